Background: an optimization exercise with open tools, aiming at small area, a short achievable clock period and few clock cycles. Do not read the settings as production practice. Where RTL was checked, it was by simulation tests only, not by an equivalence proof against the original. Order is by start time. A run may have started before the one above it ended, and the first run may already hold edits. Some runs may be left out. An edit can pass the tests and still lose a function that they never use. No functional check of the RTL was part of runs 3, 4, 7, 10, 15, 23 and 24.

`design/flow/design.v`:
```
`default_nettype none
package rbm_pkg;
  typedef struct packed {
    logic signed [12-1:0] feature;
    logic                          last;
  } feature_beat_t;
  typedef struct packed {
    logic signed [12-1:0] feature;
    logic [3:0]                    index;
    logic                          last;
  } feature_bcast_t;
  typedef struct packed {
    logic signed [20-1:0] score1;
    logic signed [20-1:0] score0;
    logic                           class_id;
  } rbm_result_t;
  typedef enum logic [1:0] {
    CL_IDLE,
    CL_ACCUMULATE,
    CL_HOLD
  } class_state_t;
  function automatic logic signed [8-1:0] hidden_weight(input int i, input int j);
    hidden_weight = ((7 * i + 13 * j) % 31) - 15;
  endfunction
  function automatic logic signed [24-1:0] hidden_bias(input int j);
    hidden_bias = 64 * j - 128;
  endfunction
  function automatic logic signed [8-1:0] class_weight(input int j, input int k);
    class_weight = ((5 * j + 11 * k) % 17) - 8;
  endfunction
  function automatic logic signed [20-1:0] class_bias(input int k);
    class_bias = 512 * k - 256;
  endfunction
endpackage
`default_nettype wire
`default_nettype none
module feature_sequencer (
  input  logic           finish,
  input  logic           rst_n,
  input  rbm_pkg::feature_beat_t  in_beat,
  input  logic           in_valid,
  output logic           in_ready,
  output rbm_pkg::feature_bcast_t bcast,
  output logic           bcast_valid,
  input  logic           units_ready
);
  logic [3:0] index_q;
  logic       xfer;
  assign in_ready    = units_ready;
  assign bcast_valid = in_valid;
  assign xfer        = in_valid & units_ready;
  always_comb begin
    bcast.feature = in_beat.feature;
    bcast.index   = index_q;
    bcast.last    = in_beat.last;
  end
  always_ff @(posedge finish or negedge rst_n) begin
    if (!rst_n) begin
      index_q <= '0;
    end else if (xfer) begin
      if (in_beat.last) begin
        index_q <= '0;
      end else begin
        index_q <= index_q + 4'd1;
      end
    end
  end
endmodule
`default_nettype wire
`default_nettype none
module hidden_unit #(
  parameter int UNIT_INDEX = 0
) (
  input  logic                   finish,
  input  logic                   rst_n,
  input  rbm_pkg::feature_bcast_t         bcast,
  input  logic                   bcast_valid,
  output logic                   ready,
  output logic [8-1:0] prob,
  output logic                   prob_valid,
  input  logic                   take
);
  localparam int ROM_DEPTH = 16;
  localparam logic signed [24-1:0] BIAS    = rbm_pkg::hidden_bias(UNIT_INDEX);
  localparam logic signed [24-1:0] SIG_MID = 128;
  localparam logic signed [24-1:0] PROB_MAX = (1 << 8) - 1;
  logic signed [8-1:0] weight_rom [ROM_DEPTH];
  logic signed [24-1:0]    acc;
  logic signed [24-1:0]    product;
  logic signed [24-1:0]    acc_next;
  logic signed [24-1:0]    z;
  logic signed [24-1:0]    sig_lin;
  logic [8-1:0]          sig_clamped;
  logic                            accept;
  for (genvar i = 0; i < ROM_DEPTH; i++) begin : g_rom
    if (i < 15) begin : g_used
      assign weight_rom[i] = rbm_pkg::hidden_weight(i, UNIT_INDEX);
    end else begin : g_unused
      assign weight_rom[i] = '0;
    end
  end
  assign ready  = ~prob_valid | take;
  assign accept = bcast_valid & ready;
  assign product  = $signed(bcast.feature) * weight_rom[bcast.index];
  assign acc_next = acc + product;
  assign z       = acc_next >>> 8;
  assign sig_lin = SIG_MID + (z >>> 2);
  always_comb begin
    if (sig_lin < 0) begin
      sig_clamped = '0;
    end else if (sig_lin > PROB_MAX) begin
      sig_clamped = '1;
    end else begin
      sig_clamped = sig_lin[8-1:0];
    end
  end
  always_ff @(posedge finish or negedge rst_n) begin
    if (!rst_n) begin
      acc        <= BIAS;
      prob_valid <= 1'b0;
    end else begin
      if (accept) begin
        acc <= bcast.last ? BIAS : acc_next;
      end
      if (accept && bcast.last) begin
        prob_valid <= 1'b1;
      end else if (take) begin
        prob_valid <= 1'b0;
      end
    end
  end
  always_ff @(posedge finish) begin
    if (accept && bcast.last) begin
      prob <= sig_clamped;
    end
  end
endmodule
`default_nettype wire
`default_nettype none
module class_layer (
  input  logic                                         finish,
  input  logic                                         rst_n,
  input  logic [5-1:0][8-1:0] probs,
  input  logic [5-1:0]                   probs_valid,
  output logic                                         take,
  output rbm_pkg::rbm_result_t                                  out_result,
  output logic                                         out_valid,
  input  logic                                         out_ready
);
  localparam int CNT_W = $clog2(5);
  localparam logic [CNT_W-1:0] LAST_UNIT = 5 - 1;
  rbm_pkg::class_state_t                    state;
  logic [CNT_W-1:0]                unit_cnt;
  logic [8-1:0]          prob_q [5];
  logic signed [8-1:0] weight_rom [2][5];
  logic signed [20-1:0]  score_q [2];
  logic signed [8:0]     prob_ext;
  for (genvar k = 0; k < 2; k++) begin : g_out
    for (genvar j = 0; j < 5; j++) begin : g_hid
      assign weight_rom[k][j] = rbm_pkg::class_weight(j, k);
    end
  end
  assign take      = (state == rbm_pkg::CL_IDLE) & (&probs_valid);
  assign out_valid = (state == rbm_pkg::CL_HOLD);
  assign prob_ext = $signed({1'b0, prob_q[unit_cnt]});
  always_comb begin
    out_result.score0   = score_q[0];
    out_result.score1   = score_q[1];
    out_result.class_id = (score_q[1] > score_q[0]);
  end
  always_ff @(posedge finish or negedge rst_n) begin
    if (!rst_n) begin
      state    <= rbm_pkg::CL_IDLE;
      unit_cnt <= '0;
    end else begin
      case (state)
        rbm_pkg::CL_IDLE: begin
          if (take) begin
            state    <= rbm_pkg::CL_ACCUMULATE;
            unit_cnt <= '0;
          end
        end
        rbm_pkg::CL_ACCUMULATE: begin
          unit_cnt <= unit_cnt + 1'b1;
          if (unit_cnt == LAST_UNIT) begin
            state <= rbm_pkg::CL_HOLD;
          end
        end
        rbm_pkg::CL_HOLD: begin
          if (out_ready) begin
            state <= rbm_pkg::CL_IDLE;
          end
        end
        default: state <= rbm_pkg::CL_IDLE;
      endcase
    end
  end
  always_ff @(posedge finish) begin
    if (take) begin
      for (int j = 0; j < 5; j++) begin
        prob_q[j] <= probs[j];
      end
      for (int k = 0; k < 2; k++) begin
        score_q[k] <= rbm_pkg::class_bias(k);
      end
    end else if (state == rbm_pkg::CL_ACCUMULATE) begin
      for (int k = 0; k < 2; k++) begin
        score_q[k] <= score_q[k] + prob_ext * weight_rom[k][unit_cnt];
      end
    end
  end
endmodule
`default_nettype wire
`default_nettype none
module rbm_top (
  input  logic          finish,
  input  logic          rst_n,
  input  rbm_pkg::feature_beat_t in_beat,
  input  logic          in_valid,
  output logic          in_ready,
  output rbm_pkg::rbm_result_t   out_result,
  output logic          out_valid,
  input  logic          out_ready
);
  rbm_pkg::feature_bcast_t                              bcast;
  logic                                        bcast_valid;
  logic                                        units_ready;
  logic [5-1:0]                  unit_ready;
  logic [5-1:0][8-1:0] probs;
  logic [5-1:0]                  probs_valid;
  logic                                        take;
  assign units_ready = &unit_ready;
  feature_sequencer u_seq (
    .finish      (finish),
    .rst_n       (rst_n),
    .in_beat     (in_beat),
    .in_valid    (in_valid),
    .in_ready    (in_ready),
    .bcast       (bcast),
    .bcast_valid (bcast_valid),
    .units_ready (units_ready)
  );
  for (genvar j = 0; j < 5; j++) begin : g_hidden
    hidden_unit #(
      .UNIT_INDEX (j)
    ) u_hidden (
      .finish      (finish),
      .rst_n       (rst_n),
      .bcast       (bcast),
      .bcast_valid (bcast_valid),
      .ready       (unit_ready[j]),
      .prob        (probs[j]),
      .prob_valid  (probs_valid[j]),
      .take        (take)
    );
  end
  class_layer u_class (
    .finish      (finish),
    .rst_n       (rst_n),
    .probs       (probs),
    .probs_valid (probs_valid),
    .take        (take),
    .out_result  (out_result),
    .out_valid   (out_valid),
    .out_ready   (out_ready)
  );
endmodule
`default_nettype wire
```
`design/flow/run.sh`:
```
#!/bin/bash
# synth_recipe.tcl (not shown) runs the flow's synth.tcl, then flattens the netlist and writes it again
# the make line also repeats each setting of config.mk as NAME=value (left out here)
make -C /OpenROAD-flow-scripts/flow DESIGN_CONFIG=/design/flow/config.mk WORK_HOME=/design/flow/orfs CLKGATE_MAP_FILE= SYNTH_SCRIPT=/design/flow/synth_recipe.tcl finish
```
`design/flow/config.mk`:
```
export PLATFORM = sky130hd
export DESIGN_NAME = rbm_top
export DESIGN_NICKNAME = rbm_top
export VERILOG_FILES = /design/flow/design.v
export SDC_FILE = /design/flow/constraint.sdc
export NUM_CORES = 4
export LEC_CHECK = 0
export CAP_MARGIN = 20
export CORE_MARGIN = 2
export CORE_UTILIZATION = 40
export SLEW_MARGIN = 20
```
`design/flow/constraint.sdc`:
```
create_clock -name core_clock -period 10.0 [get_ports {finish}]
set_input_delay 2.0000 -clock core_clock [delete_from_list [all_inputs] [get_ports {finish}]]
set_output_delay 2.0000 -clock core_clock [all_outputs]
set_load 0.01 [all_outputs]
```
==> results.sh, run 1 <==
export IMPL_status="complete, no violations"
export IMPL_wl_um=92160
export IMPL_vias=27695
export IMPL_synth_edff_count=80
export IMPL_utilization_pct=43.85
export IMPL_cts_htree_levels=2
export IMPL_finish_instance_area_um2=42410
export IMPL_insertedDiodeCount=0
export IMPL_io_buffers=59
export IMPL_nets=5168
export IMPL_path_max_fanout=19
export IMPL_finalCriticalPeriod_ns=9.096
export IMPL_ioPinCount=60
export IMPL_clk_path_buf_depth=3
export IMPL_synth_seq_cells=254
export IMPL_die_w_um=316.4
export IMPL_routabilityCongestion=0.8540
export IMPL_grtUsageMet3_pct=2.485
export IMPL_worstSetupPathType="in -> reg"
export IMPL_path_clk_slew_ns=0.06
export IMPL_grt_use_met2_pct=32.35
export IMPL_clock_sinks=254
export IMPL_grt_max_degree=54
export IMPL_synthFlopType="dfrtp_1"
export IMPL_gr_total_overflow=0
export IMPL_tns_ns=0
export IMPL_finalCritPeriodShare_pct=90.96
export IMPL_syn_inst=4065
export IMPL_syn_to_final_growth_pct=8.641
export IMPL_syn_area_um2=39040
export IMPL_cap_violations=0
export IMPL_yosysSeqAreaShare_pct=16.91
export IMPL_fp_row_count=114
export IMPL_first_global_vias=29394
export IMPL_synth_top_area_cell="fa_1"
export IMPL_core_area_um2=96710
export IMPL_max_freq_mhz=109.9
export IMPL_dr_pass1_iters=5
export IMPL_postCtsHoldBufs=0
export IMPL_via_per_inst=5.138
export IMPL_drcViolationCount=0
export IMPL_maxSlewHeadroom_pct=29.04
export IMPL_cts_tree="built"
export IMPL_synthTopCellsByArea="fa_1 32%, ha_1 14%, inv_1 6.7%"
export IMPL_worst_pin_slew_ns=1.060
export IMPL_hold_class="reg -> reg"
export IMPL_drt_iter0_drc=1352
export IMPL_initial_core_util_pct=40.37
export IMPL_place_area_um2=41240
export IMPL_arrival_ns=9.38
export IMPL_ant_nets=0
export IMPL_critPathLaunchType="primary input"
export IMPL_crit_path_end_kind="flop"
export IMPL_async_flop_share_pct=52.76
export IMPL_grt_usage_pct=19.24
export IMPL_hold_violations=0
export IMPL_dp_hpwl_um=75380
export IMPL_top_usage_layer="met2"
export IMPL_synth_cell_type_count=79
export IMPL_cts_resized_gates=0
export IMPL_maxSlewViolCount=0
export IMPL_cts_setup_buffers=0
export IMPL_layout_drive_gt1_share_pct=5.299
export IMPL_rsz0062_at_grt="no"
export IMPL_final_setup_viol_count=0
export IMPL_insertion_delay_ns=0.57
export IMPL_clock_skew_final_ns=0.03403
export IMPL_mostFrequentLayoutCell="inv_1"
export IMPL_yosysWarnings=15
export IMPL_layout_common_cells="701 x inv_1, 631 x fa_1, 432 x ha_1"
export IMPL_synth_top_cell_area_share_pct=32.36
export IMPL_cp_required_ns=10.29
export IMPL_synth_fp_nets=5145
export IMPL_dieArea_um2=100100
export IMPL_wl_per_cell_um=17.10
export IMPL_cts_buffers=35
export IMPL_die_h_um=316.4
export IMPL_grtUsageMet1_pct=26.42
export IMPL_grt_pass1_wl_um=155100
export IMPL_timing_hold_ws_ns=0.4155
export IMPL_antenna_found_initial=4
export IMPL_cts_root_buf="clkbuf_16"
export IMPL_avgSynthCellArea_um2=9.603
[metrics by stage]
stage          worst slack (ns)  cells
3_5_place_dp             0.4170   5327
4_1_cts                   1.006   5390
6_report                 0.9043   5390
2_1_floorplan             1.448   4065
3_3_place_gp             0.5842   5326
5_1_grt                  0.3573   5390
[logic make-up after synthesis]
kind of cell	Yosys count	synth area share [%]
compound gates	685	11.69
xor+xnor	175	3.926
fa+ha+maj	1064	46.23
buf+inv	851	8.183
flops	254	16.91
mux	21	0.5609
simple gates	1015	12.50
[flip-flops by register name, indices dropped and copies added (netlist names)]
| name | flops |
|---|---|
| g_hidden.u_hidden.prob | 40 |
| g_hidden.u_hidden.prob_valid | 5 |
| g_hidden.u_hidden.acc | 120 |
| u_class.unit_cnt | 3 |
| u_class.prob_q | 40 |
| u_seq.index_q | 4 |
| u_class.state | 2 |
| u_class.score_q | 40 |
[final cells by class]
type                            count  area [um^2]
Fill cell                        9396        54300
Multi-Input combinational cell   2960        29270
Sequential cell                   254         6603
Inverter                          703         2639
Tap cell                         1276         1597
Timing Repair Buffer              134         1147
Clock buffer                       45        963.4
Clock inverter                     18        196.4
[synth_stat cells, types with 21 or more instances]
cell type	count
nand2_1	295
inv_1	702
ha_1	432
edfxtp_1	80
clkbuf_1	142
a21o_1	59
fa_1	631
nor3_1	50
dfstp_2	37
and2_1	163
a22oi_1	27
nand2b_1	47
o31ai_1	28
o21a_1	25
nor2_1	265
xor2_1	56
nor2b_1	34
o21bai_1	25
a31oi_1	31
a211oi_1	21
o21ai_0	143
xnor2_1	119
nand3_1	55
a21oi_1	163
a22o_1	38
or2_2	22
dfxtp_1	40
dfrtp_1	97
[per-layer routing]
layer	share of wire, %	routed length (um)
met4	2.2	2021
met3	3.8	3464
met1	47	43250
met2	47	43380
met5	0.059	54
[final timing paths]
| kind | from | to | slack (ns) | cells past startpoint |
|---|---|---|---|---|
| min in group asynchronous | rst_n | g_hidden[3].u_hidden.acc[21] | 1.37 | 1 |
| max in group asynchronous | rst_n | g_hidden[1].u_hidden.acc[5] | 6.88 | 3 |
| worst min register to register | g_hidden[1].u_hidden.prob[6] | u_class.prob_q[1][6] | 0.42 | 0 |
| worst max-delay path | in_beat[4] | g_hidden[1].u_hidden.prob[5] | 0.90 | 21 |
| worst min-delay path | g_hidden[1].u_hidden.prob[6] | u_class.prob_q[1][6] | 0.42 | 0 |
| worst max register to register | u_seq.index_q[0] | g_hidden[0].u_hidden.prob[4] | 1.19 | 27 |
[worst max-delay path: stages]
cell	delay, ns
clkdlybuf4s50_1	1.01
inv_1	0.36
nor4_1	0.52
fa_1	0.50
ha_1	0.28
inv_1	0.05
fa_1	0.53
inv_1	0.05
fa_1	0.47
ha_1	0.31
ha_1	0.34
nor2b_1	0.14
o21ai_0	0.20
a21oi_1	0.13
o21ai_0	0.45
o21ai_0	0.18
o41ai_1	0.64
o311ai_0	0.35
and4_1	0.26
a21oi_1	0.49
a21oi_1	0.10
Testbench counts, summed over its fixed seeds: cycles 5,816.
Power of run 1 is left out: the tool's default activity adds up to more than one toggle a clock period on the data nets, which glitch-free logic cannot reach.
==> inputs of run 2 (changes only) <==
==> design/flow/design.v (replaced) <==
`default_nettype none
package rbm_pkg;
  typedef struct packed {
    logic signed [12-1:0] feature;
    logic                          last;
  } feature_beat_t;
  typedef struct packed {
    logic signed [12-1:0] feature;
    logic [3:0]                    index;
    logic                          last;
  } feature_bcast_t;
  typedef struct packed {
    logic signed [20-1:0] score1;
    logic signed [20-1:0] score0;
    logic                           class_id;
  } rbm_result_t;
  typedef enum logic [1:0] {
    CL_IDLE,
    CL_ACCUMULATE,
    CL_HOLD
  } class_state_t;
  function automatic logic signed [8-1:0] hidden_weight(input int i, input int j);
    hidden_weight = ((7 * i + 13 * j) % 31) - 15;
  endfunction
  function automatic logic signed [24-1:0] hidden_bias(input int j);
    hidden_bias = 64 * j - 128;
  endfunction
  function automatic logic signed [8-1:0] class_weight(input int j, input int k);
    class_weight = ((5 * j + 11 * k) % 17) - 8;
  endfunction
  function automatic logic signed [20-1:0] class_bias(input int k);
    class_bias = 512 * k - 256;
  endfunction
endpackage
`default_nettype wire
`default_nettype none
module rbm_top (
  input  logic                   finish,
  input  logic                   rst_n,
  input  rbm_pkg::feature_beat_t in_beat,
  input  logic                   in_valid,
  output logic                   in_ready,
  output rbm_pkg::rbm_result_t   out_result,
  output logic                   out_valid,
  input  logic                   out_ready
);
  localparam logic [13:0] WRAP0 = 14'b10000100010000;
  localparam logic [13:0] WRAP1 = 14'b00100001000100;
  localparam logic [13:0] WRAP2 = 14'b10001000100001;
  localparam logic [13:0] WRAP3 = 14'b01000010001000;
  localparam logic [13:0] WRAP4 = 14'b00010000100010;
  logic [3:0]  cnt;           
  logic [1:0]  npend;         
  logic        in_xfer, out_xfer, inc, dec;
  logic [1:0]  npend_nx;
  assign in_xfer  = in_valid & in_ready;
  assign out_xfer = out_valid & out_ready;
  assign inc      = in_xfer & (cnt == 4'd14);
  assign dec      = out_xfer;
  assign npend_nx = npend + {1'b0, inc} - {1'b0, dec};
  always_ff @(posedge finish or negedge rst_n) begin
    if (!rst_n) begin
      cnt      <= '0;
      npend    <= '0;
      in_ready <= 1'b1;
    end else begin
      if (in_xfer) cnt <= (cnt == 4'd14) ? 4'd0 : cnt + 4'd1;
      npend    <= npend_nx;
      in_ready <= ~npend_nx[1];
    end
  end
  logic signed [11:0] x0;
  logic [3:0]         i0;
  logic               v0;
  always_ff @(posedge finish) begin
    x0 <= in_beat.feature;
    i0 <= cnt;
  end
  logic signed [15:0] r;
  logic [3:0]         i1;
  logic               v1;
  logic               first0;
  assign first0 = v0 & (i0 == 4'd0);
  always_ff @(posedge finish) begin
    r  <= (first0 ? 16'sd0 : r) + (v0 ? {{4{x0[11]}}, x0} : 16'sd0);
    i1 <= i0;
  end
  always_ff @(posedge finish or negedge rst_n) begin
    if (!rst_n) begin
      v0 <= 1'b0;
      v1 <= 1'b0;
    end else begin
      v0 <= in_xfer;
      v1 <= v0;
    end
  end
  logic [19:0] re, n7, t3, p24, t10, f2, f4;
  assign re  = {{4{r[15]}}, r};
  assign n7  = re - (re << 3);                  
  assign t3  = re + (re << 1);                  
  assign p24 = t3 << 3;                         
  assign t10 = (re << 1) + (re << 3);           
  assign f2  = re - (re << 4);                  
  assign f4  = (re << 3) + (re << 1) + re;      
  logic        first1, last1;
  logic [13:0] step1;
  assign first1 = v1 & (i1 == 4'd0);
  assign last1  = v1 & (i1 == 4'd14);
  always_comb begin
    step1 = '0;
    if (v1 && i1 < 4'd14) step1[i1] = 1'b1;
  end
  logic [4:0]  sel_n, sel_p;
  assign sel_n[0] = |(step1 & ~WRAP0);
  assign sel_n[1] = |(step1 & ~WRAP1);
  assign sel_n[2] = |(step1 & ~WRAP2);
  assign sel_n[3] = |(step1 & ~WRAP3);
  assign sel_n[4] = |(step1 & ~WRAP4);
  assign sel_p[0] = |(step1 & WRAP0);
  assign sel_p[1] = |(step1 & WRAP1);
  assign sel_p[2] = |(step1 & WRAP2);
  assign sel_p[3] = |(step1 & WRAP3);
  assign sel_p[4] = |(step1 & WRAP4);
  logic [19:0] frow [5];
  logic [4:0]  fcin;
  assign frow[0] = ~t10;          assign fcin[0] = 1'b1;
  assign frow[1] = t3;            assign fcin[1] = 1'b0;
  assign frow[2] = f2;            assign fcin[2] = 1'b0;
  assign frow[3] = ~(re << 1);    assign fcin[3] = 1'b1;
  assign frow[4] = f4;            assign fcin[4] = 1'b0;
  logic [19:0] acc [5];
  logic [19:0] bias [5];
  assign bias[0] = 20'hfff80;      
  assign bias[1] = 20'hfffc0;      
  assign bias[2] = 20'h00000;
  assign bias[3] = 20'h00040;      
  assign bias[4] = 20'h00080;      
  for (genvar j = 0; j < 5; j++) begin : g_unit
    logic [19:0] row, base;
    assign row  = ({20{sel_n[j]}} & n7) | ({20{sel_p[j]}} & p24) |
                  ({20{last1}} & frow[j]);
    assign base = first1 ? bias[j] : acc[j];
    always_ff @(posedge finish) begin
      acc[j] <= base + row + {19'd0, last1 & fcin[j]};
    end
  end
  logic [7:0] pc [5];
  for (genvar j = 0; j < 5; j++) begin : g_clamp
    wire [9:0] h = acc[j][19:10];
    assign pc[j] = (h[9:7] == 3'b000 || h[9:7] == 3'b111) ? {~h[7], h[6:0]} :
                   (h[9] ? 8'd0 : 8'd255);
  end
  logic afull;
  typedef enum logic [1:0] {C_IDLE, C_STEP, C_CMP, C_OUT} cstate_t;
  cstate_t cstate;
  logic [2:0] hcnt;
  logic       cap;
  assign cap = afull & (cstate == C_IDLE);
  logic [6:0] pr [5];               
  logic [4:0] bits;
  for (genvar j = 0; j < 5; j++) begin : g_bits
    assign bits[j] = cap ? pc[j][7] : pr[j][6];
    always_ff @(posedge finish) begin
      pr[j] <= cap ? pc[j][6:0] : {pr[j][5:0], 1'b0};
    end
  end
  logic signed [5:0] d0, d1;
  always_comb begin
    d0 = 6'sd0;
    d1 = 6'sd0;
    case (bits)
      5'd0: begin d0 = 6'sd0; d1 = 6'sd0; end
      5'd1: begin d0 = -6'sd8; d1 = 6'sd3; end
      5'd2: begin d0 = -6'sd3; d1 = 6'sd8; end
      5'd3: begin d0 = -6'sd11; d1 = 6'sd11; end
      5'd4: begin d0 = 6'sd2; d1 = -6'sd4; end
      5'd5: begin d0 = -6'sd6; d1 = -6'sd1; end
      5'd6: begin d0 = -6'sd1; d1 = 6'sd4; end
      5'd7: begin d0 = -6'sd9; d1 = 6'sd7; end
      5'd8: begin d0 = 6'sd7; d1 = 6'sd1; end
      5'd9: begin d0 = -6'sd1; d1 = 6'sd4; end
      5'd10: begin d0 = 6'sd4; d1 = 6'sd9; end
      5'd11: begin d0 = -6'sd4; d1 = 6'sd12; end
      5'd12: begin d0 = 6'sd9; d1 = -6'sd3; end
      5'd13: begin d0 = 6'sd1; d1 = 6'sd0; end
      5'd14: begin d0 = 6'sd6; d1 = 6'sd5; end
      5'd15: begin d0 = -6'sd2; d1 = 6'sd8; end
      5'd16: begin d0 = -6'sd5; d1 = 6'sd6; end
      5'd17: begin d0 = -6'sd13; d1 = 6'sd9; end
      5'd18: begin d0 = -6'sd8; d1 = 6'sd14; end
      5'd19: begin d0 = -6'sd16; d1 = 6'sd17; end
      5'd20: begin d0 = -6'sd3; d1 = 6'sd2; end
      5'd21: begin d0 = -6'sd11; d1 = 6'sd5; end
      5'd22: begin d0 = -6'sd6; d1 = 6'sd10; end
      5'd23: begin d0 = -6'sd14; d1 = 6'sd13; end
      5'd24: begin d0 = 6'sd2; d1 = 6'sd7; end
      5'd25: begin d0 = -6'sd6; d1 = 6'sd10; end
      5'd26: begin d0 = -6'sd1; d1 = 6'sd15; end
      5'd27: begin d0 = -6'sd9; d1 = 6'sd18; end
      5'd28: begin d0 = 6'sd4; d1 = 6'sd3; end
      5'd29: begin d0 = -6'sd4; d1 = 6'sd6; end
      5'd30: begin d0 = 6'sd1; d1 = 6'sd11; end
      5'd31: begin d0 = -6'sd7; d1 = 6'sd14; end
      default: ;
    endcase
  end
  logic signed [13:0] s0, s1;
  logic               cls;
  logic signed [13:0] s0b, s1b;
  assign s0b = cap ? -14'sd2 : (s0 <<< 1);
  assign s1b = cap ?  14'sd2 : (s1 <<< 1);
  always_ff @(posedge finish) begin
    if (cap || cstate == C_STEP) begin
      s0 <= s0b + {{8{d0[5]}}, d0};
      s1 <= s1b + {{8{d1[5]}}, d1};
    end
    if (cstate == C_CMP) cls <= (s1 > s0);
  end
  always_ff @(posedge finish or negedge rst_n) begin
    if (!rst_n) begin
      afull  <= 1'b0;
      out_valid <= 1'b0;
      cstate <= C_IDLE;
      hcnt   <= '0;
    end else begin
      afull <= last1 | (afull & ~cap);
      case (cstate)
        C_IDLE: if (cap) begin
          cstate <= C_STEP;
          hcnt   <= 3'd1;
        end
        C_STEP: begin
          hcnt <= hcnt + 3'd1;
          if (hcnt == 3'd7) cstate <= C_CMP;
        end
        C_CMP: begin
          cstate    <= C_OUT;
          out_valid <= 1'b1;
        end
        C_OUT: if (out_ready) begin
          cstate    <= C_IDLE;
          out_valid <= 1'b0;
        end
        default: cstate <= C_IDLE;
      endcase
    end
  end
  always_comb begin
    out_result.score1   = {{6{s1[13]}}, s1};
    out_result.score0   = {{6{s0[13]}}, s0};
    out_result.class_id = cls;
  end
endmodule
`default_nettype wire
==> run 2 against run 1 <==
Net effect:
- sequential cell count decreased by 38
- register-to-register slack gained 3.0 ns
- first-iteration DRC count decreased by 24%
- die area is 52% lower
- core utilization grew 1.2 points
- sequential share of layout area increased by 7.3 points
- synthesized cell count shrank 42%
- maximum frequency grew 55%
- setup slack improved by 3.2 ns
- critical endpoint is now s1[13]
- largest cell class unchanged
==> results.sh, run 2 <==
export IMPL_synth_cell_type_count=89
export IMPL_synthFlopType="dfxtp_1"
export IMPL_io_buffers=58
export IMPL_worstSetupPathType="reg -> reg"
export IMPL_vias=16310
export IMPL_ant_nets=0
export IMPL_maxSlewHeadroom_pct=35.05
export IMPL_max_freq_mhz=170.7
export IMPL_path_max_fanout=73
export IMPL_ioPinCount=60
export IMPL_layout_drive_gt1_share_pct=4.298
export IMPL_cts_htree_levels=1
export IMPL_die_w_um=219.4
export IMPL_hold_violations=0
export IMPL_synth_top_cell_area_share_pct=18.44
export IMPL_top_register="acc"
export IMPL_gr_total_overflow=0
export IMPL_place_area_um2=19600
export IMPL_clock_sinks=216
export IMPL_cts_buffers=27
export IMPL_insertedDiodeCount=0
export IMPL_layout_common_cells="276 x nand2_1, 239 x ha_1, 212 x nor2_1"
export IMPL_cts_setup_buffers=0
export IMPL_syn_to_final_growth_pct=10.60
export IMPL_worst_pin_slew_ns=0.9742
export IMPL_yosysSeqAreaShare_pct=25.30
export IMPL_cts_tree="built"
export IMPL_clk_path_buf_depth=3
export IMPL_largest_reg_flops=100
export IMPL_reg_largest_list="acc x100, pr x35, r x16"
export IMPL_tns_ns=0
export IMPL_netlist_top_cells_count="278 x nand2_1, 239 x ha_1, 212 x nor2_1"
export IMPL_synth_edff_count=29
export IMPL_final_setup_viol_count=0
export IMPL_nets=2622
export IMPL_drt_iter0_drc=1029
export IMPL_cap_violations=0
export IMPL_die_h_um=219.4
export IMPL_avgSynthCellArea_um2=7.935
export IMPL_finalCritPeriodShare_pct=58.59
export IMPL_synth_top_area_cell="dfxtp_1"
export IMPL_antenna_found_initial=0
export IMPL_r2r_slack_ns=4.14
export IMPL_syn_inst=2339
export IMPL_synthTopCellsByArea="dfxtp_1 18%, ha_1 16%, xnor2_1 6.7%"
export IMPL_status="complete, no violations"
export IMPL_core_area_um2=45580
export IMPL_ff2ff_path_depth=22
export IMPL_syn_area_um2=18560
export IMPL_layoutNonFillerInstCount=2973
export IMPL_grt_usage_pct=19.50
export IMPL_finish_instance_area_um2=20530
export IMPL_first_global_vias=14900
export IMPL_critPathLaunchType="flop"
export IMPL_whs_path_depth=0
export IMPL_yosysMostFrequentCell="nand2_1"
export IMPL_insertion_delay_ns=0.56
export IMPL_path_clk_slew_ns=0.06
export IMPL_cts_resized_gates=0
export IMPL_mostFrequentLayoutCell="nand2_1"
export IMPL_yosysWarnings=6
export IMPL_wl_um=47060
export IMPL_grt_max_degree=74
export IMPL_routabilityCongestion=0.9148
export IMPL_dp_cells=2922
export IMPL_maxSlewViolCount=0
export IMPL_via_per_inst=5.486
export IMPL_initial_core_util_pct=40.72
export IMPL_grt_pass1_wl_um=77100
export IMPL_timing_hold_ws_ns=0.3679
export IMPL_rsz0062_at_grt="no"
export IMPL_synth_fp_nets=2609
export IMPL_dieArea_um2=48140
export IMPL_synth_seq_cells=216
export IMPL_cp_required_ns=10.31
export IMPL_arrival_ns=6.17
export IMPL_finalCriticalPeriod_ns=5.859
export IMPL_dp_hpwl_um=36270
export IMPL_crit_path_end_kind="flop"
export IMPL_cts_root_buf="clkbuf_16"
export IMPL_clock_skew_final_ns=0.01305
export IMPL_drcViolationCount=0
export IMPL_async_flop_share_pct=7.407
export IMPL_wl_per_cell_um=15.83
export IMPL_dr_pass1_iters=5
export IMPL_hold_class="reg -> reg"
export IMPL_fp_row_count=78
export IMPL_postCtsHoldBufs=0
[run 2: cell types whose count changed after synthesis, moves of 38 or more]
| cell | previous run | this run |
|---|---|---|
| fa_1 | 631 | 14 |
| inv_1 | 702 | 114 |
| ha_1 | 432 | 239 |
| dfxtp_1 | 40 | 171 |
| dfrtp_1 | 97 | 15 |
| clkbuf_1 | 142 | 65 |
| and2_1 | 163 | 95 |
| nor2_1 | 265 | 212 |
| edfxtp_1 | 80 | 29 |
| o221ai_1 | 0 | 40 |
| a22o_1 | 38 | 0 |
[run 2: critical path, cell delays in order (launching register included)]
cell,delay (ns)
dfrtp_1,0.39
inv_1,0.08
ha_1,0.33
nand2_2,0.45
buf_4,0.60
nand2_1,0.11
o21a_1,0.29
inv_1,0.24
ha_1,0.22
nand2_1,0.09
a21oi_1,0.77
a31o_2,0.22
ha_1,0.25
inv_1,0.08
nor2_1,0.05
nor2_1,0.15
o21bai_1,0.09
a21oi_1,0.22
o21bai_1,0.10
a21oi_1,0.23
o21ai_1,0.14
o41a_1,0.34
xnor2_1,0.13
[run 2: per-layer routing]
metal	part of all wire [%]	routed length [um]	vias to the layer above	global-route usage, %
met5	0	0	-	0
met2	46	21500	350	32.48
met1	48	22370	7584	26.51
li1	-	-	8306	-
met3	4.2	1958	70	2.190
met4	2.6	1231	0	5.653
[run 2: final timing paths]
| check | startpoint | endpoint |
|---|---|---|
| worst max-delay path | cstate[0] | s1[13] |
| worst min-delay path | i0[2] | i1[2] |
| worst max register to register | cstate[0] | s1[13] |
| worst min register to register | i0[2] | i1[2] |
| max in group asynchronous | rst_n | cnt[2] |
| min in group asynchronous | rst_n | hcnt[0] |
[run 2: layout make-up]
class	instances	area, um^2
tap	600	750.7
timing repair buffer	73	690.7
multi-input combinational	1918	13030
fill	4453	25050
clock buffer	34	753.2
inverter	116	435.4
sequential	216	4696
clock inverter	16	170.2
[run 2: metrics by stage]
stage	util [%]	setup WS, ns
final	45.04	4.141
after global routing	45.04	3.508
after CTS	45.03	3.967
after detailed placement	43.00	3.962
after global placement	43.00	4.069
after floorplan	-	5.225
[run 2: cell families (layout without fill, tap and decap cells)]
kind of cell | Yosys count | after routing | synth area share (%)
simple gates | 814 | 814 | 20.41
compound gates | 659 | 659 | 23.09
fa+ha+maj | 253 | 253 | 17.62
flops | 216 | 216 | 25.30
buf+inv | 205 | 239 | 4.517
xor+xnor | 191 | 191 | 9.013
mux | 1 | 1 | 0.05393
Testbench counts for the RTL of run 2, summed over its fixed seeds: cycles 5,856.
Power of run 2 is left out for the same reason.
==> inputs of run 3 (changes only) <==
==> design/flow/design.v (replaced) <==
`default_nettype none
package rbm_pkg;
  typedef struct packed {
    logic signed [12-1:0] feature;
    logic                          last;
  } feature_beat_t;
  typedef struct packed {
    logic signed [12-1:0] feature;
    logic [3:0]                    index;
    logic                          last;
  } feature_bcast_t;
  typedef struct packed {
    logic signed [20-1:0] score1;
    logic signed [20-1:0] score0;
    logic                           class_id;
  } rbm_result_t;
  typedef enum logic [1:0] {
    CL_IDLE,
    CL_ACCUMULATE,
    CL_HOLD
  } class_state_t;
  function automatic logic signed [8-1:0] hidden_weight(input int i, input int j);
    hidden_weight = ((7 * i + 13 * j) % 31) - 15;
  endfunction
  function automatic logic signed [24-1:0] hidden_bias(input int j);
    hidden_bias = 64 * j - 128;
  endfunction
  function automatic logic signed [8-1:0] class_weight(input int j, input int k);
    class_weight = ((5 * j + 11 * k) % 17) - 8;
  endfunction
  function automatic logic signed [20-1:0] class_bias(input int k);
    class_bias = 512 * k - 256;
  endfunction
endpackage
`default_nettype wire
`default_nettype none
module rbm_top (
  input  logic                   finish,
  input  logic                   rst_n,
  input  rbm_pkg::feature_beat_t in_beat,
  input  logic                   in_valid,
  output logic                   in_ready,
  output rbm_pkg::rbm_result_t   out_result,
  output logic                   out_valid,
  input  logic                   out_ready
);
  localparam logic [13:0] WRAP0 = 14'b10000100010000;
  localparam logic [13:0] WRAP1 = 14'b00100001000100;
  localparam logic [13:0] WRAP2 = 14'b10001000100001;
  localparam logic [13:0] WRAP3 = 14'b01000010001000;
  localparam logic [13:0] WRAP4 = 14'b00010000100010;
  logic [3:0]  cnt;           
  logic [1:0]  npend;         
  logic        in_xfer, inc, dec;
  logic [1:0]  npend_nx;
  assign in_xfer  = in_valid & in_ready;
  assign inc      = in_xfer & (cnt == 4'd14);
  assign dec      = out_valid & out_ready;
  assign npend_nx = npend + {1'b0, inc} - {1'b0, dec};
  always_ff @(posedge finish or negedge rst_n) begin
    if (!rst_n) begin
      cnt      <= '0;
      npend    <= '0;
      in_ready <= 1'b1;
    end else begin
      if (in_xfer) cnt <= (cnt == 4'd14) ? 4'd0 : cnt + 4'd1;
      npend    <= npend_nx;
      in_ready <= ~npend_nx[1];
    end
  end
  logic [11:0] x0;
  logic [3:0]  i0;
  logic        v0;
  always_ff @(posedge finish) begin
    x0 <= in_beat.feature;
    i0 <= cnt;
  end
  logic [15:0] r;
  logic [4:0]  s7, s24;
  logic        first1, last1;
  logic        first0;
  logic [13:0] step0;
  assign first0 = v0 & (i0 == 4'd0);
  always_comb begin
    step0 = '0;
    if (v0 && i0 < 4'd14) step0[i0] = 1'b1;
  end
  logic [15:0] ra, rb, rsum;
  assign ra = first0 ? 16'd0 : r;
  assign rb = v0 ? {{4{x0[11]}}, x0} : 16'd0;
  wire raddg_1 = ra[0] & rb[0];
  wire raddp_2 = ra[0] ^ rb[0];
  wire raddg_3 = ra[1] & rb[1];
  wire raddp_4 = ra[1] ^ rb[1];
  wire raddg_5 = ra[2] & rb[2];
  wire raddp_6 = ra[2] ^ rb[2];
  wire raddg_7 = ra[3] & rb[3];
  wire raddp_8 = ra[3] ^ rb[3];
  wire raddg_9 = ra[4] & rb[4];
  wire raddp_10 = ra[4] ^ rb[4];
  wire raddg_11 = ra[5] & rb[5];
  wire raddp_12 = ra[5] ^ rb[5];
  wire raddg_13 = ra[6] & rb[6];
  wire raddp_14 = ra[6] ^ rb[6];
  wire raddg_15 = ra[7] & rb[7];
  wire raddp_16 = ra[7] ^ rb[7];
  wire raddg_17 = ra[8] & rb[8];
  wire raddp_18 = ra[8] ^ rb[8];
  wire raddg_19 = ra[9] & rb[9];
  wire raddp_20 = ra[9] ^ rb[9];
  wire raddg_21 = ra[10] & rb[10];
  wire raddp_22 = ra[10] ^ rb[10];
  wire raddg_23 = ra[11] & rb[11];
  wire raddp_24 = ra[11] ^ rb[11];
  wire raddg_25 = ra[12] & rb[12];
  wire raddp_26 = ra[12] ^ rb[12];
  wire raddg_27 = ra[13] & rb[13];
  wire raddp_28 = ra[13] ^ rb[13];
  wire raddg_29 = ra[14] & rb[14];
  wire raddp_30 = ra[14] ^ rb[14];
  wire raddg_31 = ra[15] & rb[15];
  wire raddp_32 = ra[15] ^ rb[15];
  wire raddG_33 = raddg_3 | (raddp_4 & raddg_1);
  wire raddP_34 = raddp_4 & raddp_2;
  wire raddG_35 = raddg_7 | (raddp_8 & raddg_5);
  wire raddP_36 = raddp_8 & raddp_6;
  wire raddG_37 = raddg_11 | (raddp_12 & raddg_9);
  wire raddP_38 = raddp_12 & raddp_10;
  wire raddG_39 = raddg_15 | (raddp_16 & raddg_13);
  wire raddP_40 = raddp_16 & raddp_14;
  wire raddG_41 = raddg_19 | (raddp_20 & raddg_17);
  wire raddP_42 = raddp_20 & raddp_18;
  wire raddG_43 = raddg_23 | (raddp_24 & raddg_21);
  wire raddP_44 = raddp_24 & raddp_22;
  wire raddG_45 = raddg_27 | (raddp_28 & raddg_25);
  wire raddP_46 = raddp_28 & raddp_26;
  wire raddG_47 = raddg_31 | (raddp_32 & raddg_29);
  wire raddP_48 = raddp_32 & raddp_30;
  wire raddG_49 = raddG_35 | (raddP_36 & raddG_33);
  wire raddP_50 = raddP_36 & raddP_34;
  wire raddG_51 = raddG_39 | (raddP_40 & raddG_37);
  wire raddP_52 = raddP_40 & raddP_38;
  wire raddG_53 = raddG_43 | (raddP_44 & raddG_41);
  wire raddP_54 = raddP_44 & raddP_42;
  wire raddG_55 = raddG_47 | (raddP_48 & raddG_45);
  wire raddP_56 = raddP_48 & raddP_46;
  wire raddG_57 = raddG_51 | (raddP_52 & raddG_49);
  wire raddP_58 = raddP_52 & raddP_50;
  wire raddG_59 = raddG_55 | (raddP_56 & raddG_53);
  wire raddP_60 = raddP_56 & raddP_54;
  wire raddG_61 = raddG_59 | (raddP_60 & raddG_57);
  wire raddP_62 = raddP_60 & raddP_58;
  wire raddG_63 = raddG_53 | (raddP_54 & raddG_57);
  wire raddP_64 = raddP_54 & raddP_58;
  wire raddG_65 = raddG_37 | (raddP_38 & raddG_49);
  wire raddP_66 = raddP_38 & raddP_50;
  wire raddG_67 = raddG_41 | (raddP_42 & raddG_57);
  wire raddP_68 = raddP_42 & raddP_58;
  wire raddG_69 = raddG_45 | (raddP_46 & raddG_63);
  wire raddP_70 = raddP_46 & raddP_64;
  wire raddG_71 = raddg_5 | (raddp_6 & raddG_33);
  wire raddP_72 = raddp_6 & raddP_34;
  wire raddG_73 = raddg_9 | (raddp_10 & raddG_49);
  wire raddP_74 = raddp_10 & raddP_50;
  wire raddG_75 = raddg_13 | (raddp_14 & raddG_65);
  wire raddP_76 = raddp_14 & raddP_66;
  wire raddG_77 = raddg_17 | (raddp_18 & raddG_57);
  wire raddP_78 = raddp_18 & raddP_58;
  wire raddG_79 = raddg_21 | (raddp_22 & raddG_67);
  wire raddP_80 = raddp_22 & raddP_68;
  wire raddG_81 = raddg_25 | (raddp_26 & raddG_63);
  wire raddP_82 = raddp_26 & raddP_64;
  wire raddG_83 = raddg_29 | (raddp_30 & raddG_69);
  wire raddP_84 = raddp_30 & raddP_70;
  wire radds_85 = raddp_4 ^ raddg_1;
  wire radds_86 = raddp_6 ^ raddG_33;
  wire radds_87 = raddp_8 ^ raddG_71;
  wire radds_88 = raddp_10 ^ raddG_49;
  wire radds_89 = raddp_12 ^ raddG_73;
  wire radds_90 = raddp_14 ^ raddG_65;
  wire radds_91 = raddp_16 ^ raddG_75;
  wire radds_92 = raddp_18 ^ raddG_57;
  wire radds_93 = raddp_20 ^ raddG_77;
  wire radds_94 = raddp_22 ^ raddG_67;
  wire radds_95 = raddp_24 ^ raddG_79;
  wire radds_96 = raddp_26 ^ raddG_63;
  wire radds_97 = raddp_28 ^ raddG_81;
  wire radds_98 = raddp_30 ^ raddG_69;
  wire radds_99 = raddp_32 ^ raddG_83;
  assign rsum[0] = raddp_2;
  assign rsum[1] = radds_85;
  assign rsum[2] = radds_86;
  assign rsum[3] = radds_87;
  assign rsum[4] = radds_88;
  assign rsum[5] = radds_89;
  assign rsum[6] = radds_90;
  assign rsum[7] = radds_91;
  assign rsum[8] = radds_92;
  assign rsum[9] = radds_93;
  assign rsum[10] = radds_94;
  assign rsum[11] = radds_95;
  assign rsum[12] = radds_96;
  assign rsum[13] = radds_97;
  assign rsum[14] = radds_98;
  assign rsum[15] = radds_99;
  always_ff @(posedge finish) r <= rsum;
  always_ff @(posedge finish or negedge rst_n) begin
    if (!rst_n) begin
      v0     <= 1'b0;
      s7     <= '0;
      s24    <= '0;
      first1 <= 1'b0;
      last1  <= 1'b0;
    end else begin
      v0     <= in_xfer;
      s7[0]  <= |(step0 & ~WRAP0);
      s24[0] <= |(step0 & WRAP0);
      s7[1]  <= |(step0 & ~WRAP1);
      s24[1] <= |(step0 & WRAP1);
      s7[2]  <= |(step0 & ~WRAP2);
      s24[2] <= |(step0 & WRAP2);
      s7[3]  <= |(step0 & ~WRAP3);
      s24[3] <= |(step0 & WRAP3);
      s7[4]  <= |(step0 & ~WRAP4);
      s24[4] <= |(step0 & WRAP4);
      first1 <= first0;
      last1  <= v0 & (i0 == 4'd14);
    end
  end
  logic [19:0] r1, r2, r8, r16;
  assign r1  = {{4{r[15]}}, r};
  assign r2  = r1 << 1;
  assign r8  = r1 << 3;
  assign r16 = r1 << 4;
  logic [19:0] acc [5];
  logic [19:0] a0_r1, a0_r2, a0_base, a0_sum;
  logic [3:0] a0_pend, a0_cin, a0_cout;
  assign a0_r1 = ({20{s7[0]}} & ~r8) | ({20{s24[0]}} & r16) | ({20{last1}} & ~r8);
  assign a0_r2 = ({20{s7[0]}} & r1) | ({20{s24[0]}} & r8) | ({20{last1}} & ~r2);
  assign a0_base = first1 ? 20'hfff8d : acc[0];
  assign a0_cin = first1 ? 4'd0 : a0_pend;
  wire u0xs_1 = a0_base[0] ^ a0_r1[0] ^ a0_r2[0];
  wire u0xc_2 = (a0_base[0] & a0_r1[0]) | (a0_base[0] & a0_r2[0]) | (a0_r1[0] & a0_r2[0]);
  wire u0xs_3 = a0_base[1] ^ a0_r1[1] ^ a0_r2[1];
  wire u0xc_4 = (a0_base[1] & a0_r1[1]) | (a0_base[1] & a0_r2[1]) | (a0_r1[1] & a0_r2[1]);
  wire u0xs_5 = a0_base[2] ^ a0_r1[2] ^ a0_r2[2];
  wire u0xc_6 = (a0_base[2] & a0_r1[2]) | (a0_base[2] & a0_r2[2]) | (a0_r1[2] & a0_r2[2]);
  wire u0xs_7 = a0_base[3] ^ a0_r1[3] ^ a0_r2[3];
  wire u0xc_8 = (a0_base[3] & a0_r1[3]) | (a0_base[3] & a0_r2[3]) | (a0_r1[3] & a0_r2[3]);
  wire u0xs_9 = a0_base[4] ^ a0_r1[4] ^ a0_r2[4];
  wire u0xc_10 = (a0_base[4] & a0_r1[4]) | (a0_base[4] & a0_r2[4]) | (a0_r1[4] & a0_r2[4]);
  wire u0xs_11 = a0_base[5] ^ a0_r1[5] ^ a0_r2[5];
  wire u0xc_12 = (a0_base[5] & a0_r1[5]) | (a0_base[5] & a0_r2[5]) | (a0_r1[5] & a0_r2[5]);
  wire u0xs_13 = a0_base[6] ^ a0_r1[6] ^ a0_r2[6];
  wire u0xc_14 = (a0_base[6] & a0_r1[6]) | (a0_base[6] & a0_r2[6]) | (a0_r1[6] & a0_r2[6]);
  wire u0xs_15 = a0_base[7] ^ a0_r1[7] ^ a0_r2[7];
  wire u0xc_16 = (a0_base[7] & a0_r1[7]) | (a0_base[7] & a0_r2[7]) | (a0_r1[7] & a0_r2[7]);
  wire u0xs_17 = a0_base[8] ^ a0_r1[8] ^ a0_r2[8];
  wire u0xc_18 = (a0_base[8] & a0_r1[8]) | (a0_base[8] & a0_r2[8]) | (a0_r1[8] & a0_r2[8]);
  wire u0xs_19 = a0_base[9] ^ a0_r1[9] ^ a0_r2[9];
  wire u0xc_20 = (a0_base[9] & a0_r1[9]) | (a0_base[9] & a0_r2[9]) | (a0_r1[9] & a0_r2[9]);
  wire u0xs_21 = a0_base[10] ^ a0_r1[10] ^ a0_r2[10];
  wire u0xc_22 = (a0_base[10] & a0_r1[10]) | (a0_base[10] & a0_r2[10]) | (a0_r1[10] & a0_r2[10]);
  wire u0xs_23 = a0_base[11] ^ a0_r1[11] ^ a0_r2[11];
  wire u0xc_24 = (a0_base[11] & a0_r1[11]) | (a0_base[11] & a0_r2[11]) | (a0_r1[11] & a0_r2[11]);
  wire u0xs_25 = a0_base[12] ^ a0_r1[12] ^ a0_r2[12];
  wire u0xc_26 = (a0_base[12] & a0_r1[12]) | (a0_base[12] & a0_r2[12]) | (a0_r1[12] & a0_r2[12]);
  wire u0xs_27 = a0_base[13] ^ a0_r1[13] ^ a0_r2[13];
  wire u0xc_28 = (a0_base[13] & a0_r1[13]) | (a0_base[13] & a0_r2[13]) | (a0_r1[13] & a0_r2[13]);
  wire u0xs_29 = a0_base[14] ^ a0_r1[14] ^ a0_r2[14];
  wire u0xc_30 = (a0_base[14] & a0_r1[14]) | (a0_base[14] & a0_r2[14]) | (a0_r1[14] & a0_r2[14]);
  wire u0xs_31 = a0_base[15] ^ a0_r1[15] ^ a0_r2[15];
  wire u0xc_32 = (a0_base[15] & a0_r1[15]) | (a0_base[15] & a0_r2[15]) | (a0_r1[15] & a0_r2[15]);
  wire u0xs_33 = a0_base[16] ^ a0_r1[16] ^ a0_r2[16];
  wire u0xc_34 = (a0_base[16] & a0_r1[16]) | (a0_base[16] & a0_r2[16]) | (a0_r1[16] & a0_r2[16]);
  wire u0xs_35 = a0_base[17] ^ a0_r1[17] ^ a0_r2[17];
  wire u0xc_36 = (a0_base[17] & a0_r1[17]) | (a0_base[17] & a0_r2[17]) | (a0_r1[17] & a0_r2[17]);
  wire u0xs_37 = a0_base[18] ^ a0_r1[18] ^ a0_r2[18];
  wire u0xc_38 = (a0_base[18] & a0_r1[18]) | (a0_base[18] & a0_r2[18]) | (a0_r1[18] & a0_r2[18]);
  wire u0xs_39 = a0_base[19] ^ a0_r1[19] ^ a0_r2[19];
  wire u0xc_40 = (a0_base[19] & a0_r1[19]) | (a0_base[19] & a0_r2[19]) | (a0_r1[19] & a0_r2[19]);
  wire u0zs_41 = u0xs_3 ^ u0xc_2;
  wire u0zc_42 = u0xs_3 & u0xc_2;
  wire u0zs_43 = u0xs_5 ^ u0xc_4 ^ u0zc_42;
  wire u0zc_44 = (u0xs_5 & u0xc_4) | (u0xs_5 & u0zc_42) | (u0xc_4 & u0zc_42);
  wire u0zs_45 = u0xs_7 ^ u0xc_6 ^ u0zc_44;
  wire u0zc_46 = (u0xs_7 & u0xc_6) | (u0xs_7 & u0zc_44) | (u0xc_6 & u0zc_44);
  assign a0_cout[0] = u0zc_46;
  wire u0zs_47 = u0xs_9 ^ u0xc_8 ^ a0_cin[0];
  wire u0zc_48 = (u0xs_9 & u0xc_8) | (u0xs_9 & a0_cin[0]) | (u0xc_8 & a0_cin[0]);
  wire u0zs_49 = u0xs_11 ^ u0xc_10 ^ u0zc_48;
  wire u0zc_50 = (u0xs_11 & u0xc_10) | (u0xs_11 & u0zc_48) | (u0xc_10 & u0zc_48);
  wire u0zs_51 = u0xs_13 ^ u0xc_12 ^ u0zc_50;
  wire u0zc_52 = (u0xs_13 & u0xc_12) | (u0xs_13 & u0zc_50) | (u0xc_12 & u0zc_50);
  wire u0zs_53 = u0xs_15 ^ u0xc_14 ^ u0zc_52;
  wire u0zc_54 = (u0xs_15 & u0xc_14) | (u0xs_15 & u0zc_52) | (u0xc_14 & u0zc_52);
  assign a0_cout[1] = u0zc_54;
  wire u0zs_55 = u0xs_17 ^ u0xc_16 ^ a0_cin[1];
  wire u0zc_56 = (u0xs_17 & u0xc_16) | (u0xs_17 & a0_cin[1]) | (u0xc_16 & a0_cin[1]);
  wire u0zs_57 = u0xs_19 ^ u0xc_18 ^ u0zc_56;
  wire u0zc_58 = (u0xs_19 & u0xc_18) | (u0xs_19 & u0zc_56) | (u0xc_18 & u0zc_56);
  wire u0zs_59 = u0xs_21 ^ u0xc_20 ^ u0zc_58;
  wire u0zc_60 = (u0xs_21 & u0xc_20) | (u0xs_21 & u0zc_58) | (u0xc_20 & u0zc_58);
  wire u0zs_61 = u0xs_23 ^ u0xc_22 ^ u0zc_60;
  wire u0zc_62 = (u0xs_23 & u0xc_22) | (u0xs_23 & u0zc_60) | (u0xc_22 & u0zc_60);
  assign a0_cout[2] = u0zc_62;
  wire u0zs_63 = u0xs_25 ^ u0xc_24 ^ a0_cin[2];
  wire u0zc_64 = (u0xs_25 & u0xc_24) | (u0xs_25 & a0_cin[2]) | (u0xc_24 & a0_cin[2]);
  wire u0zs_65 = u0xs_27 ^ u0xc_26 ^ u0zc_64;
  wire u0zc_66 = (u0xs_27 & u0xc_26) | (u0xs_27 & u0zc_64) | (u0xc_26 & u0zc_64);
  wire u0zs_67 = u0xs_29 ^ u0xc_28 ^ u0zc_66;
  wire u0zc_68 = (u0xs_29 & u0xc_28) | (u0xs_29 & u0zc_66) | (u0xc_28 & u0zc_66);
  wire u0zs_69 = u0xs_31 ^ u0xc_30 ^ u0zc_68;
  wire u0zc_70 = (u0xs_31 & u0xc_30) | (u0xs_31 & u0zc_68) | (u0xc_30 & u0zc_68);
  assign a0_cout[3] = u0zc_70;
  wire u0zs_71 = u0xs_33 ^ u0xc_32 ^ a0_cin[3];
  wire u0zc_72 = (u0xs_33 & u0xc_32) | (u0xs_33 & a0_cin[3]) | (u0xc_32 & a0_cin[3]);
  wire u0zs_73 = u0xs_35 ^ u0xc_34 ^ u0zc_72;
  wire u0zc_74 = (u0xs_35 & u0xc_34) | (u0xs_35 & u0zc_72) | (u0xc_34 & u0zc_72);
  wire u0zs_75 = u0xs_37 ^ u0xc_36 ^ u0zc_74;
  wire u0zc_76 = (u0xs_37 & u0xc_36) | (u0xs_37 & u0zc_74) | (u0xc_36 & u0zc_74);
  wire u0zs_77 = u0xs_39 ^ u0xc_38 ^ u0zc_76;
  wire u0zc_78 = (u0xs_39 & u0xc_38) | (u0xs_39 & u0zc_76) | (u0xc_38 & u0zc_76);
  assign a0_sum[0] = u0xs_1;
  assign a0_sum[1] = u0zs_41;
  assign a0_sum[2] = u0zs_43;
  assign a0_sum[3] = u0zs_45;
  assign a0_sum[4] = u0zs_47;
  assign a0_sum[5] = u0zs_49;
  assign a0_sum[6] = u0zs_51;
  assign a0_sum[7] = u0zs_53;
  assign a0_sum[8] = u0zs_55;
  assign a0_sum[9] = u0zs_57;
  assign a0_sum[10] = u0zs_59;
  assign a0_sum[11] = u0zs_61;
  assign a0_sum[12] = u0zs_63;
  assign a0_sum[13] = u0zs_65;
  assign a0_sum[14] = u0zs_67;
  assign a0_sum[15] = u0zs_69;
  assign a0_sum[16] = u0zs_71;
  assign a0_sum[17] = u0zs_73;
  assign a0_sum[18] = u0zs_75;
  assign a0_sum[19] = u0zs_77;
  always_ff @(posedge finish) begin
    acc[0] <= a0_sum;
    a0_pend <= a0_cout;
  end
  logic [19:0] a0_full;
  assign a0_full = acc[0] + (({19'd0, a0_pend[0]} << 4) | ({19'd0, a0_pend[1]} << 8) | ({19'd0, a0_pend[2]} << 12) | ({19'd0, a0_pend[3]} << 16));
  logic [19:0] a1_r1, a1_r2, a1_base, a1_sum;
  logic [3:0] a1_pend, a1_cin, a1_cout;
  assign a1_r1 = ({20{s7[1]}} & ~r8) | ({20{s24[1]}} & r16) | ({20{last1}} & r2);
  assign a1_r2 = ({20{s7[1]}} & r1) | ({20{s24[1]}} & r8) | ({20{last1}} & r1);
  assign a1_base = first1 ? 20'hfffcb : acc[1];
  assign a1_cin = first1 ? 4'd0 : a1_pend;
  wire u1xs_1 = a1_base[0] ^ a1_r1[0] ^ a1_r2[0];
  wire u1xc_2 = (a1_base[0] & a1_r1[0]) | (a1_base[0] & a1_r2[0]) | (a1_r1[0] & a1_r2[0]);
  wire u1xs_3 = a1_base[1] ^ a1_r1[1] ^ a1_r2[1];
  wire u1xc_4 = (a1_base[1] & a1_r1[1]) | (a1_base[1] & a1_r2[1]) | (a1_r1[1] & a1_r2[1]);
  wire u1xs_5 = a1_base[2] ^ a1_r1[2] ^ a1_r2[2];
  wire u1xc_6 = (a1_base[2] & a1_r1[2]) | (a1_base[2] & a1_r2[2]) | (a1_r1[2] & a1_r2[2]);
  wire u1xs_7 = a1_base[3] ^ a1_r1[3] ^ a1_r2[3];
  wire u1xc_8 = (a1_base[3] & a1_r1[3]) | (a1_base[3] & a1_r2[3]) | (a1_r1[3] & a1_r2[3]);
  wire u1xs_9 = a1_base[4] ^ a1_r1[4] ^ a1_r2[4];
  wire u1xc_10 = (a1_base[4] & a1_r1[4]) | (a1_base[4] & a1_r2[4]) | (a1_r1[4] & a1_r2[4]);
  wire u1xs_11 = a1_base[5] ^ a1_r1[5] ^ a1_r2[5];
  wire u1xc_12 = (a1_base[5] & a1_r1[5]) | (a1_base[5] & a1_r2[5]) | (a1_r1[5] & a1_r2[5]);
  wire u1xs_13 = a1_base[6] ^ a1_r1[6] ^ a1_r2[6];
  wire u1xc_14 = (a1_base[6] & a1_r1[6]) | (a1_base[6] & a1_r2[6]) | (a1_r1[6] & a1_r2[6]);
  wire u1xs_15 = a1_base[7] ^ a1_r1[7] ^ a1_r2[7];
  wire u1xc_16 = (a1_base[7] & a1_r1[7]) | (a1_base[7] & a1_r2[7]) | (a1_r1[7] & a1_r2[7]);
  wire u1xs_17 = a1_base[8] ^ a1_r1[8] ^ a1_r2[8];
  wire u1xc_18 = (a1_base[8] & a1_r1[8]) | (a1_base[8] & a1_r2[8]) | (a1_r1[8] & a1_r2[8]);
  wire u1xs_19 = a1_base[9] ^ a1_r1[9] ^ a1_r2[9];
  wire u1xc_20 = (a1_base[9] & a1_r1[9]) | (a1_base[9] & a1_r2[9]) | (a1_r1[9] & a1_r2[9]);
  wire u1xs_21 = a1_base[10] ^ a1_r1[10] ^ a1_r2[10];
  wire u1xc_22 = (a1_base[10] & a1_r1[10]) | (a1_base[10] & a1_r2[10]) | (a1_r1[10] & a1_r2[10]);
  wire u1xs_23 = a1_base[11] ^ a1_r1[11] ^ a1_r2[11];
  wire u1xc_24 = (a1_base[11] & a1_r1[11]) | (a1_base[11] & a1_r2[11]) | (a1_r1[11] & a1_r2[11]);
  wire u1xs_25 = a1_base[12] ^ a1_r1[12] ^ a1_r2[12];
  wire u1xc_26 = (a1_base[12] & a1_r1[12]) | (a1_base[12] & a1_r2[12]) | (a1_r1[12] & a1_r2[12]);
  wire u1xs_27 = a1_base[13] ^ a1_r1[13] ^ a1_r2[13];
  wire u1xc_28 = (a1_base[13] & a1_r1[13]) | (a1_base[13] & a1_r2[13]) | (a1_r1[13] & a1_r2[13]);
  wire u1xs_29 = a1_base[14] ^ a1_r1[14] ^ a1_r2[14];
  wire u1xc_30 = (a1_base[14] & a1_r1[14]) | (a1_base[14] & a1_r2[14]) | (a1_r1[14] & a1_r2[14]);
  wire u1xs_31 = a1_base[15] ^ a1_r1[15] ^ a1_r2[15];
  wire u1xc_32 = (a1_base[15] & a1_r1[15]) | (a1_base[15] & a1_r2[15]) | (a1_r1[15] & a1_r2[15]);
  wire u1xs_33 = a1_base[16] ^ a1_r1[16] ^ a1_r2[16];
  wire u1xc_34 = (a1_base[16] & a1_r1[16]) | (a1_base[16] & a1_r2[16]) | (a1_r1[16] & a1_r2[16]);
  wire u1xs_35 = a1_base[17] ^ a1_r1[17] ^ a1_r2[17];
  wire u1xc_36 = (a1_base[17] & a1_r1[17]) | (a1_base[17] & a1_r2[17]) | (a1_r1[17] & a1_r2[17]);
  wire u1xs_37 = a1_base[18] ^ a1_r1[18] ^ a1_r2[18];
  wire u1xc_38 = (a1_base[18] & a1_r1[18]) | (a1_base[18] & a1_r2[18]) | (a1_r1[18] & a1_r2[18]);
  wire u1xs_39 = a1_base[19] ^ a1_r1[19] ^ a1_r2[19];
  wire u1xc_40 = (a1_base[19] & a1_r1[19]) | (a1_base[19] & a1_r2[19]) | (a1_r1[19] & a1_r2[19]);
  wire u1zs_41 = u1xs_3 ^ u1xc_2;
  wire u1zc_42 = u1xs_3 & u1xc_2;
  wire u1zs_43 = u1xs_5 ^ u1xc_4 ^ u1zc_42;
  wire u1zc_44 = (u1xs_5 & u1xc_4) | (u1xs_5 & u1zc_42) | (u1xc_4 & u1zc_42);
  wire u1zs_45 = u1xs_7 ^ u1xc_6 ^ u1zc_44;
  wire u1zc_46 = (u1xs_7 & u1xc_6) | (u1xs_7 & u1zc_44) | (u1xc_6 & u1zc_44);
  assign a1_cout[0] = u1zc_46;
  wire u1zs_47 = u1xs_9 ^ u1xc_8 ^ a1_cin[0];
  wire u1zc_48 = (u1xs_9 & u1xc_8) | (u1xs_9 & a1_cin[0]) | (u1xc_8 & a1_cin[0]);
  wire u1zs_49 = u1xs_11 ^ u1xc_10 ^ u1zc_48;
  wire u1zc_50 = (u1xs_11 & u1xc_10) | (u1xs_11 & u1zc_48) | (u1xc_10 & u1zc_48);
  wire u1zs_51 = u1xs_13 ^ u1xc_12 ^ u1zc_50;
  wire u1zc_52 = (u1xs_13 & u1xc_12) | (u1xs_13 & u1zc_50) | (u1xc_12 & u1zc_50);
  wire u1zs_53 = u1xs_15 ^ u1xc_14 ^ u1zc_52;
  wire u1zc_54 = (u1xs_15 & u1xc_14) | (u1xs_15 & u1zc_52) | (u1xc_14 & u1zc_52);
  assign a1_cout[1] = u1zc_54;
  wire u1zs_55 = u1xs_17 ^ u1xc_16 ^ a1_cin[1];
  wire u1zc_56 = (u1xs_17 & u1xc_16) | (u1xs_17 & a1_cin[1]) | (u1xc_16 & a1_cin[1]);
  wire u1zs_57 = u1xs_19 ^ u1xc_18 ^ u1zc_56;
  wire u1zc_58 = (u1xs_19 & u1xc_18) | (u1xs_19 & u1zc_56) | (u1xc_18 & u1zc_56);
  wire u1zs_59 = u1xs_21 ^ u1xc_20 ^ u1zc_58;
  wire u1zc_60 = (u1xs_21 & u1xc_20) | (u1xs_21 & u1zc_58) | (u1xc_20 & u1zc_58);
  wire u1zs_61 = u1xs_23 ^ u1xc_22 ^ u1zc_60;
  wire u1zc_62 = (u1xs_23 & u1xc_22) | (u1xs_23 & u1zc_60) | (u1xc_22 & u1zc_60);
  assign a1_cout[2] = u1zc_62;
  wire u1zs_63 = u1xs_25 ^ u1xc_24 ^ a1_cin[2];
  wire u1zc_64 = (u1xs_25 & u1xc_24) | (u1xs_25 & a1_cin[2]) | (u1xc_24 & a1_cin[2]);
  wire u1zs_65 = u1xs_27 ^ u1xc_26 ^ u1zc_64;
  wire u1zc_66 = (u1xs_27 & u1xc_26) | (u1xs_27 & u1zc_64) | (u1xc_26 & u1zc_64);
  wire u1zs_67 = u1xs_29 ^ u1xc_28 ^ u1zc_66;
  wire u1zc_68 = (u1xs_29 & u1xc_28) | (u1xs_29 & u1zc_66) | (u1xc_28 & u1zc_66);
  wire u1zs_69 = u1xs_31 ^ u1xc_30 ^ u1zc_68;
  wire u1zc_70 = (u1xs_31 & u1xc_30) | (u1xs_31 & u1zc_68) | (u1xc_30 & u1zc_68);
  assign a1_cout[3] = u1zc_70;
  wire u1zs_71 = u1xs_33 ^ u1xc_32 ^ a1_cin[3];
  wire u1zc_72 = (u1xs_33 & u1xc_32) | (u1xs_33 & a1_cin[3]) | (u1xc_32 & a1_cin[3]);
  wire u1zs_73 = u1xs_35 ^ u1xc_34 ^ u1zc_72;
  wire u1zc_74 = (u1xs_35 & u1xc_34) | (u1xs_35 & u1zc_72) | (u1xc_34 & u1zc_72);
  wire u1zs_75 = u1xs_37 ^ u1xc_36 ^ u1zc_74;
  wire u1zc_76 = (u1xs_37 & u1xc_36) | (u1xs_37 & u1zc_74) | (u1xc_36 & u1zc_74);
  wire u1zs_77 = u1xs_39 ^ u1xc_38 ^ u1zc_76;
  wire u1zc_78 = (u1xs_39 & u1xc_38) | (u1xs_39 & u1zc_76) | (u1xc_38 & u1zc_76);
  assign a1_sum[0] = u1xs_1;
  assign a1_sum[1] = u1zs_41;
  assign a1_sum[2] = u1zs_43;
  assign a1_sum[3] = u1zs_45;
  assign a1_sum[4] = u1zs_47;
  assign a1_sum[5] = u1zs_49;
  assign a1_sum[6] = u1zs_51;
  assign a1_sum[7] = u1zs_53;
  assign a1_sum[8] = u1zs_55;
  assign a1_sum[9] = u1zs_57;
  assign a1_sum[10] = u1zs_59;
  assign a1_sum[11] = u1zs_61;
  assign a1_sum[12] = u1zs_63;
  assign a1_sum[13] = u1zs_65;
  assign a1_sum[14] = u1zs_67;
  assign a1_sum[15] = u1zs_69;
  assign a1_sum[16] = u1zs_71;
  assign a1_sum[17] = u1zs_73;
  assign a1_sum[18] = u1zs_75;
  assign a1_sum[19] = u1zs_77;
  always_ff @(posedge finish) begin
    acc[1] <= a1_sum;
    a1_pend <= a1_cout;
  end
  logic [19:0] a1_full;
  assign a1_full = acc[1] + (({19'd0, a1_pend[0]} << 4) | ({19'd0, a1_pend[1]} << 8) | ({19'd0, a1_pend[2]} << 12) | ({19'd0, a1_pend[3]} << 16));
  logic [19:0] a2_r1, a2_r2, a2_base, a2_sum;
  logic [3:0] a2_pend, a2_cin, a2_cout;
  assign a2_r1 = ({20{s7[2]}} & ~r8) | ({20{s24[2]}} & r16) | ({20{last1}} & ~r16);
  assign a2_r2 = ({20{s7[2]}} & r1) | ({20{s24[2]}} & r8) | ({20{last1}} & r1);
  assign a2_base = first1 ? 20'h0000b : acc[2];
  assign a2_cin = first1 ? 4'd0 : a2_pend;
  wire u2xs_1 = a2_base[0] ^ a2_r1[0] ^ a2_r2[0];
  wire u2xc_2 = (a2_base[0] & a2_r1[0]) | (a2_base[0] & a2_r2[0]) | (a2_r1[0] & a2_r2[0]);
  wire u2xs_3 = a2_base[1] ^ a2_r1[1] ^ a2_r2[1];
  wire u2xc_4 = (a2_base[1] & a2_r1[1]) | (a2_base[1] & a2_r2[1]) | (a2_r1[1] & a2_r2[1]);
  wire u2xs_5 = a2_base[2] ^ a2_r1[2] ^ a2_r2[2];
  wire u2xc_6 = (a2_base[2] & a2_r1[2]) | (a2_base[2] & a2_r2[2]) | (a2_r1[2] & a2_r2[2]);
  wire u2xs_7 = a2_base[3] ^ a2_r1[3] ^ a2_r2[3];
  wire u2xc_8 = (a2_base[3] & a2_r1[3]) | (a2_base[3] & a2_r2[3]) | (a2_r1[3] & a2_r2[3]);
  wire u2xs_9 = a2_base[4] ^ a2_r1[4] ^ a2_r2[4];
  wire u2xc_10 = (a2_base[4] & a2_r1[4]) | (a2_base[4] & a2_r2[4]) | (a2_r1[4] & a2_r2[4]);
  wire u2xs_11 = a2_base[5] ^ a2_r1[5] ^ a2_r2[5];
  wire u2xc_12 = (a2_base[5] & a2_r1[5]) | (a2_base[5] & a2_r2[5]) | (a2_r1[5] & a2_r2[5]);
  wire u2xs_13 = a2_base[6] ^ a2_r1[6] ^ a2_r2[6];
  wire u2xc_14 = (a2_base[6] & a2_r1[6]) | (a2_base[6] & a2_r2[6]) | (a2_r1[6] & a2_r2[6]);
  wire u2xs_15 = a2_base[7] ^ a2_r1[7] ^ a2_r2[7];
  wire u2xc_16 = (a2_base[7] & a2_r1[7]) | (a2_base[7] & a2_r2[7]) | (a2_r1[7] & a2_r2[7]);
  wire u2xs_17 = a2_base[8] ^ a2_r1[8] ^ a2_r2[8];
  wire u2xc_18 = (a2_base[8] & a2_r1[8]) | (a2_base[8] & a2_r2[8]) | (a2_r1[8] & a2_r2[8]);
  wire u2xs_19 = a2_base[9] ^ a2_r1[9] ^ a2_r2[9];
  wire u2xc_20 = (a2_base[9] & a2_r1[9]) | (a2_base[9] & a2_r2[9]) | (a2_r1[9] & a2_r2[9]);
  wire u2xs_21 = a2_base[10] ^ a2_r1[10] ^ a2_r2[10];
  wire u2xc_22 = (a2_base[10] & a2_r1[10]) | (a2_base[10] & a2_r2[10]) | (a2_r1[10] & a2_r2[10]);
  wire u2xs_23 = a2_base[11] ^ a2_r1[11] ^ a2_r2[11];
  wire u2xc_24 = (a2_base[11] & a2_r1[11]) | (a2_base[11] & a2_r2[11]) | (a2_r1[11] & a2_r2[11]);
  wire u2xs_25 = a2_base[12] ^ a2_r1[12] ^ a2_r2[12];
  wire u2xc_26 = (a2_base[12] & a2_r1[12]) | (a2_base[12] & a2_r2[12]) | (a2_r1[12] & a2_r2[12]);
  wire u2xs_27 = a2_base[13] ^ a2_r1[13] ^ a2_r2[13];
  wire u2xc_28 = (a2_base[13] & a2_r1[13]) | (a2_base[13] & a2_r2[13]) | (a2_r1[13] & a2_r2[13]);
  wire u2xs_29 = a2_base[14] ^ a2_r1[14] ^ a2_r2[14];
  wire u2xc_30 = (a2_base[14] & a2_r1[14]) | (a2_base[14] & a2_r2[14]) | (a2_r1[14] & a2_r2[14]);
  wire u2xs_31 = a2_base[15] ^ a2_r1[15] ^ a2_r2[15];
  wire u2xc_32 = (a2_base[15] & a2_r1[15]) | (a2_base[15] & a2_r2[15]) | (a2_r1[15] & a2_r2[15]);
  wire u2xs_33 = a2_base[16] ^ a2_r1[16] ^ a2_r2[16];
  wire u2xc_34 = (a2_base[16] & a2_r1[16]) | (a2_base[16] & a2_r2[16]) | (a2_r1[16] & a2_r2[16]);
  wire u2xs_35 = a2_base[17] ^ a2_r1[17] ^ a2_r2[17];
  wire u2xc_36 = (a2_base[17] & a2_r1[17]) | (a2_base[17] & a2_r2[17]) | (a2_r1[17] & a2_r2[17]);
  wire u2xs_37 = a2_base[18] ^ a2_r1[18] ^ a2_r2[18];
  wire u2xc_38 = (a2_base[18] & a2_r1[18]) | (a2_base[18] & a2_r2[18]) | (a2_r1[18] & a2_r2[18]);
  wire u2xs_39 = a2_base[19] ^ a2_r1[19] ^ a2_r2[19];
  wire u2xc_40 = (a2_base[19] & a2_r1[19]) | (a2_base[19] & a2_r2[19]) | (a2_r1[19] & a2_r2[19]);
  wire u2zs_41 = u2xs_3 ^ u2xc_2;
  wire u2zc_42 = u2xs_3 & u2xc_2;
  wire u2zs_43 = u2xs_5 ^ u2xc_4 ^ u2zc_42;
  wire u2zc_44 = (u2xs_5 & u2xc_4) | (u2xs_5 & u2zc_42) | (u2xc_4 & u2zc_42);
  wire u2zs_45 = u2xs_7 ^ u2xc_6 ^ u2zc_44;
  wire u2zc_46 = (u2xs_7 & u2xc_6) | (u2xs_7 & u2zc_44) | (u2xc_6 & u2zc_44);
  assign a2_cout[0] = u2zc_46;
  wire u2zs_47 = u2xs_9 ^ u2xc_8 ^ a2_cin[0];
  wire u2zc_48 = (u2xs_9 & u2xc_8) | (u2xs_9 & a2_cin[0]) | (u2xc_8 & a2_cin[0]);
  wire u2zs_49 = u2xs_11 ^ u2xc_10 ^ u2zc_48;
  wire u2zc_50 = (u2xs_11 & u2xc_10) | (u2xs_11 & u2zc_48) | (u2xc_10 & u2zc_48);
  wire u2zs_51 = u2xs_13 ^ u2xc_12 ^ u2zc_50;
  wire u2zc_52 = (u2xs_13 & u2xc_12) | (u2xs_13 & u2zc_50) | (u2xc_12 & u2zc_50);
  wire u2zs_53 = u2xs_15 ^ u2xc_14 ^ u2zc_52;
  wire u2zc_54 = (u2xs_15 & u2xc_14) | (u2xs_15 & u2zc_52) | (u2xc_14 & u2zc_52);
  assign a2_cout[1] = u2zc_54;
  wire u2zs_55 = u2xs_17 ^ u2xc_16 ^ a2_cin[1];
  wire u2zc_56 = (u2xs_17 & u2xc_16) | (u2xs_17 & a2_cin[1]) | (u2xc_16 & a2_cin[1]);
  wire u2zs_57 = u2xs_19 ^ u2xc_18 ^ u2zc_56;
  wire u2zc_58 = (u2xs_19 & u2xc_18) | (u2xs_19 & u2zc_56) | (u2xc_18 & u2zc_56);
  wire u2zs_59 = u2xs_21 ^ u2xc_20 ^ u2zc_58;
  wire u2zc_60 = (u2xs_21 & u2xc_20) | (u2xs_21 & u2zc_58) | (u2xc_20 & u2zc_58);
  wire u2zs_61 = u2xs_23 ^ u2xc_22 ^ u2zc_60;
  wire u2zc_62 = (u2xs_23 & u2xc_22) | (u2xs_23 & u2zc_60) | (u2xc_22 & u2zc_60);
  assign a2_cout[2] = u2zc_62;
  wire u2zs_63 = u2xs_25 ^ u2xc_24 ^ a2_cin[2];
  wire u2zc_64 = (u2xs_25 & u2xc_24) | (u2xs_25 & a2_cin[2]) | (u2xc_24 & a2_cin[2]);
  wire u2zs_65 = u2xs_27 ^ u2xc_26 ^ u2zc_64;
  wire u2zc_66 = (u2xs_27 & u2xc_26) | (u2xs_27 & u2zc_64) | (u2xc_26 & u2zc_64);
  wire u2zs_67 = u2xs_29 ^ u2xc_28 ^ u2zc_66;
  wire u2zc_68 = (u2xs_29 & u2xc_28) | (u2xs_29 & u2zc_66) | (u2xc_28 & u2zc_66);
  wire u2zs_69 = u2xs_31 ^ u2xc_30 ^ u2zc_68;
  wire u2zc_70 = (u2xs_31 & u2xc_30) | (u2xs_31 & u2zc_68) | (u2xc_30 & u2zc_68);
  assign a2_cout[3] = u2zc_70;
  wire u2zs_71 = u2xs_33 ^ u2xc_32 ^ a2_cin[3];
  wire u2zc_72 = (u2xs_33 & u2xc_32) | (u2xs_33 & a2_cin[3]) | (u2xc_32 & a2_cin[3]);
  wire u2zs_73 = u2xs_35 ^ u2xc_34 ^ u2zc_72;
  wire u2zc_74 = (u2xs_35 & u2xc_34) | (u2xs_35 & u2zc_72) | (u2xc_34 & u2zc_72);
  wire u2zs_75 = u2xs_37 ^ u2xc_36 ^ u2zc_74;
  wire u2zc_76 = (u2xs_37 & u2xc_36) | (u2xs_37 & u2zc_74) | (u2xc_36 & u2zc_74);
  wire u2zs_77 = u2xs_39 ^ u2xc_38 ^ u2zc_76;
  wire u2zc_78 = (u2xs_39 & u2xc_38) | (u2xs_39 & u2zc_76) | (u2xc_38 & u2zc_76);
  assign a2_sum[0] = u2xs_1;
  assign a2_sum[1] = u2zs_41;
  assign a2_sum[2] = u2zs_43;
  assign a2_sum[3] = u2zs_45;
  assign a2_sum[4] = u2zs_47;
  assign a2_sum[5] = u2zs_49;
  assign a2_sum[6] = u2zs_51;
  assign a2_sum[7] = u2zs_53;
  assign a2_sum[8] = u2zs_55;
  assign a2_sum[9] = u2zs_57;
  assign a2_sum[10] = u2zs_59;
  assign a2_sum[11] = u2zs_61;
  assign a2_sum[12] = u2zs_63;
  assign a2_sum[13] = u2zs_65;
  assign a2_sum[14] = u2zs_67;
  assign a2_sum[15] = u2zs_69;
  assign a2_sum[16] = u2zs_71;
  assign a2_sum[17] = u2zs_73;
  assign a2_sum[18] = u2zs_75;
  assign a2_sum[19] = u2zs_77;
  always_ff @(posedge finish) begin
    acc[2] <= a2_sum;
    a2_pend <= a2_cout;
  end
  logic [19:0] a2_full;
  assign a2_full = acc[2] + (({19'd0, a2_pend[0]} << 4) | ({19'd0, a2_pend[1]} << 8) | ({19'd0, a2_pend[2]} << 12) | ({19'd0, a2_pend[3]} << 16));
  logic [19:0] a3_r1, a3_r2, a3_base, a3_sum;
  logic [3:0] a3_pend, a3_cin, a3_cout;
  assign a3_r1 = ({20{s7[3]}} & ~r8) | ({20{s24[3]}} & r16) | ({20{last1}} & ~r2);
  assign a3_r2 = ({20{s7[3]}} & r1) | ({20{s24[3]}} & r8);
  assign a3_base = first1 ? 20'h0004c : acc[3];
  assign a3_cin = first1 ? 4'd0 : a3_pend;
  wire u3xs_1 = a3_base[0] ^ a3_r1[0] ^ a3_r2[0];
  wire u3xc_2 = (a3_base[0] & a3_r1[0]) | (a3_base[0] & a3_r2[0]) | (a3_r1[0] & a3_r2[0]);
  wire u3xs_3 = a3_base[1] ^ a3_r1[1] ^ a3_r2[1];
  wire u3xc_4 = (a3_base[1] & a3_r1[1]) | (a3_base[1] & a3_r2[1]) | (a3_r1[1] & a3_r2[1]);
  wire u3xs_5 = a3_base[2] ^ a3_r1[2] ^ a3_r2[2];
  wire u3xc_6 = (a3_base[2] & a3_r1[2]) | (a3_base[2] & a3_r2[2]) | (a3_r1[2] & a3_r2[2]);
  wire u3xs_7 = a3_base[3] ^ a3_r1[3] ^ a3_r2[3];
  wire u3xc_8 = (a3_base[3] & a3_r1[3]) | (a3_base[3] & a3_r2[3]) | (a3_r1[3] & a3_r2[3]);
  wire u3xs_9 = a3_base[4] ^ a3_r1[4] ^ a3_r2[4];
  wire u3xc_10 = (a3_base[4] & a3_r1[4]) | (a3_base[4] & a3_r2[4]) | (a3_r1[4] & a3_r2[4]);
  wire u3xs_11 = a3_base[5] ^ a3_r1[5] ^ a3_r2[5];
  wire u3xc_12 = (a3_base[5] & a3_r1[5]) | (a3_base[5] & a3_r2[5]) | (a3_r1[5] & a3_r2[5]);
  wire u3xs_13 = a3_base[6] ^ a3_r1[6] ^ a3_r2[6];
  wire u3xc_14 = (a3_base[6] & a3_r1[6]) | (a3_base[6] & a3_r2[6]) | (a3_r1[6] & a3_r2[6]);
  wire u3xs_15 = a3_base[7] ^ a3_r1[7] ^ a3_r2[7];
  wire u3xc_16 = (a3_base[7] & a3_r1[7]) | (a3_base[7] & a3_r2[7]) | (a3_r1[7] & a3_r2[7]);
  wire u3xs_17 = a3_base[8] ^ a3_r1[8] ^ a3_r2[8];
  wire u3xc_18 = (a3_base[8] & a3_r1[8]) | (a3_base[8] & a3_r2[8]) | (a3_r1[8] & a3_r2[8]);
  wire u3xs_19 = a3_base[9] ^ a3_r1[9] ^ a3_r2[9];
  wire u3xc_20 = (a3_base[9] & a3_r1[9]) | (a3_base[9] & a3_r2[9]) | (a3_r1[9] & a3_r2[9]);
  wire u3xs_21 = a3_base[10] ^ a3_r1[10] ^ a3_r2[10];
  wire u3xc_22 = (a3_base[10] & a3_r1[10]) | (a3_base[10] & a3_r2[10]) | (a3_r1[10] & a3_r2[10]);
  wire u3xs_23 = a3_base[11] ^ a3_r1[11] ^ a3_r2[11];
  wire u3xc_24 = (a3_base[11] & a3_r1[11]) | (a3_base[11] & a3_r2[11]) | (a3_r1[11] & a3_r2[11]);
  wire u3xs_25 = a3_base[12] ^ a3_r1[12] ^ a3_r2[12];
  wire u3xc_26 = (a3_base[12] & a3_r1[12]) | (a3_base[12] & a3_r2[12]) | (a3_r1[12] & a3_r2[12]);
  wire u3xs_27 = a3_base[13] ^ a3_r1[13] ^ a3_r2[13];
  wire u3xc_28 = (a3_base[13] & a3_r1[13]) | (a3_base[13] & a3_r2[13]) | (a3_r1[13] & a3_r2[13]);
  wire u3xs_29 = a3_base[14] ^ a3_r1[14] ^ a3_r2[14];
  wire u3xc_30 = (a3_base[14] & a3_r1[14]) | (a3_base[14] & a3_r2[14]) | (a3_r1[14] & a3_r2[14]);
  wire u3xs_31 = a3_base[15] ^ a3_r1[15] ^ a3_r2[15];
  wire u3xc_32 = (a3_base[15] & a3_r1[15]) | (a3_base[15] & a3_r2[15]) | (a3_r1[15] & a3_r2[15]);
  wire u3xs_33 = a3_base[16] ^ a3_r1[16] ^ a3_r2[16];
  wire u3xc_34 = (a3_base[16] & a3_r1[16]) | (a3_base[16] & a3_r2[16]) | (a3_r1[16] & a3_r2[16]);
  wire u3xs_35 = a3_base[17] ^ a3_r1[17] ^ a3_r2[17];
  wire u3xc_36 = (a3_base[17] & a3_r1[17]) | (a3_base[17] & a3_r2[17]) | (a3_r1[17] & a3_r2[17]);
  wire u3xs_37 = a3_base[18] ^ a3_r1[18] ^ a3_r2[18];
  wire u3xc_38 = (a3_base[18] & a3_r1[18]) | (a3_base[18] & a3_r2[18]) | (a3_r1[18] & a3_r2[18]);
  wire u3xs_39 = a3_base[19] ^ a3_r1[19] ^ a3_r2[19];
  wire u3xc_40 = (a3_base[19] & a3_r1[19]) | (a3_base[19] & a3_r2[19]) | (a3_r1[19] & a3_r2[19]);
  wire u3zs_41 = u3xs_3 ^ u3xc_2;
  wire u3zc_42 = u3xs_3 & u3xc_2;
  wire u3zs_43 = u3xs_5 ^ u3xc_4 ^ u3zc_42;
  wire u3zc_44 = (u3xs_5 & u3xc_4) | (u3xs_5 & u3zc_42) | (u3xc_4 & u3zc_42);
  wire u3zs_45 = u3xs_7 ^ u3xc_6 ^ u3zc_44;
  wire u3zc_46 = (u3xs_7 & u3xc_6) | (u3xs_7 & u3zc_44) | (u3xc_6 & u3zc_44);
  assign a3_cout[0] = u3zc_46;
  wire u3zs_47 = u3xs_9 ^ u3xc_8 ^ a3_cin[0];
  wire u3zc_48 = (u3xs_9 & u3xc_8) | (u3xs_9 & a3_cin[0]) | (u3xc_8 & a3_cin[0]);
  wire u3zs_49 = u3xs_11 ^ u3xc_10 ^ u3zc_48;
  wire u3zc_50 = (u3xs_11 & u3xc_10) | (u3xs_11 & u3zc_48) | (u3xc_10 & u3zc_48);
  wire u3zs_51 = u3xs_13 ^ u3xc_12 ^ u3zc_50;
  wire u3zc_52 = (u3xs_13 & u3xc_12) | (u3xs_13 & u3zc_50) | (u3xc_12 & u3zc_50);
  wire u3zs_53 = u3xs_15 ^ u3xc_14 ^ u3zc_52;
  wire u3zc_54 = (u3xs_15 & u3xc_14) | (u3xs_15 & u3zc_52) | (u3xc_14 & u3zc_52);
  assign a3_cout[1] = u3zc_54;
  wire u3zs_55 = u3xs_17 ^ u3xc_16 ^ a3_cin[1];
  wire u3zc_56 = (u3xs_17 & u3xc_16) | (u3xs_17 & a3_cin[1]) | (u3xc_16 & a3_cin[1]);
  wire u3zs_57 = u3xs_19 ^ u3xc_18 ^ u3zc_56;
  wire u3zc_58 = (u3xs_19 & u3xc_18) | (u3xs_19 & u3zc_56) | (u3xc_18 & u3zc_56);
  wire u3zs_59 = u3xs_21 ^ u3xc_20 ^ u3zc_58;
  wire u3zc_60 = (u3xs_21 & u3xc_20) | (u3xs_21 & u3zc_58) | (u3xc_20 & u3zc_58);
  wire u3zs_61 = u3xs_23 ^ u3xc_22 ^ u3zc_60;
  wire u3zc_62 = (u3xs_23 & u3xc_22) | (u3xs_23 & u3zc_60) | (u3xc_22 & u3zc_60);
  assign a3_cout[2] = u3zc_62;
  wire u3zs_63 = u3xs_25 ^ u3xc_24 ^ a3_cin[2];
  wire u3zc_64 = (u3xs_25 & u3xc_24) | (u3xs_25 & a3_cin[2]) | (u3xc_24 & a3_cin[2]);
  wire u3zs_65 = u3xs_27 ^ u3xc_26 ^ u3zc_64;
  wire u3zc_66 = (u3xs_27 & u3xc_26) | (u3xs_27 & u3zc_64) | (u3xc_26 & u3zc_64);
  wire u3zs_67 = u3xs_29 ^ u3xc_28 ^ u3zc_66;
  wire u3zc_68 = (u3xs_29 & u3xc_28) | (u3xs_29 & u3zc_66) | (u3xc_28 & u3zc_66);
  wire u3zs_69 = u3xs_31 ^ u3xc_30 ^ u3zc_68;
  wire u3zc_70 = (u3xs_31 & u3xc_30) | (u3xs_31 & u3zc_68) | (u3xc_30 & u3zc_68);
  assign a3_cout[3] = u3zc_70;
  wire u3zs_71 = u3xs_33 ^ u3xc_32 ^ a3_cin[3];
  wire u3zc_72 = (u3xs_33 & u3xc_32) | (u3xs_33 & a3_cin[3]) | (u3xc_32 & a3_cin[3]);
  wire u3zs_73 = u3xs_35 ^ u3xc_34 ^ u3zc_72;
  wire u3zc_74 = (u3xs_35 & u3xc_34) | (u3xs_35 & u3zc_72) | (u3xc_34 & u3zc_72);
  wire u3zs_75 = u3xs_37 ^ u3xc_36 ^ u3zc_74;
  wire u3zc_76 = (u3xs_37 & u3xc_36) | (u3xs_37 & u3zc_74) | (u3xc_36 & u3zc_74);
  wire u3zs_77 = u3xs_39 ^ u3xc_38 ^ u3zc_76;
  wire u3zc_78 = (u3xs_39 & u3xc_38) | (u3xs_39 & u3zc_76) | (u3xc_38 & u3zc_76);
  assign a3_sum[0] = u3xs_1;
  assign a3_sum[1] = u3zs_41;
  assign a3_sum[2] = u3zs_43;
  assign a3_sum[3] = u3zs_45;
  assign a3_sum[4] = u3zs_47;
  assign a3_sum[5] = u3zs_49;
  assign a3_sum[6] = u3zs_51;
  assign a3_sum[7] = u3zs_53;
  assign a3_sum[8] = u3zs_55;
  assign a3_sum[9] = u3zs_57;
  assign a3_sum[10] = u3zs_59;
  assign a3_sum[11] = u3zs_61;
  assign a3_sum[12] = u3zs_63;
  assign a3_sum[13] = u3zs_65;
  assign a3_sum[14] = u3zs_67;
  assign a3_sum[15] = u3zs_69;
  assign a3_sum[16] = u3zs_71;
  assign a3_sum[17] = u3zs_73;
  assign a3_sum[18] = u3zs_75;
  assign a3_sum[19] = u3zs_77;
  always_ff @(posedge finish) begin
    acc[3] <= a3_sum;
    a3_pend <= a3_cout;
  end
  logic [19:0] a3_full;
  assign a3_full = acc[3] + (({19'd0, a3_pend[0]} << 4) | ({19'd0, a3_pend[1]} << 8) | ({19'd0, a3_pend[2]} << 12) | ({19'd0, a3_pend[3]} << 16));
  logic [19:0] a4_r1, a4_r2, a4_base, a4_sum;
  logic [3:0] a4_pend, a4_cin, a4_cout;
  assign a4_r1 = ({20{s7[4]}} & ~r8) | ({20{s24[4]}} & r16) | ({20{last1}} & r8);
  assign a4_r2 = ({20{s7[4]}} & r1) | ({20{s24[4]}} & r8) | ({20{last1}} & r2);
  assign a4_base = first1 ? 20'h0008b : acc[4];
  assign a4_cin = first1 ? 4'd0 : a4_pend;
  logic [19:0] a4_r3;
  assign a4_r3 = {20{last1}} & r1;
  wire u4xs_1 = a4_base[0] ^ a4_r1[0] ^ a4_r2[0];
  wire u4xc_2 = (a4_base[0] & a4_r1[0]) | (a4_base[0] & a4_r2[0]) | (a4_r1[0] & a4_r2[0]);
  wire u4xs_3 = a4_base[1] ^ a4_r1[1] ^ a4_r2[1];
  wire u4xc_4 = (a4_base[1] & a4_r1[1]) | (a4_base[1] & a4_r2[1]) | (a4_r1[1] & a4_r2[1]);
  wire u4xs_5 = a4_base[2] ^ a4_r1[2] ^ a4_r2[2];
  wire u4xc_6 = (a4_base[2] & a4_r1[2]) | (a4_base[2] & a4_r2[2]) | (a4_r1[2] & a4_r2[2]);
  wire u4xs_7 = a4_base[3] ^ a4_r1[3] ^ a4_r2[3];
  wire u4xc_8 = (a4_base[3] & a4_r1[3]) | (a4_base[3] & a4_r2[3]) | (a4_r1[3] & a4_r2[3]);
  wire u4xs_9 = a4_base[4] ^ a4_r1[4] ^ a4_r2[4];
  wire u4xc_10 = (a4_base[4] & a4_r1[4]) | (a4_base[4] & a4_r2[4]) | (a4_r1[4] & a4_r2[4]);
  wire u4xs_11 = a4_base[5] ^ a4_r1[5] ^ a4_r2[5];
  wire u4xc_12 = (a4_base[5] & a4_r1[5]) | (a4_base[5] & a4_r2[5]) | (a4_r1[5] & a4_r2[5]);
  wire u4xs_13 = a4_base[6] ^ a4_r1[6] ^ a4_r2[6];
  wire u4xc_14 = (a4_base[6] & a4_r1[6]) | (a4_base[6] & a4_r2[6]) | (a4_r1[6] & a4_r2[6]);
  wire u4xs_15 = a4_base[7] ^ a4_r1[7] ^ a4_r2[7];
  wire u4xc_16 = (a4_base[7] & a4_r1[7]) | (a4_base[7] & a4_r2[7]) | (a4_r1[7] & a4_r2[7]);
  wire u4xs_17 = a4_base[8] ^ a4_r1[8] ^ a4_r2[8];
  wire u4xc_18 = (a4_base[8] & a4_r1[8]) | (a4_base[8] & a4_r2[8]) | (a4_r1[8] & a4_r2[8]);
  wire u4xs_19 = a4_base[9] ^ a4_r1[9] ^ a4_r2[9];
  wire u4xc_20 = (a4_base[9] & a4_r1[9]) | (a4_base[9] & a4_r2[9]) | (a4_r1[9] & a4_r2[9]);
  wire u4xs_21 = a4_base[10] ^ a4_r1[10] ^ a4_r2[10];
  wire u4xc_22 = (a4_base[10] & a4_r1[10]) | (a4_base[10] & a4_r2[10]) | (a4_r1[10] & a4_r2[10]);
  wire u4xs_23 = a4_base[11] ^ a4_r1[11] ^ a4_r2[11];
  wire u4xc_24 = (a4_base[11] & a4_r1[11]) | (a4_base[11] & a4_r2[11]) | (a4_r1[11] & a4_r2[11]);
  wire u4xs_25 = a4_base[12] ^ a4_r1[12] ^ a4_r2[12];
  wire u4xc_26 = (a4_base[12] & a4_r1[12]) | (a4_base[12] & a4_r2[12]) | (a4_r1[12] & a4_r2[12]);
  wire u4xs_27 = a4_base[13] ^ a4_r1[13] ^ a4_r2[13];
  wire u4xc_28 = (a4_base[13] & a4_r1[13]) | (a4_base[13] & a4_r2[13]) | (a4_r1[13] & a4_r2[13]);
  wire u4xs_29 = a4_base[14] ^ a4_r1[14] ^ a4_r2[14];
  wire u4xc_30 = (a4_base[14] & a4_r1[14]) | (a4_base[14] & a4_r2[14]) | (a4_r1[14] & a4_r2[14]);
  wire u4xs_31 = a4_base[15] ^ a4_r1[15] ^ a4_r2[15];
  wire u4xc_32 = (a4_base[15] & a4_r1[15]) | (a4_base[15] & a4_r2[15]) | (a4_r1[15] & a4_r2[15]);
  wire u4xs_33 = a4_base[16] ^ a4_r1[16] ^ a4_r2[16];
  wire u4xc_34 = (a4_base[16] & a4_r1[16]) | (a4_base[16] & a4_r2[16]) | (a4_r1[16] & a4_r2[16]);
  wire u4xs_35 = a4_base[17] ^ a4_r1[17] ^ a4_r2[17];
  wire u4xc_36 = (a4_base[17] & a4_r1[17]) | (a4_base[17] & a4_r2[17]) | (a4_r1[17] & a4_r2[17]);
  wire u4xs_37 = a4_base[18] ^ a4_r1[18] ^ a4_r2[18];
  wire u4xc_38 = (a4_base[18] & a4_r1[18]) | (a4_base[18] & a4_r2[18]) | (a4_r1[18] & a4_r2[18]);
  wire u4xs_39 = a4_base[19] ^ a4_r1[19] ^ a4_r2[19];
  wire u4xc_40 = (a4_base[19] & a4_r1[19]) | (a4_base[19] & a4_r2[19]) | (a4_r1[19] & a4_r2[19]);
  wire u4ys_41 = u4xs_1 ^ a4_r3[0];
  wire u4yc_42 = u4xs_1 & a4_r3[0];
  wire u4ys_43 = u4xs_3 ^ u4xc_2 ^ a4_r3[1];
  wire u4yc_44 = (u4xs_3 & u4xc_2) | (u4xs_3 & a4_r3[1]) | (u4xc_2 & a4_r3[1]);
  wire u4ys_45 = u4xs_5 ^ u4xc_4 ^ a4_r3[2];
  wire u4yc_46 = (u4xs_5 & u4xc_4) | (u4xs_5 & a4_r3[2]) | (u4xc_4 & a4_r3[2]);
  wire u4ys_47 = u4xs_7 ^ u4xc_6 ^ a4_r3[3];
  wire u4yc_48 = (u4xs_7 & u4xc_6) | (u4xs_7 & a4_r3[3]) | (u4xc_6 & a4_r3[3]);
  wire u4ys_49 = u4xs_9 ^ u4xc_8 ^ a4_r3[4];
  wire u4yc_50 = (u4xs_9 & u4xc_8) | (u4xs_9 & a4_r3[4]) | (u4xc_8 & a4_r3[4]);
  wire u4ys_51 = u4xs_11 ^ u4xc_10 ^ a4_r3[5];
  wire u4yc_52 = (u4xs_11 & u4xc_10) | (u4xs_11 & a4_r3[5]) | (u4xc_10 & a4_r3[5]);
  wire u4ys_53 = u4xs_13 ^ u4xc_12 ^ a4_r3[6];
  wire u4yc_54 = (u4xs_13 & u4xc_12) | (u4xs_13 & a4_r3[6]) | (u4xc_12 & a4_r3[6]);
  wire u4ys_55 = u4xs_15 ^ u4xc_14 ^ a4_r3[7];
  wire u4yc_56 = (u4xs_15 & u4xc_14) | (u4xs_15 & a4_r3[7]) | (u4xc_14 & a4_r3[7]);
  wire u4ys_57 = u4xs_17 ^ u4xc_16 ^ a4_r3[8];
  wire u4yc_58 = (u4xs_17 & u4xc_16) | (u4xs_17 & a4_r3[8]) | (u4xc_16 & a4_r3[8]);
  wire u4ys_59 = u4xs_19 ^ u4xc_18 ^ a4_r3[9];
  wire u4yc_60 = (u4xs_19 & u4xc_18) | (u4xs_19 & a4_r3[9]) | (u4xc_18 & a4_r3[9]);
  wire u4ys_61 = u4xs_21 ^ u4xc_20 ^ a4_r3[10];
  wire u4yc_62 = (u4xs_21 & u4xc_20) | (u4xs_21 & a4_r3[10]) | (u4xc_20 & a4_r3[10]);
  wire u4ys_63 = u4xs_23 ^ u4xc_22 ^ a4_r3[11];
  wire u4yc_64 = (u4xs_23 & u4xc_22) | (u4xs_23 & a4_r3[11]) | (u4xc_22 & a4_r3[11]);
  wire u4ys_65 = u4xs_25 ^ u4xc_24 ^ a4_r3[12];
  wire u4yc_66 = (u4xs_25 & u4xc_24) | (u4xs_25 & a4_r3[12]) | (u4xc_24 & a4_r3[12]);
  wire u4ys_67 = u4xs_27 ^ u4xc_26 ^ a4_r3[13];
  wire u4yc_68 = (u4xs_27 & u4xc_26) | (u4xs_27 & a4_r3[13]) | (u4xc_26 & a4_r3[13]);
  wire u4ys_69 = u4xs_29 ^ u4xc_28 ^ a4_r3[14];
  wire u4yc_70 = (u4xs_29 & u4xc_28) | (u4xs_29 & a4_r3[14]) | (u4xc_28 & a4_r3[14]);
  wire u4ys_71 = u4xs_31 ^ u4xc_30 ^ a4_r3[15];
  wire u4yc_72 = (u4xs_31 & u4xc_30) | (u4xs_31 & a4_r3[15]) | (u4xc_30 & a4_r3[15]);
  wire u4ys_73 = u4xs_33 ^ u4xc_32 ^ a4_r3[16];
  wire u4yc_74 = (u4xs_33 & u4xc_32) | (u4xs_33 & a4_r3[16]) | (u4xc_32 & a4_r3[16]);
  wire u4ys_75 = u4xs_35 ^ u4xc_34 ^ a4_r3[17];
  wire u4yc_76 = (u4xs_35 & u4xc_34) | (u4xs_35 & a4_r3[17]) | (u4xc_34 & a4_r3[17]);
  wire u4ys_77 = u4xs_37 ^ u4xc_36 ^ a4_r3[18];
  wire u4yc_78 = (u4xs_37 & u4xc_36) | (u4xs_37 & a4_r3[18]) | (u4xc_36 & a4_r3[18]);
  wire u4ys_79 = u4xs_39 ^ u4xc_38 ^ a4_r3[19];
  wire u4yc_80 = (u4xs_39 & u4xc_38) | (u4xs_39 & a4_r3[19]) | (u4xc_38 & a4_r3[19]);
  wire u4zs_81 = u4ys_43 ^ u4yc_42;
  wire u4zc_82 = u4ys_43 & u4yc_42;
  wire u4zs_83 = u4ys_45 ^ u4yc_44 ^ u4zc_82;
  wire u4zc_84 = (u4ys_45 & u4yc_44) | (u4ys_45 & u4zc_82) | (u4yc_44 & u4zc_82);
  wire u4zs_85 = u4ys_47 ^ u4yc_46 ^ u4zc_84;
  wire u4zc_86 = (u4ys_47 & u4yc_46) | (u4ys_47 & u4zc_84) | (u4yc_46 & u4zc_84);
  assign a4_cout[0] = u4zc_86;
  wire u4zs_87 = u4ys_49 ^ u4yc_48 ^ a4_cin[0];
  wire u4zc_88 = (u4ys_49 & u4yc_48) | (u4ys_49 & a4_cin[0]) | (u4yc_48 & a4_cin[0]);
  wire u4zs_89 = u4ys_51 ^ u4yc_50 ^ u4zc_88;
  wire u4zc_90 = (u4ys_51 & u4yc_50) | (u4ys_51 & u4zc_88) | (u4yc_50 & u4zc_88);
  wire u4zs_91 = u4ys_53 ^ u4yc_52 ^ u4zc_90;
  wire u4zc_92 = (u4ys_53 & u4yc_52) | (u4ys_53 & u4zc_90) | (u4yc_52 & u4zc_90);
  wire u4zs_93 = u4ys_55 ^ u4yc_54 ^ u4zc_92;
  wire u4zc_94 = (u4ys_55 & u4yc_54) | (u4ys_55 & u4zc_92) | (u4yc_54 & u4zc_92);
  assign a4_cout[1] = u4zc_94;
  wire u4zs_95 = u4ys_57 ^ u4yc_56 ^ a4_cin[1];
  wire u4zc_96 = (u4ys_57 & u4yc_56) | (u4ys_57 & a4_cin[1]) | (u4yc_56 & a4_cin[1]);
  wire u4zs_97 = u4ys_59 ^ u4yc_58 ^ u4zc_96;
  wire u4zc_98 = (u4ys_59 & u4yc_58) | (u4ys_59 & u4zc_96) | (u4yc_58 & u4zc_96);
  wire u4zs_99 = u4ys_61 ^ u4yc_60 ^ u4zc_98;
  wire u4zc_100 = (u4ys_61 & u4yc_60) | (u4ys_61 & u4zc_98) | (u4yc_60 & u4zc_98);
  wire u4zs_101 = u4ys_63 ^ u4yc_62 ^ u4zc_100;
  wire u4zc_102 = (u4ys_63 & u4yc_62) | (u4ys_63 & u4zc_100) | (u4yc_62 & u4zc_100);
  assign a4_cout[2] = u4zc_102;
  wire u4zs_103 = u4ys_65 ^ u4yc_64 ^ a4_cin[2];
  wire u4zc_104 = (u4ys_65 & u4yc_64) | (u4ys_65 & a4_cin[2]) | (u4yc_64 & a4_cin[2]);
  wire u4zs_105 = u4ys_67 ^ u4yc_66 ^ u4zc_104;
  wire u4zc_106 = (u4ys_67 & u4yc_66) | (u4ys_67 & u4zc_104) | (u4yc_66 & u4zc_104);
  wire u4zs_107 = u4ys_69 ^ u4yc_68 ^ u4zc_106;
  wire u4zc_108 = (u4ys_69 & u4yc_68) | (u4ys_69 & u4zc_106) | (u4yc_68 & u4zc_106);
  wire u4zs_109 = u4ys_71 ^ u4yc_70 ^ u4zc_108;
  wire u4zc_110 = (u4ys_71 & u4yc_70) | (u4ys_71 & u4zc_108) | (u4yc_70 & u4zc_108);
  assign a4_cout[3] = u4zc_110;
  wire u4zs_111 = u4ys_73 ^ u4yc_72 ^ a4_cin[3];
  wire u4zc_112 = (u4ys_73 & u4yc_72) | (u4ys_73 & a4_cin[3]) | (u4yc_72 & a4_cin[3]);
  wire u4zs_113 = u4ys_75 ^ u4yc_74 ^ u4zc_112;
  wire u4zc_114 = (u4ys_75 & u4yc_74) | (u4ys_75 & u4zc_112) | (u4yc_74 & u4zc_112);
  wire u4zs_115 = u4ys_77 ^ u4yc_76 ^ u4zc_114;
  wire u4zc_116 = (u4ys_77 & u4yc_76) | (u4ys_77 & u4zc_114) | (u4yc_76 & u4zc_114);
  wire u4zs_117 = u4ys_79 ^ u4yc_78 ^ u4zc_116;
  wire u4zc_118 = (u4ys_79 & u4yc_78) | (u4ys_79 & u4zc_116) | (u4yc_78 & u4zc_116);
  assign a4_sum[0] = u4ys_41;
  assign a4_sum[1] = u4zs_81;
  assign a4_sum[2] = u4zs_83;
  assign a4_sum[3] = u4zs_85;
  assign a4_sum[4] = u4zs_87;
  assign a4_sum[5] = u4zs_89;
  assign a4_sum[6] = u4zs_91;
  assign a4_sum[7] = u4zs_93;
  assign a4_sum[8] = u4zs_95;
  assign a4_sum[9] = u4zs_97;
  assign a4_sum[10] = u4zs_99;
  assign a4_sum[11] = u4zs_101;
  assign a4_sum[12] = u4zs_103;
  assign a4_sum[13] = u4zs_105;
  assign a4_sum[14] = u4zs_107;
  assign a4_sum[15] = u4zs_109;
  assign a4_sum[16] = u4zs_111;
  assign a4_sum[17] = u4zs_113;
  assign a4_sum[18] = u4zs_115;
  assign a4_sum[19] = u4zs_117;
  always_ff @(posedge finish) begin
    acc[4] <= a4_sum;
    a4_pend <= a4_cout;
  end
  logic [19:0] a4_full;
  assign a4_full = acc[4] + (({19'd0, a4_pend[0]} << 4) | ({19'd0, a4_pend[1]} << 8) | ({19'd0, a4_pend[2]} << 12) | ({19'd0, a4_pend[3]} << 16));
  logic [7:0] pc [5];
  logic [19:0] afull_v [5];
  assign afull_v[0] = a0_full;
  assign afull_v[1] = a1_full;
  assign afull_v[2] = a2_full;
  assign afull_v[3] = a3_full;
  assign afull_v[4] = a4_full;
  for (genvar j = 0; j < 5; j++) begin : g_clamp
    wire [9:0] h = afull_v[j][19:10];
    assign pc[j] = (h[9:7] == 3'b000 || h[9:7] == 3'b111) ? {~h[7], h[6:0]} :
                   (h[9] ? 8'd0 : 8'd255);
  end
  logic afull;        
  logic cidle;        
  logic cap;          
  logic hfirst;       
  logic hstep;        
  logic [2:0] hcnt;
  logic cmp;          
  assign cap = afull & cidle;
  always_ff @(posedge finish or negedge rst_n) begin
    if (!rst_n) begin
      afull     <= 1'b0;
      cidle     <= 1'b1;
      hfirst    <= 1'b0;
      hstep     <= 1'b0;
      hcnt      <= '0;
      cmp       <= 1'b0;
      out_valid <= 1'b0;
    end else begin
      afull     <= last1 | (afull & ~cap);
      cidle     <= (cidle & ~cap) | (out_valid & out_ready);
      hfirst    <= cap;
      hstep     <= cap | (hstep & (hcnt != 3'd7));
      hcnt      <= cap ? 3'd0 : hcnt + 3'd1;
      cmp       <= hstep & (hcnt == 3'd7);
      out_valid <= cmp | (out_valid & ~out_ready);
    end
  end
  logic [7:0] pr [5];               
  logic [4:0] bits;
  for (genvar j = 0; j < 5; j++) begin : g_bits
    assign bits[j] = pr[j][7];
    always_ff @(posedge finish) begin
      pr[j] <= cap ? pc[j] : {pr[j][6:0], 1'b0};
    end
  end
  logic [5:0] d0, d1;
  always_comb begin
    case (bits)
      5'd0: begin d0 = 6'h00; d1 = 6'h00; end
      5'd1: begin d0 = 6'h38; d1 = 6'h03; end
      5'd2: begin d0 = 6'h3d; d1 = 6'h08; end
      5'd3: begin d0 = 6'h35; d1 = 6'h0b; end
      5'd4: begin d0 = 6'h02; d1 = 6'h3c; end
      5'd5: begin d0 = 6'h3a; d1 = 6'h3f; end
      5'd6: begin d0 = 6'h3f; d1 = 6'h04; end
      5'd7: begin d0 = 6'h37; d1 = 6'h07; end
      5'd8: begin d0 = 6'h07; d1 = 6'h01; end
      5'd9: begin d0 = 6'h3f; d1 = 6'h04; end
      5'd10: begin d0 = 6'h04; d1 = 6'h09; end
      5'd11: begin d0 = 6'h3c; d1 = 6'h0c; end
      5'd12: begin d0 = 6'h09; d1 = 6'h3d; end
      5'd13: begin d0 = 6'h01; d1 = 6'h00; end
      5'd14: begin d0 = 6'h06; d1 = 6'h05; end
      5'd15: begin d0 = 6'h3e; d1 = 6'h08; end
      5'd16: begin d0 = 6'h3b; d1 = 6'h06; end
      5'd17: begin d0 = 6'h33; d1 = 6'h09; end
      5'd18: begin d0 = 6'h38; d1 = 6'h0e; end
      5'd19: begin d0 = 6'h30; d1 = 6'h11; end
      5'd20: begin d0 = 6'h3d; d1 = 6'h02; end
      5'd21: begin d0 = 6'h35; d1 = 6'h05; end
      5'd22: begin d0 = 6'h3a; d1 = 6'h0a; end
      5'd23: begin d0 = 6'h32; d1 = 6'h0d; end
      5'd24: begin d0 = 6'h02; d1 = 6'h07; end
      5'd25: begin d0 = 6'h3a; d1 = 6'h0a; end
      5'd26: begin d0 = 6'h3f; d1 = 6'h0f; end
      5'd27: begin d0 = 6'h37; d1 = 6'h12; end
      5'd28: begin d0 = 6'h04; d1 = 6'h03; end
      5'd29: begin d0 = 6'h3c; d1 = 6'h06; end
      5'd30: begin d0 = 6'h01; d1 = 6'h0b; end
      5'd31: begin d0 = 6'h39; d1 = 6'h0e; end
      default: begin d0 = 6'h00; d1 = 6'h00; end
    endcase
  end
  logic [13:0] s0, s1;
  logic        cls;
  logic [13:0] s0b, s1b;
  assign s0b = hfirst ? 14'h3ffe : {s0[12:0], 1'b0};
  assign s1b = hfirst ? 14'h0002 : {s1[12:0], 1'b0};
  logic [13:0] d0x, d1x, s0n, s1n;
  assign d0x = {{8{d0[5]}}, d0};
  assign d1x = {{8{d1[5]}}, d1};
  wire h0g_1 = s0b[0] & d0x[0];
  wire h0p_2 = s0b[0] ^ d0x[0];
  wire h0g_3 = s0b[1] & d0x[1];
  wire h0p_4 = s0b[1] ^ d0x[1];
  wire h0g_5 = s0b[2] & d0x[2];
  wire h0p_6 = s0b[2] ^ d0x[2];
  wire h0g_7 = s0b[3] & d0x[3];
  wire h0p_8 = s0b[3] ^ d0x[3];
  wire h0g_9 = s0b[4] & d0x[4];
  wire h0p_10 = s0b[4] ^ d0x[4];
  wire h0g_11 = s0b[5] & d0x[5];
  wire h0p_12 = s0b[5] ^ d0x[5];
  wire h0g_13 = s0b[6] & d0x[6];
  wire h0p_14 = s0b[6] ^ d0x[6];
  wire h0g_15 = s0b[7] & d0x[7];
  wire h0p_16 = s0b[7] ^ d0x[7];
  wire h0g_17 = s0b[8] & d0x[8];
  wire h0p_18 = s0b[8] ^ d0x[8];
  wire h0g_19 = s0b[9] & d0x[9];
  wire h0p_20 = s0b[9] ^ d0x[9];
  wire h0g_21 = s0b[10] & d0x[10];
  wire h0p_22 = s0b[10] ^ d0x[10];
  wire h0g_23 = s0b[11] & d0x[11];
  wire h0p_24 = s0b[11] ^ d0x[11];
  wire h0g_25 = s0b[12] & d0x[12];
  wire h0p_26 = s0b[12] ^ d0x[12];
  wire h0g_27 = s0b[13] & d0x[13];
  wire h0p_28 = s0b[13] ^ d0x[13];
  wire h0G_29 = h0g_3 | (h0p_4 & h0g_1);
  wire h0P_30 = h0p_4 & h0p_2;
  wire h0G_31 = h0g_7 | (h0p_8 & h0g_5);
  wire h0P_32 = h0p_8 & h0p_6;
  wire h0G_33 = h0g_11 | (h0p_12 & h0g_9);
  wire h0P_34 = h0p_12 & h0p_10;
  wire h0G_35 = h0g_15 | (h0p_16 & h0g_13);
  wire h0P_36 = h0p_16 & h0p_14;
  wire h0G_37 = h0g_19 | (h0p_20 & h0g_17);
  wire h0P_38 = h0p_20 & h0p_18;
  wire h0G_39 = h0g_23 | (h0p_24 & h0g_21);
  wire h0P_40 = h0p_24 & h0p_22;
  wire h0G_41 = h0g_27 | (h0p_28 & h0g_25);
  wire h0P_42 = h0p_28 & h0p_26;
  wire h0G_43 = h0G_31 | (h0P_32 & h0G_29);
  wire h0P_44 = h0P_32 & h0P_30;
  wire h0G_45 = h0G_35 | (h0P_36 & h0G_33);
  wire h0P_46 = h0P_36 & h0P_34;
  wire h0G_47 = h0G_39 | (h0P_40 & h0G_37);
  wire h0P_48 = h0P_40 & h0P_38;
  wire h0G_49 = h0G_45 | (h0P_46 & h0G_43);
  wire h0P_50 = h0P_46 & h0P_44;
  wire h0G_51 = h0G_47 | (h0P_48 & h0G_49);
  wire h0P_52 = h0P_48 & h0P_50;
  wire h0G_53 = h0G_33 | (h0P_34 & h0G_43);
  wire h0P_54 = h0P_34 & h0P_44;
  wire h0G_55 = h0G_37 | (h0P_38 & h0G_49);
  wire h0P_56 = h0P_38 & h0P_50;
  wire h0G_57 = h0G_41 | (h0P_42 & h0G_51);
  wire h0P_58 = h0P_42 & h0P_52;
  wire h0G_59 = h0g_5 | (h0p_6 & h0G_29);
  wire h0P_60 = h0p_6 & h0P_30;
  wire h0G_61 = h0g_9 | (h0p_10 & h0G_43);
  wire h0P_62 = h0p_10 & h0P_44;
  wire h0G_63 = h0g_13 | (h0p_14 & h0G_53);
  wire h0P_64 = h0p_14 & h0P_54;
  wire h0G_65 = h0g_17 | (h0p_18 & h0G_49);
  wire h0P_66 = h0p_18 & h0P_50;
  wire h0G_67 = h0g_21 | (h0p_22 & h0G_55);
  wire h0P_68 = h0p_22 & h0P_56;
  wire h0G_69 = h0g_25 | (h0p_26 & h0G_51);
  wire h0P_70 = h0p_26 & h0P_52;
  wire h0s_71 = h0p_4 ^ h0g_1;
  wire h0s_72 = h0p_6 ^ h0G_29;
  wire h0s_73 = h0p_8 ^ h0G_59;
  wire h0s_74 = h0p_10 ^ h0G_43;
  wire h0s_75 = h0p_12 ^ h0G_61;
  wire h0s_76 = h0p_14 ^ h0G_53;
  wire h0s_77 = h0p_16 ^ h0G_63;
  wire h0s_78 = h0p_18 ^ h0G_49;
  wire h0s_79 = h0p_20 ^ h0G_65;
  wire h0s_80 = h0p_22 ^ h0G_55;
  wire h0s_81 = h0p_24 ^ h0G_67;
  wire h0s_82 = h0p_26 ^ h0G_51;
  wire h0s_83 = h0p_28 ^ h0G_69;
  assign s0n[0] = h0p_2;
  assign s0n[1] = h0s_71;
  assign s0n[2] = h0s_72;
  assign s0n[3] = h0s_73;
  assign s0n[4] = h0s_74;
  assign s0n[5] = h0s_75;
  assign s0n[6] = h0s_76;
  assign s0n[7] = h0s_77;
  assign s0n[8] = h0s_78;
  assign s0n[9] = h0s_79;
  assign s0n[10] = h0s_80;
  assign s0n[11] = h0s_81;
  assign s0n[12] = h0s_82;
  assign s0n[13] = h0s_83;
  wire h1g_84 = s1b[0] & d1x[0];
  wire h1p_85 = s1b[0] ^ d1x[0];
  wire h1g_86 = s1b[1] & d1x[1];
  wire h1p_87 = s1b[1] ^ d1x[1];
  wire h1g_88 = s1b[2] & d1x[2];
  wire h1p_89 = s1b[2] ^ d1x[2];
  wire h1g_90 = s1b[3] & d1x[3];
  wire h1p_91 = s1b[3] ^ d1x[3];
  wire h1g_92 = s1b[4] & d1x[4];
  wire h1p_93 = s1b[4] ^ d1x[4];
  wire h1g_94 = s1b[5] & d1x[5];
  wire h1p_95 = s1b[5] ^ d1x[5];
  wire h1g_96 = s1b[6] & d1x[6];
  wire h1p_97 = s1b[6] ^ d1x[6];
  wire h1g_98 = s1b[7] & d1x[7];
  wire h1p_99 = s1b[7] ^ d1x[7];
  wire h1g_100 = s1b[8] & d1x[8];
  wire h1p_101 = s1b[8] ^ d1x[8];
  wire h1g_102 = s1b[9] & d1x[9];
  wire h1p_103 = s1b[9] ^ d1x[9];
  wire h1g_104 = s1b[10] & d1x[10];
  wire h1p_105 = s1b[10] ^ d1x[10];
  wire h1g_106 = s1b[11] & d1x[11];
  wire h1p_107 = s1b[11] ^ d1x[11];
  wire h1g_108 = s1b[12] & d1x[12];
  wire h1p_109 = s1b[12] ^ d1x[12];
  wire h1g_110 = s1b[13] & d1x[13];
  wire h1p_111 = s1b[13] ^ d1x[13];
  wire h1G_112 = h1g_86 | (h1p_87 & h1g_84);
  wire h1P_113 = h1p_87 & h1p_85;
  wire h1G_114 = h1g_90 | (h1p_91 & h1g_88);
  wire h1P_115 = h1p_91 & h1p_89;
  wire h1G_116 = h1g_94 | (h1p_95 & h1g_92);
  wire h1P_117 = h1p_95 & h1p_93;
  wire h1G_118 = h1g_98 | (h1p_99 & h1g_96);
  wire h1P_119 = h1p_99 & h1p_97;
  wire h1G_120 = h1g_102 | (h1p_103 & h1g_100);
  wire h1P_121 = h1p_103 & h1p_101;
  wire h1G_122 = h1g_106 | (h1p_107 & h1g_104);
  wire h1P_123 = h1p_107 & h1p_105;
  wire h1G_124 = h1g_110 | (h1p_111 & h1g_108);
  wire h1P_125 = h1p_111 & h1p_109;
  wire h1G_126 = h1G_114 | (h1P_115 & h1G_112);
  wire h1P_127 = h1P_115 & h1P_113;
  wire h1G_128 = h1G_118 | (h1P_119 & h1G_116);
  wire h1P_129 = h1P_119 & h1P_117;
  wire h1G_130 = h1G_122 | (h1P_123 & h1G_120);
  wire h1P_131 = h1P_123 & h1P_121;
  wire h1G_132 = h1G_128 | (h1P_129 & h1G_126);
  wire h1P_133 = h1P_129 & h1P_127;
  wire h1G_134 = h1G_130 | (h1P_131 & h1G_132);
  wire h1P_135 = h1P_131 & h1P_133;
  wire h1G_136 = h1G_116 | (h1P_117 & h1G_126);
  wire h1P_137 = h1P_117 & h1P_127;
  wire h1G_138 = h1G_120 | (h1P_121 & h1G_132);
  wire h1P_139 = h1P_121 & h1P_133;
  wire h1G_140 = h1G_124 | (h1P_125 & h1G_134);
  wire h1P_141 = h1P_125 & h1P_135;
  wire h1G_142 = h1g_88 | (h1p_89 & h1G_112);
  wire h1P_143 = h1p_89 & h1P_113;
  wire h1G_144 = h1g_92 | (h1p_93 & h1G_126);
  wire h1P_145 = h1p_93 & h1P_127;
  wire h1G_146 = h1g_96 | (h1p_97 & h1G_136);
  wire h1P_147 = h1p_97 & h1P_137;
  wire h1G_148 = h1g_100 | (h1p_101 & h1G_132);
  wire h1P_149 = h1p_101 & h1P_133;
  wire h1G_150 = h1g_104 | (h1p_105 & h1G_138);
  wire h1P_151 = h1p_105 & h1P_139;
  wire h1G_152 = h1g_108 | (h1p_109 & h1G_134);
  wire h1P_153 = h1p_109 & h1P_135;
  wire h1s_154 = h1p_87 ^ h1g_84;
  wire h1s_155 = h1p_89 ^ h1G_112;
  wire h1s_156 = h1p_91 ^ h1G_142;
  wire h1s_157 = h1p_93 ^ h1G_126;
  wire h1s_158 = h1p_95 ^ h1G_144;
  wire h1s_159 = h1p_97 ^ h1G_136;
  wire h1s_160 = h1p_99 ^ h1G_146;
  wire h1s_161 = h1p_101 ^ h1G_132;
  wire h1s_162 = h1p_103 ^ h1G_148;
  wire h1s_163 = h1p_105 ^ h1G_138;
  wire h1s_164 = h1p_107 ^ h1G_150;
  wire h1s_165 = h1p_109 ^ h1G_134;
  wire h1s_166 = h1p_111 ^ h1G_152;
  assign s1n[0] = h1p_85;
  assign s1n[1] = h1s_154;
  assign s1n[2] = h1s_155;
  assign s1n[3] = h1s_156;
  assign s1n[4] = h1s_157;
  assign s1n[5] = h1s_158;
  assign s1n[6] = h1s_159;
  assign s1n[7] = h1s_160;
  assign s1n[8] = h1s_161;
  assign s1n[9] = h1s_162;
  assign s1n[10] = h1s_163;
  assign s1n[11] = h1s_164;
  assign s1n[12] = h1s_165;
  assign s1n[13] = h1s_166;
  always_ff @(posedge finish) begin
    if (hstep) begin
      s0 <= s0n;
      s1 <= s1n;
    end
    if (cmp) cls <= ($signed(s1) > $signed(s0));
  end
  always_comb begin
    out_result.score1   = {{6{s1[13]}}, s1};
    out_result.score0   = {{6{s0[13]}}, s0};
    out_result.class_id = cls;
  end
endmodule
`default_nettype wire
==> run 3 against run 2 <==
Net effect:
- design area down 1.8%
- count of clock-buffer cells in the layout rose by 11
- critical path depth decreased by 14
- synthesized cell count is 22% lower
- non-clock buffer count shrank 6
- first-iteration DRC count decreased by 29%
- sequential cell count up 40
- synthesized area decreased by 2.8%
- via count shrank 23%
- critical path type unchanged
==> results.sh, run 3 <==
export IMPL_cts_tree="built"
export IMPL_synth_seq_cells=256
export IMPL_muxShareOfSynthArea_pct=0.6586
export IMPL_drcViolationCount=0
export IMPL_initial_core_util_pct=40.64
export IMPL_gr_total_overflow=0
export IMPL_cp_top_family="adder cells"
export IMPL_ioPinCount=60
export IMPL_wl_per_cell_um=16.03
export IMPL_synth_xor_area_share_pct=3.931
export IMPL_cts_setup_buffers=0
export IMPL_vias=12508
export IMPL_cts_resized_gates=0
export IMPL_dieArea_um2=46840
export IMPL_layout_common_cells="215 x fa_1, 199 x inv_1, 198 x dfxtp_1"
export IMPL_cts_buffers=31
export IMPL_dr_pass1_iters=5
export IMPL_synthSimpleGateAreaFrac_pct=14.33
export IMPL_cp_slowest_cell="dfrtp_1"
export IMPL_core_area_um2=44410
export IMPL_arrival_ns=5.34
export IMPL_path_clk_slew_ns=0.06
export IMPL_hold_violations=0
export IMPL_critPathLaunchType="flop"
export IMPL_die_h_um=216.4
export IMPL_insertion_delay_ns=0.58
export IMPL_via_per_inst=5.122
export IMPL_synth_edff_count=29
export IMPL_layout_drive_gt1_share_pct=6.432
export IMPL_status="complete, no violations"
export IMPL_wl_um=39150
export IMPL_synthTopCellsByArea="fa_1 24%, dfxtp_1 22%, ha_1 6.2%"
export IMPL_hold_class="reg -> reg"
export IMPL_final_setup_viol_count=0
export IMPL_maxSlewHeadroom_pct=35.57
export IMPL_rsz0062_at_grt="no"
export IMPL_grt_usage_pct=17.19
export IMPL_mostFrequentLayoutCell="fa_1"
export IMPL_layoutNonFillerInstCount=2442
export IMPL_grt_pass1_wl_um=66540
export IMPL_antenna_found_initial=0
export IMPL_ant_nets=0
export IMPL_tns_ns=0
export IMPL_crit_chain="clkinv_1 > o211ai_1 > fa_1 > fa_1 > fa_1 > fa_1 > fa_1 > fa_1"
export IMPL_dp_cells=2385
export IMPL_insertedDiodeCount=0
export IMPL_nets=2147
export IMPL_cap_violations=0
export IMPL_worstSetupPathType="reg -> reg"
export IMPL_grt_max_degree=73
export IMPL_max_stage_delay_ns=0.95
export IMPL_finalCritPeriodShare_pct=48.99
export IMPL_top_register="acc"
export IMPL_path_max_fanout=29
export IMPL_synth_compound_area_share_pct=13.59
export IMPL_drt_iter0_drc=732
export IMPL_max_freq_mhz=204.1
export IMPL_avgSynthCellArea_um2=9.879
export IMPL_yosysWarnings=5
export IMPL_die_w_um=216.4
export IMPL_cts_htree_levels=1
export IMPL_io_buffers=58
export IMPL_yosysSeqAreaShare_pct=30.82
export IMPL_maxSlewViolCount=0
export IMPL_setup_worst_path_start="s7[4]"
export IMPL_yosysMostFrequentCell="fa_1"
export IMPL_clk_path_buf_depth=3
export IMPL_synth_top_area_cell="fa_1"
export IMPL_synth_cell_type_count=79
export IMPL_synthFlopType="dfxtp_1"
export IMPL_worst_path_buf_inv=1
export IMPL_cts_root_buf="clkbuf_16"
export IMPL_syn_area_um2=18050
export IMPL_synth_comb_area_leader="adder cells"
export IMPL_reg2reg_from="s7[4]"
export IMPL_netlist_top_cells_count="215 x fa_1, 199 x inv_1, 198 x dfxtp_1"
export IMPL_synth_top_cell_area_share_pct=23.85
export IMPL_clock_skew_final_ns=0.008223
export IMPL_crit_top_cell="fa_1"
export IMPL_hp_start="d0x[0]"
export IMPL_routabilityCongestion=0.8418
export IMPL_timing_hold_ws_ns=0.4083
export IMPL_crit_path_end_kind="flop"
export IMPL_synthAdderAreaFrac_pct=30.02
export IMPL_postCtsHoldBufs=0
export IMPL_largest_reg_flops=100
export IMPL_dp_hpwl_um=29200
export IMPL_async_flop_share_pct=11.33
export IMPL_synth_fp_nets=2148
export IMPL_clock_sinks=256
export IMPL_first_global_vias=12941
export IMPL_cp_required_ns=10.44
export IMPL_syn_inst=1827
export IMPL_reg_largest_list="acc x100, pr x35, r x16"
export IMPL_syn_to_final_growth_pct=11.71
export IMPL_worst_pin_slew_ns=0.9665
export IMPL_fp_row_count=77
export IMPL_finalCriticalPeriod_ns=4.899
run 3: cells by family after synthesis:
kind of cell               count (synthesis)
and+or+nand+nor                          525
AOI/OAI and AO/OA                        347
adders and majority gates                304
buffers and inverters                    303
DFF                                      256
xor gates and xnor gates                  81
muxes                                     11
run 3: cell type report:
| cell class | instances | area [um^2] |
|---|---|---|
| Clock inverter | 12 | 214.0 |
| Multi-Input combinational cell | 1268 | 11290 |
| Sequential cell | 256 | 5567 |
| Inverter | 202 | 763.2 |
| Fill cell | 4175 | 24250 |
| Timing Repair Buffer | 67 | 648.1 |
| Tap cell | 592 | 740.7 |
| Clock buffer | 45 | 940.9 |
run 3: path summary, 6_finish.rpt:
check	cells past startpoint	slack (ns)	to
min	0	0.41	s0[0]
min reg2reg	0	0.41	s0[0]
max	8	5.10	acc[4][11]
max reg2reg	8	5.10	acc[4][11]
max in group asynchronous	2	7.82	cidle
min in group asynchronous	2	1.82	npend[1]
run 3: routing by layer:
layer | up-vias | global-route usage [%] | routed length [um]
met4 | 0 | 4.064 | 901
met5 | - | 0 | 0
li1 | 6073 | - | -
met3 | 49 | 2.049 | 1516
met1 | 6138 | 23.52 | 18290
met2 | 248 | 29.15 | 18440
run 3: metrics by stage:
step	area, um^2	util [%]	setup slack (ns)
after floorplan	18050	-	5.948
after global placement	19010	42.80	5.210
after detailed placement	19010	42.80	5.119
after CTS	20160	45.40	5.103
after global routing	20160	45.40	4.802
final	20160	45.40	5.101
Power of run 3 is not shown: the default activity estimate is doubtful for this run.
==> inputs of run 4 (changes only) <==
--- a/design/flow/config.mk
+++ b/design/flow/config.mk
@@ -6,6 +6,6 @@
 export NUM_CORES = 4
 export LEC_CHECK = 0
-export CAP_MARGIN = 20
+export CAP_MARGIN = 75
 export CORE_MARGIN = 2
 export CORE_UTILIZATION = 40
-export SLEW_MARGIN = 20
+export SLEW_MARGIN = 75
==> run 4 against run 3 <==
Net effect:
- core utilization up 1.3 points
- critical endpoint is now acc[4][7]
- synthesized cell count unchanged
- maximum frequency up 12%
- clock skew up 0.0076 ns
- non-clock buffer count up 26
- still clean on timing, DRC and antenna
- via count up 1.8%
- sequential cell count unchanged
- register-to-register slack better by 0.54 ns
- final cell count up 1.1%
==> results.sh, run 4 <==
export IMPL_status="complete, no violations"
export IMPL_clk_path_buf_depth=3
export IMPL_maxSlewHeadroom_pct=73.25
export IMPL_cap_violations=0
export IMPL_yosysMostFrequentCell="fa_1"
export IMPL_syn_inst=1827
export IMPL_largest_reg_flops=100
export IMPL_grtUsageMet3_pct=2.288
export IMPL_path_max_fanout=15
export IMPL_arrival_ns=4.82
export IMPL_io_buffers=58
export IMPL_cts_buffers=31
export IMPL_dr_pass1_iters=7
export IMPL_ioPinCount=60
export IMPL_drt_iter0_drc=751
export IMPL_rsz0062_at_grt="no"
export IMPL_reg_largest_list="acc x100, pr x35, r x16"
export IMPL_vias=12727
export IMPL_tns_ns=0
export IMPL_layout_drive_gt1_share_pct=10.39
export IMPL_first_global_vias=12902
export IMPL_routabilityCongestion=0.8418
export IMPL_insertedDiodeCount=0
export IMPL_synth_top_cell_area_share_pct=23.85
export IMPL_cts_tree="built"
export IMPL_die_w_um=216.4
export IMPL_synth_edff_count=29
export IMPL_grtUsageMet1_pct=23.20
export IMPL_synthTopCellsByArea="fa_1 24%, dfxtp_1 22%, ha_1 6.2%"
export IMPL_worstSetupPathType="reg -> reg"
export IMPL_netlist_top_cells_count="215 x fa_1, 199 x inv_1, 198 x dfxtp_1"
export IMPL_crit_path_end_kind="flop"
export IMPL_syn_to_final_growth_pct=14.92
export IMPL_maxSlewViolCount=0
export IMPL_postCtsHoldBufs=0
export IMPL_num_fill_cells=4180
export IMPL_finalCriticalPeriod_ns=4.363
export IMPL_cts_htree_levels=1
export IMPL_async_flop_share_pct=11.33
export IMPL_grt_usage_pct=17.20
export IMPL_ant_nets=0
export IMPL_cp_required_ns=10.45
export IMPL_antenna_found_initial=0
export IMPL_crit_chain="and2_1 > a221oi_1 > clkdlybuf4s50_1 > fa_1 > inv_1 > fa_1 > fa_1 > fa_1 > fa_1 > fa_1"
export IMPL_syn_area_um2=18050
export IMPL_synth_seq_cells=256
export IMPL_max_freq_mhz=229.2
export IMPL_gr_total_overflow=0
export IMPL_synthFlopType="dfxtp_1"
export IMPL_grt_use_met2_pct=29.31
export IMPL_clock_skew_final_ns=0.01584
export IMPL_clock_sinks=256
export IMPL_mostFrequentLayoutCell="fa_1"
export IMPL_core_area_um2=44410
export IMPL_max_stage_delay_ns=0.55
export IMPL_dieArea_um2=46840
export IMPL_cts_setup_buffers=0
export IMPL_dp_hpwl_um=29930
export IMPL_top_usage_layer="met2"
export IMPL_insertion_delay_ns=0.58
export IMPL_yosysWarnings=5
export IMPL_wl_per_cell_um=16.16
export IMPL_grt_pass1_wl_um=66340
export IMPL_drcViolationCount=0
export IMPL_synth_top_area_cell="fa_1"
export IMPL_path_clk_slew_ns=0.06
export IMPL_avgSynthCellArea_um2=9.879
export IMPL_cts_resized_gates=0
export IMPL_initial_core_util_pct=40.64
export IMPL_synth_cell_type_count=79
export IMPL_wl_um=39900
export IMPL_worst_pin_slew_ns=0.4012
export IMPL_crit_top_cell="fa_1"
export IMPL_hold_violations=0
export IMPL_via_per_inst=5.155
export IMPL_final_setup_viol_count=0
export IMPL_top_register="acc"
export IMPL_grt_max_degree=63
export IMPL_hold_class="reg -> reg"
export IMPL_layout_common_cells="215 x fa_1, 189 x inv_1, 182 x dfxtp_1"
export IMPL_die_h_um=216.4
export IMPL_cp_slowest_cell="dfxtp_2"
export IMPL_fp_row_count=77
export IMPL_finalCritPeriodShare_pct=43.63
export IMPL_synth_fp_nets=2148
export IMPL_yosysSeqAreaShare_pct=30.82
export IMPL_critPathLaunchType="flop"
export IMPL_nets=2173
export IMPL_cts_root_buf="clkbuf_16"
## run 4: cell counts after synthesis
No cell type changed its count.
## run 4: area by class of cell
cell class | count | area, um^2 | share of cell area (%)
multi-input cells | 1268 | 11510 | 55.51
clock buffers | 40 | 869.6 | 4.193
well taps | 592 | 740.7 | 3.571
inverters | 202 | 765.7 | 3.692
repair buffers | 93 | 970.9 | 4.681
clock inverters | 18 | 227.7 | 1.098
flip-flops and latches | 256 | 5653 | 27.25
## run 4: per-stage QoR
step / worst slack, ns / utilization [%] / hold slack [ns] / area (um^2) / std cells
floorplan: 5.948 / - / 0.3855 / 18050 / 1827
global placement: 5.210 / 42.80 / 0.3878 / 19010 / 2385
detailed placement: 5.456 / 43.84 / 0.3972 / 19470 / 2404
CTS: 5.459 / 46.31 / 0.4122 / 20570 / 2462
global route: 5.456 / 46.70 / 0.4200 / 20740 / 2469
finish: 5.637 / 46.70 / 0.4063 / 20740 / 2469
## run 4: critical path: cells and delay by family, from the launching register on
family / cells / cell delay (ns)
fa+ha+maj: 6 / 2.81
flops: 1 / 0.55
compound gates: 1 / 0.07
buf+inv: 2 / 0.53
simple gates: 1 / 0.28
## run 4: kinds of logic (layout without fill, tap and decap cells)
logic type | after synthesis | in the layout | synth area share (%)
xor+xnor | 81 | 81 | 3.931
compound gates | 347 | 347 | 13.59
fa+ha+maj | 304 | 304 | 30.02
mux | 11 | 11 | 0.6586
buf+inv | 303 | 353 | 6.648
flops | 256 | 256 | 30.82
simple gates | 525 | 525 | 14.33
## run 4: metal layers
| metal | share of wire [%] | up-vias |
|---|---|---|
| met2 | 48 | 282 |
| met3 | 4.0 | 59 |
| met5 | 0 | - |
| li1 | - | 6095 |
| met4 | 2.3 | 0 |
| met1 | 46 | 6291 |
## run 4: path summary, 6_finish.rpt
path / from / end / slack [ns] / depth (start not counted)
worst max-delay path: r[2] / acc[4][7] / 5.64 / 10
worst min-delay path: d0x[0] / s0[0] / 0.41 / 0
worst max register to register: r[2] / acc[4][7] / 5.64 / 10
worst min register to register: d0x[0] / s0[0] / 0.41 / 0
max in group asynchronous: rst_n / cidle / 7.88 / 2
min in group asynchronous: rst_n / npend[0] / 1.80 / 2
Power of run 4 is not shown: the default activity estimate is doubtful for this run.
==> run 5: too many edits to list; what changed since run 4 <==
design/flow/design.v: 1148 -> 1043 lines; modules unchanged: 0
  rbm_top: edited, 1111 -> 1006 lines, shown in part
==> module rbm_top, changes in run 5, first 59 of 840 lines <==
@@ -27,181 +27,67 @@
       npend    <= '0;
       in_ready <= 1'b1;
+      v0       <= 1'b0;
     end else begin
       if (in_xfer) cnt <= (cnt == 4'd14) ? 4'd0 : cnt + 4'd1;
       npend    <= npend_nx;
       in_ready <= ~npend_nx[1];
+      v0       <= in_xfer;
     end
   end
   logic [11:0] x0;
-  logic [3:0]  i0;
   logic        v0;
+  logic        f0;            
   always_ff @(posedge finish) begin
-    x0 <= in_beat.feature;
-    i0 <= cnt;
+    x0 <= in_xfer ? in_beat.feature : 12'd0;
+    f0 <= in_xfer & (cnt == 4'd0);
   end
   logic [15:0] r;
-  logic [4:0]  s7, s24;
-  logic        first1, last1;
-  logic        first0;
+  logic [4:0]  sa, s32;
+  logic        vn1, va1, first1, first1n, last1, last1n;
+  logic        first0, last0;
   logic [13:0] step0;
-  assign first0 = v0 & (i0 == 4'd0);
+  assign first0 = f0;
+  assign last0  = v0 & (cnt == 4'd0);
   always_comb begin
-    step0 = '0;
-    if (v0 && i0 < 4'd14) step0[i0] = 1'b1;
+    for (int i = 0; i < 14; i++) step0[i] = v0 & (cnt == 4'(i + 1));
   end
   logic [15:0] ra, rb, rsum;
-  assign ra = first0 ? 16'd0 : r;
-  assign rb = v0 ? {{4{x0[11]}}, x0} : 16'd0;
-  wire raddg_1 = ra[0] & rb[0];
-  wire raddp_2 = ra[0] ^ rb[0];
-  wire raddg_3 = ra[1] & rb[1];
-  wire raddp_4 = ra[1] ^ rb[1];
-  wire raddg_5 = ra[2] & rb[2];
-  wire raddp_6 = ra[2] ^ rb[2];
-  wire raddg_7 = ra[3] & rb[3];
-  wire raddp_8 = ra[3] ^ rb[3];
-  wire raddg_9 = ra[4] & rb[4];
-  wire raddp_10 = ra[4] ^ rb[4];
-  wire raddg_11 = ra[5] & rb[5];
-  wire raddp_12 = ra[5] ^ rb[5];
-  wire raddg_13 = ra[6] & rb[6];
-  wire raddp_14 = ra[6] ^ rb[6];
-  wire raddg_15 = ra[7] & rb[7];
-  wire raddp_16 = ra[7] ^ rb[7];
-  wire raddg_17 = ra[8] & rb[8];
-  wire raddp_18 = ra[8] ^ rb[8];
-  wire raddg_19 = ra[9] & rb[9];
==> run 5 against run 4 <==
Net effect:
- synthesized cell count is 0.33% lower
- sequential share of layout area is 0.64 points higher
- routed wire length is 7.2% higher
- maximum frequency is 15% higher
- die area is 0.35% higher
- global-route usage is 1.7 points higher
- synthesized area is 0.35% higher
- worst hold slack worse by 0.012 ns
- non-clock buffer count is 5 lower
- first-iteration DRC count is 18% lower
- design area hardly changed
- highest routed layer unchanged
==> results.sh, run 5 <==
export IMPL_grt_usage_pct=18.86
export IMPL_maxSlewViolCount=0
export IMPL_reg2reg_from="last1"
export IMPL_status="complete, no violations"
export IMPL_syn_area_um2=18110
export IMPL_critPathLaunchType="flop"
export IMPL_worst_pin_slew_ns=0.3819
export IMPL_r2r_end="acc[4][17]"
export IMPL_hp_start="d1x[0]"
export IMPL_synth_seq_cells=267
export IMPL_ioPinCount=60
export IMPL_r2r_slack_ns=6.21
export IMPL_grt_pass1_wl_um=71060
export IMPL_wl_per_cell_um=17.45
export IMPL_io_buffers=58
export IMPL_clk_path_buf_depth=3
export IMPL_rsz0062_at_grt="no"
export IMPL_hold_class="reg -> reg"
export IMPL_reg_largest_list="acc x100, pr x35, r x16"
export IMPL_final_setup_viol_count=0
export IMPL_syn_inst=1821
export IMPL_grt_max_degree=63
export IMPL_dp_cells=2384
export IMPL_cp_required_ns=10.39
export IMPL_via_per_inst=5.200
export IMPL_largest_reg_flops=100
export IMPL_whs_path_depth=0
export IMPL_routabilityCongestion=0.8250
export IMPL_cap_violations=0
export IMPL_cts_tree="built"
export IMPL_ant_nets=0
export IMPL_nets=2158
export IMPL_arrival_ns=4.18
export IMPL_synth_cell_type_count=81
export IMPL_clock_sinks=267
export IMPL_synth_top_area_cell="dfxtp_1"
export IMPL_synth_fp_nets=2143
export IMPL_layout_drive_gt1_share_pct=9.898
export IMPL_max_freq_mhz=263.9
export IMPL_path_clk_slew_ns=0.06
export IMPL_yosysMostFrequentCell="dfxtp_1"
export IMPL_finalCriticalPeriod_ns=3.790
export IMPL_async_flop_share_pct=4.494
export IMPL_cts_htree_levels=2
export IMPL_yosysSeqAreaShare_pct=31.46
export IMPL_path_max_fanout=23
export IMPL_fp_row_count=77
export IMPL_drt_iter0_drc=613
export IMPL_cts_resized_gates=0
export IMPL_worstSetupPathType="reg -> reg"
export IMPL_ff2ff_path_depth=9
export IMPL_min_to="s1[0]"
export IMPL_drcViolationCount=0
export IMPL_hold_violations=0
export IMPL_synth_edff_count=29
export IMPL_tns_ns=0
export IMPL_first_global_vias=13441
export IMPL_insertion_delay_ns=0.53
export IMPL_utilization_pct=46.67
export IMPL_cts_root_buf="clkbuf_16"
export IMPL_die_h_um=216.8
export IMPL_clock_skew_final_ns=0.03058
export IMPL_dieArea_um2=47000
export IMPL_yosysWarnings=5
export IMPL_vias=12746
export IMPL_synthFlopType="dfxtp_1"
export IMPL_core_area_um2=44410
export IMPL_initial_core_util_pct=40.78
export IMPL_fin_ws_ns=6.210
export IMPL_wl_um=42770
export IMPL_pre_cts_slack_ns=5.968
export IMPL_avgSynthCellArea_um2=9.946
export IMPL_syn_to_final_growth_pct=14.44
export IMPL_gr_total_overflow=0
export IMPL_finalCritPeriodShare_pct=37.90
export IMPL_layoutNonFillerInstCount=2451
export IMPL_maxSlewHeadroom_pct=74.27
export IMPL_top_register="acc"
export IMPL_antenna_found_initial=0
export IMPL_dr_pass1_iters=5
export IMPL_synthTopCellsByArea="dfxtp_1 25%, fa_1 23%, ha_1 6.8%"
export IMPL_netlist_top_cells_count="226 x dfxtp_1, 207 x fa_1, 160 x inv_1"
export IMPL_die_w_um=216.8
export IMPL_postCtsHoldBufs=0
export IMPL_synth_top_cell_area_share_pct=24.98
export IMPL_mostFrequentLayoutCell="fa_1"
export IMPL_cts_buffers=34
export IMPL_insertedDiodeCount=0
export IMPL_layout_common_cells="207 x fa_1, 201 x dfxtp_1, 156 x inv_1"
export IMPL_dp_hpwl_um=30620
export IMPL_crit_path_end_kind="flop"
export IMPL_cts_setup_buffers=0
-- run 5: cell types whose count changed after synthesis, sizes merged, moves of 32 or more --
cell / before / now
and2: 30 / 84
a21oi: 57 / 103
nor2b: 78 / 38
a21o: 20 / 52
o211ai: 40 / 5
inv: 200 / 162
nand2: 185 / 146
-- run 5: final cells by class --
cell class | instances | area [um^2]
tap | 592 | 740.7
fill | 4161 | 23690
inverter | 163 | 619.3
multi-input combinational | 1282 | 11530
sequential | 267 | 5783
clock inverter | 10 | 196.4
timing repair buffer | 88 | 883.3
clock buffer | 49 | 978.4
-- run 5: cells by family (layout without fill, tap and decap cells) --
logic type,Yosys count,count (layout),synth area share (%)
AO/OA/AOI/OAI,370,370,13.98
XOR/XNOR,90,90,4.352
adder cells (fa/ha/maj),305,305,29.65
buffers and inverters,272,310,6.051
flip-flops,267,267,31.46
multiplexers,8,8,0.4904
AND/OR/NAND/NOR,509,509,14.02
-- run 5: critical path: stages, from the launching register on --
cell     delay, ns
dfxtp_1       0.37
buf_4         0.36
or2_4         0.33
nand2_1       0.18
nand2_1       0.12
fa_1          0.47
fa_1          0.52
fa_1          0.45
fa_1          0.41
fa_1          0.43
-- run 5: per-layer routing --
layer | up-vias | wire (um) | GRT usage, %
li1 | 6085 | - | -
met1 | 6351 | 19470 | 24.95
met2 | 226 | 20470 | 31.74
met3 | 84 | 1491 | 2.600
met4 | 0 | 1343 | 6.598
met5 | - | 0 | 0
-- run 5: how the worst max path moves through the flow --
stage                         from          to  slack, ns
after floorplan              last1   acc[4][5]       6.41
after global placement    in_valid    in_ready       5.42
after detailed placement  in_valid    in_ready       5.97
after CTS                    last1  acc[4][17]       6.12
after global routing         last1  acc[4][17]       6.02
final                        last1  acc[4][17]       6.21
-- run 5: per-stage QoR --
stage	instance area, um^2	hold slack, ns
4_1_cts	20570	0.3965
2_1_floorplan	18110	0.3724
5_1_grt	20730	0.4026
3_5_place_dp	19390	0.3904
6_report	20730	0.3940
3_3_place_gp	19050	0.3871
Testbench counts for the RTL of run 5, summed over its fixed seeds: cycles 5,864.
Power of run 5 is not shown: the default activity estimate is doubtful for this run.
==> inputs of run 6 (changes only) <==
==> design/flow/flow/run.sh (new file) <==
#!/bin/bash
# The standard layout, with its timing repair aimed below the clock period:
# repair_timing keeps working until the setup slack reaches SETUP_SLACK_MARGIN.
set -euo pipefail
bash standard.sh SETUP_SLACK_MARGIN=6.7 finish > standard.log 2>&1
==> design/flow/standard.sh (new file) <==
#!/bin/bash
# synth_recipe.tcl (not shown) runs the flow's synth.tcl, then flattens the netlist and writes it again
# the make line also repeats each setting of config.mk as NAME=value (left out here)
make -C /OpenROAD-flow-scripts/flow DESIGN_CONFIG=/design/flow/config.mk WORK_HOME=/design/flow/orfs CLKGATE_MAP_FILE= SYNTH_SCRIPT=/design/flow/synth_recipe.tcl "${@:-finish}"
removed: design/flow/run.sh
==> run 6 against run 5 <==
Net effect:
- global-route usage up 0.46 points
- first-iteration DRC count increased by 6.5%
- core utilization grew 1.4 points
- routed wire length rose by 4.0%
- register-to-register slack gained 0.36 ns
- die area unchanged
- still clean on timing, DRC and antenna
- non-clock buffer count increased by 47
- sequential share of layout area decreased by 0.74 points
- critical path type unchanged
==> results.sh, run 6 <==
export IMPL_drt_iter0_drc=653
export IMPL_cap_violations=0
export IMPL_synthFlopType="dfxtp_1"
export IMPL_clock_sinks=267
export IMPL_dieArea_um2=47000
export IMPL_synth_cell_type_count=81
export IMPL_cts_htree_levels=2
export IMPL_cts_tree="built"
export IMPL_num_fill_cells=4119
export IMPL_layout_common_cells="198 x dfxtp_1, 176 x fa_1, 153 x inv_1"
export IMPL_io_buffers=58
export IMPL_avgSynthCellArea_um2=9.946
export IMPL_r2r_end="acc[4][8]"
export IMPL_wl_per_cell_um=17.80
export IMPL_dr_pass1_iters=5
export IMPL_vias=13065
export IMPL_maxSlewViolCount=0
export IMPL_worst_pin_slew_ns=0.3814
export IMPL_path_clk_slew_ns=0.06
export IMPL_synth_top_area_cell="dfxtp_1"
export IMPL_mostFrequentLayoutCell="dfxtp_1"
export IMPL_hold_violations=0
export IMPL_yosysMostFrequentCell="dfxtp_1"
export IMPL_cp_required_ns=10.46
export IMPL_layout_drive_gt1_share_pct=15.93
export IMPL_synthAdderAreaFrac_pct=29.65
export IMPL_die_w_um=216.8
export IMPL_initial_core_util_pct=40.78
export IMPL_clock_skew_final_ns=0.01554
export IMPL_muxShareOfSynthArea_pct=0.4905
export IMPL_synthTopCellsByArea="dfxtp_1 25%, fa_1 23%, ha_1 6.8%"
export IMPL_insertedDiodeCount=0
export IMPL_synth_top_cell_area_share_pct=24.98
export IMPL_reg2reg_from="last1"
export IMPL_maxSlewHeadroom_pct=74.57
export IMPL_antenna_found_initial=0
export IMPL_grt_max_degree=64
export IMPL_max_freq_mhz=291.5
export IMPL_min_to="s0[0]"
export IMPL_core_area_um2=44410
export IMPL_syn_inst=1821
export IMPL_r2r_slack_ns=6.57
export IMPL_synth_edff_count=29
export IMPL_die_h_um=216.8
export IMPL_synth_fp_nets=2143
export IMPL_crit_path_end_kind="flop"
export IMPL_clk_path_buf_depth=3
export IMPL_critPathLaunchType="flop"
export IMPL_worstSetupPathType="reg -> reg"
export IMPL_wl_um=44500
export IMPL_grt_pass1_wl_um=72950
export IMPL_cts_root_buf="clkbuf_16"
export IMPL_reg_largest_list="acc x100, pr x35, r x16"
export IMPL_finalCriticalPeriod_ns=3.431
export IMPL_path_max_fanout=6
export IMPL_status="complete, no violations"
export IMPL_nets=2206
export IMPL_syn_area_um2=18110
export IMPL_drcViolationCount=0
export IMPL_ant_nets=0
export IMPL_tns_ns=0
export IMPL_synth_compound_area_share_pct=13.98
export IMPL_async_flop_share_pct=4.494
export IMPL_yosysWarnings=5
export IMPL_hp_start="d0x[0]"
export IMPL_largest_reg_flops=100
export IMPL_top_register="acc"
export IMPL_cts_buffers=34
export IMPL_grt_usage_pct=19.32
export IMPL_synth_seq_cells=267
export IMPL_ioPinCount=60
export IMPL_final_setup_viol_count=0
export IMPL_netlist_top_cells_count="226 x dfxtp_1, 207 x fa_1, 160 x inv_1"
export IMPL_fp_row_count=77
export IMPL_dp_hpwl_um=30280
export IMPL_syn_to_final_growth_pct=17.82
export IMPL_via_per_inst=5.226
export IMPL_synthSimpleGateAreaFrac_pct=14.02
export IMPL_insertion_delay_ns=0.52
export IMPL_hold_class="reg -> reg"
export IMPL_routabilityCongestion=0.8108
export IMPL_yosysSeqAreaShare_pct=31.46
export IMPL_synth_comb_area_leader="adder cells"
export IMPL_finalCritPeriodShare_pct=34.31
export IMPL_timing_hold_ws_ns=0.4048
export IMPL_rsz0062_at_grt="yes"
export IMPL_ff2ff_path_depth=10
export IMPL_gr_total_overflow=0
export IMPL_first_global_vias=13716
export IMPL_arrival_ns=3.89
export IMPL_synth_xor_area_share_pct=4.352
export IMPL_whs_path_depth=0
[run 6: routing by layer]
metal	up-vias	track usage, %	part of all wire (%)	routed length [um]
met4	0	6.027	2.7	1193
met5	-	0	0	0
li1	6178	-	-	-
met3	78	2.474	3.9	1729
met2	260	32.79	48	21360
met1	6549	25.74	45	20220
[run 6: timing repair]
| item | in CTS | in global routing |
|---|---|---|
| cloned | 1 | 1 |
| hold buffers | 0 | 0 |
| pin swaps | 25 | 26 |
| setup buffers | 33 | 18 |
| resized for setup | 116 | 52 |
| endpoints found under the setup margin | 67 | 61 |
[run 6: metrics by stage]
step           std cells  instance area [um^2]  util [%]  setup slack (ns)
2_1_floorplan       1821                 18180         -             6.593
3_3_place_gp        2371                 19080     42.95             5.488
3_5_place_dp        2380                 19400     43.69             6.060
4_1_cts             2474                 20820     46.88             6.568
5_1_grt             2500                 21340     48.05             6.499
6_report            2500                 21340     48.05             6.569
[run 6: cell type report]
type                    count  area, um^2  area share, %
clock inverters            11       128.9         0.6039
clock buffers              49       958.4          4.491
multi-input cells        1283       11820          55.41
repair buffers            135        1266          5.933
flip-flops and latches    267        5796          27.16
well taps                 592       740.7          3.471
inverters                 163       626.9          2.937
[run 6: logic make-up after synthesis]
group	after synthesis
compound gates	370
fa+ha+maj	305
xor+xnor	90
flops	267
mux	8
buf+inv	272
simple gates	509
[run 6: critical path, stage by stage (launching register included)]
cell and delay, ns:
dfxtp_4 0.36, buf_12 0.12, or2_4 0.24, buf_8 0.14, buf_12 0.12, a22o_1 0.18, fa_1 0.52, fa_1 0.43
fa_2 0.36, fa_2 0.35, fa_2 0.52
[run 6: worst max-delay path by stage]
| stage | start | endpoint |
|---|---|---|
| after floorplan | in_valid | in_ready |
| after global placement | in_valid | in_ready |
| after detailed placement | in_valid | in_ready |
| after CTS | in_ready | in_ready |
| after global routing | last1 | acc[4][8] |
| final | last1 | acc[4][8] |
Power of run 6 is not shown: the default activity estimate is doubtful for this run.
==> inputs of run 7 (changes only) <==
--- a/design/flow/design.v
+++ b/design/flow/design.v
@@ -585,9 +585,9 @@
   assign a3_full = acc[3] + (({19'd0, a3_pend[0]} << 3) | ({19'd0, a3_pend[1]} << 6) | ({19'd0, a3_pend[2]} << 9) | ({19'd0, a3_pend[3]} << 12) | ({19'd0, a3_pend[4]} << 15) | ({19'd0, a3_pend[5]} << 18));
   logic [19:0] a4_r1, a4_r2, a4_base, a4_sum;
-  logic [5:0] a4_pend, a4_cin, a4_cout;
+  logic [8:0] a4_pend, a4_cin, a4_cout;
   assign a4_r1 = ({20{sa[4]}} & r1) | ({20{s32[4]}} & r32) | ({20{last1}} & r1);
   assign a4_r2 = nv | ({20{~last1n}} & r8);
   assign a4_base = (acc[4] & {20{first1n}}) | (20'h0008e & {20{first1}});
-  assign a4_cin = a4_pend & {6{first1n}};
+  assign a4_cin = a4_pend & {9{first1n}};
   logic [19:0] a4_r3;
   assign a4_r3 = {20{last1}} & r2;
@@ -674,44 +674,47 @@
   wire u4zs_81 = u4ys_43 ^ u4yc_42;
   wire u4zc_82 = u4ys_43 & u4yc_42;
-  wire u4zs_83 = u4ys_45 ^ u4yc_44 ^ u4zc_82;
-  wire u4zc_84 = (u4ys_45 & u4yc_44) | (u4ys_45 & u4zc_82) | (u4yc_44 & u4zc_82);
-  assign a4_cout[0] = u4zc_84;
-  wire u4zs_85 = u4ys_47 ^ u4yc_46 ^ a4_cin[0];
-  wire u4zc_86 = (u4ys_47 & u4yc_46) | (u4ys_47 & a4_cin[0]) | (u4yc_46 & a4_cin[0]);
-  wire u4zs_87 = u4ys_49 ^ u4yc_48 ^ u4zc_86;
-  wire u4zc_88 = (u4ys_49 & u4yc_48) | (u4ys_49 & u4zc_86) | (u4yc_48 & u4zc_86);
+  assign a4_cout[0] = u4zc_82;
+  wire u4zs_83 = u4ys_45 ^ u4yc_44 ^ a4_cin[0];
+  wire u4zc_84 = (u4ys_45 & u4yc_44) | (u4ys_45 & a4_cin[0]) | (u4yc_44 & a4_cin[0]);
+  wire u4zs_85 = u4ys_47 ^ u4yc_46 ^ u4zc_84;
+  wire u4zc_86 = (u4ys_47 & u4yc_46) | (u4ys_47 & u4zc_84) | (u4yc_46 & u4zc_84);
+  assign a4_cout[1] = u4zc_86;
+  wire u4zs_87 = u4ys_49 ^ u4yc_48 ^ a4_cin[1];
+  wire u4zc_88 = (u4ys_49 & u4yc_48) | (u4ys_49 & a4_cin[1]) | (u4yc_48 & a4_cin[1]);
   wire u4zs_89 = u4ys_51 ^ u4yc_50 ^ u4zc_88;
   wire u4zc_90 = (u4ys_51 & u4yc_50) | (u4ys_51 & u4zc_88) | (u4yc_50 & u4zc_88);
-  assign a4_cout[1] = u4zc_90;
-  wire u4zs_91 = u4ys_53 ^ u4yc_52 ^ a4_cin[1];
-  wire u4zc_92 = (u4ys_53 & u4yc_52) | (u4ys_53 & a4_cin[1]) | (u4yc_52 & a4_cin[1]);
+  assign a4_cout[2] = u4zc_90;
+  wire u4zs_91 = u4ys_53 ^ u4yc_52 ^ a4_cin[2];
+  wire u4zc_92 = (u4ys_53 & u4yc_52) | (u4ys_53 & a4_cin[2]) | (u4yc_52 & a4_cin[2]);
   wire u4zs_93 = u4ys_55 ^ u4yc_54 ^ u4zc_92;
   wire u4zc_94 = (u4ys_55 & u4yc_54) | (u4ys_55 & u4zc_92) | (u4yc_54 & u4zc_92);
-  wire u4zs_95 = u4ys_57 ^ u4yc_56 ^ u4zc_94;
-  wire u4zc_96 = (u4ys_57 & u4yc_56) | (u4ys_57 & u4zc_94) | (u4yc_56 & u4zc_94);
-  assign a4_cout[2] = u4zc_96;
-  wire u4zs_97 = u4ys_59 ^ u4yc_58 ^ a4_cin[2];
-  wire u4zc_98 = (u4ys_59 & u4yc_58) | (u4ys_59 & a4_cin[2]) | (u4yc_58 & a4_cin[2]);
-  wire u4zs_99 = u4ys_61 ^ u4yc_60 ^ u4zc_98;
-  wire u4zc_100 = (u4ys_61 & u4yc_60) | (u4ys_61 & u4zc_98) | (u4yc_60 & u4zc_98);
+  assign a4_cout[3] = u4zc_94;
+  wire u4zs_95 = u4ys_57 ^ u4yc_56 ^ a4_cin[3];
+  wire u4zc_96 = (u4ys_57 & u4yc_56) | (u4ys_57 & a4_cin[3]) | (u4yc_56 & a4_cin[3]);
+  wire u4zs_97 = u4ys_59 ^ u4yc_58 ^ u4zc_96;
+  wire u4zc_98 = (u4ys_59 & u4yc_58) | (u4ys_59 & u4zc_96) | (u4yc_58 & u4zc_96);
+  assign a4_cout[4] = u4zc_98;
+  wire u4zs_99 = u4ys_61 ^ u4yc_60 ^ a4_cin[4];
+  wire u4zc_100 = (u4ys_61 & u4yc_60) | (u4ys_61 & a4_cin[4]) | (u4yc_60 & a4_cin[4]);
   wire u4zs_101 = u4ys_63 ^ u4yc_62 ^ u4zc_100;
   wire u4zc_102 = (u4ys_63 & u4yc_62) | (u4ys_63 & u4zc_100) | (u4yc_62 & u4zc_100);
-  assign a4_cout[3] = u4zc_102;
-  wire u4zs_103 = u4ys_65 ^ u4yc_64 ^ a4_cin[3];
-  wire u4zc_104 = (u4ys_65 & u4yc_64) | (u4ys_65 & a4_cin[3]) | (u4yc_64 & a4_cin[3]);
+  assign a4_cout[5] = u4zc_102;
+  wire u4zs_103 = u4ys_65 ^ u4yc_64 ^ a4_cin[5];
+  wire u4zc_104 = (u4ys_65 & u4yc_64) | (u4ys_65 & a4_cin[5]) | (u4yc_64 & a4_cin[5]);
   wire u4zs_105 = u4ys_67 ^ u4yc_66 ^ u4zc_104;
   wire u4zc_106 = (u4ys_67 & u4yc_66) | (u4ys_67 & u4zc_104) | (u4yc_66 & u4zc_104);
-  wire u4zs_107 = u4ys_69 ^ u4yc_68 ^ u4zc_106;
-  wire u4zc_108 = (u4ys_69 & u4yc_68) | (u4ys_69 & u4zc_106) | (u4yc_68 & u4zc_106);
-  assign a4_cout[4] = u4zc_108;
-  wire u4zs_109 = u4ys_71 ^ u4yc_70 ^ a4_cin[4];
-  wire u4zc_110 = (u4ys_71 & u4yc_70) | (u4ys_71 & a4_cin[4]) | (u4yc_70 & a4_cin[4]);
-  wire u4zs_111 = u4ys_73 ^ u4yc_72 ^ u4zc_110;
-  wire u4zc_112 = (u4ys_73 & u4yc_72) | (u4ys_73 & u4zc_110) | (u4yc_72 & u4zc_110);
+  assign a4_cout[6] = u4zc_106;
+  wire u4zs_107 = u4ys_69 ^ u4yc_68 ^ a4_cin[6];
+  wire u4zc_108 = (u4ys_69 & u4yc_68) | (u4ys_69 & a4_cin[6]) | (u4yc_68 & a4_cin[6]);
+  wire u4zs_109 = u4ys_71 ^ u4yc_70 ^ u4zc_108;
+  wire u4zc_110 = (u4ys_71 & u4yc_70) | (u4ys_71 & u4zc_108) | (u4yc_70 & u4zc_108);
+  assign a4_cout[7] = u4zc_110;
+  wire u4zs_111 = u4ys_73 ^ u4yc_72 ^ a4_cin[7];
+  wire u4zc_112 = (u4ys_73 & u4yc_72) | (u4ys_73 & a4_cin[7]) | (u4yc_72 & a4_cin[7]);
   wire u4zs_113 = u4ys_75 ^ u4yc_74 ^ u4zc_112;
   wire u4zc_114 = (u4ys_75 & u4yc_74) | (u4ys_75 & u4zc_112) | (u4yc_74 & u4zc_112);
-  assign a4_cout[5] = u4zc_114;
-  wire u4zs_115 = u4ys_77 ^ u4yc_76 ^ a4_cin[5];
-  wire u4zc_116 = (u4ys_77 & u4yc_76) | (u4ys_77 & a4_cin[5]) | (u4yc_76 & a4_cin[5]);
+  assign a4_cout[8] = u4zc_114;
+  wire u4zs_115 = u4ys_77 ^ u4yc_76 ^ a4_cin[8];
+  wire u4zc_116 = (u4ys_77 & u4yc_76) | (u4ys_77 & a4_cin[8]) | (u4yc_76 & a4_cin[8]);
   wire u4zs_117 = u4ys_79 ^ u4yc_78 ^ u4zc_116;
   wire u4zc_118 = (u4ys_79 & u4yc_78) | (u4ys_79 & u4zc_116) | (u4yc_78 & u4zc_116);
@@ -741,5 +744,5 @@
   end
   logic [19:0] a4_full;      
-  assign a4_full = acc[4] + (({19'd0, a4_pend[0]} << 3) | ({19'd0, a4_pend[1]} << 6) | ({19'd0, a4_pend[2]} << 9) | ({19'd0, a4_pend[3]} << 12) | ({19'd0, a4_pend[4]} << 15) | ({19'd0, a4_pend[5]} << 18));
+  assign a4_full = acc[4] + (({19'd0, a4_pend[0]} << 2) | ({19'd0, a4_pend[1]} << 4) | ({19'd0, a4_pend[2]} << 6) | ({19'd0, a4_pend[3]} << 8) | ({19'd0, a4_pend[4]} << 10) | ({19'd0, a4_pend[5]} << 12) | ({19'd0, a4_pend[6]} << 14) | ({19'd0, a4_pend[7]} << 16) | ({19'd0, a4_pend[8]} << 18));
   logic [19:0] af [5];
   logic [7:0]  pc [5];
==> design/flow/flow/run.sh (replaced) <==
#!/bin/bash
# The standard layout, with its timing repair aimed below the clock period:
# repair_timing keeps working until the setup slack reaches SETUP_SLACK_MARGIN.
set -euo pipefail
bash standard.sh SETUP_SLACK_MARGIN=7.0 finish > standard.log 2>&1
==> run 7 against run 6 <==
Net effect:
- still clean on timing, DRC and antenna
- setup slack better by 0.15 ns
- via count is 5.5% higher
- synthesized cell count is 2.7% higher
- sequential cell count is 3 higher
- global-route usage is 1.8 points higher
- worst hold slack worse by 0.0032 ns
- register-to-register slack better by 0.25 ns
- highest routed layer unchanged
==> results.sh, run 7 <==
export IMPL_layout_common_cells="202 x dfxtp_1, 167 x inv_1, 148 x fa_1"
export IMPL_synth_cell_type_count=79
export IMPL_max_stage_delay_ns=0.45
export IMPL_largest_reg_flops=100
export IMPL_ioPinCount=60
export IMPL_critPathLaunchType="flop"
export IMPL_avgSynthCellArea_um2=9.825
export IMPL_hold_class="reg -> reg"
export IMPL_final_setup_viol_count=0
export IMPL_synth_seq_cells=270
export IMPL_grt_usage_pct=21.10
export IMPL_maxSlewViolCount=0
export IMPL_synthFlopType="dfxtp_1"
export IMPL_cp_required_ns=8.00
export IMPL_hp_start="d1x[0]"
export IMPL_mostFrequentLayoutCell="dfxtp_1"
export IMPL_crit_chain="buf_4 > buf_6"
export IMPL_crit_path_end_kind="output pin"
export IMPL_clk_path_buf_depth=3
export IMPL_synthTopCellsByArea="dfxtp_1 25%, fa_1 22%, ha_1 7.0%"
export IMPL_dieArea_um2=47660
export IMPL_layout_drive_gt1_share_pct=24.68
export IMPL_cts_tree="built"
export IMPL_cap_violations=0
export IMPL_r2r_end="s0[13]"
export IMPL_via_per_inst=5.224
export IMPL_min_to="s1[0]"
export IMPL_cp_top_family="flip-flops"
export IMPL_synth_top_cell_area_share_pct=24.95
export IMPL_yosysSeqAreaShare_pct=31.34
export IMPL_worst_path_buf_inv=2
export IMPL_rsz0062_at_grt="yes"
export IMPL_die_w_um=218.3
export IMPL_ff2ff_path_depth=15
export IMPL_ant_nets=0
export IMPL_first_global_vias=14379
export IMPL_insertion_delay_ns=0.55
export IMPL_vias=13785
export IMPL_syn_area_um2=18370
export IMPL_dr_pass1_iters=7
export IMPL_drcViolationCount=0
export IMPL_cts_htree_levels=2
export IMPL_reg_largest_list="acc x100, pr x35, r x16"
export IMPL_routabilityCongestion=0.8201
export IMPL_dp_hpwl_um=33070
export IMPL_wl_per_cell_um=18.50
export IMPL_whs_path_depth=0
export IMPL_finalCritPeriodShare_pct=32.78
export IMPL_syn_to_final_growth_pct=24.61
export IMPL_fp_row_count=78
export IMPL_status="complete, no violations"
export IMPL_path_max_fanout=3
export IMPL_max_freq_mhz=305.1
export IMPL_top_register="acc"
export IMPL_worst_pin_slew_ns=0.4209
export IMPL_synth_fp_nets=2193
export IMPL_io_buffers=58
export IMPL_num_fill_cells=4080
export IMPL_drt_iter0_drc=717
export IMPL_yosysMostFrequentCell="dfxtp_1"
export IMPL_wl_um=48830
export IMPL_cp_slowest_cell="edfxtp_1"
export IMPL_syn_inst=1870
export IMPL_initial_core_util_pct=40.49
export IMPL_cts_buffers=35
export IMPL_antenna_found_initial=0
export IMPL_grt_max_degree=45
export IMPL_core_area_um2=45380
export IMPL_cts_root_buf="clkbuf_16"
export IMPL_netlist_top_cells_count="229 x dfxtp_1, 203 x fa_1, 182 x inv_1"
export IMPL_grt_pass1_wl_um=78560
export IMPL_path_clk_slew_ns=0.06
export IMPL_clock_skew_final_ns=0.02288
export IMPL_arrival_ns=1.28
export IMPL_die_h_um=218.3
export IMPL_clock_sinks=270
export IMPL_synth_edff_count=29
export IMPL_async_flop_share_pct=4.444
export IMPL_worstSetupPathType="reg -> out"
export IMPL_gr_total_overflow=0
export IMPL_postCtsHoldBufs=0
export IMPL_reg2reg_from="s0[1]"
export IMPL_hold_violations=0
export IMPL_nets=2336
export IMPL_finalCriticalPeriod_ns=3.278
export IMPL_synth_top_area_cell="dfxtp_1"
export IMPL_maxSlewHeadroom_pct=71.75
export IMPL_yosysWarnings=5
export IMPL_tns_ns=0
export IMPL_r2r_slack_ns=6.82
[run 7: cell types whose count changed in the layout (fill, tap and decap cells not counted), sizes merged, moves of 6 or more]
cell / previous run / this run
buf: 86 / 192
o22a: 9 / 1
nand4: 22 / 16
a31oi: 4 / 11
nand2: 146 / 155
o21ai: 76 / 92
dlygate4sd2: 25 / 1
inv: 163 / 181
a221oi: 7 / 14
a21oi: 103 / 97
[run 7: layout make-up]
class                      count  area (um^2)  share of cell area (%)
multi-input combinational   1305        12390                   54.10
clock buffer                  53         1065                   4.651
sequential                   270         5852                   25.56
tap                          600        750.7                   3.279
timing repair buffer         218         2003                   8.750
clock inverter                 9        121.4                  0.5301
antenna                        1        2.502                 0.01093
inverter                     183        714.4                   3.121
[run 7: metal layers]
layer  track usage [%]  vias up  part of all wire (%)  routed length (um)
li1                  -     6512                     -                   -
met1             27.07     6873                    43               21160
met2             35.07      309                    48               23650
met3             3.688       91                   4.6                2243
met4             8.912        0                   3.6                1781
met5                 0        -                     0                   0
[run 7: what timing repair did]
item                       in CTS  in global routing
cloned                          4                  0
setup buffers                  83                 40
setup endpoints to repair     119                106
pin swaps                      61                 69
resized for setup             269                104
[run 7: worst max path at each step]
stage	startpoint	to	slack, ns	cells past startpoint
detailed placement	in_valid	in_ready	6.19	11
global placement	in_valid	in_ready	5.65	11
finish	s1[13]	out_result[38]	6.72	2
global route	s1[13]	out_result[38]	6.68	2
CTS	s1[13]	out_result[40]	6.73	2
floorplan	in_valid	in_ready	6.60	10
[run 7: metrics by stage]
step	std cells	area, um^2	hold WS (ns)	util [%]	setup WS [ns]
after floorplan	1870	18590	0.3712	-	6.596
after global placement	2427	19450	0.3877	42.87	5.648
after detailed placement	2446	19890	0.3911	43.83	6.190
after CTS	2595	22010	0.4015	48.50	6.735
after global routing	2638	22890	0.4002	50.44	6.681
final	2639	22890	0.4016	50.45	6.722
[run 7: kinds of logic (layout without fill, tap and decap cells)]
group / count (synthesis) / count (layout) / synth area share, %
compound gates: 394 / 394 / 14.53
other cells: 0 / 1 / 0
mux: 5 / 5 / 0.2860
fa+ha+maj: 306 / 306 / 29.13
flops: 270 / 270 / 31.34
xor+xnor: 96 / 96 / 4.576
buf+inv: 295 / 463 / 6.401
simple gates: 504 / 504 / 13.73
Power of run 7 is not shown: the default activity estimate is doubtful for this run.
==> inputs of run 8 (changes only) <==
--- a/design/flow/design.v
+++ b/design/flow/design.v
@@ -96,11 +96,11 @@
     sa[0]  <= |(step0 & ~WRAP0);
     s32[0] <= |(step0 & WRAP0);
-    sa[1]  <= |(step0 & ~WRAP1);
+    sa[1]  <= |(step0 & ~WRAP1) | last0;
     s32[1] <= |(step0 & WRAP1);
-    sa[2]  <= |(step0 & ~WRAP2);
+    sa[2]  <= |(step0 & ~WRAP2) | last0;
     s32[2] <= |(step0 & WRAP2);
     sa[3]  <= |(step0 & ~WRAP3);
     s32[3] <= |(step0 & WRAP3);
-    sa[4]  <= |(step0 & ~WRAP4);
+    sa[4]  <= |(step0 & ~WRAP4) | last0;
     s32[4] <= |(step0 & WRAP4);
     vn1    <= |step0;
@@ -238,5 +238,5 @@
   logic [19:0] a1_r1, a1_r2, a1_base, a1_sum;
   logic [5:0] a1_pend, a1_cin, a1_cout;
-  assign a1_r1 = ({20{sa[1]}} & r1) | ({20{s32[1]}} & r32) | ({20{last1}} & r1);
+  assign a1_r1 = ({20{sa[1]}} & r1) | ({20{s32[1]}} & r32);
   assign a1_r2 = nv | ({20{~last1n}} & r2);
   assign a1_base = (acc[1] & {20{first1n}}) | (20'hfffce & {20{first1}});
@@ -354,5 +354,5 @@
   logic [19:0] a2_r1, a2_r2, a2_base, a2_sum;
   logic [5:0] a2_pend, a2_cin, a2_cout;
-  assign a2_r1 = ({20{sa[2]}} & r1) | ({20{s32[2]}} & r32) | ({20{last1}} & r1);
+  assign a2_r1 = ({20{sa[2]}} & r1) | ({20{s32[2]}} & r32);
   assign a2_r2 = nv | ({20{~last1n}} & ~r16);
   assign a2_base = (acc[2] & {20{first1n}}) | (20'h0000f & {20{first1}});
@@ -586,5 +586,5 @@
   logic [19:0] a4_r1, a4_r2, a4_base, a4_sum;
   logic [8:0] a4_pend, a4_cin, a4_cout;
-  assign a4_r1 = ({20{sa[4]}} & r1) | ({20{s32[4]}} & r32) | ({20{last1}} & r1);
+  assign a4_r1 = ({20{sa[4]}} & r1) | ({20{s32[4]}} & r32);
   assign a4_r2 = nv | ({20{~last1n}} & r8);
   assign a4_base = (acc[4] & {20{first1n}}) | (20'h0008e & {20{first1}});
@@ -837,198 +837,6 @@
   assign d0x = {{8{d0[5]}}, d0};
   assign d1x = {{8{d1[5]}}, d1};
-  wire h0g_1 = s0b[0] & d0x[0];
-  wire h0p_2 = s0b[0] ^ d0x[0];
-  wire h0g_3 = s0b[1] & d0x[1];
-  wire h0p_4 = s0b[1] ^ d0x[1];
-  wire h0g_5 = s0b[2] & d0x[2];
-  wire h0p_6 = s0b[2] ^ d0x[2];
-  wire h0g_7 = s0b[3] & d0x[3];
-  wire h0p_8 = s0b[3] ^ d0x[3];
-  wire h0g_9 = s0b[4] & d0x[4];
-  wire h0p_10 = s0b[4] ^ d0x[4];
-  wire h0g_11 = s0b[5] & d0x[5];
-  wire h0p_12 = s0b[5] ^ d0x[5];
-  wire h0g_13 = s0b[6] & d0x[6];
-  wire h0p_14 = s0b[6] ^ d0x[6];
-  wire h0g_15 = s0b[7] & d0x[7];
-  wire h0p_16 = s0b[7] ^ d0x[7];
-  wire h0g_17 = s0b[8] & d0x[8];
-  wire h0p_18 = s0b[8] ^ d0x[8];
-  wire h0g_19 = s0b[9] & d0x[9];
-  wire h0p_20 = s0b[9] ^ d0x[9];
-  wire h0g_21 = s0b[10] & d0x[10];
-  wire h0p_22 = s0b[10] ^ d0x[10];
-  wire h0g_23 = s0b[11] & d0x[11];
-  wire h0p_24 = s0b[11] ^ d0x[11];
-  wire h0g_25 = s0b[12] & d0x[12];
-  wire h0p_26 = s0b[12] ^ d0x[12];
-  wire h0g_27 = s0b[13] & d0x[13];
-  wire h0p_28 = s0b[13] ^ d0x[13];
-  wire h0G_29 = h0g_3 | (h0p_4 & h0g_1);
-  wire h0P_30 = h0p_4 & h0p_2;
-  wire h0G_31 = h0g_7 | (h0p_8 & h0g_5);
-  wire h0P_32 = h0p_8 & h0p_6;
-  wire h0G_33 = h0g_11 | (h0p_12 & h0g_9);
-  wire h0P_34 = h0p_12 & h0p_10;
-  wire h0G_35 = h0g_15 | (h0p_16 & h0g_13);
-  wire h0P_36 = h0p_16 & h0p_14;
-  wire h0G_37 = h0g_19 | (h0p_20 & h0g_17);
-  wire h0P_38 = h0p_20 & h0p_18;
-  wire h0G_39 = h0g_23 | (h0p_24 & h0g_21);
-  wire h0P_40 = h0p_24 & h0p_22;
-  wire h0G_41 = h0g_27 | (h0p_28 & h0g_25);
-  wire h0P_42 = h0p_28 & h0p_26;
-  wire h0G_43 = h0G_31 | (h0P_32 & h0G_29);
-  wire h0P_44 = h0P_32 & h0P_30;
-  wire h0G_45 = h0G_35 | (h0P_36 & h0G_33);
-  wire h0P_46 = h0P_36 & h0P_34;
-  wire h0G_47 = h0G_39 | (h0P_40 & h0G_37);
-  wire h0P_48 = h0P_40 & h0P_38;
-  wire h0G_49 = h0G_45 | (h0P_46 & h0G_43);
-  wire h0P_50 = h0P_46 & h0P_44;
-  wire h0G_51 = h0G_47 | (h0P_48 & h0G_49);
-  wire h0P_52 = h0P_48 & h0P_50;
-  wire h0G_53 = h0G_33 | (h0P_34 & h0G_43);
-  wire h0P_54 = h0P_34 & h0P_44;
-  wire h0G_55 = h0G_37 | (h0P_38 & h0G_49);
-  wire h0P_56 = h0P_38 & h0P_50;
-  wire h0G_57 = h0G_41 | (h0P_42 & h0G_51);
-  wire h0P_58 = h0P_42 & h0P_52;
-  wire h0G_59 = h0g_5 | (h0p_6 & h0G_29);
-  wire h0P_60 = h0p_6 & h0P_30;
-  wire h0G_61 = h0g_9 | (h0p_10 & h0G_43);
-  wire h0P_62 = h0p_10 & h0P_44;
-  wire h0G_63 = h0g_13 | (h0p_14 & h0G_53);
-  wire h0P_64 = h0p_14 & h0P_54;
-  wire h0G_65 = h0g_17 | (h0p_18 & h0G_49);
-  wire h0P_66 = h0p_18 & h0P_50;
-  wire h0G_67 = h0g_21 | (h0p_22 & h0G_55);
-  wire h0P_68 = h0p_22 & h0P_56;
-  wire h0G_69 = h0g_25 | (h0p_26 & h0G_51);
-  wire h0P_70 = h0p_26 & h0P_52;
-  wire h0s_71 = h0p_4 ^ h0g_1;
-  wire h0s_72 = h0p_6 ^ h0G_29;
-  wire h0s_73 = h0p_8 ^ h0G_59;
-  wire h0s_74 = h0p_10 ^ h0G_43;
-  wire h0s_75 = h0p_12 ^ h0G_61;
-  wire h0s_76 = h0p_14 ^ h0G_53;
-  wire h0s_77 = h0p_16 ^ h0G_63;
-  wire h0s_78 = h0p_18 ^ h0G_49;
-  wire h0s_79 = h0p_20 ^ h0G_65;
-  wire h0s_80 = h0p_22 ^ h0G_55;
-  wire h0s_81 = h0p_24 ^ h0G_67;
-  wire h0s_82 = h0p_26 ^ h0G_51;
-  wire h0s_83 = h0p_28 ^ h0G_69;
-  assign s0n[0] = h0p_2;
-  assign s0n[1] = h0s_71;
-  assign s0n[2] = h0s_72;
-  assign s0n[3] = h0s_73;
-  assign s0n[4] = h0s_74;
-  assign s0n[5] = h0s_75;
-  assign s0n[6] = h0s_76;
-  assign s0n[7] = h0s_77;
-  assign s0n[8] = h0s_78;
-  assign s0n[9] = h0s_79;
-  assign s0n[10] = h0s_80;
-  assign s0n[11] = h0s_81;
-  assign s0n[12] = h0s_82;
-  assign s0n[13] = h0s_83;
-  wire h1g_84 = s1b[0] & d1x[0];
-  wire h1p_85 = s1b[0] ^ d1x[0];
-  wire h1g_86 = s1b[1] & d1x[1];
-  wire h1p_87 = s1b[1] ^ d1x[1];
-  wire h1g_88 = s1b[2] & d1x[2];
-  wire h1p_89 = s1b[2] ^ d1x[2];
-  wire h1g_90 = s1b[3] & d1x[3];
-  wire h1p_91 = s1b[3] ^ d1x[3];
-  wire h1g_92 = s1b[4] & d1x[4];
-  wire h1p_93 = s1b[4] ^ d1x[4];
-  wire h1g_94 = s1b[5] & d1x[5];
-  wire h1p_95 = s1b[5] ^ d1x[5];
-  wire h1g_96 = s1b[6] & d1x[6];
-  wire h1p_97 = s1b[6] ^ d1x[6];
-  wire h1g_98 = s1b[7] & d1x[7];
-  wire h1p_99 = s1b[7] ^ d1x[7];
-  wire h1g_100 = s1b[8] & d1x[8];
-  wire h1p_101 = s1b[8] ^ d1x[8];
-  wire h1g_102 = s1b[9] & d1x[9];
-  wire h1p_103 = s1b[9] ^ d1x[9];
-  wire h1g_104 = s1b[10] & d1x[10];
-  wire h1p_105 = s1b[10] ^ d1x[10];
-  wire h1g_106 = s1b[11] & d1x[11];
-  wire h1p_107 = s1b[11] ^ d1x[11];
-  wire h1g_108 = s1b[12] & d1x[12];
-  wire h1p_109 = s1b[12] ^ d1x[12];
-  wire h1g_110 = s1b[13] & d1x[13];
-  wire h1p_111 = s1b[13] ^ d1x[13];
-  wire h1G_112 = h1g_86 | (h1p_87 & h1g_84);
-  wire h1P_113 = h1p_87 & h1p_85;
-  wire h1G_114 = h1g_90 | (h1p_91 & h1g_88);
-  wire h1P_115 = h1p_91 & h1p_89;
-  wire h1G_116 = h1g_94 | (h1p_95 & h1g_92);
-  wire h1P_117 = h1p_95 & h1p_93;
-  wire h1G_118 = h1g_98 | (h1p_99 & h1g_96);
-  wire h1P_119 = h1p_99 & h1p_97;
-  wire h1G_120 = h1g_102 | (h1p_103 & h1g_100);
-  wire h1P_121 = h1p_103 & h1p_101;
-  wire h1G_122 = h1g_106 | (h1p_107 & h1g_104);
-  wire h1P_123 = h1p_107 & h1p_105;
-  wire h1G_124 = h1g_110 | (h1p_111 & h1g_108);
-  wire h1P_125 = h1p_111 & h1p_109;
-  wire h1G_126 = h1G_114 | (h1P_115 & h1G_112);
-  wire h1P_127 = h1P_115 & h1P_113;
-  wire h1G_128 = h1G_118 | (h1P_119 & h1G_116);
-  wire h1P_129 = h1P_119 & h1P_117;
-  wire h1G_130 = h1G_122 | (h1P_123 & h1G_120);
-  wire h1P_131 = h1P_123 & h1P_121;
-  wire h1G_132 = h1G_128 | (h1P_129 & h1G_126);
-  wire h1P_133 = h1P_129 & h1P_127;
-  wire h1G_134 = h1G_130 | (h1P_131 & h1G_132);
-  wire h1P_135 = h1P_131 & h1P_133;
-  wire h1G_136 = h1G_116 | (h1P_117 & h1G_126);
-  wire h1P_137 = h1P_117 & h1P_127;
-  wire h1G_138 = h1G_120 | (h1P_121 & h1G_132);
-  wire h1P_139 = h1P_121 & h1P_133;
-  wire h1G_140 = h1G_124 | (h1P_125 & h1G_134);
-  wire h1P_141 = h1P_125 & h1P_135;
-  wire h1G_142 = h1g_88 | (h1p_89 & h1G_112);
-  wire h1P_143 = h1p_89 & h1P_113;
-  wire h1G_144 = h1g_92 | (h1p_93 & h1G_126);
-  wire h1P_145 = h1p_93 & h1P_127;
-  wire h1G_146 = h1g_96 | (h1p_97 & h1G_136);
-  wire h1P_147 = h1p_97 & h1P_137;
-  wire h1G_148 = h1g_100 | (h1p_101 & h1G_132);
-  wire h1P_149 = h1p_101 & h1P_133;
-  wire h1G_150 = h1g_104 | (h1p_105 & h1G_138);
-  wire h1P_151 = h1p_105 & h1P_139;
-  wire h1G_152 = h1g_108 | (h1p_109 & h1G_134);
-  wire h1P_153 = h1p_109 & h1P_135;
-  wire h1s_154 = h1p_87 ^ h1g_84;
-  wire h1s_155 = h1p_89 ^ h1G_112;
-  wire h1s_156 = h1p_91 ^ h1G_142;
-  wire h1s_157 = h1p_93 ^ h1G_126;
-  wire h1s_158 = h1p_95 ^ h1G_144;
-  wire h1s_159 = h1p_97 ^ h1G_136;
-  wire h1s_160 = h1p_99 ^ h1G_146;
-  wire h1s_161 = h1p_101 ^ h1G_132;
-  wire h1s_162 = h1p_103 ^ h1G_148;
-  wire h1s_163 = h1p_105 ^ h1G_138;
-  wire h1s_164 = h1p_107 ^ h1G_150;
-  wire h1s_165 = h1p_109 ^ h1G_134;
-  wire h1s_166 = h1p_111 ^ h1G_152;
-  assign s1n[0] = h1p_85;
-  assign s1n[1] = h1s_154;
-  assign s1n[2] = h1s_155;
-  assign s1n[3] = h1s_156;
-  assign s1n[4] = h1s_157;
-  assign s1n[5] = h1s_158;
-  assign s1n[6] = h1s_159;
-  assign s1n[7] = h1s_160;
-  assign s1n[8] = h1s_161;
-  assign s1n[9] = h1s_162;
-  assign s1n[10] = h1s_163;
-  assign s1n[11] = h1s_164;
-  assign s1n[12] = h1s_165;
-  assign s1n[13] = h1s_166;
+  assign s0n = s0b + d0x;
+  assign s1n = s1b + d1x;
   always_ff @(posedge finish) begin
     if (hstep) begin
==> design/flow/flow/run.sh (replaced) <==
#!/bin/bash
# The standard layout, with its timing repair aimed below the clock period:
# repair_timing keeps working until the setup slack reaches SETUP_SLACK_MARGIN.
set -euo pipefail
bash standard.sh SETUP_SLACK_MARGIN=6.6 finish > standard.log 2>&1
--- a/design/flow/config.mk
+++ b/design/flow/config.mk
@@ -8,4 +8,4 @@
 export CAP_MARGIN = 75
 export CORE_MARGIN = 2
-export CORE_UTILIZATION = 40
+export CORE_UTILIZATION = 55
 export SLEW_MARGIN = 75
==> run 8 against run 7 <==
Net effect:
- still clean on timing, DRC and antenna
- non-clock buffer count is 100 lower
- sequential share of layout area grew 2.0 points
- count of clock-buffer cells in the layout down 8
- first-iteration DRC count decreased by 15%
- final cell count fell by 8.9%
- critical path type unchanged
- highest routed layer unchanged
==> results.sh, run 8 <==
export IMPL_synth_cell_type_count=70
export IMPL_insertion_delay_ns=0.52
export IMPL_wl_per_cell_um=18.09
export IMPL_top_register="acc"
export IMPL_worst_pin_slew_ns=0.3547
export IMPL_die_w_um=186.7
export IMPL_synth_top_cell_area_share_pct=24.97
export IMPL_yosysWarnings=5
export IMPL_fp_row_count=66
export IMPL_crit_path_end_kind="output pin"
export IMPL_syn_area_um2=18360
export IMPL_mostFrequentLayoutCell="dfxtp_1"
export IMPL_ant_nets=0
export IMPL_worstSetupPathType="reg -> out"
export IMPL_avgSynthCellArea_um2=9.697
export IMPL_max_stage_delay_ns=0.44
export IMPL_hold_violations=0
export IMPL_dieArea_um2=34850
export IMPL_reg_largest_list="acc x100, pr x35, r x16"
export IMPL_synthFlopType="dfxtp_1"
export IMPL_synth_seq_cells=270
export IMPL_grt_usage_pct=25.73
export IMPL_cap_violations=0
export IMPL_worst_path_buf_inv=2
export IMPL_max_freq_mhz=295.0
export IMPL_layoutNonFillerInstCount=2404
export IMPL_clock_skew_final_ns=0.02409
export IMPL_synth_compound_area_share_pct=13.77
export IMPL_critPathLaunchType="flop"
export IMPL_cp_required_ns=8.00
export IMPL_synth_fp_nets=2208
export IMPL_finish_instance_area_um2=21200
export IMPL_routabilityCongestion=0.8227
export IMPL_via_per_inst=5.551
export IMPL_cts_root_buf="clkbuf_16"
export IMPL_cp_slowest_cell="edfxtp_1"
export IMPL_die_h_um=186.7
export IMPL_hold_class="reg -> reg"
export IMPL_syn_to_final_growth_pct=15.47
export IMPL_io_buffers=58
export IMPL_insertedDiodeCount=0
export IMPL_cts_tree="built"
export IMPL_nets=2252
export IMPL_synth_comb_area_leader="adder cells"
export IMPL_finalCritPeriodShare_pct=33.90
export IMPL_utilization_pct=64.82
export IMPL_synthSimpleGateAreaFrac_pct=14.61
export IMPL_wl_um=43480
export IMPL_syn_inst=1893
export IMPL_maxSlewViolCount=0
export IMPL_clock_sinks=270
export IMPL_netlist_top_cells_count="229 x dfxtp_1, 200 x fa_1, 191 x inv_1"
export IMPL_maxSlewHeadroom_pct=76.10
export IMPL_dp_hpwl_um=30810
export IMPL_gr_total_overflow=0
export IMPL_async_flop_share_pct=4.444
export IMPL_finalCriticalPeriod_ns=3.390
export IMPL_largest_reg_flops=100
export IMPL_ioPinCount=60
export IMPL_final_setup_viol_count=0
export IMPL_clk_path_buf_depth=3
export IMPL_drcViolationCount=0
export IMPL_yosysSeqAreaShare_pct=31.37
export IMPL_synthTopCellsByArea="dfxtp_1 25%, fa_1 22%, ha_1 6.7%"
export IMPL_yosysMostFrequentCell="dfxtp_1"
export IMPL_layout_drive_gt1_share_pct=11.47
export IMPL_synth_edff_count=29
export IMPL_path_clk_slew_ns=0.06
export IMPL_cts_buffers=35
export IMPL_first_global_vias=13554
export IMPL_grt_max_degree=47
export IMPL_dp_cells=2309
export IMPL_synthAdderAreaFrac_pct=28.49
export IMPL_status="complete, no violations"
export IMPL_initial_core_util_pct=56.13
export IMPL_dr_pass1_iters=5
export IMPL_place_area_um2=19500
export IMPL_arrival_ns=1.39
export IMPL_antenna_found_initial=0
export IMPL_path_max_fanout=4
export IMPL_rsz0062_at_grt="yes"
export IMPL_synth_top_area_cell="dfxtp_1"
export IMPL_muxShareOfSynthArea_pct=0.4771
export IMPL_layout_common_cells="203 x dfxtp_1, 194 x fa_1, 188 x inv_1"
export IMPL_core_area_um2=32700
export IMPL_synth_xor_area_share_pct=4.717
export IMPL_cp_top_family="buffers and inverters"
export IMPL_drt_iter0_drc=606
export IMPL_vias=13344
export IMPL_crit_chain="buf_4 > dlygate4sd2_1"
export IMPL_cts_htree_levels=2
export IMPL_tns_ns=0
export IMPL_grt_pass1_wl_um=72140
run 8: worst register-to-register path: stages (launching register included):
cell	delay [ns]
dfxtp_4	0.35
buf_12	0.14
buf_12	0.15
buf_12	0.13
buf_16	0.12
buf_16	0.13
buf_4	0.16
a21oi_1	0.10
fa_1	0.54
inv_1	0.06
fa_1	0.44
fa_1	0.39
fa_1	0.44
run 8: path summary, 6_finish.rpt:
kind	start	end	cells after the start	slack, ns
min in group asynchronous	rst_n	v0	1	1.33
hold reg to reg	d1x[0]	s1[0]	0	0.41
hold / removal	d1x[0]	s1[0]	0	0.41
max in group asynchronous	rst_n	cidle	1	8.43
setup reg to reg	first1n	acc[1][5]	12	6.71
setup / recovery	s0[13]	out_result[20]	2	6.61
run 8: layer usage:
metal | wire length (um) | vias up | track usage (%)
li1 | - | 6358 | -
met1 | 19980 | 6614 | 35.76
met2 | 20480 | 314 | 42.25
met3 | 2206 | 58 | 4.156
met4 | 816 | 0 | 6.410
met5 | 0 | - | 0
run 8: repair_timing:
| item | in CTS | in global routing |
|---|---|---|
| gates resized for setup | 55 | 19 |
| setup endpoints to repair | 68 | 33 |
| hold buffers | 0 | 0 |
| cloned | 4 | 0 |
| pin swaps | 1 | 3 |
| setup buffers | 14 | 5 |
run 8: area by class of cell:
type	count	area, um^2
Sequential cell	270	5852
Tap cell	442	553.0
Multi-Input combinational cell	1318	11690
Inverter	194	734.5
Clock buffer	45	963.4
Clock inverter	17	195.2
Fill cell	2697	11500
Timing Repair Buffer	118	1209
run 8: cell families (layout without fill, tap and decap cells):
logic type	after synthesis	count (layout)
AOI/OAI and AO/OA	374	374
xor gates and xnor gates	98	98
adders and majority gates	298	298
buffers and inverters	305	374
DFF	270	270
muxes	8	8
and+or+nand+nor	540	540
run 8: stage by stage:
stage                     hold slack (ns)  setup WS (ns)
after floorplan                    0.3585          6.724
after global placement             0.3937          5.991
after detailed placement           0.3926          5.984
after CTS                          0.4056          6.417
after global routing               0.4077          6.474
final                              0.4052          6.610
Testbench counts for the RTL of run 8, summed over its fixed seeds: cycles 5,864.
Power of run 8 is not shown: the default activity estimate is doubtful for this run.
==> inputs of run 9 (changes only) <==
--- a/design/flow/config.mk
+++ b/design/flow/config.mk
@@ -8,4 +8,5 @@
 export CAP_MARGIN = 75
 export CORE_MARGIN = 2
-export CORE_UTILIZATION = 55
+export CORE_UTILIZATION = 70
+export PLACE_DENSITY = 0.8
 export SLEW_MARGIN = 75
==> run 9 against run 8 <==
Net effect:
- routed wire length down 0.10%
- synthesized cell count is the same
- still clean
- sequential share of layout area is 0.39 points higher
- critical path depth did not move
- final cell count down 5.0%
- highest routed layer unchanged
==> results.sh, run 9 <==
export IMPL_io_buffers=58
export IMPL_insertedDiodeCount=0
export IMPL_hold_class="reg -> reg"
export IMPL_wl_per_cell_um=19.01
export IMPL_met3_wirelength_um=2766
export IMPL_clk_path_buf_depth=3
export IMPL_finalCriticalPeriod_ns=3.385
export IMPL_layoutNonFillerInstCount=2285
export IMPL_grt_usage_pct=31.64
export IMPL_ant_nets=0
export IMPL_rsz0062_at_grt="yes"
export IMPL_synth_seq_cells=270
export IMPL_syn_to_final_growth_pct=13.73
export IMPL_max_freq_mhz=295.4
export IMPL_via_per_inst=6.032
export IMPL_finish_instance_area_um2=20880
export IMPL_cts_tree="built"
export IMPL_clock_skew_final_ns=0.02008
export IMPL_routed_top_layer="met4"
export IMPL_vias=13783
export IMPL_grt_max_degree=56
export IMPL_synthFlopType="dfxtp_1"
export IMPL_fp_row_count=59
export IMPL_dp_hpwl_um=30280
export IMPL_clock_sinks=270
export IMPL_grt_pass1_wl_um=71150
export IMPL_synth_fp_nets=2208
export IMPL_worst_pin_slew_ns=0.3811
export IMPL_dp_cells=2200
export IMPL_antenna_found_initial=0
export IMPL_crit_path_end_kind="output pin"
export IMPL_syn_inst=1893
export IMPL_synth_cell_type_count=70
export IMPL_utilization_pct=80.57
export IMPL_cts_root_buf="clkbuf_16"
export IMPL_cts_buffers=35
export IMPL_drt_iter0_drc=1197
export IMPL_critPathLaunchType="flop"
export IMPL_async_flop_share_pct=4.444
export IMPL_core_area_um2=25910
export IMPL_synth_edff_count=29
export IMPL_mostFrequentLayoutCell="dfxtp_1"
export IMPL_wl_met1_um=18070
export IMPL_ioPinCount=60
export IMPL_cap_violations=0
export IMPL_die_w_um=165.9
export IMPL_tns_ns=0
export IMPL_path_clk_slew_ns=0.06
export IMPL_top_register="acc"
export IMPL_gr_total_overflow=0
export IMPL_wl_um=43440
export IMPL_worstSetupPathType="reg -> out"
export IMPL_drcViolationCount=0
export IMPL_synth_top_cell_area_share_pct=24.97
export IMPL_arrival_ns=1.39
export IMPL_reg_largest_list="acc x100, pr x35, r x16"
export IMPL_die_h_um=165.9
export IMPL_cp_required_ns=8.00
export IMPL_layout_drive_gt1_share_pct=11.03
export IMPL_yosysWarnings=5
export IMPL_yosysSeqAreaShare_pct=31.37
export IMPL_cts_htree_levels=2
export IMPL_finalCritPeriodShare_pct=33.85
export IMPL_first_global_vias=14308
export IMPL_hold_violations=0
export IMPL_status="complete, no violations"
export IMPL_netlist_top_cells_count="229 x dfxtp_1, 200 x fa_1, 191 x inv_1"
export IMPL_largest_reg_flops=100
export IMPL_dr_wl_met2_um=21400
export IMPL_yosysMostFrequentCell="dfxtp_1"
export IMPL_nets=2240
export IMPL_layout_common_cells="200 x dfxtp_1, 199 x fa_1, 189 x inv_1"
export IMPL_place_area_um2=19380
export IMPL_syn_area_um2=18360
export IMPL_avgSynthCellArea_um2=9.697
export IMPL_dieArea_um2=27530
export IMPL_final_setup_viol_count=0
export IMPL_postCtsHoldBufs=0
export IMPL_maxSlewViolCount=0
export IMPL_synthTopCellsByArea="dfxtp_1 25%, fa_1 22%, ha_1 6.7%"
export IMPL_routabilityCongestion=0.8713
export IMPL_initial_core_util_pct=70.84
export IMPL_insertion_delay_ns=0.53
export IMPL_path_max_fanout=3
export IMPL_maxSlewHeadroom_pct=74.32
export IMPL_synth_top_area_cell="dfxtp_1"
export IMPL_dr_pass1_iters=6
-- run 9: worst paths after layout --
kind | startpoint | endpoint | slack (ns) | depth (start not counted)
setup / recovery | s0[13] | out_result[16] | 6.61 | 2
hold / removal | d1x[0] | s1[0] | 0.41 | 0
setup reg to reg | s0[0] | s0[13] | 6.71 | 12
hold reg to reg | d1x[0] | s1[0] | 0.41 | 0
min in group asynchronous | rst_n | afull | 1.35 | 1
max in group asynchronous | rst_n | in_ready | 8.36 | 1
-- run 9: cell type report --
class / count / area [um^2]
multi-input cells: 1318 / 11670
flip-flops and latches: 270 / 5846
fillers: 1616 / 5035
repair buffers: 106 / 1010
clock buffers: 47 / 992.2
inverters: 194 / 735.7
well taps: 335 / 419.2
clock inverters: 15 / 201.4
-- run 9: repair_timing --
item                                    CTS  global route
resized for setup                        44            25
setup buffers                             6            10
endpoints found under the setup margin   47            26
cloned                                    0             1
pin swaps                                 0             5
-- run 9: cells by family after synthesis --
group                    count (synthesis)  synth area share, %
XOR/XNOR                                98                4.717
multiplexers                             8               0.4771
adder cells (fa/ha/maj)                298                28.49
AO/OA/AOI/OAI                          374                13.77
AND/OR/NAND/NOR                        540                14.61
buffers and inverters                  305                6.571
flip-flops                             270                31.37
-- run 9: per-layer routing --
| metal | up-vias | GRT usage [%] |
|---|---|---|
| li1 | 6344 | - |
| met1 | 6827 | 42.16 |
| met4 | 0 | 10.25 |
| met3 | 98 | 4.528 |
| met5 | - | 0 |
| met2 | 514 | 53.89 |
-- run 9: critical path, stage by stage, from the launching register on --
cell and delay (ns):
edfxtp_1 0.43, buf_4 0.17, dlygate4sd2_1 0.27
-- run 9: metrics by stage --
step	setup WS (ns)	hold slack [ns]
CTS	6.384	0.4162
floorplan	6.724	0.3585
detailed placement	5.824	0.4023
finish	6.615	0.4116
global placement	5.895	0.3894
global route	6.515	0.4256
Power of run 9 is not shown: the default activity estimate is doubtful for this run.
==> inputs of run 10 (changes only) <==
--- a/design/flow/design.v
+++ b/design/flow/design.v
@@ -829,12 +829,12 @@
     endcase
   end
-  logic [13:0] s0, s1;
+  logic [15:0] s0, s1;
   logic        cls;
-  logic [13:0] s0b, s1b;
-  assign s0b = hfirst ? 14'h3ffe : {s0[12:0], 1'b0};
-  assign s1b = hfirst ? 14'h0002 : {s1[12:0], 1'b0};
-  logic [13:0] d0x, d1x, s0n, s1n;
-  assign d0x = {{8{d0[5]}}, d0};
-  assign d1x = {{8{d1[5]}}, d1};
+  logic [15:0] s0b, s1b;
+  assign s0b = hfirst ? 16'hfffe : {s0[14:0], 1'b0};
+  assign s1b = hfirst ? 16'h0002 : {s1[14:0], 1'b0};
+  logic [15:0] d0x, d1x, s0n, s1n;
+  assign d0x = {{10{d0[5]}}, d0};
+  assign d1x = {{10{d1[5]}}, d1};
   assign s0n = s0b + d0x;
   assign s1n = s1b + d1x;
@@ -844,9 +844,9 @@
       s1 <= s1n;
     end
-    if (cmp) cls <= ($signed(s1) > $signed(s0));
+    if (cmp) cls <= ($signed(s1[13:0]) > $signed(s0[13:0]));
   end
   always_comb begin
-    out_result.score1   = {{6{s1[13]}}, s1};
-    out_result.score0   = {{6{s0[13]}}, s0};
+    out_result.score1   = {{3{s1[15]}}, {2{s1[14]}}, {2{s1[13]}}, s1[12:0]};
+    out_result.score0   = {{3{s0[15]}}, {2{s0[14]}}, {2{s0[13]}}, s0[12:0]};
     out_result.class_id = cls;
   end
==> design/flow/flow/run.sh (replaced) <==
#!/bin/bash
# The standard layout with two changes: the port buffers are buf_4 cells,
# and timing repair keeps working until the setup slack reaches
# SETUP_SLACK_MARGIN (the clock period and constraints are unchanged).
set -euo pipefail
bash standard.sh SETUP_SLACK_MARGIN=6.7 "BUFFER_PORTS_ARGS=-buffer_cell sky130_fd_sc_hd__buf_4" finish > standard.log 2>&1
--- a/design/flow/config.mk
+++ b/design/flow/config.mk
@@ -8,5 +8,4 @@
 export CAP_MARGIN = 75
 export CORE_MARGIN = 2
-export CORE_UTILIZATION = 70
-export PLACE_DENSITY = 0.8
+export CORE_UTILIZATION = 55
 export SLEW_MARGIN = 75
==> run 10 against run 9 <==
Net effect:
- design area is 2.2% higher
- non-clock buffer count is 19 higher
- global-route usage is 6.0 points lower
- still clean
- count of clock-buffer cells in the layout is 1 higher
==> results.sh, run 10 <==
export IMPL_synth_top_area_cell="dfxtp_1"
export IMPL_mostFrequentLayoutCell="dfxtp_1"
export IMPL_rsz0062_at_grt="no"
export IMPL_syn_inst=1921
export IMPL_finalCritPeriodShare_pct=32.04
export IMPL_wl_per_cell_um=17.71
export IMPL_status="complete, no violations"
export IMPL_worstSetupPathType="reg -> out"
export IMPL_synth_edff_count=33
export IMPL_reg2reg_from="first1n"
export IMPL_ant_nets=0
export IMPL_synthFlopType="dfxtp_1"
export IMPL_crit_top_cell="buf_4"
export IMPL_path_max_fanout=3
export IMPL_crit_path_end_kind="output pin"
export IMPL_synth_seq_cells=274
export IMPL_layout_drive_gt1_share_pct=14.94
export IMPL_cts_buffers=35
export IMPL_gr_total_overflow=0
export IMPL_finalCriticalPeriod_ns=3.204
export IMPL_maxSlewHeadroom_pct=76.03
export IMPL_core_area_um2=33360
export IMPL_wl_met1_um=20480
export IMPL_cts_root_buf="clkbuf_16"
export IMPL_grt_usage_pct=25.60
export IMPL_hold_violations=0
export IMPL_dp_cells=2357
export IMPL_top_register="acc"
export IMPL_nets=2296
export IMPL_arrival_ns=1.20
export IMPL_layout_common_cells="201 x dfxtp_1, 194 x inv_1, 191 x fa_1"
export IMPL_insertion_delay_ns=0.53
export IMPL_via_per_inst=5.430
export IMPL_path_clk_slew_ns=0.06
export IMPL_routabilityCongestion=0.8085
export IMPL_critPathLaunchType="flop"
export IMPL_routed_top_layer="met4"
export IMPL_cp_slowest_cell="edfxtp_1"
export IMPL_cts_tree="built"
export IMPL_clk_path_buf_depth=3
export IMPL_dr_wl_met2_um=20230
export IMPL_antenna_found_initial=0
export IMPL_grt_max_degree=53
export IMPL_hp_start="d1x[0]"
export IMPL_vias=13299
export IMPL_clock_skew_final_ns=0.01736
export IMPL_timing_hold_ws_ns=0.4088
export IMPL_layoutNonFillerInstCount=2449
export IMPL_cts_htree_levels=2
export IMPL_hold_class="reg -> reg"
export IMPL_die_h_um=187.7
export IMPL_synth_top_cell_area_share_pct=24.70
export IMPL_num_fill_cells=2859
export IMPL_drcViolationCount=0
export IMPL_largest_reg_flops=100
export IMPL_cp_required_ns=8.00
export IMPL_met3_wirelength_um=1668
export IMPL_setup_worst_path_start="s1[0]"
export IMPL_synth_fp_nets=2240
export IMPL_dr_pass1_iters=4
export IMPL_clock_sinks=274
export IMPL_synth_cell_type_count=69
export IMPL_cap_violations=0
export IMPL_syn_to_final_growth_pct=14.91
export IMPL_fp_row_count=67
export IMPL_synthTopCellsByArea="dfxtp_1 25%, fa_1 22%, ha_1 6.9%"
export IMPL_syn_area_um2=18560
export IMPL_final_setup_viol_count=0
export IMPL_yosysWarnings=5
export IMPL_first_global_vias=13733
export IMPL_grt_pass1_wl_um=72050
export IMPL_ioPinCount=60
export IMPL_max_freq_mhz=312.1
export IMPL_die_w_um=187.7
export IMPL_netlist_top_cells_count="229 x dfxtp_1, 200 x fa_1, 197 x inv_1"
export IMPL_insertedDiodeCount=0
export IMPL_io_buffers=58
export IMPL_dp_hpwl_um=30780
export IMPL_drt_iter0_drc=619
export IMPL_reg_largest_list="acc x100, pr x35"
export IMPL_yosysSeqAreaShare_pct=31.67
export IMPL_dieArea_um2=35230
export IMPL_postCtsHoldBufs=0
export IMPL_async_flop_share_pct=4.380
export IMPL_max_stage_delay_ns=0.41
export IMPL_tns_ns=0
export IMPL_worst_pin_slew_ns=0.3550
export IMPL_maxSlewViolCount=0
export IMPL_crit_chain="buf_4 > buf_4"
export IMPL_initial_core_util_pct=55.62
export IMPL_wl_um=43360
export IMPL_avgSynthCellArea_um2=9.660
export IMPL_yosysMostFrequentCell="dfxtp_1"
==> run 10: changes by cell type in the layout (fill, tap and decap cells not counted), sizes merged, moves of 6 or more <==
| cell | delta |
|---|---|
| o21ai | -7 |
| a31oi | -8 |
| dlygate4sd2 | -36 |
| a21oi | +11 |
| nand2 | +18 |
| inv | +6 |
| buf | +75 |
| o211ai | -6 |
| o21a | -6 |
| xor2 | +6 |
| o21bai | +6 |
| clkdlybuf4s50 | -18 |
==> run 10: final timing paths <==
check	endpoint	slack, ns	cells past startpoint
setup / recovery	out_result[21]	6.80	2
min in group asynchronous	npend[0]	1.33	1
hold reg to reg	s1[0]	0.41	0
max in group asynchronous	cidle	8.43	1
setup reg to reg	acc[4][11]	6.80	11
hold / removal	s1[0]	0.41	0
==> run 10: repair_timing <==
item	in CTS	in global routing
gates resized for setup	15	32
setup buffers	7	15
endpoints found under the hold margin	0	0
setup endpoints to repair	22	42
pin swaps	5	30
cloned	3	2
==> run 10: layer usage <==
layer	track usage, %	vias to the layer above
met4	6.723	0
met2	41.87	257
li1	-	6450
met3	3.219	66
met1	36.21	6526
met5	0	-
==> run 10: cell type report <==
class                           instances  area (um^2)  share of cell area [%]
Inverter                              200        757.0                   3.550
Timing Repair Buffer                  125         1119                   5.245
Clock buffer                           48         1005                   4.711
Tap cell                              448        560.5                   2.628
Sequential cell                       274         5972                   28.00
Clock inverter                         13        92.59                  0.4342
Multi-Input combinational cell       1341        11820                   55.43
==> run 10: worst max-delay path: cells and delay by family (launching register included) <==
kind	cells	cell delay (ns)
flip-flops	1	0.41
buffers and inverters	2	0.28
==> run 10: logic make-up after synthesis <==
kind of cell	count (synthesis)	synth area share [%]
and+or+nand+nor	569	15.08
AOI/OAI and AO/OA	361	13.19
buffers and inverters	306	6.425
adders and majority gates	302	28.45
DFF	274	31.67
xor gates and xnor gates	105	4.956
muxes	4	0.2225
==> run 10: stage by stage <==
step                      area, um^2  utilization (%)  setup WS [ns]
after floorplan                18590                -          6.704
after global placement         19250            57.70          6.186
after detailed placement       19630            58.84          6.366
after CTS                      20930            62.72          6.709
after global routing           21330            63.92          6.686
final                          21330            63.92          6.796
Power of run 10 is not shown: the default activity estimate is doubtful for this run.
==> inputs of run 11 (changes only) <==
--- a/design/flow/design.v
+++ b/design/flow/design.v
@@ -829,12 +829,12 @@
     endcase
   end
-  logic [15:0] s0, s1;
+  logic [13:0] s0, s1;
   logic        cls;
-  logic [15:0] s0b, s1b;
-  assign s0b = hfirst ? 16'hfffe : {s0[14:0], 1'b0};
-  assign s1b = hfirst ? 16'h0002 : {s1[14:0], 1'b0};
-  logic [15:0] d0x, d1x, s0n, s1n;
-  assign d0x = {{10{d0[5]}}, d0};
-  assign d1x = {{10{d1[5]}}, d1};
+  logic [13:0] s0b, s1b;
+  assign s0b = hfirst ? 14'h3ffe : {s0[12:0], 1'b0};
+  assign s1b = hfirst ? 14'h0002 : {s1[12:0], 1'b0};
+  logic [13:0] d0x, d1x, s0n, s1n;
+  assign d0x = {{8{d0[5]}}, d0};
+  assign d1x = {{8{d1[5]}}, d1};
   assign s0n = s0b + d0x;
   assign s1n = s1b + d1x;
@@ -844,9 +844,9 @@
       s1 <= s1n;
     end
-    if (cmp) cls <= ($signed(s1[13:0]) > $signed(s0[13:0]));
+    if (cmp) cls <= ($signed(s1) > $signed(s0));
   end
   always_comb begin
-    out_result.score1   = {{3{s1[15]}}, {2{s1[14]}}, {2{s1[13]}}, s1[12:0]};
-    out_result.score0   = {{3{s0[15]}}, {2{s0[14]}}, {2{s0[13]}}, s0[12:0]};
+    out_result.score1   = {{6{s1[13]}}, s1};
+    out_result.score0   = {{6{s0[13]}}, s0};
     out_result.class_id = cls;
   end
==> run 11 against run 10 <==
Net effect:
- still clean
- count of clock-buffer cells in the layout up 1
- core utilization rose by 0.095 points
- register-to-register slack better by 0.04 ns
- routed wire length decreased by 2.2%
- largest cell class unchanged
==> results.sh, run 11 <==
export IMPL_finalCritPeriodShare_pct=31.94
export IMPL_initial_core_util_pct=56.13
export IMPL_num_fill_cells=2718
export IMPL_yosysSeqAreaShare_pct=31.37
export IMPL_layout_common_cells="202 x dfxtp_1, 199 x fa_1, 189 x inv_1"
export IMPL_syn_inst=1893
export IMPL_synth_fp_nets=2208
export IMPL_clock_skew_final_ns=0.02792
export IMPL_grt_usage_pct=25.13
export IMPL_cts_htree_levels=2
export IMPL_ioPinCount=60
export IMPL_layout_drive_gt1_share_pct=13.77
export IMPL_cp_top_family="flip-flops"
export IMPL_drt_iter0_drc=583
export IMPL_largest_reg_flops=100
export IMPL_cts_buffers=34
export IMPL_worst_pin_slew_ns=0.3813
export IMPL_rsz0062_at_grt="yes"
export IMPL_antenna_found_initial=0
export IMPL_reg_largest_list="acc x100, pr x35, r x16"
export IMPL_synthFlopType="dfxtp_1"
export IMPL_die_h_um=186.7
export IMPL_grt_pass1_wl_um=70680
export IMPL_top_register="acc"
export IMPL_arrival_ns=1.19
export IMPL_crit_path_end_kind="output pin"
export IMPL_finalCriticalPeriod_ns=3.194
export IMPL_core_area_um2=32700
export IMPL_critPathLaunchType="flop"
export IMPL_tns_ns=0
export IMPL_vias=13152
export IMPL_cts_root_buf="clkbuf_16"
export IMPL_ant_nets=0
export IMPL_routabilityCongestion=0.8026
export IMPL_synthTopCellsByArea="dfxtp_1 25%, fa_1 22%, ha_1 6.7%"
export IMPL_r2r_slack_ns=6.84
export IMPL_wl_per_cell_um=17.71
export IMPL_insertedDiodeCount=0
export IMPL_syn_area_um2=18360
export IMPL_hold_violations=0
export IMPL_max_stage_delay_ns=0.50
export IMPL_via_per_inst=5.491
export IMPL_status="complete, no violations"
export IMPL_drcViolationCount=0
export IMPL_cts_tree="built"
export IMPL_wl_um=42410
export IMPL_max_freq_mhz=313.1
export IMPL_mostFrequentLayoutCell="dfxtp_1"
export IMPL_synth_top_area_cell="dfxtp_1"
export IMPL_cap_violations=0
export IMPL_multiInputGateArea_um2=11640
export IMPL_yosysMostFrequentCell="dfxtp_1"
export IMPL_path_max_fanout=8
export IMPL_maxSlewViolCount=0
export IMPL_synth_seq_cells=270
export IMPL_path_clk_slew_ns=0.06
export IMPL_regArea_um2=5848
export IMPL_io_buffers=58
export IMPL_yosysWarnings=5
export IMPL_nets=2242
export IMPL_avgSynthCellArea_um2=9.697
export IMPL_synth_cell_type_count=70
export IMPL_hold_class="reg -> reg"
export IMPL_cp_required_ns=8.00
export IMPL_first_global_vias=13463
export IMPL_syn_to_final_growth_pct=14.03
export IMPL_clock_sinks=270
export IMPL_crit_chain="buf_4"
export IMPL_cp_slowest_cell="edfxtp_1"
export IMPL_dieArea_um2=34850
export IMPL_async_flop_share_pct=4.444
export IMPL_dr_pass1_iters=5
export IMPL_maxSlewHeadroom_pct=74.58
export IMPL_insertion_delay_ns=0.53
export IMPL_worstSetupPathType="reg -> out"
export IMPL_synth_edff_count=29
export IMPL_dp_hpwl_um=30520
export IMPL_fp_row_count=66
export IMPL_die_w_um=186.7
export IMPL_final_setup_viol_count=0
export IMPL_grt_max_degree=47
export IMPL_clk_path_buf_depth=3
export IMPL_netlist_top_cells_count="229 x dfxtp_1, 200 x fa_1, 191 x inv_1"
export IMPL_synth_top_cell_area_share_pct=24.97
export IMPL_gr_total_overflow=0
export IMPL_worst_path_buf_inv=1
[run 11: cell count changes in the layout (fill, tap and decap cells not counted), sizes merged, moves of 7 or more]
cell	before	now
a21oi	113	102
a31oi	5	13
buf	113	99
nand2	166	148
o21ai	63	70
[run 11: logic make-up after synthesis]
family	count (synthesis)	synth area share, %
flip-flops	270	31.37
AO/OA/AOI/OAI	374	13.77
XOR/XNOR	98	4.717
buffers and inverters	305	6.571
AND/OR/NAND/NOR	540	14.61
adder cells (fa/ha/maj)	298	28.49
multiplexers	8	0.4771
[run 11: cell type report]
| type | instances | share of cell area, % |
|---|---|---|
| multi-input cells | 1318 | 55.61 |
| flip-flops and latches | 270 | 27.94 |
| clock buffers | 49 | 4.871 |
| repair buffers | 108 | 4.453 |
| inverters | 194 | 3.580 |
| well taps | 442 | 2.642 |
| clock inverters | 13 | 0.8846 |
| repair inverters | 1 | 0.02391 |
[run 11: repair_timing]
action                                  in CTS  in global routing
hold buffers                                 0                  0
gates cloned                                 0                  1
gates resized for setup                      8                 15
pin swaps                                    4                  7
endpoints found under the setup margin       8                 18
setup buffers                                8                  7
[run 11: final timing paths]
path,start,endpoint,depth (start not counted)
worst max-delay path,s1[13],out_result[40],1
worst min-delay path,pr[1][1],pr[1][2],2
worst max register to register,acc[1][6],d0x[5],13
worst min register to register,pr[1][1],pr[1][2],2
max in group asynchronous,rst_n,cidle,1
min in group asynchronous,rst_n,afull,1
[run 11: through the flow]
step	hold slack [ns]	setup WS [ns]	utilization (%)	instances	cell area, um^2
global route	0.4235	6.658	64.01	2395	20930
finish	0.4144	6.806	64.01	2395	20930
detailed placement	0.3960	6.408	59.26	2310	19380
global placement	0.3894	6.255	58.03	2296	18980
CTS	0.4194	6.708	63.28	2380	20690
floorplan	0.3585	6.724	-	1893	18360
[run 11: routing by layer]
metal	wire, um	GRT usage, %
met1	19760	35.20
met2	19770	41.26
met3	1865	3.084
met4	1022	7.143
met5	0	0
Testbench counts for the RTL of run 11, summed over its fixed seeds: cycles 5,864.
Power of run 11 is not shown: the default activity estimate is doubtful for this run.
==> inputs of run 12 (changes only) <==
==> design/flow/flow/run.sh (replaced) <==
#!/bin/bash
# The standard layout with two changes: the port buffers are buf_4 cells,
# and timing repair keeps working until the setup slack reaches
# SETUP_SLACK_MARGIN (the clock period and constraints are unchanged).
set -euo pipefail
bash standard.sh SETUP_SLACK_MARGIN=6.55 "BUFFER_PORTS_ARGS=-buffer_cell sky130_fd_sc_hd__buf_4" finish > standard.log 2>&1
==> run 12 against run 11 <==
Net effect:
- still clean on timing, DRC and antenna
- sequential cell count did not move
- clock skew barely moved
- maximum frequency fell by 3.4%
- critical path depth rose by 9
- design area fell by 0.63%
- final cell count fell by 0.54%
- global-route usage fell by 0.23 points
- synthesized cell count did not move
==> results.sh, run 12 <==
export IMPL_status="complete, no violations"
export IMPL_mostFrequentLayoutCell="dfxtp_1"
export IMPL_dieArea_um2=34850
export IMPL_fin_ws_ns=6.695
export IMPL_top_usage_layer="met2"
export IMPL_finish_instance_area_um2=20800
export IMPL_synthAdderAreaFrac_pct=28.49
export IMPL_cts_root_buf="clkbuf_16"
export IMPL_worstSetupPathType="reg -> reg"
export IMPL_layout_drive_gt1_share_pct=12.94
export IMPL_maxSlewHeadroom_pct=75.24
export IMPL_synth_comb_area_leader="adder cells"
export IMPL_nets=2229
export IMPL_drt_iter0_drc=579
export IMPL_synth_cell_type_count=70
export IMPL_synth_top_area_cell="dfxtp_1"
export IMPL_dp_hpwl_um=30520
export IMPL_io_buffers=58
export IMPL_path_max_fanout=19
export IMPL_cp_required_ns=10.40
export IMPL_maxSlewViolCount=0
export IMPL_crit_top_cell="fa_1"
export IMPL_cts_buffers=34
export IMPL_final_setup_viol_count=0
export IMPL_path_clk_slew_ns=0.06
export IMPL_hold_class="reg -> reg"
export IMPL_avgSynthCellArea_um2=9.697
export IMPL_largest_reg_flops=100
export IMPL_multiInputGateArea_um2=11640
export IMPL_dr_pass1_iters=4
export IMPL_syn_to_final_growth_pct=13.31
export IMPL_muxShareOfSynthArea_pct=0.4771
export IMPL_core_area_um2=32700
export IMPL_arrival_ns=3.70
export IMPL_synthTopCellsByArea="dfxtp_1 25%, fa_1 22%, ha_1 6.7%"
export IMPL_grt_max_degree=47
export IMPL_grt_usage_pct=24.91
export IMPL_syn_inst=1893
export IMPL_reg_largest_list="acc x100, pr x35, r x16"
export IMPL_grt_pass1_wl_um=70120
export IMPL_wl_um=41910
export IMPL_layout_common_cells="203 x dfxtp_1, 200 x fa_1, 189 x inv_1"
export IMPL_worst_pin_slew_ns=0.3714
export IMPL_crit_path_end_kind="flop"
export IMPL_max_freq_mhz=302.6
export IMPL_async_flop_share_pct=4.444
export IMPL_yosysMostFrequentCell="dfxtp_1"
export IMPL_regArea_um2=5847
export IMPL_routabilityCongestion=0.8026
export IMPL_critPathLaunchType="flop"
export IMPL_synth_xor_area_share_pct=4.717
export IMPL_pre_cts_slack_ns=6.408
export IMPL_netlist_top_cells_count="229 x dfxtp_1, 200 x fa_1, 191 x inv_1"
export IMPL_wl_per_cell_um=17.59
export IMPL_tns_ns=0
export IMPL_place_area_um2=19380
export IMPL_fp_row_count=66
export IMPL_cp_slowest_cell="fa_1"
export IMPL_cp_top_family="adder cells"
export IMPL_hold_violations=0
export IMPL_synth_compound_area_share_pct=13.77
export IMPL_worst_path_buf_inv=4
export IMPL_yosysWarnings=5
export IMPL_cts_htree_levels=2
export IMPL_die_w_um=186.7
export IMPL_insertedDiodeCount=0
export IMPL_vias=13074
export IMPL_via_per_inst=5.489
export IMPL_synth_seq_cells=270
export IMPL_first_global_vias=13405
export IMPL_finalCritPeriodShare_pct=33.05
export IMPL_clock_sinks=270
export IMPL_cap_violations=0
export IMPL_synth_edff_count=29
export IMPL_grt_use_met2_pct=40.94
export IMPL_num_fill_cells=2730
export IMPL_ioPinCount=60
export IMPL_cts_tree="built"
export IMPL_ant_nets=0
export IMPL_postCtsHoldBufs=0
export IMPL_synth_top_cell_area_share_pct=24.97
export IMPL_synth_fp_nets=2208
export IMPL_max_stage_delay_ns=0.52
export IMPL_top_register="acc"
export IMPL_die_h_um=186.7
export IMPL_grtUsageMet3_pct=2.878
export IMPL_drcViolationCount=0
export IMPL_synthSimpleGateAreaFrac_pct=14.61
export IMPL_syn_area_um2=18360
export IMPL_yosysSeqAreaShare_pct=31.37
export IMPL_finalCriticalPeriod_ns=3.305
export IMPL_grtUsageMet1_pct=35.11
export IMPL_utilization_pct=63.61
export IMPL_synthFlopType="dfxtp_1"
export IMPL_gr_total_overflow=0
export IMPL_clk_path_buf_depth=3
export IMPL_insertion_delay_ns=0.53
export IMPL_crit_chain="buf_12 > inv_8 > nor2_1 > a221oi_1 > clkdlybuf4s50_1 > fa_1 > inv_1 > fa_1 > fa_1 > fa_1"
export IMPL_clock_skew_final_ns=0.02796
export IMPL_rsz0062_at_grt="no"
export IMPL_antenna_found_initial=0
export IMPL_initial_core_util_pct=56.13
## run 12: what timing repair did
action,CTS,global route
setup buffers,0,3
endpoints found under the hold margin,0,0
pin swaps,0,3
endpoints found under the setup margin,3,7
gates resized for setup,2,9
## run 12: layout make-up
| class | count | area share (%) |
|---|---|---|
| clock buffer | 49 | 4.903 |
| clock inverter | 13 | 0.8903 |
| inverter | 194 | 3.579 |
| multi-input combinational | 1318 | 55.94 |
| sequential | 270 | 28.11 |
| tap | 442 | 2.659 |
| timing repair buffer | 96 | 3.916 |
## run 12: kinds of logic after synthesis
kind of cell,after synthesis
flip-flops,270
multiplexers,8
AO/OA/AOI/OAI,374
AND/OR/NAND/NOR,540
XOR/XNOR,98
adder cells (fa/ha/maj),298
buffers and inverters,305
## run 12: routing by layer
layer | vias to the layer above | share of wire (%)
li1 | 6315 | -
met1 | 6456 | 47
met2 | 242 | 47
met3 | 61 | 3.9
met4 | 0 | 2.3
met5 | - | 0
## run 12: tightest hold or removal path, delay by kind of cell (launching register included)
family / cells / cell delay, ns
AND/OR/NAND/NOR: 1 / 0.04
flip-flops: 1 / 0.30
AO/OA/AOI/OAI: 1 / 0.05
## run 12: through the flow
| step | hold WS [ns] | cells |
|---|---|---|
| 2_1_floorplan | 0.3585 | 1893 |
| 5_1_grt | 0.4233 | 2382 |
| 6_report | 0.4133 | 2382 |
| 4_1_cts | 0.4194 | 2372 |
| 3_5_place_dp | 0.3960 | 2310 |
| 3_3_place_gp | 0.3894 | 2296 |
## run 12: final timing paths
check,start,to,slack (ns),depth (start not counted)
max in group asynchronous,rst_n,cidle,8.42,1
hold reg to reg,pr[1][1],pr[1][2],0.41,2
min in group asynchronous,rst_n,afull,1.32,1
setup / recovery,last1,acc[0][11],6.69,10
hold / removal,pr[1][1],pr[1][2],0.41,2
setup reg to reg,last1,acc[0][11],6.69,10
Power of run 12 is not shown: the default activity estimate is doubtful for this run.
==> inputs of run 13 (changes only) <==
==> design/flow/flow/run.sh (replaced) <==
#!/bin/bash
# The standard layout with two changes: the port buffers are buf_4 cells,
# and timing repair keeps working until the setup slack reaches
# SETUP_SLACK_MARGIN (the clock period and constraints are unchanged).
set -euo pipefail
bash standard.sh SETUP_SLACK_MARGIN=6.8 "BUFFER_PORTS_ARGS=-buffer_cell sky130_fd_sc_hd__buf_4" finish > standard.log 2>&1
==> run 13 against run 12 <==
Net effect:
- non-clock buffer count rose by 19
- setup slack improved by 0.097 ns
- design area rose by 1.5%
- count of clock-buffer cells in the layout fell by 3
- sequential share of layout area fell by 0.34 points
- via count rose by 0.92%
- worst hold slack got worse by 0.0071 ns
==> results.sh, run 13 <==
export IMPL_status="complete, no violations"
export IMPL_syn_area_um2=18360
export IMPL_ff2ff_path_depth=9
export IMPL_maxSlewViolCount=0
export IMPL_ant_nets=0
export IMPL_hp_start="d0x[0]"
export IMPL_min_to="s0[0]"
export IMPL_synthAdderAreaFrac_pct=28.49
export IMPL_arrival_ns=1.21
export IMPL_synth_edff_count=29
export IMPL_synth_top_cell_area_share_pct=24.97
export IMPL_finalCriticalPeriod_ns=3.208
export IMPL_r2r_end="acc[3][8]"
export IMPL_drt_iter0_drc=659
export IMPL_cap_violations=0
export IMPL_path_max_fanout=8
export IMPL_cts_buffers=35
export IMPL_dr_wl_met2_um=20180
export IMPL_crit_chain="buf_4"
export IMPL_syn_inst=1893
export IMPL_mostFrequentLayoutCell="dfxtp_1"
export IMPL_synthFlopType="dfxtp_1"
export IMPL_muxShareOfSynthArea_pct=0.4771
export IMPL_via_per_inst=5.491
export IMPL_initial_core_util_pct=56.13
export IMPL_max_stage_delay_ns=0.49
export IMPL_clk_path_buf_depth=3
export IMPL_io_buffers=58
export IMPL_clock_skew_final_ns=0.01766
export IMPL_synth_compound_area_share_pct=13.77
export IMPL_netlist_top_cells_count="229 x dfxtp_1, 200 x fa_1, 191 x inv_1"
export IMPL_synth_seq_cells=270
export IMPL_cp_top_family="flip-flops"
export IMPL_synth_fp_nets=2208
export IMPL_maxSlewHeadroom_pct=75.25
export IMPL_critPathLaunchType="flop"
export IMPL_avgSynthCellArea_um2=9.697
export IMPL_synthTopCellsByArea="dfxtp_1 25%, fa_1 22%, ha_1 6.7%"
export IMPL_reg2reg_from="first1n"
export IMPL_path_clk_slew_ns=0.06
export IMPL_whs_path_depth=0
export IMPL_first_global_vias=13280
export IMPL_synthSimpleGateAreaFrac_pct=14.61
export IMPL_wl_per_cell_um=17.93
export IMPL_syn_to_final_growth_pct=15.02
export IMPL_finalCritPeriodShare_pct=32.08
export IMPL_worst_path_buf_inv=1
export IMPL_cts_tree="built"
export IMPL_hold_class="reg -> reg"
export IMPL_postCtsHoldBufs=0
export IMPL_insertion_delay_ns=0.53
export IMPL_cp_slowest_cell="edfxtp_1"
export IMPL_r2r_slack_ns=6.91
export IMPL_wl_um=43090
export IMPL_gr_total_overflow=0
export IMPL_grt_usage_pct=25.13
export IMPL_routabilityCongestion=0.8131
export IMPL_top_register="acc"
export IMPL_dieArea_um2=34850
export IMPL_cp_required_ns=8.00
export IMPL_nets=2249
export IMPL_core_area_um2=32700
export IMPL_hold_violations=0
export IMPL_dr_pass1_iters=6
export IMPL_clock_sinks=270
export IMPL_async_flop_share_pct=4.444
export IMPL_cts_root_buf="clkbuf_16"
export IMPL_met3_wirelength_um=1927
export IMPL_synth_comb_area_leader="adder cells"
export IMPL_yosysWarnings=5
export IMPL_routed_top_layer="met4"
export IMPL_layout_common_cells="200 x dfxtp_1, 197 x fa_1, 189 x inv_1"
export IMPL_wl_met1_um=19910
export IMPL_synth_cell_type_count=70
export IMPL_cts_htree_levels=2
export IMPL_grt_max_degree=45
export IMPL_antenna_found_initial=0
export IMPL_die_w_um=186.7
export IMPL_crit_path_end_kind="output pin"
export IMPL_vias=13194
export IMPL_rsz0062_at_grt="yes"
export IMPL_die_h_um=186.7
export IMPL_synth_top_area_cell="dfxtp_1"
export IMPL_worstSetupPathType="reg -> out"
export IMPL_tns_ns=0
export IMPL_final_setup_viol_count=0
export IMPL_max_freq_mhz=311.8
export IMPL_grt_pass1_wl_um=70250
export IMPL_yosysMostFrequentCell="dfxtp_1"
export IMPL_dp_hpwl_um=30610
export IMPL_reg_largest_list="acc x100, pr x35, r x16"
export IMPL_ioPinCount=60
export IMPL_worst_pin_slew_ns=0.3701
export IMPL_insertedDiodeCount=0
export IMPL_synth_xor_area_share_pct=4.717
export IMPL_layout_drive_gt1_share_pct=14.99
export IMPL_largest_reg_flops=100
export IMPL_fp_row_count=66
export IMPL_drcViolationCount=0
export IMPL_yosysSeqAreaShare_pct=31.37
[run 13: changes by cell type in the layout (fill, tap and decap cells not counted), sizes merged, moves of 2 or more]
cell / before / now
dlymetal6s2s: 0 / 2
clkbuf: 53 / 48
bufbuf: 0 / 2
clkinvlp: 1 / 4
buf: 87 / 106
clkinv: 7 / 9
[run 13: cells by family (layout without fill, tap and decap cells)]
kind of cell             count (synthesis)  after routing
adder cells (fa/ha/maj)                298            298
XOR/XNOR                                98             98
buffers and inverters                  305            373
multiplexers                             8              8
AND/OR/NAND/NOR                        540            540
AO/OA/AOI/OAI                          374            374
flip-flops                             270            270
[run 13: worst max path at each step]
stage	startpoint	to	slack [ns]	depth (start not counted)
after CTS	last1	acc[0][11]	6.76	10
final	s0[13]	out_result[18]	6.79	1
after global placement	afull	d0x[2]	6.11	10
after detailed placement	last1	acc[0][11]	6.40	10
after floorplan	first1n	acc[4][5]	6.81	9
after global routing	s0[13]	out_result[20]	6.74	1
[run 13: area by class of cell]
class | instances | area (um^2)
multi-input cells | 1318 | 11720
flip-flops and latches | 270 | 5863
clock inverters | 18 | 211.5
well taps | 442 | 553.0
repair buffers | 115 | 1027
clock buffers | 46 | 987.2
fillers | 2704 | 11590
inverters | 194 | 747.0
[run 13: what timing repair did]
action | CTS | global route
pin swaps | 4 | 10
gates cloned | 2 | 0
setup endpoints to repair | 39 | 48
setup buffers | 11 | 13
gates resized for setup | 17 | 21
[run 13: metrics by stage]
stage / setup slack, ns / instance area (um^2) / utilization (%) / hold slack (ns) / instances
2_1_floorplan: 6.810 / 18370 / - / 0.3585 / 1893
3_5_place_dp: 6.397 / 19380 / 59.26 / 0.3952 / 2308
6_report: 6.792 / 21110 / 64.56 / 0.4062 / 2403
5_1_grt: 6.740 / 21110 / 64.56 / 0.4159 / 2403
4_1_cts: 6.763 / 20790 / 63.57 / 0.4080 / 2385
3_3_place_gp: 6.112 / 18960 / 57.99 / 0.3894 / 2293
[run 13: routing by layer]
metal	vias to the layer above	GRT usage, %
met2	303	41.44
li1	6355	-
met3	80	3.028
met1	6456	35.17
met5	-	0
met4	0	6.960
Power of run 13 is not shown: the default activity estimate is doubtful for this run.
==> inputs of run 14 (changes only) <==
==> design/flow/flow/run.sh (replaced) <==
#!/bin/bash
# The standard layout with two changes: the port buffers are buf_4 cells,
# and timing repair keeps working until the setup slack reaches
# SETUP_SLACK_MARGIN (the clock period and constraints are unchanged).
set -euo pipefail
bash standard.sh SETUP_SLACK_MARGIN=6.7 "BUFFER_PORTS_ARGS=-buffer_cell sky130_fd_sc_hd__buf_4" finish > standard.log 2>&1
--- a/design/flow/config.mk
+++ b/design/flow/config.mk
@@ -6,6 +6,6 @@
 export NUM_CORES = 4
 export LEC_CHECK = 0
-export CAP_MARGIN = 75
+export CAP_MARGIN = 20
 export CORE_MARGIN = 2
 export CORE_UTILIZATION = 55
-export SLEW_MARGIN = 75
+export SLEW_MARGIN = 20
==> run 14 against run 13 <==
Net effect:
- count of clock-buffer cells in the layout down 5
- routed wire length down 2.1%
- core utilization down 2.1 points
- sequential cell count unchanged
- sequential share of layout area up 0.56 points
- still clean on timing, DRC and antenna
- final cell count down 1.4%
- largest cell class unchanged
- setup slack worse by 0.043 ns
- global-route usage down 0.23 points
- die area unchanged
- maximum frequency down 1.3%
==> results.sh, run 14 <==
export IMPL_synth_fp_nets=2208
export IMPL_path_max_fanout=18
export IMPL_yosysSeqAreaShare_pct=31.37
export IMPL_first_global_vias=13335
export IMPL_dr_pass1_iters=5
export IMPL_via_per_inst=5.520
export IMPL_syn_area_um2=18360
export IMPL_syn_to_final_growth_pct=11.20
export IMPL_cts_buffers=34
export IMPL_maxSlewHeadroom_pct=38.14
export IMPL_clk_path_buf_depth=3
export IMPL_die_w_um=186.7
export IMPL_worst_pin_slew_ns=0.9267
export IMPL_grt_pass1_wl_um=70080
export IMPL_yosysMostFrequentCell="dfxtp_1"
export IMPL_cp_slowest_cell="dfxtp_1"
export IMPL_arrival_ns=3.64
export IMPL_drcViolationCount=0
export IMPL_initial_core_util_pct=56.13
export IMPL_synthFlopType="dfxtp_1"
export IMPL_antenna_found_initial=0
export IMPL_tns_ns=0
export IMPL_yosysWarnings=5
export IMPL_top_register="acc"
export IMPL_avgSynthCellArea_um2=9.697
export IMPL_crit_path_end_kind="flop"
export IMPL_crit_top_cell="fa_1"
export IMPL_dp_hpwl_um=29890
export IMPL_dieArea_um2=34850
export IMPL_multiInputGateArea_um2=11480
export IMPL_ant_nets=0
export IMPL_clock_skew_final_ns=0.01709
export IMPL_path_clk_slew_ns=0.06
export IMPL_cp_top_family="adder cells"
export IMPL_crit_chain="a221oi_1 > fa_1 > inv_1 > fa_1 > fa_1 > fa_1"
export IMPL_cts_tree="built"
export IMPL_drt_iter0_drc=707
export IMPL_synth_top_cell_area_share_pct=24.97
export IMPL_status="complete, no violations"
export IMPL_syn_inst=1893
export IMPL_hold_violations=0
export IMPL_wl_um=42180
export IMPL_layout_drive_gt1_share_pct=11.00
export IMPL_gr_total_overflow=0
export IMPL_hold_class="reg -> reg"
export IMPL_insertedDiodeCount=0
export IMPL_finalCriticalPeriod_ns=3.251
export IMPL_num_fill_cells=2776
export IMPL_final_setup_viol_count=0
export IMPL_place_area_um2=18980
export IMPL_layout_common_cells="215 x dfxtp_1, 199 x fa_1, 191 x inv_1"
export IMPL_mostFrequentLayoutCell="dfxtp_1"
export IMPL_max_freq_mhz=307.6
export IMPL_synth_cell_type_count=70
export IMPL_clock_sinks=270
export IMPL_cts_root_buf="clkbuf_16"
export IMPL_critPathLaunchType="flop"
export IMPL_worst_path_buf_inv=1
export IMPL_nets=2216
export IMPL_finalCritPeriodShare_pct=32.51
export IMPL_routabilityCongestion=0.8026
export IMPL_vias=13078
export IMPL_fp_row_count=66
export IMPL_wl_per_cell_um=17.80
export IMPL_max_stage_delay_ns=0.92
export IMPL_synth_top_area_cell="dfxtp_1"
export IMPL_cp_required_ns=10.39
export IMPL_io_buffers=58
export IMPL_cap_violations=0
export IMPL_die_h_um=186.7
export IMPL_insertion_delay_ns=0.52
export IMPL_finish_instance_area_um2=20410
export IMPL_core_area_um2=32700
export IMPL_reg_largest_list="acc x100, pr x35, r x16"
export IMPL_largest_reg_flops=100
export IMPL_synth_edff_count=29
export IMPL_timing_hold_ws_ns=0.4130
export IMPL_synth_seq_cells=270
export IMPL_cts_htree_levels=2
export IMPL_async_flop_share_pct=4.444
export IMPL_synthTopCellsByArea="dfxtp_1 25%, fa_1 22%, ha_1 6.7%"
export IMPL_ioPinCount=60
export IMPL_netlist_top_cells_count="229 x dfxtp_1, 200 x fa_1, 191 x inv_1"
export IMPL_worstSetupPathType="reg -> reg"
export IMPL_grt_usage_pct=24.91
export IMPL_grt_max_degree=81
export IMPL_rsz0062_at_grt="yes"
export IMPL_maxSlewViolCount=0
export IMPL_regArea_um2=5783
run 14: cell types whose count changed in the layout (fill, tap and decap cells not counted), sizes merged:
cell and delta:
dlymetal6s2s -2, bufbuf -2, buf -23, clkbuf -7, inv +3, bufinv +1, clkinvlp -1, clkdlybuf4s50 -3
run 14: final timing paths:
kind	from	endpoint	slack, ns	cells past startpoint
setup reg to reg	r[7]	acc[0][14]	6.75	6
setup / recovery	r[7]	acc[0][14]	6.75	6
hold / removal	d0x[0]	s0[0]	0.41	0
min in group asynchronous	rst_n	npend[1]	1.33	1
hold reg to reg	d0x[0]	s0[0]	0.41	0
max in group asynchronous	rst_n	cidle	8.42	1
run 14: cells by family (layout without fill, tap and decap cells):
| logic type | after synthesis | in the layout | synth area share (%) |
|---|---|---|---|
| AND/OR/NAND/NOR | 540 | 540 | 14.61 |
| AO/OA/AOI/OAI | 374 | 374 | 13.77 |
| buffers and inverters | 305 | 339 | 6.571 |
| adder cells (fa/ha/maj) | 298 | 298 | 28.49 |
| flip-flops | 270 | 270 | 31.37 |
| XOR/XNOR | 98 | 98 | 4.717 |
| multiplexers | 8 | 8 | 0.4771 |
run 14: cell type report:
class / instances / area share (%)
Timing Repair Buffer: 83 / 3.286
Sequential cell: 270 / 28.33
Clock buffer: 41 / 4.499
Inverter: 194 / 3.592
Tap cell: 442 / 2.709
Multi-Input combinational cell: 1318 / 56.26
Clock inverter: 21 / 1.318
run 14: repair_timing:
action,4_1_cts,5_1_grt
pin swaps,3,8
gates cloned,0,0
setup endpoints to repair,73,42
gates resized for setup,17,27
endpoints found under the hold margin,0,0
setup buffers,5,6
hold buffers,0,0
run 14: per-stage QoR:
| step | util (%) | cells | setup slack (ns) |
|---|---|---|---|
| 6_report | 62.42 | 2369 | 6.749 |
| 5_1_grt | 62.42 | 2369 | 6.589 |
| 4_1_cts | 62.03 | 2363 | 6.705 |
| 3_5_place_dp | 58.03 | 2296 | 6.215 |
| 3_3_place_gp | 58.03 | 2296 | 6.255 |
| 2_1_floorplan | - | 1893 | 6.724 |
run 14: layer usage:
metal  vias up  global-route usage, %  share of wire (%)
li1       6298                      -                  -
met1      6460                  35.23                 47
met2       250                  40.52                 46
met3        70                  2.389                3.5
met4         0                  8.089                2.8
met5         -                      0                  0
Power of run 14 is not shown: the default activity estimate is doubtful for this run.
==> inputs of run 15 (changes only) <==
--- a/design/flow/design.v
+++ b/design/flow/design.v
@@ -80,5 +80,5 @@
   logic [15:0] r;
   logic [4:0]  sa, s32;
-  logic        vn1, va1, first1, first1n, last1, last1n;
+  logic        vn1, first1, last1;
   logic        first0, last0;
   logic [13:0] step0;
@@ -105,9 +105,6 @@
     s32[4] <= |(step0 & WRAP4);
     vn1    <= |step0;
-    va1    <= v0;
     first1 <= first0;
-    first1n <= ~first0;
     last1  <= last0;
-    last1n <= ~last0;
   end
   logic [19:0] r1, r2, r8, r16, r32, nv, av;
@@ -118,5 +115,5 @@
   assign r32 = r1 << 5;
   assign nv  = {20{vn1}} & ~r8;              
-  assign av  = {20{va1}} & ~r8;
+  assign av  = {20{vn1 | last1}} & ~r8;
   logic [19:0] acc [5];
   logic [19:0] a0_r1, a0_r2, a0_base, a0_sum;
@@ -124,6 +121,6 @@
   assign a0_r1 = ({20{sa[0]}} & r1) | ({20{s32[0]}} & r32) | ({20{last1}} & ~r2);
   assign a0_r2 = av;
-  assign a0_base = (acc[0] & {20{first1n}}) | (20'hfff90 & {20{first1}});
-  assign a0_cin = a0_pend & {6{first1n}};
+  assign a0_base = (acc[0] & {20{~first1}}) | (20'hfff90 & {20{first1}});
+  assign a0_cin = a0_pend & {6{~first1}};
   wire u0xs_1 = a0_base[0] ^ a0_r1[0] ^ a0_r2[0];
   wire u0xc_2 = (a0_base[0] & a0_r1[0]) | (a0_base[0] & a0_r2[0]) | (a0_r1[0] & a0_r2[0]);
@@ -239,7 +236,7 @@
   logic [5:0] a1_pend, a1_cin, a1_cout;
   assign a1_r1 = ({20{sa[1]}} & r1) | ({20{s32[1]}} & r32);
-  assign a1_r2 = nv | ({20{~last1n}} & r2);
-  assign a1_base = (acc[1] & {20{first1n}}) | (20'hfffce & {20{first1}});
-  assign a1_cin = a1_pend & {6{first1n}};
+  assign a1_r2 = nv | ({20{last1}} & r2);
+  assign a1_base = (acc[1] & {20{~first1}}) | (20'hfffce & {20{first1}});
+  assign a1_cin = a1_pend & {6{~first1}};
   wire u1xs_1 = a1_base[0] ^ a1_r1[0] ^ a1_r2[0];
   wire u1xc_2 = (a1_base[0] & a1_r1[0]) | (a1_base[0] & a1_r2[0]) | (a1_r1[0] & a1_r2[0]);
@@ -355,7 +352,7 @@
   logic [5:0] a2_pend, a2_cin, a2_cout;
   assign a2_r1 = ({20{sa[2]}} & r1) | ({20{s32[2]}} & r32);
-  assign a2_r2 = nv | ({20{~last1n}} & ~r16);
-  assign a2_base = (acc[2] & {20{first1n}}) | (20'h0000f & {20{first1}});
-  assign a2_cin = a2_pend & {6{first1n}};
+  assign a2_r2 = nv | ({20{last1}} & ~r16);
+  assign a2_base = (acc[2] & {20{~first1}}) | (20'h0000f & {20{first1}});
+  assign a2_cin = a2_pend & {6{~first1}};
   wire u2xs_1 = a2_base[0] ^ a2_r1[0] ^ a2_r2[0];
   wire u2xc_2 = (a2_base[0] & a2_r1[0]) | (a2_base[0] & a2_r2[0]) | (a2_r1[0] & a2_r2[0]);
@@ -472,6 +469,6 @@
   assign a3_r1 = ({20{sa[3]}} & r1) | ({20{s32[3]}} & r32) | ({20{last1}} & ~r2);
   assign a3_r2 = nv;
-  assign a3_base = (acc[3] & {20{first1n}}) | (20'h0004f & {20{first1}});
-  assign a3_cin = a3_pend & {6{first1n}};
+  assign a3_base = (acc[3] & {20{~first1}}) | (20'h0004f & {20{first1}});
+  assign a3_cin = a3_pend & {6{~first1}};
   wire u3xs_1 = a3_base[0] ^ a3_r1[0] ^ a3_r2[0];
   wire u3xc_2 = (a3_base[0] & a3_r1[0]) | (a3_base[0] & a3_r2[0]) | (a3_r1[0] & a3_r2[0]);
@@ -587,7 +584,7 @@
   logic [8:0] a4_pend, a4_cin, a4_cout;
   assign a4_r1 = ({20{sa[4]}} & r1) | ({20{s32[4]}} & r32);
-  assign a4_r2 = nv | ({20{~last1n}} & r8);
-  assign a4_base = (acc[4] & {20{first1n}}) | (20'h0008e & {20{first1}});
-  assign a4_cin = a4_pend & {9{first1n}};
+  assign a4_r2 = nv | ({20{last1}} & r8);
+  assign a4_base = (acc[4] & {20{~first1}}) | (20'h0008e & {20{first1}});
+  assign a4_cin = a4_pend & {9{~first1}};
   logic [19:0] a4_r3;
   assign a4_r3 = {20{last1}} & r2;
@@ -832,16 +829,14 @@
   logic        cls;
   logic [13:0] s0b, s1b;
-  assign s0b = hfirst ? 14'h3ffe : {s0[12:0], 1'b0};
-  assign s1b = hfirst ? 14'h0002 : {s1[12:0], 1'b0};
+  assign s0b = hfirst ? 14'h3ffe : hstep ? {s0[12:0], 1'b0} : s0;
+  assign s1b = hfirst ? 14'h0002 : hstep ? {s1[12:0], 1'b0} : s1;
   logic [13:0] d0x, d1x, s0n, s1n;
-  assign d0x = {{8{d0[5]}}, d0};
-  assign d1x = {{8{d1[5]}}, d1};
+  assign d0x = hstep ? {{8{d0[5]}}, d0} : 14'd0;
+  assign d1x = hstep ? {{8{d1[5]}}, d1} : 14'd0;
   assign s0n = s0b + d0x;
   assign s1n = s1b + d1x;
   always_ff @(posedge finish) begin
-    if (hstep) begin
-      s0 <= s0n;
-      s1 <= s1n;
-    end
+    s0 <= s0n;
+    s1 <= s1n;
     if (cmp) cls <= ($signed(s1) > $signed(s0));
   end
--- a/design/flow/config.mk
+++ b/design/flow/config.mk
@@ -6,6 +6,6 @@
 export NUM_CORES = 4
 export LEC_CHECK = 0
-export CAP_MARGIN = 20
+export CAP_MARGIN = 75
 export CORE_MARGIN = 2
 export CORE_UTILIZATION = 55
-export SLEW_MARGIN = 20
+export SLEW_MARGIN = 75
==> run 15 against run 14 <==
Net effect:
- sequential share of layout area shrank 2.1 points
- non-clock buffer count grew 27
- core utilization grew 2.0 points
- first-iteration DRC count grew 3.8%
- register-to-register slack gained 0.04 ns
- critical endpoint is now d0[3]
- largest cell class unchanged
- highest routed layer unchanged
==> results.sh, run 15 <==
export IMPL_status="complete, no violations"
export IMPL_routabilityCongestion=0.8317
export IMPL_ff2ff_path_depth=15
export IMPL_layout_drive_gt1_share_pct=14.53
export IMPL_initial_core_util_pct=56.07
export IMPL_clock_skew_final_ns=0.01467
export IMPL_syn_to_final_growth_pct=14.89
export IMPL_reg_largest_list="acc x100, pr x35, r x16"
export IMPL_ant_nets=0
export IMPL_max_freq_mhz=311.1
export IMPL_grt_usage_pct=25.65
export IMPL_nets=2287
export IMPL_ioPinCount=60
export IMPL_wl_per_cell_um=17.70
export IMPL_grt_max_degree=53
export IMPL_synthFlopType="dfxtp_1"
export IMPL_via_per_inst=5.463
export IMPL_clock_sinks=267
export IMPL_synth_seq_cells=267
export IMPL_r2r_end="d0[3]"
export IMPL_first_global_vias=13867
export IMPL_reg2reg_from="acc[1][9]"
export IMPL_layout_common_cells="227 x dfxtp_1, 209 x inv_1, 194 x fa_1"
export IMPL_worstSetupPathType="reg -> reg"
export IMPL_synth_cell_type_count=75
export IMPL_place_area_um2=19430
export IMPL_gr_total_overflow=0
export IMPL_maxSlewHeadroom_pct=74.24
export IMPL_insertedDiodeCount=0
export IMPL_yosysSeqAreaShare_pct=29.62
export IMPL_cts_root_buf="clkbuf_16"
export IMPL_hold_class="reg -> reg"
export IMPL_io_buffers=58
export IMPL_drt_iter0_drc=734
export IMPL_largest_reg_flops=100
export IMPL_drcViolationCount=0
export IMPL_mostFrequentLayoutCell="dfxtp_1"
export IMPL_async_flop_share_pct=4.494
export IMPL_synth_edff_count=1
export IMPL_cts_buffers=34
export IMPL_avgSynthCellArea_um2=9.506
export IMPL_syn_inst=1924
export IMPL_worst_pin_slew_ns=0.3859
export IMPL_maxSlewViolCount=0
export IMPL_final_setup_viol_count=0
export IMPL_rsz0062_at_grt="yes"
export IMPL_cap_violations=0
export IMPL_crit_path_end_kind="flop"
export IMPL_netlist_top_cells_count="254 x dfxtp_1, 211 x inv_1, 196 x fa_1"
export IMPL_core_area_um2=32620
export IMPL_wl_um=43160
export IMPL_fp_row_count=66
export IMPL_finish_instance_area_um2=21010
export IMPL_critPathLaunchType="flop"
export IMPL_vias=13320
export IMPL_die_w_um=186.4
export IMPL_tns_ns=0
export IMPL_synth_fp_nets=2241
export IMPL_cp_required_ns=10.44
export IMPL_path_max_fanout=4
export IMPL_whs_path_depth=1
export IMPL_dp_hpwl_um=30730
export IMPL_dr_pass1_iters=5
export IMPL_cts_tree="built"
export IMPL_clk_path_buf_depth=3
export IMPL_syn_area_um2=18290
export IMPL_synthTopCellsByArea="dfxtp_1 28%, fa_1 21%, ha_1 7.1%"
export IMPL_min_to="hcnt[0]"
export IMPL_synth_top_area_cell="dfxtp_1"
export IMPL_yosysMostFrequentCell="dfxtp_1"
export IMPL_dieArea_um2=34730
export IMPL_yosysWarnings=5
export IMPL_r2r_slack_ns=6.79
export IMPL_hold_violations=0
export IMPL_antenna_found_initial=0
export IMPL_top_register="acc"
export IMPL_arrival_ns=3.66
export IMPL_insertion_delay_ns=0.53
export IMPL_path_clk_slew_ns=0.06
export IMPL_synth_top_cell_area_share_pct=27.80
export IMPL_grt_pass1_wl_um=72090
export IMPL_die_h_um=186.4
export IMPL_hp_start="hcnt[0]"
export IMPL_cts_htree_levels=2
export IMPL_finalCriticalPeriod_ns=3.215
export IMPL_finalCritPeriodShare_pct=32.15
## run 15: timing repair
item | CTS | global route
pin swaps | 6 | 4
setup buffers | 13 | 4
gates resized for setup | 10 | 19
hold buffers | 0 | 0
cloned | 2 | 0
endpoints found under the setup margin | 14 | 19
## run 15: routing by layer
| metal | up-vias | wire, um | track usage, % |
|---|---|---|---|
| met5 | - | 0 | 0 |
| met4 | 0 | 707 | 6.031 |
| met3 | 45 | 2481 | 5.116 |
| met2 | 295 | 20440 | 42.29 |
| met1 | 6514 | 19520 | 34.97 |
| li1 | 6466 | - | - |
## run 15: kinds of logic after synthesis
logic type,synth area share (%)
AOI/OAI and AO/OA,13.15
xor gates and xnor gates,5.165
adders and majority gates,28.57
buffers and inverters,6.739
DFF,29.62
muxes,1.184
and+or+nand+nor,15.57
## run 15: worst max path at each step
stage                          from          to
final                     acc[1][9]       d0[3]
after global routing      acc[1][9]       d1[3]
after CTS                     last1  acc[0][11]
after detailed placement  acc[1][9]       d0[3]
after global placement       hfirst      s0[12]
after floorplan               hstep      s1[12]
## run 15: worst max-delay path, stage by stage (launching register included)
cell and delay, ns:
dfxtp_1 0.32, ha_1 0.29, nand4_1 0.09, o211ai_1 0.25, buf_4 0.21, a41oi_4 0.15
o21ai_2 0.19, a31oi_1 0.12, xnor2_1 0.14, buf_4 0.16, o21ai_4 0.18, ha_1 0.29
or3_1 0.42, nor2_1 0.10, a311oi_1 0.05, o221ai_1 0.18
## run 15: area by class of cell
cell class                      count  area, um^2
Clock inverter                     15       175.2
Inverter                          211       792.0
Fill cell                        2780       11610
Timing Repair Buffer              110       985.9
Multi-Input combinational cell   1346       12020
Clock buffer                       47       969.7
Sequential cell                   267        5519
Tap cell                          442       553.0
## run 15: stage by stage
| stage | instances | util, % | worst slack [ns] | hold WS [ns] |
|---|---|---|---|---|
| 5_1_grt | 2438 | 64.42 | 6.631 | 0.4410 |
| 3_3_place_gp | 2336 | 58.08 | 6.070 | 0.4093 |
| 3_5_place_dp | 2354 | 59.56 | 6.462 | 0.4146 |
| 6_report | 2438 | 64.42 | 6.785 | 0.4200 |
| 2_1_floorplan | 1924 | - | 6.663 | 0.3918 |
| 4_1_cts | 2431 | 63.66 | 6.684 | 0.4253 |
Power of run 15 is not shown: the default activity estimate is doubtful for this run.
==> inputs of run 16 (changes only) <==
==> design/flow/design.v: back to that of run 8 <==
--- a/design/flow/config.mk
+++ b/design/flow/config.mk
@@ -8,4 +8,5 @@
 export CAP_MARGIN = 75
 export CORE_MARGIN = 2
-export CORE_UTILIZATION = 55
+export CORE_UTILIZATION = 70
+export PLACE_DENSITY = 0.8
 export SLEW_MARGIN = 75
==> run 16 against run 15 <==
Net effect:
- largest cell class unchanged
- global-route usage grew 5.3 points
- still clean
- maximum frequency is 1.1% lower
- die area decreased by 21%
==> results.sh, run 16 <==
export IMPL_status="complete, no violations"
export IMPL_r2r_slack_ns=6.77
export IMPL_path_max_fanout=8
export IMPL_max_freq_mhz=307.8
export IMPL_syn_area_um2=18360
export IMPL_antenna_found_initial=0
export IMPL_met3_wirelength_um=3269
export IMPL_cap_violations=0
export IMPL_mostFrequentLayoutCell="dfxtp_1"
export IMPL_synth_top_area_cell="dfxtp_1"
export IMPL_avgSynthCellArea_um2=9.697
export IMPL_synthFlopType="dfxtp_1"
export IMPL_reg_largest_list="acc x100, pr x35, r x16"
export IMPL_fp_row_count=59
export IMPL_worstSetupPathType="reg -> out"
export IMPL_syn_to_final_growth_pct=12.43
export IMPL_clock_skew_final_ns=0.01750
export IMPL_routed_top_layer="met4"
export IMPL_utilization_pct=79.65
export IMPL_whs_path_depth=0
export IMPL_layout_common_cells="201 x dfxtp_1, 198 x fa_1, 189 x inv_1"
export IMPL_crit_path_end_kind="output pin"
export IMPL_ioPinCount=60
export IMPL_cts_root_buf="clkbuf_16"
export IMPL_dr_wl_met2_um=21100
export IMPL_grt_usage_pct=30.99
export IMPL_worst_pin_slew_ns=0.4258
export IMPL_netlist_top_cells_count="229 x dfxtp_1, 200 x fa_1, 191 x inv_1"
export IMPL_maxSlewHeadroom_pct=71.61
export IMPL_cts_tree="built"
export IMPL_synth_cell_type_count=70
export IMPL_hold_violations=0
export IMPL_cts_htree_levels=1
export IMPL_nets=2233
export IMPL_synthTopCellsByArea="dfxtp_1 25%, fa_1 22%, ha_1 6.7%"
export IMPL_synth_top_cell_area_share_pct=24.97
export IMPL_hp_start="d1x[0]"
export IMPL_cp_slowest_cell="edfxtp_1"
export IMPL_wl_met1_um=17610
export IMPL_dp_hpwl_um=30250
export IMPL_finalCriticalPeriod_ns=3.249
export IMPL_async_flop_share_pct=4.444
export IMPL_cp_depth=1
export IMPL_grt_pass1_wl_um=69560
export IMPL_syn_inst=1893
export IMPL_final_setup_viol_count=0
export IMPL_path_clk_slew_ns=0.06
export IMPL_cp_required_ns=8.00
export IMPL_largest_reg_flops=100
export IMPL_top_register="acc"
export IMPL_grt_max_degree=47
export IMPL_reg2reg_from="first1n"
export IMPL_via_per_inst=6.040
export IMPL_yosysSeqAreaShare_pct=31.37
export IMPL_crit_chain="buf_4"
export IMPL_min_to="s1[0]"
export IMPL_synth_seq_cells=270
export IMPL_wl_per_cell_um=19.04
export IMPL_num_fill_cells=1647
export IMPL_wl_um=43270
export IMPL_hold_class="reg -> reg"
export IMPL_rsz0062_at_grt="no"
export IMPL_vias=13729
export IMPL_synth_edff_count=29
export IMPL_cp_top_family="flip-flops"
export IMPL_insertedDiodeCount=0
export IMPL_dr_pass1_iters=5
export IMPL_insertion_delay_ns=0.57
export IMPL_dp_cells=2199
export IMPL_initial_core_util_pct=70.84
export IMPL_first_global_vias=13879
export IMPL_synth_fp_nets=2208
export IMPL_clk_path_buf_depth=3
export IMPL_critPathLaunchType="flop"
export IMPL_layout_drive_gt1_share_pct=13.62
export IMPL_io_buffers=58
export IMPL_drcViolationCount=0
export IMPL_tns_ns=0
export IMPL_yosysMostFrequentCell="dfxtp_1"
export IMPL_ff2ff_path_depth=10
export IMPL_arrival_ns=1.25
export IMPL_routabilityCongestion=0.8417
export IMPL_gr_total_overflow=0
export IMPL_r2r_end="acc[4][7]"
export IMPL_die_w_um=165.9
export IMPL_layoutNonFillerInstCount=2273
export IMPL_yosysWarnings=5
export IMPL_ant_nets=0
export IMPL_worst_path_buf_inv=1
export IMPL_maxSlewViolCount=0
export IMPL_finalCritPeriodShare_pct=32.49
export IMPL_dieArea_um2=27530
export IMPL_postCtsHoldBufs=0
export IMPL_core_area_um2=25910
export IMPL_die_h_um=165.9
export IMPL_setup_worst_path_start="s0[13]"
export IMPL_cts_buffers=30
export IMPL_clock_sinks=270
export IMPL_drt_iter0_drc=1183
export IMPL_max_stage_delay_ns=0.48
[run 16: cell types whose count changed in the layout (fill, tap and decap cells not counted), moves of 23 or more]
cell | before | now
edfxtp_1 | 1 | 29
nor2b_1 | 81 | 41
a21o_1 | 20 | 43
and2_1 | 29 | 88
nor2_1 | 144 | 113
dfxtp_1 | 227 | 201
[run 16: kinds of logic (layout without fill, tap and decap cells)]
logic type	count (synthesis)	in the layout	share of synthesized area, %
fa+ha+maj	298	298	28.49
xor+xnor	98	98	4.717
buf+inv	305	350	6.571
simple gates	540	540	14.61
flops	270	270	31.37
mux	8	8	0.4771
compound gates	374	374	13.77
[run 16: area by class of cell]
class	count	area [um^2]	area share (%)
clock buffer	46	902.1	4.371
timing repair buffer	104	985.9	4.777
inverter	194	748.2	3.626
multi-input combinational	1318	11670	56.55
clock inverter	6	66.31	0.3213
sequential	270	5844	28.32
tap	335	419.2	2.031
[run 16: metrics by stage]
step                      worst slack, ns  hold slack [ns]  cell area [um^2]
final                               6.751           0.4030             20640
after global routing                6.685           0.4089             20640
after CTS                           6.682           0.4042             20280
after detailed placement            6.460           0.3897             19220
after global placement              6.282           0.3894             18830
after floorplan                     6.724           0.3585             18360
[run 16: how the worst max path moves through the flow]
stage	end	slack, ns
after floorplan	acc[1][8]	6.72
after global placement	acc[4][5]	6.28
after detailed placement	acc[0][11]	6.46
after CTS	acc[0][11]	6.68
after global routing	d1x[2]	6.69
final	out_result[19]	6.75
[run 16: per-layer routing]
metal / GRT usage, % / vias up
li1: - / 6338
met5: 0 / -
met3: 4.766 / 108
met1: 41.23 / 6687
met2: 52.41 / 596
met4: 10.40 / 0
[run 16: timing repair]
action / CTS / global route
endpoints found under the setup margin: 11 / 34
cloned: 1 / 4
pin swaps: 2 / 6
setup buffers: 3 / 11
gates resized for setup: 8 / 18
Testbench counts for the RTL of run 16, summed over its fixed seeds: cycles 5,864.
Power of run 16 is not shown: the default activity estimate is doubtful for this run.
==> inputs of run 17 (changes only) <==
==> design/flow/config.mk (replaced) <==
export PLATFORM = sky130hd
export DESIGN_NAME = rbm_top
export DESIGN_NICKNAME = rbm_top
export VERILOG_FILES = /design/flow/design.v
export SDC_FILE = /design/flow/constraint.sdc
export NUM_CORES = 4
export LEC_CHECK = 0
export CAP_MARGIN = 50
export CORE_MARGIN = 2
export CORE_UTILIZATION = 55
export SLEW_MARGIN = 50
==> run 17 against run 16 <==
Net effect:
- still clean
- critical path depth rose by 9
- register-to-register slack barely moved
- routed wire length fell by 2.9%
- count of clock-buffer cells in the layout rose by 1
- critical path type is now reg -> reg
- largest cell class unchanged
==> results.sh, run 17 <==
export IMPL_cts_root_buf="clkbuf_16"
export IMPL_r2r_slack_ns=6.77
export IMPL_netlist_top_cells_count="229 x dfxtp_1, 200 x fa_1, 191 x inv_1"
export IMPL_reg2reg_from="acc[3][9]"
export IMPL_wl_um=42020
export IMPL_syn_inst=1893
export IMPL_synthFlopType="dfxtp_1"
export IMPL_gr_total_overflow=0
export IMPL_max_freq_mhz=309.1
export IMPL_maxSlewViolCount=0
export IMPL_grt_use_met2_pct=40.59
export IMPL_finalCriticalPeriod_ns=3.235
export IMPL_fp_row_count=66
export IMPL_dieArea_um2=34850
export IMPL_crit_end="d0x[5]"
export IMPL_drt_iter0_drc=637
export IMPL_synth_top_cell_area_share_pct=24.97
export IMPL_synthTopCellsByArea="dfxtp_1 25%, fa_1 22%, ha_1 6.7%"
export IMPL_max_stage_delay_ns=0.50
export IMPL_worst_pin_slew_ns=0.7212
export IMPL_layout_drive_gt1_share_pct=11.36
export IMPL_synth_comb_area_leader="adder cells"
export IMPL_drcViolationCount=0
export IMPL_insertedDiodeCount=0
export IMPL_critPathLaunchType="flop"
export IMPL_via_per_inst=5.512
export IMPL_final_setup_viol_count=0
export IMPL_clock_skew_final_ns=0.01866
export IMPL_dr_pass1_iters=5
export IMPL_first_global_vias=13232
export IMPL_synth_fp_nets=2208
export IMPL_syn_area_um2=18360
export IMPL_cts_htree_levels=2
export IMPL_grtUsageMet1_pct=34.70
export IMPL_regArea_um2=5786
export IMPL_rsz0062_at_grt="yes"
export IMPL_cts_buffers=34
export IMPL_yosysSeqAreaShare_pct=31.37
export IMPL_cts_tree="built"
export IMPL_layout_common_cells="213 x dfxtp_1, 199 x fa_1, 191 x inv_1"
export IMPL_ff2ff_path_depth=10
export IMPL_synth_top_area_cell="dfxtp_1"
export IMPL_dp_hpwl_um=29930
export IMPL_ant_nets=0
export IMPL_yosysWarnings=5
export IMPL_finalCritPeriodShare_pct=32.35
export IMPL_postCtsHoldBufs=0
export IMPL_clock_sinks=270
export IMPL_synth_seq_cells=270
export IMPL_top_register="acc"
export IMPL_status="complete, no violations"
export IMPL_synth_compound_area_share_pct=13.77
export IMPL_layoutNonFillerInstCount=2370
export IMPL_muxShareOfSynthArea_pct=0.4771
export IMPL_synth_xor_area_share_pct=4.717
export IMPL_crit_path_end_kind="flop"
export IMPL_num_fill_cells=2814
export IMPL_grt_max_degree=81
export IMPL_core_area_um2=32700
export IMPL_multiInputGateArea_um2=11520
export IMPL_initial_core_util_pct=56.13
export IMPL_cp_required_ns=10.37
export IMPL_top_usage_layer="met2"
export IMPL_ioPinCount=60
export IMPL_tns_ns=0
export IMPL_hold_violations=0
export IMPL_hp_start="d1x[0]"
export IMPL_worst_path_buf_inv=0
export IMPL_yosysMostFrequentCell="dfxtp_1"
export IMPL_syn_to_final_growth_pct=11.42
export IMPL_io_buffers=58
export IMPL_setup_worst_path_start="acc[3][9]"
export IMPL_worstSetupPathType="reg -> reg"
export IMPL_cp_top_family="compound AO/OA/AOI/OAI gates"
export IMPL_cp_depth=10
export IMPL_synthSimpleGateAreaFrac_pct=14.61
export IMPL_clk_path_buf_depth=3
export IMPL_insertion_delay_ns=0.52
export IMPL_avgSynthCellArea_um2=9.697
export IMPL_arrival_ns=3.60
export IMPL_routabilityCongestion=0.8026
export IMPL_mostFrequentLayoutCell="dfxtp_1"
export IMPL_die_w_um=186.7
export IMPL_synth_edff_count=29
export IMPL_grt_pass1_wl_um=69430
export IMPL_path_max_fanout=14
export IMPL_dp_cells=2297
export IMPL_grt_usage_pct=24.68
export IMPL_path_clk_slew_ns=0.06
export IMPL_cap_violations=0
export IMPL_cp_slowest_cell="and2_1"
export IMPL_grtUsageMet3_pct=2.614
export IMPL_antenna_found_initial=0
export IMPL_async_flop_share_pct=4.444
export IMPL_reg_largest_list="acc x100, pr x35, r x16"
export IMPL_r2r_end="d0x[5]"
export IMPL_hold_class="reg -> reg"
export IMPL_maxSlewHeadroom_pct=51.85
export IMPL_crit_chain="ha_1 > nand4_1 > o21ai_2 > a41oi_1 > o21ai_2 > mux2i_1 > and2_1 > or3_1 > mux2i_1 > a311oi_1"
export IMPL_largest_reg_flops=100
export IMPL_nets=2217
export IMPL_die_h_um=186.7
export IMPL_wl_per_cell_um=17.73
export IMPL_synthAdderAreaFrac_pct=28.49
export IMPL_vias=13063
export IMPL_synth_cell_type_count=70
[run 17: worst min path at each step]
stage                  to  slack (ns)  cells past startpoint
floorplan             va1        0.36                      0
global placement    s1[0]        0.39                      0
detailed placement  s0[0]        0.40                      0
CTS                 s1[0]        0.41                      0
global route        s0[0]        0.42                      0
finish              s1[0]        0.41                      0
[run 17: cells by family (layout without fill, tap and decap cells)]
logic type                 after synthesis  after routing
AOI/OAI and AO/OA                      374            374
xor gates and xnor gates                98             98
adders and majority gates              298            298
buffers and inverters                  305            340
DFF                                    270            270
muxes                                    8              8
and+or+nand+nor                        540            540
[run 17: final cells by class]
class / instances / share of cell area, %
clock buffers: 47 / 4.894
clock inverters: 15 / 0.9604
inverters: 194 / 3.585
multi-input cells: 1318 / 56.31
flip-flops and latches: 270 / 28.29
well taps: 442 / 2.704
repair buffers: 84 / 3.261
[run 17: what timing repair did]
action                                  4_1_cts  5_1_grt
gates resized for setup                      15       17
setup buffers                                 3        8
endpoints found under the setup margin       54       34
pin swaps                                     1        9
[run 17: routing by layer]
layer / vias up / wire length (um)
met5: - / 0
met4: 0 / 1038
met1: 6485 / 19970
met3: 64 / 1356
met2: 208 / 19650
li1: 6306 / -
[run 17: stage by stage]
stage          setup slack [ns]  hold slack [ns]  util [%]  area [um^2]
2_1_floorplan             6.724           0.3585         -        18360
5_1_grt                   6.561           0.4235     62.55        20450
3_5_place_dp              6.396           0.3960     58.13        19010
3_3_place_gp              6.255           0.3894     58.03        18980
4_1_cts                   6.596           0.4139     62.09        20310
6_report                  6.765           0.4120     62.55        20450
Power of run 17 is not shown: the default activity estimate is doubtful for this run.
==> inputs of run 18 (changes only) <==
--- a/design/flow/config.mk
+++ b/design/flow/config.mk
@@ -9,3 +9,4 @@
 export CORE_MARGIN = 2
 export CORE_UTILIZATION = 55
+export CTS_BUF_LIST = sky130_fd_sc_hd__clkbuf_8
 export SLEW_MARGIN = 50
==> run 18 against run 17 <==
Net effect:
- still clean
- synthesized area unchanged
- maximum frequency decreased by 3.1%
- final cell count increased by 1.2%
- clock skew increased by 0.013 ns
- design area decreased by 0.26%
- sequential share of layout area increased by 0.075 points
- register-to-register slack got worse by 0.04 ns
- global-route usage about the same
- count of clock-buffer cells in the layout increased by 17
- non-clock buffer count increased by 3
- critical path depth decreased by 9
==> results.sh, run 18 <==
export IMPL_status="complete, no violations"
export IMPL_first_global_vias=13414
export IMPL_cts_buffers=50
export IMPL_synth_fp_nets=2208
export IMPL_netlist_top_cells_count="229 x dfxtp_1, 200 x fa_1, 191 x inv_1"
export IMPL_critPathLaunchType="flop"
export IMPL_final_setup_viol_count=0
export IMPL_clock_sinks=270
export IMPL_insertion_delay_ns=0.60
export IMPL_worst_pin_slew_ns=0.7322
export IMPL_synth_top_cell_area_share_pct=24.97
export IMPL_wl_um=42170
export IMPL_clk_path_buf_depth=3
export IMPL_cp_slowest_cell="edfxtp_1"
export IMPL_async_flop_share_pct=4.444
export IMPL_insertedDiodeCount=0
export IMPL_yosysSeqAreaShare_pct=31.37
export IMPL_wl_per_cell_um=17.58
export IMPL_die_w_um=186.7
export IMPL_core_area_um2=32700
export IMPL_cp_required_ns=8.00
export IMPL_grt_max_degree=81
export IMPL_finalCritPeriodShare_pct=33.37
export IMPL_nets=2236
export IMPL_clock_skew_final_ns=0.03156
export IMPL_max_freq_mhz=299.7
export IMPL_synth_top_area_cell="dfxtp_1"
export IMPL_ant_nets=0
export IMPL_syn_inst=1893
export IMPL_grt_use_met2_pct=40.12
export IMPL_dieArea_um2=34850
export IMPL_yosysWarnings=5
export IMPL_ioPinCount=60
export IMPL_tns_ns=0
export IMPL_crit_path_end_kind="output pin"
export IMPL_worst_path_buf_inv=1
export IMPL_synth_seq_cells=270
export IMPL_io_buffers=58
export IMPL_largest_reg_flops=100
export IMPL_rsz0062_at_grt="yes"
export IMPL_mostFrequentLayoutCell="dfxtp_1"
export IMPL_maxSlewViolCount=0
export IMPL_path_clk_slew_ns=0.07
export IMPL_routabilityCongestion=0.8026
export IMPL_fp_row_count=66
export IMPL_cap_violations=0
export IMPL_num_fill_cells=2826
export IMPL_via_per_inst=5.477
export IMPL_synth_edff_count=29
export IMPL_hold_class="reg -> reg"
export IMPL_drcViolationCount=0
export IMPL_path_max_fanout=8
export IMPL_top_usage_layer="met2"
export IMPL_grt_usage_pct=24.69
export IMPL_cp_top_family="flip-flops"
export IMPL_gr_total_overflow=0
export IMPL_grtUsageMet1_pct=34.28
export IMPL_yosysMostFrequentCell="dfxtp_1"
export IMPL_synthTopCellsByArea="dfxtp_1 25%, fa_1 22%, ha_1 6.7%"
export IMPL_cts_tree="built"
export IMPL_dp_hpwl_um=29930
export IMPL_top_register="acc"
export IMPL_avgSynthCellArea_um2=9.697
export IMPL_cts_htree_levels=2
export IMPL_dr_pass1_iters=5
export IMPL_maxSlewHeadroom_pct=51.12
export IMPL_max_stage_delay_ns=0.55
export IMPL_utilization_pct=62.38
export IMPL_drt_iter0_drc=541
export IMPL_die_h_um=186.7
export IMPL_grtUsageMet3_pct=3.385
export IMPL_syn_area_um2=18360
export IMPL_cts_root_buf="clkbuf_8"
export IMPL_crit_chain="buf_6"
export IMPL_initial_core_util_pct=56.13
export IMPL_antenna_found_initial=0
export IMPL_finalCriticalPeriod_ns=3.337
export IMPL_layout_drive_gt1_share_pct=12.31
export IMPL_grt_pass1_wl_um=69500
export IMPL_reg_largest_list="acc x100, pr x35, r x16"
export IMPL_postCtsHoldBufs=0
export IMPL_layout_common_cells="213 x dfxtp_1, 202 x inv_1, 199 x fa_1"
export IMPL_hold_violations=0
export IMPL_syn_to_final_growth_pct=11.13
export IMPL_synthFlopType="dfxtp_1"
export IMPL_worstSetupPathType="reg -> out"
export IMPL_synth_cell_type_count=70
export IMPL_vias=13139
export IMPL_arrival_ns=1.34
==> run 18: cell types whose count changed in the layout (fill, tap and decap cells not counted), moves of 2 or more <==
cell	before	now
buf_4	80	68
buf_6	0	15
clkbuf_1	4	0
clkbuf_16	35	0
clkbuf_8	8	64
clkinv_2	8	10
inv_1	191	202
==> run 18: repair_timing <==
item	CTS	global route
setup endpoints to repair	69	53
pin swaps	1	8
setup buffers	6	8
gates resized for setup	26	20
==> run 18: cell families after synthesis <==
group | count (synthesis) | share of synthesized area [%]
buffers and inverters | 305 | 6.571
DFF | 270 | 31.37
AOI/OAI and AO/OA | 374 | 13.77
muxes | 8 | 0.4771
adders and majority gates | 298 | 28.49
and+or+nand+nor | 540 | 14.61
xor gates and xnor gates | 98 | 4.717
==> run 18: worst paths after layout <==
path	start	endpoint	slack [ns]	cells after the start
worst max register to register	acc[0][9]	d0x[5]	6.73	13
worst min-delay path	pr[2][5]	pr[2][6]	0.41	2
worst max-delay path	s0[13]	out_result[16]	6.66	1
worst min register to register	pr[2][5]	pr[2][6]	0.41	2
min in group asynchronous	rst_n	cnt[1]	1.24	1
max in group asynchronous	rst_n	in_ready	8.51	1
==> run 18: area by class of cell <==
type                       instances  area [um^2]  share of cell area [%]
clock inverter                    24        188.9                  0.9262
inverter                         194        733.2                   3.594
clock buffer                      64        880.8                   4.318
multi-input combinational       1318        11510                   56.43
tap                              442        553.0                   2.711
timing repair buffer              87        745.7                   3.656
sequential                       270         5786                   28.36
==> run 18: tightest hold or removal path, cell delays in order, from the launching register on <==
cell     delay, ns
dfxtp_1       0.31
nand2_1       0.04
nand2_1       0.04
==> run 18: metrics by stage <==
| step | setup WS, ns | instances | hold slack, ns | cell area, um^2 |
|---|---|---|---|---|
| after detailed placement | 6.396 | 2297 | 0.3960 | 19010 |
| after global placement | 6.255 | 2296 | 0.3894 | 18980 |
| final | 6.663 | 2399 | 0.4110 | 20400 |
| after global routing | 6.571 | 2399 | 0.3975 | 20400 |
| after floorplan | 6.724 | 1893 | 0.3585 | 18360 |
| after CTS | 6.500 | 2391 | 0.4107 | 20240 |
==> run 18: metal layers <==
layer	share of wire, %	wire (um)
met5	0	0
met4	2.8	1199
met3	3.7	1573
met2	47	19640
met1	47	19760
Power of run 18 is not shown: the default activity estimate is doubtful for this run.
==> inputs of run 19 (changes only) <==
--- a/design/flow/config.mk
+++ b/design/flow/config.mk
@@ -9,4 +9,4 @@
 export CORE_MARGIN = 2
 export CORE_UTILIZATION = 55
-export CTS_BUF_LIST = sky130_fd_sc_hd__clkbuf_8
+export CTS_BUF_LIST = sky130_fd_sc_hd__clkbuf_4 sky130_fd_sc_hd__clkbuf_8
 export SLEW_MARGIN = 50
==> run 19 against run 18 <==
Net effect:
- clock skew rose by 0.0046 ns
- sequential cell count stayed put
- register-to-register slack better by 0.02 ns
==> results.sh, run 19 <==
export IMPL_core_area_um2=32700
export IMPL_worst_path_buf_inv=1
export IMPL_critPathLaunchType="flop"
export IMPL_cts_htree_levels=2
export IMPL_synthTopCellsByArea="dfxtp_1 25%, fa_1 22%, ha_1 6.7%"
export IMPL_hold_violations=0
export IMPL_syn_area_um2=18360
export IMPL_cp_top_family="flip-flops"
export IMPL_largest_reg_flops=100
export IMPL_worst_pin_slew_ns=0.7491
export IMPL_grtUsageMet1_pct=34.35
export IMPL_clock_sinks=270
export IMPL_synth_top_cell_area_share_pct=24.97
export IMPL_num_fill_cells=2815
export IMPL_first_global_vias=13386
export IMPL_dp_hpwl_um=29930
export IMPL_netlist_top_cells_count="229 x dfxtp_1, 200 x fa_1, 191 x inv_1"
export IMPL_antenna_found_initial=0
export IMPL_synth_fp_nets=2208
export IMPL_hold_class="reg -> reg"
export IMPL_grtUsageMet3_pct=3.310
export IMPL_synthFlopType="dfxtp_1"
export IMPL_wl_um=42180
export IMPL_cts_root_buf="clkbuf_8"
export IMPL_tns_ns=0
export IMPL_top_usage_layer="met2"
export IMPL_nets=2236
export IMPL_clk_path_buf_depth=3
export IMPL_yosysMostFrequentCell="dfxtp_1"
export IMPL_ioPinCount=60
export IMPL_synth_top_area_cell="dfxtp_1"
export IMPL_whs_path_depth=2
export IMPL_syn_inst=1893
export IMPL_async_flop_share_pct=4.444
export IMPL_drt_iter0_drc=603
export IMPL_syn_to_final_growth_pct=11.37
export IMPL_cp_depth=1
export IMPL_maxSlewHeadroom_pct=49.99
export IMPL_reg_largest_list="acc x100, pr x35, r x16"
export IMPL_finalCritPeriodShare_pct=33.37
export IMPL_layout_common_cells="213 x dfxtp_1, 199 x fa_1, 191 x inv_1"
export IMPL_insertion_delay_ns=0.60
export IMPL_maxSlewViolCount=0
export IMPL_top_register="acc"
export IMPL_avgSynthCellArea_um2=9.697
export IMPL_worstSetupPathType="reg -> out"
export IMPL_grt_max_degree=81
export IMPL_status="complete, no violations"
export IMPL_mostFrequentLayoutCell="dfxtp_1"
export IMPL_synth_cell_type_count=70
export IMPL_cp_required_ns=8.00
export IMPL_die_w_um=186.7
export IMPL_vias=13171
export IMPL_cap_violations=0
export IMPL_die_h_um=186.7
export IMPL_cts_tree="built"
export IMPL_max_freq_mhz=299.7
export IMPL_crit_chain="buf_6"
export IMPL_rsz0062_at_grt="yes"
export IMPL_path_max_fanout=8
export IMPL_initial_core_util_pct=56.13
export IMPL_fp_row_count=66
export IMPL_crit_path_end_kind="output pin"
export IMPL_ff2ff_path_depth=13
export IMPL_arrival_ns=1.34
export IMPL_clock_skew_final_ns=0.03614
export IMPL_grt_use_met2_pct=40.08
export IMPL_yosysWarnings=5
export IMPL_layout_drive_gt1_share_pct=12.93
export IMPL_ant_nets=0
export IMPL_max_stage_delay_ns=0.55
export IMPL_dieArea_um2=34850
export IMPL_final_setup_viol_count=0
export IMPL_via_per_inst=5.490
export IMPL_insertedDiodeCount=0
export IMPL_cp_slowest_cell="edfxtp_1"
export IMPL_dr_pass1_iters=5
export IMPL_gr_total_overflow=0
export IMPL_path_clk_slew_ns=0.07
export IMPL_postCtsHoldBufs=0
export IMPL_yosysSeqAreaShare_pct=31.37
export IMPL_wl_per_cell_um=17.58
export IMPL_grt_pass1_wl_um=69470
export IMPL_io_buffers=58
export IMPL_routabilityCongestion=0.8026
export IMPL_synth_seq_cells=270
export IMPL_synth_edff_count=29
export IMPL_grt_usage_pct=24.68
export IMPL_drcViolationCount=0
export IMPL_finalCriticalPeriod_ns=3.337
export IMPL_cts_buffers=50
-- run 19: cell counts after synthesis --
No cell type changed its count.
-- run 19: logic make-up after synthesis --
kind of cell	Yosys count	share of synthesized area, %
muxes	8	0.4771
DFF	270	31.37
AOI/OAI and AO/OA	374	13.77
buffers and inverters	305	6.571
and+or+nand+nor	540	14.61
xor gates and xnor gates	98	4.717
adders and majority gates	298	28.49
-- run 19: layout make-up --
type                    count  area [um^2]  share of cell area (%)
clock buffers              75        963.4                   4.713
clock inverters            13        147.6                  0.7222
inverters                 194        733.2                   3.587
multi-input cells        1318        11510                   56.33
flip-flops and latches    270         5786                   28.30
well taps                 442        553.0                   2.705
repair buffers             87        745.7                   3.648
-- run 19: routing by layer --
metal,vias up,part of all wire (%)
met1,6500,47
met5,-,0
li1,6344,-
met2,247,47
met4,0,2.8
met3,80,3.8
-- run 19: timing repair --
action                     4_1_cts  5_1_grt
gates resized for setup         27       20
setup buffers                    5        9
setup endpoints to repair       69       53
pin swaps                        0        8
-- run 19: through the flow --
step                cell area, um^2  hold slack, ns  setup WS (ns)  instances  utilization (%)
detailed placement            19010          0.3960          6.396       2297            58.13
finish                        20440          0.4100          6.663       2399            62.52
CTS                           20280          0.4107          6.500       2390            62.01
floorplan                     18360          0.3585          6.724       1893                -
global route                  20440          0.3975          6.571       2399            62.52
global placement              18980          0.3894          6.255       2296            58.03
-- run 19: worst paths after layout --
path | start | to | slack [ns]
max | s0[13] | out_result[16] | 6.66
min | pr[2][5] | pr[2][6] | 0.41
max reg2reg | acc[0][9] | d0x[5] | 6.75
min reg2reg | pr[2][5] | pr[2][6] | 0.41
max in group asynchronous | rst_n | in_ready | 8.52
min in group asynchronous | rst_n | cnt[1] | 1.24
Power of run 19 is not shown: the default activity estimate is doubtful for this run.
==> inputs of run 20 (changes only) <==
--- a/design/flow/config.mk
+++ b/design/flow/config.mk
@@ -9,4 +9,5 @@
 export CORE_MARGIN = 2
 export CORE_UTILIZATION = 55
-export CTS_BUF_LIST = sky130_fd_sc_hd__clkbuf_4 sky130_fd_sc_hd__clkbuf_8
+export CTS_CLUSTER_DIAMETER = 80
+export CTS_CLUSTER_SIZE = 24
 export SLEW_MARGIN = 50
==> run 20 against run 19 <==
Net effect:
- routed wire length fell by 1.8%
- via count fell by 1.8%
- sequential cell count did not move
- largest cell class unchanged
==> results.sh, run 20 <==
export IMPL_ff2ff_path_depth=13
export IMPL_hold_class="reg -> reg"
export IMPL_worst_path_buf_inv=1
export IMPL_rsz0062_at_grt="yes"
export IMPL_dieArea_um2=34850
export IMPL_fin_ws_ns=6.685
export IMPL_largest_reg_flops=100
export IMPL_arrival_ns=3.69
export IMPL_cts_buffers=19
export IMPL_synthFlopType="dfxtp_1"
export IMPL_crit_chain="ha_1 > nand4_1 > o211ai_4 > a41oi_2 > o21ai_2 > a31oi_1 > xnor2_2 > o21a_2 > inv_1 > ha_1 > or3_1 > mux2i_1 > a311oi_1"
export IMPL_cp_top_family="compound AO/OA/AOI/OAI gates"
export IMPL_r2r_end="d0x[5]"
export IMPL_grt_max_degree=81
export IMPL_r2r_slack_ns=6.69
export IMPL_top_register="acc"
export IMPL_synth_edff_count=29
export IMPL_routed_top_layer="met4"
export IMPL_syn_inst=1893
export IMPL_yosysSeqAreaShare_pct=31.37
export IMPL_clock_skew_final_ns=0.02605
export IMPL_syn_area_um2=18360
export IMPL_utilization_pct=60.72
export IMPL_max_stage_delay_ns=0.37
export IMPL_netlist_top_cells_count="229 x dfxtp_1, 200 x fa_1, 191 x inv_1"
export IMPL_yosysMostFrequentCell="dfxtp_1"
export IMPL_maxSlewHeadroom_pct=52.12
export IMPL_synth_top_area_cell="dfxtp_1"
export IMPL_avgSynthCellArea_um2=9.697
export IMPL_status="complete, no violations"
export IMPL_insertion_delay_ns=0.53
export IMPL_layout_drive_gt1_share_pct=9.974
export IMPL_cp_required_ns=10.37
export IMPL_cts_htree_levels=1
export IMPL_mostFrequentLayoutCell="dfxtp_1"
export IMPL_gr_total_overflow=0
export IMPL_dp_hpwl_um=29930
export IMPL_hold_violations=0
export IMPL_hp_start="d0x[0]"
export IMPL_max_freq_mhz=301.7
export IMPL_ioPinCount=60
export IMPL_cap_violations=0
export IMPL_whs_path_depth=0
export IMPL_maxSlewViolCount=0
export IMPL_grt_pass1_wl_um=68520
export IMPL_clk_path_buf_depth=3
export IMPL_postCtsHoldBufs=0
export IMPL_worst_pin_slew_ns=0.7172
export IMPL_reg_largest_list="acc x100, pr x35, r x16"
export IMPL_core_area_um2=32700
export IMPL_reg2reg_from="acc[0][9]"
export IMPL_die_w_um=186.7
export IMPL_synth_seq_cells=270
export IMPL_met3_wirelength_um=1311
export IMPL_drt_iter0_drc=619
export IMPL_pre_cts_slack_ns=6.396
export IMPL_dr_pass1_iters=4
export IMPL_synth_cell_type_count=70
export IMPL_drcViolationCount=0
export IMPL_grt_usage_pct=24.18
export IMPL_wl_met1_um=19780
export IMPL_vias=12939
export IMPL_insertedDiodeCount=0
export IMPL_num_fill_cells=2883
export IMPL_async_flop_share_pct=4.444
export IMPL_synth_fp_nets=2208
export IMPL_min_to="s0[0]"
export IMPL_routabilityCongestion=0.8026
export IMPL_finalCritPeriodShare_pct=33.15
export IMPL_tns_ns=0
export IMPL_finalCriticalPeriod_ns=3.315
export IMPL_path_max_fanout=5
export IMPL_critPathLaunchType="flop"
export IMPL_synthTopCellsByArea="dfxtp_1 25%, fa_1 22%, ha_1 6.7%"
export IMPL_synth_top_cell_area_share_pct=24.97
export IMPL_crit_path_end_kind="flop"
export IMPL_worstSetupPathType="reg -> reg"
export IMPL_layout_common_cells="213 x dfxtp_1, 199 x fa_1, 191 x inv_1"
export IMPL_path_clk_slew_ns=0.09
export IMPL_final_setup_viol_count=0
export IMPL_die_h_um=186.7
export IMPL_wl_per_cell_um=17.73
export IMPL_initial_core_util_pct=56.13
export IMPL_io_buffers=58
export IMPL_syn_to_final_growth_pct=8.172
export IMPL_nets=2198
export IMPL_crit_top_cell="ha_1"
export IMPL_ant_nets=0
export IMPL_fp_row_count=66
export IMPL_yosysWarnings=5
export IMPL_via_per_inst=5.537
export IMPL_cts_root_buf="clkbuf_16"
export IMPL_cp_slowest_cell="or3_1"
export IMPL_clock_sinks=270
export IMPL_first_global_vias=13107
export IMPL_wl_um=41440
export IMPL_cts_tree="built"
export IMPL_antenna_found_initial=0
export IMPL_dr_wl_met2_um=19380
==> run 20: cell counts after synthesis <==
No cell type changed its count.
==> run 20: what timing repair did <==
action	CTS	global route
endpoints found under the setup margin	55	41
setup buffers	2	5
pin swaps	0	9
resized for setup	12	22
==> run 20: per-layer routing <==
| metal | GRT usage, % | up-vias |
|---|---|---|
| met1 | 34.31 | 6404 |
| met3 | 2.106 | 57 |
| met4 | 6.074 | 0 |
| met5 | 0 | - |
| li1 | - | 6259 |
| met2 | 40.21 | 219 |
==> run 20: worst reg2reg max path: stages, from the launching register on <==
cell	delay, ns
dfxtp_1	0.34
ha_1	0.29
nand4_1	0.14
o211ai_4	0.27
a41oi_2	0.26
o21ai_2	0.26
a31oi_1	0.16
xnor2_2	0.29
o21a_2	0.23
inv_1	0.09
ha_1	0.21
or3_1	0.37
mux2i_1	0.15
a311oi_1	0.10
==> run 20: area by class of cell <==
type                            count  area, um^2  area share [%]
Clock inverter                     12       148.9          0.7498
Timing Repair Buffer               80       636.9           3.207
Tap cell                          442       553.0           2.785
Sequential cell                   270        5786           29.14
Inverter                          194       734.5           3.699
Clock buffer                       21       483.0           2.432
Multi-Input combinational cell   1318       11510           57.99
==> run 20: metrics by stage <==
step	hold slack [ns]	std cells	cell area [um^2]
after floorplan	0.3585	1893	18360
after global placement	0.3894	2296	18980
after detailed placement	0.3960	2297	19010
after CTS	0.4059	2332	19720
after global routing	0.4011	2337	19860
final	0.4075	2337	19860
==> run 20: how the worst max path moves through the flow <==
stage | start | cells after the start | end
CTS | a0_pend[1] | 13 | d0x[5]
global route | acc[0][9] | 13 | d0x[5]
global placement | first1n | 10 | acc[4][19]
detailed placement | acc[0][9] | 13 | d0x[5]
finish | acc[0][9] | 13 | d0x[5]
floorplan | vn1 | 9 | acc[1][8]
==> run 20: cells by family (layout without fill, tap and decap cells) <==
kind of cell | after synthesis | in the layout | synth area share (%)
buf+inv | 305 | 307 | 6.571
xor+xnor | 98 | 98 | 4.717
compound gates | 374 | 374 | 13.77
flops | 270 | 270 | 31.37
mux | 8 | 8 | 0.4771
simple gates | 540 | 540 | 14.61
fa+ha+maj | 298 | 298 | 28.49
Power of run 20 is not shown: the default activity estimate is doubtful for this run.
==> inputs of run 21 (changes only) <==
--- a/design/flow/design.v
+++ b/design/flow/design.v
@@ -121,9 +121,9 @@
   logic [19:0] acc [5];
   logic [19:0] a0_r1, a0_r2, a0_base, a0_sum;
-  logic [5:0] a0_pend, a0_cin, a0_cout;
+  logic [3:0] a0_pend, a0_cin, a0_cout;
   assign a0_r1 = ({20{sa[0]}} & r1) | ({20{s32[0]}} & r32) | ({20{last1}} & ~r2);
   assign a0_r2 = av;
   assign a0_base = (acc[0] & {20{first1n}}) | (20'hfff90 & {20{first1}});
-  assign a0_cin = a0_pend & {6{first1n}};
+  assign a0_cin = a0_pend & {4{first1n}};
   wire u0xs_1 = a0_base[0] ^ a0_r1[0] ^ a0_r2[0];
   wire u0xc_2 = (a0_base[0] & a0_r1[0]) | (a0_base[0] & a0_r2[0]) | (a0_r1[0] & a0_r2[0]);
@@ -170,42 +170,40 @@
   wire u0zs_43 = u0xs_5 ^ u0xc_4 ^ u0zc_42;
   wire u0zc_44 = (u0xs_5 & u0xc_4) | (u0xs_5 & u0zc_42) | (u0xc_4 & u0zc_42);
-  assign a0_cout[0] = u0zc_44;
-  wire u0zs_45 = u0xs_7 ^ u0xc_6 ^ a0_cin[0];
-  wire u0zc_46 = (u0xs_7 & u0xc_6) | (u0xs_7 & a0_cin[0]) | (u0xc_6 & a0_cin[0]);
-  wire u0zs_47 = u0xs_9 ^ u0xc_8 ^ u0zc_46;
-  wire u0zc_48 = (u0xs_9 & u0xc_8) | (u0xs_9 & u0zc_46) | (u0xc_8 & u0zc_46);
+  wire u0zs_45 = u0xs_7 ^ u0xc_6 ^ u0zc_44;
+  wire u0zc_46 = (u0xs_7 & u0xc_6) | (u0xs_7 & u0zc_44) | (u0xc_6 & u0zc_44);
+  assign a0_cout[0] = u0zc_46;
+  wire u0zs_47 = u0xs_9 ^ u0xc_8 ^ a0_cin[0];
+  wire u0zc_48 = (u0xs_9 & u0xc_8) | (u0xs_9 & a0_cin[0]) | (u0xc_8 & a0_cin[0]);
   wire u0zs_49 = u0xs_11 ^ u0xc_10 ^ u0zc_48;
   wire u0zc_50 = (u0xs_11 & u0xc_10) | (u0xs_11 & u0zc_48) | (u0xc_10 & u0zc_48);
-  assign a0_cout[1] = u0zc_50;
-  wire u0zs_51 = u0xs_13 ^ u0xc_12 ^ a0_cin[1];
-  wire u0zc_52 = (u0xs_13 & u0xc_12) | (u0xs_13 & a0_cin[1]) | (u0xc_12 & a0_cin[1]);
+  wire u0zs_51 = u0xs_13 ^ u0xc_12 ^ u0zc_50;
+  wire u0zc_52 = (u0xs_13 & u0xc_12) | (u0xs_13 & u0zc_50) | (u0xc_12 & u0zc_50);
   wire u0zs_53 = u0xs_15 ^ u0xc_14 ^ u0zc_52;
   wire u0zc_54 = (u0xs_15 & u0xc_14) | (u0xs_15 & u0zc_52) | (u0xc_14 & u0zc_52);
-  wire u0zs_55 = u0xs_17 ^ u0xc_16 ^ u0zc_54;
-  wire u0zc_56 = (u0xs_17 & u0xc_16) | (u0xs_17 & u0zc_54) | (u0xc_16 & u0zc_54);
-  assign a0_cout[2] = u0zc_56;
-  wire u0zs_57 = u0xs_19 ^ u0xc_18 ^ a0_cin[2];
-  wire u0zc_58 = (u0xs_19 & u0xc_18) | (u0xs_19 & a0_cin[2]) | (u0xc_18 & a0_cin[2]);
+  assign a0_cout[1] = u0zc_54;
+  wire u0zs_55 = u0xs_17 ^ u0xc_16 ^ a0_cin[1];
+  wire u0zc_56 = (u0xs_17 & u0xc_16) | (u0xs_17 & a0_cin[1]) | (u0xc_16 & a0_cin[1]);
+  wire u0zs_57 = u0xs_19 ^ u0xc_18 ^ u0zc_56;
+  wire u0zc_58 = (u0xs_19 & u0xc_18) | (u0xs_19 & u0zc_56) | (u0xc_18 & u0zc_56);
   wire u0zs_59 = u0xs_21 ^ u0xc_20 ^ u0zc_58;
   wire u0zc_60 = (u0xs_21 & u0xc_20) | (u0xs_21 & u0zc_58) | (u0xc_20 & u0zc_58);
   wire u0zs_61 = u0xs_23 ^ u0xc_22 ^ u0zc_60;
   wire u0zc_62 = (u0xs_23 & u0xc_22) | (u0xs_23 & u0zc_60) | (u0xc_22 & u0zc_60);
-  assign a0_cout[3] = u0zc_62;
-  wire u0zs_63 = u0xs_25 ^ u0xc_24 ^ a0_cin[3];
-  wire u0zc_64 = (u0xs_25 & u0xc_24) | (u0xs_25 & a0_cin[3]) | (u0xc_24 & a0_cin[3]);
+  assign a0_cout[2] = u0zc_62;
+  wire u0zs_63 = u0xs_25 ^ u0xc_24 ^ a0_cin[2];
+  wire u0zc_64 = (u0xs_25 & u0xc_24) | (u0xs_25 & a0_cin[2]) | (u0xc_24 & a0_cin[2]);
   wire u0zs_65 = u0xs_27 ^ u0xc_26 ^ u0zc_64;
   wire u0zc_66 = (u0xs_27 & u0xc_26) | (u0xs_27 & u0zc_64) | (u0xc_26 & u0zc_64);
   wire u0zs_67 = u0xs_29 ^ u0xc_28 ^ u0zc_66;
   wire u0zc_68 = (u0xs_29 & u0xc_28) | (u0xs_29 & u0zc_66) | (u0xc_28 & u0zc_66);
-  assign a0_cout[4] = u0zc_68;
-  wire u0zs_69 = u0xs_31 ^ u0xc_30 ^ a0_cin[4];
-  wire u0zc_70 = (u0xs_31 & u0xc_30) | (u0xs_31 & a0_cin[4]) | (u0xc_30 & a0_cin[4]);
-  wire u0zs_71 = u0xs_33 ^ u0xc_32 ^ u0zc_70;
-  wire u0zc_72 = (u0xs_33 & u0xc_32) | (u0xs_33 & u0zc_70) | (u0xc_32 & u0zc_70);
+  wire u0zs_69 = u0xs_31 ^ u0xc_30 ^ u0zc_68;
+  wire u0zc_70 = (u0xs_31 & u0xc_30) | (u0xs_31 & u0zc_68) | (u0xc_30 & u0zc_68);
+  assign a0_cout[3] = u0zc_70;
+  wire u0zs_71 = u0xs_33 ^ u0xc_32 ^ a0_cin[3];
+  wire u0zc_72 = (u0xs_33 & u0xc_32) | (u0xs_33 & a0_cin[3]) | (u0xc_32 & a0_cin[3]);
   wire u0zs_73 = u0xs_35 ^ u0xc_34 ^ u0zc_72;
   wire u0zc_74 = (u0xs_35 & u0xc_34) | (u0xs_35 & u0zc_72) | (u0xc_34 & u0zc_72);
-  assign a0_cout[5] = u0zc_74;
-  wire u0zs_75 = u0xs_37 ^ u0xc_36 ^ a0_cin[5];
-  wire u0zc_76 = (u0xs_37 & u0xc_36) | (u0xs_37 & a0_cin[5]) | (u0xc_36 & a0_cin[5]);
+  wire u0zs_75 = u0xs_37 ^ u0xc_36 ^ u0zc_74;
+  wire u0zc_76 = (u0xs_37 & u0xc_36) | (u0xs_37 & u0zc_74) | (u0xc_36 & u0zc_74);
   wire u0zs_77 = u0xs_39 ^ u0xc_38 ^ u0zc_76;
   wire u0zc_78 = (u0xs_39 & u0xc_38) | (u0xs_39 & u0zc_76) | (u0xc_38 & u0zc_76);
@@ -235,11 +233,11 @@
   end
   logic [19:0] a0_full;      
-  assign a0_full = acc[0] + (({19'd0, a0_pend[0]} << 3) | ({19'd0, a0_pend[1]} << 6) | ({19'd0, a0_pend[2]} << 9) | ({19'd0, a0_pend[3]} << 12) | ({19'd0, a0_pend[4]} << 15) | ({19'd0, a0_pend[5]} << 18));
+  assign a0_full = acc[0] + (({19'd0, a0_pend[0]} << 4) | ({19'd0, a0_pend[1]} << 8) | ({19'd0, a0_pend[2]} << 12) | ({19'd0, a0_pend[3]} << 16));
   logic [19:0] a1_r1, a1_r2, a1_base, a1_sum;
-  logic [5:0] a1_pend, a1_cin, a1_cout;
+  logic [3:0] a1_pend, a1_cin, a1_cout;
   assign a1_r1 = ({20{sa[1]}} & r1) | ({20{s32[1]}} & r32);
   assign a1_r2 = nv | ({20{~last1n}} & r2);
   assign a1_base = (acc[1] & {20{first1n}}) | (20'hfffce & {20{first1}});
-  assign a1_cin = a1_pend & {6{first1n}};
+  assign a1_cin = a1_pend & {4{first1n}};
   wire u1xs_1 = a1_base[0] ^ a1_r1[0] ^ a1_r2[0];
   wire u1xc_2 = (a1_base[0] & a1_r1[0]) | (a1_base[0] & a1_r2[0]) | (a1_r1[0] & a1_r2[0]);
@@ -286,42 +284,40 @@
   wire u1zs_43 = u1xs_5 ^ u1xc_4 ^ u1zc_42;
   wire u1zc_44 = (u1xs_5 & u1xc_4) | (u1xs_5 & u1zc_42) | (u1xc_4 & u1zc_42);
-  assign a1_cout[0] = u1zc_44;
-  wire u1zs_45 = u1xs_7 ^ u1xc_6 ^ a1_cin[0];
-  wire u1zc_46 = (u1xs_7 & u1xc_6) | (u1xs_7 & a1_cin[0]) | (u1xc_6 & a1_cin[0]);
-  wire u1zs_47 = u1xs_9 ^ u1xc_8 ^ u1zc_46;
-  wire u1zc_48 = (u1xs_9 & u1xc_8) | (u1xs_9 & u1zc_46) | (u1xc_8 & u1zc_46);
+  wire u1zs_45 = u1xs_7 ^ u1xc_6 ^ u1zc_44;
+  wire u1zc_46 = (u1xs_7 & u1xc_6) | (u1xs_7 & u1zc_44) | (u1xc_6 & u1zc_44);
+  assign a1_cout[0] = u1zc_46;
+  wire u1zs_47 = u1xs_9 ^ u1xc_8 ^ a1_cin[0];
+  wire u1zc_48 = (u1xs_9 & u1xc_8) | (u1xs_9 & a1_cin[0]) | (u1xc_8 & a1_cin[0]);
   wire u1zs_49 = u1xs_11 ^ u1xc_10 ^ u1zc_48;
   wire u1zc_50 = (u1xs_11 & u1xc_10) | (u1xs_11 & u1zc_48) | (u1xc_10 & u1zc_48);
-  assign a1_cout[1] = u1zc_50;
-  wire u1zs_51 = u1xs_13 ^ u1xc_12 ^ a1_cin[1];
-  wire u1zc_52 = (u1xs_13 & u1xc_12) | (u1xs_13 & a1_cin[1]) | (u1xc_12 & a1_cin[1]);
+  wire u1zs_51 = u1xs_13 ^ u1xc_12 ^ u1zc_50;
+  wire u1zc_52 = (u1xs_13 & u1xc_12) | (u1xs_13 & u1zc_50) | (u1xc_12 & u1zc_50);
   wire u1zs_53 = u1xs_15 ^ u1xc_14 ^ u1zc_52;
   wire u1zc_54 = (u1xs_15 & u1xc_14) | (u1xs_15 & u1zc_52) | (u1xc_14 & u1zc_52);
-  wire u1zs_55 = u1xs_17 ^ u1xc_16 ^ u1zc_54;
-  wire u1zc_56 = (u1xs_17 & u1xc_16) | (u1xs_17 & u1zc_54) | (u1xc_16 & u1zc_54);
-  assign a1_cout[2] = u1zc_56;
-  wire u1zs_57 = u1xs_19 ^ u1xc_18 ^ a1_cin[2];
-  wire u1zc_58 = (u1xs_19 & u1xc_18) | (u1xs_19 & a1_cin[2]) | (u1xc_18 & a1_cin[2]);
+  assign a1_cout[1] = u1zc_54;
+  wire u1zs_55 = u1xs_17 ^ u1xc_16 ^ a1_cin[1];
+  wire u1zc_56 = (u1xs_17 & u1xc_16) | (u1xs_17 & a1_cin[1]) | (u1xc_16 & a1_cin[1]);
+  wire u1zs_57 = u1xs_19 ^ u1xc_18 ^ u1zc_56;
+  wire u1zc_58 = (u1xs_19 & u1xc_18) | (u1xs_19 & u1zc_56) | (u1xc_18 & u1zc_56);
   wire u1zs_59 = u1xs_21 ^ u1xc_20 ^ u1zc_58;
   wire u1zc_60 = (u1xs_21 & u1xc_20) | (u1xs_21 & u1zc_58) | (u1xc_20 & u1zc_58);
   wire u1zs_61 = u1xs_23 ^ u1xc_22 ^ u1zc_60;
   wire u1zc_62 = (u1xs_23 & u1xc_22) | (u1xs_23 & u1zc_60) | (u1xc_22 & u1zc_60);
-  assign a1_cout[3] = u1zc_62;
-  wire u1zs_63 = u1xs_25 ^ u1xc_24 ^ a1_cin[3];
-  wire u1zc_64 = (u1xs_25 & u1xc_24) | (u1xs_25 & a1_cin[3]) | (u1xc_24 & a1_cin[3]);
+  assign a1_cout[2] = u1zc_62;
+  wire u1zs_63 = u1xs_25 ^ u1xc_24 ^ a1_cin[2];
+  wire u1zc_64 = (u1xs_25 & u1xc_24) | (u1xs_25 & a1_cin[2]) | (u1xc_24 & a1_cin[2]);
   wire u1zs_65 = u1xs_27 ^ u1xc_26 ^ u1zc_64;
   wire u1zc_66 = (u1xs_27 & u1xc_26) | (u1xs_27 & u1zc_64) | (u1xc_26 & u1zc_64);
   wire u1zs_67 = u1xs_29 ^ u1xc_28 ^ u1zc_66;
   wire u1zc_68 = (u1xs_29 & u1xc_28) | (u1xs_29 & u1zc_66) | (u1xc_28 & u1zc_66);
-  assign a1_cout[4] = u1zc_68;
-  wire u1zs_69 = u1xs_31 ^ u1xc_30 ^ a1_cin[4];
-  wire u1zc_70 = (u1xs_31 & u1xc_30) | (u1xs_31 & a1_cin[4]) | (u1xc_30 & a1_cin[4]);
-  wire u1zs_71 = u1xs_33 ^ u1xc_32 ^ u1zc_70;
-  wire u1zc_72 = (u1xs_33 & u1xc_32) | (u1xs_33 & u1zc_70) | (u1xc_32 & u1zc_70);
+  wire u1zs_69 = u1xs_31 ^ u1xc_30 ^ u1zc_68;
+  wire u1zc_70 = (u1xs_31 & u1xc_30) | (u1xs_31 & u1zc_68) | (u1xc_30 & u1zc_68);
+  assign a1_cout[3] = u1zc_70;
+  wire u1zs_71 = u1xs_33 ^ u1xc_32 ^ a1_cin[3];
+  wire u1zc_72 = (u1xs_33 & u1xc_32) | (u1xs_33 & a1_cin[3]) | (u1xc_32 & a1_cin[3]);
   wire u1zs_73 = u1xs_35 ^ u1xc_34 ^ u1zc_72;
   wire u1zc_74 = (u1xs_35 & u1xc_34) | (u1xs_35 & u1zc_72) | (u1xc_34 & u1zc_72);
-  assign a1_cout[5] = u1zc_74;
-  wire u1zs_75 = u1xs_37 ^ u1xc_36 ^ a1_cin[5];
-  wire u1zc_76 = (u1xs_37 & u1xc_36) | (u1xs_37 & a1_cin[5]) | (u1xc_36 & a1_cin[5]);
+  wire u1zs_75 = u1xs_37 ^ u1xc_36 ^ u1zc_74;
+  wire u1zc_76 = (u1xs_37 & u1xc_36) | (u1xs_37 & u1zc_74) | (u1xc_36 & u1zc_74);
   wire u1zs_77 = u1xs_39 ^ u1xc_38 ^ u1zc_76;
   wire u1zc_78 = (u1xs_39 & u1xc_38) | (u1xs_39 & u1zc_76) | (u1xc_38 & u1zc_76);
@@ -351,11 +347,11 @@
   end
   logic [19:0] a1_full;      
-  assign a1_full = acc[1] + (({19'd0, a1_pend[0]} << 3) | ({19'd0, a1_pend[1]} << 6) | ({19'd0, a1_pend[2]} << 9) | ({19'd0, a1_pend[3]} << 12) | ({19'd0, a1_pend[4]} << 15) | ({19'd0, a1_pend[5]} << 18));
+  assign a1_full = acc[1] + (({19'd0, a1_pend[0]} << 4) | ({19'd0, a1_pend[1]} << 8) | ({19'd0, a1_pend[2]} << 12) | ({19'd0, a1_pend[3]} << 16));
   logic [19:0] a2_r1, a2_r2, a2_base, a2_sum;
-  logic [5:0] a2_pend, a2_cin, a2_cout;
+  logic [3:0] a2_pend, a2_cin, a2_cout;
   assign a2_r1 = ({20{sa[2]}} & r1) | ({20{s32[2]}} & r32);
   assign a2_r2 = nv | ({20{~last1n}} & ~r16);
   assign a2_base = (acc[2] & {20{first1n}}) | (20'h0000f & {20{first1}});
-  assign a2_cin = a2_pend & {6{first1n}};
+  assign a2_cin = a2_pend & {4{first1n}};
   wire u2xs_1 = a2_base[0] ^ a2_r1[0] ^ a2_r2[0];
   wire u2xc_2 = (a2_base[0] & a2_r1[0]) | (a2_base[0] & a2_r2[0]) | (a2_r1[0] & a2_r2[0]);
@@ -402,42 +398,40 @@
   wire u2zs_43 = u2xs_5 ^ u2xc_4 ^ u2zc_42;
   wire u2zc_44 = (u2xs_5 & u2xc_4) | (u2xs_5 & u2zc_42) | (u2xc_4 & u2zc_42);
-  assign a2_cout[0] = u2zc_44;
-  wire u2zs_45 = u2xs_7 ^ u2xc_6 ^ a2_cin[0];
-  wire u2zc_46 = (u2xs_7 & u2xc_6) | (u2xs_7 & a2_cin[0]) | (u2xc_6 & a2_cin[0]);
-  wire u2zs_47 = u2xs_9 ^ u2xc_8 ^ u2zc_46;
-  wire u2zc_48 = (u2xs_9 & u2xc_8) | (u2xs_9 & u2zc_46) | (u2xc_8 & u2zc_46);
+  wire u2zs_45 = u2xs_7 ^ u2xc_6 ^ u2zc_44;
+  wire u2zc_46 = (u2xs_7 & u2xc_6) | (u2xs_7 & u2zc_44) | (u2xc_6 & u2zc_44);
+  assign a2_cout[0] = u2zc_46;
+  wire u2zs_47 = u2xs_9 ^ u2xc_8 ^ a2_cin[0];
+  wire u2zc_48 = (u2xs_9 & u2xc_8) | (u2xs_9 & a2_cin[0]) | (u2xc_8 & a2_cin[0]);
   wire u2zs_49 = u2xs_11 ^ u2xc_10 ^ u2zc_48;
   wire u2zc_50 = (u2xs_11 & u2xc_10) | (u2xs_11 & u2zc_48) | (u2xc_10 & u2zc_48);
-  assign a2_cout[1] = u2zc_50;
-  wire u2zs_51 = u2xs_13 ^ u2xc_12 ^ a2_cin[1];
-  wire u2zc_52 = (u2xs_13 & u2xc_12) | (u2xs_13 & a2_cin[1]) | (u2xc_12 & a2_cin[1]);
+  wire u2zs_51 = u2xs_13 ^ u2xc_12 ^ u2zc_50;
+  wire u2zc_52 = (u2xs_13 & u2xc_12) | (u2xs_13 & u2zc_50) | (u2xc_12 & u2zc_50);
   wire u2zs_53 = u2xs_15 ^ u2xc_14 ^ u2zc_52;
   wire u2zc_54 = (u2xs_15 & u2xc_14) | (u2xs_15 & u2zc_52) | (u2xc_14 & u2zc_52);
-  wire u2zs_55 = u2xs_17 ^ u2xc_16 ^ u2zc_54;
-  wire u2zc_56 = (u2xs_17 & u2xc_16) | (u2xs_17 & u2zc_54) | (u2xc_16 & u2zc_54);
-  assign a2_cout[2] = u2zc_56;
-  wire u2zs_57 = u2xs_19 ^ u2xc_18 ^ a2_cin[2];
-  wire u2zc_58 = (u2xs_19 & u2xc_18) | (u2xs_19 & a2_cin[2]) | (u2xc_18 & a2_cin[2]);
+  assign a2_cout[1] = u2zc_54;
+  wire u2zs_55 = u2xs_17 ^ u2xc_16 ^ a2_cin[1];
+  wire u2zc_56 = (u2xs_17 & u2xc_16) | (u2xs_17 & a2_cin[1]) | (u2xc_16 & a2_cin[1]);
+  wire u2zs_57 = u2xs_19 ^ u2xc_18 ^ u2zc_56;
+  wire u2zc_58 = (u2xs_19 & u2xc_18) | (u2xs_19 & u2zc_56) | (u2xc_18 & u2zc_56);
   wire u2zs_59 = u2xs_21 ^ u2xc_20 ^ u2zc_58;
   wire u2zc_60 = (u2xs_21 & u2xc_20) | (u2xs_21 & u2zc_58) | (u2xc_20 & u2zc_58);
   wire u2zs_61 = u2xs_23 ^ u2xc_22 ^ u2zc_60;
   wire u2zc_62 = (u2xs_23 & u2xc_22) | (u2xs_23 & u2zc_60) | (u2xc_22 & u2zc_60);
-  assign a2_cout[3] = u2zc_62;
-  wire u2zs_63 = u2xs_25 ^ u2xc_24 ^ a2_cin[3];
-  wire u2zc_64 = (u2xs_25 & u2xc_24) | (u2xs_25 & a2_cin[3]) | (u2xc_24 & a2_cin[3]);
+  assign a2_cout[2] = u2zc_62;
+  wire u2zs_63 = u2xs_25 ^ u2xc_24 ^ a2_cin[2];
+  wire u2zc_64 = (u2xs_25 & u2xc_24) | (u2xs_25 & a2_cin[2]) | (u2xc_24 & a2_cin[2]);
   wire u2zs_65 = u2xs_27 ^ u2xc_26 ^ u2zc_64;
   wire u2zc_66 = (u2xs_27 & u2xc_26) | (u2xs_27 & u2zc_64) | (u2xc_26 & u2zc_64);
   wire u2zs_67 = u2xs_29 ^ u2xc_28 ^ u2zc_66;
   wire u2zc_68 = (u2xs_29 & u2xc_28) | (u2xs_29 & u2zc_66) | (u2xc_28 & u2zc_66);
-  assign a2_cout[4] = u2zc_68;
-  wire u2zs_69 = u2xs_31 ^ u2xc_30 ^ a2_cin[4];
-  wire u2zc_70 = (u2xs_31 & u2xc_30) | (u2xs_31 & a2_cin[4]) | (u2xc_30 & a2_cin[4]);
-  wire u2zs_71 = u2xs_33 ^ u2xc_32 ^ u2zc_70;
-  wire u2zc_72 = (u2xs_33 & u2xc_32) | (u2xs_33 & u2zc_70) | (u2xc_32 & u2zc_70);
+  wire u2zs_69 = u2xs_31 ^ u2xc_30 ^ u2zc_68;
+  wire u2zc_70 = (u2xs_31 & u2xc_30) | (u2xs_31 & u2zc_68) | (u2xc_30 & u2zc_68);
+  assign a2_cout[3] = u2zc_70;
+  wire u2zs_71 = u2xs_33 ^ u2xc_32 ^ a2_cin[3];
+  wire u2zc_72 = (u2xs_33 & u2xc_32) | (u2xs_33 & a2_cin[3]) | (u2xc_32 & a2_cin[3]);
   wire u2zs_73 = u2xs_35 ^ u2xc_34 ^ u2zc_72;
   wire u2zc_74 = (u2xs_35 & u2xc_34) | (u2xs_35 & u2zc_72) | (u2xc_34 & u2zc_72);
-  assign a2_cout[5] = u2zc_74;
-  wire u2zs_75 = u2xs_37 ^ u2xc_36 ^ a2_cin[5];
-  wire u2zc_76 = (u2xs_37 & u2xc_36) | (u2xs_37 & a2_cin[5]) | (u2xc_36 & a2_cin[5]);
+  wire u2zs_75 = u2xs_37 ^ u2xc_36 ^ u2zc_74;
+  wire u2zc_76 = (u2xs_37 & u2xc_36) | (u2xs_37 & u2zc_74) | (u2xc_36 & u2zc_74);
   wire u2zs_77 = u2xs_39 ^ u2xc_38 ^ u2zc_76;
   wire u2zc_78 = (u2xs_39 & u2xc_38) | (u2xs_39 & u2zc_76) | (u2xc_38 & u2zc_76);
@@ -467,11 +461,11 @@
   end
   logic [19:0] a2_full;      
-  assign a2_full = acc[2] + (({19'd0, a2_pend[0]} << 3) | ({19'd0, a2_pend[1]} << 6) | ({19'd0, a2_pend[2]} << 9) | ({19'd0, a2_pend[3]} << 12) | ({19'd0, a2_pend[4]} << 15) | ({19'd0, a2_pend[5]} << 18));
+  assign a2_full = acc[2] + (({19'd0, a2_pend[0]} << 4) | ({19'd0, a2_pend[1]} << 8) | ({19'd0, a2_pend[2]} << 12) | ({19'd0, a2_pend[3]} << 16));
   logic [19:0] a3_r1, a3_r2, a3_base, a3_sum;
-  logic [5:0] a3_pend, a3_cin, a3_cout;
+  logic [3:0] a3_pend, a3_cin, a3_cout;
   assign a3_r1 = ({20{sa[3]}} & r1) | ({20{s32[3]}} & r32) | ({20{last1}} & ~r2);
   assign a3_r2 = nv;
   assign a3_base = (acc[3] & {20{first1n}}) | (20'h0004f & {20{first1}});
-  assign a3_cin = a3_pend & {6{first1n}};
+  assign a3_cin = a3_pend & {4{first1n}};
   wire u3xs_1 = a3_base[0] ^ a3_r1[0] ^ a3_r2[0];
   wire u3xc_2 = (a3_base[0] & a3_r1[0]) | (a3_base[0] & a3_r2[0]) | (a3_r1[0] & a3_r2[0]);
@@ -518,42 +512,40 @@
   wire u3zs_43 = u3xs_5 ^ u3xc_4 ^ u3zc_42;
   wire u3zc_44 = (u3xs_5 & u3xc_4) | (u3xs_5 & u3zc_42) | (u3xc_4 & u3zc_42);
-  assign a3_cout[0] = u3zc_44;
-  wire u3zs_45 = u3xs_7 ^ u3xc_6 ^ a3_cin[0];
-  wire u3zc_46 = (u3xs_7 & u3xc_6) | (u3xs_7 & a3_cin[0]) | (u3xc_6 & a3_cin[0]);
-  wire u3zs_47 = u3xs_9 ^ u3xc_8 ^ u3zc_46;
-  wire u3zc_48 = (u3xs_9 & u3xc_8) | (u3xs_9 & u3zc_46) | (u3xc_8 & u3zc_46);
+  wire u3zs_45 = u3xs_7 ^ u3xc_6 ^ u3zc_44;
+  wire u3zc_46 = (u3xs_7 & u3xc_6) | (u3xs_7 & u3zc_44) | (u3xc_6 & u3zc_44);
+  assign a3_cout[0] = u3zc_46;
+  wire u3zs_47 = u3xs_9 ^ u3xc_8 ^ a3_cin[0];
+  wire u3zc_48 = (u3xs_9 & u3xc_8) | (u3xs_9 & a3_cin[0]) | (u3xc_8 & a3_cin[0]);
   wire u3zs_49 = u3xs_11 ^ u3xc_10 ^ u3zc_48;
   wire u3zc_50 = (u3xs_11 & u3xc_10) | (u3xs_11 & u3zc_48) | (u3xc_10 & u3zc_48);
-  assign a3_cout[1] = u3zc_50;
-  wire u3zs_51 = u3xs_13 ^ u3xc_12 ^ a3_cin[1];
-  wire u3zc_52 = (u3xs_13 & u3xc_12) | (u3xs_13 & a3_cin[1]) | (u3xc_12 & a3_cin[1]);
+  wire u3zs_51 = u3xs_13 ^ u3xc_12 ^ u3zc_50;
+  wire u3zc_52 = (u3xs_13 & u3xc_12) | (u3xs_13 & u3zc_50) | (u3xc_12 & u3zc_50);
   wire u3zs_53 = u3xs_15 ^ u3xc_14 ^ u3zc_52;
   wire u3zc_54 = (u3xs_15 & u3xc_14) | (u3xs_15 & u3zc_52) | (u3xc_14 & u3zc_52);
-  wire u3zs_55 = u3xs_17 ^ u3xc_16 ^ u3zc_54;
-  wire u3zc_56 = (u3xs_17 & u3xc_16) | (u3xs_17 & u3zc_54) | (u3xc_16 & u3zc_54);
-  assign a3_cout[2] = u3zc_56;
-  wire u3zs_57 = u3xs_19 ^ u3xc_18 ^ a3_cin[2];
-  wire u3zc_58 = (u3xs_19 & u3xc_18) | (u3xs_19 & a3_cin[2]) | (u3xc_18 & a3_cin[2]);
+  assign a3_cout[1] = u3zc_54;
+  wire u3zs_55 = u3xs_17 ^ u3xc_16 ^ a3_cin[1];
+  wire u3zc_56 = (u3xs_17 & u3xc_16) | (u3xs_17 & a3_cin[1]) | (u3xc_16 & a3_cin[1]);
+  wire u3zs_57 = u3xs_19 ^ u3xc_18 ^ u3zc_56;
+  wire u3zc_58 = (u3xs_19 & u3xc_18) | (u3xs_19 & u3zc_56) | (u3xc_18 & u3zc_56);
   wire u3zs_59 = u3xs_21 ^ u3xc_20 ^ u3zc_58;
   wire u3zc_60 = (u3xs_21 & u3xc_20) | (u3xs_21 & u3zc_58) | (u3xc_20 & u3zc_58);
   wire u3zs_61 = u3xs_23 ^ u3xc_22 ^ u3zc_60;
   wire u3zc_62 = (u3xs_23 & u3xc_22) | (u3xs_23 & u3zc_60) | (u3xc_22 & u3zc_60);
-  assign a3_cout[3] = u3zc_62;
-  wire u3zs_63 = u3xs_25 ^ u3xc_24 ^ a3_cin[3];
-  wire u3zc_64 = (u3xs_25 & u3xc_24) | (u3xs_25 & a3_cin[3]) | (u3xc_24 & a3_cin[3]);
+  assign a3_cout[2] = u3zc_62;
+  wire u3zs_63 = u3xs_25 ^ u3xc_24 ^ a3_cin[2];
+  wire u3zc_64 = (u3xs_25 & u3xc_24) | (u3xs_25 & a3_cin[2]) | (u3xc_24 & a3_cin[2]);
   wire u3zs_65 = u3xs_27 ^ u3xc_26 ^ u3zc_64;
   wire u3zc_66 = (u3xs_27 & u3xc_26) | (u3xs_27 & u3zc_64) | (u3xc_26 & u3zc_64);
   wire u3zs_67 = u3xs_29 ^ u3xc_28 ^ u3zc_66;
   wire u3zc_68 = (u3xs_29 & u3xc_28) | (u3xs_29 & u3zc_66) | (u3xc_28 & u3zc_66);
-  assign a3_cout[4] = u3zc_68;
-  wire u3zs_69 = u3xs_31 ^ u3xc_30 ^ a3_cin[4];
-  wire u3zc_70 = (u3xs_31 & u3xc_30) | (u3xs_31 & a3_cin[4]) | (u3xc_30 & a3_cin[4]);
-  wire u3zs_71 = u3xs_33 ^ u3xc_32 ^ u3zc_70;
-  wire u3zc_72 = (u3xs_33 & u3xc_32) | (u3xs_33 & u3zc_70) | (u3xc_32 & u3zc_70);
+  wire u3zs_69 = u3xs_31 ^ u3xc_30 ^ u3zc_68;
+  wire u3zc_70 = (u3xs_31 & u3xc_30) | (u3xs_31 & u3zc_68) | (u3xc_30 & u3zc_68);
+  assign a3_cout[3] = u3zc_70;
+  wire u3zs_71 = u3xs_33 ^ u3xc_32 ^ a3_cin[3];
+  wire u3zc_72 = (u3xs_33 & u3xc_32) | (u3xs_33 & a3_cin[3]) | (u3xc_32 & a3_cin[3]);
   wire u3zs_73 = u3xs_35 ^ u3xc_34 ^ u3zc_72;
   wire u3zc_74 = (u3xs_35 & u3xc_34) | (u3xs_35 & u3zc_72) | (u3xc_34 & u3zc_72);
-  assign a3_cout[5] = u3zc_74;
-  wire u3zs_75 = u3xs_37 ^ u3xc_36 ^ a3_cin[5];
-  wire u3zc_76 = (u3xs_37 & u3xc_36) | (u3xs_37 & a3_cin[5]) | (u3xc_36 & a3_cin[5]);
+  wire u3zs_75 = u3xs_37 ^ u3xc_36 ^ u3zc_74;
+  wire u3zc_76 = (u3xs_37 & u3xc_36) | (u3xs_37 & u3zc_74) | (u3xc_36 & u3zc_74);
   wire u3zs_77 = u3xs_39 ^ u3xc_38 ^ u3zc_76;
   wire u3zc_78 = (u3xs_39 & u3xc_38) | (u3xs_39 & u3zc_76) | (u3xc_38 & u3zc_76);
@@ -583,5 +575,5 @@
   end
   logic [19:0] a3_full;      
-  assign a3_full = acc[3] + (({19'd0, a3_pend[0]} << 3) | ({19'd0, a3_pend[1]} << 6) | ({19'd0, a3_pend[2]} << 9) | ({19'd0, a3_pend[3]} << 12) | ({19'd0, a3_pend[4]} << 15) | ({19'd0, a3_pend[5]} << 18));
+  assign a3_full = acc[3] + (({19'd0, a3_pend[0]} << 4) | ({19'd0, a3_pend[1]} << 8) | ({19'd0, a3_pend[2]} << 12) | ({19'd0, a3_pend[3]} << 16));
   logic [19:0] a4_r1, a4_r2, a4_base, a4_sum;
   logic [8:0] a4_pend, a4_cin, a4_cout;
==> run 21 against run 20 <==
Net effect:
- critical endpoint is now acc[3][11]
- register-to-register slack improved by 0.04 ns
- clock skew rose by 0.0018 ns
- global-route usage rose by 1.8 points
- first-iteration DRC count rose by 2.4%
- largest cell class unchanged
- synthesized cell count fell by 4.0%
==> results.sh, run 21 <==
export IMPL_status="complete, no violations"
export IMPL_cts_root_buf="clkbuf_16"
export IMPL_yosysWarnings=5
export IMPL_netlist_top_cells_count="221 x dfxtp_1, 199 x fa_1, 191 x inv_1"
export IMPL_maxSlewHeadroom_pct=55.40
export IMPL_synth_top_cell_area_share_pct=24.84
export IMPL_largest_reg_flops=100
export IMPL_cp_slowest_cell="dfxtp_2"
export IMPL_regArea_um2=5678
export IMPL_arrival_ns=3.68
export IMPL_die_w_um=184.0
export IMPL_wl_um=42280
export IMPL_initial_core_util_pct=56.15
export IMPL_antenna_found_initial=1
export IMPL_cts_buffers=19
export IMPL_hold_violations=0
export IMPL_synth_top_area_cell="dfxtp_1"
export IMPL_num_fill_cells=2746
export IMPL_postCtsHoldBufs=0
export IMPL_cts_tree="built"
export IMPL_hold_class="reg -> reg"
export IMPL_synth_fp_nets=2127
export IMPL_wl_per_cell_um=18.85
export IMPL_cap_violations=0
export IMPL_insertion_delay_ns=0.54
export IMPL_hp_start="d1x[0]"
export IMPL_critPathLaunchType="flop"
export IMPL_synth_cell_type_count=75
export IMPL_io_buffers=58
export IMPL_routabilityCongestion=0.8885
export IMPL_synthTopCellsByArea="dfxtp_1 25%, fa_1 22%, ha_1 6.5%"
export IMPL_cts_htree_levels=1
export IMPL_cp_required_ns=10.40
export IMPL_worst_pin_slew_ns=0.6680
export IMPL_syn_area_um2=17810
export IMPL_top_register="acc"
export IMPL_grt_max_degree=48
export IMPL_yosysMostFrequentCell="dfxtp_1"
export IMPL_gr_total_overflow=0
export IMPL_dr_pass1_iters=5
export IMPL_insertedDiodeCount=0
export IMPL_reg2reg_from="r[6]"
export IMPL_multiInputGateArea_um2=11190
export IMPL_crit_chain="nor2_1 > a221o_1 > fa_1 > fa_1 > fa_1 > fa_1 > fa_1"
export IMPL_vias=12601
export IMPL_yosysSeqAreaShare_pct=31.43
export IMPL_clk_path_buf_depth=3
export IMPL_synthFlopType="dfxtp_1"
export IMPL_dieArea_um2=33840
export IMPL_async_flop_share_pct=4.580
export IMPL_syn_inst=1818
export IMPL_core_area_um2=31720
export IMPL_synth_seq_cells=262
export IMPL_worst_path_buf_inv=0
export IMPL_syn_to_final_growth_pct=9.709
export IMPL_clock_skew_final_ns=0.02789
export IMPL_fp_row_count=65
export IMPL_dp_hpwl_um=30400
export IMPL_synth_edff_count=29
export IMPL_die_h_um=184.0
export IMPL_grt_pass1_wl_um=69180
export IMPL_max_stage_delay_ns=0.57
export IMPL_cp_depth=7
export IMPL_final_setup_viol_count=0
export IMPL_worstSetupPathType="reg -> reg"
export IMPL_nets=2137
export IMPL_cp_top_family="adder cells"
export IMPL_crit_top_cell="fa_1"
export IMPL_setup_worst_path_start="r[6]"
export IMPL_ioPinCount=60
export IMPL_avgSynthCellArea_um2=9.797
export IMPL_drt_iter0_drc=634
export IMPL_via_per_inst=5.618
export IMPL_mostFrequentLayoutCell="dfxtp_1"
export IMPL_max_freq_mhz=305.4
export IMPL_ff2ff_path_depth=7
export IMPL_reg_largest_list="acc x100, pr x35, r x16"
export IMPL_finalCriticalPeriod_ns=3.275
export IMPL_tns_ns=0
export IMPL_drcViolationCount=0
export IMPL_whs_path_depth=0
export IMPL_finalCritPeriodShare_pct=32.75
export IMPL_ant_nets=0
export IMPL_first_global_vias=13012
export IMPL_clock_sinks=262
export IMPL_path_max_fanout=14
export IMPL_crit_path_end_kind="flop"
export IMPL_layout_common_cells="195 x dfxtp_1, 194 x fa_1, 186 x inv_1"
export IMPL_layout_drive_gt1_share_pct=11.52
export IMPL_rsz0062_at_grt="yes"
export IMPL_path_clk_slew_ns=0.09
export IMPL_maxSlewViolCount=0
export IMPL_grt_usage_pct=26.01
-- run 21: worst register-to-register path, stage by stage (launching register included) --
cell,delay (ns)
dfxtp_2,0.57
nor2_1,0.13
a221o_1,0.34
fa_1,0.41
fa_1,0.42
fa_1,0.42
fa_1,0.42
fa_1,0.43
-- run 21: worst paths after layout --
check	to	slack, ns
setup reg to reg	acc[3][11]	6.73
max in group asynchronous	cidle	8.48
hold / removal	s1[0]	0.42
setup / recovery	acc[3][11]	6.73
min in group asynchronous	npend[1]	1.29
hold reg to reg	s1[0]	0.42
-- run 21: what timing repair did --
item / CTS / global route
gates resized for setup: 40 / 43
setup endpoints to repair: 58 / 32
setup buffers: 7 / 5
gates cloned: 1 / 2
-- run 21: cell families after synthesis --
logic type / Yosys count / synth area share [%]
AOI/OAI and AO/OA: 360 / 14.05
adders and majority gates: 292 / 28.90
muxes: 10 / 0.6603
and+or+nand+nor: 499 / 13.41
buffers and inverters: 292 / 6.484
DFF: 262 / 31.43
xor gates and xnor gates: 103 / 5.065
-- run 21: metal layers --
metal | part of all wire, % | vias up | track usage (%)
li1 | - | 6022 | -
met1 | 45 | 6211 | 35.30
met4 | 3.5 | 0 | 8.032
met5 | 0 | - | 0
met2 | 46 | 297 | 43.17
met3 | 5.1 | 71 | 3.883
-- run 21: layout make-up --
type                       instances  share of cell area (%)
timing repair buffer              85                   3.868
inverter                         196                   3.932
clock buffer                      22                   2.542
sequential                       262                   29.06
clock inverter                    12                  0.7684
tap                              402                   2.574
multi-input combinational       1264                   57.26
-- run 21: metrics by stage --
stage / setup slack, ns / instance area [um^2] / cells / hold slack [ns] / utilization, %
CTS: 6.710 / 19280 / 2236 / 0.4187 / 60.80
detailed placement: 6.162 / 18450 / 2194 / 0.3975 / 58.17
floorplan: 6.682 / 17830 / 1818 / 0.3716 / -
global route: 6.642 / 19540 / 2243 / 0.4236 / 61.61
global placement: 5.940 / 18430 / 2194 / 0.3901 / 58.11
finish: 6.725 / 19540 / 2243 / 0.4151 / 61.61
Testbench counts for the RTL of run 21, summed over its fixed seeds: cycles 5,864.
Power of run 21 is not shown: the default activity estimate is doubtful for this run.
==> inputs of run 22 (changes only) <==
--- a/design/flow/config.mk
+++ b/design/flow/config.mk
@@ -9,5 +9,5 @@
 export CORE_MARGIN = 2
 export CORE_UTILIZATION = 55
-export CTS_CLUSTER_DIAMETER = 80
-export CTS_CLUSTER_SIZE = 24
+export CTS_CLUSTER_DIAMETER = 100
+export CTS_CLUSTER_SIZE = 30
 export SLEW_MARGIN = 50
==> run 22 against run 21 <==
Net effect:
- critical path type unchanged
- setup slack got worse by 0.0028 ns
- synthesized area is the same
- via count is 0.52% lower
- sequential cell count is the same
- largest cell class unchanged
- design area is 1.3% lower
- die area unchanged
- synthesized cell count is the same
- highest routed layer unchanged
- core utilization decreased by 0.82 points
- sequential share of layout area is 0.36 points higher
- worst hold slack gained 0.0048 ns
==> results.sh, run 22 <==
export IMPL_cp_required_ns=10.40
export IMPL_reg_largest_list="acc x100, pr x35, r x16"
export IMPL_cts_htree_levels=1
export IMPL_arrival_ns=3.67
export IMPL_max_freq_mhz=305.1
export IMPL_yosysMostFrequentCell="dfxtp_1"
export IMPL_maxSlewViolCount=0
export IMPL_die_w_um=184.0
export IMPL_ant_nets=0
export IMPL_grt_max_degree=48
export IMPL_vias=12535
export IMPL_cp_slowest_cell="fa_1"
export IMPL_top_register="acc"
export IMPL_num_fill_cells=2788
export IMPL_crit_chain="buf_4 > nand2b_1 > o21ai_0 > fa_1 > fa_1 > fa_1 > fa_1 > fa_1"
export IMPL_synth_seq_cells=262
export IMPL_synth_cell_type_count=75
export IMPL_fp_row_count=65
export IMPL_max_stage_delay_ns=0.48
export IMPL_routabilityCongestion=0.8885
export IMPL_dr_pass1_iters=5
export IMPL_layout_common_cells="195 x fa_1, 195 x dfxtp_1, 187 x inv_1"
export IMPL_clock_sinks=262
export IMPL_syn_to_final_growth_pct=8.240
export IMPL_cts_root_buf="clkbuf_16"
export IMPL_synth_fp_nets=2127
export IMPL_hold_violations=0
export IMPL_ioPinCount=60
export IMPL_finalCriticalPeriod_ns=3.278
export IMPL_antenna_found_initial=1
export IMPL_avgSynthCellArea_um2=9.797
export IMPL_grt_usage_pct=25.92
export IMPL_synthTopCellsByArea="dfxtp_1 25%, fa_1 22%, ha_1 6.5%"
export IMPL_cts_buffers=14
export IMPL_tns_ns=0
export IMPL_clock_skew_final_ns=0.02231
export IMPL_insertion_delay_ns=0.52
export IMPL_worst_pin_slew_ns=0.6901
export IMPL_layout_drive_gt1_share_pct=10.65
export IMPL_syn_area_um2=17810
export IMPL_nets=2132
export IMPL_insertedDiodeCount=0
export IMPL_cap_violations=0
export IMPL_maxSlewHeadroom_pct=53.85
export IMPL_core_area_um2=31720
export IMPL_syn_inst=1818
export IMPL_place_area_um2=18450
export IMPL_critPathLaunchType="flop"
export IMPL_status="complete, no violations"
export IMPL_cp_top_family="adder cells"
export IMPL_drt_iter0_drc=685
export IMPL_initial_core_util_pct=56.15
export IMPL_wl_per_cell_um=18.97
export IMPL_worstSetupPathType="reg -> reg"
export IMPL_dp_hpwl_um=30400
export IMPL_synth_top_area_cell="dfxtp_1"
export IMPL_largest_reg_flops=100
export IMPL_die_h_um=184.0
export IMPL_crit_path_end_kind="flop"
export IMPL_synth_top_cell_area_share_pct=24.84
export IMPL_grt_pass1_wl_um=68860
export IMPL_finish_instance_area_um2=19280
export IMPL_synth_edff_count=29
export IMPL_io_buffers=58
export IMPL_hold_class="reg -> reg"
export IMPL_gr_total_overflow=0
export IMPL_worst_path_buf_inv=1
export IMPL_yosysSeqAreaShare_pct=31.43
export IMPL_drcViolationCount=0
export IMPL_path_max_fanout=18
export IMPL_yosysWarnings=5
export IMPL_path_clk_slew_ns=0.11
export IMPL_crit_top_cell="fa_1"
export IMPL_async_flop_share_pct=4.580
export IMPL_wl_um=42370
export IMPL_first_global_vias=12984
export IMPL_clk_path_buf_depth=3
export IMPL_rsz0062_at_grt="yes"
export IMPL_finalCritPeriodShare_pct=32.78
export IMPL_final_setup_viol_count=0
export IMPL_cts_tree="built"
export IMPL_via_per_inst=5.614
export IMPL_netlist_top_cells_count="221 x dfxtp_1, 199 x fa_1, 191 x inv_1"
export IMPL_dieArea_um2=33840
export IMPL_synthFlopType="dfxtp_1"
-- run 22: per-stage QoR --
stage	cells	utilization, %	hold WS [ns]	setup slack, ns
after global routing	2233	60.78	0.4275	6.614
after floorplan	1818	-	0.3716	6.682
final	2233	60.78	0.4199	6.722
after CTS	2227	60.19	0.4234	6.618
after detailed placement	2194	58.17	0.3975	6.162
after global placement	2194	58.11	0.3901	5.940
-- run 22: area by class of cell --
class | instances | area (um^2) | area share (%)
tap | 402 | 503.0 | 2.609
multi-input combinational | 1264 | 11150 | 57.84
clock buffer | 16 | 379.1 | 1.967
sequential | 262 | 5670 | 29.41
inverter | 196 | 759.5 | 3.940
timing repair buffer | 85 | 725.7 | 3.764
clock inverter | 8 | 90.09 | 0.4673
-- run 22: cells by family after synthesis --
kind of cell,Yosys count,share of synthesized area [%]
adders and majority gates,292,28.90
muxes,10,0.6603
DFF,262,31.43
xor gates and xnor gates,103,5.065
buffers and inverters,292,6.484
AOI/OAI and AO/OA,360,14.05
and+or+nand+nor,499,13.41
-- run 22: final timing paths --
path	endpoint	cells past startpoint	slack (ns)	startpoint
worst min register to register	s1[0]	0	0.42	d1x[0]
max in group asynchronous	cidle	1	8.46	rst_n
worst max register to register	acc[1][7]	8	6.72	r[0]
worst max-delay path	acc[1][7]	8	6.72	r[0]
min in group asynchronous	hstep	1	1.30	rst_n
worst min-delay path	s1[0]	0	0.42	d1x[0]
-- run 22: layer usage --
layer / vias up / share of wire [%] / GRT usage (%)
met3: 67 / 4.5 / 3.685
met5: - / 0 / 0
li1: 6007 / - / -
met2: 261 / 46 / 42.99
met4: 0 / 3.4 / 8.192
met1: 6200 / 46 / 35.26
-- run 22: timing repair --
action / CTS / global route
hold buffers: 0 / 0
setup endpoints to repair: 58 / 34
setup buffers: 8 / 5
gates resized for setup: 32 / 38
pin swaps: 0 / 0
cloned: 1 / 1
Power of run 22 is not shown: the default activity estimate is doubtful for this run.
==> inputs of run 23 (changes only) <==
--- a/design/flow/design.v
+++ b/design/flow/design.v
@@ -121,9 +121,9 @@
   logic [19:0] acc [5];
   logic [19:0] a0_r1, a0_r2, a0_base, a0_sum;
-  logic [3:0] a0_pend, a0_cin, a0_cout;
+  logic [2:0] a0_pend, a0_cin, a0_cout;
   assign a0_r1 = ({20{sa[0]}} & r1) | ({20{s32[0]}} & r32) | ({20{last1}} & ~r2);
   assign a0_r2 = av;
   assign a0_base = (acc[0] & {20{first1n}}) | (20'hfff90 & {20{first1}});
-  assign a0_cin = a0_pend & {4{first1n}};
+  assign a0_cin = a0_pend & {3{first1n}};
   wire u0xs_1 = a0_base[0] ^ a0_r1[0] ^ a0_r2[0];
   wire u0xc_2 = (a0_base[0] & a0_r1[0]) | (a0_base[0] & a0_r2[0]) | (a0_r1[0] & a0_r2[0]);
@@ -172,34 +172,33 @@
   wire u0zs_45 = u0xs_7 ^ u0xc_6 ^ u0zc_44;
   wire u0zc_46 = (u0xs_7 & u0xc_6) | (u0xs_7 & u0zc_44) | (u0xc_6 & u0zc_44);
-  assign a0_cout[0] = u0zc_46;
-  wire u0zs_47 = u0xs_9 ^ u0xc_8 ^ a0_cin[0];
-  wire u0zc_48 = (u0xs_9 & u0xc_8) | (u0xs_9 & a0_cin[0]) | (u0xc_8 & a0_cin[0]);
-  wire u0zs_49 = u0xs_11 ^ u0xc_10 ^ u0zc_48;
-  wire u0zc_50 = (u0xs_11 & u0xc_10) | (u0xs_11 & u0zc_48) | (u0xc_10 & u0zc_48);
+  wire u0zs_47 = u0xs_9 ^ u0xc_8 ^ u0zc_46;
+  wire u0zc_48 = (u0xs_9 & u0xc_8) | (u0xs_9 & u0zc_46) | (u0xc_8 & u0zc_46);
+  assign a0_cout[0] = u0zc_48;
+  wire u0zs_49 = u0xs_11 ^ u0xc_10 ^ a0_cin[0];
+  wire u0zc_50 = (u0xs_11 & u0xc_10) | (u0xs_11 & a0_cin[0]) | (u0xc_10 & a0_cin[0]);
   wire u0zs_51 = u0xs_13 ^ u0xc_12 ^ u0zc_50;
   wire u0zc_52 = (u0xs_13 & u0xc_12) | (u0xs_13 & u0zc_50) | (u0xc_12 & u0zc_50);
   wire u0zs_53 = u0xs_15 ^ u0xc_14 ^ u0zc_52;
   wire u0zc_54 = (u0xs_15 & u0xc_14) | (u0xs_15 & u0zc_52) | (u0xc_14 & u0zc_52);
-  assign a0_cout[1] = u0zc_54;
-  wire u0zs_55 = u0xs_17 ^ u0xc_16 ^ a0_cin[1];
-  wire u0zc_56 = (u0xs_17 & u0xc_16) | (u0xs_17 & a0_cin[1]) | (u0xc_16 & a0_cin[1]);
+  wire u0zs_55 = u0xs_17 ^ u0xc_16 ^ u0zc_54;
+  wire u0zc_56 = (u0xs_17 & u0xc_16) | (u0xs_17 & u0zc_54) | (u0xc_16 & u0zc_54);
   wire u0zs_57 = u0xs_19 ^ u0xc_18 ^ u0zc_56;
   wire u0zc_58 = (u0xs_19 & u0xc_18) | (u0xs_19 & u0zc_56) | (u0xc_18 & u0zc_56);
-  wire u0zs_59 = u0xs_21 ^ u0xc_20 ^ u0zc_58;
-  wire u0zc_60 = (u0xs_21 & u0xc_20) | (u0xs_21 & u0zc_58) | (u0xc_20 & u0zc_58);
+  assign a0_cout[1] = u0zc_58;
+  wire u0zs_59 = u0xs_21 ^ u0xc_20 ^ a0_cin[1];
+  wire u0zc_60 = (u0xs_21 & u0xc_20) | (u0xs_21 & a0_cin[1]) | (u0xc_20 & a0_cin[1]);
   wire u0zs_61 = u0xs_23 ^ u0xc_22 ^ u0zc_60;
   wire u0zc_62 = (u0xs_23 & u0xc_22) | (u0xs_23 & u0zc_60) | (u0xc_22 & u0zc_60);
-  assign a0_cout[2] = u0zc_62;
-  wire u0zs_63 = u0xs_25 ^ u0xc_24 ^ a0_cin[2];
-  wire u0zc_64 = (u0xs_25 & u0xc_24) | (u0xs_25 & a0_cin[2]) | (u0xc_24 & a0_cin[2]);
+  wire u0zs_63 = u0xs_25 ^ u0xc_24 ^ u0zc_62;
+  wire u0zc_64 = (u0xs_25 & u0xc_24) | (u0xs_25 & u0zc_62) | (u0xc_24 & u0zc_62);
   wire u0zs_65 = u0xs_27 ^ u0xc_26 ^ u0zc_64;
   wire u0zc_66 = (u0xs_27 & u0xc_26) | (u0xs_27 & u0zc_64) | (u0xc_26 & u0zc_64);
   wire u0zs_67 = u0xs_29 ^ u0xc_28 ^ u0zc_66;
   wire u0zc_68 = (u0xs_29 & u0xc_28) | (u0xs_29 & u0zc_66) | (u0xc_28 & u0zc_66);
-  wire u0zs_69 = u0xs_31 ^ u0xc_30 ^ u0zc_68;
-  wire u0zc_70 = (u0xs_31 & u0xc_30) | (u0xs_31 & u0zc_68) | (u0xc_30 & u0zc_68);
-  assign a0_cout[3] = u0zc_70;
-  wire u0zs_71 = u0xs_33 ^ u0xc_32 ^ a0_cin[3];
-  wire u0zc_72 = (u0xs_33 & u0xc_32) | (u0xs_33 & a0_cin[3]) | (u0xc_32 & a0_cin[3]);
+  assign a0_cout[2] = u0zc_68;
+  wire u0zs_69 = u0xs_31 ^ u0xc_30 ^ a0_cin[2];
+  wire u0zc_70 = (u0xs_31 & u0xc_30) | (u0xs_31 & a0_cin[2]) | (u0xc_30 & a0_cin[2]);
+  wire u0zs_71 = u0xs_33 ^ u0xc_32 ^ u0zc_70;
+  wire u0zc_72 = (u0xs_33 & u0xc_32) | (u0xs_33 & u0zc_70) | (u0xc_32 & u0zc_70);
   wire u0zs_73 = u0xs_35 ^ u0xc_34 ^ u0zc_72;
   wire u0zc_74 = (u0xs_35 & u0xc_34) | (u0xs_35 & u0zc_72) | (u0xc_34 & u0zc_72);
@@ -233,11 +232,11 @@
   end
   logic [19:0] a0_full;      
-  assign a0_full = acc[0] + (({19'd0, a0_pend[0]} << 4) | ({19'd0, a0_pend[1]} << 8) | ({19'd0, a0_pend[2]} << 12) | ({19'd0, a0_pend[3]} << 16));
+  assign a0_full = acc[0] + (({19'd0, a0_pend[0]} << 5) | ({19'd0, a0_pend[1]} << 10) | ({19'd0, a0_pend[2]} << 15));
   logic [19:0] a1_r1, a1_r2, a1_base, a1_sum;
-  logic [3:0] a1_pend, a1_cin, a1_cout;
+  logic [2:0] a1_pend, a1_cin, a1_cout;
   assign a1_r1 = ({20{sa[1]}} & r1) | ({20{s32[1]}} & r32);
   assign a1_r2 = nv | ({20{~last1n}} & r2);
   assign a1_base = (acc[1] & {20{first1n}}) | (20'hfffce & {20{first1}});
-  assign a1_cin = a1_pend & {4{first1n}};
+  assign a1_cin = a1_pend & {3{first1n}};
   wire u1xs_1 = a1_base[0] ^ a1_r1[0] ^ a1_r2[0];
   wire u1xc_2 = (a1_base[0] & a1_r1[0]) | (a1_base[0] & a1_r2[0]) | (a1_r1[0] & a1_r2[0]);
@@ -286,34 +285,33 @@
   wire u1zs_45 = u1xs_7 ^ u1xc_6 ^ u1zc_44;
   wire u1zc_46 = (u1xs_7 & u1xc_6) | (u1xs_7 & u1zc_44) | (u1xc_6 & u1zc_44);
-  assign a1_cout[0] = u1zc_46;
-  wire u1zs_47 = u1xs_9 ^ u1xc_8 ^ a1_cin[0];
-  wire u1zc_48 = (u1xs_9 & u1xc_8) | (u1xs_9 & a1_cin[0]) | (u1xc_8 & a1_cin[0]);
-  wire u1zs_49 = u1xs_11 ^ u1xc_10 ^ u1zc_48;
-  wire u1zc_50 = (u1xs_11 & u1xc_10) | (u1xs_11 & u1zc_48) | (u1xc_10 & u1zc_48);
+  wire u1zs_47 = u1xs_9 ^ u1xc_8 ^ u1zc_46;
+  wire u1zc_48 = (u1xs_9 & u1xc_8) | (u1xs_9 & u1zc_46) | (u1xc_8 & u1zc_46);
+  assign a1_cout[0] = u1zc_48;
+  wire u1zs_49 = u1xs_11 ^ u1xc_10 ^ a1_cin[0];
+  wire u1zc_50 = (u1xs_11 & u1xc_10) | (u1xs_11 & a1_cin[0]) | (u1xc_10 & a1_cin[0]);
   wire u1zs_51 = u1xs_13 ^ u1xc_12 ^ u1zc_50;
   wire u1zc_52 = (u1xs_13 & u1xc_12) | (u1xs_13 & u1zc_50) | (u1xc_12 & u1zc_50);
   wire u1zs_53 = u1xs_15 ^ u1xc_14 ^ u1zc_52;
   wire u1zc_54 = (u1xs_15 & u1xc_14) | (u1xs_15 & u1zc_52) | (u1xc_14 & u1zc_52);
-  assign a1_cout[1] = u1zc_54;
-  wire u1zs_55 = u1xs_17 ^ u1xc_16 ^ a1_cin[1];
-  wire u1zc_56 = (u1xs_17 & u1xc_16) | (u1xs_17 & a1_cin[1]) | (u1xc_16 & a1_cin[1]);
+  wire u1zs_55 = u1xs_17 ^ u1xc_16 ^ u1zc_54;
+  wire u1zc_56 = (u1xs_17 & u1xc_16) | (u1xs_17 & u1zc_54) | (u1xc_16 & u1zc_54);
   wire u1zs_57 = u1xs_19 ^ u1xc_18 ^ u1zc_56;
   wire u1zc_58 = (u1xs_19 & u1xc_18) | (u1xs_19 & u1zc_56) | (u1xc_18 & u1zc_56);
-  wire u1zs_59 = u1xs_21 ^ u1xc_20 ^ u1zc_58;
-  wire u1zc_60 = (u1xs_21 & u1xc_20) | (u1xs_21 & u1zc_58) | (u1xc_20 & u1zc_58);
+  assign a1_cout[1] = u1zc_58;
+  wire u1zs_59 = u1xs_21 ^ u1xc_20 ^ a1_cin[1];
+  wire u1zc_60 = (u1xs_21 & u1xc_20) | (u1xs_21 & a1_cin[1]) | (u1xc_20 & a1_cin[1]);
   wire u1zs_61 = u1xs_23 ^ u1xc_22 ^ u1zc_60;
   wire u1zc_62 = (u1xs_23 & u1xc_22) | (u1xs_23 & u1zc_60) | (u1xc_22 & u1zc_60);
-  assign a1_cout[2] = u1zc_62;
-  wire u1zs_63 = u1xs_25 ^ u1xc_24 ^ a1_cin[2];
-  wire u1zc_64 = (u1xs_25 & u1xc_24) | (u1xs_25 & a1_cin[2]) | (u1xc_24 & a1_cin[2]);
+  wire u1zs_63 = u1xs_25 ^ u1xc_24 ^ u1zc_62;
+  wire u1zc_64 = (u1xs_25 & u1xc_24) | (u1xs_25 & u1zc_62) | (u1xc_24 & u1zc_62);
   wire u1zs_65 = u1xs_27 ^ u1xc_26 ^ u1zc_64;
   wire u1zc_66 = (u1xs_27 & u1xc_26) | (u1xs_27 & u1zc_64) | (u1xc_26 & u1zc_64);
   wire u1zs_67 = u1xs_29 ^ u1xc_28 ^ u1zc_66;
   wire u1zc_68 = (u1xs_29 & u1xc_28) | (u1xs_29 & u1zc_66) | (u1xc_28 & u1zc_66);
-  wire u1zs_69 = u1xs_31 ^ u1xc_30 ^ u1zc_68;
-  wire u1zc_70 = (u1xs_31 & u1xc_30) | (u1xs_31 & u1zc_68) | (u1xc_30 & u1zc_68);
-  assign a1_cout[3] = u1zc_70;
-  wire u1zs_71 = u1xs_33 ^ u1xc_32 ^ a1_cin[3];
-  wire u1zc_72 = (u1xs_33 & u1xc_32) | (u1xs_33 & a1_cin[3]) | (u1xc_32 & a1_cin[3]);
+  assign a1_cout[2] = u1zc_68;
+  wire u1zs_69 = u1xs_31 ^ u1xc_30 ^ a1_cin[2];
+  wire u1zc_70 = (u1xs_31 & u1xc_30) | (u1xs_31 & a1_cin[2]) | (u1xc_30 & a1_cin[2]);
+  wire u1zs_71 = u1xs_33 ^ u1xc_32 ^ u1zc_70;
+  wire u1zc_72 = (u1xs_33 & u1xc_32) | (u1xs_33 & u1zc_70) | (u1xc_32 & u1zc_70);
   wire u1zs_73 = u1xs_35 ^ u1xc_34 ^ u1zc_72;
   wire u1zc_74 = (u1xs_35 & u1xc_34) | (u1xs_35 & u1zc_72) | (u1xc_34 & u1zc_72);
@@ -347,11 +345,11 @@
   end
   logic [19:0] a1_full;      
-  assign a1_full = acc[1] + (({19'd0, a1_pend[0]} << 4) | ({19'd0, a1_pend[1]} << 8) | ({19'd0, a1_pend[2]} << 12) | ({19'd0, a1_pend[3]} << 16));
+  assign a1_full = acc[1] + (({19'd0, a1_pend[0]} << 5) | ({19'd0, a1_pend[1]} << 10) | ({19'd0, a1_pend[2]} << 15));
   logic [19:0] a2_r1, a2_r2, a2_base, a2_sum;
-  logic [3:0] a2_pend, a2_cin, a2_cout;
+  logic [2:0] a2_pend, a2_cin, a2_cout;
   assign a2_r1 = ({20{sa[2]}} & r1) | ({20{s32[2]}} & r32);
   assign a2_r2 = nv | ({20{~last1n}} & ~r16);
   assign a2_base = (acc[2] & {20{first1n}}) | (20'h0000f & {20{first1}});
-  assign a2_cin = a2_pend & {4{first1n}};
+  assign a2_cin = a2_pend & {3{first1n}};
   wire u2xs_1 = a2_base[0] ^ a2_r1[0] ^ a2_r2[0];
   wire u2xc_2 = (a2_base[0] & a2_r1[0]) | (a2_base[0] & a2_r2[0]) | (a2_r1[0] & a2_r2[0]);
@@ -400,34 +398,33 @@
   wire u2zs_45 = u2xs_7 ^ u2xc_6 ^ u2zc_44;
   wire u2zc_46 = (u2xs_7 & u2xc_6) | (u2xs_7 & u2zc_44) | (u2xc_6 & u2zc_44);
-  assign a2_cout[0] = u2zc_46;
-  wire u2zs_47 = u2xs_9 ^ u2xc_8 ^ a2_cin[0];
-  wire u2zc_48 = (u2xs_9 & u2xc_8) | (u2xs_9 & a2_cin[0]) | (u2xc_8 & a2_cin[0]);
-  wire u2zs_49 = u2xs_11 ^ u2xc_10 ^ u2zc_48;
-  wire u2zc_50 = (u2xs_11 & u2xc_10) | (u2xs_11 & u2zc_48) | (u2xc_10 & u2zc_48);
+  wire u2zs_47 = u2xs_9 ^ u2xc_8 ^ u2zc_46;
+  wire u2zc_48 = (u2xs_9 & u2xc_8) | (u2xs_9 & u2zc_46) | (u2xc_8 & u2zc_46);
+  assign a2_cout[0] = u2zc_48;
+  wire u2zs_49 = u2xs_11 ^ u2xc_10 ^ a2_cin[0];
+  wire u2zc_50 = (u2xs_11 & u2xc_10) | (u2xs_11 & a2_cin[0]) | (u2xc_10 & a2_cin[0]);
   wire u2zs_51 = u2xs_13 ^ u2xc_12 ^ u2zc_50;
   wire u2zc_52 = (u2xs_13 & u2xc_12) | (u2xs_13 & u2zc_50) | (u2xc_12 & u2zc_50);
   wire u2zs_53 = u2xs_15 ^ u2xc_14 ^ u2zc_52;
   wire u2zc_54 = (u2xs_15 & u2xc_14) | (u2xs_15 & u2zc_52) | (u2xc_14 & u2zc_52);
-  assign a2_cout[1] = u2zc_54;
-  wire u2zs_55 = u2xs_17 ^ u2xc_16 ^ a2_cin[1];
-  wire u2zc_56 = (u2xs_17 & u2xc_16) | (u2xs_17 & a2_cin[1]) | (u2xc_16 & a2_cin[1]);
+  wire u2zs_55 = u2xs_17 ^ u2xc_16 ^ u2zc_54;
+  wire u2zc_56 = (u2xs_17 & u2xc_16) | (u2xs_17 & u2zc_54) | (u2xc_16 & u2zc_54);
   wire u2zs_57 = u2xs_19 ^ u2xc_18 ^ u2zc_56;
   wire u2zc_58 = (u2xs_19 & u2xc_18) | (u2xs_19 & u2zc_56) | (u2xc_18 & u2zc_56);
-  wire u2zs_59 = u2xs_21 ^ u2xc_20 ^ u2zc_58;
-  wire u2zc_60 = (u2xs_21 & u2xc_20) | (u2xs_21 & u2zc_58) | (u2xc_20 & u2zc_58);
+  assign a2_cout[1] = u2zc_58;
+  wire u2zs_59 = u2xs_21 ^ u2xc_20 ^ a2_cin[1];
+  wire u2zc_60 = (u2xs_21 & u2xc_20) | (u2xs_21 & a2_cin[1]) | (u2xc_20 & a2_cin[1]);
   wire u2zs_61 = u2xs_23 ^ u2xc_22 ^ u2zc_60;
   wire u2zc_62 = (u2xs_23 & u2xc_22) | (u2xs_23 & u2zc_60) | (u2xc_22 & u2zc_60);
-  assign a2_cout[2] = u2zc_62;
-  wire u2zs_63 = u2xs_25 ^ u2xc_24 ^ a2_cin[2];
-  wire u2zc_64 = (u2xs_25 & u2xc_24) | (u2xs_25 & a2_cin[2]) | (u2xc_24 & a2_cin[2]);
+  wire u2zs_63 = u2xs_25 ^ u2xc_24 ^ u2zc_62;
+  wire u2zc_64 = (u2xs_25 & u2xc_24) | (u2xs_25 & u2zc_62) | (u2xc_24 & u2zc_62);
   wire u2zs_65 = u2xs_27 ^ u2xc_26 ^ u2zc_64;
   wire u2zc_66 = (u2xs_27 & u2xc_26) | (u2xs_27 & u2zc_64) | (u2xc_26 & u2zc_64);
   wire u2zs_67 = u2xs_29 ^ u2xc_28 ^ u2zc_66;
   wire u2zc_68 = (u2xs_29 & u2xc_28) | (u2xs_29 & u2zc_66) | (u2xc_28 & u2zc_66);
-  wire u2zs_69 = u2xs_31 ^ u2xc_30 ^ u2zc_68;
-  wire u2zc_70 = (u2xs_31 & u2xc_30) | (u2xs_31 & u2zc_68) | (u2xc_30 & u2zc_68);
-  assign a2_cout[3] = u2zc_70;
-  wire u2zs_71 = u2xs_33 ^ u2xc_32 ^ a2_cin[3];
-  wire u2zc_72 = (u2xs_33 & u2xc_32) | (u2xs_33 & a2_cin[3]) | (u2xc_32 & a2_cin[3]);
+  assign a2_cout[2] = u2zc_68;
+  wire u2zs_69 = u2xs_31 ^ u2xc_30 ^ a2_cin[2];
+  wire u2zc_70 = (u2xs_31 & u2xc_30) | (u2xs_31 & a2_cin[2]) | (u2xc_30 & a2_cin[2]);
+  wire u2zs_71 = u2xs_33 ^ u2xc_32 ^ u2zc_70;
+  wire u2zc_72 = (u2xs_33 & u2xc_32) | (u2xs_33 & u2zc_70) | (u2xc_32 & u2zc_70);
   wire u2zs_73 = u2xs_35 ^ u2xc_34 ^ u2zc_72;
   wire u2zc_74 = (u2xs_35 & u2xc_34) | (u2xs_35 & u2zc_72) | (u2xc_34 & u2zc_72);
@@ -461,11 +458,11 @@
   end
   logic [19:0] a2_full;      
-  assign a2_full = acc[2] + (({19'd0, a2_pend[0]} << 4) | ({19'd0, a2_pend[1]} << 8) | ({19'd0, a2_pend[2]} << 12) | ({19'd0, a2_pend[3]} << 16));
+  assign a2_full = acc[2] + (({19'd0, a2_pend[0]} << 5) | ({19'd0, a2_pend[1]} << 10) | ({19'd0, a2_pend[2]} << 15));
   logic [19:0] a3_r1, a3_r2, a3_base, a3_sum;
-  logic [3:0] a3_pend, a3_cin, a3_cout;
+  logic [2:0] a3_pend, a3_cin, a3_cout;
   assign a3_r1 = ({20{sa[3]}} & r1) | ({20{s32[3]}} & r32) | ({20{last1}} & ~r2);
   assign a3_r2 = nv;
   assign a3_base = (acc[3] & {20{first1n}}) | (20'h0004f & {20{first1}});
-  assign a3_cin = a3_pend & {4{first1n}};
+  assign a3_cin = a3_pend & {3{first1n}};
   wire u3xs_1 = a3_base[0] ^ a3_r1[0] ^ a3_r2[0];
   wire u3xc_2 = (a3_base[0] & a3_r1[0]) | (a3_base[0] & a3_r2[0]) | (a3_r1[0] & a3_r2[0]);
@@ -514,34 +511,33 @@
   wire u3zs_45 = u3xs_7 ^ u3xc_6 ^ u3zc_44;
   wire u3zc_46 = (u3xs_7 & u3xc_6) | (u3xs_7 & u3zc_44) | (u3xc_6 & u3zc_44);
-  assign a3_cout[0] = u3zc_46;
-  wire u3zs_47 = u3xs_9 ^ u3xc_8 ^ a3_cin[0];
-  wire u3zc_48 = (u3xs_9 & u3xc_8) | (u3xs_9 & a3_cin[0]) | (u3xc_8 & a3_cin[0]);
-  wire u3zs_49 = u3xs_11 ^ u3xc_10 ^ u3zc_48;
-  wire u3zc_50 = (u3xs_11 & u3xc_10) | (u3xs_11 & u3zc_48) | (u3xc_10 & u3zc_48);
+  wire u3zs_47 = u3xs_9 ^ u3xc_8 ^ u3zc_46;
+  wire u3zc_48 = (u3xs_9 & u3xc_8) | (u3xs_9 & u3zc_46) | (u3xc_8 & u3zc_46);
+  assign a3_cout[0] = u3zc_48;
+  wire u3zs_49 = u3xs_11 ^ u3xc_10 ^ a3_cin[0];
+  wire u3zc_50 = (u3xs_11 & u3xc_10) | (u3xs_11 & a3_cin[0]) | (u3xc_10 & a3_cin[0]);
   wire u3zs_51 = u3xs_13 ^ u3xc_12 ^ u3zc_50;
   wire u3zc_52 = (u3xs_13 & u3xc_12) | (u3xs_13 & u3zc_50) | (u3xc_12 & u3zc_50);
   wire u3zs_53 = u3xs_15 ^ u3xc_14 ^ u3zc_52;
   wire u3zc_54 = (u3xs_15 & u3xc_14) | (u3xs_15 & u3zc_52) | (u3xc_14 & u3zc_52);
-  assign a3_cout[1] = u3zc_54;
-  wire u3zs_55 = u3xs_17 ^ u3xc_16 ^ a3_cin[1];
-  wire u3zc_56 = (u3xs_17 & u3xc_16) | (u3xs_17 & a3_cin[1]) | (u3xc_16 & a3_cin[1]);
+  wire u3zs_55 = u3xs_17 ^ u3xc_16 ^ u3zc_54;
+  wire u3zc_56 = (u3xs_17 & u3xc_16) | (u3xs_17 & u3zc_54) | (u3xc_16 & u3zc_54);
   wire u3zs_57 = u3xs_19 ^ u3xc_18 ^ u3zc_56;
   wire u3zc_58 = (u3xs_19 & u3xc_18) | (u3xs_19 & u3zc_56) | (u3xc_18 & u3zc_56);
-  wire u3zs_59 = u3xs_21 ^ u3xc_20 ^ u3zc_58;
-  wire u3zc_60 = (u3xs_21 & u3xc_20) | (u3xs_21 & u3zc_58) | (u3xc_20 & u3zc_58);
+  assign a3_cout[1] = u3zc_58;
+  wire u3zs_59 = u3xs_21 ^ u3xc_20 ^ a3_cin[1];
+  wire u3zc_60 = (u3xs_21 & u3xc_20) | (u3xs_21 & a3_cin[1]) | (u3xc_20 & a3_cin[1]);
   wire u3zs_61 = u3xs_23 ^ u3xc_22 ^ u3zc_60;
   wire u3zc_62 = (u3xs_23 & u3xc_22) | (u3xs_23 & u3zc_60) | (u3xc_22 & u3zc_60);
-  assign a3_cout[2] = u3zc_62;
-  wire u3zs_63 = u3xs_25 ^ u3xc_24 ^ a3_cin[2];
-  wire u3zc_64 = (u3xs_25 & u3xc_24) | (u3xs_25 & a3_cin[2]) | (u3xc_24 & a3_cin[2]);
+  wire u3zs_63 = u3xs_25 ^ u3xc_24 ^ u3zc_62;
+  wire u3zc_64 = (u3xs_25 & u3xc_24) | (u3xs_25 & u3zc_62) | (u3xc_24 & u3zc_62);
   wire u3zs_65 = u3xs_27 ^ u3xc_26 ^ u3zc_64;
   wire u3zc_66 = (u3xs_27 & u3xc_26) | (u3xs_27 & u3zc_64) | (u3xc_26 & u3zc_64);
   wire u3zs_67 = u3xs_29 ^ u3xc_28 ^ u3zc_66;
   wire u3zc_68 = (u3xs_29 & u3xc_28) | (u3xs_29 & u3zc_66) | (u3xc_28 & u3zc_66);
-  wire u3zs_69 = u3xs_31 ^ u3xc_30 ^ u3zc_68;
-  wire u3zc_70 = (u3xs_31 & u3xc_30) | (u3xs_31 & u3zc_68) | (u3xc_30 & u3zc_68);
-  assign a3_cout[3] = u3zc_70;
-  wire u3zs_71 = u3xs_33 ^ u3xc_32 ^ a3_cin[3];
-  wire u3zc_72 = (u3xs_33 & u3xc_32) | (u3xs_33 & a3_cin[3]) | (u3xc_32 & a3_cin[3]);
+  assign a3_cout[2] = u3zc_68;
+  wire u3zs_69 = u3xs_31 ^ u3xc_30 ^ a3_cin[2];
+  wire u3zc_70 = (u3xs_31 & u3xc_30) | (u3xs_31 & a3_cin[2]) | (u3xc_30 & a3_cin[2]);
+  wire u3zs_71 = u3xs_33 ^ u3xc_32 ^ u3zc_70;
+  wire u3zc_72 = (u3xs_33 & u3xc_32) | (u3xs_33 & u3zc_70) | (u3xc_32 & u3zc_70);
   wire u3zs_73 = u3xs_35 ^ u3xc_34 ^ u3zc_72;
   wire u3zc_74 = (u3xs_35 & u3xc_34) | (u3xs_35 & u3zc_72) | (u3xc_34 & u3zc_72);
@@ -575,5 +571,5 @@
   end
   logic [19:0] a3_full;      
-  assign a3_full = acc[3] + (({19'd0, a3_pend[0]} << 4) | ({19'd0, a3_pend[1]} << 8) | ({19'd0, a3_pend[2]} << 12) | ({19'd0, a3_pend[3]} << 16));
+  assign a3_full = acc[3] + (({19'd0, a3_pend[0]} << 5) | ({19'd0, a3_pend[1]} << 10) | ({19'd0, a3_pend[2]} << 15));
   logic [19:0] a4_r1, a4_r2, a4_base, a4_sum;
   logic [8:0] a4_pend, a4_cin, a4_cout;
==> run 23 against run 22 <==
Net effect:
- count of clock-buffer cells in the layout is 1 higher
- routed wire length rose by 6.8%
- core utilization increased by 3.6 points
==> results.sh, run 23 <==
export IMPL_cts_tree="built"
export IMPL_max_freq_mhz=291.4
export IMPL_syn_inst=1798
export IMPL_status="complete, no violations"
export IMPL_synthFlopType="dfxtp_1"
export IMPL_path_clk_slew_ns=0.11
export IMPL_critPathLaunchType="flop"
export IMPL_cts_buffers=14
export IMPL_routabilityCongestion=0.8439
export IMPL_yosysWarnings=5
export IMPL_insertion_delay_ns=0.52
export IMPL_muxShareOfSynthArea_pct=0.3560
export IMPL_finalCriticalPeriod_ns=3.432
export IMPL_cp_slowest_cell="fa_2"
export IMPL_postCtsHoldBufs=0
export IMPL_insertedDiodeCount=0
export IMPL_crit_top_cell="fa_2"
export IMPL_avgSynthCellArea_um2=9.774
export IMPL_io_buffers=58
export IMPL_fp_row_count=65
export IMPL_layout_common_cells="187 x dfxtp_1, 171 x inv_1, 150 x nand2_1"
export IMPL_wl_per_cell_um=19.96
export IMPL_num_fill_cells=2633
export IMPL_gr_total_overflow=0
export IMPL_syn_area_um2=17570
export IMPL_crit_path_end_kind="flop"
export IMPL_synth_top_cell_area_share_pct=24.72
export IMPL_grt_usage_pct=27.71
export IMPL_die_h_um=182.8
export IMPL_synthSimpleGateAreaFrac_pct=13.80
export IMPL_crit_chain="buf_12 > clkinvlp_4 > buf_4 > a21oi_2 > fa_1 > inv_1 > fa_2 > fa_2 > fa_2 > fa_2 > fa_2"
export IMPL_first_global_vias=12878
export IMPL_top_register="acc"
export IMPL_vias=12795
export IMPL_grt_max_degree=41
export IMPL_cap_violations=0
export IMPL_initial_core_util_pct=55.84
export IMPL_grt_pass1_wl_um=71730
export IMPL_utilization_pct=64.34
export IMPL_arrival_ns=3.89
export IMPL_cts_htree_levels=1
export IMPL_drcViolationCount=0
export IMPL_layout_drive_gt1_share_pct=18.82
export IMPL_max_stage_delay_ns=0.52
export IMPL_worst_pin_slew_ns=0.6611
export IMPL_wl_um=45250
export IMPL_dp_hpwl_um=30290
export IMPL_rsz0062_at_grt="yes"
export IMPL_netlist_top_cells_count="217 x dfxtp_1, 200 x fa_1, 182 x inv_1"
export IMPL_hold_violations=0
export IMPL_synthAdderAreaFrac_pct=29.05
export IMPL_worstSetupPathType="reg -> reg"
export IMPL_maxSlewHeadroom_pct=55.56
export IMPL_clock_skew_final_ns=0.01920
export IMPL_cp_top_family="adder cells"
export IMPL_die_w_um=182.8
export IMPL_largest_reg_flops=100
export IMPL_final_setup_viol_count=0
export IMPL_maxSlewViolCount=0
export IMPL_synth_edff_count=29
export IMPL_reg_largest_list="acc x100, pr x35, r x16"
export IMPL_clk_path_buf_depth=3
export IMPL_synth_fp_nets=2103
export IMPL_cts_root_buf="clkbuf_16"
export IMPL_worst_path_buf_inv=4
export IMPL_core_area_um2=31470
export IMPL_synth_compound_area_share_pct=13.99
export IMPL_hold_class="reg -> reg"
export IMPL_antenna_found_initial=1
export IMPL_nets=2162
export IMPL_clock_sinks=258
export IMPL_cp_required_ns=10.46
export IMPL_synth_xor_area_share_pct=4.784
export IMPL_synth_cell_type_count=74
export IMPL_ioPinCount=60
export IMPL_yosysSeqAreaShare_pct=31.40
export IMPL_via_per_inst=5.644
export IMPL_dr_pass1_iters=5
export IMPL_path_max_fanout=5
export IMPL_synth_seq_cells=258
export IMPL_synthTopCellsByArea="dfxtp_1 25%, fa_1 23%, ha_1 6.3%"
export IMPL_ant_nets=0
export IMPL_dieArea_um2=33400
export IMPL_synth_top_area_cell="dfxtp_1"
export IMPL_async_flop_share_pct=4.651
export IMPL_yosysMostFrequentCell="dfxtp_1"
export IMPL_synth_comb_area_leader="adder cells"
export IMPL_syn_to_final_growth_pct=15.23
export IMPL_tns_ns=0
export IMPL_mostFrequentLayoutCell="dfxtp_1"
export IMPL_finalCritPeriodShare_pct=34.32
export IMPL_drt_iter0_drc=853
==> run 23: changes by cell type in the layout (fill, tap and decap cells not counted), sizes merged, moves of 10 or more <==
cell | before | now
buf | 83 | 139
xnor2 | 74 | 64
a21oi | 90 | 79
nor3 | 8 | 18
and2 | 70 | 58
nor2 | 128 | 143
inv | 196 | 181
==> run 23: repair_timing <==
item | in CTS | in global routing
setup buffers | 29 | 35
setup endpoints to repair | 78 | 35
pin swaps | 29 | 42
gates cloned | 10 | 1
resized for setup | 96 | 82
==> run 23: through the flow <==
stage,hold WS (ns),setup WS [ns],cell area (um^2),std cells
finish,0.4174,6.568,20250,2267
global route,0.4249,6.531,20250,2267
CTS,0.4172,6.637,19620,2231
detailed placement,0.3910,5.805,18320,2168
global placement,0.3906,5.806,18280,2167
floorplan,0.3855,6.672,17850,1798
==> run 23: path summary, 6_finish.rpt <==
kind	start	end	slack (ns)	cells after the start
min in group asynchronous	rst_n	out_valid	1.30	1
max in group asynchronous	rst_n	in_ready	8.46	1
max	last1n	acc[1][14]	6.57	11
min	d0x[0]	s0[0]	0.42	0
min reg2reg	d0x[0]	s0[0]	0.42	0
max reg2reg	last1n	acc[1][14]	6.57	11
==> run 23: logic make-up (layout without fill, tap and decap cells) <==
kind of cell,after synthesis,in the layout
fa+ha+maj,288,288
xor+xnor,96,96
flops,258,258
compound gates,351,353
buf+inv,290,355
simple gates,509,509
mux,6,6
==> run 23: cell type report <==
cell class	count	area (um^2)	area share, %
multi-input cells	1252	11430	56.45
flip-flops and latches	258	5608	27.69
repair buffers	145	1493	7.371
inverters	184	735.7	3.633
well taps	402	503.0	2.484
clock buffers	17	382.9	1.891
clock inverters	7	83.83	0.4140
repair inverters	2	13.76	0.06796
==> run 23: worst reg2reg max path, stage by stage (launching register included) <==
cell and delay, ns:
dfxtp_4 0.37, buf_12 0.14, clkinvlp_4 0.13, buf_4 0.13, a21oi_2 0.05, fa_1 0.48, inv_1 0.06, fa_2 0.40
fa_2 0.36, fa_2 0.36, fa_2 0.37, fa_2 0.52
==> run 23: layer usage <==
metal | wire length, um | track usage, % | vias up
met4 | 1312 | 7.742 | 2
met2 | 20900 | 44.58 | 390
met1 | 20250 | 38.45 | 6261
met3 | 2782 | 5.441 | 78
met5 | 8 | 0 | -
li1 | - | - | 6064
Power of run 23 is not shown: the default activity estimate is doubtful for this run.
==> inputs of run 24 (changes only) <==
--- a/design/flow/design.v
+++ b/design/flow/design.v
@@ -121,9 +121,9 @@
   logic [19:0] acc [5];
   logic [19:0] a0_r1, a0_r2, a0_base, a0_sum;
-  logic [2:0] a0_pend, a0_cin, a0_cout;
+  logic [3:0] a0_pend, a0_cin, a0_cout;
   assign a0_r1 = ({20{sa[0]}} & r1) | ({20{s32[0]}} & r32) | ({20{last1}} & ~r2);
   assign a0_r2 = av;
   assign a0_base = (acc[0] & {20{first1n}}) | (20'hfff90 & {20{first1}});
-  assign a0_cin = a0_pend & {3{first1n}};
+  assign a0_cin = a0_pend & {4{first1n}};
   wire u0xs_1 = a0_base[0] ^ a0_r1[0] ^ a0_r2[0];
   wire u0xc_2 = (a0_base[0] & a0_r1[0]) | (a0_base[0] & a0_r2[0]) | (a0_r1[0] & a0_r2[0]);
@@ -172,33 +172,34 @@
   wire u0zs_45 = u0xs_7 ^ u0xc_6 ^ u0zc_44;
   wire u0zc_46 = (u0xs_7 & u0xc_6) | (u0xs_7 & u0zc_44) | (u0xc_6 & u0zc_44);
-  wire u0zs_47 = u0xs_9 ^ u0xc_8 ^ u0zc_46;
-  wire u0zc_48 = (u0xs_9 & u0xc_8) | (u0xs_9 & u0zc_46) | (u0xc_8 & u0zc_46);
-  assign a0_cout[0] = u0zc_48;
-  wire u0zs_49 = u0xs_11 ^ u0xc_10 ^ a0_cin[0];
-  wire u0zc_50 = (u0xs_11 & u0xc_10) | (u0xs_11 & a0_cin[0]) | (u0xc_10 & a0_cin[0]);
+  assign a0_cout[0] = u0zc_46;
+  wire u0zs_47 = u0xs_9 ^ u0xc_8 ^ a0_cin[0];
+  wire u0zc_48 = (u0xs_9 & u0xc_8) | (u0xs_9 & a0_cin[0]) | (u0xc_8 & a0_cin[0]);
+  wire u0zs_49 = u0xs_11 ^ u0xc_10 ^ u0zc_48;
+  wire u0zc_50 = (u0xs_11 & u0xc_10) | (u0xs_11 & u0zc_48) | (u0xc_10 & u0zc_48);
   wire u0zs_51 = u0xs_13 ^ u0xc_12 ^ u0zc_50;
   wire u0zc_52 = (u0xs_13 & u0xc_12) | (u0xs_13 & u0zc_50) | (u0xc_12 & u0zc_50);
   wire u0zs_53 = u0xs_15 ^ u0xc_14 ^ u0zc_52;
   wire u0zc_54 = (u0xs_15 & u0xc_14) | (u0xs_15 & u0zc_52) | (u0xc_14 & u0zc_52);
-  wire u0zs_55 = u0xs_17 ^ u0xc_16 ^ u0zc_54;
-  wire u0zc_56 = (u0xs_17 & u0xc_16) | (u0xs_17 & u0zc_54) | (u0xc_16 & u0zc_54);
+  assign a0_cout[1] = u0zc_54;
+  wire u0zs_55 = u0xs_17 ^ u0xc_16 ^ a0_cin[1];
+  wire u0zc_56 = (u0xs_17 & u0xc_16) | (u0xs_17 & a0_cin[1]) | (u0xc_16 & a0_cin[1]);
   wire u0zs_57 = u0xs_19 ^ u0xc_18 ^ u0zc_56;
   wire u0zc_58 = (u0xs_19 & u0xc_18) | (u0xs_19 & u0zc_56) | (u0xc_18 & u0zc_56);
-  assign a0_cout[1] = u0zc_58;
-  wire u0zs_59 = u0xs_21 ^ u0xc_20 ^ a0_cin[1];
-  wire u0zc_60 = (u0xs_21 & u0xc_20) | (u0xs_21 & a0_cin[1]) | (u0xc_20 & a0_cin[1]);
+  wire u0zs_59 = u0xs_21 ^ u0xc_20 ^ u0zc_58;
+  wire u0zc_60 = (u0xs_21 & u0xc_20) | (u0xs_21 & u0zc_58) | (u0xc_20 & u0zc_58);
   wire u0zs_61 = u0xs_23 ^ u0xc_22 ^ u0zc_60;
   wire u0zc_62 = (u0xs_23 & u0xc_22) | (u0xs_23 & u0zc_60) | (u0xc_22 & u0zc_60);
-  wire u0zs_63 = u0xs_25 ^ u0xc_24 ^ u0zc_62;
-  wire u0zc_64 = (u0xs_25 & u0xc_24) | (u0xs_25 & u0zc_62) | (u0xc_24 & u0zc_62);
+  assign a0_cout[2] = u0zc_62;
+  wire u0zs_63 = u0xs_25 ^ u0xc_24 ^ a0_cin[2];
+  wire u0zc_64 = (u0xs_25 & u0xc_24) | (u0xs_25 & a0_cin[2]) | (u0xc_24 & a0_cin[2]);
   wire u0zs_65 = u0xs_27 ^ u0xc_26 ^ u0zc_64;
   wire u0zc_66 = (u0xs_27 & u0xc_26) | (u0xs_27 & u0zc_64) | (u0xc_26 & u0zc_64);
   wire u0zs_67 = u0xs_29 ^ u0xc_28 ^ u0zc_66;
   wire u0zc_68 = (u0xs_29 & u0xc_28) | (u0xs_29 & u0zc_66) | (u0xc_28 & u0zc_66);
-  assign a0_cout[2] = u0zc_68;
-  wire u0zs_69 = u0xs_31 ^ u0xc_30 ^ a0_cin[2];
-  wire u0zc_70 = (u0xs_31 & u0xc_30) | (u0xs_31 & a0_cin[2]) | (u0xc_30 & a0_cin[2]);
-  wire u0zs_71 = u0xs_33 ^ u0xc_32 ^ u0zc_70;
-  wire u0zc_72 = (u0xs_33 & u0xc_32) | (u0xs_33 & u0zc_70) | (u0xc_32 & u0zc_70);
+  wire u0zs_69 = u0xs_31 ^ u0xc_30 ^ u0zc_68;
+  wire u0zc_70 = (u0xs_31 & u0xc_30) | (u0xs_31 & u0zc_68) | (u0xc_30 & u0zc_68);
+  assign a0_cout[3] = u0zc_70;
+  wire u0zs_71 = u0xs_33 ^ u0xc_32 ^ a0_cin[3];
+  wire u0zc_72 = (u0xs_33 & u0xc_32) | (u0xs_33 & a0_cin[3]) | (u0xc_32 & a0_cin[3]);
   wire u0zs_73 = u0xs_35 ^ u0xc_34 ^ u0zc_72;
   wire u0zc_74 = (u0xs_35 & u0xc_34) | (u0xs_35 & u0zc_72) | (u0xc_34 & u0zc_72);
@@ -232,11 +233,11 @@
   end
   logic [19:0] a0_full;      
-  assign a0_full = acc[0] + (({19'd0, a0_pend[0]} << 5) | ({19'd0, a0_pend[1]} << 10) | ({19'd0, a0_pend[2]} << 15));
+  assign a0_full = acc[0] + (({19'd0, a0_pend[0]} << 4) | ({19'd0, a0_pend[1]} << 8) | ({19'd0, a0_pend[2]} << 12) | ({19'd0, a0_pend[3]} << 16));
   logic [19:0] a1_r1, a1_r2, a1_base, a1_sum;
-  logic [2:0] a1_pend, a1_cin, a1_cout;
+  logic [3:0] a1_pend, a1_cin, a1_cout;
   assign a1_r1 = ({20{sa[1]}} & r1) | ({20{s32[1]}} & r32);
   assign a1_r2 = nv | ({20{~last1n}} & r2);
   assign a1_base = (acc[1] & {20{first1n}}) | (20'hfffce & {20{first1}});
-  assign a1_cin = a1_pend & {3{first1n}};
+  assign a1_cin = a1_pend & {4{first1n}};
   wire u1xs_1 = a1_base[0] ^ a1_r1[0] ^ a1_r2[0];
   wire u1xc_2 = (a1_base[0] & a1_r1[0]) | (a1_base[0] & a1_r2[0]) | (a1_r1[0] & a1_r2[0]);
@@ -285,33 +286,34 @@
   wire u1zs_45 = u1xs_7 ^ u1xc_6 ^ u1zc_44;
   wire u1zc_46 = (u1xs_7 & u1xc_6) | (u1xs_7 & u1zc_44) | (u1xc_6 & u1zc_44);
-  wire u1zs_47 = u1xs_9 ^ u1xc_8 ^ u1zc_46;
-  wire u1zc_48 = (u1xs_9 & u1xc_8) | (u1xs_9 & u1zc_46) | (u1xc_8 & u1zc_46);
-  assign a1_cout[0] = u1zc_48;
-  wire u1zs_49 = u1xs_11 ^ u1xc_10 ^ a1_cin[0];
-  wire u1zc_50 = (u1xs_11 & u1xc_10) | (u1xs_11 & a1_cin[0]) | (u1xc_10 & a1_cin[0]);
+  assign a1_cout[0] = u1zc_46;
+  wire u1zs_47 = u1xs_9 ^ u1xc_8 ^ a1_cin[0];
+  wire u1zc_48 = (u1xs_9 & u1xc_8) | (u1xs_9 & a1_cin[0]) | (u1xc_8 & a1_cin[0]);
+  wire u1zs_49 = u1xs_11 ^ u1xc_10 ^ u1zc_48;
+  wire u1zc_50 = (u1xs_11 & u1xc_10) | (u1xs_11 & u1zc_48) | (u1xc_10 & u1zc_48);
   wire u1zs_51 = u1xs_13 ^ u1xc_12 ^ u1zc_50;
   wire u1zc_52 = (u1xs_13 & u1xc_12) | (u1xs_13 & u1zc_50) | (u1xc_12 & u1zc_50);
   wire u1zs_53 = u1xs_15 ^ u1xc_14 ^ u1zc_52;
   wire u1zc_54 = (u1xs_15 & u1xc_14) | (u1xs_15 & u1zc_52) | (u1xc_14 & u1zc_52);
-  wire u1zs_55 = u1xs_17 ^ u1xc_16 ^ u1zc_54;
-  wire u1zc_56 = (u1xs_17 & u1xc_16) | (u1xs_17 & u1zc_54) | (u1xc_16 & u1zc_54);
+  assign a1_cout[1] = u1zc_54;
+  wire u1zs_55 = u1xs_17 ^ u1xc_16 ^ a1_cin[1];
+  wire u1zc_56 = (u1xs_17 & u1xc_16) | (u1xs_17 & a1_cin[1]) | (u1xc_16 & a1_cin[1]);
   wire u1zs_57 = u1xs_19 ^ u1xc_18 ^ u1zc_56;
   wire u1zc_58 = (u1xs_19 & u1xc_18) | (u1xs_19 & u1zc_56) | (u1xc_18 & u1zc_56);
-  assign a1_cout[1] = u1zc_58;
-  wire u1zs_59 = u1xs_21 ^ u1xc_20 ^ a1_cin[1];
-  wire u1zc_60 = (u1xs_21 & u1xc_20) | (u1xs_21 & a1_cin[1]) | (u1xc_20 & a1_cin[1]);
+  wire u1zs_59 = u1xs_21 ^ u1xc_20 ^ u1zc_58;
+  wire u1zc_60 = (u1xs_21 & u1xc_20) | (u1xs_21 & u1zc_58) | (u1xc_20 & u1zc_58);
   wire u1zs_61 = u1xs_23 ^ u1xc_22 ^ u1zc_60;
   wire u1zc_62 = (u1xs_23 & u1xc_22) | (u1xs_23 & u1zc_60) | (u1xc_22 & u1zc_60);
-  wire u1zs_63 = u1xs_25 ^ u1xc_24 ^ u1zc_62;
-  wire u1zc_64 = (u1xs_25 & u1xc_24) | (u1xs_25 & u1zc_62) | (u1xc_24 & u1zc_62);
+  assign a1_cout[2] = u1zc_62;
+  wire u1zs_63 = u1xs_25 ^ u1xc_24 ^ a1_cin[2];
+  wire u1zc_64 = (u1xs_25 & u1xc_24) | (u1xs_25 & a1_cin[2]) | (u1xc_24 & a1_cin[2]);
   wire u1zs_65 = u1xs_27 ^ u1xc_26 ^ u1zc_64;
   wire u1zc_66 = (u1xs_27 & u1xc_26) | (u1xs_27 & u1zc_64) | (u1xc_26 & u1zc_64);
   wire u1zs_67 = u1xs_29 ^ u1xc_28 ^ u1zc_66;
   wire u1zc_68 = (u1xs_29 & u1xc_28) | (u1xs_29 & u1zc_66) | (u1xc_28 & u1zc_66);
-  assign a1_cout[2] = u1zc_68;
-  wire u1zs_69 = u1xs_31 ^ u1xc_30 ^ a1_cin[2];
-  wire u1zc_70 = (u1xs_31 & u1xc_30) | (u1xs_31 & a1_cin[2]) | (u1xc_30 & a1_cin[2]);
-  wire u1zs_71 = u1xs_33 ^ u1xc_32 ^ u1zc_70;
-  wire u1zc_72 = (u1xs_33 & u1xc_32) | (u1xs_33 & u1zc_70) | (u1xc_32 & u1zc_70);
+  wire u1zs_69 = u1xs_31 ^ u1xc_30 ^ u1zc_68;
+  wire u1zc_70 = (u1xs_31 & u1xc_30) | (u1xs_31 & u1zc_68) | (u1xc_30 & u1zc_68);
+  assign a1_cout[3] = u1zc_70;
+  wire u1zs_71 = u1xs_33 ^ u1xc_32 ^ a1_cin[3];
+  wire u1zc_72 = (u1xs_33 & u1xc_32) | (u1xs_33 & a1_cin[3]) | (u1xc_32 & a1_cin[3]);
   wire u1zs_73 = u1xs_35 ^ u1xc_34 ^ u1zc_72;
   wire u1zc_74 = (u1xs_35 & u1xc_34) | (u1xs_35 & u1zc_72) | (u1xc_34 & u1zc_72);
@@ -345,11 +347,11 @@
   end
   logic [19:0] a1_full;      
-  assign a1_full = acc[1] + (({19'd0, a1_pend[0]} << 5) | ({19'd0, a1_pend[1]} << 10) | ({19'd0, a1_pend[2]} << 15));
+  assign a1_full = acc[1] + (({19'd0, a1_pend[0]} << 4) | ({19'd0, a1_pend[1]} << 8) | ({19'd0, a1_pend[2]} << 12) | ({19'd0, a1_pend[3]} << 16));
   logic [19:0] a2_r1, a2_r2, a2_base, a2_sum;
-  logic [2:0] a2_pend, a2_cin, a2_cout;
+  logic [3:0] a2_pend, a2_cin, a2_cout;
   assign a2_r1 = ({20{sa[2]}} & r1) | ({20{s32[2]}} & r32);
   assign a2_r2 = nv | ({20{~last1n}} & ~r16);
   assign a2_base = (acc[2] & {20{first1n}}) | (20'h0000f & {20{first1}});
-  assign a2_cin = a2_pend & {3{first1n}};
+  assign a2_cin = a2_pend & {4{first1n}};
   wire u2xs_1 = a2_base[0] ^ a2_r1[0] ^ a2_r2[0];
   wire u2xc_2 = (a2_base[0] & a2_r1[0]) | (a2_base[0] & a2_r2[0]) | (a2_r1[0] & a2_r2[0]);
@@ -398,33 +400,34 @@
   wire u2zs_45 = u2xs_7 ^ u2xc_6 ^ u2zc_44;
   wire u2zc_46 = (u2xs_7 & u2xc_6) | (u2xs_7 & u2zc_44) | (u2xc_6 & u2zc_44);
-  wire u2zs_47 = u2xs_9 ^ u2xc_8 ^ u2zc_46;
-  wire u2zc_48 = (u2xs_9 & u2xc_8) | (u2xs_9 & u2zc_46) | (u2xc_8 & u2zc_46);
-  assign a2_cout[0] = u2zc_48;
-  wire u2zs_49 = u2xs_11 ^ u2xc_10 ^ a2_cin[0];
-  wire u2zc_50 = (u2xs_11 & u2xc_10) | (u2xs_11 & a2_cin[0]) | (u2xc_10 & a2_cin[0]);
+  assign a2_cout[0] = u2zc_46;
+  wire u2zs_47 = u2xs_9 ^ u2xc_8 ^ a2_cin[0];
+  wire u2zc_48 = (u2xs_9 & u2xc_8) | (u2xs_9 & a2_cin[0]) | (u2xc_8 & a2_cin[0]);
+  wire u2zs_49 = u2xs_11 ^ u2xc_10 ^ u2zc_48;
+  wire u2zc_50 = (u2xs_11 & u2xc_10) | (u2xs_11 & u2zc_48) | (u2xc_10 & u2zc_48);
   wire u2zs_51 = u2xs_13 ^ u2xc_12 ^ u2zc_50;
   wire u2zc_52 = (u2xs_13 & u2xc_12) | (u2xs_13 & u2zc_50) | (u2xc_12 & u2zc_50);
   wire u2zs_53 = u2xs_15 ^ u2xc_14 ^ u2zc_52;
   wire u2zc_54 = (u2xs_15 & u2xc_14) | (u2xs_15 & u2zc_52) | (u2xc_14 & u2zc_52);
-  wire u2zs_55 = u2xs_17 ^ u2xc_16 ^ u2zc_54;
-  wire u2zc_56 = (u2xs_17 & u2xc_16) | (u2xs_17 & u2zc_54) | (u2xc_16 & u2zc_54);
+  assign a2_cout[1] = u2zc_54;
+  wire u2zs_55 = u2xs_17 ^ u2xc_16 ^ a2_cin[1];
+  wire u2zc_56 = (u2xs_17 & u2xc_16) | (u2xs_17 & a2_cin[1]) | (u2xc_16 & a2_cin[1]);
   wire u2zs_57 = u2xs_19 ^ u2xc_18 ^ u2zc_56;
   wire u2zc_58 = (u2xs_19 & u2xc_18) | (u2xs_19 & u2zc_56) | (u2xc_18 & u2zc_56);
-  assign a2_cout[1] = u2zc_58;
-  wire u2zs_59 = u2xs_21 ^ u2xc_20 ^ a2_cin[1];
-  wire u2zc_60 = (u2xs_21 & u2xc_20) | (u2xs_21 & a2_cin[1]) | (u2xc_20 & a2_cin[1]);
+  wire u2zs_59 = u2xs_21 ^ u2xc_20 ^ u2zc_58;
+  wire u2zc_60 = (u2xs_21 & u2xc_20) | (u2xs_21 & u2zc_58) | (u2xc_20 & u2zc_58);
   wire u2zs_61 = u2xs_23 ^ u2xc_22 ^ u2zc_60;
   wire u2zc_62 = (u2xs_23 & u2xc_22) | (u2xs_23 & u2zc_60) | (u2xc_22 & u2zc_60);
-  wire u2zs_63 = u2xs_25 ^ u2xc_24 ^ u2zc_62;
-  wire u2zc_64 = (u2xs_25 & u2xc_24) | (u2xs_25 & u2zc_62) | (u2xc_24 & u2zc_62);
+  assign a2_cout[2] = u2zc_62;
+  wire u2zs_63 = u2xs_25 ^ u2xc_24 ^ a2_cin[2];
+  wire u2zc_64 = (u2xs_25 & u2xc_24) | (u2xs_25 & a2_cin[2]) | (u2xc_24 & a2_cin[2]);
   wire u2zs_65 = u2xs_27 ^ u2xc_26 ^ u2zc_64;
   wire u2zc_66 = (u2xs_27 & u2xc_26) | (u2xs_27 & u2zc_64) | (u2xc_26 & u2zc_64);
   wire u2zs_67 = u2xs_29 ^ u2xc_28 ^ u2zc_66;
   wire u2zc_68 = (u2xs_29 & u2xc_28) | (u2xs_29 & u2zc_66) | (u2xc_28 & u2zc_66);
-  assign a2_cout[2] = u2zc_68;
-  wire u2zs_69 = u2xs_31 ^ u2xc_30 ^ a2_cin[2];
-  wire u2zc_70 = (u2xs_31 & u2xc_30) | (u2xs_31 & a2_cin[2]) | (u2xc_30 & a2_cin[2]);
-  wire u2zs_71 = u2xs_33 ^ u2xc_32 ^ u2zc_70;
-  wire u2zc_72 = (u2xs_33 & u2xc_32) | (u2xs_33 & u2zc_70) | (u2xc_32 & u2zc_70);
+  wire u2zs_69 = u2xs_31 ^ u2xc_30 ^ u2zc_68;
+  wire u2zc_70 = (u2xs_31 & u2xc_30) | (u2xs_31 & u2zc_68) | (u2xc_30 & u2zc_68);
+  assign a2_cout[3] = u2zc_70;
+  wire u2zs_71 = u2xs_33 ^ u2xc_32 ^ a2_cin[3];
+  wire u2zc_72 = (u2xs_33 & u2xc_32) | (u2xs_33 & a2_cin[3]) | (u2xc_32 & a2_cin[3]);
   wire u2zs_73 = u2xs_35 ^ u2xc_34 ^ u2zc_72;
   wire u2zc_74 = (u2xs_35 & u2xc_34) | (u2xs_35 & u2zc_72) | (u2xc_34 & u2zc_72);
@@ -458,11 +461,11 @@
   end
   logic [19:0] a2_full;      
-  assign a2_full = acc[2] + (({19'd0, a2_pend[0]} << 5) | ({19'd0, a2_pend[1]} << 10) | ({19'd0, a2_pend[2]} << 15));
+  assign a2_full = acc[2] + (({19'd0, a2_pend[0]} << 4) | ({19'd0, a2_pend[1]} << 8) | ({19'd0, a2_pend[2]} << 12) | ({19'd0, a2_pend[3]} << 16));
   logic [19:0] a3_r1, a3_r2, a3_base, a3_sum;
-  logic [2:0] a3_pend, a3_cin, a3_cout;
+  logic [3:0] a3_pend, a3_cin, a3_cout;
   assign a3_r1 = ({20{sa[3]}} & r1) | ({20{s32[3]}} & r32) | ({20{last1}} & ~r2);
   assign a3_r2 = nv;
   assign a3_base = (acc[3] & {20{first1n}}) | (20'h0004f & {20{first1}});
-  assign a3_cin = a3_pend & {3{first1n}};
+  assign a3_cin = a3_pend & {4{first1n}};
   wire u3xs_1 = a3_base[0] ^ a3_r1[0] ^ a3_r2[0];
   wire u3xc_2 = (a3_base[0] & a3_r1[0]) | (a3_base[0] & a3_r2[0]) | (a3_r1[0] & a3_r2[0]);
@@ -511,33 +514,34 @@
   wire u3zs_45 = u3xs_7 ^ u3xc_6 ^ u3zc_44;
   wire u3zc_46 = (u3xs_7 & u3xc_6) | (u3xs_7 & u3zc_44) | (u3xc_6 & u3zc_44);
-  wire u3zs_47 = u3xs_9 ^ u3xc_8 ^ u3zc_46;
-  wire u3zc_48 = (u3xs_9 & u3xc_8) | (u3xs_9 & u3zc_46) | (u3xc_8 & u3zc_46);
-  assign a3_cout[0] = u3zc_48;
-  wire u3zs_49 = u3xs_11 ^ u3xc_10 ^ a3_cin[0];
-  wire u3zc_50 = (u3xs_11 & u3xc_10) | (u3xs_11 & a3_cin[0]) | (u3xc_10 & a3_cin[0]);
+  assign a3_cout[0] = u3zc_46;
+  wire u3zs_47 = u3xs_9 ^ u3xc_8 ^ a3_cin[0];
+  wire u3zc_48 = (u3xs_9 & u3xc_8) | (u3xs_9 & a3_cin[0]) | (u3xc_8 & a3_cin[0]);
+  wire u3zs_49 = u3xs_11 ^ u3xc_10 ^ u3zc_48;
+  wire u3zc_50 = (u3xs_11 & u3xc_10) | (u3xs_11 & u3zc_48) | (u3xc_10 & u3zc_48);
   wire u3zs_51 = u3xs_13 ^ u3xc_12 ^ u3zc_50;
   wire u3zc_52 = (u3xs_13 & u3xc_12) | (u3xs_13 & u3zc_50) | (u3xc_12 & u3zc_50);
   wire u3zs_53 = u3xs_15 ^ u3xc_14 ^ u3zc_52;
   wire u3zc_54 = (u3xs_15 & u3xc_14) | (u3xs_15 & u3zc_52) | (u3xc_14 & u3zc_52);
-  wire u3zs_55 = u3xs_17 ^ u3xc_16 ^ u3zc_54;
-  wire u3zc_56 = (u3xs_17 & u3xc_16) | (u3xs_17 & u3zc_54) | (u3xc_16 & u3zc_54);
+  assign a3_cout[1] = u3zc_54;
+  wire u3zs_55 = u3xs_17 ^ u3xc_16 ^ a3_cin[1];
+  wire u3zc_56 = (u3xs_17 & u3xc_16) | (u3xs_17 & a3_cin[1]) | (u3xc_16 & a3_cin[1]);
   wire u3zs_57 = u3xs_19 ^ u3xc_18 ^ u3zc_56;
   wire u3zc_58 = (u3xs_19 & u3xc_18) | (u3xs_19 & u3zc_56) | (u3xc_18 & u3zc_56);
-  assign a3_cout[1] = u3zc_58;
-  wire u3zs_59 = u3xs_21 ^ u3xc_20 ^ a3_cin[1];
-  wire u3zc_60 = (u3xs_21 & u3xc_20) | (u3xs_21 & a3_cin[1]) | (u3xc_20 & a3_cin[1]);
+  wire u3zs_59 = u3xs_21 ^ u3xc_20 ^ u3zc_58;
+  wire u3zc_60 = (u3xs_21 & u3xc_20) | (u3xs_21 & u3zc_58) | (u3xc_20 & u3zc_58);
   wire u3zs_61 = u3xs_23 ^ u3xc_22 ^ u3zc_60;
   wire u3zc_62 = (u3xs_23 & u3xc_22) | (u3xs_23 & u3zc_60) | (u3xc_22 & u3zc_60);
-  wire u3zs_63 = u3xs_25 ^ u3xc_24 ^ u3zc_62;
-  wire u3zc_64 = (u3xs_25 & u3xc_24) | (u3xs_25 & u3zc_62) | (u3xc_24 & u3zc_62);
+  assign a3_cout[2] = u3zc_62;
+  wire u3zs_63 = u3xs_25 ^ u3xc_24 ^ a3_cin[2];
+  wire u3zc_64 = (u3xs_25 & u3xc_24) | (u3xs_25 & a3_cin[2]) | (u3xc_24 & a3_cin[2]);
   wire u3zs_65 = u3xs_27 ^ u3xc_26 ^ u3zc_64;
   wire u3zc_66 = (u3xs_27 & u3xc_26) | (u3xs_27 & u3zc_64) | (u3xc_26 & u3zc_64);
   wire u3zs_67 = u3xs_29 ^ u3xc_28 ^ u3zc_66;
   wire u3zc_68 = (u3xs_29 & u3xc_28) | (u3xs_29 & u3zc_66) | (u3xc_28 & u3zc_66);
-  assign a3_cout[2] = u3zc_68;
-  wire u3zs_69 = u3xs_31 ^ u3xc_30 ^ a3_cin[2];
-  wire u3zc_70 = (u3xs_31 & u3xc_30) | (u3xs_31 & a3_cin[2]) | (u3xc_30 & a3_cin[2]);
-  wire u3zs_71 = u3xs_33 ^ u3xc_32 ^ u3zc_70;
-  wire u3zc_72 = (u3xs_33 & u3xc_32) | (u3xs_33 & u3zc_70) | (u3xc_32 & u3zc_70);
+  wire u3zs_69 = u3xs_31 ^ u3xc_30 ^ u3zc_68;
+  wire u3zc_70 = (u3xs_31 & u3xc_30) | (u3xs_31 & u3zc_68) | (u3xc_30 & u3zc_68);
+  assign a3_cout[3] = u3zc_70;
+  wire u3zs_71 = u3xs_33 ^ u3xc_32 ^ a3_cin[3];
+  wire u3zc_72 = (u3xs_33 & u3xc_32) | (u3xs_33 & a3_cin[3]) | (u3xc_32 & a3_cin[3]);
   wire u3zs_73 = u3xs_35 ^ u3xc_34 ^ u3zc_72;
   wire u3zc_74 = (u3xs_35 & u3xc_34) | (u3xs_35 & u3zc_72) | (u3xc_34 & u3zc_72);
@@ -571,11 +575,11 @@
   end
   logic [19:0] a3_full;      
-  assign a3_full = acc[3] + (({19'd0, a3_pend[0]} << 5) | ({19'd0, a3_pend[1]} << 10) | ({19'd0, a3_pend[2]} << 15));
+  assign a3_full = acc[3] + (({19'd0, a3_pend[0]} << 4) | ({19'd0, a3_pend[1]} << 8) | ({19'd0, a3_pend[2]} << 12) | ({19'd0, a3_pend[3]} << 16));
   logic [19:0] a4_r1, a4_r2, a4_base, a4_sum;
-  logic [8:0] a4_pend, a4_cin, a4_cout;
+  logic [5:0] a4_pend, a4_cin, a4_cout;
   assign a4_r1 = ({20{sa[4]}} & r1) | ({20{s32[4]}} & r32);
   assign a4_r2 = nv | ({20{~last1n}} & r8);
   assign a4_base = (acc[4] & {20{first1n}}) | (20'h0008e & {20{first1}});
-  assign a4_cin = a4_pend & {9{first1n}};
+  assign a4_cin = a4_pend & {6{first1n}};
   logic [19:0] a4_r3;
   assign a4_r3 = {20{last1}} & r2;
@@ -662,47 +666,44 @@
   wire u4zs_81 = u4ys_43 ^ u4yc_42;
   wire u4zc_82 = u4ys_43 & u4yc_42;
-  assign a4_cout[0] = u4zc_82;
-  wire u4zs_83 = u4ys_45 ^ u4yc_44 ^ a4_cin[0];
-  wire u4zc_84 = (u4ys_45 & u4yc_44) | (u4ys_45 & a4_cin[0]) | (u4yc_44 & a4_cin[0]);
-  wire u4zs_85 = u4ys_47 ^ u4yc_46 ^ u4zc_84;
-  wire u4zc_86 = (u4ys_47 & u4yc_46) | (u4ys_47 & u4zc_84) | (u4yc_46 & u4zc_84);
-  assign a4_cout[1] = u4zc_86;
-  wire u4zs_87 = u4ys_49 ^ u4yc_48 ^ a4_cin[1];
-  wire u4zc_88 = (u4ys_49 & u4yc_48) | (u4ys_49 & a4_cin[1]) | (u4yc_48 & a4_cin[1]);
+  wire u4zs_83 = u4ys_45 ^ u4yc_44 ^ u4zc_82;
+  wire u4zc_84 = (u4ys_45 & u4yc_44) | (u4ys_45 & u4zc_82) | (u4yc_44 & u4zc_82);
+  assign a4_cout[0] = u4zc_84;
+  wire u4zs_85 = u4ys_47 ^ u4yc_46 ^ a4_cin[0];
+  wire u4zc_86 = (u4ys_47 & u4yc_46) | (u4ys_47 & a4_cin[0]) | (u4yc_46 & a4_cin[0]);
+  wire u4zs_87 = u4ys_49 ^ u4yc_48 ^ u4zc_86;
+  wire u4zc_88 = (u4ys_49 & u4yc_48) | (u4ys_49 & u4zc_86) | (u4yc_48 & u4zc_86);
   wire u4zs_89 = u4ys_51 ^ u4yc_50 ^ u4zc_88;
   wire u4zc_90 = (u4ys_51 & u4yc_50) | (u4ys_51 & u4zc_88) | (u4yc_50 & u4zc_88);
-  assign a4_cout[2] = u4zc_90;
-  wire u4zs_91 = u4ys_53 ^ u4yc_52 ^ a4_cin[2];
-  wire u4zc_92 = (u4ys_53 & u4yc_52) | (u4ys_53 & a4_cin[2]) | (u4yc_52 & a4_cin[2]);
+  assign a4_cout[1] = u4zc_90;
+  wire u4zs_91 = u4ys_53 ^ u4yc_52 ^ a4_cin[1];
+  wire u4zc_92 = (u4ys_53 & u4yc_52) | (u4ys_53 & a4_cin[1]) | (u4yc_52 & a4_cin[1]);
   wire u4zs_93 = u4ys_55 ^ u4yc_54 ^ u4zc_92;
   wire u4zc_94 = (u4ys_55 & u4yc_54) | (u4ys_55 & u4zc_92) | (u4yc_54 & u4zc_92);
-  assign a4_cout[3] = u4zc_94;
-  wire u4zs_95 = u4ys_57 ^ u4yc_56 ^ a4_cin[3];
-  wire u4zc_96 = (u4ys_57 & u4yc_56) | (u4ys_57 & a4_cin[3]) | (u4yc_56 & a4_cin[3]);
-  wire u4zs_97 = u4ys_59 ^ u4yc_58 ^ u4zc_96;
-  wire u4zc_98 = (u4ys_59 & u4yc_58) | (u4ys_59 & u4zc_96) | (u4yc_58 & u4zc_96);
-  assign a4_cout[4] = u4zc_98;
-  wire u4zs_99 = u4ys_61 ^ u4yc_60 ^ a4_cin[4];
-  wire u4zc_100 = (u4ys_61 & u4yc_60) | (u4ys_61 & a4_cin[4]) | (u4yc_60 & a4_cin[4]);
+  wire u4zs_95 = u4ys_57 ^ u4yc_56 ^ u4zc_94;
+  wire u4zc_96 = (u4ys_57 & u4yc_56) | (u4ys_57 & u4zc_94) | (u4yc_56 & u4zc_94);
+  assign a4_cout[2] = u4zc_96;
+  wire u4zs_97 = u4ys_59 ^ u4yc_58 ^ a4_cin[2];
+  wire u4zc_98 = (u4ys_59 & u4yc_58) | (u4ys_59 & a4_cin[2]) | (u4yc_58 & a4_cin[2]);
+  wire u4zs_99 = u4ys_61 ^ u4yc_60 ^ u4zc_98;
+  wire u4zc_100 = (u4ys_61 & u4yc_60) | (u4ys_61 & u4zc_98) | (u4yc_60 & u4zc_98);
   wire u4zs_101 = u4ys_63 ^ u4yc_62 ^ u4zc_100;
   wire u4zc_102 = (u4ys_63 & u4yc_62) | (u4ys_63 & u4zc_100) | (u4yc_62 & u4zc_100);
-  assign a4_cout[5] = u4zc_102;
-  wire u4zs_103 = u4ys_65 ^ u4yc_64 ^ a4_cin[5];
-  wire u4zc_104 = (u4ys_65 & u4yc_64) | (u4ys_65 & a4_cin[5]) | (u4yc_64 & a4_cin[5]);
+  assign a4_cout[3] = u4zc_102;
+  wire u4zs_103 = u4ys_65 ^ u4yc_64 ^ a4_cin[3];
+  wire u4zc_104 = (u4ys_65 & u4yc_64) | (u4ys_65 & a4_cin[3]) | (u4yc_64 & a4_cin[3]);
   wire u4zs_105 = u4ys_67 ^ u4yc_66 ^ u4zc_104;
   wire u4zc_106 = (u4ys_67 & u4yc_66) | (u4ys_67 & u4zc_104) | (u4yc_66 & u4zc_104);
-  assign a4_cout[6] = u4zc_106;
-  wire u4zs_107 = u4ys_69 ^ u4yc_68 ^ a4_cin[6];
-  wire u4zc_108 = (u4ys_69 & u4yc_68) | (u4ys_69 & a4_cin[6]) | (u4yc_68 & a4_cin[6]);
-  wire u4zs_109 = u4ys_71 ^ u4yc_70 ^ u4zc_108;
-  wire u4zc_110 = (u4ys_71 & u4yc_70) | (u4ys_71 & u4zc_108) | (u4yc_70 & u4zc_108);
-  assign a4_cout[7] = u4zc_110;
-  wire u4zs_111 = u4ys_73 ^ u4yc_72 ^ a4_cin[7];
-  wire u4zc_112 = (u4ys_73 & u4yc_72) | (u4ys_73 & a4_cin[7]) | (u4yc_72 & a4_cin[7]);
+  wire u4zs_107 = u4ys_69 ^ u4yc_68 ^ u4zc_106;
+  wire u4zc_108 = (u4ys_69 & u4yc_68) | (u4ys_69 & u4zc_106) | (u4yc_68 & u4zc_106);
+  assign a4_cout[4] = u4zc_108;
+  wire u4zs_109 = u4ys_71 ^ u4yc_70 ^ a4_cin[4];
+  wire u4zc_110 = (u4ys_71 & u4yc_70) | (u4ys_71 & a4_cin[4]) | (u4yc_70 & a4_cin[4]);
+  wire u4zs_111 = u4ys_73 ^ u4yc_72 ^ u4zc_110;
+  wire u4zc_112 = (u4ys_73 & u4yc_72) | (u4ys_73 & u4zc_110) | (u4yc_72 & u4zc_110);
   wire u4zs_113 = u4ys_75 ^ u4yc_74 ^ u4zc_112;
   wire u4zc_114 = (u4ys_75 & u4yc_74) | (u4ys_75 & u4zc_112) | (u4yc_74 & u4zc_112);
-  assign a4_cout[8] = u4zc_114;
-  wire u4zs_115 = u4ys_77 ^ u4yc_76 ^ a4_cin[8];
-  wire u4zc_116 = (u4ys_77 & u4yc_76) | (u4ys_77 & a4_cin[8]) | (u4yc_76 & a4_cin[8]);
+  assign a4_cout[5] = u4zc_114;
+  wire u4zs_115 = u4ys_77 ^ u4yc_76 ^ a4_cin[5];
+  wire u4zc_116 = (u4ys_77 & u4yc_76) | (u4ys_77 & a4_cin[5]) | (u4yc_76 & a4_cin[5]);
   wire u4zs_117 = u4ys_79 ^ u4yc_78 ^ u4zc_116;
   wire u4zc_118 = (u4ys_79 & u4yc_78) | (u4ys_79 & u4zc_116) | (u4yc_78 & u4zc_116);
@@ -732,5 +733,5 @@
   end
   logic [19:0] a4_full;      
-  assign a4_full = acc[4] + (({19'd0, a4_pend[0]} << 2) | ({19'd0, a4_pend[1]} << 4) | ({19'd0, a4_pend[2]} << 6) | ({19'd0, a4_pend[3]} << 8) | ({19'd0, a4_pend[4]} << 10) | ({19'd0, a4_pend[5]} << 12) | ({19'd0, a4_pend[6]} << 14) | ({19'd0, a4_pend[7]} << 16) | ({19'd0, a4_pend[8]} << 18));
+  assign a4_full = acc[4] + (({19'd0, a4_pend[0]} << 3) | ({19'd0, a4_pend[1]} << 6) | ({19'd0, a4_pend[2]} << 9) | ({19'd0, a4_pend[3]} << 12) | ({19'd0, a4_pend[4]} << 15) | ({19'd0, a4_pend[5]} << 18));
   logic [19:0] af [5];
   logic [7:0]  pc [5];
==> run 24 against run 23 <==
Net effect:
- synthesized area is 1.9% higher
- critical path type unchanged
- sequential share of layout area grew 0.48 points
- core utilization down 2.7 points
- clock skew about the same
- largest cell class unchanged
- still clean on timing, DRC and antenna
==> results.sh, run 24 <==
export IMPL_status="complete, no violations"
export IMPL_yosysMostFrequentCell="dfxtp_1"
export IMPL_wl_um=42460
export IMPL_cts_buffers=14
export IMPL_tns_ns=0
export IMPL_first_global_vias=12716
export IMPL_cp_slowest_cell="fa_1"
export IMPL_synth_fp_nets=2143
export IMPL_syn_area_um2=17910
export IMPL_grt_max_degree=38
export IMPL_max_freq_mhz=307.6
export IMPL_clock_sinks=259
export IMPL_top_register="acc"
export IMPL_yosysSeqAreaShare_pct=30.92
export IMPL_avgSynthCellArea_um2=9.749
export IMPL_grt_pass1_wl_um=68720
export IMPL_grt_usage_pct=25.76
export IMPL_drt_iter0_drc=687
export IMPL_cts_htree_levels=1
export IMPL_cap_violations=0
export IMPL_reg_largest_list="acc x100, pr x35, r x16"
export IMPL_arrival_ns=3.65
export IMPL_pre_cts_slack_ns=5.820
export IMPL_grtUsageMet1_pct=36.91
export IMPL_crit_chain="buf_12 > buf_16 > nand2_1 > fa_1 > fa_1 > inv_1 > fa_1 > fa_1 > fa_1"
export IMPL_nets=2172
export IMPL_maxSlewViolCount=0
export IMPL_clock_skew_final_ns=0.01924
export IMPL_critPathLaunchType="flop"
export IMPL_crit_path_end_kind="flop"
export IMPL_hold_violations=0
export IMPL_maxSlewHeadroom_pct=60.96
export IMPL_initial_core_util_pct=55.46
export IMPL_ant_nets=0
export IMPL_insertedDiodeCount=0
export IMPL_wl_per_cell_um=18.33
export IMPL_largest_reg_flops=100
export IMPL_synth_edff_count=29
export IMPL_hold_class="reg -> reg"
export IMPL_grt_use_met2_pct=42.30
export IMPL_path_clk_slew_ns=0.12
export IMPL_timing_hold_ws_ns=0.4171
export IMPL_core_area_um2=32290
export IMPL_cts_root_buf="clkbuf_16"
export IMPL_finish_instance_area_um2=19900
export IMPL_grtUsageMet3_pct=2.806
export IMPL_insertion_delay_ns=0.52
export IMPL_layout_drive_gt1_share_pct=13.77
export IMPL_via_per_inst=5.527
export IMPL_drcViolationCount=0
export IMPL_die_w_um=184.4
export IMPL_synth_top_cell_area_share_pct=24.37
export IMPL_routabilityCongestion=0.8359
export IMPL_synthFlopType="dfxtp_1"
export IMPL_worstSetupPathType="reg -> reg"
export IMPL_fin_ws_ns=6.749
export IMPL_layout_common_cells="192 x dfxtp_1, 177 x inv_1, 175 x fa_1"
export IMPL_mostFrequentLayoutCell="dfxtp_1"
export IMPL_cts_tree="built"
export IMPL_synthTopCellsByArea="dfxtp_1 24%, fa_1 22%, ha_1 6.3%"
export IMPL_ioPinCount=60
export IMPL_async_flop_share_pct=4.633
export IMPL_io_buffers=58
export IMPL_syn_inst=1837
export IMPL_netlist_top_cells_count="218 x dfxtp_1, 199 x fa_1, 183 x inv_1"
export IMPL_gr_total_overflow=0
export IMPL_synth_seq_cells=259
export IMPL_finalCriticalPeriod_ns=3.251
export IMPL_syn_to_final_growth_pct=11.10
export IMPL_worst_pin_slew_ns=0.5795
export IMPL_max_stage_delay_ns=0.55
export IMPL_fp_row_count=66
export IMPL_die_h_um=184.4
export IMPL_place_area_um2=18590
export IMPL_antenna_found_initial=0
export IMPL_path_max_fanout=7
export IMPL_crit_top_cell="fa_1"
export IMPL_cp_required_ns=10.40
export IMPL_synth_top_area_cell="dfxtp_1"
export IMPL_top_usage_layer="met2"
export IMPL_finalCritPeriodShare_pct=32.51
export IMPL_rsz0062_at_grt="yes"
export IMPL_final_setup_viol_count=0
export IMPL_dieArea_um2=34020
export IMPL_dr_pass1_iters=7
export IMPL_dp_hpwl_um=29630
export IMPL_clk_path_buf_depth=3
export IMPL_yosysWarnings=5
export IMPL_postCtsHoldBufs=0
export IMPL_synth_cell_type_count=86
export IMPL_vias=12801
run 24: stage by stage:
step,utilization [%],instances
global route,61.62,2316
global placement,57.54,2248
floorplan,-,1837
CTS,60.32,2293
finish,61.62,2316
detailed placement,57.59,2249
run 24: final timing paths:
| check | from | to | slack (ns) | cells after the start |
|---|---|---|---|---|
| worst min register to register | d0x[0] | s0[0] | 0.42 | 0 |
| max in group asynchronous | rst_n | in_ready | 8.45 | 1 |
| worst min-delay path | d0x[0] | s0[0] | 0.42 | 0 |
| worst max register to register | first1n | acc[4][14] | 6.75 | 9 |
| worst max-delay path | first1n | acc[4][14] | 6.75 | 9 |
| min in group asynchronous | rst_n | out_valid | 1.31 | 1 |
run 24: area by class of cell:
type                    instances  area, um^2
multi-input cells            1289       11380
fillers                      2727       12390
clock inverters                 8       112.6
flip-flops and latches        259        5605
well taps                     442       553.0
inverters                     184       726.9
repair buffers                118        1117
clock buffers                  16       400.4
run 24: kinds of logic after synthesis:
| kind of cell | after synthesis | synth area share, % |
|---|---|---|
| AND/OR/NAND/NOR | 529 | 14.56 |
| AO/OA/AOI/OAI | 365 | 14.26 |
| buffers and inverters | 289 | 6.400 |
| adder cells (fa/ha/maj) | 289 | 28.53 |
| flip-flops | 259 | 30.92 |
| XOR/XNOR | 98 | 4.877 |
| multiplexers | 8 | 0.4472 |
run 24: what timing repair did:
action                     in CTS  in global routing
resized for setup              48                 62
setup endpoints to repair      74                 41
setup buffers                  18                 22
pin swaps                       1                  4
gates cloned                    2                  1
run 24: layer usage:
| layer | up-vias | wire, um |
|---|---|---|
| li1 | 6154 | - |
| met1 | 6315 | 20000 |
| met2 | 272 | 19850 |
| met3 | 60 | 1655 |
| met4 | 0 | 950 |
| met5 | - | 0 |
run 24: critical path, delay by kind of cell, from the launching register on:
kind / cells / cell delay, ns
AND/OR/NAND/NOR: 1 / 0.07
flip-flops: 1 / 0.44
adder cells (fa/ha/maj): 5 / 2.32
buffers and inverters: 3 / 0.29
Power of run 24 is not shown: the default activity estimate is doubtful for this run.
## Run 25: large edit since run 24, in outline
design/flow/design.v: 843 -> 819 lines; modules unchanged: 0
  rbm_top: edited, 806 -> 782 lines, shown in part
==> module rbm_top, changes in run 25, first 39 of 843 lines <==
@@ -75,18 +75,18 @@
     last1n <= ~last0;
   end
-  logic [19:0] r1, r2, r8, r16, r32, nv, av;
-  assign r1  = {{4{r[15]}}, r};
+  logic [18:0] r1, r2, r8, r16, r32, nv, av;
+  assign r1  = {{3{r[15]}}, r};
   assign r2  = r1 << 1;
   assign r8  = r1 << 3;
   assign r16 = r1 << 4;
   assign r32 = r1 << 5;
-  assign nv  = {20{vn1}} & ~r8;              
-  assign av  = {20{va1}} & ~r8;
-  logic [19:0] acc [5];
-  logic [19:0] a0_r1, a0_r2, a0_base, a0_sum;
+  assign nv  = {19{vn1}} & ~r8;              
+  assign av  = {19{va1}} & ~r8;
+  logic [18:0] acc [5];
+  logic [18:0] a0_r1, a0_r2, a0_base, a0_sum;
   logic [3:0] a0_pend, a0_cin, a0_cout;
-  assign a0_r1 = ({20{sa[0]}} & r1) | ({20{s32[0]}} & r32) | ({20{last1}} & ~r2);
+  assign a0_r1 = ({19{sa[0]}} & r1) | ({19{s32[0]}} & r32) | ({19{last1}} & ~r2);
   assign a0_r2 = av;
-  assign a0_base = (acc[0] & {20{first1n}}) | (20'hfff90 & {20{first1}});
+  assign a0_base = (acc[0] & {19{first1n}}) | (19'h7ff90 & {19{first1}});
   assign a0_cin = a0_pend & {4{first1n}};
   wire u0xs_1 = a0_base[0] ^ a0_r1[0] ^ a0_r2[0];
@@ -128,79 +128,74 @@
   wire u0xs_37 = a0_base[18] ^ a0_r1[18] ^ a0_r2[18];
   wire u0xc_38 = (a0_base[18] & a0_r1[18]) | (a0_base[18] & a0_r2[18]) | (a0_r1[18] & a0_r2[18]);
-  wire u0xs_39 = a0_base[19] ^ a0_r1[19] ^ a0_r2[19];
-  wire u0xc_40 = (a0_base[19] & a0_r1[19]) | (a0_base[19] & a0_r2[19]) | (a0_r1[19] & a0_r2[19]);
-  wire u0zs_41 = u0xs_3 ^ u0xc_2;
-  wire u0zc_42 = u0xs_3 & u0xc_2;
-  wire u0zs_43 = u0xs_5 ^ u0xc_4 ^ u0zc_42;
-  wire u0zc_44 = (u0xs_5 & u0xc_4) | (u0xs_5 & u0zc_42) | (u0xc_4 & u0zc_42);
-  wire u0zs_45 = u0xs_7 ^ u0xc_6 ^ u0zc_44;
-  wire u0zc_46 = (u0xs_7 & u0xc_6) | (u0xs_7 & u0zc_44) | (u0xc_6 & u0zc_44);
-  assign a0_cout[0] = u0zc_46;
--- a/design/flow/config.mk
+++ b/design/flow/config.mk
@@ -9,5 +9,5 @@
 export CORE_MARGIN = 2
 export CORE_UTILIZATION = 55
-export CTS_CLUSTER_DIAMETER = 100
-export CTS_CLUSTER_SIZE = 30
+export CTS_CLUSTER_DIAMETER = 80
+export CTS_CLUSTER_SIZE = 24
 export SLEW_MARGIN = 50
==> run 25 against run 24 <==
Net effect:
- worst hold slack lost 0.0067 ns
- still clean
- synthesized area shrank 2.1%
- largest cell class unchanged
- non-clock buffer count shrank 7
- register-to-register slack lost 0.04 ns
- setup slack lost 0.040 ns
- count of clock-buffer cells in the layout grew 3
- synthesized cell count shrank 1.6%
==> results.sh, run 25 <==
export IMPL_final_setup_viol_count=0
export IMPL_routed_top_layer="met4"
export IMPL_mostFrequentLayoutCell="dfxtp_1"
export IMPL_r2r_slack_ns=6.71
export IMPL_synthFlopType="dfxtp_1"
export IMPL_arrival_ns=3.75
export IMPL_critPathLaunchType="flop"
export IMPL_dp_hpwl_um=29850
export IMPL_synthSimpleGateAreaFrac_pct=13.72
export IMPL_async_flop_share_pct=4.669
export IMPL_ant_nets=0
export IMPL_path_max_fanout=6
export IMPL_met3_wirelength_um=2052
export IMPL_max_freq_mhz=303.9
export IMPL_dr_wl_met2_um=20640
export IMPL_layout_drive_gt1_share_pct=13.90
export IMPL_path_clk_slew_ns=0.09
export IMPL_postCtsHoldBufs=0
export IMPL_hp_start="d0x[0]"
export IMPL_muxShareOfSynthArea_pct=0.1142
export IMPL_top_register="acc"
export IMPL_hold_class="reg -> reg"
export IMPL_clock_skew_final_ns=0.02347
export IMPL_synthTopCellsByArea="dfxtp_1 25%, fa_1 21%, ha_1 6.7%"
export IMPL_dr_pass1_iters=5
export IMPL_worstSetupPathType="reg -> reg"
export IMPL_r2r_end="d1x[3]"
export IMPL_synth_compound_area_share_pct=14.80
export IMPL_maxSlewViolCount=0
export IMPL_maxSlewHeadroom_pct=56.31
export IMPL_yosysSeqAreaShare_pct=31.36
export IMPL_whs_path_depth=0
export IMPL_syn_to_final_growth_pct=11.82
export IMPL_dieArea_um2=33320
export IMPL_synth_seq_cells=257
export IMPL_ioPinCount=60
export IMPL_cap_violations=0
export IMPL_dp_cells=2176
export IMPL_tns_ns=0
export IMPL_wl_met1_um=19220
export IMPL_cts_root_buf="clkbuf_16"
export IMPL_rsz0062_at_grt="yes"
export IMPL_syn_area_um2=17530
export IMPL_cts_tree="built"
export IMPL_initial_core_util_pct=55.71
export IMPL_wl_um=43150
export IMPL_synth_top_cell_area_share_pct=24.66
export IMPL_reg2reg_from="a1_pend[1]"
export IMPL_core_area_um2=31470
export IMPL_min_to="s0[0]"
export IMPL_ff2ff_path_depth=18
export IMPL_synth_cell_type_count=72
export IMPL_insertion_delay_ns=0.52
export IMPL_status="complete, no violations"
export IMPL_first_global_vias=13009
export IMPL_cts_htree_levels=1
export IMPL_synthAdderAreaFrac_pct=28.40
export IMPL_yosysWarnings=5
export IMPL_layoutNonFillerInstCount=2251
export IMPL_yosysMostFrequentCell="dfxtp_1"
export IMPL_routabilityCongestion=0.8310
export IMPL_io_buffers=58
export IMPL_grt_usage_pct=26.24
export IMPL_synth_comb_area_leader="adder cells"
export IMPL_cp_required_ns=10.46
export IMPL_finalCritPeriodShare_pct=32.91
export IMPL_drt_iter0_drc=632
export IMPL_die_w_um=182.5
export IMPL_reg_largest_list="acc x95, pr x35, r x16"
export IMPL_vias=12794
export IMPL_cts_buffers=19
export IMPL_synth_top_area_cell="dfxtp_1"
export IMPL_fp_row_count=65
export IMPL_worst_pin_slew_ns=0.6554
export IMPL_crit_path_end_kind="flop"
export IMPL_layout_common_cells="190 x dfxtp_1, 182 x fa_1, 176 x inv_1"
export IMPL_largest_reg_flops=95
export IMPL_grt_max_degree=65
export IMPL_clock_sinks=257
export IMPL_hold_violations=0
export IMPL_netlist_top_cells_count="216 x dfxtp_1, 188 x fa_1, 181 x inv_1"
export IMPL_finalCriticalPeriod_ns=3.291
export IMPL_wl_per_cell_um=19.17
export IMPL_avgSynthCellArea_um2=9.697
export IMPL_syn_inst=1808
export IMPL_nets=2136
export IMPL_antenna_found_initial=0
export IMPL_synth_xor_area_share_pct=5.138
export IMPL_gr_total_overflow=0
export IMPL_synth_edff_count=29
export IMPL_insertedDiodeCount=0
export IMPL_via_per_inst=5.684
export IMPL_num_fill_cells=2685
export IMPL_clk_path_buf_depth=3
export IMPL_drcViolationCount=0
export IMPL_grt_pass1_wl_um=69370
export IMPL_synth_fp_nets=2107
export IMPL_die_h_um=182.5
## run 25: worst max-delay path by stage
stage               start          to  slack (ns)  depth (start not counted)
2_1_floorplan    in_valid    in_ready        6.70                          8
3_3_place_gp        last1  acc[0][15]        5.75                          9
3_5_place_dp      first1n  acc[0][11]        5.94                          8
4_1_cts            hfirst      s0[13]        6.70                         12
5_1_grt        a1_pend[1]      d1x[3]        6.55                         18
6_report       a1_pend[1]      d1x[3]        6.71                         18
## run 25: worst max-delay path, cell delays in order (launching register included)
cell and delay (ns):
dfxtp_2 0.35, ha_4 0.26, nand4_1 0.08, nor2_2 0.16
o211a_1 0.24, a31oi_4 0.15, nor2_4 0.13, a41oi_2 0.15
xnor2_2 0.17, buf_4 0.15, ha_4 0.15, nor2_4 0.09
o21ai_4 0.09, buf_6 0.15, ha_4 0.25, a21oi_1 0.14
nor2_1 0.06, a211oi_1 0.28, a311o_1 0.17
## run 25: through the flow
stage / hold slack, ns / utilization, % / worst slack (ns) / cell area [um^2]
6_report: 0.4104 / 62.29 / 6.709 / 19610
5_1_grt: 0.4197 / 62.29 / 6.547 / 19610
4_1_cts: 0.4102 / 61.00 / 6.704 / 19200
2_1_floorplan: 0.3716 / - / 6.704 / 17550
3_5_place_dp: 0.3887 / 57.68 / 5.939 / 18150
3_3_place_gp: 0.3905 / 57.63 / 5.755 / 18140
## run 25: final cells by class
class,count,area (um^2),area share (%)
clock buffer,19,475.5,2.425
clock inverter,14,140.1,0.7148
inverter,182,705.7,3.599
multi-input combinational,1265,11270,57.49
sequential,257,5555,28.34
tap,402,503.0,2.566
timing repair buffer,111,949.7,4.844
timing repair inverter,1,5.005,0.02553
## run 25: metal layers
layer  GRT usage [%]  vias up
li1                -     6082
met1           35.70     6337
met2           44.23      300
met3           3.313       75
met4           7.452        0
met5               0        -
## run 25: cell families after synthesis
| group | after synthesis |
|---|---|
| compound gates | 378 |
| xor+xnor | 102 |
| fa+ha+maj | 286 |
| buf+inv | 287 |
| flops | 257 |
| mux | 2 |
| simple gates | 496 |
## run 25: timing repair
action | 4_1_cts | 5_1_grt
pin swaps | 21 | 31
setup buffers | 23 | 15
resized for setup | 55 | 52
cloned | 1 | 3
setup endpoints to repair | 60 | 35
Testbench counts for the RTL of run 25, summed over its fixed seeds: cycles 5,864.
Power of run 25 is not shown: the default activity estimate is doubtful for this run.
==> inputs of run 26 (changes only) <==
==> design/flow/flow/run.sh (replaced) <==
#!/bin/bash
# The standard layout with two changes: the port buffers are buf_4 cells,
# and timing repair keeps working until the setup slack reaches
# SETUP_SLACK_MARGIN (the clock period and constraints are unchanged).
set -euo pipefail
bash standard.sh SETUP_SLACK_MARGIN=6.8 "BUFFER_PORTS_ARGS=-buffer_cell sky130_fd_sc_hd__buf_4" finish > standard.log 2>&1
==> run 26 against run 25 <==
Net effect:
- synthesized area unchanged
- setup slack improved by 0.037 ns
- non-clock buffer count increased by 9
- maximum frequency increased by 1.1%
- sequential cell count unchanged
- via count increased by 1.2%
- first-iteration DRC count increased by 48%
- still clean
- register-to-register slack improved by 0.16 ns
- sequential share of layout area decreased by 0.49 points
- critical path type is now reg -> out
==> results.sh, run 26 <==
export IMPL_grt_pass1_wl_um=71440
export IMPL_die_h_um=182.5
export IMPL_insertion_delay_ns=0.52
export IMPL_max_freq_mhz=307.4
export IMPL_maxSlewHeadroom_pct=58.18
export IMPL_via_per_inst=5.729
export IMPL_synth_compound_area_share_pct=14.80
export IMPL_wl_met1_um=18980
export IMPL_drt_iter0_drc=934
export IMPL_syn_inst=1808
export IMPL_worst_path_buf_inv=1
export IMPL_cap_violations=0
export IMPL_synth_seq_cells=257
export IMPL_core_area_um2=31470
export IMPL_gr_total_overflow=0
export IMPL_path_max_fanout=8
export IMPL_num_fill_cells=2629
export IMPL_finalCritPeriodShare_pct=32.53
export IMPL_initial_core_util_pct=55.71
export IMPL_rsz0062_at_grt="yes"
export IMPL_arrival_ns=1.25
export IMPL_syn_area_um2=17530
export IMPL_met3_wirelength_um=2201
export IMPL_worstSetupPathType="reg -> out"
export IMPL_yosysWarnings=5
export IMPL_max_stage_delay_ns=0.53
export IMPL_dieArea_um2=33320
export IMPL_syn_to_final_growth_pct=13.95
export IMPL_tns_ns=0
export IMPL_synthAdderAreaFrac_pct=28.40
export IMPL_maxSlewViolCount=0
export IMPL_die_w_um=182.5
export IMPL_cp_required_ns=8.00
export IMPL_cts_htree_levels=1
export IMPL_wl_per_cell_um=19.55
export IMPL_muxShareOfSynthArea_pct=0.1142
export IMPL_path_clk_slew_ns=0.09
export IMPL_status="complete, no violations"
export IMPL_grt_max_degree=45
export IMPL_synth_cell_type_count=72
export IMPL_clock_sinks=257
export IMPL_mostFrequentLayoutCell="dfxtp_1"
export IMPL_netlist_top_cells_count="216 x dfxtp_1, 188 x fa_1, 181 x inv_1"
export IMPL_cts_buffers=19
export IMPL_synth_top_cell_area_share_pct=24.66
export IMPL_synthSimpleGateAreaFrac_pct=13.72
export IMPL_drcViolationCount=0
export IMPL_vias=12947
export IMPL_synth_edff_count=29
export IMPL_clock_skew_final_ns=0.01905
export IMPL_routed_top_layer="met4"
export IMPL_avgSynthCellArea_um2=9.697
export IMPL_synth_top_area_cell="dfxtp_1"
export IMPL_yosysSeqAreaShare_pct=31.36
export IMPL_clk_path_buf_depth=3
export IMPL_worst_pin_slew_ns=0.6250
export IMPL_first_global_vias=13290
export IMPL_nets=2144
export IMPL_dp_hpwl_um=30090
export IMPL_io_buffers=58
export IMPL_yosysMostFrequentCell="dfxtp_1"
export IMPL_critPathLaunchType="flop"
export IMPL_synth_fp_nets=2107
export IMPL_hold_class="reg -> reg"
export IMPL_synth_comb_area_leader="adder cells"
export IMPL_finalCriticalPeriod_ns=3.253
export IMPL_cts_tree="built"
export IMPL_crit_chain="buf_4"
export IMPL_reg_largest_list="acc x95, pr x35, r x16"
export IMPL_async_flop_share_pct=4.669
export IMPL_final_setup_viol_count=0
export IMPL_dr_wl_met2_um=21790
export IMPL_ant_nets=0
export IMPL_top_register="acc"
export IMPL_wl_um=44190
export IMPL_dr_pass1_iters=8
export IMPL_cp_slowest_cell="edfxtp_1"
export IMPL_synth_xor_area_share_pct=5.138
export IMPL_cts_root_buf="clkbuf_16"
export IMPL_crit_path_end_kind="output pin"
export IMPL_layout_drive_gt1_share_pct=16.10
export IMPL_fp_row_count=65
export IMPL_synthFlopType="dfxtp_1"
export IMPL_ioPinCount=60
export IMPL_antenna_found_initial=1
export IMPL_routabilityCongestion=0.8493
export IMPL_grt_usage_pct=27.26
export IMPL_hold_violations=0
export IMPL_cp_top_family="flip-flops"
export IMPL_largest_reg_flops=95
export IMPL_layout_common_cells="189 x dfxtp_1, 171 x inv_1, 167 x fa_1"
export IMPL_synthTopCellsByArea="dfxtp_1 25%, fa_1 21%, ha_1 6.7%"
[run 26: cell types whose count changed in the layout (fill, tap and decap cells not counted), sizes merged]
cell	before	now
buf	109	117
bufbuf	0	2
clkbuf	21	23
clkinv	7	5
diode	0	1
inv	186	184
[run 26: final cells by class]
type                    count  area [um^2]  share of cell area (%)
diodes                      1        2.502                 0.01253
flip-flops and latches    257         5564                   27.85
inverters                 182        715.7                   3.582
repair buffers            120         1165                   5.830
multi-input cells        1265        11430                   57.20
clock inverters            11        105.1                  0.5261
well taps                 402        503.0                   2.518
clock buffers              22        496.7                   2.486
[run 26: timing repair]
action                     in CTS  in global routing
pin swaps                      29                 24
cloned                          3                  1
hold buffers                    0                  0
resized for setup             100                 70
setup buffers                  27                 17
setup endpoints to repair      81                 53
[run 26: worst paths after layout]
| check | from | to | slack, ns | cells after the start |
|---|---|---|---|---|
| worst max-delay path | s0[13] | out_result[16] | 6.75 | 1 |
| worst min-delay path | d0x[0] | s0[0] | 0.41 | 0 |
| worst max register to register | r[2] | acc[2][7] | 6.87 | 7 |
| worst min register to register | d0x[0] | s0[0] | 0.41 | 0 |
| max in group asynchronous | rst_n | in_ready | 8.43 | 1 |
| min in group asynchronous | rst_n | cnt[3] | 1.32 | 1 |
[run 26: cells by family (layout without fill, tap and decap cells)]
family,Yosys count,after routing
multiplexers,2,2
other,0,1
AO/OA/AOI/OAI,378,379
XOR/XNOR,102,102
flip-flops,257,257
adder cells (fa/ha/maj),286,286
buffers and inverters,287,335
AND/OR/NAND/NOR,496,496
[run 26: metrics by stage]
stage	instances	util (%)	setup slack, ns	instance area (um^2)	hold slack [ns]
6_report	2260	63.48	6.747	19980	0.4109
5_1_grt	2259	63.47	6.658	19980	0.4184
4_1_cts	2241	62.11	6.757	19550	0.4105
3_5_place_dp	2178	57.88	5.976	18220	0.3887
3_3_place_gp	2178	57.79	5.989	18190	0.3881
2_1_floorplan	1808	-	6.750	17600	0.3716
[run 26: layer usage]
layer	vias to the layer above	track usage [%]
met4	0	8.419
li1	6100	-
met1	6411	36.04
met3	72	2.934
met5	-	0
met2	364	47.25
Power of run 26 is not shown: the default activity estimate is doubtful for this run.
==> inputs of run 27 (changes only) <==
==> design/flow/flow/run.sh (replaced) <==
#!/bin/bash
# The standard layout with two changes: the port buffers are buf_2 cells,
# and timing repair keeps working until the setup slack reaches
# SETUP_SLACK_MARGIN (the clock period and constraints are unchanged).
set -euo pipefail
bash standard.sh SETUP_SLACK_MARGIN=6.8 "BUFFER_PORTS_ARGS=-buffer_cell sky130_fd_sc_hd__buf_2" finish > standard.log 2>&1
==> run 27 against run 26 <==
Net effect:
- still clean on timing, DRC and antenna
- sequential share of layout area grew 0.37 points
- synthesized cell count did not move
- count of clock-buffer cells in the layout rose by 2
- routed wire length barely moved
- first-iteration DRC count is 23% lower
- die area is the same
- via count down 1.6%
- register-to-register slack worse by 0.03 ns
- setup slack improved by 0.054 ns
- critical path type unchanged
- highest routed layer unchanged
==> results.sh, run 27 <==
export IMPL_pre_cts_slack_ns=5.967
export IMPL_die_w_um=182.5
export IMPL_cts_root_buf="clkbuf_16"
export IMPL_first_global_vias=13159
export IMPL_layout_common_cells="185 x dfxtp_1, 172 x inv_1, 171 x fa_1"
export IMPL_die_h_um=182.5
export IMPL_drcViolationCount=0
export IMPL_avgSynthCellArea_um2=9.697
export IMPL_hold_class="reg -> reg"
export IMPL_path_max_fanout=2
export IMPL_yosysSeqAreaShare_pct=31.36
export IMPL_maxSlewViolCount=0
export IMPL_vias=12736
export IMPL_insertion_delay_ns=0.52
export IMPL_arrival_ns=1.20
export IMPL_gr_total_overflow=0
export IMPL_fp_row_count=65
export IMPL_grt_usage_pct=26.78
export IMPL_routabilityCongestion=0.8401
export IMPL_top_register="acc"
export IMPL_yosysWarnings=5
export IMPL_synth_top_area_cell="dfxtp_1"
export IMPL_regArea_um2=5572
export IMPL_multiInputGateArea_um2=11360
export IMPL_cts_buffers=19
export IMPL_tns_ns=0
export IMPL_synthFlopType="dfxtp_1"
export IMPL_cts_htree_levels=1
export IMPL_wl_per_cell_um=19.60
export IMPL_synth_cell_type_count=72
export IMPL_worst_pin_slew_ns=0.6272
export IMPL_grt_max_degree=65
export IMPL_mostFrequentLayoutCell="dfxtp_1"
export IMPL_io_buffers=58
export IMPL_antenna_found_initial=0
export IMPL_postCtsHoldBufs=0
export IMPL_clk_path_buf_depth=3
export IMPL_max_freq_mhz=312.6
export IMPL_yosysMostFrequentCell="dfxtp_1"
export IMPL_crit_path_end_kind="output pin"
export IMPL_synth_edff_count=29
export IMPL_clock_skew_final_ns=0.01883
export IMPL_layout_drive_gt1_share_pct=15.53
export IMPL_rsz0062_at_grt="yes"
export IMPL_grt_pass1_wl_um=70550
export IMPL_final_setup_viol_count=0
export IMPL_drt_iter0_drc=718
export IMPL_cp_required_ns=8.00
export IMPL_async_flop_share_pct=4.669
export IMPL_dp_hpwl_um=29800
export IMPL_status="complete, no violations"
export IMPL_fin_ws_ns=6.801
export IMPL_hold_violations=0
export IMPL_initial_core_util_pct=55.71
export IMPL_via_per_inst=5.645
export IMPL_finalCriticalPeriod_ns=3.199
export IMPL_netlist_top_cells_count="216 x dfxtp_1, 188 x fa_1, 181 x inv_1"
export IMPL_synth_top_cell_area_share_pct=24.66
export IMPL_nets=2141
export IMPL_cts_tree="built"
export IMPL_core_area_um2=31470
export IMPL_wl_um=44220
export IMPL_reg_largest_list="acc x95, pr x35, r x16"
export IMPL_insertedDiodeCount=0
export IMPL_worstSetupPathType="reg -> out"
export IMPL_ioPinCount=60
export IMPL_maxSlewHeadroom_pct=58.19
export IMPL_ff2ff_path_depth=16
export IMPL_dr_pass1_iters=5
export IMPL_synth_fp_nets=2107
export IMPL_synthTopCellsByArea="dfxtp_1 25%, fa_1 21%, ha_1 6.7%"
export IMPL_syn_area_um2=17530
export IMPL_whs_path_depth=0
export IMPL_cap_violations=0
export IMPL_num_fill_cells=2733
export IMPL_largest_reg_flops=95
export IMPL_syn_to_final_growth_pct=12.60
export IMPL_synth_seq_cells=257
export IMPL_clock_sinks=257
export IMPL_path_clk_slew_ns=0.10
export IMPL_syn_inst=1808
export IMPL_dieArea_um2=33320
export IMPL_ant_nets=0
export IMPL_critPathLaunchType="flop"
export IMPL_finalCritPeriodShare_pct=31.99
run 27: cell counts after synthesis:
No cell type changed its count.
run 27: path summary, 6_finish.rpt:
check	start	end	slack, ns
worst max-delay path	s0[0]	out_result[1]	6.80
worst min-delay path	d1x[0]	s1[0]	0.41
worst max register to register	a0_pend[1]	d1x[2]	6.84
worst min register to register	d1x[0]	s1[0]	0.41
max in group asynchronous	rst_n	in_ready	8.32
min in group asynchronous	rst_n	cnt[0]	1.37
run 27: logic make-up after synthesis:
| kind of cell | share of synthesized area [%] |
|---|---|
| adder cells (fa/ha/maj) | 28.40 |
| AO/OA/AOI/OAI | 14.80 |
| flip-flops | 31.36 |
| buffers and inverters | 6.473 |
| XOR/XNOR | 5.138 |
| AND/OR/NAND/NOR | 13.72 |
| multiplexers | 0.1142 |
run 27: repair_timing:
| action | 4_1_cts | 5_1_grt |
|---|---|---|
| gates cloned | 1 | 4 |
| setup endpoints to repair | 80 | 57 |
| pin swaps | 28 | 22 |
| setup buffers | 22 | 22 |
| gates resized for setup | 95 | 53 |
run 27: critical path, cell delays in order (launching register included):
cell	delay [ns]
edfxtp_1	0.39
buf_4	0.16
buf_2	0.13
run 27: metal layers:
layer	global-route usage [%]	share of wire, %	up-vias
li1	-	-	6106
met1	35.19	44	6298
met2	46.68	49	269
met3	3.832	4.5	63
met4	6.806	2.2	0
met5	0	0	-
run 27: cell type report:
cell class | instances | share of cell area (%)
Sequential cell | 257 | 28.22
Timing Repair Buffer | 116 | 4.671
Timing Repair inverter | 1 | 0.04437
Clock inverter | 9 | 0.6148
Tap cell | 402 | 2.548
Inverter | 182 | 3.701
Clock buffer | 24 | 2.656
Multi-Input combinational cell | 1265 | 57.54
run 27: metrics by stage:
step | area, um^2 | cells | util, % | hold WS (ns)
after floorplan | 17600 | 1808 | - | 0.3716
after global placement | 18010 | 2174 | 57.24 | 0.3885
after detailed placement | 18040 | 2174 | 57.32 | 0.3911
after CTS | 19290 | 2230 | 61.28 | 0.4097
after global routing | 19740 | 2256 | 62.72 | 0.4087
final | 19740 | 2256 | 62.72 | 0.4086
Power of run 27 is not shown: the default activity estimate is doubtful for this run.
==> inputs of run 28 (changes only) <==
==> design/flow/flow/run.sh (replaced) <==
#!/bin/bash
# The standard layout with two changes: the port buffers are buf_2 cells,
# and timing repair keeps working until the setup slack reaches
# SETUP_SLACK_MARGIN (the clock period and constraints are unchanged).
set -euo pipefail
bash standard.sh SETUP_SLACK_MARGIN=6.9 "BUFFER_PORTS_ARGS=-buffer_cell sky130_fd_sc_hd__buf_2" finish > standard.log 2>&1
==> run 28 against run 27 <==
Net effect:
- via count up 3.8%
- non-clock buffer count up 83
- largest cell class unchanged
- critical path depth up 15
- routed wire length up 4.7%
- register-to-register slack worse by 0.099 ns
- core utilization up 3.1 points
- critical path type is now reg -> reg
- highest routed layer unchanged
- count of clock-buffer cells in the layout down 5
==> results.sh, run 28 <==
export IMPL_routabilityCongestion=0.8390
export IMPL_reg_largest_list="acc x95, pr x35, r x16"
export IMPL_r2r_end="d1x[2]"
export IMPL_die_h_um=182.5
export IMPL_yosysMostFrequentCell="dfxtp_1"
export IMPL_layout_common_cells="188 x dfxtp_1, 168 x inv_1, 151 x nand2_1"
export IMPL_cp_slowest_cell="dfxtp_2"
export IMPL_cts_buffers=18
export IMPL_wl_per_cell_um=19.81
export IMPL_ant_nets=0
export IMPL_worstSetupPathType="reg -> reg"
export IMPL_insertion_delay_ns=0.54
export IMPL_layout_drive_gt1_share_pct=21.37
export IMPL_reg2reg_from="a0_pend[1]"
export IMPL_syn_to_final_growth_pct=18.13
export IMPL_multiInputGateArea_um2=11510
export IMPL_avgSynthCellArea_um2=9.697
export IMPL_top_usage_layer="met2"
export IMPL_synthTopCellsByArea="dfxtp_1 25%, fa_1 21%, ha_1 6.7%"
export IMPL_cp_top_family="compound AO/OA/AOI/OAI gates"
export IMPL_postCtsHoldBufs=0
export IMPL_synth_fp_nets=2107
export IMPL_path_max_fanout=4
export IMPL_num_fill_cells=2584
export IMPL_fp_row_count=65
export IMPL_finalCritPeriodShare_pct=32.60
export IMPL_status="complete, no violations"
export IMPL_top_register="acc"
export IMPL_finish_instance_area_um2=20710
export IMPL_crit_path_end_kind="flop"
export IMPL_insertedDiodeCount=0
export IMPL_final_setup_viol_count=0
export IMPL_cts_htree_levels=1
export IMPL_max_freq_mhz=306.8
export IMPL_worst_pin_slew_ns=0.6201
export IMPL_synth_compound_area_share_pct=14.80
export IMPL_via_per_inst=5.654
export IMPL_grtUsageMet3_pct=3.832
export IMPL_dp_hpwl_um=30040
export IMPL_muxShareOfSynthArea_pct=0.1142
export IMPL_die_w_um=182.5
export IMPL_mostFrequentLayoutCell="dfxtp_1"
export IMPL_hold_class="reg -> reg"
export IMPL_ioPinCount=60
export IMPL_vias=13224
export IMPL_dr_pass1_iters=5
export IMPL_yosysWarnings=5
export IMPL_grt_pass1_wl_um=72900
export IMPL_drcViolationCount=0
export IMPL_grt_usage_pct=27.98
export IMPL_wl_um=46320
export IMPL_hold_violations=0
export IMPL_grt_use_met2_pct=48.59
export IMPL_initial_core_util_pct=55.71
export IMPL_first_global_vias=13453
export IMPL_layoutNonFillerInstCount=2339
export IMPL_crit_chain="ha_4 > nand4_1 > nor2_2 > o211a_1 > a31oi_4 > nor2_4 > a41oi_2 > xnor2_1 > buf_4 > ha_4 > nor2_4 > o21ai_4 > inv_2 > ha_4 > nor2_4 > o22ai_1 > a221o_1"
export IMPL_setup_worst_path_start="a0_pend[1]"
export IMPL_async_flop_share_pct=4.669
export IMPL_cp_required_ns=10.40
export IMPL_clock_sinks=257
export IMPL_clk_path_buf_depth=3
export IMPL_synth_seq_cells=257
export IMPL_critPathLaunchType="flop"
export IMPL_synthAdderAreaFrac_pct=28.40
export IMPL_maxSlewViolCount=0
export IMPL_largest_reg_flops=95
export IMPL_gr_total_overflow=0
export IMPL_io_buffers=58
export IMPL_dp_cells=2180
export IMPL_synthSimpleGateAreaFrac_pct=13.72
export IMPL_synth_xor_area_share_pct=5.138
export IMPL_regArea_um2=5575
export IMPL_max_stage_delay_ns=0.35
export IMPL_arrival_ns=3.66
export IMPL_yosysSeqAreaShare_pct=31.36
export IMPL_synth_edff_count=29
export IMPL_netlist_top_cells_count="216 x dfxtp_1, 188 x fa_1, 181 x inv_1"
export IMPL_syn_area_um2=17530
export IMPL_hp_start="d1x[0]"
export IMPL_synth_top_area_cell="dfxtp_1"
export IMPL_cap_violations=0
export IMPL_clock_skew_final_ns=0.03244
export IMPL_maxSlewHeadroom_pct=58.51
export IMPL_place_area_um2=18120
export IMPL_core_area_um2=31470
export IMPL_min_to="s1[0]"
export IMPL_tns_ns=0
export IMPL_cts_root_buf="clkbuf_16"
export IMPL_synthFlopType="dfxtp_1"
export IMPL_syn_inst=1808
export IMPL_worst_path_buf_inv=2
export IMPL_dieArea_um2=33320
export IMPL_antenna_found_initial=0
export IMPL_ff2ff_path_depth=17
export IMPL_rsz0062_at_grt="yes"
export IMPL_grt_max_degree=43
export IMPL_nets=2224
export IMPL_synth_cell_type_count=72
export IMPL_path_clk_slew_ns=0.10
export IMPL_drt_iter0_drc=807
export IMPL_finalCriticalPeriod_ns=3.260
export IMPL_synth_top_cell_area_share_pct=24.66
export IMPL_synth_comb_area_leader="adder cells"
export IMPL_r2r_slack_ns=6.74
export IMPL_grtUsageMet1_pct=36.44
export IMPL_whs_path_depth=0
export IMPL_cts_tree="built"
run 28: cell counts after synthesis:
Identical to the previous run, type by type.
run 28: through the flow:
stage          setup slack [ns]  hold WS (ns)  util [%]
2_1_floorplan             6.750        0.3716         -
3_3_place_gp              5.996        0.3893     57.45
3_5_place_dp              6.071        0.3959     57.57
4_1_cts                   6.769        0.4188     63.18
5_1_grt                   6.589        0.4254     65.81
6_report                  6.741        0.4095     65.81
run 28: worst max path at each step:
stage                      end  slack, ns  depth (start not counted)
floorplan             in_ready       6.75                          8
global placement    acc[1][11]       6.00                          8
detailed placement  acc[1][15]       6.07                          9
CTS                   in_ready       6.77                          1
global route            d1x[2]       6.59                         15
finish                  d1x[2]       6.74                         17
run 28: cell families after synthesis:
| kind of cell | count (synthesis) |
|---|---|
| flip-flops | 257 |
| adder cells (fa/ha/maj) | 286 |
| multiplexers | 2 |
| XOR/XNOR | 102 |
| AND/OR/NAND/NOR | 496 |
| buffers and inverters | 287 |
| AO/OA/AOI/OAI | 378 |
run 28: timing repair:
| item | CTS | global route |
|---|---|---|
| pin swaps | 40 | 61 |
| setup endpoints to repair | 113 | 93 |
| gates resized for setup | 110 | 102 |
| cloned | 8 | 3 |
| endpoints found under the hold margin | 0 | 0 |
| setup buffers | 69 | 47 |
run 28: routing by layer:
metal  up-vias  part of all wire (%)
li1       6268                     -
met1      6532                    42
met2       348                    49
met3        76                   5.2
met4         0                   3.1
met5         -                     0
run 28: area by class of cell:
class / instances / share of cell area (%)
Multi-Input combinational cell: 1265 / 55.56
Sequential cell: 257 / 26.92
Timing Repair Buffer: 199 / 8.457
Inverter: 182 / 3.510
Tap cell: 402 / 2.428
Clock buffer: 19 / 2.296
Clock inverter: 13 / 0.7611
Timing Repair inverter: 2 / 0.06645
Power of run 28 is not shown: the default activity estimate is doubtful for this run.
==> inputs of run 29 (changes only) <==
==> design/flow/flow/run.sh (replaced) <==
#!/bin/bash
# The standard layout with two changes: the port buffers are buf_2 cells,
# and timing repair keeps working until the setup slack reaches
# SETUP_SLACK_MARGIN (the clock period and constraints are unchanged).
set -euo pipefail
bash standard.sh SETUP_SLACK_MARGIN=6.8 "BUFFER_PORTS_ARGS=-buffer_cell sky130_fd_sc_hd__buf_2" finish > standard.log 2>&1
--- a/design/flow/config.mk
+++ b/design/flow/config.mk
@@ -6,8 +6,8 @@
 export NUM_CORES = 4
 export LEC_CHECK = 0
-export CAP_MARGIN = 50
+export CAP_MARGIN = 20
 export CORE_MARGIN = 2
 export CORE_UTILIZATION = 55
 export CTS_CLUSTER_DIAMETER = 80
 export CTS_CLUSTER_SIZE = 24
-export SLEW_MARGIN = 50
+export SLEW_MARGIN = 20
==> run 29 against run 28 <==
Net effect:
- first-iteration DRC count shrank 20%
- core utilization shrank 2.8 points
- sequential share of layout area grew 1.2 points
- routed wire length shrank 4.9%
- global-route usage shrank 1.1 points
- still clean on timing, DRC and antenna
- largest cell class unchanged
==> results.sh, run 29 <==
export IMPL_status="complete, no violations"
export IMPL_wl_um=44070
export IMPL_initial_core_util_pct=55.71
export IMPL_insertedDiodeCount=0
export IMPL_final_setup_viol_count=0
export IMPL_mostFrequentLayoutCell="dfxtp_1"
export IMPL_hold_class="reg -> reg"
export IMPL_synthFlopType="dfxtp_1"
export IMPL_worstSetupPathType="reg -> out"
export IMPL_yosysSeqAreaShare_pct=31.36
export IMPL_worst_pin_slew_ns=0.7834
export IMPL_fp_row_count=65
export IMPL_crit_end="in_ready"
export IMPL_async_flop_share_pct=4.669
export IMPL_synthTopCellsByArea="dfxtp_1 25%, fa_1 21%, ha_1 6.7%"
export IMPL_syn_inst=1808
export IMPL_crit_chain="buf_6"
export IMPL_synth_top_area_cell="dfxtp_1"
export IMPL_syn_to_final_growth_pct=13.02
export IMPL_cap_violations=0
export IMPL_maxSlewViolCount=0
export IMPL_cts_root_buf="clkbuf_16"
export IMPL_tns_ns=0
export IMPL_r2r_slack_ns=6.81
export IMPL_avgSynthCellArea_um2=9.697
export IMPL_arrival_ns=1.20
export IMPL_ff2ff_path_depth=14
export IMPL_ant_nets=0
export IMPL_cts_tree="built"
export IMPL_first_global_vias=13163
export IMPL_utilization_pct=62.96
export IMPL_reg2reg_from="acc[0][8]"
export IMPL_maxSlewHeadroom_pct=47.46
export IMPL_synth_edff_count=29
export IMPL_drcViolationCount=0
export IMPL_wl_per_cell_um=19.44
export IMPL_layout_common_cells="185 x dfxtp_1, 174 x inv_1, 156 x fa_1"
export IMPL_routabilityCongestion=0.8401
export IMPL_timing_hold_ws_ns=0.4061
export IMPL_die_h_um=182.5
export IMPL_finalCritPeriodShare_pct=32.02
export IMPL_clock_sinks=257
export IMPL_rsz0062_at_grt="yes"
export IMPL_via_per_inst=5.620
export IMPL_vias=12740
export IMPL_dp_hpwl_um=29740
export IMPL_grt_pass1_wl_um=70300
export IMPL_cts_buffers=18
export IMPL_synth_cell_type_count=72
export IMPL_hold_violations=0
export IMPL_max_stage_delay_ns=0.57
export IMPL_setup_worst_path_start="in_ready"
export IMPL_nets=2152
export IMPL_reg_largest_list="acc x95, pr x35, r x16"
export IMPL_grt_usage_pct=26.86
export IMPL_io_buffers=58
export IMPL_cp_depth=1
export IMPL_top_register="acc"
export IMPL_r2r_end="d0x[3]"
export IMPL_crit_path_end_kind="output pin"
export IMPL_dr_pass1_iters=5
export IMPL_clk_path_buf_depth=3
export IMPL_yosysMostFrequentCell="dfxtp_1"
export IMPL_path_max_fanout=2
export IMPL_worst_path_buf_inv=1
export IMPL_syn_area_um2=17530
export IMPL_yosysWarnings=5
export IMPL_grt_max_degree=65
export IMPL_gr_total_overflow=0
export IMPL_synth_seq_cells=257
export IMPL_antenna_found_initial=0
export IMPL_synth_fp_nets=2107
export IMPL_netlist_top_cells_count="216 x dfxtp_1, 188 x fa_1, 181 x inv_1"
export IMPL_layout_drive_gt1_share_pct=16.84
export IMPL_clock_skew_final_ns=0.02275
export IMPL_largest_reg_flops=95
export IMPL_path_clk_slew_ns=0.09
export IMPL_die_w_um=182.5
export IMPL_synth_top_cell_area_share_pct=24.66
export IMPL_ioPinCount=60
export IMPL_cp_slowest_cell="dfstp_2"
export IMPL_drt_iter0_drc=645
export IMPL_critPathLaunchType="flop"
export IMPL_cp_top_family="flip-flops"
export IMPL_cp_required_ns=8.00
export IMPL_finalCriticalPeriod_ns=3.202
export IMPL_dieArea_um2=33320
export IMPL_insertion_delay_ns=0.53
export IMPL_core_area_um2=31470
export IMPL_cts_htree_levels=1
export IMPL_max_freq_mhz=312.3
run 29: changes by cell type in the layout (fill, tap and decap cells not counted), moves of 6 or more:
cell / previous run / this run
buf_4: 108 / 50
fa_1: 144 / 156
fa_2: 44 / 32
dfxtp_2: 11 / 18
buf_12: 10 / 4
inv_1: 168 / 174
run 29: cell families after synthesis:
group	Yosys count	share of synthesized area [%]
adders and majority gates	286	28.40
buffers and inverters	287	6.473
AOI/OAI and AO/OA	378	14.80
muxes	2	0.1142
DFF	257	31.36
and+or+nand+nor	496	13.72
xor gates and xnor gates	102	5.138
run 29: worst min-delay path by stage:
| stage | startpoint | to | slack [ns] | cells after the start |
|---|---|---|---|---|
| 2_1_floorplan | v0 | va1 | 0.37 | 0 |
| 3_3_place_gp | d1x[0] | s1[0] | 0.39 | 0 |
| 3_5_place_dp | d1x[0] | s1[0] | 0.39 | 0 |
| 4_1_cts | d1x[0] | s1[0] | 0.41 | 0 |
| 5_1_grt | d1x[0] | s1[0] | 0.40 | 0 |
| 6_report | d1x[0] | s1[0] | 0.41 | 0 |
run 29: layer usage:
layer | GRT usage (%) | vias to the layer above | wire length, um
met5 | 0 | - | 0
met4 | 7.000 | 0 | 1212
met3 | 3.871 | 61 | 2140
met2 | 47.16 | 290 | 21630
met1 | 34.90 | 6280 | 19080
li1 | - | 6109 | -
run 29: metrics by stage:
stage,area [um^2],setup WS [ns],std cells
after floorplan,17600,6.750,1808
after global placement,18010,5.987,2174
after detailed placement,18010,5.967,2174
after CTS,19320,6.742,2240
after global routing,19820,6.683,2267
final,19820,6.798,2267
run 29: repair_timing:
action | in CTS | in global routing
resized for setup | 108 | 68
setup buffers | 31 | 24
setup endpoints to repair | 95 | 62
cloned | 3 | 3
pin swaps | 30 | 33
hold buffers | 0 | 0
run 29: layout make-up:
class	count	area, um^2
clock buffers	21	493.0
clock inverters	11	127.6
fillers	2692	11660
inverters	182	706.9
multi-input cells	1265	11400
flip-flops and latches	257	5569
well taps	402	503.0
repair buffers	127	999.7
repair inverters	2	12.51
Power of run 29 is not shown: the default activity estimate is doubtful for this run.
==> inputs of run 30 (changes only) <==
--- a/design/flow/config.mk
+++ b/design/flow/config.mk
@@ -6,8 +6,8 @@
 export NUM_CORES = 4
 export LEC_CHECK = 0
-export CAP_MARGIN = 20
+export CAP_MARGIN = 50
 export CORE_MARGIN = 2
-export CORE_UTILIZATION = 55
+export CORE_UTILIZATION = 65
 export CTS_CLUSTER_DIAMETER = 80
 export CTS_CLUSTER_SIZE = 24
-export SLEW_MARGIN = 20
+export SLEW_MARGIN = 50
==> run 30 against run 29 <==
Net effect:
- sequential share of layout area is 0.60 points higher
- count of clock-buffer cells in the layout is 1 higher
- via count is 2.6% higher
- maximum frequency is 0.34% lower
- register-to-register slack worse by 0.02 ns
- routed wire length is 2.1% lower
- worst hold slack better by 0.010 ns
- clock skew is 0.0011 ns lower
- first-iteration DRC count is 60% higher
==> results.sh, run 30 <==
export IMPL_crit_top_cell="ha_4"
export IMPL_netlist_top_cells_count="216 x dfxtp_1, 188 x fa_1, 181 x inv_1"
export IMPL_cts_root_buf="clkbuf_16"
export IMPL_routed_top_layer="met4"
export IMPL_hold_violations=0
export IMPL_status="complete, no violations"
export IMPL_ff2ff_path_depth=15
export IMPL_gr_total_overflow=0
export IMPL_min_to="s0[0]"
export IMPL_initial_core_util_pct=65.60
export IMPL_maxSlewViolCount=0
export IMPL_fp_row_count=60
export IMPL_die_w_um=168.2
export IMPL_r2r_slack_ns=6.79
export IMPL_maxSlewHeadroom_pct=55.54
export IMPL_synthFlopType="dfxtp_1"
export IMPL_path_max_fanout=4
export IMPL_dp_cells=2111
export IMPL_wl_um=43150
export IMPL_grt_pass1_wl_um=68790
export IMPL_synth_top_cell_area_share_pct=24.66
export IMPL_worstSetupPathType="reg -> reg"
export IMPL_ant_nets=0
export IMPL_clk_path_buf_depth=3
export IMPL_nets=2131
export IMPL_syn_area_um2=17530
export IMPL_critPathLaunchType="flop"
export IMPL_crit_path_end_kind="flop"
export IMPL_async_flop_share_pct=4.669
export IMPL_grt_usage_pct=30.54
export IMPL_yosysSeqAreaShare_pct=31.36
export IMPL_finalCriticalPeriod_ns=3.213
export IMPL_met3_wirelength_um=2722
export IMPL_arrival_ns=3.61
export IMPL_drt_iter0_drc=1035
export IMPL_reg2reg_from="acc[0][8]"
export IMPL_dr_pass1_iters=5
export IMPL_largest_reg_flops=95
export IMPL_max_stage_delay_ns=0.35
export IMPL_wl_met1_um=18700
export IMPL_grt_max_degree=65
export IMPL_layoutNonFillerInstCount=2183
export IMPL_mostFrequentLayoutCell="dfxtp_1"
export IMPL_dp_hpwl_um=29070
export IMPL_first_global_vias=13197
export IMPL_fin_ws_ns=6.787
export IMPL_synth_cell_type_count=72
export IMPL_die_h_um=168.2
export IMPL_cts_htree_levels=1
export IMPL_cap_violations=0
export IMPL_reg_largest_list="acc x95, pr x35, r x16"
export IMPL_path_clk_slew_ns=0.11
export IMPL_core_area_um2=26730
export IMPL_postCtsHoldBufs=0
export IMPL_routabilityCongestion=0.8632
export IMPL_synth_seq_cells=257
export IMPL_cts_tree="built"
export IMPL_dieArea_um2=28300
export IMPL_ioPinCount=60
export IMPL_crit_chain="ha_4 > nand4_1 > nor2_2 > o211a_1 > a31oi_4 > buf_12 > o31ai_4 > xnor2_2 > ha_2 > nor2_4 > o21ai_4 > ha_4 > nor4_2 > a31oi_1 > o22a_1"
export IMPL_hp_start="d0x[0]"
export IMPL_place_area_um2=17940
export IMPL_hold_class="reg -> reg"
export IMPL_tns_ns=0
export IMPL_avgSynthCellArea_um2=9.697
export IMPL_rsz0062_at_grt="yes"
export IMPL_cp_required_ns=10.39
export IMPL_synthTopCellsByArea="dfxtp_1 25%, fa_1 21%, ha_1 6.7%"
export IMPL_synth_fp_nets=2107
export IMPL_r2r_end="d0x[3]"
export IMPL_insertion_delay_ns=0.51
export IMPL_finalCritPeriodShare_pct=32.13
export IMPL_dr_wl_met2_um=20390
export IMPL_yosysMostFrequentCell="dfxtp_1"
export IMPL_top_register="acc"
export IMPL_pre_cts_slack_ns=6.178
export IMPL_syn_inst=1808
export IMPL_wl_per_cell_um=19.76
export IMPL_syn_to_final_growth_pct=10.91
export IMPL_drcViolationCount=0
export IMPL_finish_instance_area_um2=19450
export IMPL_final_setup_viol_count=0
export IMPL_worst_pin_slew_ns=0.6644
export IMPL_antenna_found_initial=0
export IMPL_vias=13069
export IMPL_cp_slowest_cell="dfxtp_2"
export IMPL_max_freq_mhz=311.2
export IMPL_synth_top_area_cell="dfxtp_1"
export IMPL_via_per_inst=5.987
export IMPL_clock_skew_final_ns=0.02165
export IMPL_clock_sinks=257
export IMPL_synth_edff_count=29
export IMPL_layout_common_cells="183 x dfxtp_1, 178 x fa_1, 174 x inv_1"
export IMPL_cts_buffers=16
export IMPL_layout_drive_gt1_share_pct=14.50
export IMPL_insertedDiodeCount=0
export IMPL_whs_path_depth=0
export IMPL_io_buffers=58
export IMPL_yosysWarnings=5
==> run 30: cells by family (layout without fill, tap and decap cells) <==
| family | after synthesis | count (layout) | share of synthesized area (%) |
|---|---|---|---|
| simple gates | 496 | 496 | 13.72 |
| compound gates | 378 | 379 | 14.80 |
| mux | 2 | 2 | 0.1142 |
| flops | 257 | 257 | 31.36 |
| buf+inv | 287 | 320 | 6.473 |
| fa+ha+maj | 286 | 286 | 28.40 |
| xor+xnor | 102 | 102 | 5.138 |
==> run 30: final cells by class <==
| class | count | area (um^2) |
|---|---|---|
| fillers | 1979 | 7279 |
| repair buffers | 109 | 863.3 |
| flip-flops and latches | 257 | 5582 |
| inverters | 182 | 721.9 |
| well taps | 341 | 426.7 |
| clock inverters | 6 | 65.06 |
| repair inverters | 1 | 8.758 |
| multi-input cells | 1265 | 11310 |
| clock buffers | 22 | 464.2 |
==> run 30: per-layer routing <==
metal	up-vias	GRT usage, %
met5	-	0
met4	0	9.333
met3	80	4.349
met2	472	50.03
met1	6431	42.52
li1	6086	-
==> run 30: worst max-delay path by stage <==
stage	start	endpoint	slack (ns)	cells after the start
2_1_floorplan	in_valid	in_ready	6.75	8
3_3_place_gp	first1n	acc[1][15]	6.03	8
3_5_place_dp	first1n	acc[1][11]	6.18	8
4_1_cts	acc[0][8]	d1x[2]	6.76	16
5_1_grt	acc[0][8]	d1x[2]	6.63	16
6_report	acc[0][8]	d0x[3]	6.79	15
==> run 30: worst max-delay path, delay by kind of cell, from the launching register on <==
kind            cells  cell delay [ns]
simple gates        4             0.56
buf+inv             1             0.15
fa+ha+maj           3             0.76
xor+xnor            1             0.17
compound gates      6             1.10
flops               1             0.35
==> run 30: through the flow <==
step | utilization (%) | hold slack [ns]
after floorplan | - | 0.3716
after global placement | 67.06 | 0.3894
after detailed placement | 67.12 | 0.3953
after CTS | 71.41 | 0.4173
after global routing | 72.76 | 0.4269
final | 72.76 | 0.4166
==> run 30: repair_timing <==
action / CTS / global route
setup buffers: 26 / 12
gates resized for setup: 88 / 62
cloned: 2 / 4
setup endpoints to repair: 73 / 57
hold endpoints to repair: 0 / 0
pin swaps: 31 / 24
Power of run 30 is not shown: the default activity estimate is doubtful for this run.

[port drivers added, routing unchanged]
In the flow no input, the clock included, has a driving cell. The finished layouts below were timed again as built, in two steps. Step 1 (the two cells are an assumption about what drives the block):
set clk [get_ports {finish}]
set_driving_cell -lib_cell sky130_fd_sc_hd__clkbuf_16 $clk
set_driving_cell -lib_cell sky130_fd_sc_hd__buf_2 [delete_from_list [all_inputs] $clk]
Step 2, shift: input delay + t, output delay - t, t = (earliest + latest rising clock arrival at the registers) / 2. This alone moves slack from input paths to output paths. Slacks: no drivers / after step 1 / after step 2; pairs: no drivers / after step 1.
| run | t (ns) | setup slack, ns | clock arrival spread, ns | worst register clock-pin slew, ns | worst slew at a driven data input, ns |
|---|---|---|---|---|---|
| run 1 | 0.628 | 0.904 / 0.914 / 0.286 | 0.034 / 0.034 | 0.07 / 0.07 | 0.11 |
| run 2 | 0.607 | 4.141 / 4.141 / 4.141 | 0.014 / 0.014 | 0.07 / 0.07 | 0.03 |
| run 3 | 0.622 | 5.101 / 5.101 / 5.101 | 0.010 / 0.010 | 0.06 / 0.06 | 0.04 |
| run 4 | 0.623 | 5.637 / 5.637 / 5.637 | 0.016 / 0.016 | 0.07 / 0.07 | 0.03 |
| run 5 | 0.579 | 6.210 / 6.175 / 5.943 | 0.031 / 0.031 | 0.06 / 0.06 | 0.05 |
| run 6 | 0.567 | 6.569 / 6.569 / 6.264 | 0.016 / 0.016 | 0.06 / 0.06 | 0.04 |
| run 7 | 0.593 | 6.722 / 6.664 / 6.436 | 0.023 / 0.023 | 0.06 / 0.06 | 0.06 |
| run 8 | 0.567 | 6.610 / 6.556 / 6.528 | 0.025 / 0.025 | 0.06 / 0.06 | 0.03 |
| run 9 | 0.573 | 6.615 / 6.565 / 6.357 | 0.020 / 0.020 | 0.06 / 0.06 | 0.04 |
| run 10 | 0.573 | 6.796 / 6.741 / 6.377 | 0.018 / 0.018 | 0.06 / 0.06 | 0.04 |
| run 11 | 0.569 | 6.806 / 6.752 / 6.584 | 0.029 / 0.028 | 0.06 / 0.06 | 0.03 |
| run 12 | 0.568 | 6.695 / 6.650 / 6.573 | 0.028 / 0.029 | 0.06 / 0.06 | 0.03 |
| run 13 | 0.573 | 6.792 / 6.740 / 6.552 | 0.018 / 0.018 | 0.07 / 0.07 | 0.04 |
| run 14 | 0.565 | 6.749 / 6.740 / 6.529 | 0.018 / 0.018 | 0.07 / 0.07 | 0.03 |
| run 15 | 0.575 | 6.785 / 6.741 / 6.549 | 0.015 / 0.015 | 0.06 / 0.06 | 0.03 |
| run 16 | 0.611 | 6.751 / 6.699 / 6.509 | 0.019 / 0.019 | 0.06 / 0.06 | 0.04 |
| run 17 | 0.566 | 6.765 / 6.748 / 6.536 | 0.020 / 0.020 | 0.06 / 0.06 | 0.04 |
| run 18 | 0.635 | 6.663 / 6.614 / 6.535 | 0.032 / 0.032 | 0.07 / 0.07 | 0.04 |
| run 19 | 0.635 | 6.663 / 6.615 / 6.538 | 0.037 / 0.036 | 0.07 / 0.07 | 0.04 |
| run 20 | 0.577 | 6.685 / 6.685 / 6.538 | 0.027 / 0.026 | 0.10 / 0.10 | 0.04 |
| run 21 | 0.575 | 6.725 / 6.708 / 6.574 | 0.031 / 0.031 | 0.10 / 0.10 | 0.04 |
| run 22 | 0.560 | 6.722 / 6.702 / 6.585 | 0.023 / 0.024 | 0.12 / 0.12 | 0.04 |
| run 23 | 0.563 | 6.568 / 6.568 / 6.393 | 0.020 / 0.020 | 0.12 / 0.12 | 0.04 |
| run 24 | 0.565 | 6.749 / 6.709 / 6.534 | 0.024 / 0.025 | 0.12 / 0.12 | 0.03 |
| run 25 | 0.569 | 6.709 / 6.692 / 6.451 | 0.023 / 0.024 | 0.10 / 0.10 | 0.04 |
| run 26 | 0.561 | 6.747 / 6.696 / 6.417 | 0.019 / 0.020 | 0.09 / 0.09 | 0.05 |
| run 27 | 0.561 | 6.801 / 6.750 / 6.368 | 0.019 / 0.019 | 0.10 / 0.10 | 0.04 |
| run 28 | 0.571 | 6.740 / 6.740 / 6.495 | 0.033 / 0.033 | 0.10 / 0.10 | 0.04 |
| run 29 | 0.567 | 6.798 / 6.748 / 6.355 | 0.023 / 0.023 | 0.10 / 0.10 | 0.04 |
| run 30 | 0.553 | 6.787 / 6.742 / 6.433 | 0.022 / 0.021 | 0.11 / 0.11 | 0.04 |
After both steps every run listed still meets setup and hold. For run 1, which loses most, drivers alone change the setup slack by +0.010 ns; drivers and shift together by -0.618 ns.
